What follows belongs to an exercise in optimizing a design on an open flow for small area and a short achievable clock period; a production flow would make more cautious choices. RTL that was checked went through simulation tests only; none was proved equivalent to the original. Order is by start time. A run may have started before the one above it ended, and the first run may already hold edits. Some runs may be left out. An edit can pass the tests and still lose a function that they never use. For runs 2 to 6, 9, 10, 13, 17, 22, 24, 29 to 32 and 37, only the layout was checked, not whether the RTL still works. Power and IR drop assume default switching activity.

==> design/flow/design.v <==
package fpu_pkg;
	typedef struct packed {
		logic                  sign;
		logic [8-1:0] exp;
		logic [23-1:0] man;    
	} fpu_float_t;
	typedef struct packed {
		logic [5:0] op1;    
		logic [4:0] fmt;    
		logic [5:0] op2;    
	} fpu_instr_t;
	typedef enum logic [2:0] {
		OP_ADD,
		OP_SUB,
		OP_ABS,
		OP_NEG,
		OP_FTOI,
		OP_ITOF,
		OP_INVALID
	} fpu_op_t;
	typedef struct packed {
		logic [32-1:0] value;
		logic [4-1:0]  exc;    
	} fpu_res_t;
endpackage
`timescale 1ns/1ps
`default_nettype none
module fpu_lzc #(
	parameter int LOG = 6
) (
	input  logic [(1<<LOG)-1:0] value,
	output logic [LOG-1:0]      count
);
	localparam int N = 1 << LOG;
	logic [N-1:0]   v [LOG+1];
	logic [LOG-1:0] c [LOG+1][N];
	genvar l, j;
	generate
		for (j = 0; j < N; j++) begin : g_leaf
			assign v[0][j] = value[N-1-j];
			assign c[0][j] = '0;
		end
		for (l = 1; l <= LOG; l++) begin : g_lvl
			for (j = 0; j < (N >> l); j++) begin : g_node
				assign v[l][j] = v[l-1][2*j] | v[l-1][2*j+1];
				if (l == 1) begin : g_first
					assign c[l][j] = LOG'(~v[0][2*j]);
				end else begin : g_rest
					assign c[l][j] = v[l-1][2*j] ? LOG'(c[l-1][2*j][l-2:0])
					                             : LOG'({1'b1, c[l-1][2*j+1][l-2:0]});
				end
			end
			for (j = (N >> l); j < N; j++) begin : g_pad
				assign v[l][j] = 1'b0;
				assign c[l][j] = '0;
			end
		end
	endgenerate
	assign count = c[LOG][0];
endmodule
`default_nettype wire
`timescale 1ns/1ps
`default_nettype none
module fpu_addsub (
	input  fpu_pkg::fpu_instr_t        instr,
	input  fpu_pkg::fpu_float_t        a,
	input  fpu_pkg::fpu_float_t        b,
	output logic [34:0]                s,           
	output logic [8-1:0]      e_w,         
	output logic                       sign,        
	output logic                       float_sel,   
	output logic                       addsub,
	output logic                       eff_sub,     
	output logic                       spec,        
	output logic                       qnan,        
	output logic                       ftoi_ovf,
	output logic                       ftoi_nan,
	output logic                       invalid
);
	localparam int EW = 8;
	localparam int MW = 23;
	wire cop1   = (instr.op1 == 6'b010001);
	wire fmt_s  = (instr.fmt == 5'b10000);
	wire op_as  = cop1 && fmt_s && (instr.op2[5:1] == 5'd0);
	wire op_abs = cop1 && fmt_s && (instr.op2 == 6'b000101);
	wire op_neg = cop1 && fmt_s && (instr.op2 == 6'b000111);
	wire op_f2i = cop1 && (instr.fmt == 5'b00000) && (instr.op2 == 6'b000000);
	wire op_i2f = cop1 && (instr.fmt == 5'b00100) && (instr.op2 == 6'b000000);
	wire a_ez   = (a.exp == '0);
	wire b_ez   = (b.exp == '0);
	wire a_spec = &a.exp;
	wire b_spec = &b.exp;
	wire a_nan  = a_spec && (a.man != '0);
	wire b_nan  = b_spec && (b.man != '0);
	wire [MW:0]   a_m = {!a_ez, a.man};
	wire [MW:0]   b_m = {!b_ez, b.man};
	wire [EW-1:0] a_e = {a.exp[EW-1:1], a.exp[0] | a_ez};
	wire [EW-1:0] b_e = {b.exp[EW-1:1], b.exp[0] | b_ez};
	wire b_sign = b.sign ^ instr.op2[0];
	wire es     = a.sign ^ b_sign;
	wire a_ge   = {a.exp, a.man} >= {b.exp, b.man};
	wire w_a    = a_ge && !b_nan;    
	wire sp     = a_spec || b_spec;
	wire f_big  = (a.exp > 8'd158) || ((a.exp == 8'd158) && !(a.sign && (a.man == '0)));
	wire f_ok   = !f_big;
	wire [EW-1:0] e_b2 = op_f2i ? 8'd158 : b_e;
	wire [EW:0]   d_ab = {1'b0, a_e} - {1'b0, e_b2};
	wire [EW-1:0] d_ba = e_b2 - a_e;
	wire [EW-1:0] d    = d_ab[EW] ? d_ba : d_ab[EW-1:0];
	wire sel_lb = op_as && !sp && w_a;
	wire sel_la = (op_as && !sp && !w_a) || (op_f2i && f_ok);
	wire [MW:0] m_l = sel_lb ? b_m : (sel_la ? a_m : '0);
	logic [32:0] f;
	logic        st;
	always_comb begin
		f  = {m_l, 9'b0};
		st = 1'b0;
		for (int k = 0; k < 6; k++) begin
			if (d[k]) begin
				st = st | (|(f & ((33'd1 << (1 << k)) - 33'd1)));
				f  = f >> (1 << k);
			end
		end
		if (d[7:6] != 2'b00) begin
			st = st | (|f);
			f  = '0;
		end
	end
	wire [MW:0]  m_w = w_a ? a_m : b_m;
	wire [31:0]  x1n = {op_neg & ~a.sign, a.exp, a.man};
	wire [33:0]  x   = (op_abs | op_neg) ? {x1n, 2'b00} :
	                   op_as ? {m_w, 10'b0} : 34'd0;
	wire [33:0]  y   = {f, st} | (op_i2f ? {b, 2'b00} : 34'd0);
	wire sub = (op_as && !sp && es) || (op_f2i && a.sign) || (op_i2f && b.sign);
	wire [33:0] yx  = {y[33:1] ^ {33{sub}}, op_f2i | (y[0] ^ sub)};
	wire        y34 = sub && !op_i2f;
	wire        cin = sub || op_f2i;
	assign s = {1'b0, x} + {y34, yx} + 35'(cin);
	assign e_w       = op_as ? (w_a ? a_e : b_e) : 8'd158;
	assign float_sel = op_as | op_i2f;
	assign addsub    = op_as;
	assign eff_sub   = op_as & es;
	assign spec      = op_as & sp;
	wire w_sign  = a_ge ? a.sign : b_sign;
	wire sp_sign = (a_spec && !b_spec) ? a.sign :
	               (!a_spec && b_spec) ? b_sign :
	               b_nan ? b.sign :
	               a_nan ? a.sign :
	               (es | a.sign);
	assign sign = op_as ? (sp ? sp_sign : w_sign) : b.sign;
	assign qnan = a_nan | b_nan | (a_spec & b_spec & es);
	assign ftoi_nan = op_f2i & a_nan;
	assign ftoi_ovf = op_f2i & !a_nan & f_big;
	assign invalid  = !(op_as | op_abs | op_neg | op_f2i | op_i2f);
endmodule
`default_nettype wire
`timescale 1ns/1ps
`default_nettype none
module fpu_convert (
	input  logic [34:0]           s,
	input  logic [8-1:0] e_w,
	input  logic                  sign,
	input  logic                  float_sel,
	input  logic                  addsub,
	input  logic                  eff_sub,
	input  logic                  spec,
	input  logic                  qnan,
	input  logic                  ftoi_ovf,
	input  logic                  ftoi_nan,
	input  logic                  invalid,
	output fpu_pkg::fpu_res_t     result
);
	localparam int EW = 8;
	localparam int MW = 23;
	logic [34:0] mark;
	always_comb begin
		for (int i = 0; i < 35; i++)
			mark[i] = (e_w == EW'(34 - i));
	end
	logic [5:0] lz;
	fpu_lzc #(
		.LOG(6)
	) u_lzc (
		.value({s | mark, 1'b1, 28'd0}),
		.count(lz)
	);
	wire [34:0]   n    = s << lz;
	wire [MW:0]   m    = n[34:11];
	wire          g    = n[10];
	wire          st   = |n[9:0];
	wire          rnd  = g & (m[0] | st);
	wire [MW+1:0] m_r  = {1'b0, m} + (MW+2)'(rnd);
	wire [EW:0]   e0   = {1'b0, e_w} + 9'd1 - {3'b0, lz};
	wire [EW:0]   e_r  = e0 + {8'd0, m_r[MW+1]};
	wire          hid  = m_r[MW+1] | m_r[MW];
	wire          ovf  = (e_r >= 9'd255);
	wire          zero = (s == '0);
	wire          sgn  = sign & !(eff_sub & zero);
	logic [31:0] f_val;
	always_comb begin
		if (ovf)
			f_val = {sgn, 8'hff, spec ? {m_r[MW-1] | qnan, m_r[MW-2:0]} : 23'd0};
		else
			f_val = {sgn, hid ? e_r[EW-1:0] : 8'd0, m_r[MW-1:0]};
	end
	assign result.value = float_sel ? f_val : s[33:2];
	assign result.exc   = {invalid, 1'b0, ftoi_nan, ftoi_ovf | (addsub & !spec & ovf)};
endmodule
`default_nettype wire
`timescale 1ns/1ps
`default_nettype none
module fpu_issue (
	input  logic                  clk,
	input  logic                  arst_n,
	input  logic                  issue,
	input  logic [34:0]           s_d,
	input  logic [8-1:0] e_d,
	input  logic [8:0]            f_d,
	output logic [34:0]           s_q,
	output logic [8-1:0] e_q,
	output logic [8:0]            f_q,
	output logic                  done
);
	always_ff @(posedge clk) begin
		s_q <= s_d;
		e_q <= e_d;
		f_q <= f_d;
	end
	always_ff @(posedge clk or negedge arst_n) begin
		if (!arst_n)
			done <= 1'b0;
		else
			done <= issue;
	end
endmodule
`default_nettype wire
`timescale 1ns/1ps
`default_nettype none
module fpu_top (
	input  logic                   clk,
	input  logic                   arst_n,
	input  logic                   issue,
	input  fpu_pkg::fpu_instr_t    instr,
	input  logic [32-1:0] x1,
	input  logic [32-1:0] x2,
	output fpu_pkg::fpu_res_t      result,
	output logic                   done
);
	logic [34:0]           s_d, s_q;
	logic [8-1:0] e_d, e_q;
	logic [8:0]            f_d, f_q;
	fpu_addsub u_addsub (
		.instr    (instr),
		.a        (x1),
		.b        (x2),
		.s        (s_d),
		.e_w      (e_d),
		.sign     (f_d[0]),
		.float_sel(f_d[1]),
		.addsub   (f_d[2]),
		.eff_sub  (f_d[3]),
		.spec     (f_d[4]),
		.qnan     (f_d[5]),
		.ftoi_ovf (f_d[6]),
		.ftoi_nan (f_d[7]),
		.invalid  (f_d[8])
	);
	fpu_issue u_issue (
		.clk   (clk),
		.arst_n(arst_n),
		.issue (issue),
		.s_d   (s_d),
		.e_d   (e_d),
		.f_d   (f_d),
		.s_q   (s_q),
		.e_q   (e_q),
		.f_q   (f_q),
		.done  (done)
	);
	fpu_convert u_convert (
		.s        (s_q),
		.e_w      (e_q),
		.sign     (f_q[0]),
		.float_sel(f_q[1]),
		.addsub   (f_q[2]),
		.eff_sub  (f_q[3]),
		.spec     (f_q[4]),
		.qnan     (f_q[5]),
		.ftoi_ovf (f_q[6]),
		.ftoi_nan (f_q[7]),
		.invalid  (f_q[8]),
		.result   (result)
	);
endmodule
`default_nettype wire
==> design/flow/run.sh <==
#!/bin/bash
# synth_recipe.tcl (not shown) runs the flow's synth.tcl, then flattens the netlist and writes it again
# the make line also repeats each setting of config.mk as NAME=value (left out here)
make -C /OpenROAD-flow-scripts/flow DESIGN_CONFIG=/design/flow/config.mk WORK_HOME=/design/flow/orfs CLKGATE_MAP_FILE= SYNTH_SCRIPT=/design/flow/synth_recipe.tcl finish
==> design/flow/config.mk <==
export PLATFORM = sky130hd
export DESIGN_NAME = fpu_top
export DESIGN_NICKNAME = fpu_top
export VERILOG_FILES = /design/flow/design.v
export SDC_FILE = /design/flow/constraint.sdc
export NUM_CORES = 4
export LEC_CHECK = 0
export ABC_AREA = 1
export CAP_MARGIN = 20
export CORE_MARGIN = 2
export CORE_UTILIZATION = 50
export PLACE_DENSITY = 0.65
export SLEW_MARGIN = 20
==> design/flow/constraint.sdc <==
create_clock -name core_clock -period 19.0 [get_ports {clk}]
set_input_delay 3.8000 -clock core_clock [delete_from_list [all_inputs] [get_ports {clk}]]
set_output_delay 3.8000 -clock core_clock [all_outputs]
set_load 0.01 [all_outputs]
==> flow_metrics.env, run 1 <==
export IMPL_status="timing/DRC/antenna clean"
export IMPL_wl_per_cell_um=19.3
export IMPL_clockPowerShare_pct=4.0
export IMPL_grt_pass1_vias=14756
export IMPL_crit_path_frequent_cell="sky130_fd_sc_hd__nand2_1"
export IMPL_final_common_cell="sky130_fd_sc_hd__nand2_1"
export IMPL_power_switching_mw=1.64
export IMPL_max_slew_margin_pct=31.3
export IMPL_power_internal_mw=0.761
export IMPL_critPathTopFamily="compound AO/OA/AOI/OAI gates"
export IMPL_hold_path_class="input port to asynchronous set/reset pin"
export IMPL_top_usage_layer="met2"
export IMPL_synth_seq_cells=53
export IMPL_synthesis_area_per_instance_um2=5.34
export IMPL_globalRouteMet3Util_pct=8.91
export IMPL_power_per_cell_area_nw_per_um2=168
export IMPL_globalRouteTotalUtil_pct=39.0
export IMPL_cts_resized=0
export IMPL_yosys_area_top_type="sky130_fd_sc_hd__nand2_1"
export IMPL_max_stage_delay_ns=0.72
export IMPL_post_cts_buffers=0
export IMPL_buffer_ports_inserted=119
export IMPL_ant_nets=0
export IMPL_horizontal_extent_of_the_die_um=164
export IMPL_hpwl_um=43700
export IMPL_max_clock_path_buffers=2
export IMPL_post_synth_main_area_contributors="sky130_fd_sc_hd__nand2_1 24%, sky130_fd_sc_hd__nand3_1 9.8%, sky130_fd_sc_hd__ha_1 9.3%, sky130_fd_sc_hd__dfxtp_1 8.1%, sky130_fd_sc_hd__inv_1 7.6%"
export IMPL_finish_cell_count_without_fillers=2784
export IMPL_worst_path_max_fanout=29
export IMPL_worst_endpoint_arrival_ns=14.20
export IMPL_rsz0062_at_grt="no"
export IMPL_post_route_period_util_pct=73.8
export IMPL_finish_net_count=2635
export IMPL_cp_start_kind="input port"
export IMPL_max_freq_ghz=0.0713
export IMPL_worstSetupEndpointType="register"
export IMPL_tritoncts_num_buffers=5
export IMPL_cts_max_level=2
export IMPL_setup_violations_final=0
export IMPL_synth_distinct_cells=58
export IMPL_grt_use_met1_pct=56.6
export IMPL_tritoncts_clock_tree="built"
export IMPL_finalWirelength_um=53700
export IMPL_drtPass1Iterations=8
export IMPL_yosys_warnings=6
export IMPL_placeableCoreArea_um2=25200
export IMPL_combinational_fraction_of_design_power_pct=90.5
export IMPL_grt_ovfl_total=0
export IMPL_post_cts_hold_buffer_count=0
export IMPL_maximum_number_of_pins_on_one_net_before_global_route_repair=78
export IMPL_critical_path_buf_inv_count=6
export IMPL_final_cell_mix="806 x sky130_fd_sc_hd__nand2_1, 260 x sky130_fd_sc_hd__inv_1, 251 x sky130_fd_sc_hd__nand3_1, 181 x sky130_fd_sc_hd__nor2_1, 152 x sky130_fd_sc_hd__o21ai_0"
export IMPL_final_count_of_pins_violating_max_slew=0
export IMPL_leakage_nw=7.48
export IMPL_required_arrival_time_at_the_worst_endpoint_ns=19.19
export IMPL_effective_utilization_at_floorplan_pct=51.0
export IMPL_shortest_period_the_worst_path_allows_ns=14.02
export IMPL_finalHoldViolCount=0
export IMPL_fp_dieArea_um2=27000
export IMPL_layout_core_utilization_pct=56.7
export IMPL_totalNegativeSetupSlack_ns=0
export IMPL_clkSlewWorstSetupHoldPaths_ns=0.08
export IMPL_drv_cap=0
export IMPL_gr_usage_met2_pct=56.9
export IMPL_die_h_um=164
export IMPL_cts_root_buf="sky130_fd_sc_hd__clkbuf_16"
export IMPL_syn_num_nets=2586
export IMPL_seq_area_frac_synth_pct=8.30
export IMPL_proportion_of_netlist_area_held_by_the_largest_area_contributor_pct=23.6
export IMPL_antenna_found_initial=1
export IMPL_sequentialPowerShare_pct=5.4
export IMPL_io_pins=121
export IMPL_final_layout_size_suffix_gt1_share_pct=4.65
export IMPL_max_slew_worst_pin_slew_ns=1.03
export IMPL_slowest_cp_cell="sky130_fd_sc_hd__inv_1"
export IMPL_std_cell_rows=58
export IMPL_first_iter_violations=2247
export IMPL_syn_cell_area_um2=12800
export IMPL_peakVddDrop_mv=0.150
export IMPL_clock_sinks=53
export IMPL_power_switching_fraction_pct=68.3
export IMPL_area_growth_synth_to_final_pct=11.3
export IMPL_first_pass_grt_wire_length_um=81900
export IMPL_cp_class="input port to register"
export IMPL_drc_errors=0
export IMPL_placedCellCount=2774
export IMPL_total_vias_in_the_final_route=16826
export IMPL_syn_instance_count=2403
export IMPL_gpl_final_weighted_congestion=1.07
export IMPL_avgViaCountPerCell=6.04
-- flip-flops by register name (all words and copies together) (netlist names) --
register      flops
u_issue.done      1
u_issue.e_q       8
u_issue.f_q       9
u_issue.s_q      35
-- through the flow --
| step | cell area [um2] | hold WS (ns) | setup slack, ns | total power, mW |
|---|---|---|---|---|
| 2_1_floorplan | 12800 | 3.50 | 7.81 | 1.69 |
| 3_3_place_gp | 14100 | 3.95 | 5.23 | 2.18 |
| 3_5_place_dp | 14100 | 3.95 | 4.92 | 2.19 |
| 4_1_cts | 14300 | 3.61 | 5.21 | 2.30 |
| 5_1_grt | 14300 | 3.61 | 3.79 | 2.61 |
| 6_report | 14300 | 3.62 | 4.98 | 2.40 |
-- final cells by class --
class	instances	area, um2
Sequential cell	53	1070
Clock inverter	3	25.0
Timing Repair Buffer	134	1310
Antenna cell	1	2.50
Tap cell	330	413
Inverter	282	1060
Multi-Input combinational cell	1976	10300
Fill cell	2722	10900
Clock buffer	5	125
-- power by group through the flow --
stage / clock network (mW) / logic (mW) / registers [mW]
after floorplan: 0 / 1.56 / 0.126
after global placement: 0 / 2.05 / 0.132
after detailed placement: 0 / 2.06 / 0.132
after CTS: 0.0987 / 2.07 / 0.130
after global routing: 0.104 / 2.37 / 0.131
final: 0.0968 / 2.17 / 0.131
-- cells in the mapped netlist (all sizes together) --
library cell and instances:
nand2 822, inv 278, nand3 259, nor2 207, o21ai 202, a21oi 105
ha 95, xor2 64, o22ai 61, dfxtp 52, clkbuf 49, buf 43
nand4 39, o211ai 28, nor3 23, nor4 13, a31oi 10, xnor2 8
a21o 4, clkinv 4, fa 4, a211oi 3, a21boi 3, o21bai 3
or2 3, a221oi 2, a22oi 2, nand3b 2, nor3b 2, o21a 2
o311ai 2, o31ai 2, a31o 1, a32o 1, and2 1, and3 1
conb 1, dfrtp 1, or3b 1
-- worst paths after layout --
| kind | slack [ns] | from | depth (start not counted) | end |
|---|---|---|---|---|
| worst max-delay path | 4.98 | instr[7] | 51 | u_issue.s_q[34]$_DFF_P_ |
| worst min-delay path | 3.62 | arst_n | 1 | u_issue.done$_DFF_PN0_ |
| max in group asynchronous | 15.29 | arst_n | 1 | u_issue.done$_DFF_PN0_ |
| min in group core_clock | 3.92 | issue | 1 | u_issue.done$_DFF_PN0_ |
-- cell families (layout without fill, tap and decap cells) --
group	count (synthesis)	after routing	synth area share (%)
simple gates	1373	1373	46.2
fa+ha+maj	99	99	9.88
flops	53	53	8.30
compound gates	431	431	19.0
other cells	1	2	0.0292
xor+xnor	72	72	4.91
buf+inv	374	424	11.7
-- per-layer routing --
layer  vias up  part of all wire, %  routed length (um)
met1      7559                   43               23000
met3       126                   13                7250
li1       8046                    -                   -
met2      1095                   41               21800
met4         0                  3.1                1640
met5         -                    0                   0
==> run 2, diff against run 1 <==
--- a/design/flow/design.v
+++ b/design/flow/design.v
@@ -61,2 +61,33 @@
 `default_nettype wire
+`default_nettype none
+module fpu_pfx_add #(
+	parameter int W = 32
+) (
+	input  logic [W-1:0] x,
+	input  logic [W-1:0] y,
+	input  logic         cin,
+	output logic [W:0]   s
+);
+	localparam int N = W + 1;
+	localparam int L = $clog2(N);
+	logic [N-1:0] g [L+1];
+	logic [N-1:0] p [L+1];
+	always_comb begin
+		g[0] = {x & y, cin};
+		p[0] = {x ^ y, 1'b0};
+		for (int l = 0; l < L; l++) begin
+			for (int i = 0; i < N; i++) begin
+				if (((i >> l) & 1) != 0) begin
+					g[l+1][i] = g[l][i] | (p[l][i] & g[l][((i >> l) << l) - 1]);
+					p[l+1][i] = p[l][i] & p[l][((i >> l) << l) - 1];
+				end else begin
+					g[l+1][i] = g[l][i];
+					p[l+1][i] = p[l][i];
+				end
+			end
+		end
+	end
+	assign s = {1'b0, x ^ y} ^ g[L];
+endmodule
+`default_nettype wire
 `timescale 1ns/1ps
@@ -100,4 +131,9 @@
 	wire es     = a.sign ^ b_sign;
-	wire a_ge   = {a.exp, a.man} >= {b.exp, b.man};
-	wire w_a    = a_ge && !b_nan;    
+	logic [24:0] mge_s;
+	fpu_pfx_add #(.W(24)) u_cmp (
+		.x  (a_m),
+		.y  (~b_m),
+		.cin(1'b1),
+		.s  (mge_s)
+	);
 	wire sp     = a_spec || b_spec;
@@ -105,6 +141,8 @@
 	wire f_ok   = !f_big;
-	wire [EW-1:0] e_b2 = op_f2i ? 8'd158 : b_e;
-	wire [EW:0]   d_ab = {1'b0, a_e} - {1'b0, e_b2};
-	wire [EW-1:0] d_ba = e_b2 - a_e;
-	wire [EW-1:0] d    = d_ab[EW] ? d_ba : d_ab[EW-1:0];
+	wire [EW:0]   d_ab = {1'b0, a_e} - {1'b0, b_e};
+	wire [EW-1:0] d_ba = b_e - a_e;
+	wire [EW-1:0] d_f  = 8'd158 - a_e;
+	wire [EW-1:0] d    = op_f2i ? d_f : d_ab[EW] ? d_ba : d_ab[EW-1:0];
+	wire          a_ge = !d_ab[EW] && ((d_ab[EW-1:0] != '0) || mge_s[24]);
+	wire w_a    = a_ge && !b_nan;    
 	wire sel_lb = op_as && !sp && w_a;
@@ -112,17 +150,15 @@
 	wire [MW:0] m_l = sel_lb ? b_m : (sel_la ? a_m : '0);
-	logic [32:0] f;
+	wire [32:0] f = (d[7:6] != 2'b00) ? 33'd0 : ({m_l, 9'b0} >> d[5:0]);
+	logic [MW:0] m_or;
 	logic        st;
 	always_comb begin
-		f  = {m_l, 9'b0};
+		m_or[0] = m_l[0];
+		for (int i = 1; i <= MW; i++)
+			m_or[i] = m_or[i-1] | m_l[i];
 		st = 1'b0;
-		for (int k = 0; k < 6; k++) begin
-			if (d[k]) begin
-				st = st | (|(f & ((33'd1 << (1 << k)) - 33'd1)));
-				f  = f >> (1 << k);
-			end
-		end
-		if (d[7:6] != 2'b00) begin
-			st = st | (|f);
-			f  = '0;
-		end
+		for (int i = 10; i < 34; i++)
+			if (d == EW'(i))
+				st = m_or[i-10];
+		if (d >= 8'd34)
+			st = m_or[MW];
 	end
@@ -137,3 +173,10 @@
 	wire        cin = sub || op_f2i;
-	assign s = {1'b0, x} + {y34, yx} + 35'(cin);
+	logic [35:0] s_full;
+	fpu_pfx_add #(.W(35)) u_add (
+		.x  ({1'b0, x}),
+		.y  ({y34, yx}),
+		.cin(cin),
+		.s  (s_full)
+	);
+	assign s = s_full[34:0];
 	assign e_w       = op_as ? (w_a ? a_e : b_e) : 8'd158;
@@ -191,3 +234,9 @@
 	wire          rnd  = g & (m[0] | st);
-	wire [MW+1:0] m_r  = {1'b0, m} + (MW+2)'(rnd);
+	logic [MW+1:0] m_r;
+	fpu_pfx_add #(.W(MW+1)) u_rnd (
+		.x  (m),
+		.y  ('0),
+		.cin(rnd),
+		.s  (m_r)
+	);
 	wire [EW:0]   e0   = {1'b0, e_w} + 9'd1 - {3'b0, lz};
--- a/design/flow/config.mk
+++ b/design/flow/config.mk
@@ -7,4 +7,4 @@
 export LEC_CHECK = 0
-export ABC_AREA = 1
-export CAP_MARGIN = 20
+export ABC_AREA = 0
+export CAP_MARGIN = 50
 export CORE_MARGIN = 2
@@ -12,2 +12,2 @@
 export PLACE_DENSITY = 0.65
-export SLEW_MARGIN = 20
+export SLEW_MARGIN = 70
==> run 2 against run 1 <==
Still clean on timing, DRC and antenna. Hold slack gained 0.0026 ns. Final cell count shrank 21%. Clock power about the same. Die area is 3.1% lower. Wire length up 4.2%. Synthesized area is 3.2% lower.
==> flow_metrics.env, run 2 <==
export IMPL_cts_resized=0
export IMPL_cts_root_buf="sky130_fd_sc_hd__clkbuf_16"
export IMPL_synth_edf_count=0
export IMPL_yosys_cell_count_top_type="sky130_fd_sc_hd__nand2_1"
export IMPL_required_arrival_time_at_the_worst_endpoint_ns=15.20
export IMPL_tritoncts_clock_tree="built"
export IMPL_post_route_period_util_pct=72.5
export IMPL_final_cell_mix="189 x sky130_fd_sc_hd__nand2_1, 152 x sky130_fd_sc_hd__nor2_1, 130 x sky130_fd_sc_hd__a21oi_1, 109 x sky130_fd_sc_hd__mux2i_1, 107 x sky130_fd_sc_hd__inv_1"
export IMPL_final_count_of_pins_violating_max_slew=0
export IMPL_syn_instance_count=1811
export IMPL_finish_net_count=2059
export IMPL_syn_num_nets=1995
export IMPL_antenna_cells=0
export IMPL_slowest_cp_cell="sky130_fd_sc_hd__or4b_1"
export IMPL_fin_ws_ns=5.23
export IMPL_area_growth_synth_to_final_pct=16.4
export IMPL_peakVddDrop_mv=0.123
export IMPL_grt_ovfl_total=0
export IMPL_max_freq_ghz=0.0726
export IMPL_placeableCoreArea_um2=24400
export IMPL_avgViaCountPerCell=6.91
export IMPL_power_per_cell_area_nw_per_um2=92.4
export IMPL_layout_top_registers="u_issue.s_q x35, u_issue.f_q x9, u_issue.e_q x8"
export IMPL_clkSlewWorstSetupHoldPaths_ns=0.08
export IMPL_globalRouteTotalUtil_pct=41.5
export IMPL_synth_distinct_cells=102
export IMPL_yosys_warnings=12
export IMPL_cts_max_level=2
export IMPL_clock_sinks=53
export IMPL_status="timing/DRC/antenna clean"
export IMPL_first_iter_violations=2002
export IMPL_totalNegativeSetupSlack_ns=0
export IMPL_critPathTopFamily="simple AND/OR/NAND/NOR gates"
export IMPL_setup_violations_final=0
export IMPL_critical_path_buf_inv_count=7
export IMPL_worst_endpoint_arrival_ns=9.97
export IMPL_hpwl_um=43500
export IMPL_final_layout_size_suffix_gt1_share_pct=11.4
export IMPL_wl_per_cell_um=25.5
export IMPL_max_slew_worst_pin_slew_ns=0.502
export IMPL_worst_path_max_fanout=28
export IMPL_std_cell_rows=57
export IMPL_buffer_ports_inserted=119
export IMPL_post_synth_main_area_contributors="sky130_fd_sc_hd__ha_1 9.3%, sky130_fd_sc_hd__mux2i_1 9.3%, sky130_fd_sc_hd__dfxtp_1 8.4%, sky130_fd_sc_hd__nand2_1 5.9%, sky130_fd_sc_hd__a21oi_1 5.6%"
export IMPL_maximum_number_of_pins_on_one_net_before_global_route_repair=56
export IMPL_cp_start_kind="register"
export IMPL_largest_register_ffs=35
export IMPL_post_cts_buffers=0
export IMPL_grt_pass1_vias=14482
export IMPL_highest_signal_layer="met4"
export IMPL_synthFlopType="sky130_fd_sc_hd__dfxtp_1"
export IMPL_syn_cell_area_um2=12400
export IMPL_max_stage_delay_ns=0.73
export IMPL_place_worst_setup_slack_ns=5.72
export IMPL_route_met2_wl_um=25200
export IMPL_max_clock_path_buffers=2
export IMPL_drc_errors=0
export IMPL_met1_length_um=20700
export IMPL_worstSetupEndpointType="output pin"
export IMPL_io_pins=121
export IMPL_gpl_final_weighted_congestion=1.06
export IMPL_yosys_area_top_type="sky130_fd_sc_hd__ha_1"
export IMPL_list_of_most_frequent_post_synthesis_cells="194 x sky130_fd_sc_hd__nand2_1, 161 x sky130_fd_sc_hd__nor2_1, 138 x sky130_fd_sc_hd__a21oi_1"
export IMPL_fp_dieArea_um2=26100
export IMPL_tritoncts_num_buffers=5
export IMPL_hold_path_class="input port to asynchronous set/reset pin"
export IMPL_finalHoldViolCount=0
export IMPL_drtPass1Iterations=6
export IMPL_seq_area_frac_synth_pct=8.58
export IMPL_leakage_nw=5.93
export IMPL_final_common_cell="sky130_fd_sc_hd__nand2_1"
export IMPL_cp_class="register to output pin"
export IMPL_max_slew_margin_pct=66.4
export IMPL_die_h_um=162
export IMPL_met3_wirelength_um=5610
export IMPL_rsz0062_at_grt="no"
export IMPL_horizontal_extent_of_the_die_um=162
export IMPL_async_reset_ff_share_pct=1.89
export IMPL_first_pass_grt_wire_length_um=84800
export IMPL_synth_seq_cells=53
export IMPL_drv_cap=0
export IMPL_total_vias_in_the_final_route=15199
export IMPL_proportion_of_netlist_area_held_by_the_largest_area_contributor_pct=9.26
export IMPL_post_cts_hold_buffer_count=0
export IMPL_antenna_found_initial=0
export IMPL_top_register="u_issue.s_q"
export IMPL_ant_nets=0
export IMPL_shortest_period_the_worst_path_allows_ns=13.77
export IMPL_synthesis_area_per_instance_um2=6.86
export IMPL_effective_utilization_at_floorplan_pct=50.9
export IMPL_finalWirelength_um=56000
## run 2: cell types whose count changed after synthesis, sizes merged, moves of 58 or more
cell and delta:
nand2 -627, o21ai -82, mux2i +116, inv -167
nand3 -187, xnor2 +58
## run 2: power by group
group	total (mW)	internal, mW	switching (mW)	leakage, nW
sequential	0.121	0.115	0.00638	0.432
combinational	1.12	0.388	0.730	5.42
clock	0.0968	0.0506	0.0462	0.0763
total	1.34	0.553	0.783	5.93
## run 2: final timing paths
| check | from | slack [ns] | depth (start not counted) | to |
|---|---|---|---|---|
| setup / recovery | u_issue.e_q[6]$_SDFF_PN0_ | 5.23 | 38 | result[13] |
| max in group asynchronous | arst_n | 15.28 | 1 | u_issue.done$_DFF_PN0_ |
| min in group core_clock | issue | 3.92 | 1 | u_issue.done$_DFF_PN0_ |
| hold / removal | arst_n | 3.62 | 1 | u_issue.done$_DFF_PN0_ |
## run 2: per-layer routing
layer	global-route usage (%)	vias to the layer above
li1	-	6878
met1	50.1	6936
met2	68.3	1083
met3	6.36	302
met4	27.8	0
met5	0	-
## run 2: cell families (layout without fill, tap and decap cells)
| logic type | count (synthesis) | after routing | synth area share (%) |
|---|---|---|---|
| AO/OA/AOI/OAI | 581 | 581 | 31.7 |
| XOR/XNOR | 92 | 92 | 6.48 |
| adder cells (fa/ha/maj) | 100 | 100 | 10.6 |
| buffers and inverters | 219 | 284 | 6.98 |
| flip-flops | 53 | 53 | 8.58 |
| multiplexers | 134 | 134 | 11.4 |
| other | 1 | 1 | 0.0302 |
| AND/OR/NAND/NOR | 631 | 631 | 24.3 |
## run 2: area by class of cell
cell class                      instances  area [um2]
Multi-Input combinational cell       1539       11000
Clock inverter                          3        28.8
Timing Repair Buffer                  164        1380
Inverter                              112         428
Sequential cell                        53        1080
Fill cell                            2373        9920
Clock buffer                            5         125
Tap cell                              324         405
## run 2: stage by stage
stage               hold slack [ns]  instance area (um2)  power (mW)  utilization (%)  instances
global placement               3.95                13800        1.14             56.7       2173
CTS                            3.62                14300        1.30             58.8       2197
finish                         3.62                14500        1.34             59.3       2200
detailed placement             3.95                14200        1.20             58.2       2189
floorplan                      3.50                12400       0.856                -       1811
global route                   3.63                14500        1.41             59.3       2200
==> run 3, diff against run 2 <==
--- a/design/flow/config.mk
+++ b/design/flow/config.mk
@@ -7,3 +7,3 @@
 export LEC_CHECK = 0
-export ABC_AREA = 0
+export ABC_AREA = 1
 export CAP_MARGIN = 50
==> run 3 against run 2 <==
Still clean. Synthesized area fell by 1.1%. Synthesized cell count rose by 23%. Via count rose by 1.3%. Sequential power barely moved. Maximum frequency rose by 9.5%. Die area fell by 1.1%. First-iteration DRC count fell by 11%. Setup slack improved by 1.2 ns. Clock power fell by 3.5%. Largest cell class unchanged.
==> flow_metrics.env, run 3 <==
export IMPL_crit_path_frequent_cell="sky130_fd_sc_hd__nand2_1"
export IMPL_clkSlewWorstSetupHoldPaths_ns=0.08
export IMPL_io_pins=121
export IMPL_synthFlopType="sky130_fd_sc_hd__dfxtp_1"
export IMPL_syn_num_nets=2415
export IMPL_syn_cell_area_um2=12300
export IMPL_list_of_most_frequent_post_synthesis_cells="631 x sky130_fd_sc_hd__nand2_1, 306 x sky130_fd_sc_hd__inv_1, 189 x sky130_fd_sc_hd__nor2_1"
export IMPL_grt_pass1_vias=14248
export IMPL_yosys_area_top_type="sky130_fd_sc_hd__nand2_1"
export IMPL_top_register="u_issue.s_q"
export IMPL_largest_register_ffs=35
export IMPL_final_common_cell="sky130_fd_sc_hd__nand2_1"
export IMPL_shortest_period_the_worst_path_allows_ns=12.58
export IMPL_layout_filler_cells=2536
export IMPL_gpl_final_weighted_congestion=1.02
export IMPL_hpwl_um=40000
export IMPL_synth_distinct_cells=69
export IMPL_effective_utilization_at_floorplan_pct=50.7
export IMPL_first_iter_violations=1772
export IMPL_yosys_cell_count_top_type="sky130_fd_sc_hd__nand2_1"
export IMPL_fin_ws_ns=6.42
export IMPL_grt_use_met1_pct=44.2
export IMPL_gr_usage_met2_pct=62.6
export IMPL_post_cts_buffers=0
export IMPL_status="timing/DRC/antenna clean"
export IMPL_first_pass_grt_wire_length_um=74800
export IMPL_totalNegativeSetupSlack_ns=0
export IMPL_horizontal_extent_of_the_die_um=161
export IMPL_power_internal_mw=0.707
export IMPL_final_layout_size_suffix_gt1_share_pct=6.01
export IMPL_cts_max_level=2
export IMPL_cts_root_buf="sky130_fd_sc_hd__clkbuf_16"
export IMPL_power_switching_fraction_pct=64.9
export IMPL_combinational_fraction_of_design_power_pct=89.2
export IMPL_fp_dieArea_um2=25800
export IMPL_ant_nets=0
export IMPL_max_stage_delay_ns=0.49
export IMPL_finish_cell_count_without_fillers=2620
export IMPL_cp_start_kind="register"
export IMPL_hold_path_class="input port to asynchronous set/reset pin"
export IMPL_drc_errors=0
export IMPL_maximum_number_of_pins_on_one_net_before_global_route_repair=40
export IMPL_placeableCoreArea_um2=24200
export IMPL_finish_net_count=2479
export IMPL_power_per_cell_area_nw_per_um2=145
export IMPL_synth_seq_cells=53
export IMPL_cts_resized=0
export IMPL_die_h_um=161
export IMPL_post_synth_main_area_contributors="sky130_fd_sc_hd__nand2_1 19%, sky130_fd_sc_hd__ha_1 9.4%, sky130_fd_sc_hd__inv_1 9.4%, sky130_fd_sc_hd__dfxtp_1 8.5%, sky130_fd_sc_hd__o21ai_0 7.0%"
export IMPL_worst_path_max_fanout=29
export IMPL_final_cell_mix="627 x sky130_fd_sc_hd__nand2_1, 297 x sky130_fd_sc_hd__inv_1, 183 x sky130_fd_sc_hd__nor2_1, 164 x sky130_fd_sc_hd__o21ai_0, 159 x sky130_fd_sc_hd__nand3_1"
export IMPL_buffer_ports_inserted=119
export IMPL_leakage_nw=7.09
export IMPL_std_cell_rows=57
export IMPL_rsz0062_at_grt="no"
export IMPL_clockPowerShare_pct=4.6
export IMPL_wl_per_cell_um=18.5
export IMPL_max_clock_path_buffers=2
export IMPL_post_route_period_util_pct=66.2
export IMPL_seq_area_frac_synth_pct=8.68
export IMPL_globalRouteMet3Util_pct=4.08
export IMPL_finalHoldViolCount=0
export IMPL_area_growth_synth_to_final_pct=13.5
export IMPL_synthesis_area_per_instance_um2=5.51
export IMPL_proportion_of_netlist_area_held_by_the_largest_area_contributor_pct=19.3
export IMPL_post_cts_hold_buffer_count=0
export IMPL_setup_violations_final=0
export IMPL_layout_top_registers="u_issue.s_q x35, u_issue.f_q x9, u_issue.e_q x8"
export IMPL_grt_ovfl_total=0
export IMPL_required_arrival_time_at_the_worst_endpoint_ns=15.20
export IMPL_top_usage_layer="met2"
export IMPL_final_count_of_pins_violating_max_slew=0
export IMPL_place_worst_setup_slack_ns=6.88
export IMPL_worst_endpoint_arrival_ns=8.78
export IMPL_power_switching_mw=1.31
export IMPL_finalWirelength_um=48500
export IMPL_antenna_cells=0
export IMPL_yosys_warnings=12
export IMPL_synth_edf_count=0
export IMPL_total_vias_in_the_final_route=15404
export IMPL_tritoncts_clock_tree="built"
export IMPL_syn_instance_count=2231
export IMPL_drv_cap=0
export IMPL_placedCellCount=2611
export IMPL_drtPass1Iterations=6
export IMPL_tritoncts_num_buffers=5
export IMPL_slowest_cp_cell="sky130_fd_sc_hd__clkdlybuf4s50_1"
export IMPL_sequentialPowerShare_pct=6.2
export IMPL_antenna_found_initial=0
export IMPL_cp_class="register to output pin"
export IMPL_avgViaCountPerCell=5.88
export IMPL_peakVddDrop_mv=0.157
export IMPL_clock_sinks=53
export IMPL_globalRouteTotalUtil_pct=36.1
export IMPL_async_reset_ff_share_pct=1.89
export IMPL_worstSetupEndpointType="output pin"
export IMPL_max_freq_ghz=0.0795
## run 3: cell types whose count changed in the layout (fill, tap and decap cells not counted), moves of 23 or more
cell	change
sky130_fd_sc_hd__a21o_1	-25
sky130_fd_sc_hd__a21oi_1	-23
sky130_fd_sc_hd__buf_2	-35
sky130_fd_sc_hd__clkdlybuf4s50_1	+29
sky130_fd_sc_hd__inv_1	+190
sky130_fd_sc_hd__mux2i_1	-105
sky130_fd_sc_hd__nand2_1	+438
sky130_fd_sc_hd__nand3_1	+89
sky130_fd_sc_hd__nand4_1	+33
sky130_fd_sc_hd__nor2_1	+31
sky130_fd_sc_hd__o21ai_0	+63
sky130_fd_sc_hd__o21ai_1	+50
sky130_fd_sc_hd__xnor2_1	-57
sky130_fd_sc_hd__xor2_1	+27
## run 3: area by class of cell
cell class                 count  area, um2  area share [%]
inverter                     331       1260            9.07
sequential                    53       1070            7.65
clock buffer                   5        125           0.898
clock inverter                 3       28.8           0.206
timing repair buffer         137       1390            9.97
tap                          324        405            2.91
multi-input combinational   1767       9660            69.3
## run 3: metal layers
layer | vias to the layer above | wire length, um
met5 | - | 0
met4 | 0 | 2590
met3 | 174 | 4210
met2 | 857 | 22500
met1 | 6864 | 19200
li1 | 7509 | -
## run 3: final timing paths
| path | start | to | cells past startpoint | slack [ns] |
|---|---|---|---|---|
| min in group core_clock | issue | u_issue.done$_DFF_PN0_ | 1 | 3.93 |
| worst max-delay path | u_issue.e_q[6]$_SDFF_PN0_ | result[13] | 51 | 6.42 |
| worst min-delay path | arst_n | u_issue.done$_DFF_PN0_ | 1 | 3.63 |
| max in group asynchronous | arst_n | u_issue.done$_DFF_PN0_ | 1 | 15.27 |
## run 3: metrics by stage
step	utilization (%)	hold WS, ns	instance area (um2)	power, mW
finish	57.5	3.63	13900	2.02
global placement	55.8	3.95	13500	1.81
floorplan	-	3.50	12300	1.41
global route	57.5	3.63	13900	2.19
CTS	57.3	3.63	13900	1.97
detailed placement	56.7	3.95	13700	1.87
## run 3: critical path, delay by kind of cell, from the launching register on
| kind | cells | cell delay, ns |
|---|---|---|
| AO/OA/AOI/OAI | 7 | 0.86 |
| XOR/XNOR | 1 | 0.17 |
| adder cells (fa/ha/maj) | 4 | 1.04 |
| buffers and inverters | 10 | 1.90 |
| flip-flops | 1 | 0.35 |
| AND/OR/NAND/NOR | 29 | 4.12 |
## run 3: cells by family (layout without fill, tap and decap cells)
group,count (synthesis),count (layout),share of synthesized area [%]
DFF,53,53,8.68
AOI/OAI and AO/OA,465,465,21.4
muxes,4,4,0.326
buffers and inverters,411,476,13.6
adders and majority gates,100,100,10.7
xor gates and xnor gates,62,62,4.42
other,1,1,0.0305
and+or+nand+nor,1135,1135,40.8
## run 3: power groups by stage
stage / clock (mW) / sequential, mW / combinational (mW)
after detailed placement: 0 / 0.126 / 1.74
after CTS: 0.0953 / 0.124 / 1.75
after global placement: 0 / 0.126 / 1.69
final: 0.0934 / 0.124 / 1.80
after global routing: 0.0994 / 0.124 / 1.97
after floorplan: 0 / 0.124 / 1.29
==> run 4, diff against run 3 <==
==> design/flow/flow/run.sh (new file) <==
#!/bin/bash
# The standard layout (standard.sh, standard synthesis unchanged) with two changes to how
# the layout is optimised: the port buffers are a stronger buffer cell, and the resizer's
# repair_timing aims for extra setup slack so it works on the critical paths even though
# the 19 ns clock is met anyway. Each tool's output goes to the ORFS logs; make's output to
# standard.log.
set -e
bash standard.sh finish SETUP_SLACK_MARGIN=9 "BUFFER_PORTS_ARGS=-buffer_cell sky130_fd_sc_hd__buf_4" > standard.log 2>&1
==> design/flow/standard.sh (new file) <==
#!/bin/bash
# synth_recipe.tcl (not shown) runs the flow's synth.tcl, then flattens the netlist and writes it again
# the make line also repeats each setting of config.mk as NAME=value (left out here)
make -C /OpenROAD-flow-scripts/flow DESIGN_CONFIG=/design/flow/config.mk WORK_HOME=/design/flow/orfs CLKGATE_MAP_FILE= SYNTH_SCRIPT=/design/flow/synth_recipe.tcl "${@:-finish}"
removed: design/flow/run.sh
==> run 4 against run 3 <==
Setup slack better by 1.7 ns. Clock power down 0.4%. Highest routed layer unchanged. Final cell count up 6.2%. Global-route usage up 2.0 points. Sequential power about the same. Still clean on timing, DRC and antenna. Largest power group unchanged. Synthesized cell count unchanged. Via count up 7.8%. Maximum frequency up 15%. Hold slack worse by 0.38 ns. Synthesized area unchanged.
==> flow_metrics.env, run 4 <==
export IMPL_peakVddDrop_mv=0.141
export IMPL_final_layout_size_suffix_gt1_share_pct=26.9
export IMPL_buffer_ports_inserted=119
export IMPL_total_vias_in_the_final_route=16613
export IMPL_max_slew_worst_pin_slew_ns=0.553
export IMPL_synth_edf_count=0
export IMPL_slowest_cp_cell="sky130_fd_sc_hd__fa_2"
export IMPL_maximum_number_of_pins_on_one_net_before_global_route_repair=38
export IMPL_seq_area_frac_synth_pct=8.68
export IMPL_clock_sinks=53
export IMPL_synthesis_area_per_instance_um2=5.51
export IMPL_area_growth_synth_to_final_pct=33.6
export IMPL_worst_path_max_fanout=6
export IMPL_cp_start_kind="register"
export IMPL_setup_violations_final=0
export IMPL_hold_path_class="input port to asynchronous set/reset pin"
export IMPL_grt_ovfl_total=0
export IMPL_whs_ns=3.25
export IMPL_placeableCoreArea_um2=24200
export IMPL_first_iter_violations=1937
export IMPL_effective_utilization_at_floorplan_pct=50.7
export IMPL_clkSlewWorstSetupHoldPaths_ns=0.07
export IMPL_fp_dieArea_um2=25800
export IMPL_tritoncts_num_buffers=5
export IMPL_finalHoldViolCount=0
export IMPL_max_slew_margin_pct=63.0
export IMPL_cts_max_level=2
export IMPL_proportion_of_netlist_area_held_by_the_largest_area_contributor_pct=19.3
export IMPL_async_reset_ff_share_pct=1.89
export IMPL_synth_seq_cells=53
export IMPL_synthFlopType="sky130_fd_sc_hd__dfxtp_1"
export IMPL_largest_register_ffs=35
export IMPL_globalRouteTotalUtil_pct=38.1
export IMPL_antenna_cells=0
export IMPL_syn_instance_count=2231
export IMPL_syn_cell_area_um2=12300
export IMPL_worstSetupEndpointType="output pin"
export IMPL_required_arrival_time_at_the_worst_endpoint_ns=15.20
export IMPL_shortest_period_the_worst_path_allows_ns=10.92
export IMPL_totalNegativeSetupSlack_ns=0
export IMPL_horizontal_extent_of_the_die_um=161
export IMPL_final_cell_mix="571 x sky130_fd_sc_hd__nand2_1, 269 x sky130_fd_sc_hd__inv_1, 255 x sky130_fd_sc_hd__buf_4, 155 x sky130_fd_sc_hd__nor2_1, 135 x sky130_fd_sc_hd__o21ai_0"
export IMPL_hpwl_um=39500
export IMPL_ant_nets=0
export IMPL_std_cell_rows=57
export IMPL_drtPass1Iterations=7
export IMPL_rsz0062_at_grt="yes"
export IMPL_top_register="u_issue.s_q"
export IMPL_io_pins=121
export IMPL_die_h_um=161
export IMPL_cp_class="register to output pin"
export IMPL_post_cts_hold_buffer_count=0
export IMPL_antenna_found_initial=1
export IMPL_layout_top_registers="u_issue.s_q x35, u_issue.f_q x9, u_issue.e_q x8"
export IMPL_grt_pass1_vias=14864
export IMPL_list_of_most_frequent_post_synthesis_cells="631 x sky130_fd_sc_hd__nand2_1, 306 x sky130_fd_sc_hd__inv_1, 189 x sky130_fd_sc_hd__nor2_1"
export IMPL_cts_root_buf="sky130_fd_sc_hd__clkbuf_16"
export IMPL_tritoncts_clock_tree="built"
export IMPL_first_pass_grt_wire_length_um=78800
export IMPL_gpl_final_weighted_congestion=1.05
export IMPL_yosys_cell_count_top_type="sky130_fd_sc_hd__nand2_1"
export IMPL_max_stage_delay_ns=0.37
export IMPL_yosys_warnings=12
export IMPL_wl_per_cell_um=19.1
export IMPL_max_freq_ghz=0.0915
export IMPL_post_synth_main_area_contributors="sky130_fd_sc_hd__nand2_1 19%, sky130_fd_sc_hd__ha_1 9.4%, sky130_fd_sc_hd__inv_1 9.4%, sky130_fd_sc_hd__dfxtp_1 8.5%, sky130_fd_sc_hd__o21ai_0 7.0%"
export IMPL_power_per_cell_area_nw_per_um2=165
export IMPL_finish_net_count=2641
export IMPL_synth_distinct_cells=69
export IMPL_final_common_cell="sky130_fd_sc_hd__nand2_1"
export IMPL_finalWirelength_um=53300
export IMPL_worst_endpoint_arrival_ns=7.12
export IMPL_yosys_area_top_type="sky130_fd_sc_hd__nand2_1"
export IMPL_drv_cap=0
export IMPL_final_count_of_pins_violating_max_slew=0
export IMPL_avgViaCountPerCell=5.97
export IMPL_leakage_nw=8.31
export IMPL_syn_num_nets=2415
export IMPL_post_route_period_util_pct=57.5
export IMPL_status="timing/DRC/antenna clean"
export IMPL_drc_errors=0
export IMPL_max_clock_path_buffers=2
run 4: cell counts after synthesis:
No cell type changed its count.
run 4: cells by family after synthesis:
logic type | synth area share [%]
simple gates | 40.8
compound gates | 21.4
buf+inv | 13.6
fa+ha+maj | 10.7
xor+xnor | 4.42
flops | 8.68
mux | 0.326
other cells | 0.0305
run 4: critical path: cells and delay by family (launching register included):
kind,cells,cell delay [ns]
flops,1,0.35
buf+inv,11,1.34
simple gates,22,2.62
xor+xnor,1,0.15
compound gates,9,1.41
fa+ha+maj,4,0.90
run 4: power by group:
part	switching [mW]	leakage [nW]	internal, mW	total (mW)
combinational	1.60	7.81	0.884	2.49
sequential	0.00623	0.432	0.118	0.125
clock	0.0425	0.0763	0.0504	0.0930
total	1.65	8.31	1.05	2.70
run 4: final cells by class:
type                    count  area, um2
fillers                  2269       7830
repair inverters            2       13.8
repair buffers            293       2490
clock buffers               5        125
inverters                 331       1350
clock inverters             3       28.8
well taps                 324        405
flip-flops and latches     53       1080
multi-input cells        1771      10900
run 4: routing by layer:
layer  up-vias  share of wire [%]  global-route usage, %
met5         -                  0                      0
met1      7507                 38                   46.3
li1       7849                  -                      -
met3       271                8.3                   3.80
met4         0                7.4                   23.1
met2       986                 46                   64.9
run 4: through the flow:
| stage | total power [mW] | cell area [um2] | setup WS [ns] | std cells | utilization, % |
|---|---|---|---|---|---|
| after global routing | 2.87 | 16400 | 7.70 | 2782 | 67.7 |
| after CTS | 2.31 | 15000 | 8.25 | 2709 | 61.8 |
| final | 2.70 | 16400 | 8.08 | 2782 | 67.7 |
| after global placement | 1.80 | 13200 | 7.16 | 2602 | 54.6 |
| after floorplan | 1.41 | 12300 | 9.02 | 2231 | - |
| after detailed placement | 1.84 | 13400 | 7.42 | 2608 | 55.2 |
run 4: what timing repair did:
action | CTS | global route
setup buffers | 85 | 66
endpoints found under the setup margin | 64 | 64
cloned | 8 | 3
gates resized for setup | 177 | 224
pin swaps | 78 | 124
run 4: path summary, 6_finish.rpt:
kind                                      startpoint                     end  slack (ns)  depth (start not counted)
max in group asynchronous                     arst_n  u_issue.done$_DFF_PN0_       15.67                          1
setup / recovery           u_issue.e_q[6]$_SDFF_PN0_              result[10]        8.08                         47
hold / removal                                arst_n  u_issue.done$_DFF_PN0_        3.25                          1
min in group core_clock                        issue  u_issue.done$_DFF_PN0_        3.59                          1
==> run 5, diff against run 4 <==
--- a/design/flow/flow/run.sh
+++ b/design/flow/flow/run.sh
@@ -7,2 +7,2 @@
 set -e
-bash standard.sh finish SETUP_SLACK_MARGIN=9 "BUFFER_PORTS_ARGS=-buffer_cell sky130_fd_sc_hd__buf_4" > standard.log 2>&1
+bash standard.sh finish SETUP_SLACK_MARGIN=7 "BUFFER_PORTS_ARGS=-buffer_cell sky130_fd_sc_hd__buf_2" > standard.log 2>&1
==> run 5 against run 4 <==
Clock power decreased by 2.9%. Sequential power about the same. Flip-flop and latch count unchanged. Die area unchanged. Wire length decreased by 8.1%. Synthesized area unchanged. Critical path depth increased by 3. Via count decreased by 6.0%. Core utilization decreased by 11 points. Non-clock buffer count decreased by 131. Power decreased by 21%. Largest cell class unchanged.
==> flow_metrics.env, run 5 <==
export IMPL_horizontal_extent_of_the_die_um=161
export IMPL_grt_ovfl_total=0
export IMPL_worstSetupEndpointType="output pin"
export IMPL_clock_sinks=53
export IMPL_maximum_number_of_pins_on_one_net_before_global_route_repair=40
export IMPL_power_per_cell_area_nw_per_um2=156
export IMPL_crit_path_frequent_cell="sky130_fd_sc_hd__nand2_1"
export IMPL_clkSlewWorstSetupHoldPaths_ns=0.07
export IMPL_synth_seq_cells=53
export IMPL_slowest_cp_cell="sky130_fd_sc_hd__dfxtp_1"
export IMPL_sequentialPowerShare_pct=5.9
export IMPL_max_stage_delay_ns=0.56
export IMPL_top_register="u_issue.s_q"
export IMPL_drtPass1Iterations=8
export IMPL_layout_filler_cells=2586
export IMPL_yosys_area_top_type="sky130_fd_sc_hd__nand2_1"
export IMPL_synthesis_area_per_instance_um2=5.51
export IMPL_drv_cap=0
export IMPL_clockPowerShare_pct=4.2
export IMPL_post_synth_main_area_contributors="sky130_fd_sc_hd__nand2_1 19%, sky130_fd_sc_hd__ha_1 9.4%, sky130_fd_sc_hd__inv_1 9.4%, sky130_fd_sc_hd__dfxtp_1 8.5%, sky130_fd_sc_hd__o21ai_0 7.0%"
export IMPL_worst_endpoint_arrival_ns=7.64
export IMPL_fp_dieArea_um2=25800
export IMPL_finish_net_count=2506
export IMPL_io_pins=121
export IMPL_avgViaCountPerCell=5.90
export IMPL_finalHoldViolCount=0
export IMPL_async_reset_ff_share_pct=1.89
export IMPL_antenna_cells=0
export IMPL_gpl_final_weighted_congestion=1.05
export IMPL_placeableCoreArea_um2=24200
export IMPL_final_count_of_pins_violating_max_slew=0
export IMPL_rsz0062_at_grt="no"
export IMPL_synth_edf_count=0
export IMPL_drc_errors=0
export IMPL_max_freq_ghz=0.0874
export IMPL_tritoncts_clock_tree="built"
export IMPL_list_of_most_frequent_post_synthesis_cells="631 x sky130_fd_sc_hd__nand2_1, 306 x sky130_fd_sc_hd__inv_1, 189 x sky130_fd_sc_hd__nor2_1"
export IMPL_die_h_um=161
export IMPL_syn_instance_count=2231
export IMPL_peakVddDrop_mv=0.140
export IMPL_setup_violations_final=0
export IMPL_grt_pass1_vias=13966
export IMPL_buffer_ports_inserted=119
export IMPL_effective_utilization_at_floorplan_pct=50.7
export IMPL_globalRouteTotalUtil_pct=35.9
export IMPL_fin_ws_ns=7.56
export IMPL_post_route_period_util_pct=60.2
export IMPL_cp_start_kind="register"
export IMPL_totalNegativeSetupSlack_ns=0
export IMPL_largest_register_ffs=35
export IMPL_total_vias_in_the_final_route=15615
export IMPL_leakage_nw=7.32
export IMPL_first_iter_violations=1650
export IMPL_layout_top_registers="u_issue.s_q x35, u_issue.f_q x9, u_issue.e_q x8"
export IMPL_combinational_fraction_of_design_power_pct=89.9
export IMPL_hpwl_um=39700
export IMPL_cts_max_level=2
export IMPL_cp_class="register to output pin"
export IMPL_tritoncts_num_buffers=5
export IMPL_power_switching_mw=1.35
export IMPL_std_cell_rows=57
export IMPL_final_cell_mix="626 x sky130_fd_sc_hd__nand2_1, 297 x sky130_fd_sc_hd__inv_1, 180 x sky130_fd_sc_hd__nor2_1, 161 x sky130_fd_sc_hd__o21ai_0, 159 x sky130_fd_sc_hd__nand3_1"
export IMPL_area_growth_synth_to_final_pct=11.4
export IMPL_seq_area_frac_synth_pct=8.68
export IMPL_status="timing/DRC/antenna clean"
export IMPL_wl_per_cell_um=18.5
export IMPL_ant_nets=0
export IMPL_required_arrival_time_at_the_worst_endpoint_ns=15.20
export IMPL_synthFlopType="sky130_fd_sc_hd__dfxtp_1"
export IMPL_worst_path_max_fanout=15
export IMPL_place_worst_setup_slack_ns=7.21
export IMPL_power_switching_fraction_pct=63.4
export IMPL_finalWirelength_um=49000
export IMPL_final_common_cell="sky130_fd_sc_hd__nand2_1"
export IMPL_cts_root_buf="sky130_fd_sc_hd__clkbuf_16"
export IMPL_final_layout_size_suffix_gt1_share_pct=12.7
export IMPL_synth_distinct_cells=69
export IMPL_hold_path_class="input port to asynchronous set/reset pin"
export IMPL_proportion_of_netlist_area_held_by_the_largest_area_contributor_pct=19.3
export IMPL_syn_num_nets=2415
export IMPL_yosys_warnings=12
export IMPL_syn_cell_area_um2=12300
export IMPL_power_internal_mw=0.779
export IMPL_shortest_period_the_worst_path_allows_ns=11.44
export IMPL_first_pass_grt_wire_length_um=74000
export IMPL_antenna_found_initial=0
export IMPL_max_clock_path_buffers=2
export IMPL_yosys_cell_count_top_type="sky130_fd_sc_hd__nand2_1"
[run 5: cell counts after synthesis]
Identical to the previous run, type by type.
[run 5: area by class of cell]
type | instances | area (um2) | area share [%]
clock buffer | 5 | 125 | 0.914
sequential | 53 | 1070 | 7.79
timing repair buffer | 162 | 1010 | 7.37
multi-input combinational | 1769 | 9770 | 71.4
clock inverter | 3 | 28.8 | 0.210
tap | 324 | 405 | 2.96
inverter | 331 | 1280 | 9.35
[run 5: what timing repair did]
item	CTS	global route
cloned	0	3
hold buffers	0	0
gates resized for setup	1	25
pin swaps	0	13
setup endpoints to repair	15	30
setup buffers	0	26
[run 5: per-layer routing]
layer | up-vias | wire length, um | track usage, %
li1 | 7572 | - | -
met1 | 7008 | 19400 | 45.6
met2 | 867 | 22400 | 60.9
met3 | 168 | 4300 | 2.56
met4 | 0 | 2830 | 19.2
met5 | - | 0 | 0
[run 5: logic make-up (layout without fill, tap and decap cells)]
logic type	count (synthesis)	count (layout)	share of synthesized area, %
buffers and inverters	411	501	13.6
and+or+nand+nor	1135	1137	40.8
DFF	53	53	8.68
AOI/OAI and AO/OA	465	465	21.4
muxes	4	4	0.326
xor gates and xnor gates	62	62	4.42
adders and majority gates	100	100	10.7
other	1	1	0.0305
[run 5: critical path: cells and delay by family (launching register included)]
kind | cells | cell delay, ns
and+or+nand+nor | 34 | 4.29
DFF | 1 | 0.56
AOI/OAI and AO/OA | 4 | 0.54
xor gates and xnor gates | 1 | 0.16
adders and majority gates | 3 | 0.80
buffers and inverters | 8 | 0.98
[run 5: power groups by stage]
stage	clock network, mW	logic, mW	registers [mW]
2_1_floorplan	0	1.29	0.124
3_5_place_dp	0	1.73	0.127
4_1_cts	0.0933	1.74	0.124
3_3_place_gp	0	1.66	0.127
6_report	0.0903	1.91	0.125
5_1_grt	0.0968	2.09	0.125
[run 5: worst paths after layout]
check | start | to | slack, ns | depth (start not counted)
max | u_issue.e_q[4]$_SDFF_PN1_ | result[6] | 7.56 | 50
min in group core_clock | issue | u_issue.done$_DFF_PN0_ | 3.60 | 1
max in group asynchronous | arst_n | u_issue.done$_DFF_PN0_ | 15.66 | 1
min | arst_n | u_issue.done$_DFF_PN0_ | 3.26 | 1
[run 5: stage by stage]
step	total power, mW	cell area (um2)	hold slack (ns)	instances	utilization (%)
2_1_floorplan	1.41	12300	3.50	2231	-
3_3_place_gp	1.79	12900	3.57	2602	53.3
3_5_place_dp	1.86	13100	3.58	2609	54.2
4_1_cts	1.96	13300	3.25	2617	54.9
5_1_grt	2.31	13700	3.25	2647	56.4
6_report	2.13	13700	3.26	2647	56.4
==> run 6, diff against run 5 <==
--- a/design/flow/flow/run.sh
+++ b/design/flow/flow/run.sh
@@ -7,2 +7,2 @@
 set -e
-bash standard.sh finish SETUP_SLACK_MARGIN=7 "BUFFER_PORTS_ARGS=-buffer_cell sky130_fd_sc_hd__buf_2" > standard.log 2>&1
+bash standard.sh finish "BUFFER_PORTS_ARGS=-buffer_cell sky130_fd_sc_hd__buf_2" > standard.log 2>&1
==> run 6 against run 5 <==
Synthesized area stayed put. Synthesized cell count did not move. Combinational power down 6%. First-iteration DRC count grew 1.8%. Power decreased by 5.6%. Global-route usage stayed put. Critical path type unchanged. Largest cell class unchanged.
==> flow_metrics.env, run 6 <==
export IMPL_tritoncts_clock_tree="built"
export IMPL_power_per_cell_area_nw_per_um2=151
export IMPL_max_stage_delay_ns=0.38
export IMPL_placedCellCount=2609
export IMPL_post_cts_buffers=0
export IMPL_slowest_cp_cell="sky130_fd_sc_hd__nand3_2"
export IMPL_async_reset_ff_share_pct=1.89
export IMPL_antenna_found_initial=0
export IMPL_die_h_um=161
export IMPL_totalNegativeSetupSlack_ns=0
export IMPL_post_synth_main_area_contributors="sky130_fd_sc_hd__nand2_1 19%, sky130_fd_sc_hd__ha_1 9.4%, sky130_fd_sc_hd__inv_1 9.4%, sky130_fd_sc_hd__dfxtp_1 8.5%, sky130_fd_sc_hd__o21ai_0 7.0%"
export IMPL_total_vias_in_the_final_route=15420
export IMPL_tritoncts_num_buffers=5
export IMPL_grt_ovfl_total=0
export IMPL_cp_start_kind="register"
export IMPL_buffer_ports_inserted=119
export IMPL_fin_total_pwr_mw=2.01
export IMPL_io_pins=121
export IMPL_leakage_nw=7.16
export IMPL_yosys_area_top_type="sky130_fd_sc_hd__nand2_1"
export IMPL_hold_path_class="input port to asynchronous set/reset pin"
export IMPL_fin_ws_ns=6.74
export IMPL_yosys_warnings=12
export IMPL_post_route_cell_area_um2=13300
export IMPL_ant_nets=0
export IMPL_rsz0062_at_grt="no"
export IMPL_antenna_cells=0
export IMPL_top_register="u_issue.s_q"
export IMPL_fp_dieArea_um2=25800
export IMPL_worstSetupEndpointType="output pin"
export IMPL_seq_area_frac_synth_pct=8.68
export IMPL_layout_filler_cells=2595
export IMPL_finish_cell_count_without_fillers=2618
export IMPL_layout_top_registers="u_issue.s_q x35, u_issue.f_q x9, u_issue.e_q x8"
export IMPL_final_count_of_pins_violating_max_slew=0
export IMPL_post_route_period_util_pct=64.5
export IMPL_maximum_number_of_pins_on_one_net_before_global_route_repair=40
export IMPL_placeableCoreArea_um2=24200
export IMPL_finalWirelength_um=48100
export IMPL_max_clock_path_buffers=2
export IMPL_worst_path_max_fanout=19
export IMPL_first_iter_violations=1679
export IMPL_std_cell_rows=57
export IMPL_final_common_cell="sky130_fd_sc_hd__nand2_1"
export IMPL_final_cell_mix="627 x sky130_fd_sc_hd__nand2_1, 297 x sky130_fd_sc_hd__inv_1, 183 x sky130_fd_sc_hd__nor2_1, 162 x sky130_fd_sc_hd__o21ai_0, 159 x sky130_fd_sc_hd__nand3_1"
export IMPL_horizontal_extent_of_the_die_um=161
export IMPL_cts_max_level=2
export IMPL_final_layout_size_suffix_gt1_share_pct=11.2
export IMPL_placedInstanceArea_um2=13100
export IMPL_critical_path_buf_inv_count=8
export IMPL_worstSetupStartpoint="u_issue.e_q[6]$_SDFF_PN0_"
export IMPL_finalHoldViolCount=0
export IMPL_yosys_cell_count_top_type="sky130_fd_sc_hd__nand2_1"
export IMPL_grt_pass1_vias=13963
export IMPL_shortest_period_the_worst_path_allows_ns=12.26
export IMPL_largest_register_ffs=35
export IMPL_synth_seq_cells=53
export IMPL_status="timing/DRC/antenna clean"
export IMPL_peakVddDrop_mv=0.139
export IMPL_place_worst_setup_slack_ns=7.21
export IMPL_required_arrival_time_at_the_worst_endpoint_ns=15.20
export IMPL_gpl_final_weighted_congestion=1.05
export IMPL_clock_sinks=53
export IMPL_drc_errors=0
export IMPL_synthFlopType="sky130_fd_sc_hd__dfxtp_1"
export IMPL_cts_resized=0
export IMPL_crit_path_frequent_cell="sky130_fd_sc_hd__nand2_1"
export IMPL_crit_end="result[4]"
export IMPL_syn_num_nets=2415
export IMPL_critPathTopFamily="simple AND/OR/NAND/NOR gates"
export IMPL_finish_net_count=2477
export IMPL_proportion_of_netlist_area_held_by_the_largest_area_contributor_pct=19.3
export IMPL_clkSlewWorstSetupHoldPaths_ns=0.07
export IMPL_synthesis_area_per_instance_um2=5.51
export IMPL_cts_root_buf="sky130_fd_sc_hd__clkbuf_16"
export IMPL_list_of_most_frequent_post_synthesis_cells="631 x sky130_fd_sc_hd__nand2_1, 306 x sky130_fd_sc_hd__inv_1, 189 x sky130_fd_sc_hd__nor2_1"
export IMPL_first_pass_grt_wire_length_um=74000
export IMPL_worst_endpoint_arrival_ns=8.46
export IMPL_avgViaCountPerCell=5.89
export IMPL_hpwl_um=39700
export IMPL_synth_edf_count=0
export IMPL_wl_per_cell_um=18.4
export IMPL_area_growth_synth_to_final_pct=8.65
export IMPL_syn_instance_count=2231
export IMPL_globalRouteTotalUtil_pct=35.9
export IMPL_effective_utilization_at_floorplan_pct=50.7
export IMPL_cp_class="register to output pin"
export IMPL_setup_violations_final=0
export IMPL_post_cts_hold_buffer_count=0
export IMPL_drtPass1Iterations=8
export IMPL_drv_cap=0
export IMPL_synth_distinct_cells=69
export IMPL_cp_depth=50
export IMPL_syn_cell_area_um2=12300
export IMPL_max_freq_ghz=0.0816
-- run 6: cell count changes in the layout (fill, tap and decap cells not counted), sizes merged --
cell	previous run	this run
buf	160	134
inv	324	325
nand3	170	168
clkbuf	7	6
clkinv	10	9
-- run 6: worst min-delay path by stage --
stage / from / end / slack (ns) / depth (start not counted)
after floorplan: arst_n / u_issue.done$_DFF_PN0_ / 3.50 / 0
after global placement: arst_n / u_issue.done$_DFF_PN0_ / 3.57 / 1
after detailed placement: arst_n / u_issue.done$_DFF_PN0_ / 3.58 / 1
after CTS: arst_n / u_issue.done$_DFF_PN0_ / 3.25 / 1
after global routing: arst_n / u_issue.done$_DFF_PN0_ / 3.25 / 1
final: arst_n / u_issue.done$_DFF_PN0_ / 3.26 / 1
-- run 6: stage by stage --
step	hold slack [ns]	util, %
global route	3.25	55.0
global placement	3.57	53.3
CTS	3.25	54.8
floorplan	3.50	-
finish	3.26	55.0
detailed placement	3.58	54.2
-- run 6: power by group --
part | switching, mW | internal (mW)
clock network | 0.0399 | 0.0504
logic | 1.27 | 0.527
registers | 0.00622 | 0.118
total | 1.31 | 0.696
-- run 6: layout make-up --
class / count / area [um2] / area share, %
Clock inverter: 3 / 28.8 / 0.216
Inverter: 331 / 1270 / 9.50
Multi-Input combinational cell: 1767 / 9680 / 72.5
Tap cell: 324 / 405 / 3.04
Timing Repair Buffer: 135 / 774 / 5.80
Sequential cell: 53 / 1070 / 7.99
Clock buffer: 5 / 125 / 0.937
-- run 6: metal layers --
metal	vias to the layer above	track usage, %	wire (um)
met5	-	0	0
met4	0	19.2	2750
met3	177	2.56	3850
met2	819	60.9	22000
met1	6913	45.5	19600
li1	7511	-	-
-- run 6: cells by family (layout without fill, tap and decap cells) --
group | after synthesis | count (layout) | synth area share, %
AND/OR/NAND/NOR | 1135 | 1135 | 40.8
AO/OA/AOI/OAI | 465 | 465 | 21.4
buffers and inverters | 411 | 474 | 13.6
adder cells (fa/ha/maj) | 100 | 100 | 10.7
XOR/XNOR | 62 | 62 | 4.42
flip-flops | 53 | 53 | 8.68
multiplexers | 4 | 4 | 0.326
other | 1 | 1 | 0.0305
==> run 7, diff against run 6 <==
--- a/design/flow/design.v
+++ b/design/flow/design.v
@@ -193,3 +193,3 @@
 	assign sign = op_as ? (sp ? sp_sign : w_sign) : b.sign;
-	assign qnan = a_nan | b_nan | (a_spec & b_spec & es);
+	assign qnan = op_as & (a_nan | b_nan | (a_spec & b_spec & es));
 	assign ftoi_nan = op_f2i & a_nan;
@@ -242,14 +242,13 @@
 	wire [EW:0]   e0   = {1'b0, e_w} + 9'd1 - {3'b0, lz};
-	wire [EW:0]   e_r  = e0 + {8'd0, m_r[MW+1]};
+	wire [EW:0]   e1   = e0 + 9'd1;
+	wire          cy   = m_r[MW+1];
+	wire [EW-1:0] e_r  = cy ? e1[EW-1:0] : e0[EW-1:0];
+	wire          big  = e0[EW] | (&e0[EW-1:0]);
+	wire          ovf  = big | (cy & (e0 == 9'd254));
 	wire          hid  = m_r[MW+1] | m_r[MW];
-	wire          ovf  = (e_r >= 9'd255);
 	wire          zero = (s == '0);
 	wire          sgn  = sign & !(eff_sub & zero);
-	logic [31:0] f_val;
-	always_comb begin
-		if (ovf)
-			f_val = {sgn, 8'hff, spec ? {m_r[MW-1] | qnan, m_r[MW-2:0]} : 23'd0};
-		else
-			f_val = {sgn, hid ? e_r[EW-1:0] : 8'd0, m_r[MW-1:0]};
-	end
+	wire [EW-1:0] f_exp = big ? 8'hff : (hid ? e_r : 8'd0);
+	wire [MW-1:0] f_man = (big & !spec) ? 23'd0 : {m_r[MW-1] | qnan, m_r[MW-2:0]};
+	wire [31:0]   f_val = {sgn, f_exp, f_man};
 	assign result.value = float_sel ? f_val : s[33:2];
--- a/design/flow/flow/run.sh
+++ b/design/flow/flow/run.sh
@@ -7,2 +7,2 @@
 set -e
-bash standard.sh finish "BUFFER_PORTS_ARGS=-buffer_cell sky130_fd_sc_hd__buf_2" > standard.log 2>&1
+bash standard.sh finish SETUP_SLACK_MARGIN=7 "BUFFER_PORTS_ARGS=-buffer_cell sky130_fd_sc_hd__buf_2" > standard.log 2>&1
==> run 7 against run 6 <==
Core utilization decreased by 0.50 points. First-iteration DRC count is 17% lower. Combinational power is 8% lower. Critical path depth up 2. Power is 6.9% lower. Non-clock buffer count increased by 4. Final area rose by 2.0%.
==> flow_metrics.env, run 7 <==
export IMPL_status="timing/DRC/antenna clean"
export IMPL_top_register="u_issue.s_q"
export IMPL_antenna_found_initial=0
export IMPL_synth_distinct_cells=67
export IMPL_tritoncts_num_buffers=5
export IMPL_slowest_cp_cell="sky130_fd_sc_hd__fa_1"
export IMPL_leakage_nw=7.18
export IMPL_layout_top_registers="u_issue.s_q x35, u_issue.f_q x9, u_issue.e_q x8"
export IMPL_yosys_warnings=12
export IMPL_area_growth_synth_to_final_pct=8.30
export IMPL_syn_cell_area_um2=12600
export IMPL_finalHoldViolCount=0
export IMPL_globalRouteTotalUtil_pct=35.3
export IMPL_shortest_period_the_worst_path_allows_ns=11.16
export IMPL_post_cts_hold_buffer_count=0
export IMPL_final_common_cell="sky130_fd_sc_hd__nand2_1"
export IMPL_cp_depth=52
export IMPL_buffer_ports_inserted=119
export IMPL_io_pins=121
export IMPL_final_count_of_pins_violating_max_slew=0
export IMPL_power_per_cell_area_nw_per_um2=137
export IMPL_first_iter_violations=1387
export IMPL_crit_path_frequent_cell="sky130_fd_sc_hd__nand2_1"
export IMPL_first_pass_grt_wire_length_um=74200
export IMPL_synthesis_area_per_instance_um2=5.54
export IMPL_cp_start_kind="input port"
export IMPL_synth_seq_cells=53
export IMPL_yosys_cell_count_top_type="sky130_fd_sc_hd__nand2_1"
export IMPL_total_vias_in_the_final_route=15363
export IMPL_layout_core_utilization_pct=54.5
export IMPL_hold_path_class="input port to asynchronous set/reset pin"
export IMPL_totalNegativeSetupSlack_ns=0
export IMPL_tritoncts_clock_tree="built"
export IMPL_effective_utilization_at_floorplan_pct=50.4
export IMPL_post_cts_buffers=0
export IMPL_clock_sinks=53
export IMPL_synthFlopType="sky130_fd_sc_hd__dfxtp_1"
export IMPL_worst_endpoint_arrival_ns=11.34
export IMPL_final_cell_mix="661 x sky130_fd_sc_hd__nand2_1, 281 x sky130_fd_sc_hd__inv_1, 173 x sky130_fd_sc_hd__nor2_1, 144 x sky130_fd_sc_hd__o21ai_0, 124 x sky130_fd_sc_hd__a21oi_1"
export IMPL_placeableCoreArea_um2=25000
export IMPL_setup_violations_final=0
export IMPL_cp_class="input port to register"
export IMPL_fp_dieArea_um2=26400
export IMPL_finalWirelength_um=47900
export IMPL_worst_path_max_fanout=61
export IMPL_syn_num_nets=2455
export IMPL_rsz0062_at_grt="no"
export IMPL_required_arrival_time_at_the_worst_endpoint_ns=19.18
export IMPL_cts_max_level=2
export IMPL_maximum_number_of_pins_on_one_net_before_global_route_repair=70
export IMPL_max_freq_ghz=0.0896
export IMPL_horizontal_extent_of_the_die_um=163
export IMPL_critPathTopFamily="simple AND/OR/NAND/NOR gates"
export IMPL_drtPass1Iterations=6
export IMPL_cts_resized=0
export IMPL_drc_errors=0
export IMPL_finish_net_count=2514
export IMPL_max_clock_path_buffers=2
export IMPL_drv_cap=0
export IMPL_max_stage_delay_ns=0.39
export IMPL_grt_pass1_vias=14075
export IMPL_clkSlewWorstSetupHoldPaths_ns=0.07
export IMPL_seq_area_frac_synth_pct=8.48
export IMPL_ant_nets=0
export IMPL_proportion_of_netlist_area_held_by_the_largest_area_contributor_pct=19.9
export IMPL_wl_per_cell_um=18.0
export IMPL_async_reset_ff_share_pct=1.89
export IMPL_peakVddDrop_mv=0.175
export IMPL_yosys_area_top_type="sky130_fd_sc_hd__nand2_1"
export IMPL_cts_root_buf="sky130_fd_sc_hd__clkbuf_16"
export IMPL_gpl_final_weighted_congestion=1.05
export IMPL_std_cell_rows=58
export IMPL_syn_instance_count=2269
export IMPL_largest_register_ffs=35
export IMPL_final_layout_size_suffix_gt1_share_pct=12.5
export IMPL_die_h_um=163
export IMPL_hpwl_um=40100
export IMPL_critical_path_buf_inv_count=6
export IMPL_list_of_most_frequent_post_synthesis_cells="666 x sky130_fd_sc_hd__nand2_1, 287 x sky130_fd_sc_hd__inv_1, 177 x sky130_fd_sc_hd__nor2_1"
export IMPL_avgViaCountPerCell=5.78
export IMPL_grt_ovfl_total=0
export IMPL_antenna_cells=0
export IMPL_post_synth_main_area_contributors="sky130_fd_sc_hd__nand2_1 20%, sky130_fd_sc_hd__ha_1 9.5%, sky130_fd_sc_hd__inv_1 8.6%, sky130_fd_sc_hd__dfxtp_1 8.3%, sky130_fd_sc_hd__o21ai_0 5.9%"
export IMPL_post_route_period_util_pct=58.7
export IMPL_worstSetupEndpointType="register"
export IMPL_synth_edf_count=0
==> run 7: stage by stage <==
| step | cells | cell area (um2) | total power, mW | worst slack, ns | hold WS, ns |
|---|---|---|---|---|---|
| floorplan | 2269 | 12600 | 1.39 | 9.32 | 3.50 |
| global placement | 2645 | 13200 | 1.69 | 7.75 | 3.57 |
| detailed placement | 2647 | 13400 | 1.72 | 7.67 | 3.58 |
| CTS | 2655 | 13500 | 1.82 | 7.97 | 3.25 |
| global route | 2659 | 13600 | 2.06 | 7.16 | 3.25 |
| finish | 2659 | 13600 | 1.87 | 7.84 | 3.26 |
==> run 7: power breakdown <==
| group | total [mW] | switching (mW) | internal [mW] |
|---|---|---|---|
| clock network | 0.0923 | 0.0419 | 0.0504 |
| registers | 0.124 | 0.00650 | 0.117 |
| logic | 1.65 | 1.14 | 0.516 |
| total | 1.87 | 1.19 | 0.683 |
==> run 7: kinds of logic after synthesis <==
group,after synthesis,share of synthesized area [%]
simple gates,1098,37.7
compound gates,518,24.2
buf+inv,418,13.4
fa+ha+maj,102,10.6
xor+xnor,76,5.29
flops,53,8.48
mux,3,0.239
other cells,1,0.0298
==> run 7: cell type report <==
type	instances	area, um2
Clock buffer	5	125
Clock inverter	3	28.8
Fill cell	2789	11300
Inverter	331	1260
Multi-Input combinational cell	1798	9960
Sequential cell	53	1070
Tap cell	330	413
Timing Repair Buffer	139	769
==> run 7: path summary, 6_finish.rpt <==
check / to / startpoint
min in group core_clock: u_issue.done$_DFF_PN0_ / issue
max in group asynchronous: u_issue.done$_DFF_PN0_ / arst_n
worst max-delay path: u_issue.s_q[32]$_DFF_P_ / x1[25]
worst min-delay path: u_issue.done$_DFF_PN0_ / arst_n
==> run 7: routing by layer <==
| metal | GRT usage (%) | vias up | routed length, um |
|---|---|---|---|
| li1 | - | 7603 | - |
| met1 | 43.2 | 6966 | 19500 |
| met2 | 62.5 | 656 | 22800 |
| met3 | 2.95 | 138 | 3240 |
| met4 | 16.8 | 0 | 2350 |
| met5 | 0 | - | 0 |
==> run 8, diff against run 7 <==
--- a/design/flow/flow/run.sh
+++ b/design/flow/flow/run.sh
@@ -7,2 +7,2 @@
 set -e
-bash standard.sh finish SETUP_SLACK_MARGIN=7 "BUFFER_PORTS_ARGS=-buffer_cell sky130_fd_sc_hd__buf_2" > standard.log 2>&1
+bash standard.sh finish SETUP_SLACK_MARGIN=8 "BUFFER_PORTS_ARGS=-buffer_cell sky130_fd_sc_hd__buf_2" > standard.log 2>&1
==> run 8 against run 7 <==
Highest routed layer unchanged. Still clean on timing, DRC and antenna. Final cell count is 0.30% higher. Critical endpoint unchanged. Hold slack hardly changed. Sequential share of layout area is 0.066 points lower.
==> flow_metrics.env, run 8 <==
export IMPL_status="timing/DRC/antenna clean"
export IMPL_wl_per_cell_um=18.1
export IMPL_rsz0062_at_grt="yes"
export IMPL_shortest_period_the_worst_path_allows_ns=10.61
export IMPL_clock_sinks=53
export IMPL_whs_ns=3.26
export IMPL_async_reset_ff_share_pct=1.89
export IMPL_synth_seq_cells=53
export IMPL_clkSlewWorstSetupHoldPaths_ns=0.07
export IMPL_worstSetupEndpointType="register"
export IMPL_finalWirelength_um=48400
export IMPL_grt_pass1_vias=14075
export IMPL_hold_path_class="input port to asynchronous set/reset pin"
export IMPL_final_layout_size_suffix_gt1_share_pct=13.1
export IMPL_peakVddDrop_mv=0.175
export IMPL_post_route_period_util_pct=55.8
export IMPL_fin_total_pwr_mw=1.88
export IMPL_yosys_cell_count_top_type="sky130_fd_sc_hd__nand2_1"
export IMPL_worst_endpoint_arrival_ns=10.79
export IMPL_power_internal_mw=0.686
export IMPL_required_arrival_time_at_the_worst_endpoint_ns=19.18
export IMPL_fp_dieArea_um2=26400
export IMPL_top_register="u_issue.s_q"
export IMPL_first_pass_grt_wire_length_um=74200
export IMPL_synth_distinct_cells=67
export IMPL_grt_ovfl_total=0
export IMPL_yosys_warnings=12
export IMPL_worst_path_max_fanout=31
export IMPL_avgViaCountPerCell=5.77
export IMPL_total_vias_in_the_final_route=15398
export IMPL_syn_cell_area_um2=12600
export IMPL_leakage_nw=7.23
export IMPL_list_of_most_frequent_post_synthesis_cells="666 x sky130_fd_sc_hd__nand2_1, 287 x sky130_fd_sc_hd__inv_1, 177 x sky130_fd_sc_hd__nor2_1"
export IMPL_seq_area_frac_synth_pct=8.48
export IMPL_maximum_number_of_pins_on_one_net_before_global_route_repair=70
export IMPL_power_switching_mw=1.19
export IMPL_hpwl_um=40100
export IMPL_syn_instance_count=2269
export IMPL_critPathTopFamily="simple AND/OR/NAND/NOR gates"
export IMPL_std_cell_rows=58
export IMPL_ant_nets=0
export IMPL_globalRouteTotalUtil_pct=35.3
export IMPL_syn_num_nets=2455
export IMPL_tritoncts_clock_tree="built"
export IMPL_largest_register_ffs=35
export IMPL_tritoncts_num_buffers=5
export IMPL_max_stage_delay_ns=0.41
export IMPL_yosys_area_top_type="sky130_fd_sc_hd__nand2_1"
export IMPL_clockPowerShare_pct=4.9
export IMPL_final_cell_mix="660 x sky130_fd_sc_hd__nand2_1, 279 x sky130_fd_sc_hd__inv_1, 170 x sky130_fd_sc_hd__nor2_1, 144 x sky130_fd_sc_hd__o21ai_0, 124 x sky130_fd_sc_hd__a21oi_1"
export IMPL_cts_max_level=2
export IMPL_finalHoldViolCount=0
export IMPL_antenna_cells=0
export IMPL_combinational_fraction_of_design_power_pct=88.5
export IMPL_max_clock_path_buffers=2
export IMPL_sequentialPowerShare_pct=6.6
export IMPL_max_freq_ghz=0.0943
export IMPL_post_cts_hold_buffer_count=0
export IMPL_io_pins=121
export IMPL_slowest_cp_cell="sky130_fd_sc_hd__a21oi_1"
export IMPL_place_worst_setup_slack_ns=7.67
export IMPL_effective_utilization_at_floorplan_pct=50.4
export IMPL_horizontal_extent_of_the_die_um=163
export IMPL_placeableCoreArea_um2=25000
export IMPL_area_growth_synth_to_final_pct=9.22
export IMPL_proportion_of_netlist_area_held_by_the_largest_area_contributor_pct=19.9
export IMPL_synthesis_area_per_instance_um2=5.54
export IMPL_cp_start_kind="input port"
export IMPL_max_slew_margin_pct=56.0
export IMPL_power_per_cell_area_nw_per_um2=137
export IMPL_critical_path_buf_inv_count=5
export IMPL_setup_violations_final=0
export IMPL_drc_errors=0
export IMPL_antenna_found_initial=0
export IMPL_synthFlopType="sky130_fd_sc_hd__dfxtp_1"
export IMPL_final_count_of_pins_violating_max_slew=0
export IMPL_layout_top_registers="u_issue.s_q x35, u_issue.f_q x9, u_issue.e_q x8"
export IMPL_drtPass1Iterations=6
export IMPL_finish_net_count=2522
export IMPL_totalNegativeSetupSlack_ns=0
export IMPL_first_iter_violations=1369
export IMPL_buffer_ports_inserted=119
export IMPL_crit_path_frequent_cell="sky130_fd_sc_hd__nand2_1"
export IMPL_post_synth_main_area_contributors="sky130_fd_sc_hd__nand2_1 20%, sky130_fd_sc_hd__ha_1 9.5%, sky130_fd_sc_hd__inv_1 8.6%, sky130_fd_sc_hd__dfxtp_1 8.3%, sky130_fd_sc_hd__o21ai_0 5.9%"
export IMPL_power_switching_fraction_pct=63.5
export IMPL_die_h_um=163
export IMPL_fin_ws_ns=8.39
export IMPL_drv_cap=0
export IMPL_cp_class="input port to register"
export IMPL_cts_root_buf="sky130_fd_sc_hd__clkbuf_16"
export IMPL_synth_edf_count=0
export IMPL_max_slew_worst_pin_slew_ns=0.657
export IMPL_final_common_cell="sky130_fd_sc_hd__nand2_1"
export IMPL_gpl_final_weighted_congestion=1.05
-- run 8: cell counts after synthesis --
Identical to the previous run, type by type.
-- run 8: power groups by stage --
stage          logic (mW)  registers (mW)  clock network [mW]
3_3_place_gp         1.57           0.126                   0
2_1_floorplan        1.27           0.123                   0
4_1_cts              1.60           0.123              0.0953
3_5_place_dp         1.59           0.126                   0
6_report             1.66           0.124              0.0924
5_1_grt              1.84           0.124              0.0981
-- run 8: cell type report --
| class | count | area (um2) |
|---|---|---|
| Timing Repair Buffer | 146 | 848 |
| Sequential cell | 53 | 1070 |
| Clock inverter | 3 | 28.8 |
| Inverter | 331 | 1260 |
| Tap cell | 330 | 413 |
| Fill cell | 2775 | 11200 |
| Clock buffer | 5 | 125 |
| Multi-Input combinational cell | 1799 | 9980 |
-- run 8: through the flow --
| step | instance area, um2 | utilization (%) | cells |
|---|---|---|---|
| 4_1_cts | 13500 | 54.2 | 2655 |
| 3_5_place_dp | 13400 | 53.6 | 2647 |
| 2_1_floorplan | 12600 | - | 2269 |
| 6_report | 13700 | 55.0 | 2667 |
| 5_1_grt | 13700 | 55.0 | 2667 |
| 3_3_place_gp | 13200 | 53.1 | 2645 |
-- run 8: layer usage --
metal	part of all wire, %	GRT usage [%]
met3	6.5	2.95
met2	48	62.5
met1	41	43.2
met5	0	0
met4	5.1	16.8
-- run 8: worst max path at each step --
stage	depth (start not counted)	startpoint	slack (ns)	endpoint
2_1_floorplan	51	x1[25]	9.32	u_issue.s_q[32]$_DFF_P_
4_1_cts	52	x1[25]	8.02	u_issue.s_q[32]$_DFF_P_
5_1_grt	52	x1[25]	7.91	u_issue.s_q[32]$_DFF_P_
6_report	48	x1[25]	8.39	u_issue.s_q[32]$_DFF_P_
3_3_place_gp	54	x1[25]	7.75	u_issue.s_q[32]$_DFF_P_
3_5_place_dp	52	x1[25]	7.67	u_issue.s_q[32]$_DFF_P_
-- run 8: kinds of logic after synthesis --
| logic type | Yosys count | share of synthesized area [%] |
|---|---|---|
| compound gates | 518 | 24.2 |
| xor+xnor | 76 | 5.29 |
| fa+ha+maj | 102 | 10.6 |
| buf+inv | 418 | 13.4 |
| flops | 53 | 8.48 |
| mux | 3 | 0.239 |
| other cells | 1 | 0.0298 |
| simple gates | 1098 | 37.7 |
-- run 8: timing repair --
item,CTS,global route
cloned,0,2
pin swaps,0,4
setup buffers,0,6
gates resized for setup,1,10
endpoints found under the setup margin,1,34
==> run 9, diff against run 8 <==
--- a/design/flow/design.v
+++ b/design/flow/design.v
@@ -151,8 +151,10 @@
 	wire [32:0] f = (d[7:6] != 2'b00) ? 33'd0 : ({m_l, 9'b0} >> d[5:0]);
-	logic [MW:0] m_or;
+	logic [MW:0] m_or [6];
 	logic        st;
 	always_comb begin
-		m_or[0] = m_l[0];
-		for (int i = 1; i <= MW; i++)
-			m_or[i] = m_or[i-1] | m_l[i];
+		m_or[0] = m_l;
+		for (int l = 0; l < 5; l++)
+			for (int i = 0; i <= MW; i++)
+				m_or[l+1][i] = m_or[l][i] |
+				               ((((i >> l) & 1) != 0) ? m_or[l][((i >> l) << l) - 1] : 1'b0);
 		st = 1'b0;
@@ -160,5 +162,5 @@
 			if (d == EW'(i))
-				st = m_or[i-10];
+				st = m_or[5][i-10];
 		if (d >= 8'd34)
-			st = m_or[MW];
+			st = m_or[5][MW];
 	end
--- a/design/flow/flow/run.sh
+++ b/design/flow/flow/run.sh
@@ -7,2 +7,2 @@
 set -e
-bash standard.sh finish SETUP_SLACK_MARGIN=8 "BUFFER_PORTS_ARGS=-buffer_cell sky130_fd_sc_hd__buf_2" > standard.log 2>&1
+bash standard.sh finish SETUP_SLACK_MARGIN=7 "BUFFER_PORTS_ARGS=-buffer_cell sky130_fd_sc_hd__buf_2" > standard.log 2>&1
==> run 9 against run 8 <==
Still clean on timing, DRC and antenna. Hold slack improved by 0.0054 ns. Core utilization increased by 0.22 points. Sequential share of layout area increased by 0.15 points. Final area decreased by 1.9%. Sequential power about the same. Flip-flop and latch count unchanged. Critical path type unchanged.
==> flow_metrics.env, run 9 <==
export IMPL_status="timing/DRC/antenna clean"
export IMPL_clock_sinks=53
export IMPL_totalNegativeSetupSlack_ns=0
export IMPL_syn_cell_area_um2=12500
export IMPL_leakage_nw=7.28
export IMPL_max_clock_path_buffers=2
export IMPL_post_route_period_util_pct=57.9
export IMPL_buffer_ports_inserted=119
export IMPL_effective_utilization_at_floorplan_pct=51.1
export IMPL_final_count_of_pins_violating_max_slew=0
export IMPL_synth_distinct_cells=67
export IMPL_critPathTopFamily="simple AND/OR/NAND/NOR gates"
export IMPL_final_cell_mix="672 x sky130_fd_sc_hd__nand2_1, 268 x sky130_fd_sc_hd__inv_1, 200 x sky130_fd_sc_hd__nor2_1, 166 x sky130_fd_sc_hd__o21ai_0, 124 x sky130_fd_sc_hd__nand3_1"
export IMPL_worstSetupEndpointType="register"
export IMPL_first_iter_violations=1707
export IMPL_synthesis_area_per_instance_um2=5.51
export IMPL_power_per_cell_area_nw_per_um2=158
export IMPL_whs_ns=3.26
export IMPL_cts_root_buf="sky130_fd_sc_hd__clkbuf_16"
export IMPL_final_common_cell="sky130_fd_sc_hd__nand2_1"
export IMPL_finish_net_count=2505
export IMPL_gpl_final_weighted_congestion=1.06
export IMPL_max_freq_ghz=0.0909
export IMPL_tritoncts_clock_tree="built"
export IMPL_cp_start_kind="input port"
export IMPL_antenna_cells=0
export IMPL_shortest_period_the_worst_path_allows_ns=11.00
export IMPL_ant_nets=0
export IMPL_proportion_of_netlist_area_held_by_the_largest_area_contributor_pct=20.3
export IMPL_seq_area_frac_synth_pct=8.56
export IMPL_syn_instance_count=2260
export IMPL_total_vias_in_the_final_route=15319
export IMPL_list_of_most_frequent_post_synthesis_cells="674 x sky130_fd_sc_hd__nand2_1, 276 x sky130_fd_sc_hd__inv_1, 207 x sky130_fd_sc_hd__nor2_1"
export IMPL_globalRouteTotalUtil_pct=35.2
export IMPL_post_cts_buffers=0
export IMPL_std_cell_rows=57
export IMPL_synth_seq_cells=53
export IMPL_cts_resized=0
export IMPL_cts_max_level=2
export IMPL_horizontal_extent_of_the_die_um=162
export IMPL_hpwl_um=39100
export IMPL_synth_edf_count=0
export IMPL_worst_path_max_fanout=60
export IMPL_syn_num_nets=2446
export IMPL_first_pass_grt_wire_length_um=73400
export IMPL_finalWirelength_um=47500
export IMPL_synthFlopType="sky130_fd_sc_hd__dfxtp_1"
export IMPL_yosys_warnings=13
export IMPL_layout_top_registers="u_issue.s_q x35, u_issue.f_q x9, u_issue.e_q x8"
export IMPL_post_cts_hold_buffer_count=0
export IMPL_io_pins=121
export IMPL_drtPass1Iterations=6
export IMPL_tritoncts_num_buffers=5
export IMPL_fp_dieArea_um2=26200
export IMPL_max_stage_delay_ns=0.39
export IMPL_async_reset_ff_share_pct=1.89
export IMPL_yosys_area_top_type="sky130_fd_sc_hd__nand2_1"
export IMPL_grt_pass1_vias=13812
export IMPL_maximum_number_of_pins_on_one_net_before_global_route_repair=70
export IMPL_placeableCoreArea_um2=24400
export IMPL_drv_cap=0
export IMPL_grt_ovfl_total=0
export IMPL_hold_path_class="input port to asynchronous set/reset pin"
export IMPL_slowest_cp_cell="sky130_fd_sc_hd__fa_1"
export IMPL_die_h_um=162
export IMPL_peakVddDrop_mv=0.153
export IMPL_area_growth_synth_to_final_pct=8.12
export IMPL_setup_violations_final=0
export IMPL_rsz0062_at_grt="no"
export IMPL_top_register="u_issue.s_q"
export IMPL_post_synth_main_area_contributors="sky130_fd_sc_hd__nand2_1 20%, sky130_fd_sc_hd__ha_1 9.5%, sky130_fd_sc_hd__dfxtp_1 8.4%, sky130_fd_sc_hd__inv_1 8.3%, sky130_fd_sc_hd__o21ai_0 6.9%"
export IMPL_crit_path_frequent_cell="sky130_fd_sc_hd__nand2_1"
export IMPL_cp_class="input port to register"
export IMPL_wl_per_cell_um=18.0
export IMPL_drc_errors=0
export IMPL_antenna_found_initial=0
export IMPL_required_arrival_time_at_the_worst_endpoint_ns=19.19
export IMPL_avgViaCountPerCell=5.79
export IMPL_clkSlewWorstSetupHoldPaths_ns=0.07
export IMPL_critical_path_buf_inv_count=7
export IMPL_layout_core_utilization_pct=55.2
export IMPL_final_layout_size_suffix_gt1_share_pct=11.3
export IMPL_finalHoldViolCount=0
export IMPL_largest_register_ffs=35
export IMPL_worst_endpoint_arrival_ns=11.19
export IMPL_yosys_cell_count_top_type="sky130_fd_sc_hd__nand2_1"
run 9: final cells by class:
class	count	area, um2
Clock inverter	3	28.8
Timing Repair Buffer	140	762
Inverter	300	1130
Clock buffer	5	125
Fill cell	2671	10900
Tap cell	324	405
Sequential cell	53	1070
Multi-Input combinational cell	1819	9950
run 9: power breakdown:
group	internal [mW]	total (mW)	switching, mW
sequential	0.117	0.124	0.00730
combinational	0.588	1.91	1.32
clock	0.0504	0.0903	0.0399
run 9: final timing paths:
| check | start | to | cells past startpoint |
|---|---|---|---|
| setup / recovery | x1[28] | u_issue.s_q[32]$_DFF_P_ | 56 |
| hold / removal | arst_n | u_issue.done$_DFF_PN0_ | 1 |
| max in group asynchronous | arst_n | u_issue.done$_DFF_PN0_ | 1 |
| min in group core_clock | issue | u_issue.done$_DFF_PN0_ | 1 |
run 9: cells by family (layout without fill, tap and decap cells):
group                      after synthesis  after routing  synth area share (%)
and+or+nand+nor                       1133           1133                  38.9
AOI/OAI and AO/OA                      496            496                  22.9
buffers and inverters                  388            448                  12.7
adders and majority gates              102            102                  10.7
xor gates and xnor gates                83             83                  5.84
DFF                                     53             53                  8.56
muxes                                    4              4                 0.321
other                                    1              1                0.0301
run 9: per-layer routing:
metal | global-route usage [%] | vias to the layer above | share of wire, %
met5 | 0 | - | 0
met3 | 2.60 | 151 | 7.5
li1 | - | 7565 | -
met4 | 16.6 | 0 | 5.1
met2 | 60.0 | 760 | 46
met1 | 45.3 | 6843 | 41
run 9: metrics by stage:
stage / setup slack [ns] / power (mW) / area (um2) / std cells
after CTS: 8.19 / 2.08 / 13400 / 2643
after floorplan: 9.20 / 1.60 / 12500 / 2260
final: 8.00 / 2.13 / 13500 / 2644
after global placement: 7.64 / 1.94 / 13100 / 2631
after detailed placement: 7.90 / 1.98 / 13300 / 2635
after global routing: 7.17 / 2.34 / 13500 / 2644
==> run 10, diff against run 9 <==
--- a/design/flow/design.v
+++ b/design/flow/design.v
@@ -131,6 +131,6 @@
 	wire es     = a.sign ^ b_sign;
-	logic [24:0] mge_s;
-	fpu_pfx_add #(.W(24)) u_cmp (
-		.x  (a_m),
-		.y  (~b_m),
+	logic [23:0] mge_s;
+	fpu_pfx_add #(.W(23)) u_cmp (
+		.x  (a.man),
+		.y  (~b.man),
 		.cin(1'b1),
@@ -141,7 +141,7 @@
 	wire f_ok   = !f_big;
-	wire [EW:0]   d_ab = {1'b0, a_e} - {1'b0, b_e};
-	wire [EW-1:0] d_ba = b_e - a_e;
-	wire [EW-1:0] d_f  = 8'd158 - a_e;
+	wire [EW:0]   d_ab = {1'b0, a.exp} - {1'b0, b.exp};
+	wire [EW-1:0] d_ba = b.exp - a.exp;
+	wire [EW-1:0] d_f  = 8'd158 - a.exp;
 	wire [EW-1:0] d    = op_f2i ? d_f : d_ab[EW] ? d_ba : d_ab[EW-1:0];
-	wire          a_ge = !d_ab[EW] && ((d_ab[EW-1:0] != '0) || mge_s[24]);
+	wire          a_ge = !d_ab[EW] && ((d_ab[EW-1:0] != '0) || mge_s[23]);
 	wire w_a    = a_ge && !b_nan;    
@@ -149,3 +149,5 @@
 	wire sel_la = (op_as && !sp && !w_a) || (op_f2i && f_ok);
-	wire [MW:0] m_l = sel_lb ? b_m : (sel_la ? a_m : '0);
+	wire lo_ez  = sel_lb ? (b_ez & !a_ez) : (a_ez & !b_ez & !op_f2i);
+	wire [MW:0] m_l0 = sel_lb ? b_m : (sel_la ? a_m : '0);
+	wire [MW:0] m_l  = lo_ez ? {m_l0[MW-1:0], 1'b0} : m_l0;
 	wire [32:0] f = (d[7:6] != 2'b00) ? 33'd0 : ({m_l, 9'b0} >> d[5:0]);
--- a/design/flow/flow/run.sh
+++ b/design/flow/flow/run.sh
@@ -7,2 +7,2 @@
 set -e
-bash standard.sh finish SETUP_SLACK_MARGIN=7 "BUFFER_PORTS_ARGS=-buffer_cell sky130_fd_sc_hd__buf_2" > standard.log 2>&1
+bash standard.sh finish SETUP_SLACK_MARGIN=8 "BUFFER_PORTS_ARGS=-buffer_cell sky130_fd_sc_hd__buf_2" > standard.log 2>&1
==> run 10 against run 9 <==
Final cell count increased by 8.3%. Sequential power about the same. Critical path depth decreased by 13. Sequential share of layout area decreased by 0.53 points. Synthesized cell count increased by 8.7%. Clock-buffer cell count unchanged. Synthesized area increased by 6.5%. First-iteration DRC count increased by 2.1%. Global-route usage increased by 1.0 points. Flip-flop and latch count unchanged. Largest cell class unchanged. Non-clock buffer count increased by 12. Critical path type unchanged. Die area increased by 6.3%. Highest routed layer is now met5.
==> flow_metrics.env, run 10 <==
export IMPL_final_layout_size_suffix_gt1_share_pct=11.3
export IMPL_cp_class="input port to register"
export IMPL_yosys_warnings=16
export IMPL_totalNegativeSetupSlack_ns=0
export IMPL_post_cts_hold_buffer_count=0
export IMPL_finish_net_count=2715
export IMPL_first_iter_violations=1742
export IMPL_avgViaCountPerCell=5.77
export IMPL_yosys_area_top_type="sky130_fd_sc_hd__nand2_1"
export IMPL_top_register="u_issue.s_q"
export IMPL_largest_register_ffs=35
export IMPL_syn_num_nets=2645
export IMPL_seq_area_frac_synth_pct=8.04
export IMPL_worst_endpoint_arrival_ns=10.68
export IMPL_max_freq_ghz=0.0953
export IMPL_post_synth_main_area_contributors="sky130_fd_sc_hd__nand2_1 23%, sky130_fd_sc_hd__ha_1 9.2%, sky130_fd_sc_hd__inv_1 8.7%, sky130_fd_sc_hd__dfxtp_1 7.8%, sky130_fd_sc_hd__nand3_1 7.4%"
export IMPL_total_vias_in_the_final_route=16515
export IMPL_finalWirelength_um=51800
export IMPL_async_reset_ff_share_pct=1.89
export IMPL_globalRouteTotalUtil_pct=36.2
export IMPL_critPathTopFamily="compound AO/OA/AOI/OAI gates"
export IMPL_antenna_cells=0
export IMPL_status="timing/DRC/antenna clean"
export IMPL_tritoncts_num_buffers=5
export IMPL_syn_instance_count=2457
export IMPL_placedInstanceArea_um2=14200
export IMPL_synth_distinct_cells=74
export IMPL_worstSetupStartpoint="x1[23]"
export IMPL_max_clock_path_buffers=2
export IMPL_first_pass_grt_wire_length_um=81200
export IMPL_post_route_period_util_pct=55.2
export IMPL_drtPass1Iterations=6
export IMPL_cp_start_kind="input port"
export IMPL_leakage_nw=8.02
export IMPL_drv_cap=0
export IMPL_yosys_cell_count_top_type="sky130_fd_sc_hd__nand2_1"
export IMPL_die_h_um=167
export IMPL_horizontal_extent_of_the_die_um=167
export IMPL_hpwl_um=42900
export IMPL_grt_ovfl_total=0
export IMPL_buffer_ports_inserted=119
export IMPL_whs_ns=3.26
export IMPL_post_route_cell_area_um2=14400
export IMPL_final_count_of_pins_violating_max_slew=0
export IMPL_shortest_period_the_worst_path_allows_ns=10.49
export IMPL_required_arrival_time_at_the_worst_endpoint_ns=19.19
export IMPL_hold_path_class="input port to asynchronous set/reset pin"
export IMPL_max_stage_delay_ns=0.42
export IMPL_clkSlewWorstSetupHoldPaths_ns=0.07
export IMPL_maximum_number_of_pins_on_one_net_before_global_route_repair=65
export IMPL_setup_violations_final=0
export IMPL_synth_seq_cells=53
export IMPL_fin_total_pwr_mw=2.12
export IMPL_grt_pass1_vias=15015
export IMPL_cts_max_level=2
export IMPL_synth_edf_count=0
export IMPL_cts_root_buf="sky130_fd_sc_hd__clkbuf_16"
export IMPL_io_pins=121
export IMPL_list_of_most_frequent_post_synthesis_cells="824 x sky130_fd_sc_hd__nand2_1, 308 x sky130_fd_sc_hd__inv_1, 197 x sky130_fd_sc_hd__nand3_1"
export IMPL_clock_sinks=53
export IMPL_tritoncts_clock_tree="built"
export IMPL_slowest_cp_cell="sky130_fd_sc_hd__fa_1"
export IMPL_proportion_of_netlist_area_held_by_the_largest_area_contributor_pct=23.3
export IMPL_std_cell_rows=59
export IMPL_fp_dieArea_um2=27800
export IMPL_power_per_cell_area_nw_per_um2=147
export IMPL_gpl_final_weighted_congestion=1.06
export IMPL_synthFlopType="sky130_fd_sc_hd__dfxtp_1"
export IMPL_effective_utilization_at_floorplan_pct=50.9
export IMPL_syn_cell_area_um2=13300
export IMPL_worst_path_max_fanout=61
export IMPL_area_growth_synth_to_final_pct=8.87
export IMPL_critical_path_buf_inv_count=8
export IMPL_ant_nets=0
export IMPL_worstSetupEndpointType="register"
export IMPL_placeableCoreArea_um2=26100
export IMPL_drc_errors=0
export IMPL_rsz0062_at_grt="no"
export IMPL_synthesis_area_per_instance_um2=5.40
export IMPL_layout_top_registers="u_issue.s_q x35, u_issue.f_q x9, u_issue.e_q x8"
export IMPL_peakVddDrop_mv=0.218
export IMPL_finalHoldViolCount=0
export IMPL_final_cell_mix="823 x sky130_fd_sc_hd__nand2_1, 303 x sky130_fd_sc_hd__inv_1, 195 x sky130_fd_sc_hd__nand3_1, 178 x sky130_fd_sc_hd__nor2_1, 165 x sky130_fd_sc_hd__o21ai_0"
export IMPL_crit_path_frequent_cell="sky130_fd_sc_hd__nand2_1"
export IMPL_wl_per_cell_um=18.1
export IMPL_antenna_found_initial=1
export IMPL_final_common_cell="sky130_fd_sc_hd__nand2_1"
run 10: worst max-delay path by stage:
stage	end	slack (ns)	depth (start not counted)
finish	u_issue.s_q[32]$_DFF_P_	8.51	43
global route	u_issue.s_q[32]$_DFF_P_	8.01	42
CTS	u_issue.s_q[32]$_DFF_P_	8.54	43
detailed placement	u_issue.s_q[32]$_DFF_P_	8.23	43
global placement	u_issue.s_q[32]$_DFF_P_	8.04	36
floorplan	u_issue.s_q[32]$_DFF_P_	9.78	39
run 10: stage by stage:
step	util, %	instances	setup WS [ns]
detailed placement	54.5	2854	8.23
global route	55.4	2863	8.01
finish	55.4	2863	8.51
CTS	55.1	2862	8.54
floorplan	-	2457	9.78
global placement	53.7	2844	8.04
run 10: area by class of cell:
cell class	count	area [um2]
clock buffer	5	125
inverter	332	1270
multi-input combinational	1983	10700
fill	2798	11600
timing repair buffer	152	832
tap	335	419
clock inverter	3	28.8
sequential	53	1070
run 10: kinds of logic (layout without fill, tap and decap cells):
family	count (synthesis)	in the layout	share of synthesized area, %
xor+xnor	81	81	5.35
buf+inv	421	492	13.0
other cells	1	1	0.0283
simple gates	1351	1351	44.2
compound gates	441	441	18.9
fa+ha+maj	104	104	10.2
flops	53	53	8.04
mux	5	5	0.377
run 10: per-layer routing:
layer | wire [um] | global-route usage [%] | vias to the layer above
li1 | - | - | 8137
met1 | 21500 | 46.8 | 7364
met2 | 23300 | 60.8 | 850
met3 | 4070 | 2.90 | 162
met4 | 2860 | 17.8 | 2
met5 | 13 | 0 | -
run 10: report_power, final:
group	total, mW	switching [mW]	internal (mW)
logic	1.90	1.31	0.590
registers	0.126	0.00776	0.118
clock network	0.0920	0.0416	0.0504
run 10: what timing repair did:
action,CTS,global route
setup buffers,0,1
resized for setup,0,7
endpoints found under the setup margin,0,2
==> run 11, diff against run 10 <==
--- a/design/flow/design.v
+++ b/design/flow/design.v
@@ -131,6 +131,6 @@
 	wire es     = a.sign ^ b_sign;
-	logic [23:0] mge_s;
-	fpu_pfx_add #(.W(23)) u_cmp (
-		.x  (a.man),
-		.y  (~b.man),
+	logic [24:0] mge_s;
+	fpu_pfx_add #(.W(24)) u_cmp (
+		.x  (a_m),
+		.y  (~b_m),
 		.cin(1'b1),
@@ -141,7 +141,7 @@
 	wire f_ok   = !f_big;
-	wire [EW:0]   d_ab = {1'b0, a.exp} - {1'b0, b.exp};
-	wire [EW-1:0] d_ba = b.exp - a.exp;
-	wire [EW-1:0] d_f  = 8'd158 - a.exp;
+	wire [EW:0]   d_ab = {1'b0, a_e} - {1'b0, b_e};
+	wire [EW-1:0] d_ba = b_e - a_e;
+	wire [EW-1:0] d_f  = 8'd158 - a_e;
 	wire [EW-1:0] d    = op_f2i ? d_f : d_ab[EW] ? d_ba : d_ab[EW-1:0];
-	wire          a_ge = !d_ab[EW] && ((d_ab[EW-1:0] != '0) || mge_s[23]);
+	wire          a_ge = !d_ab[EW] && ((d_ab[EW-1:0] != '0) || mge_s[24]);
 	wire w_a    = a_ge && !b_nan;    
@@ -149,14 +149,10 @@
 	wire sel_la = (op_as && !sp && !w_a) || (op_f2i && f_ok);
-	wire lo_ez  = sel_lb ? (b_ez & !a_ez) : (a_ez & !b_ez & !op_f2i);
-	wire [MW:0] m_l0 = sel_lb ? b_m : (sel_la ? a_m : '0);
-	wire [MW:0] m_l  = lo_ez ? {m_l0[MW-1:0], 1'b0} : m_l0;
+	wire [MW:0] m_l = sel_lb ? b_m : (sel_la ? a_m : '0);
 	wire [32:0] f = (d[7:6] != 2'b00) ? 33'd0 : ({m_l, 9'b0} >> d[5:0]);
-	logic [MW:0] m_or [6];
+	logic [MW:0] m_or;
 	logic        st;
 	always_comb begin
-		m_or[0] = m_l;
-		for (int l = 0; l < 5; l++)
-			for (int i = 0; i <= MW; i++)
-				m_or[l+1][i] = m_or[l][i] |
-				               ((((i >> l) & 1) != 0) ? m_or[l][((i >> l) << l) - 1] : 1'b0);
+		m_or[0] = m_l[0];
+		for (int i = 1; i <= MW; i++)
+			m_or[i] = m_or[i-1] | m_l[i];
 		st = 1'b0;
@@ -164,5 +160,5 @@
 			if (d == EW'(i))
-				st = m_or[5][i-10];
+				st = m_or[i-10];
 		if (d >= 8'd34)
-			st = m_or[5][MW];
+			st = m_or[MW];
 	end
==> design/flow/flow/run.sh (replaced) <==
#!/bin/bash
# Layout flow: the standard layout (standard.sh, with its standard synthesis unchanged)
# with two changes to how the layout is optimised, none to the constraints:
#  - every port still gets a buffer, but a sky130_fd_sc_hd__buf_2 rather than the default
#    cell buffer_ports picks;
#  - the resizer's repair_timing aims for 8 ns of setup slack, so it works on the
#    critical paths although the 19 ns clock is met anyway.
# make's output goes to standard.log; each ORFS step's tool log is copied to tool_logs/.
set -e
bash standard.sh finish SETUP_SLACK_MARGIN=8 "BUFFER_PORTS_ARGS=-buffer_cell sky130_fd_sc_hd__buf_2" > standard.log 2>&1
mkdir -p tool_logs
cp orfs/logs/*/*/*/*.log tool_logs/ 2>/dev/null || true
--- a/design/flow/config.mk
+++ b/design/flow/config.mk
@@ -13 +13,2 @@
 export SLEW_MARGIN = 70
+export TNS_END_PERCENT = 10
==> run 11 against run 10 <==
Still clean. Power fell by 11%. Final area is 4.9% lower. Combinational power shrank 13%. Non-clock buffer count shrank 6. Synthesized area is 5.2% lower. Core utilization shrank 0.41 points.
==> flow_metrics.env, run 11 <==
export IMPL_mux_contribution_to_synthesized_area_pct=0.239
export IMPL_peakVddDrop_mv=0.175
export IMPL_max_slew_worst_pin_slew_ns=0.657
export IMPL_worst_endpoint_arrival_ns=10.79
export IMPL_post_route_cell_area_um2=13700
export IMPL_layout_filler_cells=2775
export IMPL_synth_fa_ha_area_share_pct=10.6
export IMPL_max_slew_margin_pct=56.0
export IMPL_synthesis_area_per_instance_um2=5.54
export IMPL_yosys_cell_count_top_type="sky130_fd_sc_hd__nand2_1"
export IMPL_crit_path_frequent_cell="sky130_fd_sc_hd__nand2_1"
export IMPL_clkSlewWorstSetupHoldPaths_ns=0.07
export IMPL_synthFlopType="sky130_fd_sc_hd__dfxtp_1"
export IMPL_drtPass1Iterations=6
export IMPL_yosys_warnings=12
export IMPL_placeableCoreArea_um2=25000
export IMPL_status="timing/DRC/antenna clean"
export IMPL_power_per_cell_area_nw_per_um2=137
export IMPL_wl_per_cell_um=18.1
export IMPL_layout_top_registers="u_issue.s_q x35, u_issue.f_q x9, u_issue.e_q x8"
export IMPL_hpwl_um=40100
export IMPL_first_iter_violations=1369
export IMPL_area_growth_synth_to_final_pct=9.22
export IMPL_drv_cap=0
export IMPL_async_reset_ff_share_pct=1.89
export IMPL_grt_pass1_vias=14075
export IMPL_shortest_period_the_worst_path_allows_ns=10.61
export IMPL_setup_violations_final=0
export IMPL_synth_distinct_cells=67
export IMPL_gpl_final_weighted_congestion=1.05
export IMPL_drc_errors=0
export IMPL_hold_path_class="input port to asynchronous set/reset pin"
export IMPL_synth_seq_cells=53
export IMPL_grt_ovfl_total=0
export IMPL_max_freq_ghz=0.0943
export IMPL_totalNegativeSetupSlack_ns=0
export IMPL_syn_num_nets=2455
export IMPL_largest_register_ffs=35
export IMPL_synth_simple_gate_area_share_pct=37.7
export IMPL_max_stage_delay_ns=0.41
export IMPL_syn_cell_area_um2=12600
export IMPL_cts_max_level=2
export IMPL_fp_dieArea_um2=26400
export IMPL_rsz0062_at_grt="yes"
export IMPL_syn_instance_count=2269
export IMPL_final_layout_size_suffix_gt1_share_pct=13.1
export IMPL_finalHoldViolCount=0
export IMPL_synth_edf_count=0
export IMPL_maximum_number_of_pins_on_one_net_before_global_route_repair=70
export IMPL_final_count_of_pins_violating_max_slew=0
export IMPL_avgViaCountPerCell=5.77
export IMPL_proportion_of_netlist_area_held_by_the_largest_area_contributor_pct=19.9
export IMPL_antenna_found_initial=0
export IMPL_final_common_cell="sky130_fd_sc_hd__nand2_1"
export IMPL_clock_sinks=53
export IMPL_post_synth_main_area_contributors="sky130_fd_sc_hd__nand2_1 20%, sky130_fd_sc_hd__ha_1 9.5%, sky130_fd_sc_hd__inv_1 8.6%, sky130_fd_sc_hd__dfxtp_1 8.3%, sky130_fd_sc_hd__o21ai_0 5.9%"
export IMPL_effective_utilization_at_floorplan_pct=50.4
export IMPL_top_register="u_issue.s_q"
export IMPL_required_arrival_time_at_the_worst_endpoint_ns=19.18
export IMPL_cp_start_kind="input port"
export IMPL_slowest_cp_cell="sky130_fd_sc_hd__a21oi_1"
export IMPL_xor_and_xnor_area_share_after_synthesis_pct=5.29
export IMPL_post_route_period_util_pct=55.8
export IMPL_placedInstanceArea_um2=13400
export IMPL_antenna_cells=0
export IMPL_tritoncts_num_buffers=5
export IMPL_std_cell_rows=58
export IMPL_post_cts_hold_buffer_count=0
export IMPL_list_of_most_frequent_post_synthesis_cells="666 x sky130_fd_sc_hd__nand2_1, 287 x sky130_fd_sc_hd__inv_1, 177 x sky130_fd_sc_hd__nor2_1"
export IMPL_io_pins=121
export IMPL_buffer_ports_inserted=119
export IMPL_tritoncts_clock_tree="built"
export IMPL_final_cell_mix="660 x sky130_fd_sc_hd__nand2_1, 279 x sky130_fd_sc_hd__inv_1, 170 x sky130_fd_sc_hd__nor2_1, 144 x sky130_fd_sc_hd__o21ai_0, 124 x sky130_fd_sc_hd__a21oi_1"
export IMPL_total_vias_in_the_final_route=15398
export IMPL_die_h_um=163
export IMPL_synth_compound_area_share_pct=24.2
export IMPL_cts_root_buf="sky130_fd_sc_hd__clkbuf_16"
export IMPL_yosys_area_top_type="sky130_fd_sc_hd__nand2_1"
export IMPL_leakage_nw=7.23
export IMPL_cp_class="input port to register"
export IMPL_first_pass_grt_wire_length_um=74200
export IMPL_dominant_combinational_cell_family_by_area_after_synthesis="simple AND/OR/NAND/NOR gates"
export IMPL_ant_nets=0
export IMPL_max_clock_path_buffers=2
export IMPL_finalWirelength_um=48400
export IMPL_finish_net_count=2522
export IMPL_worst_path_max_fanout=31
export IMPL_horizontal_extent_of_the_die_um=163
export IMPL_worstSetupEndpointType="register"
export IMPL_globalRouteTotalUtil_pct=35.3
export IMPL_seq_area_frac_synth_pct=8.48
-- run 11: cell types whose count changed after synthesis, sizes merged, moves of 11 or more --
cell,before,now
o21ai,227,257
nand2,837,679
nor3,35,22
o22ai,31,46
a22oi,9,24
a21oi,118,129
nand3,205,123
-- run 11: final cells by class --
cell class	instances	area (um2)	share of cell area, %
Multi-Input combinational cell	1799	9980	72.7
Inverter	331	1260	9.21
Sequential cell	53	1070	7.76
Tap cell	330	413	3.01
Clock inverter	3	28.8	0.210
Clock buffer	5	125	0.911
Timing Repair Buffer	146	848	6.18
-- run 11: where the power goes --
group | switching [mW] | total [mW] | internal [mW]
registers | 0.00647 | 0.124 | 0.117
logic | 1.14 | 1.66 | 0.519
clock network | 0.0419 | 0.0924 | 0.0504
total | 1.19 | 1.88 | 0.686
-- run 11: cells by family after synthesis --
family | after synthesis
xor gates and xnor gates | 76
adders and majority gates | 102
DFF | 53
other | 1
muxes | 3
and+or+nand+nor | 1098
buffers and inverters | 418
AOI/OAI and AO/OA | 518
-- run 11: repair_timing --
action,CTS,global route
gates cloned,0,2
pin swaps,0,4
gates resized for setup,1,10
setup buffers,0,6
setup endpoints to repair,1,34
-- run 11: path summary, 6_finish.rpt --
kind	startpoint	to	depth (start not counted)
min in group core_clock	issue	u_issue.done$_DFF_PN0_	1
max in group asynchronous	arst_n	u_issue.done$_DFF_PN0_	1
setup / recovery	x1[25]	u_issue.s_q[32]$_DFF_P_	48
hold / removal	arst_n	u_issue.done$_DFF_PN0_	1
-- run 11: layer usage --
layer / global-route usage (%) / share of wire (%) / vias to the layer above
met1: 43.2 / 41 / 6956
met3: 2.95 / 6.5 / 138
li1: - / - / 7639
met5: 0 / 0 / -
met2: 62.5 / 48 / 665
met4: 16.8 / 5.1 / 0
-- run 11: stage by stage --
step / setup WS [ns] / utilization (%) / hold WS (ns) / cells / power, mW
floorplan: 9.32 / - / 3.50 / 2269 / 1.39
global placement: 7.75 / 53.1 / 3.57 / 2645 / 1.69
detailed placement: 7.67 / 53.6 / 3.58 / 2647 / 1.72
CTS: 8.02 / 54.2 / 3.25 / 2655 / 1.82
global route: 7.91 / 55.0 / 3.25 / 2667 / 2.06
finish: 8.39 / 55.0 / 3.26 / 2667 / 1.88
-- run 11: critical path: cells and delay by family --
kind            cells  cell delay (ns)
fa+ha+maj           4             1.23
simple gates       35             4.19
buf+inv             5             0.72
compound gates      3             0.63
xor+xnor            1             0.18
==> run 12, diff against run 11 <==
--- a/design/flow/flow/run.sh
+++ b/design/flow/flow/run.sh
@@ -9,3 +9,3 @@
 set -e
-bash standard.sh finish SETUP_SLACK_MARGIN=8 "BUFFER_PORTS_ARGS=-buffer_cell sky130_fd_sc_hd__buf_2" > standard.log 2>&1
+bash standard.sh finish SETUP_SLACK_MARGIN=9 "BUFFER_PORTS_ARGS=-buffer_cell sky130_fd_sc_hd__buf_2" > standard.log 2>&1
 mkdir -p tool_logs
==> run 12 against run 11 <==
Still clean. Sequential power hardly changed. Via count rose by 3.2%. Setup slack gained 0.85 ns. Synthesized cell count unchanged. Final area rose by 6.4%. Hold slack got worse by 0.0012 ns. First-iteration DRC count is 17% higher. Clock power hardly changed. Wire length grew 4.2%. Non-clock buffer count grew 49. Critical path type is now register to output pin. Critical endpoint is now result[10]. Largest power group unchanged.
==> flow_metrics.env, run 12 <==
export IMPL_clkSlewWorstSetupHoldPaths_ns=0.07
export IMPL_critical_path_buf_inv_count=10
export IMPL_seq_area_frac_synth_pct=8.48
export IMPL_yosys_area_top_type="sky130_fd_sc_hd__nand2_1"
export IMPL_hold_path_class="input port to asynchronous set/reset pin"
export IMPL_cts_root_buf="sky130_fd_sc_hd__clkbuf_16"
export IMPL_worstSetupEndpointType="output pin"
export IMPL_finalHoldViolCount=0
export IMPL_clock_sinks=53
export IMPL_gpl_final_weighted_congestion=1.05
export IMPL_synth_distinct_cells=67
export IMPL_list_of_most_frequent_post_synthesis_cells="666 x sky130_fd_sc_hd__nand2_1, 287 x sky130_fd_sc_hd__inv_1, 177 x sky130_fd_sc_hd__nor2_1"
export IMPL_setup_violations_final=0
export IMPL_cp_class="register to output pin"
export IMPL_globalRouteTotalUtil_pct=36.3
export IMPL_buffer_ports_inserted=119
export IMPL_post_route_cell_area_um2=14600
export IMPL_tritoncts_num_buffers=5
export IMPL_grt_ovfl_total=0
export IMPL_power_per_cell_area_nw_per_um2=133
export IMPL_ant_nets=0
export IMPL_finalWirelength_um=50400
export IMPL_synth_seq_cells=53
export IMPL_final_cell_mix="646 x sky130_fd_sc_hd__nand2_1, 272 x sky130_fd_sc_hd__inv_1, 164 x sky130_fd_sc_hd__nor2_1, 137 x sky130_fd_sc_hd__o21ai_0, 119 x sky130_fd_sc_hd__buf_2"
export IMPL_total_vias_in_the_final_route=15896
export IMPL_horizontal_extent_of_the_die_um=163
export IMPL_drv_cap=0
export IMPL_synthesis_area_per_instance_um2=5.54
export IMPL_worst_endpoint_arrival_ns=5.95
export IMPL_layout_top_registers="u_issue.s_q x35, u_issue.f_q x9, u_issue.e_q x8"
export IMPL_wl_per_cell_um=18.6
export IMPL_synthFlopType="sky130_fd_sc_hd__dfxtp_1"
export IMPL_cts_max_level=2
export IMPL_syn_instance_count=2269
export IMPL_largest_register_ffs=35
export IMPL_rsz0062_at_grt="yes"
export IMPL_first_pass_grt_wire_length_um=76200
export IMPL_leakage_nw=7.59
export IMPL_final_count_of_pins_violating_max_slew=0
export IMPL_slowest_cp_cell="sky130_fd_sc_hd__fa_1"
export IMPL_placeableCoreArea_um2=25000
export IMPL_std_cell_rows=58
export IMPL_grt_pass1_vias=14492
export IMPL_synth_edf_count=0
export IMPL_crit_path_frequent_cell="sky130_fd_sc_hd__nor2_1"
export IMPL_final_layout_size_suffix_gt1_share_pct=17.7
export IMPL_syn_num_nets=2455
export IMPL_placedInstanceArea_um2=13400
export IMPL_fp_dieArea_um2=26400
export IMPL_max_stage_delay_ns=0.41
export IMPL_die_h_um=163
export IMPL_finish_net_count=2572
export IMPL_shortest_period_the_worst_path_allows_ns=9.75
export IMPL_antenna_cells=0
export IMPL_max_clock_path_buffers=2
export IMPL_status="timing/DRC/antenna clean"
export IMPL_totalNegativeSetupSlack_ns=0
export IMPL_syn_cell_area_um2=12600
export IMPL_io_pins=121
export IMPL_post_route_period_util_pct=51.3
export IMPL_tritoncts_clock_tree="built"
export IMPL_max_freq_ghz=0.103
export IMPL_critPathTopFamily="simple AND/OR/NAND/NOR gates"
export IMPL_first_iter_violations=1602
export IMPL_peakVddDrop_mv=0.176
export IMPL_yosys_cell_count_top_type="sky130_fd_sc_hd__nand2_1"
export IMPL_effective_utilization_at_floorplan_pct=50.4
export IMPL_required_arrival_time_at_the_worst_endpoint_ns=15.20
export IMPL_worstSetupStartpoint="u_issue.e_q[6]$_SDFF_PN0_"
export IMPL_drtPass1Iterations=6
export IMPL_drc_errors=0
export IMPL_top_register="u_issue.s_q"
export IMPL_placedCellCount=2647
export IMPL_worst_path_max_fanout=23
export IMPL_hpwl_um=40100
export IMPL_finish_cell_count_without_fillers=2717
export IMPL_proportion_of_netlist_area_held_by_the_largest_area_contributor_pct=19.9
export IMPL_antenna_found_initial=0
export IMPL_maximum_number_of_pins_on_one_net_before_global_route_repair=44
export IMPL_area_growth_synth_to_final_pct=16.2
export IMPL_avgViaCountPerCell=5.85
export IMPL_post_synth_main_area_contributors="sky130_fd_sc_hd__nand2_1 20%, sky130_fd_sc_hd__ha_1 9.5%, sky130_fd_sc_hd__inv_1 8.6%, sky130_fd_sc_hd__dfxtp_1 8.3%, sky130_fd_sc_hd__o21ai_0 5.9%"
export IMPL_async_reset_ff_share_pct=1.89
export IMPL_cp_start_kind="register"
export IMPL_final_common_cell="sky130_fd_sc_hd__nand2_1"
export IMPL_yosys_warnings=12
## run 12: what timing repair did
item                       in CTS  in global routing
hold buffers                    0                  0
hold endpoints to repair        0                  0
setup buffers                  30                 23
setup endpoints to repair      65                 63
gates resized for setup        39                 91
pin swaps                      17                 38
gates cloned                    4                  3
## run 12: kinds of logic (layout without fill, tap and decap cells)
logic type | after synthesis | count (layout) | synth area share [%]
and+or+nand+nor | 1098 | 1100 | 37.7
AOI/OAI and AO/OA | 518 | 518 | 24.2
muxes | 3 | 3 | 0.239
adders and majority gates | 102 | 102 | 10.6
xor gates and xnor gates | 76 | 76 | 5.29
DFF | 53 | 53 | 8.48
buffers and inverters | 418 | 534 | 13.4
other | 1 | 1 | 0.0298
## run 12: how the worst max path moves through the flow
| stage | end | slack [ns] | depth (start not counted) |
|---|---|---|---|
| floorplan | u_issue.s_q[32]$_DFF_P_ | 9.32 | 51 |
| global placement | u_issue.s_q[32]$_DFF_P_ | 7.75 | 54 |
| detailed placement | u_issue.s_q[32]$_DFF_P_ | 7.67 | 52 |
| CTS | u_issue.s_q[32]$_DFF_P_ | 9.00 | 52 |
| global route | result[10] | 8.87 | 34 |
| finish | result[10] | 9.25 | 34 |
## run 12: through the flow
| step | hold WS [ns] | power [mW] | utilization [%] | worst slack, ns |
|---|---|---|---|---|
| 6_report | 3.26 | 1.95 | 58.5 | 9.25 |
| 5_1_grt | 3.25 | 2.12 | 58.5 | 8.87 |
| 4_1_cts | 3.25 | 1.85 | 56.2 | 9.00 |
| 3_5_place_dp | 3.58 | 1.72 | 53.6 | 7.67 |
| 3_3_place_gp | 3.57 | 1.69 | 53.1 | 7.75 |
| 2_1_floorplan | 3.50 | 1.39 | - | 9.32 |
## run 12: cell type report
type / count / area (um2)
fill: 2656 / 10400
multi-input combinational: 1800 / 10300
timing repair buffer: 195 / 1340
inverter: 331 / 1290
sequential: 53 / 1070
tap: 330 / 413
clock buffer: 5 / 125
clock inverter: 3 / 28.8
## run 12: layer usage
layer | wire length, um | GRT usage (%) | up-vias
met3 | 3750 | 3.31 | 178
met2 | 23800 | 64.3 | 797
met4 | 3060 | 19.1 | 0
li1 | - | - | 7739
met1 | 19800 | 43.6 | 7182
met5 | 0 | 0 | -
## run 12: report_power, final
part           total (mW)  internal (mW)  leakage [nW]  switching [mW]
logic                1.73          0.538          7.08            1.19
registers           0.124          0.117         0.432         0.00655
clock network      0.0926         0.0504        0.0763          0.0421
total                1.95          0.706          7.59            1.24
==> run 13, diff against run 12 <==
--- a/design/flow/design.v
+++ b/design/flow/design.v
@@ -131,6 +131,6 @@
 	wire es     = a.sign ^ b_sign;
-	logic [24:0] mge_s;
-	fpu_pfx_add #(.W(24)) u_cmp (
-		.x  (a_m),
-		.y  (~b_m),
+	logic [23:0] mge_s;
+	fpu_pfx_add #(.W(23)) u_cmp (
+		.x  (a.man),
+		.y  (~b.man),
 		.cin(1'b1),
@@ -141,7 +141,7 @@
 	wire f_ok   = !f_big;
-	wire [EW:0]   d_ab = {1'b0, a_e} - {1'b0, b_e};
-	wire [EW-1:0] d_ba = b_e - a_e;
-	wire [EW-1:0] d_f  = 8'd158 - a_e;
+	wire [EW:0]   d_ab = {1'b0, a.exp} - {1'b0, b.exp};
+	wire [EW-1:0] d_ba = b.exp - a.exp;
+	wire [EW-1:0] d_f  = 8'd158 - a.exp;
 	wire [EW-1:0] d    = op_f2i ? d_f : d_ab[EW] ? d_ba : d_ab[EW-1:0];
-	wire          a_ge = !d_ab[EW] && ((d_ab[EW-1:0] != '0) || mge_s[24]);
+	wire          a_ge = !d_ab[EW] && ((d_ab[EW-1:0] != '0) || mge_s[23]);
 	wire w_a    = a_ge && !b_nan;    
@@ -149,10 +149,14 @@
 	wire sel_la = (op_as && !sp && !w_a) || (op_f2i && f_ok);
-	wire [MW:0] m_l = sel_lb ? b_m : (sel_la ? a_m : '0);
+	wire lo_ez  = sel_lb ? (b_ez & !a_ez) : (a_ez & !b_ez & !op_f2i);
+	wire [MW:0] m_l0 = sel_lb ? b_m : (sel_la ? a_m : '0);
+	wire [MW:0] m_l  = lo_ez ? {m_l0[MW-1:0], 1'b0} : m_l0;
 	wire [32:0] f = (d[7:6] != 2'b00) ? 33'd0 : ({m_l, 9'b0} >> d[5:0]);
-	logic [MW:0] m_or;
+	logic [MW:0] m_or [6];
 	logic        st;
 	always_comb begin
-		m_or[0] = m_l[0];
-		for (int i = 1; i <= MW; i++)
-			m_or[i] = m_or[i-1] | m_l[i];
+		m_or[0] = m_l;
+		for (int l = 0; l < 5; l++)
+			for (int i = 0; i <= MW; i++)
+				m_or[l+1][i] = m_or[l][i] |
+				               ((((i >> l) & 1) != 0) ? m_or[l][((i >> l) << l) - 1] : 1'b0);
 		st = 1'b0;
@@ -160,5 +164,5 @@
 			if (d == EW'(i))
-				st = m_or[i-10];
+				st = m_or[5][i-10];
 		if (d >= 8'd34)
-			st = m_or[MW];
+			st = m_or[5][MW];
 	end
@@ -229,3 +233,9 @@
 	);
-	wire [34:0]   n    = s << lz;
+	logic [34:0] n;
+	always_comb begin
+		n = s;
+		for (int k = 5; k >= 0; k--)
+			if (lz[k])
+				n = n << (1 << k);
+	end
 	wire [MW:0]   m    = n[34:11];
--- a/design/flow/flow/run.sh
+++ b/design/flow/flow/run.sh
@@ -9,3 +9,3 @@
 set -e
-bash standard.sh finish SETUP_SLACK_MARGIN=9 "BUFFER_PORTS_ARGS=-buffer_cell sky130_fd_sc_hd__buf_2" > standard.log 2>&1
+bash standard.sh finish SETUP_SLACK_MARGIN=8 "BUFFER_PORTS_ARGS=-buffer_cell sky130_fd_sc_hd__buf_2" > standard.log 2>&1
 mkdir -p tool_logs
--- a/design/flow/config.mk
+++ b/design/flow/config.mk
@@ -13,2 +13 @@
 export SLEW_MARGIN = 70
-export TNS_END_PERCENT = 10
==> run 13 against run 12 <==
Global-route usage fell by 0.33 points. Core utilization fell by 2.8 points. First-iteration DRC count fell by 18%. Flip-flop and latch count did not move. Sequential power barely moved. Critical path depth rose by 1. Die area fell by 0.42%. Power fell by 14%. Final cell count fell by 3.0%. Combinational power fell by 16%. Sequential share of layout area rose by 0.52 points. Clock power fell by 1%.
==> flow_metrics.env, run 13 <==
export IMPL_final_seq_area_um2=1070
export IMPL_max_stage_delay_ns=0.41
export IMPL_finalHoldViolCount=0
export IMPL_io_pins=121
export IMPL_worst_path_max_fanout=26
export IMPL_drtPass1Iterations=6
export IMPL_finalWirelength_um=48800
export IMPL_clkSlewWorstSetupHoldPaths_ns=0.07
export IMPL_avgViaCountPerCell=5.82
export IMPL_proportion_of_netlist_area_held_by_the_largest_area_contributor_pct=19.3
export IMPL_maximum_number_of_pins_on_one_net_before_global_route_repair=58
export IMPL_horizontal_extent_of_the_die_um=162
export IMPL_drc_errors=0
export IMPL_required_arrival_time_at_the_worst_endpoint_ns=15.20
export IMPL_max_freq_ghz=0.0959
export IMPL_syn_instance_count=2239
export IMPL_setup_violations_final=0
export IMPL_clock_sinks=53
export IMPL_cp_start_kind="register"
export IMPL_layout_core_utilization_pct=55.7
export IMPL_hold_path_class="input port to asynchronous set/reset pin"
export IMPL_post_synth_main_area_contributors="sky130_fd_sc_hd__nand2_1 19%, sky130_fd_sc_hd__ha_1 9.7%, sky130_fd_sc_hd__inv_1 9.2%, sky130_fd_sc_hd__dfxtp_1 8.3%, sky130_fd_sc_hd__o21ai_0 6.9%"
export IMPL_slowest_cp_cell="sky130_fd_sc_hd__fa_1"
export IMPL_final_common_cell="sky130_fd_sc_hd__nand2_1"
export IMPL_drv_cap=0
export IMPL_antenna_cells=0
export IMPL_shortest_period_the_worst_path_allows_ns=10.42
export IMPL_first_iter_violations=1316
export IMPL_synth_distinct_cells=70
export IMPL_syn_num_nets=2427
export IMPL_cts_root_buf="sky130_fd_sc_hd__clkbuf_16"
export IMPL_final_cell_mix="642 x sky130_fd_sc_hd__nand2_1, 302 x sky130_fd_sc_hd__inv_1, 211 x sky130_fd_sc_hd__nor2_1, 162 x sky130_fd_sc_hd__o21ai_0, 122 x sky130_fd_sc_hd__buf_2"
export IMPL_post_cts_hold_buffer_count=0
export IMPL_worstSetupEndpointType="output pin"
export IMPL_total_vias_in_the_final_route=15348
export IMPL_status="timing/DRC/antenna clean"
export IMPL_hpwl_um=40400
export IMPL_seq_area_frac_synth_pct=8.52
export IMPL_tritoncts_clock_tree="built"
export IMPL_ant_nets=0
export IMPL_grt_ovfl_total=0
export IMPL_finish_net_count=2499
export IMPL_list_of_most_frequent_post_synthesis_cells="645 x sky130_fd_sc_hd__nand2_1, 308 x sky130_fd_sc_hd__inv_1, 212 x sky130_fd_sc_hd__nor2_1"
export IMPL_synthFlopType="sky130_fd_sc_hd__dfxtp_1"
export IMPL_power_per_cell_area_nw_per_um2=123
export IMPL_effective_utilization_at_floorplan_pct=51.2
export IMPL_synthesis_area_per_instance_um2=5.59
export IMPL_antenna_found_initial=1
export IMPL_first_pass_grt_wire_length_um=74700
export IMPL_crit_path_frequent_cell="sky130_fd_sc_hd__inv_1"
export IMPL_top_register="u_issue.s_q"
export IMPL_peakVddDrop_mv=0.196
export IMPL_largest_register_ffs=35
export IMPL_die_h_um=162
export IMPL_wl_per_cell_um=18.5
export IMPL_tritoncts_num_buffers=5
export IMPL_multi_input_area_um2=9920
export IMPL_async_reset_ff_share_pct=1.89
export IMPL_layout_top_registers="u_issue.s_q x35, u_issue.f_q x9, u_issue.e_q x8"
export IMPL_syn_cell_area_um2=12500
export IMPL_cts_max_level=2
export IMPL_yosys_cell_count_top_type="sky130_fd_sc_hd__nand2_1"
export IMPL_yosys_warnings=16
export IMPL_area_growth_synth_to_final_pct=8.84
export IMPL_synth_seq_cells=53
export IMPL_globalRouteTotalUtil_pct=36.0
export IMPL_worst_endpoint_arrival_ns=6.62
export IMPL_final_count_of_pins_violating_max_slew=0
export IMPL_max_clock_path_buffers=2
export IMPL_std_cell_rows=57
export IMPL_placeableCoreArea_um2=24500
export IMPL_fp_dieArea_um2=26300
export IMPL_rsz0062_at_grt="yes"
export IMPL_cp_class="register to output pin"
export IMPL_layout_filler_cells=2635
export IMPL_leakage_nw=7.15
export IMPL_grt_pass1_vias=14066
export IMPL_yosys_area_top_type="sky130_fd_sc_hd__nand2_1"
export IMPL_post_route_period_util_pct=54.9
export IMPL_gpl_final_weighted_congestion=1.10
export IMPL_buffer_ports_inserted=119
export IMPL_totalNegativeSetupSlack_ns=0
export IMPL_final_layout_size_suffix_gt1_share_pct=10.8
export IMPL_synth_edf_count=0
## run 13: logic make-up after synthesis
family	after synthesis	synth area share [%]
compound gates	497	23.5
other cells	1	0.0300
mux	17	1.46
flops	53	8.52
buf+inv	409	13.4
xor+xnor	80	5.60
simple gates	1078	36.7
fa+ha+maj	104	10.8
## run 13: worst max-delay path, delay by kind of cell (launching register included)
| kind | cells | cell delay, ns |
|---|---|---|
| compound gates | 5 | 1.14 |
| xor+xnor | 1 | 0.31 |
| fa+ha+maj | 4 | 0.98 |
| simple gates | 13 | 1.77 |
| flops | 1 | 0.32 |
| buf+inv | 12 | 1.75 |
## run 13: final cells by class
cell class	count	area share [%]
multi-input combinational	1777	72.8
inverter	327	9.15
sequential	53	7.82
timing repair buffer	147	6.08
tap	324	2.98
clock buffer	6	1.02
clock inverter	2	0.119
## run 13: metal layers
metal,track usage (%),wire (um)
met1,45.6,20400
met4,19.7,2790
met2,60.2,22000
met3,3.47,3620
met5,0,11
## run 13: report_power, final
part           internal [mW]  switching [mW]  total [mW]
clock network         0.0528          0.0389      0.0917
logic                  0.490           0.973        1.46
registers              0.119         0.00587       0.125
total                  0.661            1.02        1.68
## run 13: worst max-delay path by stage
stage / from / end / slack [ns] / depth (start not counted)
after detailed placement: x1[23] / u_issue.s_q[32]$_DFF_P_ / 8.08 / 46
final: u_issue.e_q[6]$_SDFF_PN0_ / result[14] / 8.58 / 35
after floorplan: x1[23] / u_issue.s_q[32]$_DFF_P_ / 9.42 / 47
after global routing: u_issue.e_q[7]$_SDFF_PN1_ / result[14] / 7.97 / 35
after CTS: u_issue.e_q[7]$_SDFF_PN1_ / result[14] / 8.21 / 34
after global placement: x1[23] / u_issue.s_q[32]$_DFF_P_ / 7.75 / 47
## run 13: stage by stage
| step | total power [mW] | instance area (um2) | hold slack, ns | instances | worst slack, ns |
|---|---|---|---|---|---|
| 2_1_floorplan | 1.28 | 12500 | 3.50 | 2239 | 9.42 |
| 3_3_place_gp | 1.50 | 13200 | 3.57 | 2616 | 7.75 |
| 3_5_place_dp | 1.53 | 13300 | 3.58 | 2624 | 8.08 |
| 4_1_cts | 1.63 | 13500 | 3.25 | 2632 | 8.21 |
| 5_1_grt | 1.85 | 13600 | 3.24 | 2636 | 7.97 |
| 6_report | 1.68 | 13600 | 3.26 | 2636 | 8.58 |
## run 13: timing repair
action                                  4_1_cts  5_1_grt
setup buffers                                 0        2
resized for setup                             0       14
endpoints found under the setup margin        0       19
==> run 14, diff against run 13 <==
--- a/design/flow/design.v
+++ b/design/flow/design.v
@@ -131,6 +131,6 @@
 	wire es     = a.sign ^ b_sign;
-	logic [23:0] mge_s;
-	fpu_pfx_add #(.W(23)) u_cmp (
-		.x  (a.man),
-		.y  (~b.man),
+	logic [24:0] mge_s;
+	fpu_pfx_add #(.W(24)) u_cmp (
+		.x  (a_m),
+		.y  (~b_m),
 		.cin(1'b1),
@@ -141,7 +141,7 @@
 	wire f_ok   = !f_big;
-	wire [EW:0]   d_ab = {1'b0, a.exp} - {1'b0, b.exp};
-	wire [EW-1:0] d_ba = b.exp - a.exp;
-	wire [EW-1:0] d_f  = 8'd158 - a.exp;
+	wire [EW:0]   d_ab = {1'b0, a_e} - {1'b0, b_e};
+	wire [EW-1:0] d_ba = b_e - a_e;
+	wire [EW-1:0] d_f  = 8'd158 - a_e;
 	wire [EW-1:0] d    = op_f2i ? d_f : d_ab[EW] ? d_ba : d_ab[EW-1:0];
-	wire          a_ge = !d_ab[EW] && ((d_ab[EW-1:0] != '0) || mge_s[23]);
+	wire          a_ge = !d_ab[EW] && ((d_ab[EW-1:0] != '0) || mge_s[24]);
 	wire w_a    = a_ge && !b_nan;    
@@ -149,14 +149,10 @@
 	wire sel_la = (op_as && !sp && !w_a) || (op_f2i && f_ok);
-	wire lo_ez  = sel_lb ? (b_ez & !a_ez) : (a_ez & !b_ez & !op_f2i);
-	wire [MW:0] m_l0 = sel_lb ? b_m : (sel_la ? a_m : '0);
-	wire [MW:0] m_l  = lo_ez ? {m_l0[MW-1:0], 1'b0} : m_l0;
+	wire [MW:0] m_l = sel_lb ? b_m : (sel_la ? a_m : '0);
 	wire [32:0] f = (d[7:6] != 2'b00) ? 33'd0 : ({m_l, 9'b0} >> d[5:0]);
-	logic [MW:0] m_or [6];
+	logic [MW:0] m_or;
 	logic        st;
 	always_comb begin
-		m_or[0] = m_l;
-		for (int l = 0; l < 5; l++)
-			for (int i = 0; i <= MW; i++)
-				m_or[l+1][i] = m_or[l][i] |
-				               ((((i >> l) & 1) != 0) ? m_or[l][((i >> l) << l) - 1] : 1'b0);
+		m_or[0] = m_l[0];
+		for (int i = 1; i <= MW; i++)
+			m_or[i] = m_or[i-1] | m_l[i];
 		st = 1'b0;
@@ -164,5 +160,5 @@
 			if (d == EW'(i))
-				st = m_or[5][i-10];
+				st = m_or[i-10];
 		if (d >= 8'd34)
-			st = m_or[5][MW];
+			st = m_or[MW];
 	end
@@ -233,9 +229,3 @@
 	);
-	logic [34:0] n;
-	always_comb begin
-		n = s;
-		for (int k = 5; k >= 0; k--)
-			if (lz[k])
-				n = n << (1 << k);
-	end
+	wire [34:0]   n    = s << lz;
 	wire [MW:0]   m    = n[34:11];
==> run 14 against run 13 <==
Setup slack worse by 0.18 ns. Maximum frequency is 1.7% lower. Combinational power increased by 14%. First-iteration DRC count increased by 4.0%. Critical path type is now input port to register. Critical endpoint is now u_issue.s_q[32]$_DFF_P_. Largest cell class unchanged. Largest power group unchanged.
==> flow_metrics.env, run 14 <==
export IMPL_status="timing/DRC/antenna clean"
export IMPL_finalWirelength_um=48400
export IMPL_post_cts_hold_buffer_count=0
export IMPL_antenna_cells=0
export IMPL_first_iter_violations=1369
export IMPL_worstSetupEndpointType="register"
export IMPL_die_h_um=163
export IMPL_io_pins=121
export IMPL_final_count_of_pins_violating_max_slew=0
export IMPL_top_register="u_issue.s_q"
export IMPL_tritoncts_num_buffers=5
export IMPL_layout_top_registers="u_issue.s_q x35, u_issue.f_q x9, u_issue.e_q x8"
export IMPL_power_per_cell_area_nw_per_um2=137
export IMPL_drtPass1Iterations=6
export IMPL_place_worst_setup_slack_ns=7.67
export IMPL_slowest_cp_cell="sky130_fd_sc_hd__a21oi_1"
export IMPL_hold_path_class="input port to asynchronous set/reset pin"
export IMPL_post_route_period_util_pct=55.8
export IMPL_finish_net_count=2522
export IMPL_synth_distinct_cells=67
export IMPL_worst_endpoint_arrival_ns=10.79
export IMPL_worst_path_max_fanout=31
export IMPL_worstSetupStartpoint="x1[25]"
export IMPL_drc_errors=0
export IMPL_cts_root_buf="sky130_fd_sc_hd__clkbuf_16"
export IMPL_ant_nets=0
export IMPL_grt_ovfl_total=0
export IMPL_max_clock_path_buffers=2
export IMPL_yosys_area_top_type="sky130_fd_sc_hd__nand2_1"
export IMPL_buffer_ports_inserted=119
export IMPL_finalHoldViolCount=0
export IMPL_total_vias_in_the_final_route=15398
export IMPL_required_arrival_time_at_the_worst_endpoint_ns=19.18
export IMPL_crit_path_frequent_cell="sky130_fd_sc_hd__nand2_1"
export IMPL_peakVddDrop_mv=0.175
export IMPL_drv_cap=0
export IMPL_largest_register_ffs=35
export IMPL_cp_class="input port to register"
export IMPL_crit_end="u_issue.s_q[32]$_DFF_P_"
export IMPL_syn_instance_count=2269
export IMPL_maximum_number_of_pins_on_one_net_before_global_route_repair=70
export IMPL_synthFlopType="sky130_fd_sc_hd__dfxtp_1"
export IMPL_globalRouteTotalUtil_pct=35.3
export IMPL_area_growth_synth_to_final_pct=9.22
export IMPL_antenna_found_initial=0
export IMPL_synth_seq_cells=53
export IMPL_synth_edf_count=0
export IMPL_max_freq_ghz=0.0943
export IMPL_grt_pass1_vias=14075
export IMPL_synthesis_area_per_instance_um2=5.54
export IMPL_clock_sinks=53
export IMPL_tritoncts_clock_tree="built"
export IMPL_shortest_period_the_worst_path_allows_ns=10.61
export IMPL_totalNegativeSetupSlack_ns=0
export IMPL_final_layout_size_suffix_gt1_share_pct=13.1
export IMPL_max_slew_worst_pin_slew_ns=0.657
export IMPL_layout_filler_cells=2775
export IMPL_horizontal_extent_of_the_die_um=163
export IMPL_max_stage_delay_ns=0.41
export IMPL_first_pass_grt_wire_length_um=74200
export IMPL_placeableCoreArea_um2=25000
export IMPL_wl_per_cell_um=18.1
export IMPL_yosys_warnings=12
export IMPL_fp_dieArea_um2=26400
export IMPL_avgViaCountPerCell=5.77
export IMPL_seq_area_frac_synth_pct=8.48
export IMPL_std_cell_rows=58
export IMPL_leakage_nw=7.23
export IMPL_max_slew_margin_pct=56.0
export IMPL_hpwl_um=40100
export IMPL_yosys_cell_count_top_type="sky130_fd_sc_hd__nand2_1"
export IMPL_effective_utilization_at_floorplan_pct=50.4
export IMPL_clkSlewWorstSetupHoldPaths_ns=0.07
export IMPL_cts_max_level=2
export IMPL_rsz0062_at_grt="yes"
export IMPL_final_common_cell="sky130_fd_sc_hd__nand2_1"
export IMPL_syn_num_nets=2455
export IMPL_placedCellCount=2647
export IMPL_async_reset_ff_share_pct=1.89
export IMPL_finish_cell_count_without_fillers=2667
export IMPL_proportion_of_netlist_area_held_by_the_largest_area_contributor_pct=19.9
export IMPL_list_of_most_frequent_post_synthesis_cells="666 x sky130_fd_sc_hd__nand2_1, 287 x sky130_fd_sc_hd__inv_1, 177 x sky130_fd_sc_hd__nor2_1"
export IMPL_syn_cell_area_um2=12600
export IMPL_post_synth_main_area_contributors="sky130_fd_sc_hd__nand2_1 20%, sky130_fd_sc_hd__ha_1 9.5%, sky130_fd_sc_hd__inv_1 8.6%, sky130_fd_sc_hd__dfxtp_1 8.3%, sky130_fd_sc_hd__o21ai_0 5.9%"
export IMPL_fin_ws_ns=8.39
export IMPL_cp_start_kind="input port"
export IMPL_gpl_final_weighted_congestion=1.05
export IMPL_setup_violations_final=0
export IMPL_final_cell_mix="660 x sky130_fd_sc_hd__nand2_1, 279 x sky130_fd_sc_hd__inv_1, 170 x sky130_fd_sc_hd__nor2_1, 144 x sky130_fd_sc_hd__o21ai_0, 124 x sky130_fd_sc_hd__a21oi_1"
## run 14: power breakdown
group | internal (mW) | leakage [nW] | switching, mW
Clock | 0.0504 | 0.0763 | 0.0419
Sequential | 0.117 | 0.432 | 0.00647
Combinational | 0.519 | 6.72 | 1.14
## run 14: cell families (layout without fill, tap and decap cells)
logic type,after synthesis,in the layout,share of synthesized area (%)
muxes,3,3,0.239
other,1,1,0.0298
adders and majority gates,102,102,10.6
DFF,53,53,8.48
AOI/OAI and AO/OA,518,518,24.2
buffers and inverters,418,485,13.4
xor gates and xnor gates,76,76,5.29
and+or+nand+nor,1098,1099,37.7
## run 14: cell type report
cell class | count | area [um2] | share of cell area (%)
multi-input combinational | 1799 | 9980 | 72.7
inverter | 331 | 1260 | 9.21
sequential | 53 | 1070 | 7.76
timing repair buffer | 146 | 848 | 6.18
tap | 330 | 413 | 3.01
clock buffer | 5 | 125 | 0.911
clock inverter | 3 | 28.8 | 0.210
## run 14: repair_timing
item                       CTS  global route
setup endpoints to repair    1            34
pin swaps                    0             4
cloned                       0             2
setup buffers                0             6
gates resized for setup      1            10
## run 14: worst min-delay path by stage
stage,endpoint,slack [ns],depth (start not counted)
floorplan,u_issue.done$_DFF_PN0_,3.50,0
global placement,u_issue.done$_DFF_PN0_,3.57,1
detailed placement,u_issue.done$_DFF_PN0_,3.58,1
CTS,u_issue.done$_DFF_PN0_,3.25,1
global route,u_issue.done$_DFF_PN0_,3.25,1
finish,u_issue.done$_DFF_PN0_,3.26,1
## run 14: stage by stage
stage | cell area, um2 | utilization [%] | total power [mW] | hold WS (ns)
3_3_place_gp | 13200 | 53.1 | 1.69 | 3.57
6_report | 13700 | 55.0 | 1.88 | 3.26
3_5_place_dp | 13400 | 53.6 | 1.72 | 3.58
5_1_grt | 13700 | 55.0 | 2.06 | 3.25
4_1_cts | 13500 | 54.2 | 1.82 | 3.25
2_1_floorplan | 12600 | - | 1.39 | 3.50
## run 14: worst max-delay path: cells and delay by family
family                     cells  cell delay [ns]
AOI/OAI and AO/OA              3             0.63
and+or+nand+nor               35             4.19
xor gates and xnor gates       1             0.18
adders and majority gates      4             1.23
buffers and inverters          5             0.72
## run 14: per-layer routing
layer  wire length [um]  track usage [%]
met5                  0                0
met4               2490             16.8
met3               3120             2.95
met2              23000             62.5
met1              19800             43.2
==> run 15, diff against run 14 <==
--- a/design/flow/config.mk
+++ b/design/flow/config.mk
@@ -10,4 +10,4 @@
 export CORE_MARGIN = 2
-export CORE_UTILIZATION = 50
-export PLACE_DENSITY = 0.65
+export CORE_UTILIZATION = 65
+export PLACE_DENSITY = 0.75
 export SLEW_MARGIN = 70
==> run 15 against run 14 <==
Still clean. Final area barely moved. Sequential power barely moved. Via count rose by 4.7%. Final cell count fell by 2.5%. Setup slack improved by 0.097 ns. Wire length fell by 3.2%.
==> flow_metrics.env, run 15 <==
export IMPL_seq_area_frac_synth_pct=8.48
export IMPL_critPathTopFamily="simple AND/OR/NAND/NOR gates"
export IMPL_whs_ns=3.25
export IMPL_power_per_cell_area_nw_per_um2=136
export IMPL_final_common_cell="sky130_fd_sc_hd__nand2_1"
export IMPL_largest_register_ffs=35
export IMPL_setup_violations_final=0
export IMPL_top_register="u_issue.s_q"
export IMPL_std_cell_rows=50
export IMPL_placeableCoreArea_um2=18800
export IMPL_worstSetupStartpoint="x1[25]"
export IMPL_tritoncts_num_buffers=5
export IMPL_finalHoldViolCount=0
export IMPL_globalRouteTotalUtil_pct=43.8
export IMPL_shortest_period_the_worst_path_allows_ns=10.51
export IMPL_worst_endpoint_arrival_ns=10.70
export IMPL_cp_start_kind="input port"
export IMPL_antenna_cells=0
export IMPL_hold_path_class="input port to asynchronous set/reset pin"
export IMPL_post_route_period_util_pct=55.3
export IMPL_syn_num_nets=2455
export IMPL_synthesis_area_per_instance_um2=5.54
export IMPL_avgViaCountPerCell=6.20
export IMPL_drtPass1Iterations=7
export IMPL_synthFlopType="sky130_fd_sc_hd__dfxtp_1"
export IMPL_syn_instance_count=2269
export IMPL_max_freq_ghz=0.0952
export IMPL_post_synth_main_area_contributors="sky130_fd_sc_hd__nand2_1 20%, sky130_fd_sc_hd__ha_1 9.5%, sky130_fd_sc_hd__inv_1 8.6%, sky130_fd_sc_hd__dfxtp_1 8.3%, sky130_fd_sc_hd__o21ai_0 5.9%"
export IMPL_required_arrival_time_at_the_worst_endpoint_ns=19.19
export IMPL_max_clock_path_buffers=2
export IMPL_max_stage_delay_ns=0.54
export IMPL_hpwl_um=37400
export IMPL_effective_utilization_at_floorplan_pct=66.8
export IMPL_post_cts_hold_buffer_count=0
export IMPL_yosys_cell_count_top_type="sky130_fd_sc_hd__nand2_1"
export IMPL_rsz0062_at_grt="no"
export IMPL_cp_class="input port to register"
export IMPL_yosys_area_top_type="sky130_fd_sc_hd__nand2_1"
export IMPL_clock_sinks=53
export IMPL_fp_dieArea_um2=20500
export IMPL_final_count_of_pins_violating_max_slew=0
export IMPL_grt_ovfl_total=0
export IMPL_critical_path_buf_inv_count=4
export IMPL_gpl_final_weighted_congestion=1.11
export IMPL_crit_end="u_issue.s_q[32]$_DFF_P_"
export IMPL_horizontal_extent_of_the_die_um=143
export IMPL_worst_path_max_fanout=38
export IMPL_cts_root_buf="sky130_fd_sc_hd__clkbuf_16"
export IMPL_io_pins=121
export IMPL_ant_nets=0
export IMPL_status="timing/DRC/antenna clean"
export IMPL_first_iter_violations=2080
export IMPL_total_vias_in_the_final_route=16128
export IMPL_wl_per_cell_um=18.0
export IMPL_final_cell_mix="659 x sky130_fd_sc_hd__nand2_1, 280 x sky130_fd_sc_hd__inv_1, 171 x sky130_fd_sc_hd__nor2_1, 143 x sky130_fd_sc_hd__o21ai_0, 121 x sky130_fd_sc_hd__a21oi_1"
export IMPL_cp_depth=44
export IMPL_worstSetupEndpointType="register"
export IMPL_yosys_warnings=12
export IMPL_synth_edf_count=0
export IMPL_drv_cap=0
export IMPL_peakVddDrop_mv=0.131
export IMPL_clkSlewWorstSetupHoldPaths_ns=0.07
export IMPL_synth_distinct_cells=67
export IMPL_proportion_of_netlist_area_held_by_the_largest_area_contributor_pct=19.9
export IMPL_drc_errors=0
export IMPL_grt_pass1_vias=14528
export IMPL_layout_top_registers="u_issue.s_q x35, u_issue.f_q x9, u_issue.e_q x8"
export IMPL_leakage_nw=7.27
export IMPL_finalWirelength_um=46800
export IMPL_antenna_found_initial=0
export IMPL_async_reset_ff_share_pct=1.89
export IMPL_die_h_um=143
export IMPL_slowest_cp_cell="sky130_fd_sc_hd__fa_2"
export IMPL_totalNegativeSetupSlack_ns=0
export IMPL_synth_seq_cells=53
export IMPL_cts_max_level=2
export IMPL_buffer_ports_inserted=119
export IMPL_final_layout_size_suffix_gt1_share_pct=13.4
export IMPL_syn_cell_area_um2=12600
export IMPL_maximum_number_of_pins_on_one_net_before_global_route_repair=70
export IMPL_first_pass_grt_wire_length_um=71700
export IMPL_tritoncts_clock_tree="built"
export IMPL_finish_net_count=2525
export IMPL_list_of_most_frequent_post_synthesis_cells="666 x sky130_fd_sc_hd__nand2_1, 287 x sky130_fd_sc_hd__inv_1, 177 x sky130_fd_sc_hd__nor2_1"
export IMPL_area_growth_synth_to_final_pct=9.27
-- run 15: cell counts after synthesis --
No cell type changed its count.
-- run 15: worst min-delay path by stage --
stage / cells after the start / start / to / slack [ns]
final: 1 / arst_n / u_issue.done$_DFF_PN0_ / 3.25
after global routing: 1 / arst_n / u_issue.done$_DFF_PN0_ / 3.25
after CTS: 1 / arst_n / u_issue.done$_DFF_PN0_ / 3.26
after detailed placement: 1 / arst_n / u_issue.done$_DFF_PN0_ / 3.58
after global placement: 1 / arst_n / u_issue.done$_DFF_PN0_ / 3.57
after floorplan: 0 / arst_n / u_issue.done$_DFF_PN0_ / 3.50
-- run 15: cell families after synthesis --
group | share of synthesized area (%)
compound gates | 24.2
fa+ha+maj | 10.6
flops | 8.48
buf+inv | 13.4
other cells | 0.0298
simple gates | 37.7
mux | 0.239
xor+xnor | 5.29
-- run 15: power breakdown --
part           switching, mW  internal (mW)
clock network         0.0418         0.0504
registers            0.00645          0.117
logic                   1.14          0.513
total                   1.19          0.680
-- run 15: per-stage QoR --
stage | setup slack [ns] | utilization, % | std cells | cell area [um2] | total power, mW
after detailed placement | 7.69 | 70.7 | 2578 | 13300 | 1.68
after floorplan | 9.32 | - | 2269 | 12600 | 1.39
final | 8.49 | 73.0 | 2600 | 13700 | 1.87
after global routing | 7.90 | 73.0 | 2600 | 13700 | 2.04
after CTS | 8.04 | 71.5 | 2586 | 13500 | 1.78
after global placement | 7.87 | 69.8 | 2573 | 13100 | 1.64
-- run 15: layout make-up --
| type | count | area [um2] |
|---|---|---|
| Fill cell | 1708 | 5090 |
| Tap cell | 260 | 325 |
| Clock inverter | 3 | 28.8 |
| Inverter | 331 | 1260 |
| Clock buffer | 5 | 125 |
| Timing Repair Buffer | 150 | 877 |
| Sequential cell | 53 | 1070 |
| Multi-Input combinational cell | 1798 | 10000 |
-- run 15: per-layer routing --
metal | vias to the layer above | track usage [%] | part of all wire (%)
li1 | 7637 | - | -
met1 | 7087 | 51.4 | 37
met2 | 1125 | 73.8 | 45
met3 | 279 | 5.87 | 10
met4 | 0 | 29.9 | 7.7
met5 | - | 0 | 0
-- run 15: timing repair --
| item | in CTS | in global routing |
|---|---|---|
| gates cloned | 0 | 2 |
| endpoints found under the setup margin | 1 | 32 |
| setup buffers | 0 | 10 |
| pin swaps | 0 | 8 |
| gates resized for setup | 1 | 15 |
==> run 16, diff against run 15 <==
--- a/design/flow/config.mk
+++ b/design/flow/config.mk
@@ -8,6 +8,6 @@
 export ABC_AREA = 1
-export CAP_MARGIN = 50
+export CAP_MARGIN = 20
 export CORE_MARGIN = 2
-export CORE_UTILIZATION = 65
-export PLACE_DENSITY = 0.75
-export SLEW_MARGIN = 70
+export CORE_UTILIZATION = 50
+export PLACE_DENSITY = 0.65
+export SLEW_MARGIN = 20
==> run 16 against run 15 <==
Sequential power barely moved. Final cell count up 2.9%. Wire length rose by 4.4%. Final area is essentially flat. First-iteration DRC count down 25%. Flip-flop and latch count unchanged. Global-route usage is 8.6 points lower. Still clean on timing, DRC and antenna. Sequential share of layout area about the same. Clock-buffer cell count unchanged. Core utilization shrank 18 points. Maximum frequency is essentially flat.
==> flow_metrics.env, run 16 <==
export IMPL_final_count_of_pins_violating_max_slew=0
export IMPL_final_cell_mix="661 x sky130_fd_sc_hd__nand2_1, 282 x sky130_fd_sc_hd__inv_1, 171 x sky130_fd_sc_hd__nor2_1, 148 x sky130_fd_sc_hd__o21ai_0, 123 x sky130_fd_sc_hd__a21oi_1"
export IMPL_required_arrival_time_at_the_worst_endpoint_ns=19.18
export IMPL_hold_path_class="input port to asynchronous set/reset pin"
export IMPL_cts_root_buf="sky130_fd_sc_hd__clkbuf_16"
export IMPL_shortest_period_the_worst_path_allows_ns=10.51
export IMPL_placeableCoreArea_um2=25000
export IMPL_proportion_of_netlist_area_held_by_the_largest_area_contributor_pct=19.9
export IMPL_post_cts_hold_buffer_count=0
export IMPL_grt_ovfl_total=0
export IMPL_ant_nets=0
export IMPL_seq_area_frac_synth_pct=8.48
export IMPL_top_register="u_issue.s_q"
export IMPL_crit_path_frequent_cell="sky130_fd_sc_hd__nand2_1"
export IMPL_cp_class="input port to register"
export IMPL_synthesis_area_per_instance_um2=5.54
export IMPL_clock_sinks=53
export IMPL_fp_dieArea_um2=26400
export IMPL_worst_endpoint_arrival_ns=10.69
export IMPL_final_common_cell="sky130_fd_sc_hd__nand2_1"
export IMPL_slowest_cp_cell="sky130_fd_sc_hd__fa_1"
export IMPL_buffer_ports_inserted=119
export IMPL_syn_cell_area_um2=12600
export IMPL_layout_top_registers="u_issue.s_q x35, u_issue.f_q x9, u_issue.e_q x8"
export IMPL_power_switching_fraction_pct=63.8
export IMPL_max_freq_ghz=0.0951
export IMPL_leakage_nw=7.26
export IMPL_antenna_cells=0
export IMPL_io_pins=121
export IMPL_std_cell_rows=58
export IMPL_die_h_um=163
export IMPL_whs_ns=3.26
export IMPL_yosys_area_top_type="sky130_fd_sc_hd__nand2_1"
export IMPL_wl_per_cell_um=18.3
export IMPL_setup_violations_final=0
export IMPL_drc_errors=0
export IMPL_total_vias_in_the_final_route=15533
export IMPL_hpwl_um=40000
export IMPL_yosys_warnings=12
export IMPL_gpl_final_weighted_congestion=1.05
export IMPL_cp_start_kind="input port"
export IMPL_drv_cap=0
export IMPL_maximum_number_of_pins_on_one_net_before_global_route_repair=70
export IMPL_tritoncts_num_buffers=5
export IMPL_combinational_fraction_of_design_power_pct=88.3
export IMPL_list_of_most_frequent_post_synthesis_cells="666 x sky130_fd_sc_hd__nand2_1, 287 x sky130_fd_sc_hd__inv_1, 177 x sky130_fd_sc_hd__nor2_1"
export IMPL_finalWirelength_um=48900
export IMPL_yosys_cell_count_top_type="sky130_fd_sc_hd__nand2_1"
export IMPL_syn_num_nets=2455
export IMPL_clockPowerShare_pct=5.0
export IMPL_avgViaCountPerCell=5.80
export IMPL_final_layout_size_suffix_gt1_share_pct=12.7
export IMPL_antenna_found_initial=0
export IMPL_power_switching_mw=1.18
export IMPL_drtPass1Iterations=6
export IMPL_post_synth_main_area_contributors="sky130_fd_sc_hd__nand2_1 20%, sky130_fd_sc_hd__ha_1 9.5%, sky130_fd_sc_hd__inv_1 8.6%, sky130_fd_sc_hd__dfxtp_1 8.3%, sky130_fd_sc_hd__o21ai_0 5.9%"
export IMPL_finalHoldViolCount=0
export IMPL_area_growth_synth_to_final_pct=9.19
export IMPL_synthFlopType="sky130_fd_sc_hd__dfxtp_1"
export IMPL_synth_distinct_cells=67
export IMPL_cts_max_level=2
export IMPL_worstSetupEndpointType="register"
export IMPL_synth_seq_cells=53
export IMPL_grt_pass1_vias=13914
export IMPL_worst_path_max_fanout=38
export IMPL_clkSlewWorstSetupHoldPaths_ns=0.07
export IMPL_horizontal_extent_of_the_die_um=163
export IMPL_tritoncts_clock_tree="built"
export IMPL_status="timing/DRC/antenna clean"
export IMPL_sequentialPowerShare_pct=6.7
export IMPL_power_per_cell_area_nw_per_um2=134
export IMPL_first_pass_grt_wire_length_um=73700
export IMPL_max_clock_path_buffers=2
export IMPL_post_route_period_util_pct=55.3
export IMPL_largest_register_ffs=35
export IMPL_max_slew_worst_pin_slew_ns=1.13
export IMPL_peakVddDrop_mv=0.171
export IMPL_power_internal_mw=0.667
export IMPL_globalRouteTotalUtil_pct=35.2
export IMPL_max_slew_margin_pct=24.6
export IMPL_synth_edf_count=0
export IMPL_finish_net_count=2531
export IMPL_effective_utilization_at_floorplan_pct=50.4
export IMPL_max_stage_delay_ns=0.40
export IMPL_first_iter_violations=1561
export IMPL_async_reset_ff_share_pct=1.89
export IMPL_syn_instance_count=2269
export IMPL_rsz0062_at_grt="yes"
export IMPL_totalNegativeSetupSlack_ns=0
==> run 16: power by group through the flow <==
stage | Sequential, mW | Clock, mW | Combinational (mW)
floorplan | 0.123 | 0 | 1.27
global placement | 0.126 | 0 | 1.57
detailed placement | 0.126 | 0 | 1.57
CTS | 0.123 | 0.0941 | 1.58
global route | 0.124 | 0.0969 | 1.81
finish | 0.124 | 0.0915 | 1.63
==> run 16: worst max-delay path: cells and delay by family <==
kind / cells / cell delay (ns)
XOR/XNOR: 2 / 0.36
AND/OR/NAND/NOR: 24 / 2.62
AO/OA/AOI/OAI: 7 / 1.46
buffers and inverters: 7 / 1.08
adder cells (fa/ha/maj): 4 / 1.32
==> run 16: per-stage QoR <==
step           setup slack, ns  cells  instance area (um2)  utilization [%]  power, mW
2_1_floorplan             9.32   2269                12600                -       1.39
3_3_place_gp              7.75   2645                13200             53.1       1.69
3_5_place_dp              7.55   2645                13200             53.1       1.70
4_1_cts                   8.03   2653                13400             53.7       1.80
5_1_grt                   7.92   2676                13700             55.0       2.03
6_report                  8.49   2676                13700             55.0       1.84
==> run 16: final timing paths <==
path	from	endpoint	slack [ns]	cells after the start
max	x1[26]	u_issue.s_q[32]$_DFF_P_	8.49	44
min	arst_n	u_issue.done$_DFF_PN0_	3.26	1
max in group asynchronous	arst_n	u_issue.done$_DFF_PN0_	15.65	1
min in group core_clock	issue	u_issue.done$_DFF_PN0_	3.61	1
==> run 16: area by class of cell <==
class                           instances  area (um2)
Inverter                              331        1270
Fill cell                            2765       11200
Timing Repair inverter                  1        5.00
Multi-Input combinational cell       1799        9910
Clock inverter                          3        28.8
Timing Repair Buffer                  154         913
Tap cell                              330         413
Clock buffer                            5         125
Sequential cell                        53        1070
==> run 16: what timing repair did <==
item	in CTS	in global routing
pin swaps	0	7
gates resized for setup	2	29
setup endpoints to repair	4	63
cloned	0	4
setup buffers	0	19
==> run 16: per-layer routing <==
metal	wire length (um)	track usage, %
met5	0	0
met1	19800	43.6
met4	2520	15.4
met3	3360	2.09
met2	23200	62.8
==> run 16: kinds of logic after synthesis <==
family / synth area share [%]
AND/OR/NAND/NOR: 37.7
other: 0.0298
multiplexers: 0.239
buffers and inverters: 13.4
flip-flops: 8.48
AO/OA/AOI/OAI: 24.2
adder cells (fa/ha/maj): 10.6
XOR/XNOR: 5.29
==> run 17, diff against run 16 <==
--- a/design/flow/design.v
+++ b/design/flow/design.v
@@ -151,8 +151,10 @@
 	wire [32:0] f = (d[7:6] != 2'b00) ? 33'd0 : ({m_l, 9'b0} >> d[5:0]);
-	logic [MW:0] m_or;
+	logic [MW:0] m_or [6];
 	logic        st;
 	always_comb begin
-		m_or[0] = m_l[0];
-		for (int i = 1; i <= MW; i++)
-			m_or[i] = m_or[i-1] | m_l[i];
+		m_or[0] = m_l;
+		for (int l = 0; l < 5; l++)
+			for (int i = 0; i <= MW; i++)
+				m_or[l+1][i] = m_or[l][i] |
+				               ((((i >> l) & 1) != 0) ? m_or[l][((i >> l) << l) - 1] : 1'b0);
 		st = 1'b0;
@@ -160,5 +162,5 @@
 			if (d == EW'(i))
-				st = m_or[i-10];
+				st = m_or[5][i-10];
 		if (d >= 8'd34)
-			st = m_or[MW];
+			st = m_or[5][MW];
 	end
--- a/design/flow/config.mk
+++ b/design/flow/config.mk
@@ -8,3 +8,3 @@
 export ABC_AREA = 1
-export CAP_MARGIN = 20
+export CAP_MARGIN = 50
 export CORE_MARGIN = 2
@@ -12,2 +12,2 @@
 export PLACE_DENSITY = 0.65
-export SLEW_MARGIN = 20
+export SLEW_MARGIN = 70
==> run 17 against run 16 <==
Via count fell by 0.80%. Core utilization rose by 0.75 points. Critical path depth grew 5. Hold slack worse by 0.00087 ns. Maximum frequency rose by 1.5%. Final cell count down 1.0%. Synthesized cell count shrank 0.40%. Setup slack gained 0.16 ns. Final area decreased by 0.97%. Clock-buffer cell count did not move. Wire length is 2.4% lower. Non-clock buffer count decreased by 9. Largest power group unchanged. Highest routed layer unchanged.
==> flow_metrics.env, run 17 <==
export IMPL_required_arrival_time_at_the_worst_endpoint_ns=19.19
export IMPL_leakage_nw=7.33
export IMPL_worst_path_max_fanout=60
export IMPL_avgViaCountPerCell=5.82
export IMPL_grt_ovfl_total=0
export IMPL_final_cell_mix="668 x sky130_fd_sc_hd__nand2_1, 265 x sky130_fd_sc_hd__inv_1, 196 x sky130_fd_sc_hd__nor2_1, 163 x sky130_fd_sc_hd__o21ai_0, 124 x sky130_fd_sc_hd__nand3_1"
export IMPL_top_register="u_issue.s_q"
export IMPL_antenna_found_initial=0
export IMPL_hold_path_class="input port to asynchronous set/reset pin"
export IMPL_hpwl_um=39100
export IMPL_gpl_final_weighted_congestion=1.06
export IMPL_finalWirelength_um=47700
export IMPL_first_pass_grt_wire_length_um=73400
export IMPL_max_stage_delay_ns=0.39
export IMPL_final_layout_size_suffix_gt1_share_pct=12.2
export IMPL_horizontal_extent_of_the_die_um=162
export IMPL_peakVddDrop_mv=0.153
export IMPL_final_count_of_pins_violating_max_slew=0
export IMPL_fp_dieArea_um2=26200
export IMPL_top_usage_layer="met2"
export IMPL_finish_net_count=2510
export IMPL_cp_depth=49
export IMPL_first_iter_violations=1756
export IMPL_status="timing/DRC/antenna clean"
export IMPL_ant_nets=0
export IMPL_layout_top_registers="u_issue.s_q x35, u_issue.f_q x9, u_issue.e_q x8"
export IMPL_clkSlewWorstSetupHoldPaths_ns=0.07
export IMPL_cp_class="input port to register"
export IMPL_area_growth_synth_to_final_pct=9.13
export IMPL_post_synth_main_area_contributors="sky130_fd_sc_hd__nand2_1 20%, sky130_fd_sc_hd__ha_1 9.5%, sky130_fd_sc_hd__dfxtp_1 8.4%, sky130_fd_sc_hd__inv_1 8.3%, sky130_fd_sc_hd__o21ai_0 6.9%"
export IMPL_placedCellCount=2635
export IMPL_yosys_area_top_type="sky130_fd_sc_hd__nand2_1"
export IMPL_syn_cell_area_um2=12500
export IMPL_crit_path_frequent_cell="sky130_fd_sc_hd__nand2_1"
export IMPL_critical_path_buf_inv_count=5
export IMPL_critPathTopFamily="simple AND/OR/NAND/NOR gates"
export IMPL_yosys_cell_count_top_type="sky130_fd_sc_hd__nand2_1"
export IMPL_largest_register_ffs=35
export IMPL_synthFlopType="sky130_fd_sc_hd__dfxtp_1"
export IMPL_syn_instance_count=2260
export IMPL_effective_utilization_at_floorplan_pct=51.1
export IMPL_finalHoldViolCount=0
export IMPL_synth_distinct_cells=67
export IMPL_finish_cell_count_without_fillers=2649
export IMPL_wl_per_cell_um=18.0
export IMPL_list_of_most_frequent_post_synthesis_cells="674 x sky130_fd_sc_hd__nand2_1, 276 x sky130_fd_sc_hd__inv_1, 207 x sky130_fd_sc_hd__nor2_1"
export IMPL_total_vias_in_the_final_route=15409
export IMPL_placeableCoreArea_um2=24400
export IMPL_synth_edf_count=0
export IMPL_post_route_period_util_pct=54.5
export IMPL_max_freq_ghz=0.0965
export IMPL_globalRouteTotalUtil_pct=35.2
export IMPL_tritoncts_clock_tree="built"
export IMPL_shortest_period_the_worst_path_allows_ns=10.36
export IMPL_seq_area_frac_synth_pct=8.56
export IMPL_die_h_um=162
export IMPL_cts_max_level=2
export IMPL_grt_use_met1_pct=45.3
export IMPL_synth_seq_cells=53
export IMPL_io_pins=121
export IMPL_worst_endpoint_arrival_ns=10.54
export IMPL_buffer_ports_inserted=119
export IMPL_drtPass1Iterations=6
export IMPL_layout_filler_cells=2664
export IMPL_grt_pass1_vias=13812
export IMPL_globalRouteMet3Util_pct=2.60
export IMPL_syn_num_nets=2446
export IMPL_maximum_number_of_pins_on_one_net_before_global_route_repair=70
export IMPL_gr_usage_met2_pct=60.0
export IMPL_setup_violations_final=0
export IMPL_slowest_cp_cell="sky130_fd_sc_hd__fa_1"
export IMPL_clock_sinks=53
export IMPL_final_common_cell="sky130_fd_sc_hd__nand2_1"
export IMPL_yosys_warnings=13
export IMPL_cts_root_buf="sky130_fd_sc_hd__clkbuf_16"
export IMPL_rsz0062_at_grt="no"
export IMPL_std_cell_rows=57
export IMPL_drc_errors=0
export IMPL_proportion_of_netlist_area_held_by_the_largest_area_contributor_pct=20.3
export IMPL_antenna_cells=0
export IMPL_max_clock_path_buffers=2
export IMPL_worstSetupEndpointType="register"
export IMPL_synthesis_area_per_instance_um2=5.51
export IMPL_tritoncts_num_buffers=5
export IMPL_drv_cap=0
export IMPL_totalNegativeSetupSlack_ns=0
export IMPL_async_reset_ff_share_pct=1.89
export IMPL_cp_start_kind="input port"
export IMPL_power_per_cell_area_nw_per_um2=157
[run 17: worst max path at each step]
stage,from,to,slack [ns]
finish,x1[28],u_issue.s_q[32]$_DFF_P_,8.64
global route,x1[28],u_issue.s_q[32]$_DFF_P_,7.95
CTS,x1[28],u_issue.s_q[32]$_DFF_P_,8.19
global placement,x1[28],u_issue.s_q[32]$_DFF_P_,7.64
detailed placement,x1[28],u_issue.s_q[32]$_DFF_P_,7.90
floorplan,x1[28],u_issue.s_q[32]$_DFF_P_,9.20
[run 17: through the flow]
step / power (mW) / worst slack [ns] / instance area [um2] / hold WS [ns] / util [%]
floorplan: 1.60 / 9.20 / 12500 / 3.50 / -
global placement: 1.94 / 7.64 / 13100 / 3.57 / 53.8
detailed placement: 1.98 / 7.90 / 13300 / 3.58 / 54.4
CTS: 2.08 / 8.19 / 13400 / 3.26 / 55.0
global route: 2.34 / 7.95 / 13600 / 3.25 / 55.7
finish: 2.13 / 8.64 / 13600 / 3.26 / 55.7
[run 17: area by class of cell]
type | count | area, um2 | area share, %
sequential | 53 | 1070 | 7.84
multi-input combinational | 1819 | 10000 | 73.7
inverter | 300 | 1140 | 8.37
clock buffer | 5 | 125 | 0.920
timing repair buffer | 145 | 808 | 5.95
tap | 324 | 405 | 2.98
clock inverter | 3 | 28.8 | 0.212
[run 17: cells by family after synthesis]
family                   share of synthesized area, %
AND/OR/NAND/NOR                                  38.9
AO/OA/AOI/OAI                                    22.9
buffers and inverters                            12.7
adder cells (fa/ha/maj)                          10.7
XOR/XNOR                                         5.84
flip-flops                                       8.56
multiplexers                                    0.321
other                                          0.0301
[run 17: what timing repair did]
item | in CTS | in global routing
setup buffers | 0 | 5
endpoints found under the setup margin | 0 | 31
hold buffers | 0 | 0
gates resized for setup | 0 | 28
[run 17: metal layers]
layer	share of wire (%)	up-vias
met4	4.9	0
met3	7.8	145
met2	46	767
met1	41	6921
li1	-	7576
met5	0	-
[run 17: where the power goes]
part | internal, mW | total [mW] | switching [mW] | leakage, nW
registers | 0.117 | 0.124 | 0.00728 | 0.432
logic | 0.589 | 1.91 | 1.32 | 6.82
clock network | 0.0504 | 0.0902 | 0.0399 | 0.0763
==> run 18, diff against run 17 <==
--- a/design/flow/design.v
+++ b/design/flow/design.v
@@ -231,3 +231,9 @@
 	);
-	wire [34:0]   n    = s << lz;
+	logic [34:0] n;
+	always_comb begin
+		n = s;
+		for (int k = 5; k >= 0; k--)
+			if (lz[k])
+				n = n << (1 << k);
+	end
 	wire [MW:0]   m    = n[34:11];
==> run 18 against run 17 <==
First-iteration DRC count fell by 5.0%. Synthesized area fell by 3.7%. Via count fell by 4.0%. Global-route usage barely moved. Largest power group unchanged.
==> flow_metrics.env, run 18 <==
export IMPL_status="timing/DRC/antenna clean"
export IMPL_max_freq_ghz=0.0957
export IMPL_layout_core_utilization_pct=55.9
export IMPL_final_cell_mix="591 x sky130_fd_sc_hd__nand2_1, 284 x sky130_fd_sc_hd__inv_1, 209 x sky130_fd_sc_hd__nor2_1, 137 x sky130_fd_sc_hd__o21ai_0, 121 x sky130_fd_sc_hd__a21oi_1"
export IMPL_rsz0062_at_grt="no"
export IMPL_io_pins=121
export IMPL_slowest_cp_cell="sky130_fd_sc_hd__fa_1"
export IMPL_finalHoldViolCount=0
export IMPL_synthesis_area_per_instance_um2=5.56
export IMPL_wl_per_cell_um=18.2
export IMPL_placeableCoreArea_um2=23500
export IMPL_horizontal_extent_of_the_die_um=159
export IMPL_worstSetupEndpointType="register"
export IMPL_crit_path_frequent_cell="sky130_fd_sc_hd__nor2_1"
export IMPL_clkSlewWorstSetupHoldPaths_ns=0.07
export IMPL_final_count_of_pins_violating_max_slew=0
export IMPL_peakVddDrop_mv=0.170
export IMPL_final_layout_size_suffix_gt1_share_pct=11.9
export IMPL_cts_root_buf="sky130_fd_sc_hd__clkbuf_16"
export IMPL_cts_max_level=2
export IMPL_largest_register_ffs=35
export IMPL_max_stage_delay_ns=0.42
export IMPL_yosys_area_top_type="sky130_fd_sc_hd__nand2_1"
export IMPL_clockPowerShare_pct=7.9
export IMPL_worst_path_max_fanout=24
export IMPL_max_clock_path_buffers=2
export IMPL_worst_endpoint_arrival_ns=10.63
export IMPL_cp_start_kind="input port"
export IMPL_layout_top_registers="u_issue.s_q x35, u_issue.f_q x9, u_issue.e_q x8"
export IMPL_die_h_um=159
export IMPL_sequentialPowerShare_pct=9.5
export IMPL_drc_errors=0
export IMPL_fp_dieArea_um2=25200
export IMPL_avgViaCountPerCell=5.80
export IMPL_ant_nets=0
export IMPL_syn_cell_area_um2=12000
export IMPL_post_route_period_util_pct=55.0
export IMPL_finish_net_count=2419
export IMPL_first_iter_violations=1668
export IMPL_yosys_warnings=13
export IMPL_proportion_of_netlist_area_held_by_the_largest_area_contributor_pct=18.7
export IMPL_grt_ovfl_total=0
export IMPL_synthFlopType="sky130_fd_sc_hd__dfxtp_1"
export IMPL_area_growth_synth_to_final_pct=9.69
export IMPL_total_vias_in_the_final_route=14799
export IMPL_drtPass1Iterations=6
export IMPL_hpwl_um=38400
export IMPL_effective_utilization_at_floorplan_pct=50.9
export IMPL_post_cts_hold_buffer_count=0
export IMPL_seq_area_frac_synth_pct=8.89
export IMPL_power_internal_mw=0.530
export IMPL_shortest_period_the_worst_path_allows_ns=10.45
export IMPL_setup_violations_final=0
export IMPL_antenna_cells=0
export IMPL_cp_class="input port to register"
export IMPL_gpl_final_weighted_congestion=1.07
export IMPL_maximum_number_of_pins_on_one_net_before_global_route_repair=54
export IMPL_first_pass_grt_wire_length_um=72100
export IMPL_top_register="u_issue.s_q"
export IMPL_max_slew_worst_pin_slew_ns=0.492
export IMPL_fin_ws_ns=8.55
export IMPL_grt_pass1_vias=13787
export IMPL_synth_seq_cells=53
export IMPL_async_reset_ff_share_pct=1.89
export IMPL_placedInstanceArea_um2=12800
export IMPL_totalNegativeSetupSlack_ns=0
export IMPL_post_route_cell_area_um2=13200
export IMPL_list_of_most_frequent_post_synthesis_cells="597 x sky130_fd_sc_hd__nand2_1, 294 x sky130_fd_sc_hd__inv_1, 217 x sky130_fd_sc_hd__nor2_1"
export IMPL_power_switching_mw=0.781
export IMPL_clock_sinks=53
export IMPL_post_synth_main_area_contributors="sky130_fd_sc_hd__nand2_1 19%, sky130_fd_sc_hd__ha_1 9.9%, sky130_fd_sc_hd__inv_1 9.2%, sky130_fd_sc_hd__dfxtp_1 8.7%, sky130_fd_sc_hd__nor2_1 6.8%"
export IMPL_std_cell_rows=56
export IMPL_max_slew_margin_pct=67.0
export IMPL_tritoncts_clock_tree="built"
export IMPL_antenna_found_initial=0
export IMPL_hold_path_class="input port to asynchronous set/reset pin"
export IMPL_syn_num_nets=2344
export IMPL_final_common_cell="sky130_fd_sc_hd__nand2_1"
export IMPL_power_per_cell_area_nw_per_um2=99.7
export IMPL_drv_cap=0
export IMPL_buffer_ports_inserted=119
export IMPL_synth_edf_count=0
export IMPL_synth_distinct_cells=68
export IMPL_yosys_cell_count_top_type="sky130_fd_sc_hd__nand2_1"
export IMPL_globalRouteTotalUtil_pct=35.3
export IMPL_combinational_fraction_of_design_power_pct=82.6
export IMPL_place_worst_setup_slack_ns=7.95
export IMPL_required_arrival_time_at_the_worst_endpoint_ns=19.18
export IMPL_tritoncts_num_buffers=5
export IMPL_leakage_nw=6.85
export IMPL_power_switching_fraction_pct=59.6
export IMPL_finalWirelength_um=46600
export IMPL_syn_instance_count=2158
==> run 18: changes by cell type after synthesis, sizes merged, moves of 9 or more <==
cell	previous run	this run
xor2	67	58
o21ai	259	223
inv	290	312
nand2	683	606
a21oi	117	127
nand3	133	105
==> run 18: cells by family (layout without fill, tap and decap cells) <==
logic type               count (synthesis)  in the layout  share of synthesized area [%]
AND/OR/NAND/NOR                       1039           1041                           37.0
AO/OA/AOI/OAI                          481            481                           23.2
other                                    1              1                         0.0313
XOR/XNOR                                81             81                           5.91
flip-flops                              53             53                           8.89
multiplexers                             9              9                          0.751
buffers and inverters                  392            466                           13.1
adder cells (fa/ha/maj)                102            102                           11.1
==> run 18: final timing paths <==
path,startpoint,endpoint
min in group core_clock,issue,u_issue.done$_DFF_PN0_
max in group asynchronous,arst_n,u_issue.done$_DFF_PN0_
max,x2[23],u_issue.s_q[32]$_DFF_P_
min,arst_n,u_issue.done$_DFF_PN0_
==> run 18: what timing repair did <==
item / in CTS / in global routing
resized for setup: 0 / 19
setup endpoints to repair: 0 / 23
setup buffers: 0 / 6
==> run 18: power groups by stage <==
stage	registers [mW]	logic (mW)	clock network [mW]
floorplan	0.124	0.838	0
global placement	0.127	1.02	0
detailed placement	0.128	1.05	0
CTS	0.125	1.06	0.105
global route	0.126	1.21	0.109
finish	0.125	1.08	0.103
==> run 18: layout make-up <==
class,count,area (um2)
Clock buffer,5,125
Multi-Input combinational cell,1715,9520
Tap cell,319,399
Fill cell,2536,10400
Sequential cell,53,1070
Inverter,317,1210
Clock inverter,3,50.0
Timing Repair Buffer,141,783
==> run 18: stage by stage <==
| stage | cells | total power [mW] | hold WS, ns |
|---|---|---|---|
| 2_1_floorplan | 2158 | 0.962 | 3.50 |
| 3_3_place_gp | 2532 | 1.15 | 3.57 |
| 3_5_place_dp | 2537 | 1.18 | 3.58 |
| 4_1_cts | 2545 | 1.29 | 3.26 |
| 5_1_grt | 2553 | 1.44 | 3.26 |
| 6_report | 2553 | 1.31 | 3.26 |
==> run 18: routing by layer <==
metal	wire (um)	track usage, %	up-vias
met5	0	0	-
met4	2450	16.8	0
met3	4100	2.85	154
met2	21100	59.8	777
met1	18900	45.3	6623
li1	-	-	7245
==> run 18: critical path: cells and delay by family <==
| kind | cells | cell delay, ns |
|---|---|---|
| fa+ha+maj | 4 | 1.26 |
| simple gates | 30 | 3.50 |
| buf+inv | 4 | 0.51 |
| compound gates | 6 | 1.17 |
| xor+xnor | 2 | 0.34 |
==> run 19, diff against run 18 <==
--- a/design/flow/design.v
+++ b/design/flow/design.v
@@ -151,10 +151,8 @@
 	wire [32:0] f = (d[7:6] != 2'b00) ? 33'd0 : ({m_l, 9'b0} >> d[5:0]);
-	logic [MW:0] m_or [6];
+	logic [MW:0] m_or;
 	logic        st;
 	always_comb begin
-		m_or[0] = m_l;
-		for (int l = 0; l < 5; l++)
-			for (int i = 0; i <= MW; i++)
-				m_or[l+1][i] = m_or[l][i] |
-				               ((((i >> l) & 1) != 0) ? m_or[l][((i >> l) << l) - 1] : 1'b0);
+		m_or[0] = m_l[0];
+		for (int i = 1; i <= MW; i++)
+			m_or[i] = m_or[i-1] | m_l[i];
 		st = 1'b0;
@@ -162,5 +160,5 @@
 			if (d == EW'(i))
-				st = m_or[5][i-10];
+				st = m_or[i-10];
 		if (d >= 8'd34)
-			st = m_or[5][MW];
+			st = m_or[MW];
 	end
@@ -231,9 +229,3 @@
 	);
-	logic [34:0] n;
-	always_comb begin
-		n = s;
-		for (int k = 5; k >= 0; k--)
-			if (lz[k])
-				n = n << (1 << k);
-	end
+	wire [34:0]   n    = s << lz;
 	wire [MW:0]   m    = n[34:11];
--- a/design/flow/flow/run.sh
+++ b/design/flow/flow/run.sh
@@ -9,3 +9,3 @@
 set -e
-bash standard.sh finish SETUP_SLACK_MARGIN=8 "BUFFER_PORTS_ARGS=-buffer_cell sky130_fd_sc_hd__buf_2" > standard.log 2>&1
+bash standard.sh finish SETUP_SLACK_MARGIN=9 "BUFFER_PORTS_ARGS=-buffer_cell sky130_fd_sc_hd__buf_2" > standard.log 2>&1
 mkdir -p tool_logs
==> run 19 against run 18 <==
First-iteration DRC count is 10% lower. Sequential power hardly changed. Flip-flop and latch count did not move. Clock-buffer cell count is the same. Global-route usage is 1.0 points higher. Via count rose by 7.9%. Sequential share of layout area down 0.84 points. Synthesized cell count is 5.1% higher. Non-clock buffer count is 55 higher. Maximum frequency rose by 7.4%. Power rose by 50%.
==> flow_metrics.env, run 19 <==
export IMPL_effective_utilization_at_floorplan_pct=50.4
export IMPL_finalHoldViolCount=0
export IMPL_layout_top_registers="u_issue.s_q x35, u_issue.f_q x9, u_issue.e_q x8"
export IMPL_tritoncts_num_buffers=5
export IMPL_io_pins=121
export IMPL_final_cell_mix="646 x sky130_fd_sc_hd__nand2_1, 271 x sky130_fd_sc_hd__inv_1, 163 x sky130_fd_sc_hd__nor2_1, 136 x sky130_fd_sc_hd__o21ai_0, 119 x sky130_fd_sc_hd__buf_2"
export IMPL_antenna_found_initial=0
export IMPL_finish_net_count=2573
export IMPL_layout_filler_cells=2643
export IMPL_crit_path_frequent_cell="sky130_fd_sc_hd__nand2_1"
export IMPL_max_freq_ghz=0.103
export IMPL_cts_max_level=2
export IMPL_async_reset_ff_share_pct=1.89
export IMPL_slowest_cp_cell="sky130_fd_sc_hd__a221oi_1"
export IMPL_yosys_cell_count_top_type="sky130_fd_sc_hd__nand2_1"
export IMPL_drtPass1Iterations=7
export IMPL_worst_endpoint_arrival_ns=9.91
export IMPL_ant_nets=0
export IMPL_post_cts_hold_buffer_count=0
export IMPL_drc_errors=0
export IMPL_final_common_cell="sky130_fd_sc_hd__nand2_1"
export IMPL_cts_root_buf="sky130_fd_sc_hd__clkbuf_16"
export IMPL_syn_cell_area_um2=12600
export IMPL_total_vias_in_the_final_route=15972
export IMPL_required_arrival_time_at_the_worst_endpoint_ns=19.18
export IMPL_status="timing/DRC/antenna clean"
export IMPL_synth_distinct_cells=67
export IMPL_cp_class="input port to register"
export IMPL_placeableCoreArea_um2=25000
export IMPL_power_per_cell_area_nw_per_um2=134
export IMPL_leakage_nw=7.62
export IMPL_yosys_area_top_type="sky130_fd_sc_hd__nand2_1"
export IMPL_seq_area_frac_synth_pct=8.48
export IMPL_rsz0062_at_grt="yes"
export IMPL_area_growth_synth_to_final_pct=16.8
export IMPL_horizontal_extent_of_the_die_um=163
export IMPL_placedInstanceArea_um2=13400
export IMPL_antenna_cells=0
export IMPL_grt_ovfl_total=0
export IMPL_final_count_of_pins_violating_max_slew=0
export IMPL_totalNegativeSetupSlack_ns=0
export IMPL_setup_violations_final=0
export IMPL_buffer_ports_inserted=119
export IMPL_synth_seq_cells=53
export IMPL_max_stage_delay_ns=0.47
export IMPL_max_clock_path_buffers=2
export IMPL_largest_register_ffs=35
export IMPL_syn_instance_count=2269
export IMPL_first_iter_violations=1500
export IMPL_gpl_final_weighted_congestion=1.05
export IMPL_std_cell_rows=58
export IMPL_drv_cap=0
export IMPL_peakVddDrop_mv=0.176
export IMPL_die_h_um=163
export IMPL_first_pass_grt_wire_length_um=76200
export IMPL_globalRouteTotalUtil_pct=36.3
export IMPL_top_register="u_issue.s_q"
export IMPL_list_of_most_frequent_post_synthesis_cells="666 x sky130_fd_sc_hd__nand2_1, 287 x sky130_fd_sc_hd__inv_1, 177 x sky130_fd_sc_hd__nor2_1"
export IMPL_syn_num_nets=2455
export IMPL_shortest_period_the_worst_path_allows_ns=9.73
export IMPL_maximum_number_of_pins_on_one_net_before_global_route_repair=44
export IMPL_proportion_of_netlist_area_held_by_the_largest_area_contributor_pct=19.9
export IMPL_final_layout_size_suffix_gt1_share_pct=17.9
export IMPL_hold_path_class="input port to asynchronous set/reset pin"
export IMPL_wl_per_cell_um=18.6
export IMPL_worstSetupEndpointType="register"
export IMPL_synth_edf_count=0
export IMPL_multi_input_area_um2=10400
export IMPL_post_route_cell_area_um2=14700
export IMPL_synthFlopType="sky130_fd_sc_hd__dfxtp_1"
export IMPL_hpwl_um=40100
export IMPL_post_synth_main_area_contributors="sky130_fd_sc_hd__nand2_1 20%, sky130_fd_sc_hd__ha_1 9.5%, sky130_fd_sc_hd__inv_1 8.6%, sky130_fd_sc_hd__dfxtp_1 8.3%, sky130_fd_sc_hd__o21ai_0 5.9%"
export IMPL_tritoncts_clock_tree="built"
export IMPL_yosys_warnings=12
export IMPL_grt_pass1_vias=14492
export IMPL_worst_path_max_fanout=8
export IMPL_avgViaCountPerCell=5.88
export IMPL_cp_start_kind="input port"
export IMPL_finalWirelength_um=50700
export IMPL_synthesis_area_per_instance_um2=5.54
export IMPL_clock_sinks=53
export IMPL_post_route_period_util_pct=51.2
export IMPL_clkSlewWorstSetupHoldPaths_ns=0.07
export IMPL_fp_dieArea_um2=26400
export IMPL_final_seq_area_um2=1070
run 19: changes by cell type after synthesis, sizes merged, moves of 11 or more:
cell   change
o22ai     +11
nor2      -43
nand4     +20
o21ai     +34
nand3     +18
nand2     +73
a31oi     -13
run 19: per-layer routing:
layer / GRT usage, % / wire length [um] / vias up
li1: - / - / 7736
met2: 64.3 / 24000 / 798
met4: 19.1 / 3120 / 0
met3: 3.31 / 3490 / 194
met5: 0 / 0 / -
met1: 43.6 / 20000 / 7244
run 19: worst max path at each step:
stage	start	end	slack, ns	depth (start not counted)
floorplan	x1[25]	u_issue.s_q[32]$_DFF_P_	9.32	51
global placement	x1[25]	u_issue.s_q[32]$_DFF_P_	7.75	54
detailed placement	x1[25]	u_issue.s_q[32]$_DFF_P_	7.67	52
CTS	x1[25]	u_issue.s_q[32]$_DFF_P_	9.00	52
global route	x1[26]	u_issue.s_q[31]$_DFF_P_	8.91	38
finish	x1[26]	u_issue.s_q[31]$_DFF_P_	9.27	40
run 19: stage by stage:
stage          hold slack, ns  std cells  total power, mW  worst slack [ns]  utilization, %
3_5_place_dp             3.58       2647             1.72              7.67            53.6
6_report                 3.26       2718             1.96              9.27            58.8
5_1_grt                  3.25       2718             2.14              8.91            58.8
2_1_floorplan            3.50       2269             1.39              9.32               -
4_1_cts                  3.25       2689             1.85              9.00            56.2
3_3_place_gp             3.57       2645             1.69              7.75            53.1
run 19: area by class of cell:
class / instances / share of cell area, %
Clock buffer: 5 / 0.852
Clock inverter: 3 / 0.196
Inverter: 331 / 8.84
Multi-Input combinational cell: 1800 / 70.7
Sequential cell: 53 / 7.26
Tap cell: 330 / 2.81
Timing Repair Buffer: 196 / 9.30
run 19: power breakdown:
part | total (mW) | internal [mW] | switching (mW)
Combinational | 1.75 | 0.548 | 1.20
Sequential | 0.124 | 0.117 | 0.00665
Clock | 0.0924 | 0.0504 | 0.0420
Total | 1.96 | 0.715 | 1.25
run 19: worst max-delay path, delay by kind of cell:
kind	cells	cell delay [ns]
AO/OA/AOI/OAI	5	1.15
XOR/XNOR	1	0.13
adder cells (fa/ha/maj)	4	1.28
buffers and inverters	7	0.85
AND/OR/NAND/NOR	23	2.68
run 19: cell families after synthesis:
| family | after synthesis | share of synthesized area [%] |
|---|---|---|
| flops | 53 | 8.48 |
| other cells | 1 | 0.0298 |
| mux | 3 | 0.239 |
| simple gates | 1098 | 37.7 |
| fa+ha+maj | 102 | 10.6 |
| compound gates | 518 | 24.2 |
| xor+xnor | 76 | 5.29 |
| buf+inv | 418 | 13.4 |
run 19: timing repair:
item                                    CTS  global route
pin swaps                                17            39
endpoints found under the setup margin   65            63
resized for setup                        39           102
cloned                                    4             4
setup buffers                            30            23
==> run 20, diff against run 19 <==
--- a/design/flow/design.v
+++ b/design/flow/design.v
@@ -151,8 +151,10 @@
 	wire [32:0] f = (d[7:6] != 2'b00) ? 33'd0 : ({m_l, 9'b0} >> d[5:0]);
-	logic [MW:0] m_or;
+	logic [MW:0] m_or [6];
 	logic        st;
 	always_comb begin
-		m_or[0] = m_l[0];
-		for (int i = 1; i <= MW; i++)
-			m_or[i] = m_or[i-1] | m_l[i];
+		m_or[0] = m_l;
+		for (int l = 0; l < 5; l++)
+			for (int i = 0; i <= MW; i++)
+				m_or[l+1][i] = m_or[l][i] |
+				               ((((i >> l) & 1) != 0) ? m_or[l][((i >> l) << l) - 1] : 1'b0);
 		st = 1'b0;
@@ -160,5 +162,5 @@
 			if (d == EW'(i))
-				st = m_or[i-10];
+				st = m_or[5][i-10];
 		if (d >= 8'd34)
-			st = m_or[MW];
+			st = m_or[5][MW];
 	end
@@ -229,3 +231,9 @@
 	);
-	wire [34:0]   n    = s << lz;
+	logic [34:0] n;
+	always_comb begin
+		n = s;
+		for (int k = 5; k >= 0; k--)
+			if (lz[k])
+				n = n << (1 << k);
+	end
 	wire [MW:0]   m    = n[34:11];
==> run 20 against run 19 <==
Still clean. Maximum frequency shrank 0.52%. Critical endpoint unchanged. Largest cell class unchanged. Synthesized cell count shrank 4.9%. Highest routed layer is now met5. Clock-buffer cell count unchanged.
==> flow_metrics.env, run 20 <==
export IMPL_area_growth_synth_to_final_pct=17.2
export IMPL_gpl_final_weighted_congestion=1.07
export IMPL_peakVddDrop_mv=0.181
export IMPL_finalHoldViolCount=0
export IMPL_finish_cell_count_without_fillers=2600
export IMPL_post_cts_hold_buffer_count=0
export IMPL_combinational_fraction_of_design_power_pct=83.4
export IMPL_power_internal_mw=0.565
export IMPL_multi_input_area_um2=9900
export IMPL_power_per_cell_area_nw_per_um2=97.9
export IMPL_drv_cap=0
export IMPL_synth_seq_cells=53
export IMPL_horizontal_extent_of_the_die_um=159
export IMPL_globalRouteTotalUtil_pct=35.6
export IMPL_required_arrival_time_at_the_worst_endpoint_ns=19.17
export IMPL_tritoncts_clock_tree="built"
export IMPL_shortest_period_the_worst_path_allows_ns=9.78
export IMPL_drc_errors=0
export IMPL_seq_area_frac_synth_pct=8.89
export IMPL_slowest_cp_cell="sky130_fd_sc_hd__fa_2"
export IMPL_sequentialPowerShare_pct=9.1
export IMPL_cp_class="input port to register"
export IMPL_layout_filler_cells=2407
export IMPL_cp_start_kind="input port"
export IMPL_std_cell_rows=56
export IMPL_total_vias_in_the_final_route=15261
export IMPL_clock_sinks=53
export IMPL_maximum_number_of_pins_on_one_net_before_global_route_repair=54
export IMPL_totalNegativeSetupSlack_ns=0
export IMPL_largest_register_ffs=35
export IMPL_max_slew_worst_pin_slew_ns=0.488
export IMPL_max_stage_delay_ns=0.44
export IMPL_post_route_period_util_pct=51.5
export IMPL_power_switching_fraction_pct=58.9
export IMPL_top_register="u_issue.s_q"
export IMPL_rsz0062_at_grt="yes"
export IMPL_placeableCoreArea_um2=23500
export IMPL_antenna_found_initial=1
export IMPL_worst_endpoint_arrival_ns=9.95
export IMPL_yosys_area_top_type="sky130_fd_sc_hd__nand2_1"
export IMPL_tritoncts_num_buffers=5
export IMPL_max_freq_ghz=0.102
export IMPL_final_layout_size_suffix_gt1_share_pct=16.5
export IMPL_first_iter_violations=1727
export IMPL_list_of_most_frequent_post_synthesis_cells="597 x sky130_fd_sc_hd__nand2_1, 294 x sky130_fd_sc_hd__inv_1, 217 x sky130_fd_sc_hd__nor2_1"
export IMPL_ant_nets=0
export IMPL_cts_max_level=2
export IMPL_power_switching_mw=0.810
export IMPL_finish_net_count=2466
export IMPL_placedCellCount=2537
export IMPL_buffer_ports_inserted=119
export IMPL_io_pins=121
export IMPL_synth_edf_count=0
export IMPL_final_cell_mix="581 x sky130_fd_sc_hd__nand2_1, 277 x sky130_fd_sc_hd__inv_1, 191 x sky130_fd_sc_hd__nor2_1, 123 x sky130_fd_sc_hd__o21ai_0, 117 x sky130_fd_sc_hd__buf_2"
export IMPL_max_clock_path_buffers=2
export IMPL_clockPowerShare_pct=7.5
export IMPL_worstSetupEndpointType="register"
export IMPL_effective_utilization_at_floorplan_pct=50.9
export IMPL_leakage_nw=7.20
export IMPL_die_h_um=159
export IMPL_fp_dieArea_um2=25200
export IMPL_crit_path_frequent_cell="sky130_fd_sc_hd__nand2_1"
export IMPL_hold_path_class="input port to asynchronous set/reset pin"
export IMPL_antenna_cells=0
export IMPL_post_synth_main_area_contributors="sky130_fd_sc_hd__nand2_1 19%, sky130_fd_sc_hd__ha_1 9.9%, sky130_fd_sc_hd__inv_1 9.2%, sky130_fd_sc_hd__dfxtp_1 8.7%, sky130_fd_sc_hd__nor2_1 6.8%"
export IMPL_drtPass1Iterations=6
export IMPL_async_reset_ff_share_pct=1.89
export IMPL_yosys_cell_count_top_type="sky130_fd_sc_hd__nand2_1"
export IMPL_wl_per_cell_um=18.6
export IMPL_final_common_cell="sky130_fd_sc_hd__nand2_1"
export IMPL_layout_top_registers="u_issue.s_q x35, u_issue.f_q x9, u_issue.e_q x8"
export IMPL_final_count_of_pins_violating_max_slew=0
export IMPL_first_pass_grt_wire_length_um=72800
export IMPL_synthesis_area_per_instance_um2=5.56
export IMPL_fin_ws_ns=9.22
export IMPL_cts_root_buf="sky130_fd_sc_hd__clkbuf_16"
export IMPL_syn_num_nets=2344
export IMPL_worst_path_max_fanout=6
export IMPL_syn_cell_area_um2=12000
export IMPL_status="timing/DRC/antenna clean"
export IMPL_setup_violations_final=0
export IMPL_hpwl_um=38400
export IMPL_synthFlopType="sky130_fd_sc_hd__dfxtp_1"
export IMPL_place_worst_setup_slack_ns=7.95
export IMPL_finalWirelength_um=48300
export IMPL_avgViaCountPerCell=5.87
export IMPL_max_slew_margin_pct=67.2
export IMPL_syn_instance_count=2158
export IMPL_grt_pass1_vias=13933
export IMPL_final_seq_area_um2=1070
export IMPL_clkSlewWorstSetupHoldPaths_ns=0.07
export IMPL_synth_distinct_cells=68
export IMPL_grt_ovfl_total=0
export IMPL_proportion_of_netlist_area_held_by_the_largest_area_contributor_pct=18.7
export IMPL_yosys_warnings=13
-- run 20: changes by cell type after synthesis, moves of 9 or more --
| cell | before | now |
|---|---|---|
| sky130_fd_sc_hd__nand2_1 | 666 | 597 |
| sky130_fd_sc_hd__nor2_1 | 177 | 217 |
| sky130_fd_sc_hd__nand4_1 | 50 | 28 |
| sky130_fd_sc_hd__nand3_1 | 116 | 97 |
| sky130_fd_sc_hd__inv_2 | 34 | 17 |
| sky130_fd_sc_hd__o21ai_2 | 24 | 7 |
| sky130_fd_sc_hd__a31oi_1 | 4 | 20 |
| sky130_fd_sc_hd__o21ai_1 | 84 | 68 |
| sky130_fd_sc_hd__o22ai_1 | 46 | 34 |
| sky130_fd_sc_hd__buf_2 | 26 | 15 |
| sky130_fd_sc_hd__nor3_1 | 18 | 29 |
| sky130_fd_sc_hd__a22oi_1 | 24 | 14 |
| sky130_fd_sc_hd__nor4_1 | 9 | 18 |
-- run 20: per-layer routing --
layer / track usage [%] / up-vias / wire, um
li1: - / 7365 / -
met1: 45.2 / 6820 / 19200
met2: 60.8 / 875 / 21900
met3: 3.19 / 199 / 4220
met4: 16.8 / 2 / 2960
met5: 0 / - / 13
-- run 20: worst paths after layout --
kind / slack, ns / endpoint / start
hold / removal: 3.26 / u_issue.done$_DFF_PN0_ / arst_n
max in group asynchronous: 15.66 / u_issue.done$_DFF_PN0_ / arst_n
setup / recovery: 9.22 / u_issue.s_q[31]$_DFF_P_ / x2[27]
min in group core_clock: 3.61 / u_issue.done$_DFF_PN0_ / issue
-- run 20: timing repair --
item | in CTS | in global routing
resized for setup | 36 | 117
setup buffers | 12 | 36
cloned | 1 | 6
pin swaps | 15 | 50
endpoints found under the setup margin | 32 | 62
-- run 20: area by class of cell --
type,instances,area share [%]
clock buffer,5,0.890
clock inverter,3,0.356
inverter,317,8.81
multi-input combinational,1714,70.4
sequential,53,7.59
tap,319,2.84
timing repair buffer,189,9.07
-- run 20: worst max-delay path: cells and delay by family --
| family | cells | cell delay (ns) |
|---|---|---|
| buffers and inverters | 6 | 0.74 |
| XOR/XNOR | 1 | 0.18 |
| adder cells (fa/ha/maj) | 4 | 1.33 |
| AO/OA/AOI/OAI | 8 | 1.75 |
| AND/OR/NAND/NOR | 20 | 2.12 |
-- run 20: cell families after synthesis --
kind of cell,after synthesis,synth area share (%)
AOI/OAI and AO/OA,481,23.2
xor gates and xnor gates,81,5.91
adders and majority gates,102,11.1
buffers and inverters,392,13.1
DFF,53,8.89
muxes,9,0.751
other,1,0.0313
and+or+nand+nor,1039,37.0
-- run 20: power by group through the flow --
| stage | Clock [mW] | Sequential [mW] | Combinational (mW) |
|---|---|---|---|
| 5_1_grt | 0.109 | 0.126 | 1.27 |
| 2_1_floorplan | 0 | 0.124 | 0.838 |
| 6_report | 0.103 | 0.125 | 1.15 |
| 4_1_cts | 0.105 | 0.125 | 1.06 |
| 3_3_place_gp | 0 | 0.127 | 1.02 |
| 3_5_place_dp | 0 | 0.128 | 1.05 |
-- run 20: stage by stage --
step	total power, mW	cell area (um2)	util, %	hold WS [ns]
final	1.38	14100	59.7	3.26
after detailed placement	1.18	12800	54.5	3.58
after global placement	1.15	12700	53.9	3.57
after floorplan	0.962	12000	-	3.50
after global routing	1.51	14100	59.7	3.26
after CTS	1.29	13200	56.2	3.26
==> run 21, diff against run 20 <==
--- a/design/flow/flow/run.sh
+++ b/design/flow/flow/run.sh
@@ -9,3 +9,3 @@
 set -e
-bash standard.sh finish SETUP_SLACK_MARGIN=9 "BUFFER_PORTS_ARGS=-buffer_cell sky130_fd_sc_hd__buf_2" > standard.log 2>&1
+bash standard.sh finish SETUP_SLACK_MARGIN=8 "BUFFER_PORTS_ARGS=-buffer_cell sky130_fd_sc_hd__buf_2" > standard.log 2>&1
 mkdir -p tool_logs
--- a/design/flow/config.mk
+++ b/design/flow/config.mk
@@ -7,3 +7,3 @@
 export LEC_CHECK = 0
-export ABC_AREA = 1
+export ABC_AREA = 0
 export CAP_MARGIN = 50
==> run 21 against run 20 <==
Global-route usage grew 1.7 points. Power shrank 2.6%. Largest cell class unchanged. Final cell count shrank 14%. Critical path type unchanged.
==> flow_metrics.env, run 21 <==
export IMPL_tritoncts_num_buffers=5
export IMPL_status="timing/DRC/antenna clean"
export IMPL_first_pass_grt_wire_length_um=76900
export IMPL_yosys_warnings=13
export IMPL_mux_contribution_to_synthesized_area_pct=10.2
export IMPL_drv_cap=0
export IMPL_clkSlewWorstSetupHoldPaths_ns=0.07
export IMPL_post_route_period_util_pct=57.5
export IMPL_proportion_of_netlist_area_held_by_the_largest_area_contributor_pct=9.80
export IMPL_synthesis_area_per_instance_um2=6.78
export IMPL_worst_endpoint_arrival_ns=11.11
export IMPL_final_common_cell="sky130_fd_sc_hd__nand2_1"
export IMPL_horizontal_extent_of_the_die_um=160
export IMPL_tritoncts_clock_tree="built"
export IMPL_finalWirelength_um=50900
export IMPL_final_layout_size_suffix_gt1_share_pct=20.4
export IMPL_crit_path_frequent_cell="sky130_fd_sc_hd__a21oi_1"
export IMPL_synthFlopType="sky130_fd_sc_hd__dfxtp_1"
export IMPL_buffer_ports_inserted=119
export IMPL_worstSetupEndpointType="register"
export IMPL_max_stage_delay_ns=0.54
export IMPL_async_reset_ff_share_pct=1.89
export IMPL_list_of_most_frequent_post_synthesis_cells="202 x sky130_fd_sc_hd__nand2_1, 164 x sky130_fd_sc_hd__nor2_1, 154 x sky130_fd_sc_hd__a21oi_1"
export IMPL_layout_top_registers="u_issue.s_q x35, u_issue.f_q x9, u_issue.e_q x8"
export IMPL_layout_core_utilization_pct=59.6
export IMPL_syn_num_nets=1974
export IMPL_hpwl_um=38800
export IMPL_cp_start_kind="input port"
export IMPL_die_h_um=160
export IMPL_top_register="u_issue.s_q"
export IMPL_drc_errors=0
export IMPL_cts_root_buf="sky130_fd_sc_hd__clkbuf_16"
export IMPL_maximum_number_of_pins_on_one_net_before_global_route_repair=50
export IMPL_synth_distinct_cells=109
export IMPL_clock_sinks=53
export IMPL_gpl_final_weighted_congestion=1.01
export IMPL_cts_max_level=2
export IMPL_post_route_cell_area_um2=14300
export IMPL_post_cts_hold_buffer_count=0
export IMPL_setup_violations_final=0
export IMPL_globalRouteTotalUtil_pct=37.3
export IMPL_power_per_cell_area_nw_per_um2=93.6
export IMPL_max_freq_ghz=0.0916
export IMPL_hold_path_class="input port to asynchronous set/reset pin"
export IMPL_antenna_cells=0
export IMPL_drtPass1Iterations=9
export IMPL_worst_path_max_fanout=6
export IMPL_std_cell_rows=57
export IMPL_final_cell_mix="197 x sky130_fd_sc_hd__nand2_1, 148 x sky130_fd_sc_hd__nor2_1, 146 x sky130_fd_sc_hd__a21oi_1, 119 x sky130_fd_sc_hd__o21ai_0, 116 x sky130_fd_sc_hd__buf_2"
export IMPL_grt_pass1_vias=14026
export IMPL_first_iter_violations=1693
export IMPL_synth_fa_ha_area_share_pct=11.0
export IMPL_max_slew_worst_pin_slew_ns=0.696
export IMPL_antenna_found_initial=0
export IMPL_wl_per_cell_um=22.9
export IMPL_slowest_cp_cell="sky130_fd_sc_hd__or4_4"
export IMPL_dominant_combinational_cell_family_by_area_after_synthesis="compound AO/OA/AOI/OAI gates"
export IMPL_synth_compound_area_share_pct=31.2
export IMPL_rsz0062_at_grt="yes"
export IMPL_yosys_area_top_type="sky130_fd_sc_hd__ha_1"
export IMPL_placedCellCount=2163
export IMPL_totalNegativeSetupSlack_ns=0
export IMPL_xor_and_xnor_area_share_after_synthesis_pct=6.99
export IMPL_grt_ovfl_total=0
export IMPL_max_clock_path_buffers=2
export IMPL_area_growth_synth_to_final_pct=18.0
export IMPL_post_synth_main_area_contributors="sky130_fd_sc_hd__ha_1 9.8%, sky130_fd_sc_hd__dfxtp_1 8.6%, sky130_fd_sc_hd__mux2i_1 7.9%, sky130_fd_sc_hd__a21oi_1 6.4%, sky130_fd_sc_hd__nand2_1 6.3%"
export IMPL_placeableCoreArea_um2=24000
export IMPL_syn_instance_count=1788
export IMPL_io_pins=121
export IMPL_required_arrival_time_at_the_worst_endpoint_ns=19.19
export IMPL_largest_register_ffs=35
export IMPL_yosys_cell_count_top_type="sky130_fd_sc_hd__nand2_1"
export IMPL_finalHoldViolCount=0
export IMPL_fin_total_pwr_mw=1.34
export IMPL_final_count_of_pins_violating_max_slew=0
export IMPL_shortest_period_the_worst_path_allows_ns=10.92
export IMPL_synth_edf_count=0
export IMPL_effective_utilization_at_floorplan_pct=50.5
export IMPL_finish_cell_count_without_fillers=2226
export IMPL_cp_class="input port to register"
export IMPL_leakage_nw=6.20
export IMPL_placedInstanceArea_um2=13300
export IMPL_avgViaCountPerCell=6.70
export IMPL_total_vias_in_the_final_route=14921
export IMPL_finish_net_count=2087
export IMPL_peakVddDrop_mv=0.107
export IMPL_syn_cell_area_um2=12100
export IMPL_ant_nets=0
export IMPL_synth_simple_gate_area_share_pct=24.7
export IMPL_fp_dieArea_um2=25500
export IMPL_synth_seq_cells=53
export IMPL_max_slew_margin_pct=53.3
export IMPL_seq_area_frac_synth_pct=8.79
[run 21: changes by cell type after synthesis, moves of 21 or more]
cell / previous run / this run
sky130_fd_sc_hd__a21o_1: 0 / 26
sky130_fd_sc_hd__a21oi_1: 123 / 154
sky130_fd_sc_hd__a22oi_1: 14 / 44
sky130_fd_sc_hd__clkbuf_1: 38 / 67
sky130_fd_sc_hd__inv_1: 294 / 117
sky130_fd_sc_hd__mux2_2: 0 / 21
sky130_fd_sc_hd__mux2i_1: 9 / 96
sky130_fd_sc_hd__nand2_1: 597 / 202
sky130_fd_sc_hd__nand3_1: 97 / 44
sky130_fd_sc_hd__nor2_1: 217 / 164
sky130_fd_sc_hd__o21ai_1: 68 / 9
sky130_fd_sc_hd__xnor2_1: 23 / 61
sky130_fd_sc_hd__xor2_1: 58 / 34
[run 21: per-stage QoR]
stage,hold WS (ns),worst slack [ns]
floorplan,3.50,8.04
global placement,3.57,6.81
detailed placement,3.58,6.74
CTS,3.26,8.02
global route,3.25,7.83
finish,3.26,8.08
[run 21: cell type report]
class                           instances  area, um2
Multi-Input combinational cell       1517      10900
Fill cell                            2302       9720
Timing Repair Buffer                  203       1340
Sequential cell                        53       1080
Inverter                              121        460
Tap cell                              324        405
Clock buffer                            5        125
Clock inverter                          3       28.8
[run 21: logic make-up after synthesis]
kind of cell	Yosys count
AOI/OAI and AO/OA	583
other	1
xor gates and xnor gates	96
DFF	53
and+or+nand+nor	613
adders and majority gates	102
muxes	120
buffers and inverters	220
[run 21: path summary, 6_finish.rpt]
| check | end | slack [ns] | cells past startpoint | start |
|---|---|---|---|---|
| worst max-delay path | u_issue.s_q[32]$_DFF_P_ | 8.08 | 38 | x2[25] |
| worst min-delay path | u_issue.done$_DFF_PN0_ | 3.26 | 1 | arst_n |
| max in group asynchronous | u_issue.done$_DFF_PN0_ | 15.65 | 1 | arst_n |
| min in group core_clock | u_issue.done$_DFF_PN0_ | 3.61 | 1 | issue |
[run 21: repair_timing]
action,CTS,global route
gates cloned,1,4
resized for setup,29,59
pin swaps,10,41
endpoints found under the setup margin,19,6
setup buffers,8,34
[run 21: routing by layer]
metal | track usage (%) | share of wire, % | up-vias
met2 | 64.1 | 46 | 950
met5 | 0 | 0 | -
met3 | 4.44 | 9.2 | 261
met4 | 19.4 | 6.2 | 0
li1 | - | - | 6801
met1 | 45.7 | 38 | 6909
[run 21: report_power, final]
part	internal, mW	switching [mW]	total (mW)
registers	0.117	0.0170	0.134
logic	0.430	0.685	1.12
clock network	0.0504	0.0396	0.0900
[run 21: critical path, delay by kind of cell]
kind | cells | cell delay (ns)
buf+inv | 4 | 0.52
compound gates | 15 | 3.13
fa+ha+maj | 4 | 0.98
xor+xnor | 3 | 0.28
simple gates | 12 | 2.38
==> run 22, diff against run 21 <==
--- a/design/flow/design.v
+++ b/design/flow/design.v
@@ -99,3 +99,3 @@
 	output logic [34:0]                s,           
-	output logic [8-1:0]      e_w,         
+	output logic [8:0]        e_w1,        
 	output logic                       sign,        
@@ -141,5 +141,11 @@
 	wire f_ok   = !f_big;
-	wire [EW:0]   d_ab = {1'b0, a_e} - {1'b0, b_e};
-	wire [EW-1:0] d_ba = b_e - a_e;
-	wire [EW-1:0] d_f  = 8'd158 - a_e;
+	wire [EW-1:0] h_ab0 = {1'b0, a.exp[EW-1:1]} - {1'b0, b.exp[EW-1:1]};
+	wire [EW-1:0] h_ab1 = h_ab0 - 8'd1;
+	wire [EW-1:0] h_ba0 = {1'b0, b.exp[EW-1:1]} - {1'b0, a.exp[EW-1:1]};
+	wire [EW-1:0] h_ba1 = h_ba0 - 8'd1;
+	wire          a0    = a_e[0];
+	wire          b0    = b_e[0];
+	wire [EW:0]   d_ab  = {(!a0 && b0) ? h_ab1 : h_ab0, a0 ^ b0};
+	wire [EW-1:0] d_ba  = {(a0 && !b0) ? h_ba1[EW-2:0] : h_ba0[EW-2:0], a0 ^ b0};
+	wire [EW-1:0] d_f   = 8'd158 - a.exp;    
 	wire [EW-1:0] d    = op_f2i ? d_f : d_ab[EW] ? d_ba : d_ab[EW-1:0];
@@ -183,3 +189,4 @@
 	assign s = s_full[34:0];
-	assign e_w       = op_as ? (w_a ? a_e : b_e) : 8'd158;
+	wire [EW-1:0] e_w = op_as ? (w_a ? a_e : b_e) : 8'd158;
+	assign e_w1      = {1'b0, e_w} + 9'd1;
 	assign float_sel = op_as | op_i2f;
@@ -205,3 +212,3 @@
 	input  logic [34:0]           s,
-	input  logic [8-1:0] e_w,
+	input  logic [8:0]   e_w1,
 	input  logic                  sign,
@@ -222,3 +229,3 @@
 		for (int i = 0; i < 35; i++)
-			mark[i] = (e_w == EW'(34 - i));
+			mark[i] = (e_w1 == 9'(35 - i));
 	end
@@ -249,3 +256,3 @@
 	);
-	wire [EW:0]   e0   = {1'b0, e_w} + 9'd1 - {3'b0, lz};
+	wire [EW:0]   e0   = e_w1 - {3'b0, lz};
 	wire [EW:0]   e1   = e0 + 9'd1;
@@ -272,6 +279,6 @@
 	input  logic [34:0]           s_d,
-	input  logic [8-1:0] e_d,
+	input  logic [8:0]   e_d,
 	input  logic [8:0]            f_d,
 	output logic [34:0]           s_q,
-	output logic [8-1:0] e_q,
+	output logic [8:0]   e_q,
 	output logic [8:0]            f_q,
@@ -305,3 +312,3 @@
 	logic [34:0]           s_d, s_q;
-	logic [8-1:0] e_d, e_q;
+	logic [8:0]   e_d, e_q;
 	logic [8:0]            f_d, f_q;
@@ -312,3 +319,3 @@
 		.s        (s_d),
-		.e_w      (e_d),
+		.e_w1     (e_d),
 		.sign     (f_d[0]),
@@ -337,3 +344,3 @@
 		.s        (s_q),
-		.e_w      (e_q),
+		.e_w1     (e_q),
 		.sign     (f_q[0]),
--- a/design/flow/config.mk
+++ b/design/flow/config.mk
@@ -7,3 +7,3 @@
 export LEC_CHECK = 0
-export ABC_AREA = 0
+export ABC_AREA = 1
 export CAP_MARGIN = 50
==> run 22 against run 21 <==
Combinational power rose by 19%. Still clean. Non-clock buffer count is 57 lower. Power grew 16%. Sequential power decreased by 3%.
==> flow_metrics.env, run 22 <==
export IMPL_die_h_um=163
export IMPL_synth_edf_count=0
export IMPL_place_worst_setup_slack_ns=7.45
export IMPL_ant_nets=0
export IMPL_finalWirelength_um=50700
export IMPL_post_route_cell_area_um2=13800
export IMPL_power_switching_mw=0.959
export IMPL_grt_pass1_vias=14416
export IMPL_cts_max_level=2
export IMPL_first_iter_violations=1387
export IMPL_synthesis_area_per_instance_um2=5.74
export IMPL_wl_per_cell_um=19.4
export IMPL_whs_ns=3.26
export IMPL_globalRouteTotalUtil_pct=37.1
export IMPL_hpwl_um=41900
export IMPL_post_synth_main_area_contributors="sky130_fd_sc_hd__nand2_1 16%, sky130_fd_sc_hd__ha_1 9.1%, sky130_fd_sc_hd__inv_1 8.6%, sky130_fd_sc_hd__dfxtp_1 8.4%, sky130_fd_sc_hd__o21ai_0 7.2%"
export IMPL_std_cell_rows=58
export IMPL_horizontal_extent_of_the_die_um=163
export IMPL_slowest_cp_cell="sky130_fd_sc_hd__fa_1"
export IMPL_antenna_found_initial=0
export IMPL_top_register="u_issue.s_q"
export IMPL_synthFlopType="sky130_fd_sc_hd__dfxtp_1"
export IMPL_critical_path_buf_inv_count=7
export IMPL_finalHoldViolCount=0
export IMPL_maximum_number_of_pins_on_one_net_before_global_route_repair=65
export IMPL_required_arrival_time_at_the_worst_endpoint_ns=19.19
export IMPL_cts_root_buf="sky130_fd_sc_hd__clkbuf_16"
export IMPL_combinational_fraction_of_design_power_pct=85.6
export IMPL_setup_violations_final=0
export IMPL_placedInstanceArea_um2=13400
export IMPL_peakVddDrop_mv=0.125
export IMPL_totalNegativeSetupSlack_ns=0
export IMPL_total_vias_in_the_final_route=15314
export IMPL_yosys_warnings=13
export IMPL_leakage_nw=7.05
export IMPL_fin_ws_ns=8.46
export IMPL_power_internal_mw=0.596
export IMPL_power_switching_fraction_pct=61.7
export IMPL_shortest_period_the_worst_path_allows_ns=10.54
export IMPL_syn_instance_count=2203
export IMPL_worst_endpoint_arrival_ns=10.72
export IMPL_largest_register_ffs=35
export IMPL_cp_depth=46
export IMPL_grt_ovfl_total=0
export IMPL_antenna_cells=0
export IMPL_first_pass_grt_wire_length_um=77200
export IMPL_hold_path_class="input port to asynchronous set/reset pin"
export IMPL_post_cts_hold_buffer_count=0
export IMPL_drc_errors=0
export IMPL_critPathTopFamily="simple AND/OR/NAND/NOR gates"
export IMPL_crit_path_frequent_cell="sky130_fd_sc_hd__nor2_1"
export IMPL_fp_dieArea_um2=26600
export IMPL_clkSlewWorstSetupHoldPaths_ns=0.07
export IMPL_power_per_cell_area_nw_per_um2=113
export IMPL_worstSetupEndpointType="register"
export IMPL_synth_distinct_cells=82
export IMPL_gpl_final_weighted_congestion=1.04
export IMPL_cp_start_kind="input port"
export IMPL_avgViaCountPerCell=5.87
export IMPL_synth_seq_cells=54
export IMPL_cp_class="input port to register"
export IMPL_status="timing/DRC/antenna clean"
export IMPL_final_layout_size_suffix_gt1_share_pct=14.4
export IMPL_clock_sinks=54
export IMPL_final_cell_mix="538 x sky130_fd_sc_hd__nand2_1, 284 x sky130_fd_sc_hd__inv_1, 197 x sky130_fd_sc_hd__nor2_1, 169 x sky130_fd_sc_hd__o21ai_0, 119 x sky130_fd_sc_hd__buf_2"
export IMPL_layout_top_registers="u_issue.s_q x35, u_issue.e_q x9, u_issue.f_q x9"
export IMPL_async_reset_ff_share_pct=1.85
export IMPL_seq_area_frac_synth_pct=8.59
export IMPL_final_common_cell="sky130_fd_sc_hd__nand2_1"
export IMPL_drv_cap=0
export IMPL_max_stage_delay_ns=0.49
export IMPL_proportion_of_netlist_area_held_by_the_largest_area_contributor_pct=16.0
export IMPL_max_clock_path_buffers=2
export IMPL_fin_total_pwr_mw=1.55
export IMPL_syn_num_nets=2386
export IMPL_rsz0062_at_grt="no"
export IMPL_drtPass1Iterations=6
export IMPL_placeableCoreArea_um2=25000
export IMPL_syn_cell_area_um2=12600
export IMPL_max_freq_ghz=0.0949
export IMPL_buffer_ports_inserted=119
export IMPL_clockPowerShare_pct=6.0
export IMPL_sequentialPowerShare_pct=8.4
export IMPL_yosys_area_top_type="sky130_fd_sc_hd__nand2_1"
export IMPL_effective_utilization_at_floorplan_pct=50.5
export IMPL_final_count_of_pins_violating_max_slew=0
export IMPL_yosys_cell_count_top_type="sky130_fd_sc_hd__nand2_1"
export IMPL_worst_path_max_fanout=32
export IMPL_io_pins=121
export IMPL_area_growth_synth_to_final_pct=9.12
export IMPL_tritoncts_clock_tree="built"
export IMPL_list_of_most_frequent_post_synthesis_cells="540 x sky130_fd_sc_hd__nand2_1, 290 x sky130_fd_sc_hd__inv_1, 202 x sky130_fd_sc_hd__nor2_1"
export IMPL_finish_net_count=2460
export IMPL_post_route_period_util_pct=55.4
export IMPL_tritoncts_num_buffers=5
run 22: layer usage:
metal  part of all wire, %  GRT usage [%]
met4                   5.5           18.7
met5                     0              0
met2                    46           63.9
met3                   8.4           5.59
met1                    40           45.0
run 22: cell families (layout without fill, tap and decap cells):
group	after synthesis	after routing	share of synthesized area, %
adder cells (fa/ha/maj)	99	99	10.2
flip-flops	54	54	8.59
multiplexers	9	9	0.742
XOR/XNOR	94	94	6.57
AND/OR/NAND/NOR	1018	1018	35.9
buffers and inverters	408	483	13.4
other	1	1	0.0297
AO/OA/AOI/OAI	520	520	24.6
run 22: timing repair:
action | CTS | global route
cloned | 0 | 1
setup buffers | 0 | 5
resized for setup | 4 | 18
endpoints found under the setup margin | 2 | 26
pin swaps | 0 | 2
run 22: per-stage QoR:
stage | utilization, % | instances
6_report | 55.1 | 2608
2_1_floorplan | - | 2203
3_5_place_dp | 53.7 | 2593
3_3_place_gp | 53.2 | 2587
4_1_cts | 54.4 | 2601
5_1_grt | 55.1 | 2608
run 22: final cells by class:
cell class              count  area [um2]
clock inverters             3        28.8
well taps                 330         413
fillers                  2684       11200
multi-input cells        1741       10100
repair buffers            146         835
flip-flops and latches     54        1090
inverters                 329        1250
clock buffers               5         125
run 22: power groups by stage:
| stage | registers, mW | clock network, mW | logic [mW] |
|---|---|---|---|
| after floorplan | 0.128 | 0 | 1.03 |
| after detailed placement | 0.133 | 0 | 1.29 |
| after CTS | 0.130 | 0.0963 | 1.29 |
| after global routing | 0.131 | 0.100 | 1.48 |
| after global placement | 0.133 | 0 | 1.25 |
| final | 0.130 | 0.0934 | 1.33 |
run 22: path summary, 6_finish.rpt:
kind                         from  slack (ns)                       to
max                        x1[24]        8.46  u_issue.s_q[32]$_DFF_P_
min                        arst_n        3.26   u_issue.done$_DFF_PN0_
max in group asynchronous  arst_n       15.66   u_issue.done$_DFF_PN0_
min in group core_clock     issue        3.60   u_issue.done$_DFF_PN0_
==> run 23, diff against run 22 <==
--- a/design/flow/design.v
+++ b/design/flow/design.v
@@ -99,3 +99,3 @@
 	output logic [34:0]                s,           
-	output logic [8:0]        e_w1,        
+	output logic [8-1:0]      e_w,         
 	output logic                       sign,        
@@ -141,11 +141,5 @@
 	wire f_ok   = !f_big;
-	wire [EW-1:0] h_ab0 = {1'b0, a.exp[EW-1:1]} - {1'b0, b.exp[EW-1:1]};
-	wire [EW-1:0] h_ab1 = h_ab0 - 8'd1;
-	wire [EW-1:0] h_ba0 = {1'b0, b.exp[EW-1:1]} - {1'b0, a.exp[EW-1:1]};
-	wire [EW-1:0] h_ba1 = h_ba0 - 8'd1;
-	wire          a0    = a_e[0];
-	wire          b0    = b_e[0];
-	wire [EW:0]   d_ab  = {(!a0 && b0) ? h_ab1 : h_ab0, a0 ^ b0};
-	wire [EW-1:0] d_ba  = {(a0 && !b0) ? h_ba1[EW-2:0] : h_ba0[EW-2:0], a0 ^ b0};
-	wire [EW-1:0] d_f   = 8'd158 - a.exp;    
+	wire [EW:0]   d_ab = {1'b0, a_e} - {1'b0, b_e};
+	wire [EW-1:0] d_ba = b_e - a_e;
+	wire [EW-1:0] d_f  = 8'd158 - a_e;
 	wire [EW-1:0] d    = op_f2i ? d_f : d_ab[EW] ? d_ba : d_ab[EW-1:0];
@@ -189,4 +183,3 @@
 	assign s = s_full[34:0];
-	wire [EW-1:0] e_w = op_as ? (w_a ? a_e : b_e) : 8'd158;
-	assign e_w1      = {1'b0, e_w} + 9'd1;
+	assign e_w       = op_as ? (w_a ? a_e : b_e) : 8'd158;
 	assign float_sel = op_as | op_i2f;
@@ -212,3 +205,3 @@
 	input  logic [34:0]           s,
-	input  logic [8:0]   e_w1,
+	input  logic [8-1:0] e_w,
 	input  logic                  sign,
@@ -229,3 +222,3 @@
 		for (int i = 0; i < 35; i++)
-			mark[i] = (e_w1 == 9'(35 - i));
+			mark[i] = (e_w == EW'(34 - i));
 	end
@@ -256,3 +249,3 @@
 	);
-	wire [EW:0]   e0   = e_w1 - {3'b0, lz};
+	wire [EW:0]   e0   = {1'b0, e_w} + 9'd1 - {3'b0, lz};
 	wire [EW:0]   e1   = e0 + 9'd1;
@@ -279,6 +272,6 @@
 	input  logic [34:0]           s_d,
-	input  logic [8:0]   e_d,
+	input  logic [8-1:0] e_d,
 	input  logic [8:0]            f_d,
 	output logic [34:0]           s_q,
-	output logic [8:0]   e_q,
+	output logic [8-1:0] e_q,
 	output logic [8:0]            f_q,
@@ -312,3 +305,3 @@
 	logic [34:0]           s_d, s_q;
-	logic [8:0]   e_d, e_q;
+	logic [8-1:0] e_d, e_q;
 	logic [8:0]            f_d, f_q;
@@ -319,3 +312,3 @@
 		.s        (s_d),
-		.e_w1     (e_d),
+		.e_w      (e_d),
 		.sign     (f_d[0]),
@@ -344,3 +337,3 @@
 		.s        (s_q),
-		.e_w1     (e_q),
+		.e_w      (e_q),
 		.sign     (f_q[0]),
--- a/design/flow/flow/run.sh
+++ b/design/flow/flow/run.sh
@@ -9,3 +9,3 @@
 set -e
-bash standard.sh finish SETUP_SLACK_MARGIN=8 "BUFFER_PORTS_ARGS=-buffer_cell sky130_fd_sc_hd__buf_2" > standard.log 2>&1
+bash standard.sh finish SETUP_SLACK_MARGIN=10 "BUFFER_PORTS_ARGS=-buffer_cell sky130_fd_sc_hd__buf_2" > standard.log 2>&1
 mkdir -p tool_logs
==> run 23 against run 22 <==
Combinational power grew 18%. Critical path depth shrank 7. Setup slack gained 0.95 ns. Largest power group unchanged. Highest routed layer unchanged.
==> flow_metrics.env, run 23 <==
export IMPL_status="timing/DRC/antenna clean"
export IMPL_synth_fa_ha_area_share_pct=11.1
export IMPL_clkSlewWorstSetupHoldPaths_ns=0.07
export IMPL_power_switching_fraction_pct=55.1
export IMPL_final_cell_mix="531 x sky130_fd_sc_hd__nand2_1, 262 x sky130_fd_sc_hd__inv_1, 169 x sky130_fd_sc_hd__nor2_1, 149 x sky130_fd_sc_hd__buf_4, 112 x sky130_fd_sc_hd__buf_2"
export IMPL_max_slew_worst_pin_slew_ns=0.510
export IMPL_worst_path_max_fanout=7
export IMPL_leakage_nw=8.12
export IMPL_post_route_period_util_pct=50.5
export IMPL_peakVddDrop_mv=0.192
export IMPL_hpwl_um=38400
export IMPL_die_h_um=159
export IMPL_finalHoldViolCount=0
export IMPL_final_common_cell="sky130_fd_sc_hd__nand2_1"
export IMPL_final_seq_area_um2=1070
export IMPL_area_growth_synth_to_final_pct=35.1
export IMPL_seq_area_frac_synth_pct=8.89
export IMPL_synthFlopType="sky130_fd_sc_hd__dfxtp_1"
export IMPL_drtPass1Iterations=7
export IMPL_max_slew_margin_pct=65.0
export IMPL_syn_instance_count=2158
export IMPL_totalNegativeSetupSlack_ns=0
export IMPL_io_pins=121
export IMPL_finalWirelength_um=53000
export IMPL_total_vias_in_the_final_route=16316
export IMPL_async_reset_ff_share_pct=1.89
export IMPL_synth_simple_gate_area_share_pct=37.0
export IMPL_clock_sinks=53
export IMPL_required_arrival_time_at_the_worst_endpoint_ns=19.19
export IMPL_xor_and_xnor_area_share_after_synthesis_pct=5.91
export IMPL_cp_start_kind="input port"
export IMPL_worst_endpoint_arrival_ns=9.78
export IMPL_grt_pass1_vias=14581
export IMPL_synth_distinct_cells=68
export IMPL_syn_num_nets=2344
export IMPL_grt_ovfl_total=0
export IMPL_setup_violations_final=0
export IMPL_shortest_period_the_worst_path_allows_ns=9.59
export IMPL_largest_register_ffs=35
export IMPL_final_count_of_pins_violating_max_slew=0
export IMPL_power_internal_mw=0.803
export IMPL_sequentialPowerShare_pct=7.0
export IMPL_first_iter_violations=1667
export IMPL_yosys_warnings=13
export IMPL_cts_root_buf="sky130_fd_sc_hd__clkbuf_16"
export IMPL_first_pass_grt_wire_length_um=77100
export IMPL_max_freq_ghz=0.104
export IMPL_globalRouteTotalUtil_pct=37.8
export IMPL_wl_per_cell_um=19.5
export IMPL_tritoncts_clock_tree="built"
export IMPL_synth_seq_cells=53
export IMPL_power_per_cell_area_nw_per_um2=110
export IMPL_whs_ns=3.26
export IMPL_max_clock_path_buffers=2
export IMPL_tritoncts_num_buffers=5
export IMPL_mux_contribution_to_synthesized_area_pct=0.751
export IMPL_fin_total_pwr_mw=1.79
export IMPL_antenna_found_initial=0
export IMPL_clockPowerShare_pct=5.0
export IMPL_multi_input_area_um2=10800
export IMPL_buffer_ports_inserted=119
export IMPL_synth_edf_count=0
export IMPL_fp_dieArea_um2=25200
export IMPL_layout_filler_cells=2160
export IMPL_std_cell_rows=56
export IMPL_combinational_fraction_of_design_power_pct=87.9
export IMPL_yosys_cell_count_top_type="sky130_fd_sc_hd__nand2_1"
export IMPL_proportion_of_netlist_area_held_by_the_largest_area_contributor_pct=18.7
export IMPL_top_register="u_issue.s_q"
export IMPL_antenna_cells=0
export IMPL_list_of_most_frequent_post_synthesis_cells="597 x sky130_fd_sc_hd__nand2_1, 294 x sky130_fd_sc_hd__inv_1, 217 x sky130_fd_sc_hd__nor2_1"
export IMPL_gpl_final_weighted_congestion=1.02
export IMPL_power_switching_mw=0.985
export IMPL_cp_class="input port to register"
export IMPL_post_synth_main_area_contributors="sky130_fd_sc_hd__nand2_1 19%, sky130_fd_sc_hd__ha_1 9.9%, sky130_fd_sc_hd__inv_1 9.2%, sky130_fd_sc_hd__dfxtp_1 8.7%, sky130_fd_sc_hd__nor2_1 6.8%"
export IMPL_drv_cap=0
export IMPL_effective_utilization_at_floorplan_pct=50.9
export IMPL_syn_cell_area_um2=12000
export IMPL_hold_path_class="input port to asynchronous set/reset pin"
export IMPL_ant_nets=0
export IMPL_worstSetupEndpointType="register"
export IMPL_yosys_area_top_type="sky130_fd_sc_hd__nand2_1"
export IMPL_placeableCoreArea_um2=23500
export IMPL_horizontal_extent_of_the_die_um=159
export IMPL_finish_net_count=2590
export IMPL_slowest_cp_cell="sky130_fd_sc_hd__fa_2"
export IMPL_synth_compound_area_share_pct=23.2
export IMPL_dominant_combinational_cell_family_by_area_after_synthesis="simple AND/OR/NAND/NOR gates"
export IMPL_cts_max_level=2
export IMPL_avgViaCountPerCell=5.99
export IMPL_maximum_number_of_pins_on_one_net_before_global_route_repair=38
export IMPL_synthesis_area_per_instance_um2=5.56
export IMPL_drc_errors=0
export IMPL_final_layout_size_suffix_gt1_share_pct=28.3
export IMPL_max_stage_delay_ns=0.53
export IMPL_rsz0062_at_grt="yes"
export IMPL_layout_top_registers="u_issue.s_q x35, u_issue.f_q x9, u_issue.e_q x8"
-- run 23: changes by cell type in the layout (fill, tap and decap cells not counted), moves of 22 or more --
cell,delta
sky130_fd_sc_hd__o21ai_0,-68
sky130_fd_sc_hd__o21ai_2,+24
sky130_fd_sc_hd__nand2_2,+26
sky130_fd_sc_hd__nor2_2,+22
sky130_fd_sc_hd__buf_4,+128
sky130_fd_sc_hd__inv_1,-22
sky130_fd_sc_hd__nor2_1,-28
-- run 23: final cells by class --
| cell class | instances | share of cell area (%) |
|---|---|---|
| timing repair buffer | 308 | 15.1 |
| multi-input combinational | 1717 | 66.9 |
| clock buffer | 5 | 0.772 |
| timing repair inverter | 2 | 0.0926 |
| sequential | 53 | 6.62 |
| inverter | 317 | 7.90 |
| clock inverter | 3 | 0.178 |
| tap | 319 | 2.46 |
-- run 23: metrics by stage --
step | utilization [%] | instance area [um2] | setup slack, ns | cells
2_1_floorplan | - | 12100 | 9.64 | 2158
6_report | 68.8 | 16200 | 9.41 | 2724
5_1_grt | 68.8 | 16200 | 9.08 | 2724
4_1_cts | 61.8 | 14600 | 9.52 | 2630
3_5_place_dp | 55.1 | 13000 | 8.13 | 2538
3_3_place_gp | 54.3 | 12800 | 8.13 | 2530
-- run 23: power by group through the flow --
stage / Sequential (mW) / Combinational (mW) / Clock, mW
6_report: 0.125 / 1.57 / 0.0901
5_1_grt: 0.126 / 1.69 / 0.0966
4_1_cts: 0.125 / 1.30 / 0.0921
3_5_place_dp: 0.127 / 1.06 / 0
3_3_place_gp: 0.127 / 1.03 / 0
2_1_floorplan: 0.124 / 0.841 / 0
-- run 23: logic make-up after synthesis --
family	Yosys count
fa+ha+maj	102
buf+inv	392
other cells	1
xor+xnor	81
compound gates	481
mux	9
flops	53
simple gates	1039
-- run 23: layer usage --
layer	GRT usage (%)	vias up	share of wire [%]
li1	-	7617	-
met1	46.8	7344	38
met2	63.1	1071	45
met3	4.31	284	8.9
met4	22.9	0	7.7
met5	0	-	0
-- run 23: path summary, 6_finish.rpt --
check	from	endpoint	slack (ns)	cells after the start
max in group asynchronous	arst_n	u_issue.done$_DFF_PN0_	15.65	1
min in group core_clock	issue	u_issue.done$_DFF_PN0_	3.61	1
worst max-delay path	x1[30]	u_issue.s_q[15]$_DFF_P_	9.41	39
worst min-delay path	arst_n	u_issue.done$_DFF_PN0_	3.26	1
-- run 23: worst max-delay path, delay by kind of cell --
family                     cells  cell delay (ns)
xor gates and xnor gates       1             0.17
and+or+nand+nor               17             1.85
buffers and inverters         10             1.01
AOI/OAI and AO/OA              7             1.39
adders and majority gates      4             1.57
-- run 23: what timing repair did --
action                                  CTS  global route
gates resized for setup                 156           266
endpoints found under the setup margin   67            66
gates cloned                              8             4
pin swaps                                64           128
hold buffers                              0             0
setup buffers                            76            88
==> run 24, diff against run 23 <==
--- a/design/flow/design.v
+++ b/design/flow/design.v
@@ -141,5 +141,11 @@
 	wire f_ok   = !f_big;
-	wire [EW:0]   d_ab = {1'b0, a_e} - {1'b0, b_e};
-	wire [EW-1:0] d_ba = b_e - a_e;
-	wire [EW-1:0] d_f  = 8'd158 - a_e;
+	wire [EW-1:0] h_ab0 = {1'b0, a.exp[EW-1:1]} - {1'b0, b.exp[EW-1:1]};
+	wire [EW-1:0] h_ab1 = h_ab0 - 8'd1;
+	wire [EW-1:0] h_ba0 = {1'b0, b.exp[EW-1:1]} - {1'b0, a.exp[EW-1:1]};
+	wire [EW-1:0] h_ba1 = h_ba0 - 8'd1;
+	wire          a0    = a_e[0];
+	wire          b0    = b_e[0];
+	wire [EW:0]   d_ab  = {(!a0 && b0) ? h_ab1 : h_ab0, a0 ^ b0};
+	wire [EW-1:0] d_ba  = {(a0 && !b0) ? h_ba1[EW-2:0] : h_ba0[EW-2:0], a0 ^ b0};
+	wire [EW-1:0] d_f   = 8'd158 - a.exp;    
 	wire [EW-1:0] d    = op_f2i ? d_f : d_ab[EW] ? d_ba : d_ab[EW-1:0];
--- a/design/flow/flow/run.sh
+++ b/design/flow/flow/run.sh
@@ -9,3 +9,3 @@
 set -e
-bash standard.sh finish SETUP_SLACK_MARGIN=10 "BUFFER_PORTS_ARGS=-buffer_cell sky130_fd_sc_hd__buf_2" > standard.log 2>&1
+bash standard.sh finish SETUP_SLACK_MARGIN=8 "BUFFER_PORTS_ARGS=-buffer_cell sky130_fd_sc_hd__buf_2" > standard.log 2>&1
 mkdir -p tool_logs
==> run 24 against run 23 <==
Synthesized cell count grew 2.4%. Power shrank 20%. Sequential share of layout area grew 1.1 points. Clock power grew 0.6%. Critical path depth shrank 4. Core utilization shrank 12 points. Flip-flop and latch count is the same. Wire length shrank 5.7%. Setup slack lost 0.92 ns. Final area shrank 15%. Combinational power shrank 23%. Critical path type is now register to output pin. Critical endpoint is now result[10]. Largest power group unchanged.
==> flow_metrics.env, run 24 <==
export IMPL_status="timing/DRC/antenna clean"
export IMPL_post_route_period_util_pct=55.3
export IMPL_slowest_cp_cell="sky130_fd_sc_hd__fa_1"
export IMPL_setup_violations_final=0
export IMPL_drtPass1Iterations=6
export IMPL_max_clock_path_buffers=2
export IMPL_yosys_warnings=13
export IMPL_xor_and_xnor_area_share_after_synthesis_pct=5.51
export IMPL_finalWirelength_um=50000
export IMPL_power_per_cell_area_nw_per_um2=103
export IMPL_hold_path_class="input port to asynchronous set/reset pin"
export IMPL_worst_path_max_fanout=26
export IMPL_clockPowerShare_pct=6.4
export IMPL_synth_fa_ha_area_share_pct=11.1
export IMPL_shortest_period_the_worst_path_allows_ns=10.51
export IMPL_async_reset_ff_share_pct=1.89
export IMPL_totalNegativeSetupSlack_ns=0
export IMPL_list_of_most_frequent_post_synthesis_cells="592 x sky130_fd_sc_hd__nand2_1, 287 x sky130_fd_sc_hd__inv_1, 193 x sky130_fd_sc_hd__nor2_1"
export IMPL_synth_distinct_cells=70
export IMPL_sequentialPowerShare_pct=8.6
export IMPL_synthesis_area_per_instance_um2=5.61
export IMPL_leakage_nw=7.16
export IMPL_finalHoldViolCount=0
export IMPL_placeableCoreArea_um2=24300
export IMPL_worst_endpoint_arrival_ns=6.71
export IMPL_crit_path_frequent_cell="sky130_fd_sc_hd__nor2_1"
export IMPL_tritoncts_clock_tree="built"
export IMPL_cts_max_level=2
export IMPL_mux_contribution_to_synthesized_area_pct=0.888
export IMPL_layout_filler_cells=2588
export IMPL_cp_start_kind="register"
export IMPL_power_switching_mw=0.864
export IMPL_yosys_cell_count_top_type="sky130_fd_sc_hd__nand2_1"
export IMPL_die_h_um=161
export IMPL_yosys_area_top_type="sky130_fd_sc_hd__nand2_1"
export IMPL_max_freq_ghz=0.0951
export IMPL_layout_top_registers="u_issue.s_q x35, u_issue.f_q x9, u_issue.e_q x8"
export IMPL_fp_dieArea_um2=26100
export IMPL_drc_errors=0
export IMPL_buffer_ports_inserted=119
export IMPL_total_vias_in_the_final_route=15519
export IMPL_worstSetupEndpointType="output pin"
export IMPL_required_arrival_time_at_the_worst_endpoint_ns=15.20
export IMPL_synthFlopType="sky130_fd_sc_hd__dfxtp_1"
export IMPL_cp_class="register to output pin"
export IMPL_final_cell_mix="590 x sky130_fd_sc_hd__nand2_1, 279 x sky130_fd_sc_hd__inv_1, 185 x sky130_fd_sc_hd__nor2_1, 159 x sky130_fd_sc_hd__o21ai_0, 121 x sky130_fd_sc_hd__buf_2"
export IMPL_final_count_of_pins_violating_max_slew=0
export IMPL_power_switching_fraction_pct=60.7
export IMPL_post_synth_main_area_contributors="sky130_fd_sc_hd__nand2_1 18%, sky130_fd_sc_hd__ha_1 10%, sky130_fd_sc_hd__inv_1 8.7%, sky130_fd_sc_hd__dfxtp_1 8.4%, sky130_fd_sc_hd__o21ai_0 6.8%"
export IMPL_grt_ovfl_total=0
export IMPL_avgViaCountPerCell=5.92
export IMPL_gpl_final_weighted_congestion=1.03
export IMPL_synth_seq_cells=53
export IMPL_io_pins=121
export IMPL_syn_cell_area_um2=12400
export IMPL_ant_nets=0
export IMPL_synth_compound_area_share_pct=23.8
export IMPL_tritoncts_num_buffers=5
export IMPL_layout_core_utilization_pct=56.8
export IMPL_horizontal_extent_of_the_die_um=161
export IMPL_maximum_number_of_pins_on_one_net_before_global_route_repair=62
export IMPL_first_pass_grt_wire_length_um=76600
export IMPL_dominant_combinational_cell_family_by_area_after_synthesis="simple AND/OR/NAND/NOR gates"
export IMPL_finish_cell_count_without_fillers=2620
export IMPL_placedCellCount=2596
export IMPL_clkSlewWorstSetupHoldPaths_ns=0.07
export IMPL_final_common_cell="sky130_fd_sc_hd__nand2_1"
export IMPL_seq_area_frac_synth_pct=8.60
export IMPL_effective_utilization_at_floorplan_pct=51.0
export IMPL_top_register="u_issue.s_q"
export IMPL_clock_sinks=53
export IMPL_area_growth_synth_to_final_pct=11.5
export IMPL_std_cell_rows=57
export IMPL_antenna_found_initial=0
export IMPL_synth_edf_count=0
export IMPL_power_internal_mw=0.560
export IMPL_syn_instance_count=2209
export IMPL_finish_net_count=2485
export IMPL_hpwl_um=40700
export IMPL_synth_simple_gate_area_share_pct=37.3
export IMPL_proportion_of_netlist_area_held_by_the_largest_area_contributor_pct=17.9
export IMPL_globalRouteTotalUtil_pct=36.7
export IMPL_cts_root_buf="sky130_fd_sc_hd__clkbuf_16"
export IMPL_peakVddDrop_mv=0.166
export IMPL_antenna_cells=0
export IMPL_wl_per_cell_um=19.1
export IMPL_worstSetupStartpoint="u_issue.e_q[6]$_SDFF_PN0_"
export IMPL_combinational_fraction_of_design_power_pct=85.1
export IMPL_rsz0062_at_grt="no"
export IMPL_largest_register_ffs=35
export IMPL_syn_num_nets=2399
export IMPL_first_iter_violations=1724
export IMPL_grt_pass1_vias=14472
export IMPL_drv_cap=0
export IMPL_final_layout_size_suffix_gt1_share_pct=14.1
export IMPL_max_stage_delay_ns=0.40
[run 24: cell count changes in the layout (fill, tap and decap cells not counted), sizes merged, moves of 4 or more]
cell and delta:
buf -153, o21ai +32, nor2 -23, nand3 +22, a21oi -19, nor3 +9, o22ai +8, o221ai -7
a211oi -4, a221oi +4, ha +4, inv +4
[run 24: routing by layer]
| metal | vias up | wire, um | GRT usage, % |
|---|---|---|---|
| li1 | 7518 | - | - |
| met1 | 7071 | 20500 | 46.9 |
| met4 | 0 | 2420 | 16.3 |
| met3 | 147 | 3830 | 2.57 |
| met5 | - | 0 | 0 |
| met2 | 783 | 23200 | 63.4 |
[run 24: cell families (layout without fill, tap and decap cells)]
kind of cell / count (synthesis) / in the layout
adders and majority gates: 106 / 106
AOI/OAI and AO/OA: 509 / 509
buffers and inverters: 395 / 482
other: 1 / 1
DFF: 53 / 53
and+or+nand+nor: 1056 / 1056
xor gates and xnor gates: 78 / 78
muxes: 11 / 11
[run 24: timing repair]
| item | in CTS | in global routing |
|---|---|---|
| resized for setup | 0 | 45 |
| endpoints found under the setup margin | 0 | 17 |
| setup buffers | 0 | 13 |
| hold buffers | 0 | 0 |
[run 24: worst max-delay path, delay by kind of cell (launching register included)]
kind	cells	cell delay (ns)
flops	1	0.34
simple gates	13	1.79
buf+inv	12	1.76
fa+ha+maj	4	1.11
compound gates	5	1.12
xor+xnor	1	0.24
[run 24: worst max-delay path by stage]
stage | endpoint | cells past startpoint
after floorplan | u_issue.s_q[32]$_DFF_P_ | 45
after global placement | u_issue.s_q[32]$_DFF_P_ | 38
after detailed placement | u_issue.s_q[32]$_DFF_P_ | 47
after CTS | u_issue.s_q[32]$_DFF_P_ | 47
after global routing | u_issue.s_q[32]$_DFF_P_ | 49
final | result[10] | 35
[run 24: area by class of cell]
cell class                      instances  area (um2)  share of cell area, %
Clock inverter                          3        28.8                  0.208
Timing Repair Buffer                  153         896                   6.48
Tap cell                              324         405                   2.93
Multi-Input combinational cell       1761       10100                   72.8
Clock buffer                            5         125                  0.905
Sequential cell                        53        1070                   7.72
Inverter                              321        1230                   8.93
[run 24: power by group through the flow]
stage / clock (mW) / combinational [mW] / sequential [mW]
6_report: 0.0906 / 1.21 / 0.122
5_1_grt: 0.0964 / 1.35 / 0.122
4_1_cts: 0.0920 / 1.16 / 0.122
3_5_place_dp: 0 / 1.16 / 0.124
3_3_place_gp: 0 / 1.12 / 0.124
2_1_floorplan: 0 / 0.924 / 0.122
[run 24: metrics by stage]
step	total power, mW	worst slack, ns	hold WS, ns	area [um2]
after detailed placement	1.28	7.81	3.58	13300
final	1.42	8.49	3.26	13800
after floorplan	1.05	9.25	3.50	12400
after CTS	1.38	8.08	3.26	13400
after global routing	1.57	7.97	3.25	13800
after global placement	1.24	7.88	3.57	13100
==> run 25, diff against run 24 <==
--- a/design/flow/design.v
+++ b/design/flow/design.v
@@ -141,11 +141,5 @@
 	wire f_ok   = !f_big;
-	wire [EW-1:0] h_ab0 = {1'b0, a.exp[EW-1:1]} - {1'b0, b.exp[EW-1:1]};
-	wire [EW-1:0] h_ab1 = h_ab0 - 8'd1;
-	wire [EW-1:0] h_ba0 = {1'b0, b.exp[EW-1:1]} - {1'b0, a.exp[EW-1:1]};
-	wire [EW-1:0] h_ba1 = h_ba0 - 8'd1;
-	wire          a0    = a_e[0];
-	wire          b0    = b_e[0];
-	wire [EW:0]   d_ab  = {(!a0 && b0) ? h_ab1 : h_ab0, a0 ^ b0};
-	wire [EW-1:0] d_ba  = {(a0 && !b0) ? h_ba1[EW-2:0] : h_ba0[EW-2:0], a0 ^ b0};
-	wire [EW-1:0] d_f   = 8'd158 - a.exp;    
+	wire [EW:0]   d_ab = {1'b0, a_e} - {1'b0, b_e};
+	wire [EW-1:0] d_ba = b_e - a_e;
+	wire [EW-1:0] d_f  = 8'd158 - a_e;
 	wire [EW-1:0] d    = op_f2i ? d_f : d_ab[EW] ? d_ba : d_ab[EW-1:0];
--- a/design/flow/flow/run.sh
+++ b/design/flow/flow/run.sh
@@ -9,3 +9,3 @@
 set -e
-bash standard.sh finish SETUP_SLACK_MARGIN=8 "BUFFER_PORTS_ARGS=-buffer_cell sky130_fd_sc_hd__buf_2" > standard.log 2>&1
+bash standard.sh finish SETUP_SLACK_MARGIN=9 "BUFFER_PORTS_ARGS=-buffer_cell sky130_fd_sc_hd__buf_2" > standard.log 2>&1
 mkdir -p tool_logs
--- a/design/flow/config.mk
+++ b/design/flow/config.mk
@@ -8,3 +8,3 @@
 export ABC_AREA = 1
-export CAP_MARGIN = 50
+export CAP_MARGIN = 20
 export CORE_MARGIN = 2
@@ -12,2 +12,2 @@
 export PLACE_DENSITY = 0.65
-export SLEW_MARGIN = 70
+export SLEW_MARGIN = 20
==> run 25 against run 24 <==
Via count shrank 1.5%. Final cell count decreased by 1.0%. Clock power rose by 2%. Wire length shrank 1.8%. Largest cell class unchanged.
==> flow_metrics.env, run 25 <==
export IMPL_slowest_cp_cell="sky130_fd_sc_hd__fa_2"
export IMPL_grt_ovfl_total=0
export IMPL_finalWirelength_um=49100
export IMPL_totalNegativeSetupSlack_ns=0
export IMPL_total_vias_in_the_final_route=15288
export IMPL_shortest_period_the_worst_path_allows_ns=9.96
export IMPL_setup_violations_final=0
export IMPL_synth_seq_cells=53
export IMPL_syn_cell_area_um2=12000
export IMPL_worst_endpoint_arrival_ns=10.14
export IMPL_cp_start_kind="input port"
export IMPL_hold_path_class="input port to asynchronous set/reset pin"
export IMPL_power_switching_mw=0.824
export IMPL_layout_top_registers="u_issue.s_q x35, u_issue.f_q x9, u_issue.e_q x8"
export IMPL_peakVddDrop_mv=0.156
export IMPL_synth_distinct_cells=68
export IMPL_grt_pass1_vias=13657
export IMPL_clkSlewWorstSetupHoldPaths_ns=0.08
export IMPL_power_internal_mw=0.542
export IMPL_max_stage_delay_ns=0.42
export IMPL_first_pass_grt_wire_length_um=73300
export IMPL_syn_instance_count=2158
export IMPL_synthFlopType="sky130_fd_sc_hd__dfxtp_1"
export IMPL_final_layout_size_suffix_gt1_share_pct=16.8
export IMPL_top_register="u_issue.s_q"
export IMPL_power_per_cell_area_nw_per_um2=97.9
export IMPL_yosys_cell_count_top_type="sky130_fd_sc_hd__nand2_1"
export IMPL_cts_root_buf="sky130_fd_sc_hd__clkbuf_16"
export IMPL_multi_input_area_um2=9930
export IMPL_drv_cap=0
export IMPL_first_iter_violations=1708
export IMPL_worst_path_max_fanout=7
export IMPL_power_switching_fraction_pct=60.3
export IMPL_sequentialPowerShare_pct=9.2
export IMPL_combinational_fraction_of_design_power_pct=84.1
export IMPL_io_pins=121
export IMPL_max_freq_ghz=0.100
export IMPL_yosys_area_top_type="sky130_fd_sc_hd__nand2_1"
export IMPL_largest_register_ffs=35
export IMPL_gpl_final_weighted_congestion=1.07
export IMPL_proportion_of_netlist_area_held_by_the_largest_area_contributor_pct=18.7
export IMPL_finish_net_count=2459
export IMPL_yosys_warnings=13
export IMPL_die_h_um=159
export IMPL_worstSetupEndpointType="register"
export IMPL_status="timing/DRC/antenna clean"
export IMPL_post_route_cell_area_um2=14000
export IMPL_tritoncts_num_buffers=5
export IMPL_placedInstanceArea_um2=12700
export IMPL_globalRouteTotalUtil_pct=36.0
export IMPL_drtPass1Iterations=6
export IMPL_final_seq_area_um2=1070
export IMPL_finalHoldViolCount=0
export IMPL_synth_edf_count=0
export IMPL_final_common_cell="sky130_fd_sc_hd__nand2_1"
export IMPL_required_arrival_time_at_the_worst_endpoint_ns=19.18
export IMPL_fp_dieArea_um2=25200
export IMPL_horizontal_extent_of_the_die_um=159
export IMPL_hpwl_um=38200
export IMPL_antenna_cells=0
export IMPL_drc_errors=0
export IMPL_effective_utilization_at_floorplan_pct=50.9
export IMPL_clockPowerShare_pct=6.7
export IMPL_wl_per_cell_um=18.9
export IMPL_final_count_of_pins_violating_max_slew=0
export IMPL_tritoncts_clock_tree="built"
export IMPL_placeableCoreArea_um2=23500
export IMPL_async_reset_ff_share_pct=1.89
export IMPL_seq_area_frac_synth_pct=8.89
export IMPL_final_cell_mix="563 x sky130_fd_sc_hd__nand2_1, 278 x sky130_fd_sc_hd__inv_1, 196 x sky130_fd_sc_hd__nor2_1, 132 x sky130_fd_sc_hd__o21ai_0, 117 x sky130_fd_sc_hd__a21oi_1"
export IMPL_max_slew_worst_pin_slew_ns=1.03
export IMPL_max_slew_margin_pct=31.0
export IMPL_layout_filler_cells=2483
export IMPL_std_cell_rows=56
export IMPL_area_growth_synth_to_final_pct=16.3
export IMPL_maximum_number_of_pins_on_one_net_before_global_route_repair=38
export IMPL_synthesis_area_per_instance_um2=5.56
export IMPL_post_synth_main_area_contributors="sky130_fd_sc_hd__nand2_1 19%, sky130_fd_sc_hd__ha_1 9.9%, sky130_fd_sc_hd__inv_1 9.2%, sky130_fd_sc_hd__dfxtp_1 8.7%, sky130_fd_sc_hd__nor2_1 6.8%"
export IMPL_list_of_most_frequent_post_synthesis_cells="597 x sky130_fd_sc_hd__nand2_1, 294 x sky130_fd_sc_hd__inv_1, 217 x sky130_fd_sc_hd__nor2_1"
export IMPL_cp_class="input port to register"
export IMPL_syn_num_nets=2344
export IMPL_cts_max_level=2
export IMPL_leakage_nw=7.19
export IMPL_rsz0062_at_grt="yes"
export IMPL_clock_sinks=53
export IMPL_max_clock_path_buffers=2
export IMPL_ant_nets=0
export IMPL_buffer_ports_inserted=119
export IMPL_post_route_period_util_pct=52.4
export IMPL_avgViaCountPerCell=5.90
export IMPL_antenna_found_initial=0
-- run 25: cell count changes in the layout (fill, tap and decap cells not counted), moves of 11 or more --
| cell | delta |
|---|---|
| sky130_fd_sc_hd__nor2_1 | +11 |
| sky130_fd_sc_hd__nand2_2 | +16 |
| sky130_fd_sc_hd__nand3_1 | -24 |
| sky130_fd_sc_hd__buf_4 | +23 |
| sky130_fd_sc_hd__o21ai_0 | -27 |
| sky130_fd_sc_hd__a21oi_1 | +17 |
| sky130_fd_sc_hd__nand2_1 | -27 |
-- run 25: final timing paths --
path	from	end	slack (ns)	depth (start not counted)
worst max-delay path	x2[27]	u_issue.s_q[32]$_DFF_P_	9.04	41
worst min-delay path	arst_n	u_issue.done$_DFF_PN0_	3.26	1
max in group asynchronous	arst_n	u_issue.done$_DFF_PN0_	15.66	1
min in group core_clock	issue	u_issue.done$_DFF_PN0_	3.60	1
-- run 25: logic make-up after synthesis --
logic type | share of synthesized area [%]
flip-flops | 8.89
other | 0.0313
adder cells (fa/ha/maj) | 11.1
XOR/XNOR | 5.91
buffers and inverters | 13.1
multiplexers | 0.751
AO/OA/AOI/OAI | 23.2
AND/OR/NAND/NOR | 37.0
-- run 25: layer usage --
layer	vias up	global-route usage, %	wire, um	part of all wire, %
li1	7358	-	-	-
met1	6850	45.6	19500	40
met2	871	60.8	22200	45
met3	209	3.24	4190	8.5
met4	0	18.6	3260	6.6
met5	-	0	0	0
-- run 25: repair_timing --
action	CTS	global route
gates cloned	6	6
setup endpoints to repair	41	63
resized for setup	38	147
setup buffers	5	36
endpoints found under the hold margin	0	0
pin swaps	5	53
hold buffers	0	0
-- run 25: area by class of cell --
cell class                 count  area share, %
multi-input combinational   1718           71.2
inverter                     317           8.82
timing repair buffer         177           8.36
sequential                    53           7.64
tap                          319           2.86
clock buffer                   5          0.897
clock inverter                 3          0.206
timing repair inverter         1         0.0359
-- run 25: metrics by stage --
step                      utilization, %  total power [mW]  hold slack [ns]  setup slack (ns)  std cells
after global placement              53.9              1.15             3.57              7.63       2532
after global routing                59.3              1.49             3.26              8.66       2593
final                               59.3              1.37             3.26              9.04       2593
after floorplan                        -             0.962             3.50              9.32       2158
after detailed placement            53.9              1.16             3.58              7.42       2532
after CTS                           55.7              1.28             3.26              8.93       2551
-- run 25: power by group through the flow --
stage | combinational, mW | sequential, mW | clock, mW
after floorplan | 0.838 | 0.124 | 0
after global placement | 1.02 | 0.127 | 0
after detailed placement | 1.04 | 0.128 | 0
after CTS | 1.06 | 0.125 | 0.0934
after global routing | 1.26 | 0.125 | 0.0963
final | 1.15 | 0.125 | 0.0920
-- run 25: worst max-delay path, delay by kind of cell --
family	cells	cell delay, ns
compound gates	6	1.37
xor+xnor	2	0.36
fa+ha+maj	4	1.26
buf+inv	7	0.84
simple gates	22	2.50
==> run 26, diff against run 25 <==
--- a/design/flow/flow/run.sh
+++ b/design/flow/flow/run.sh
@@ -5,3 +5,3 @@
 #    cell buffer_ports picks;
-#  - the resizer's repair_timing aims for 8 ns of setup slack, so it works on the
+#  - the resizer's repair_timing aims for 9 ns of setup slack, so it works on the
 #    critical paths although the 19 ns clock is met anyway.
--- a/design/flow/config.mk
+++ b/design/flow/config.mk
@@ -8,3 +8,3 @@
 export ABC_AREA = 1
-export CAP_MARGIN = 20
+export CAP_MARGIN = 50
 export CORE_MARGIN = 2
@@ -12,2 +12,2 @@
 export PLACE_DENSITY = 0.65
-export SLEW_MARGIN = 20
+export SLEW_MARGIN = 70
==> run 26 against run 25 <==
Still clean. Flip-flop and latch count did not move. Clock-buffer cell count unchanged. Non-clock buffer count increased by 12. Combinational power about the same. Setup slack better by 0.18 ns. Maximum frequency is 1.9% higher. Critical path type unchanged. Largest power group unchanged.
==> flow_metrics.env, run 26 <==
export IMPL_required_arrival_time_at_the_worst_endpoint_ns=19.17
export IMPL_antenna_cells=0
export IMPL_cts_max_level=2
export IMPL_antenna_found_initial=1
export IMPL_layout_top_registers="u_issue.s_q x35, u_issue.f_q x9, u_issue.e_q x8"
export IMPL_sequentialPowerShare_pct=9.1
export IMPL_finalHoldViolCount=0
export IMPL_worst_endpoint_arrival_ns=9.95
export IMPL_max_stage_delay_ns=0.44
export IMPL_combinational_fraction_of_design_power_pct=83.4
export IMPL_tritoncts_clock_tree="built"
export IMPL_first_iter_violations=1727
export IMPL_cp_class="input port to register"
export IMPL_finish_net_count=2466
export IMPL_power_per_cell_area_nw_per_um2=97.9
export IMPL_yosys_cell_count_top_type="sky130_fd_sc_hd__nand2_1"
export IMPL_fp_dieArea_um2=25200
export IMPL_hold_path_class="input port to asynchronous set/reset pin"
export IMPL_cp_start_kind="input port"
export IMPL_syn_num_nets=2344
export IMPL_drv_cap=0
export IMPL_synthesis_area_per_instance_um2=5.56
export IMPL_status="timing/DRC/antenna clean"
export IMPL_drc_errors=0
export IMPL_clock_sinks=53
export IMPL_crit_path_frequent_cell="sky130_fd_sc_hd__nand2_1"
export IMPL_proportion_of_netlist_area_held_by_the_largest_area_contributor_pct=18.7
export IMPL_rsz0062_at_grt="yes"
export IMPL_total_vias_in_the_final_route=15261
export IMPL_async_reset_ff_share_pct=1.89
export IMPL_hpwl_um=38400
export IMPL_tritoncts_num_buffers=5
export IMPL_final_cell_mix="581 x sky130_fd_sc_hd__nand2_1, 277 x sky130_fd_sc_hd__inv_1, 191 x sky130_fd_sc_hd__nor2_1, 123 x sky130_fd_sc_hd__o21ai_0, 117 x sky130_fd_sc_hd__buf_2"
export IMPL_yosys_warnings=13
export IMPL_effective_utilization_at_floorplan_pct=50.9
export IMPL_fin_total_pwr_mw=1.38
export IMPL_std_cell_rows=56
export IMPL_clkSlewWorstSetupHoldPaths_ns=0.07
export IMPL_wl_per_cell_um=18.6
export IMPL_grt_ovfl_total=0
export IMPL_gpl_final_weighted_congestion=1.07
export IMPL_finalWirelength_um=48300
export IMPL_drtPass1Iterations=6
export IMPL_max_slew_margin_pct=67.2
export IMPL_top_register="u_issue.s_q"
export IMPL_setup_violations_final=0
export IMPL_maximum_number_of_pins_on_one_net_before_global_route_repair=54
export IMPL_peakVddDrop_mv=0.181
export IMPL_syn_cell_area_um2=12000
export IMPL_synth_distinct_cells=68
export IMPL_list_of_most_frequent_post_synthesis_cells="597 x sky130_fd_sc_hd__nand2_1, 294 x sky130_fd_sc_hd__inv_1, 217 x sky130_fd_sc_hd__nor2_1"
export IMPL_seq_area_frac_synth_pct=8.89
export IMPL_ant_nets=0
export IMPL_totalNegativeSetupSlack_ns=0
export IMPL_io_pins=121
export IMPL_buffer_ports_inserted=119
export IMPL_power_switching_mw=0.810
export IMPL_power_internal_mw=0.565
export IMPL_globalRouteTotalUtil_pct=35.6
export IMPL_final_common_cell="sky130_fd_sc_hd__nand2_1"
export IMPL_power_switching_fraction_pct=58.9
export IMPL_worst_path_max_fanout=6
export IMPL_cts_root_buf="sky130_fd_sc_hd__clkbuf_16"
export IMPL_horizontal_extent_of_the_die_um=159
export IMPL_yosys_area_top_type="sky130_fd_sc_hd__nand2_1"
export IMPL_clockPowerShare_pct=7.5
export IMPL_placeableCoreArea_um2=23500
export IMPL_synth_seq_cells=53
export IMPL_leakage_nw=7.20
export IMPL_synth_edf_count=0
export IMPL_largest_register_ffs=35
export IMPL_max_freq_ghz=0.102
export IMPL_post_synth_main_area_contributors="sky130_fd_sc_hd__nand2_1 19%, sky130_fd_sc_hd__ha_1 9.9%, sky130_fd_sc_hd__inv_1 9.2%, sky130_fd_sc_hd__dfxtp_1 8.7%, sky130_fd_sc_hd__nor2_1 6.8%"
export IMPL_max_clock_path_buffers=2
export IMPL_first_pass_grt_wire_length_um=72800
export IMPL_final_layout_size_suffix_gt1_share_pct=16.5
export IMPL_post_route_period_util_pct=51.5
export IMPL_max_slew_worst_pin_slew_ns=0.488
export IMPL_syn_instance_count=2158
export IMPL_slowest_cp_cell="sky130_fd_sc_hd__fa_2"
export IMPL_synthFlopType="sky130_fd_sc_hd__dfxtp_1"
export IMPL_shortest_period_the_worst_path_allows_ns=9.78
export IMPL_die_h_um=159
export IMPL_final_count_of_pins_violating_max_slew=0
export IMPL_grt_pass1_vias=13933
export IMPL_avgViaCountPerCell=5.87
export IMPL_area_growth_synth_to_final_pct=17.2
export IMPL_worstSetupEndpointType="register"
-- run 26: changes by cell type in the layout (fill, tap and decap cells not counted), moves of 3 or more --
cell,change
sky130_fd_sc_hd__nand2_2,-16
sky130_fd_sc_hd__nand3_2,-4
sky130_fd_sc_hd__nor2_4,+3
sky130_fd_sc_hd__nand2_4,-3
sky130_fd_sc_hd__buf_6,+3
sky130_fd_sc_hd__nor2_1,-5
sky130_fd_sc_hd__o22ai_2,-3
sky130_fd_sc_hd__buf_4,+9
sky130_fd_sc_hd__nand2_1,+18
sky130_fd_sc_hd__o21ai_0,-9
sky130_fd_sc_hd__o21ai_1,+10
-- run 26: what timing repair did --
item / 4_1_cts / 5_1_grt
hold endpoints to repair: 0 / 0
setup buffers: 12 / 36
hold buffers: 0 / 0
gates cloned: 1 / 6
resized for setup: 36 / 117
pin swaps: 15 / 50
endpoints found under the setup margin: 32 / 62
-- run 26: worst max path at each step --
stage	startpoint	endpoint	slack [ns]
final	x2[27]	u_issue.s_q[31]$_DFF_P_	9.22
after floorplan	x1[24]	u_issue.s_q[32]$_DFF_P_	9.32
after CTS	x2[23]	u_issue.s_q[32]$_DFF_P_	9.02
after global routing	x2[27]	u_issue.s_q[32]$_DFF_P_	8.84
after global placement	x2[23]	u_issue.s_q[32]$_DFF_P_	7.63
after detailed placement	x2[23]	u_issue.s_q[32]$_DFF_P_	7.95
-- run 26: through the flow --
| stage | worst slack (ns) | util [%] | std cells | instance area, um2 | hold WS [ns] |
|---|---|---|---|---|---|
| floorplan | 9.32 | - | 2158 | 12000 | 3.50 |
| global placement | 7.63 | 53.9 | 2532 | 12700 | 3.57 |
| detailed placement | 7.95 | 54.5 | 2537 | 12800 | 3.58 |
| CTS | 9.02 | 56.2 | 2558 | 13200 | 3.26 |
| global route | 8.84 | 59.7 | 2600 | 14100 | 3.26 |
| finish | 9.22 | 59.7 | 2600 | 14100 | 3.26 |
-- run 26: final cells by class --
| type | instances | area, um2 |
|---|---|---|
| Timing Repair Buffer | 189 | 1270 |
| Inverter | 317 | 1240 |
| Clock inverter | 3 | 50.0 |
| Clock buffer | 5 | 125 |
| Fill cell | 2407 | 9490 |
| Sequential cell | 53 | 1070 |
| Multi-Input combinational cell | 1714 | 9900 |
| Tap cell | 319 | 399 |
-- run 26: worst max-delay path: cells and delay by family --
kind | cells | cell delay [ns]
simple gates | 20 | 2.12
fa+ha+maj | 4 | 1.33
compound gates | 8 | 1.75
xor+xnor | 1 | 0.18
buf+inv | 6 | 0.74
-- run 26: cell families after synthesis --
family | share of synthesized area (%)
multiplexers | 0.751
adder cells (fa/ha/maj) | 11.1
buffers and inverters | 13.1
AND/OR/NAND/NOR | 37.0
flip-flops | 8.89
XOR/XNOR | 5.91
AO/OA/AOI/OAI | 23.2
other | 0.0313
-- run 26: metal layers --
layer  global-route usage [%]  routed length, um
met5                        0                 13
met1                     45.2              19200
met3                     3.19               4220
met4                     16.8               2960
met2                     60.8              21900
-- run 26: power groups by stage --
stage | registers [mW] | clock network (mW) | logic [mW]
global route | 0.126 | 0.109 | 1.27
floorplan | 0.124 | 0 | 0.838
global placement | 0.127 | 0 | 1.02
finish | 0.125 | 0.103 | 1.15
detailed placement | 0.128 | 0 | 1.05
CTS | 0.125 | 0.105 | 1.06
==> run 27, diff against run 26 <==
--- a/design/flow/flow/run.sh
+++ b/design/flow/flow/run.sh
@@ -3,3 +3,3 @@
 # with two changes to how the layout is optimised, none to the constraints:
-#  - every port still gets a buffer, but a sky130_fd_sc_hd__buf_2 rather than the default
+#  - every port still gets a buffer, but a sky130_fd_sc_hd__buf_1 rather than the default
 #    cell buffer_ports picks;
@@ -9,3 +9,3 @@
 set -e
-bash standard.sh finish SETUP_SLACK_MARGIN=9 "BUFFER_PORTS_ARGS=-buffer_cell sky130_fd_sc_hd__buf_2" > standard.log 2>&1
+bash standard.sh finish SETUP_SLACK_MARGIN=9 "BUFFER_PORTS_ARGS=-buffer_cell sky130_fd_sc_hd__buf_1" > standard.log 2>&1
 mkdir -p tool_logs
==> run 27 against run 26 <==
Still clean. Synthesized area is the same. Global-route usage down 0.48 points. Setup slack better by 0.072 ns. Final cell count increased by 0.58%. First-iteration DRC count is 1.6% lower. Critical path type unchanged. Largest cell class unchanged. Highest routed layer is now met4.
==> flow_metrics.env, run 27 <==
export IMPL_effective_utilization_at_floorplan_pct=50.9
export IMPL_setup_violations_final=0
export IMPL_layout_top_registers="u_issue.s_q x35, u_issue.f_q x9, u_issue.e_q x8"
export IMPL_rsz0062_at_grt="yes"
export IMPL_clkSlewWorstSetupHoldPaths_ns=0.08
export IMPL_layout_core_utilization_pct=59.8
export IMPL_hold_path_class="input port to asynchronous set/reset pin"
export IMPL_die_h_um=159
export IMPL_tritoncts_clock_tree="built"
export IMPL_power_internal_mw=0.561
export IMPL_slowest_cp_cell="sky130_fd_sc_hd__fa_2"
export IMPL_final_count_of_pins_violating_max_slew=0
export IMPL_worst_endpoint_arrival_ns=9.89
export IMPL_shortest_period_the_worst_path_allows_ns=9.71
export IMPL_yosys_warnings=13
export IMPL_yosys_cell_count_top_type="sky130_fd_sc_hd__nand2_1"
export IMPL_finalHoldViolCount=0
export IMPL_post_synth_main_area_contributors="sky130_fd_sc_hd__nand2_1 19%, sky130_fd_sc_hd__ha_1 9.9%, sky130_fd_sc_hd__inv_1 9.2%, sky130_fd_sc_hd__dfxtp_1 8.7%, sky130_fd_sc_hd__nor2_1 6.8%"
export IMPL_area_growth_synth_to_final_pct=17.4
export IMPL_post_cts_hold_buffer_count=0
export IMPL_synth_seq_cells=53
export IMPL_final_cell_mix="575 x sky130_fd_sc_hd__nand2_1, 274 x sky130_fd_sc_hd__inv_1, 192 x sky130_fd_sc_hd__nor2_1, 125 x sky130_fd_sc_hd__o21ai_0, 114 x sky130_fd_sc_hd__a21oi_1"
export IMPL_placeableCoreArea_um2=23500
export IMPL_io_pins=121
export IMPL_sequentialPowerShare_pct=9.1
export IMPL_finish_cell_count_without_fillers=2615
export IMPL_worst_path_max_fanout=14
export IMPL_ant_nets=0
export IMPL_max_slew_worst_pin_slew_ns=0.529
export IMPL_power_switching_mw=0.810
export IMPL_top_register="u_issue.s_q"
export IMPL_max_freq_ghz=0.103
export IMPL_max_slew_margin_pct=64.7
export IMPL_max_stage_delay_ns=0.53
export IMPL_wl_per_cell_um=18.4
export IMPL_peakVddDrop_mv=0.149
export IMPL_fp_dieArea_um2=25200
export IMPL_proportion_of_netlist_area_held_by_the_largest_area_contributor_pct=18.7
export IMPL_worstSetupEndpointType="register"
export IMPL_async_reset_ff_share_pct=1.89
export IMPL_finalWirelength_um=48100
export IMPL_final_layout_size_suffix_gt1_share_pct=13.1
export IMPL_power_switching_fraction_pct=59.1
export IMPL_required_arrival_time_at_the_worst_endpoint_ns=19.19
export IMPL_cp_class="input port to register"
export IMPL_combinational_fraction_of_design_power_pct=83.5
export IMPL_maximum_number_of_pins_on_one_net_before_global_route_repair=54
export IMPL_placedCellCount=2538
export IMPL_yosys_area_top_type="sky130_fd_sc_hd__nand2_1"
export IMPL_drtPass1Iterations=6
export IMPL_max_clock_path_buffers=2
export IMPL_tritoncts_num_buffers=5
export IMPL_horizontal_extent_of_the_die_um=159
export IMPL_largest_register_ffs=35
export IMPL_list_of_most_frequent_post_synthesis_cells="597 x sky130_fd_sc_hd__nand2_1, 294 x sky130_fd_sc_hd__inv_1, 217 x sky130_fd_sc_hd__nor2_1"
export IMPL_seq_area_frac_synth_pct=8.89
export IMPL_final_common_cell="sky130_fd_sc_hd__nand2_1"
export IMPL_fin_total_pwr_mw=1.37
export IMPL_status="timing/DRC/antenna clean"
export IMPL_first_pass_grt_wire_length_um=72000
export IMPL_total_vias_in_the_final_route=15283
export IMPL_cp_start_kind="input port"
export IMPL_cts_max_level=2
export IMPL_grt_ovfl_total=0
export IMPL_syn_cell_area_um2=12000
export IMPL_finish_net_count=2480
export IMPL_crit_path_frequent_cell="sky130_fd_sc_hd__nand2_1"
export IMPL_post_route_cell_area_um2=14100
export IMPL_antenna_found_initial=1
export IMPL_clock_sinks=53
export IMPL_synth_edf_count=0
export IMPL_cts_root_buf="sky130_fd_sc_hd__clkbuf_16"
export IMPL_grt_pass1_vias=13752
export IMPL_power_per_cell_area_nw_per_um2=97.3
export IMPL_synthesis_area_per_instance_um2=5.56
export IMPL_post_route_period_util_pct=51.1
export IMPL_avgViaCountPerCell=5.84
export IMPL_syn_num_nets=2344
export IMPL_globalRouteTotalUtil_pct=35.1
export IMPL_drv_cap=0
export IMPL_first_iter_violations=1699
export IMPL_syn_instance_count=2158
export IMPL_synthFlopType="sky130_fd_sc_hd__dfxtp_1"
export IMPL_totalNegativeSetupSlack_ns=0
export IMPL_drc_errors=0
export IMPL_leakage_nw=6.94
export IMPL_synth_distinct_cells=68
export IMPL_gpl_final_weighted_congestion=1.07
export IMPL_hpwl_um=37900
export IMPL_std_cell_rows=56
export IMPL_buffer_ports_inserted=119
export IMPL_clockPowerShare_pct=7.4
export IMPL_placedInstanceArea_um2=12700
## run 27: metrics by stage
| step | hold slack [ns] | worst slack, ns |
|---|---|---|
| 5_1_grt | 3.25 | 8.80 |
| 2_1_floorplan | 3.50 | 9.32 |
| 3_5_place_dp | 3.56 | 7.78 |
| 4_1_cts | 3.25 | 8.96 |
| 6_report | 3.25 | 9.29 |
| 3_3_place_gp | 3.56 | 7.52 |
## run 27: path summary, 6_finish.rpt
kind | endpoint | slack [ns] | startpoint
min | u_issue.done$_DFF_PN0_ | 3.25 | arst_n
min in group core_clock | u_issue.done$_DFF_PN0_ | 3.60 | issue
max | u_issue.s_q[15]$_DFF_P_ | 9.29 | x1[23]
max in group asynchronous | u_issue.done$_DFF_PN0_ | 15.66 | arst_n
## run 27: critical path: cells and delay by family
kind                     cells  cell delay, ns
AND/OR/NAND/NOR             32            3.16
adder cells (fa/ha/maj)      4            1.13
buffers and inverters        9            0.90
AO/OA/AOI/OAI                6            0.89
## run 27: repair_timing
item	CTS	global route
pin swaps	9	53
gates resized for setup	32	150
endpoints found under the setup margin	34	63
setup buffers	11	50
endpoints found under the hold margin	0	0
gates cloned	1	5
## run 27: final cells by class
cell class | instances | area, um2
sequential | 53 | 1070
tap | 319 | 399
inverter | 317 | 1230
clock buffer | 5 | 125
clock inverter | 3 | 43.8
fill | 2490 | 9460
multi-input combinational | 1714 | 9950
timing repair buffer | 203 | 1260
antenna | 1 | 2.50
## run 27: power groups by stage
stage | clock network (mW) | logic (mW) | registers (mW)
2_1_floorplan | 0 | 0.838 | 0.124
3_3_place_gp | 0 | 1.02 | 0.127
3_5_place_dp | 0 | 1.05 | 0.127
4_1_cts | 0.103 | 1.06 | 0.125
5_1_grt | 0.107 | 1.27 | 0.125
6_report | 0.101 | 1.14 | 0.125
## run 27: logic make-up (layout without fill, tap and decap cells)
family | count (synthesis) | in the layout | share of synthesized area, %
adder cells (fa/ha/maj) | 102 | 102 | 11.1
buffers and inverters | 392 | 528 | 13.1
AND/OR/NAND/NOR | 1039 | 1040 | 37.0
other | 1 | 2 | 0.0313
flip-flops | 53 | 53 | 8.89
multiplexers | 9 | 9 | 0.751
XOR/XNOR | 81 | 81 | 5.91
AO/OA/AOI/OAI | 481 | 481 | 23.2
## run 27: routing by layer
layer	vias to the layer above	track usage (%)	routed length, um
li1	7397	-	-
met1	6819	44.5	19400
met2	858	59.1	21500
met3	209	3.81	4220
met4	0	17.6	2920
met5	-	0	0
==> run 28, diff against run 27 <==
--- a/design/flow/flow/run.sh
+++ b/design/flow/flow/run.sh
@@ -3,3 +3,3 @@
 # with two changes to how the layout is optimised, none to the constraints:
-#  - every port still gets a buffer, but a sky130_fd_sc_hd__buf_1 rather than the default
+#  - every port still gets a buffer, but a sky130_fd_sc_hd__buf_2 rather than the default
 #    cell buffer_ports picks;
@@ -9,3 +9,3 @@
 set -e
-bash standard.sh finish SETUP_SLACK_MARGIN=9 "BUFFER_PORTS_ARGS=-buffer_cell sky130_fd_sc_hd__buf_1" > standard.log 2>&1
+bash standard.sh finish SETUP_SLACK_MARGIN=9 "BUFFER_PORTS_ARGS=-buffer_cell sky130_fd_sc_hd__buf_2" > standard.log 2>&1
 mkdir -p tool_logs
--- a/design/flow/config.mk
+++ b/design/flow/config.mk
@@ -11,3 +11,3 @@
 export CORE_UTILIZATION = 50
-export PLACE_DENSITY = 0.65
+export PLACE_DENSITY = 0.85
 export SLEW_MARGIN = 70
==> run 28 against run 27 <==
Still clean. Clock power decreased by 12%. Critical path depth shrank 9. Die area is the same. Setup slack got worse by 0.32 ns. Wire length rose by 2.1%. Core utilization up 0.49 points. Critical endpoint is now u_issue.s_q[32]$_DFF_P_.
==> flow_metrics.env, run 28 <==
export IMPL_seq_area_frac_synth_pct=8.89
export IMPL_antenna_found_initial=0
export IMPL_power_per_cell_area_nw_per_um2=99.9
export IMPL_required_arrival_time_at_the_worst_endpoint_ns=19.18
export IMPL_synth_simple_gate_area_share_pct=37.0
export IMPL_worst_endpoint_arrival_ns=10.21
export IMPL_finish_cell_count_without_fillers=2606
export IMPL_yosys_warnings=13
export IMPL_max_freq_ghz=0.0997
export IMPL_ant_nets=0
export IMPL_top_register="u_issue.s_q"
export IMPL_yosys_cell_count_top_type="sky130_fd_sc_hd__nand2_1"
export IMPL_status="timing/DRC/antenna clean"
export IMPL_max_slew_worst_pin_slew_ns=0.569
export IMPL_first_iter_violations=1613
export IMPL_leakage_nw=7.29
export IMPL_avgViaCountPerCell=5.95
export IMPL_tritoncts_num_buffers=5
export IMPL_clkSlewWorstSetupHoldPaths_ns=0.07
export IMPL_drc_errors=0
export IMPL_maximum_number_of_pins_on_one_net_before_global_route_repair=54
export IMPL_first_pass_grt_wire_length_um=74500
export IMPL_setup_violations_final=0
export IMPL_rsz0062_at_grt="yes"
export IMPL_final_cell_mix="568 x sky130_fd_sc_hd__nand2_1, 273 x sky130_fd_sc_hd__inv_1, 193 x sky130_fd_sc_hd__nor2_1, 129 x sky130_fd_sc_hd__o21ai_0, 114 x sky130_fd_sc_hd__buf_2"
export IMPL_mux_contribution_to_synthesized_area_pct=0.751
export IMPL_buffer_ports_inserted=119
export IMPL_synth_edf_count=0
export IMPL_placeableCoreArea_um2=23500
export IMPL_finalHoldViolCount=0
export IMPL_cp_class="input port to register"
export IMPL_wl_per_cell_um=18.8
export IMPL_fp_dieArea_um2=25200
export IMPL_finalWirelength_um=49100
export IMPL_final_common_cell="sky130_fd_sc_hd__nand2_1"
export IMPL_hold_path_class="input port to asynchronous set/reset pin"
export IMPL_synth_fa_ha_area_share_pct=11.1
export IMPL_finish_net_count=2472
export IMPL_area_growth_synth_to_final_pct=18.3
export IMPL_total_vias_in_the_final_route=15507
export IMPL_shortest_period_the_worst_path_allows_ns=10.03
export IMPL_synthFlopType="sky130_fd_sc_hd__dfxtp_1"
export IMPL_drv_cap=0
export IMPL_antenna_cells=0
export IMPL_synth_compound_area_share_pct=23.2
export IMPL_proportion_of_netlist_area_held_by_the_largest_area_contributor_pct=18.7
export IMPL_gpl_final_weighted_congestion=1.00
export IMPL_cp_start_kind="input port"
export IMPL_die_h_um=159
export IMPL_critPathTopFamily="simple AND/OR/NAND/NOR gates"
export IMPL_tritoncts_clock_tree="built"
export IMPL_drtPass1Iterations=6
export IMPL_yosys_area_top_type="sky130_fd_sc_hd__nand2_1"
export IMPL_post_route_period_util_pct=52.8
export IMPL_layout_top_registers="u_issue.s_q x35, u_issue.f_q x9, u_issue.e_q x8"
export IMPL_syn_num_nets=2344
export IMPL_layout_core_utilization_pct=60.3
export IMPL_slowest_cp_cell="sky130_fd_sc_hd__fa_2"
export IMPL_cts_max_level=2
export IMPL_io_pins=121
export IMPL_hpwl_um=39300
export IMPL_synth_distinct_cells=68
export IMPL_max_slew_margin_pct=61.7
export IMPL_totalNegativeSetupSlack_ns=0
export IMPL_effective_utilization_at_floorplan_pct=50.9
export IMPL_globalRouteTotalUtil_pct=36.3
export IMPL_grt_ovfl_total=0
export IMPL_syn_cell_area_um2=12000
export IMPL_final_layout_size_suffix_gt1_share_pct=18.0
export IMPL_grt_pass1_vias=14169
export IMPL_dominant_combinational_cell_family_by_area_after_synthesis="simple AND/OR/NAND/NOR gates"
export IMPL_max_clock_path_buffers=2
export IMPL_cts_root_buf="sky130_fd_sc_hd__clkbuf_16"
export IMPL_async_reset_ff_share_pct=1.89
export IMPL_list_of_most_frequent_post_synthesis_cells="597 x sky130_fd_sc_hd__nand2_1, 294 x sky130_fd_sc_hd__inv_1, 217 x sky130_fd_sc_hd__nor2_1"
export IMPL_worstSetupStartpoint="x2[27]"
export IMPL_final_count_of_pins_violating_max_slew=0
export IMPL_synth_seq_cells=53
export IMPL_std_cell_rows=56
export IMPL_post_synth_main_area_contributors="sky130_fd_sc_hd__nand2_1 19%, sky130_fd_sc_hd__ha_1 9.9%, sky130_fd_sc_hd__inv_1 9.2%, sky130_fd_sc_hd__dfxtp_1 8.7%, sky130_fd_sc_hd__nor2_1 6.8%"
export IMPL_post_cts_hold_buffer_count=0
export IMPL_xor_and_xnor_area_share_after_synthesis_pct=5.91
export IMPL_worst_path_max_fanout=10
export IMPL_crit_path_frequent_cell="sky130_fd_sc_hd__nand2_1"
export IMPL_largest_register_ffs=35
export IMPL_clock_sinks=53
export IMPL_placedCellCount=2539
export IMPL_max_stage_delay_ns=0.44
export IMPL_peakVddDrop_mv=0.150
export IMPL_synthesis_area_per_instance_um2=5.56
export IMPL_worstSetupEndpointType="register"
export IMPL_horizontal_extent_of_the_die_um=159
export IMPL_critical_path_buf_inv_count=7
export IMPL_syn_instance_count=2158
==> run 28: cell families after synthesis <==
family / count (synthesis)
AND/OR/NAND/NOR: 1039
AO/OA/AOI/OAI: 481
other: 1
XOR/XNOR: 81
flip-flops: 53
adder cells (fa/ha/maj): 102
multiplexers: 9
buffers and inverters: 392
==> run 28: stage by stage <==
| stage | hold slack, ns | area (um2) | worst slack [ns] | total power, mW |
|---|---|---|---|---|
| global placement | 3.57 | 12700 | 7.86 | 1.16 |
| CTS | 3.26 | 13300 | 9.02 | 1.31 |
| finish | 3.26 | 14200 | 8.97 | 1.42 |
| floorplan | 3.50 | 12000 | 9.32 | 0.962 |
| detailed placement | 3.58 | 12900 | 7.99 | 1.19 |
| global route | 3.25 | 14200 | 8.59 | 1.55 |
==> run 28: what timing repair did <==
| item | CTS | global route |
|---|---|---|
| setup buffers | 17 | 39 |
| gates cloned | 1 | 2 |
| endpoints found under the setup margin | 50 | 62 |
| pin swaps | 21 | 58 |
| gates resized for setup | 43 | 140 |
==> run 28: path summary, 6_finish.rpt <==
path | to | cells after the start
setup / recovery | u_issue.s_q[32]$_DFF_P_ | 42
hold / removal | u_issue.done$_DFF_PN0_ | 1
max in group asynchronous | u_issue.done$_DFF_PN0_ | 1
min in group core_clock | u_issue.done$_DFF_PN0_ | 1
==> run 28: layout make-up <==
| class | instances | area (um2) |
|---|---|---|
| clock buffers | 5 | 125 |
| clock inverters | 3 | 25.0 |
| well taps | 319 | 399 |
| inverters | 317 | 1240 |
| multi-input cells | 1713 | 9980 |
| fillers | 2419 | 9350 |
| flip-flops and latches | 53 | 1070 |
| repair buffers | 196 | 1360 |
==> run 28: report_power, final <==
part           leakage [nW]  switching, mW  internal, mW  total [mW]
clock                0.0704         0.0396        0.0494      0.0891
combinational          6.79          0.790         0.414        1.20
sequential            0.432        0.00810         0.117       0.125
==> run 28: routing by layer <==
layer | share of wire [%] | vias up | global-route usage, %
li1 | - | 7361 | -
met1 | 40 | 7012 | 46.0
met2 | 46 | 947 | 61.7
met3 | 9.1 | 187 | 4.18
met4 | 5.2 | 0 | 16.9
met5 | 0 | - | 0
==> run 29, diff against run 28 <==
--- a/design/flow/design.v
+++ b/design/flow/design.v
@@ -99,3 +99,3 @@
 	output logic [34:0]                s,           
-	output logic [8-1:0]      e_w,         
+	output logic [8:0]        e_w1,        
 	output logic                       sign,        
@@ -182,4 +182,5 @@
 	);
-	assign s = s_full[34:0];
-	assign e_w       = op_as ? (w_a ? a_e : b_e) : 8'd158;
+	assign s = {s_full[34:2], s_full[1] | s_full[0], 1'b0};    
+	wire [EW-1:0] e_w = op_as ? (w_a ? a_e : b_e) : 8'd158;
+	assign e_w1      = {1'b0, e_w} + 9'd1;
 	assign float_sel = op_as | op_i2f;
@@ -205,3 +206,3 @@
 	input  logic [34:0]           s,
-	input  logic [8-1:0] e_w,
+	input  logic [8:0]   e_w1,
 	input  logic                  sign,
@@ -222,3 +223,3 @@
 		for (int i = 0; i < 35; i++)
-			mark[i] = (e_w == EW'(34 - i));
+			mark[i] = (e_w1 == 9'(35 - i));
 	end
@@ -249,3 +250,3 @@
 	);
-	wire [EW:0]   e0   = {1'b0, e_w} + 9'd1 - {3'b0, lz};
+	wire [EW:0]   e0   = e_w1 - {3'b0, lz};
 	wire [EW:0]   e1   = e0 + 9'd1;
@@ -272,6 +273,6 @@
 	input  logic [34:0]           s_d,
-	input  logic [8-1:0] e_d,
+	input  logic [8:0]   e_d,
 	input  logic [8:0]            f_d,
 	output logic [34:0]           s_q,
-	output logic [8-1:0] e_q,
+	output logic [8:0]   e_q,
 	output logic [8:0]            f_q,
@@ -305,3 +306,3 @@
 	logic [34:0]           s_d, s_q;
-	logic [8-1:0] e_d, e_q;
+	logic [8:0]   e_d, e_q;
 	logic [8:0]            f_d, f_q;
@@ -312,3 +313,3 @@
 		.s        (s_d),
-		.e_w      (e_d),
+		.e_w1     (e_d),
 		.sign     (f_d[0]),
@@ -337,3 +338,3 @@
 		.s        (s_q),
-		.e_w      (e_q),
+		.e_w1     (e_q),
 		.sign     (f_q[0]),
--- a/design/flow/flow/run.sh
+++ b/design/flow/flow/run.sh
@@ -9,3 +9,3 @@
 set -e
-bash standard.sh finish SETUP_SLACK_MARGIN=9 "BUFFER_PORTS_ARGS=-buffer_cell sky130_fd_sc_hd__buf_2" > standard.log 2>&1
+bash standard.sh finish SETUP_SLACK_MARGIN=8 "BUFFER_PORTS_ARGS=-buffer_cell sky130_fd_sc_hd__buf_2" > standard.log 2>&1
 mkdir -p tool_logs
--- a/design/flow/config.mk
+++ b/design/flow/config.mk
@@ -11,3 +11,3 @@
 export CORE_UTILIZATION = 50
-export PLACE_DENSITY = 0.85
+export PLACE_DENSITY = 0.65
 export SLEW_MARGIN = 70
==> run 29 against run 28 <==
Still clean on timing, DRC and antenna. First-iteration DRC count decreased by 9.4%. Final area is 6.4% lower. Maximum frequency is 5.6% lower. Global-route usage is 0.75 points lower. Sequential power about the same. Die area fell by 0.42%. Critical path depth rose by 1. Synthesized cell count rose by 0.42%. Core utilization decreased by 3.7 points. Synthesized area down 0.43%. Power fell by 15%. Setup slack lost 0.59 ns. Critical path type unchanged. Largest power group unchanged.
==> flow_metrics.env, run 29 <==
export IMPL_clkSlewWorstSetupHoldPaths_ns=0.07
export IMPL_xor_and_xnor_area_share_after_synthesis_pct=6.01
export IMPL_drv_cap=0
export IMPL_critPathTopFamily="simple AND/OR/NAND/NOR gates"
export IMPL_clock_sinks=53
export IMPL_tritoncts_clock_tree="built"
export IMPL_post_route_period_util_pct=55.9
export IMPL_critical_path_buf_inv_count=8
export IMPL_drtPass1Iterations=7
export IMPL_async_reset_ff_share_pct=1.89
export IMPL_final_common_cell="sky130_fd_sc_hd__nand2_1"
export IMPL_antenna_found_initial=0
export IMPL_final_cell_mix="582 x sky130_fd_sc_hd__nand2_1, 325 x sky130_fd_sc_hd__inv_1, 187 x sky130_fd_sc_hd__nor2_1, 178 x sky130_fd_sc_hd__o21ai_0, 120 x sky130_fd_sc_hd__buf_2"
export IMPL_tritoncts_num_buffers=5
export IMPL_area_growth_synth_to_final_pct=11.2
export IMPL_total_vias_in_the_final_route=14973
export IMPL_slowest_cp_cell="sky130_fd_sc_hd__fa_1"
export IMPL_required_arrival_time_at_the_worst_endpoint_ns=19.18
export IMPL_wl_per_cell_um=18.0
export IMPL_rsz0062_at_grt="no"
export IMPL_mux_contribution_to_synthesized_area_pct=0.168
export IMPL_shortest_period_the_worst_path_allows_ns=10.62
export IMPL_first_pass_grt_wire_length_um=70300
export IMPL_fp_dieArea_um2=25100
export IMPL_io_pins=121
export IMPL_multi_input_area_um2=9420
export IMPL_list_of_most_frequent_post_synthesis_cells="587 x sky130_fd_sc_hd__nand2_1, 333 x sky130_fd_sc_hd__inv_1, 193 x sky130_fd_sc_hd__nor2_1"
export IMPL_seq_area_frac_synth_pct=8.93
export IMPL_max_clock_path_buffers=2
export IMPL_ant_nets=0
export IMPL_max_freq_ghz=0.0942
export IMPL_largest_register_ffs=34
export IMPL_worstSetupEndpointType="register"
export IMPL_yosys_cell_count_top_type="sky130_fd_sc_hd__nand2_1"
export IMPL_status="timing/DRC/antenna clean"
export IMPL_top_register="u_issue.s_q"
export IMPL_worst_path_max_fanout=34
export IMPL_first_iter_violations=1462
export IMPL_final_seq_area_um2=1070
export IMPL_layout_top_registers="u_issue.s_q x34, u_issue.e_q x9, u_issue.f_q x9"
export IMPL_final_count_of_pins_violating_max_slew=0
export IMPL_power_per_cell_area_nw_per_um2=90.5
export IMPL_synth_simple_gate_area_share_pct=35.7
export IMPL_syn_instance_count=2167
export IMPL_yosys_area_top_type="sky130_fd_sc_hd__nand2_1"
export IMPL_maximum_number_of_pins_on_one_net_before_global_route_repair=68
export IMPL_synthFlopType="sky130_fd_sc_hd__dfxtp_1"
export IMPL_max_stage_delay_ns=0.40
export IMPL_hpwl_um=38700
export IMPL_globalRouteTotalUtil_pct=35.6
export IMPL_synth_edf_count=0
export IMPL_leakage_nw=6.84
export IMPL_worst_endpoint_arrival_ns=10.80
export IMPL_grt_ovfl_total=0
export IMPL_synth_seq_cells=53
export IMPL_peakVddDrop_mv=0.0959
export IMPL_final_layout_size_suffix_gt1_share_pct=12.3
export IMPL_grt_pass1_vias=13467
export IMPL_totalNegativeSetupSlack_ns=0
export IMPL_drc_errors=0
export IMPL_proportion_of_netlist_area_held_by_the_largest_area_contributor_pct=18.4
export IMPL_std_cell_rows=56
export IMPL_post_synth_main_area_contributors="sky130_fd_sc_hd__nand2_1 18%, sky130_fd_sc_hd__inv_1 10%, sky130_fd_sc_hd__ha_1 9.2%, sky130_fd_sc_hd__dfxtp_1 8.7%, sky130_fd_sc_hd__o21ai_0 8.0%"
export IMPL_cp_class="input port to register"
export IMPL_synth_fa_ha_area_share_pct=10.4
export IMPL_finalWirelength_um=46400
export IMPL_layout_filler_cells=2516
export IMPL_syn_num_nets=2346
export IMPL_syn_cell_area_um2=11900
export IMPL_placeableCoreArea_um2=23500
export IMPL_synth_distinct_cells=64
export IMPL_cp_start_kind="input port"
export IMPL_synth_compound_area_share_pct=24.8
export IMPL_hold_path_class="input port to asynchronous set/reset pin"
export IMPL_effective_utilization_at_floorplan_pct=50.9
export IMPL_antenna_cells=0
export IMPL_post_cts_hold_buffer_count=0
export IMPL_crit_path_frequent_cell="sky130_fd_sc_hd__nand2_1"
export IMPL_avgViaCountPerCell=5.82
export IMPL_finish_net_count=2430
export IMPL_buffer_ports_inserted=119
export IMPL_yosys_warnings=13
export IMPL_dominant_combinational_cell_family_by_area_after_synthesis="simple AND/OR/NAND/NOR gates"
export IMPL_finalHoldViolCount=0
export IMPL_cts_root_buf="sky130_fd_sc_hd__clkbuf_16"
export IMPL_horizontal_extent_of_the_die_um=159
export IMPL_die_h_um=159
export IMPL_cts_max_level=2
export IMPL_gpl_final_weighted_congestion=1.06
export IMPL_synthesis_area_per_instance_um2=5.51
export IMPL_fin_total_pwr_mw=1.20
export IMPL_setup_violations_final=0
-- run 29: cell count changes in the layout (fill, tap and decap cells not counted), sizes merged, moves of 16 or more --
cell and delta:
nand4 +16, buf -41, o21ai +34, a21oi -26, nor2 -26, nand3 -20
inv +41
-- run 29: power breakdown --
group          switching [mW]  internal [mW]
logic                   0.686          0.300
clock network          0.0398         0.0504
registers             0.00735          0.119
total                   0.733          0.469
-- run 29: cell type report --
type,instances,area share [%]
clock inverter,3,0.217
sequential,53,8.06
tap,319,3.01
timing repair buffer,153,6.72
clock buffer,5,0.942
multi-input combinational,1683,71.0
inverter,355,10.1
-- run 29: final timing paths --
check	cells past startpoint	start	endpoint
max	43	x1[29]	u_issue.s_q[32]$_DFF_P_
min	1	arst_n	u_issue.done$_DFF_PN0_
max in group asynchronous	1	arst_n	u_issue.done$_DFF_PN0_
min in group core_clock	1	issue	u_issue.done$_DFF_PN0_
-- run 29: kinds of logic (layout without fill, tap and decap cells) --
kind of cell / Yosys count / in the layout
flip-flops: 53 / 53
buffers and inverters: 431 / 516
AND/OR/NAND/NOR: 996 / 996
AO/OA/AOI/OAI: 507 / 507
XOR/XNOR: 82 / 82
other: 1 / 1
multiplexers: 2 / 2
adder cells (fa/ha/maj): 95 / 95
-- run 29: what timing repair did --
item | in CTS | in global routing
resized for setup | 2 | 29
setup endpoints to repair | 2 | 28
setup buffers | 0 | 11
gates cloned | 0 | 1
pin swaps | 0 | 4
-- run 29: metrics by stage --
| stage | std cells | hold WS, ns | area (um2) | util [%] | setup slack [ns] |
|---|---|---|---|---|---|
| floorplan | 2167 | 3.50 | 11900 | - | 9.08 |
| global placement | 2544 | 3.57 | 12700 | 54.2 | 7.57 |
| detailed placement | 2550 | 3.58 | 12800 | 54.7 | 7.49 |
| CTS | 2558 | 3.26 | 13000 | 55.4 | 8.02 |
| global route | 2571 | 3.26 | 13300 | 56.6 | 7.94 |
| finish | 2571 | 3.27 | 13300 | 56.6 | 8.38 |
-- run 29: per-layer routing --
| metal | track usage (%) | part of all wire [%] | vias up |
|---|---|---|---|
| met5 | 0 | 0 | - |
| met4 | 19.1 | 5.5 | 0 |
| met3 | 4.35 | 8.4 | 168 |
| met2 | 59.1 | 45 | 821 |
| met1 | 45.0 | 41 | 6683 |
| li1 | - | - | 7301 |
==> run 30, diff against run 29 <==
--- a/design/flow/flow/run.sh
+++ b/design/flow/flow/run.sh
@@ -9,3 +9,3 @@
 set -e
-bash standard.sh finish SETUP_SLACK_MARGIN=8 "BUFFER_PORTS_ARGS=-buffer_cell sky130_fd_sc_hd__buf_2" > standard.log 2>&1
+bash standard.sh finish SETUP_SLACK_MARGIN=9 "BUFFER_PORTS_ARGS=-buffer_cell sky130_fd_sc_hd__buf_2" > standard.log 2>&1
 mkdir -p tool_logs
==> run 30 against run 29 <==
Sequential power hardly changed. Combinational power is 6% higher. Power is 5.3% higher. Final cell count is 1.8% higher. Largest cell class unchanged. Largest power group unchanged.
==> flow_metrics.env, run 30 <==
export IMPL_first_iter_violations=1542
export IMPL_clock_sinks=53
export IMPL_synthFlopType="sky130_fd_sc_hd__dfxtp_1"
export IMPL_grt_ovfl_total=0
export IMPL_yosys_warnings=13
export IMPL_drc_errors=0
export IMPL_rsz0062_at_grt="yes"
export IMPL_finish_net_count=2476
export IMPL_cts_max_level=2
export IMPL_grt_pass1_vias=13567
export IMPL_std_cell_rows=56
export IMPL_wl_per_cell_um=18.5
export IMPL_totalNegativeSetupSlack_ns=0
export IMPL_proportion_of_netlist_area_held_by_the_largest_area_contributor_pct=18.4
export IMPL_drv_cap=0
export IMPL_globalRouteTotalUtil_pct=36.1
export IMPL_worstSetupEndpointType="register"
export IMPL_horizontal_extent_of_the_die_um=159
export IMPL_post_route_period_util_pct=51.5
export IMPL_synthesis_area_per_instance_um2=5.51
export IMPL_peakVddDrop_mv=0.0960
export IMPL_gpl_final_weighted_congestion=1.06
export IMPL_syn_cell_area_um2=11900
export IMPL_area_growth_synth_to_final_pct=18.6
export IMPL_clkSlewWorstSetupHoldPaths_ns=0.07
export IMPL_drtPass1Iterations=7
export IMPL_layout_top_registers="u_issue.s_q x34, u_issue.e_q x9, u_issue.f_q x9"
export IMPL_top_register="u_issue.s_q"
export IMPL_worstSetupStartpoint="x1[30]"
export IMPL_max_freq_ghz=0.102
export IMPL_total_vias_in_the_final_route=15390
export IMPL_setup_violations_final=0
export IMPL_shortest_period_the_worst_path_allows_ns=9.78
export IMPL_post_route_cell_area_um2=14200
export IMPL_tritoncts_clock_tree="built"
export IMPL_final_count_of_pins_violating_max_slew=0
export IMPL_yosys_area_top_type="sky130_fd_sc_hd__nand2_1"
export IMPL_post_cts_hold_buffer_count=0
export IMPL_synth_edf_count=0
export IMPL_cp_class="input port to register"
export IMPL_io_pins=121
export IMPL_leakage_nw=7.17
export IMPL_tritoncts_num_buffers=5
export IMPL_cts_root_buf="sky130_fd_sc_hd__clkbuf_16"
export IMPL_placeableCoreArea_um2=23500
export IMPL_max_clock_path_buffers=2
export IMPL_post_synth_main_area_contributors="sky130_fd_sc_hd__nand2_1 18%, sky130_fd_sc_hd__inv_1 10%, sky130_fd_sc_hd__ha_1 9.2%, sky130_fd_sc_hd__dfxtp_1 8.7%, sky130_fd_sc_hd__o21ai_0 8.0%"
export IMPL_final_layout_size_suffix_gt1_share_pct=17.4
export IMPL_avgViaCountPerCell=5.88
export IMPL_effective_utilization_at_floorplan_pct=50.9
export IMPL_synth_distinct_cells=64
export IMPL_max_stage_delay_ns=0.42
export IMPL_antenna_cells=0
export IMPL_list_of_most_frequent_post_synthesis_cells="587 x sky130_fd_sc_hd__nand2_1, 333 x sky130_fd_sc_hd__inv_1, 193 x sky130_fd_sc_hd__nor2_1"
export IMPL_hpwl_um=38700
export IMPL_buffer_ports_inserted=119
export IMPL_placedInstanceArea_um2=12800
export IMPL_antenna_found_initial=0
export IMPL_crit_end="u_issue.s_q[31]$_DFF_P_"
export IMPL_worst_path_max_fanout=9
export IMPL_ant_nets=0
export IMPL_first_pass_grt_wire_length_um=71200
export IMPL_fp_dieArea_um2=25100
export IMPL_maximum_number_of_pins_on_one_net_before_global_route_repair=37
export IMPL_syn_instance_count=2167
export IMPL_yosys_cell_count_top_type="sky130_fd_sc_hd__nand2_1"
export IMPL_crit_path_frequent_cell="sky130_fd_sc_hd__nand2_1"
export IMPL_finalHoldViolCount=0
export IMPL_async_reset_ff_share_pct=1.89
export IMPL_final_common_cell="sky130_fd_sc_hd__nand2_1"
export IMPL_cp_start_kind="input port"
export IMPL_power_per_cell_area_nw_per_um2=89.3
export IMPL_hold_path_class="input port to asynchronous set/reset pin"
export IMPL_fin_total_pwr_mw=1.27
export IMPL_status="timing/DRC/antenna clean"
export IMPL_slowest_cp_cell="sky130_fd_sc_hd__fa_2"
export IMPL_seq_area_frac_synth_pct=8.93
export IMPL_required_arrival_time_at_the_worst_endpoint_ns=19.18
export IMPL_syn_num_nets=2346
export IMPL_final_cell_mix="559 x sky130_fd_sc_hd__nand2_1, 318 x sky130_fd_sc_hd__inv_1, 175 x sky130_fd_sc_hd__nor2_1, 163 x sky130_fd_sc_hd__o21ai_0, 119 x sky130_fd_sc_hd__buf_2"
export IMPL_worst_endpoint_arrival_ns=9.96
export IMPL_die_h_um=159
export IMPL_synth_seq_cells=53
export IMPL_finalWirelength_um=48500
export IMPL_largest_register_ffs=34
==> run 30: cell counts after synthesis <==
Identical to the previous run, type by type.
==> run 30: per-stage QoR <==
stage	util, %	cells	hold WS [ns]	worst slack, ns
after floorplan	-	2167	3.50	9.08
after global placement	54.2	2544	3.57	7.57
after detailed placement	54.7	2550	3.58	7.49
after CTS	56.4	2570	3.26	8.93
after global routing	60.3	2617	3.26	8.85
final	60.3	2617	3.27	9.22
==> run 30: layout make-up <==
| cell class | count | area (um2) |
|---|---|---|
| sequential | 53 | 1070 |
| clock buffer | 5 | 125 |
| timing repair buffer | 197 | 1360 |
| fill | 2435 | 9310 |
| multi-input combinational | 1685 | 9810 |
| tap | 319 | 399 |
| inverter | 355 | 1370 |
| clock inverter | 3 | 28.8 |
==> run 30: critical path, delay by kind of cell <==
| family | cells | cell delay [ns] |
|---|---|---|
| AO/OA/AOI/OAI | 2 | 0.29 |
| adder cells (fa/ha/maj) | 4 | 1.16 |
| buffers and inverters | 7 | 0.83 |
| AND/OR/NAND/NOR | 40 | 3.86 |
==> run 30: routing by layer <==
| metal | track usage (%) | vias to the layer above | part of all wire [%] |
|---|---|---|---|
| met5 | 0 | - | 0 |
| met3 | 4.25 | 217 | 8.5 |
| met2 | 59.7 | 865 | 44 |
| met1 | 45.7 | 6898 | 40 |
| li1 | - | 7410 | - |
| met4 | 20.2 | 0 | 6.7 |
==> run 30: power by group <==
group	switching, mW	internal, mW
logic	0.712	0.337
registers	0.00738	0.119
clock network	0.0403	0.0504
total	0.759	0.506
==> run 30: cells by family after synthesis <==
group                      synth area share, %
xor gates and xnor gates                  6.01
muxes                                    0.168
DFF                                       8.93
adders and majority gates                 10.4
buffers and inverters                     14.1
other                                   0.0314
and+or+nand+nor                           35.7
AOI/OAI and AO/OA                         24.8
==> run 30: how the worst min path moves through the flow <==
stage	startpoint	end	slack [ns]	depth (start not counted)
2_1_floorplan	arst_n	u_issue.done$_DFF_PN0_	3.50	0
3_3_place_gp	arst_n	u_issue.done$_DFF_PN0_	3.57	1
3_5_place_dp	arst_n	u_issue.done$_DFF_PN0_	3.58	1
4_1_cts	arst_n	u_issue.done$_DFF_PN0_	3.26	1
5_1_grt	arst_n	u_issue.done$_DFF_PN0_	3.26	1
6_report	arst_n	u_issue.done$_DFF_PN0_	3.27	1
==> run 30: timing repair <==
action / 4_1_cts / 5_1_grt
setup buffers: 10 / 40
endpoints found under the setup margin: 42 / 57
cloned: 2 / 6
pin swaps: 11 / 42
resized for setup: 33 / 142
==> run 31, diff against run 30 <==
--- a/design/flow/design.v
+++ b/design/flow/design.v
@@ -99,3 +99,3 @@
 	output logic [34:0]                s,           
-	output logic [8:0]        e_w1,        
+	output logic [8-1:0]      e_w,         
 	output logic                       sign,        
@@ -150,3 +150,7 @@
 	wire [MW:0] m_l = sel_lb ? b_m : (sel_la ? a_m : '0);
-	wire [32:0] f = (d[7:6] != 2'b00) ? 33'd0 : ({m_l, 9'b0} >> d[5:0]);
+	wire sub = (op_as && !sp && es) || (op_f2i && a.sign) || (op_i2f && b.sign);
+	wire [MW:0]  m_li = m_l ^ {(MW+1){sub}};
+	wire signed [33:0] f_s = {sub, m_li, {9{sub}}};
+	wire signed [33:0] f_w = f_s >>> d[5:0];
+	wire [32:0]  f    = (d[7:6] != 2'b00) ? {33{sub}} : f_w[32:0];
 	logic [MW:0] m_or [6];
@@ -170,5 +174,3 @@
 	                   op_as ? {m_w, 10'b0} : 34'd0;
-	wire [33:0]  y   = {f, st} | (op_i2f ? {b, 2'b00} : 34'd0);
-	wire sub = (op_as && !sp && es) || (op_f2i && a.sign) || (op_i2f && b.sign);
-	wire [33:0] yx  = {y[33:1] ^ {33{sub}}, op_f2i | (y[0] ^ sub)};
+	wire [33:0] yx  = {f ^ (op_i2f ? {b, 1'b0} : 33'd0), op_f2i | (st ^ sub)};
 	wire        y34 = sub && !op_i2f;
@@ -182,5 +184,4 @@
 	);
-	assign s = {s_full[34:2], s_full[1] | s_full[0], 1'b0};    
-	wire [EW-1:0] e_w = op_as ? (w_a ? a_e : b_e) : 8'd158;
-	assign e_w1      = {1'b0, e_w} + 9'd1;
+	assign s = s_full[34:0];
+	assign e_w       = op_as ? (w_a ? a_e : b_e) : 8'd158;
 	assign float_sel = op_as | op_i2f;
@@ -206,3 +207,3 @@
 	input  logic [34:0]           s,
-	input  logic [8:0]   e_w1,
+	input  logic [8-1:0] e_w,
 	input  logic                  sign,
@@ -223,3 +224,3 @@
 		for (int i = 0; i < 35; i++)
-			mark[i] = (e_w1 == 9'(35 - i));
+			mark[i] = (e_w == EW'(34 - i));
 	end
@@ -250,3 +251,3 @@
 	);
-	wire [EW:0]   e0   = e_w1 - {3'b0, lz};
+	wire [EW:0]   e0   = {1'b0, e_w} + 9'd1 - {3'b0, lz};
 	wire [EW:0]   e1   = e0 + 9'd1;
@@ -273,6 +274,6 @@
 	input  logic [34:0]           s_d,
-	input  logic [8:0]   e_d,
+	input  logic [8-1:0] e_d,
 	input  logic [8:0]            f_d,
 	output logic [34:0]           s_q,
-	output logic [8:0]   e_q,
+	output logic [8-1:0] e_q,
 	output logic [8:0]            f_q,
@@ -306,3 +307,3 @@
 	logic [34:0]           s_d, s_q;
-	logic [8:0]   e_d, e_q;
+	logic [8-1:0] e_d, e_q;
 	logic [8:0]            f_d, f_q;
@@ -313,3 +314,3 @@
 		.s        (s_d),
-		.e_w1     (e_d),
+		.e_w      (e_d),
 		.sign     (f_d[0]),
@@ -338,3 +339,3 @@
 		.s        (s_q),
-		.e_w1     (e_q),
+		.e_w      (e_q),
 		.sign     (f_q[0]),
--- a/design/flow/flow/run.sh
+++ b/design/flow/flow/run.sh
@@ -9,3 +9,3 @@
 set -e
-bash standard.sh finish SETUP_SLACK_MARGIN=9 "BUFFER_PORTS_ARGS=-buffer_cell sky130_fd_sc_hd__buf_2" > standard.log 2>&1
+bash standard.sh finish SETUP_SLACK_MARGIN=8 "BUFFER_PORTS_ARGS=-buffer_cell sky130_fd_sc_hd__buf_2" > standard.log 2>&1
 mkdir -p tool_logs
==> run 31 against run 30 <==
Global-route usage down 0.52 points. Sequential share of layout area rose by 0.17 points. Final cell count increased by 0.46%. Critical path type unchanged. Highest routed layer unchanged. Die area increased by 3.7%.
==> flow_metrics.env, run 31 <==
export IMPL_fp_dieArea_um2=26100
export IMPL_syn_instance_count=2214
export IMPL_power_switching_fraction_pct=60.7
export IMPL_power_switching_mw=0.938
export IMPL_grt_pass1_vias=13872
export IMPL_finalHoldViolCount=0
export IMPL_final_layout_size_suffix_gt1_share_pct=14.1
export IMPL_tritoncts_num_buffers=5
export IMPL_synth_edf_count=0
export IMPL_grt_ovfl_total=0
export IMPL_first_iter_violations=1522
export IMPL_async_reset_ff_share_pct=1.89
export IMPL_rsz0062_at_grt="no"
export IMPL_synthesis_area_per_instance_um2=5.60
export IMPL_synth_distinct_cells=74
export IMPL_finish_net_count=2490
export IMPL_post_route_period_util_pct=55.8
export IMPL_yosys_cell_count_top_type="sky130_fd_sc_hd__nand2_1"
export IMPL_antenna_cells=0
export IMPL_peakVddDrop_mv=0.118
export IMPL_layout_filler_cells=2607
export IMPL_post_cts_hold_buffer_count=0
export IMPL_worstSetupStartpoint="x1[28]"
export IMPL_max_freq_ghz=0.0942
export IMPL_final_cell_mix="599 x sky130_fd_sc_hd__nand2_1, 283 x sky130_fd_sc_hd__inv_1, 187 x sky130_fd_sc_hd__nor2_1, 167 x sky130_fd_sc_hd__o21ai_0, 144 x sky130_fd_sc_hd__a21oi_1"
export IMPL_drtPass1Iterations=6
export IMPL_syn_cell_area_um2=12400
export IMPL_cp_start_kind="input port"
export IMPL_horizontal_extent_of_the_die_um=161
export IMPL_post_synth_main_area_contributors="sky130_fd_sc_hd__nand2_1 18%, sky130_fd_sc_hd__ha_1 9.6%, sky130_fd_sc_hd__inv_1 8.8%, sky130_fd_sc_hd__dfxtp_1 8.4%, sky130_fd_sc_hd__o21ai_0 7.7%"
export IMPL_max_stage_delay_ns=0.40
export IMPL_area_growth_synth_to_final_pct=11.5
export IMPL_std_cell_rows=57
export IMPL_cp_depth=50
export IMPL_status="timing/DRC/antenna clean"
export IMPL_tritoncts_clock_tree="built"
export IMPL_total_vias_in_the_final_route=15435
export IMPL_proportion_of_netlist_area_held_by_the_largest_area_contributor_pct=18.3
export IMPL_worstSetupEndpointType="register"
export IMPL_placedCellCount=2594
export IMPL_cts_root_buf="sky130_fd_sc_hd__clkbuf_16"
export IMPL_max_slew_worst_pin_slew_ns=0.550
export IMPL_required_arrival_time_at_the_worst_endpoint_ns=19.18
export IMPL_hpwl_um=39400
export IMPL_final_common_cell="sky130_fd_sc_hd__nand2_1"
export IMPL_worst_endpoint_arrival_ns=10.80
export IMPL_maximum_number_of_pins_on_one_net_before_global_route_repair=43
export IMPL_shortest_period_the_worst_path_allows_ns=10.61
export IMPL_top_register="u_issue.s_q"
export IMPL_power_internal_mw=0.608
export IMPL_crit_end="u_issue.s_q[32]$_DFF_P_"
export IMPL_clock_sinks=53
export IMPL_drv_cap=0
export IMPL_yosys_area_top_type="sky130_fd_sc_hd__nand2_1"
export IMPL_critPathTopFamily="simple AND/OR/NAND/NOR gates"
export IMPL_route_met2_wl_um=21800
export IMPL_max_slew_margin_pct=63.3
export IMPL_critical_path_buf_inv_count=6
export IMPL_cp_class="input port to register"
export IMPL_first_pass_grt_wire_length_um=74000
export IMPL_finalWirelength_um=48900
export IMPL_syn_num_nets=2400
export IMPL_synthFlopType="sky130_fd_sc_hd__dfxtp_1"
export IMPL_gpl_final_weighted_congestion=1.05
export IMPL_max_clock_path_buffers=2
export IMPL_crit_path_frequent_cell="sky130_fd_sc_hd__nand2_1"
export IMPL_totalNegativeSetupSlack_ns=0
export IMPL_list_of_most_frequent_post_synthesis_cells="605 x sky130_fd_sc_hd__nand2_1, 291 x sky130_fd_sc_hd__inv_1, 203 x sky130_fd_sc_hd__nor2_1"
export IMPL_drc_errors=0
export IMPL_clkSlewWorstSetupHoldPaths_ns=0.07
export IMPL_buffer_ports_inserted=119
export IMPL_effective_utilization_at_floorplan_pct=51.0
export IMPL_placeableCoreArea_um2=24300
export IMPL_layout_core_utilization_pct=56.9
export IMPL_finish_cell_count_without_fillers=2629
export IMPL_highest_signal_layer="met4"
export IMPL_final_count_of_pins_violating_max_slew=0
export IMPL_clockPowerShare_pct=5.8
export IMPL_slowest_cp_cell="sky130_fd_sc_hd__a22oi_1"
export IMPL_die_h_um=161
export IMPL_cts_max_level=2
export IMPL_yosys_warnings=13
export IMPL_synth_seq_cells=53
export IMPL_layout_top_registers="u_issue.s_q x35, u_issue.f_q x9, u_issue.e_q x8"
export IMPL_avgViaCountPerCell=5.87
export IMPL_antenna_found_initial=0
export IMPL_leakage_nw=7.32
export IMPL_ant_nets=0
export IMPL_largest_register_ffs=35
export IMPL_hold_path_class="input port to asynchronous set/reset pin"
export IMPL_met3_wirelength_um=4370
export IMPL_io_pins=121
export IMPL_wl_per_cell_um=18.6
export IMPL_worst_path_max_fanout=16
export IMPL_sequentialPowerShare_pct=9.0
export IMPL_combinational_fraction_of_design_power_pct=85.1
export IMPL_setup_violations_final=0
export IMPL_power_per_cell_area_nw_per_um2=112
export IMPL_seq_area_frac_synth_pct=8.60
export IMPL_met1_length_um=20100
export IMPL_globalRouteTotalUtil_pct=35.6
[run 31: cell types whose count changed in the layout (fill, tap and decap cells not counted), moves of 18 or more]
cell                      change
sky130_fd_sc_hd__o22ai_1     -23
sky130_fd_sc_hd__buf_4       -27
sky130_fd_sc_hd__inv_1       -35
sky130_fd_sc_hd__nand2_1     +40
sky130_fd_sc_hd__nand3_1     +18
sky130_fd_sc_hd__a21oi_1     +56
[run 31: cell families (layout without fill, tap and decap cells)]
family,Yosys count,in the layout,share of synthesized area (%)
simple gates,1025,1027,35.7
compound gates,523,523,23.9
buf+inv,401,490,13.2
fa+ha+maj,102,102,10.7
xor+xnor,100,100,7.06
flops,53,53,8.60
mux,9,9,0.727
other cells,1,1,0.0302
[run 31: cell type report]
type                            count  area [um2]  share of cell area (%)
Inverter                          324        1240                    9.00
Timing Repair Buffer              158         953                    6.89
Clock buffer                        5         125                   0.905
Clock inverter                      3        28.8                   0.208
Tap cell                          324         405                    2.93
Sequential cell                    53        1070                    7.74
Multi-Input combinational cell   1762       10000                    72.3
[run 31: worst min path at each step]
stage | to | cells after the start | slack [ns]
global route | u_issue.done$_DFF_PN0_ | 1 | 3.26
detailed placement | u_issue.done$_DFF_PN0_ | 1 | 3.58
CTS | u_issue.done$_DFF_PN0_ | 1 | 3.26
floorplan | u_issue.done$_DFF_PN0_ | 0 | 3.50
finish | u_issue.done$_DFF_PN0_ | 1 | 3.26
global placement | u_issue.done$_DFF_PN0_ | 1 | 3.57
[run 31: metal layers]
metal,track usage (%),up-vias
li1,-,7454
met1,46.7,6932
met2,59.9,874
met3,2.98,175
met4,15.4,0
met5,0,-
[run 31: stage by stage]
step	total power [mW]	worst slack, ns	hold WS (ns)	instance area, um2
after detailed placement	1.36	7.43	3.58	13200
after CTS	1.46	8.03	3.26	13400
after global placement	1.34	7.50	3.57	13100
after global routing	1.70	7.93	3.26	13800
after floorplan	1.12	8.93	3.50	12400
final	1.55	8.39	3.26	13800
[run 31: power groups by stage]
stage | combinational (mW) | sequential (mW) | clock, mW
6_report | 1.32 | 0.139 | 0.0903
5_1_grt | 1.46 | 0.140 | 0.0976
4_1_cts | 1.23 | 0.138 | 0.0929
3_5_place_dp | 1.22 | 0.141 | 0
3_3_place_gp | 1.19 | 0.141 | 0
2_1_floorplan | 0.992 | 0.132 | 0
[run 31: repair_timing]
item | CTS | global route
endpoints found under the setup margin | 2 | 43
setup buffers | 1 | 22
pin swaps | 1 | 10
endpoints found under the hold margin | 0 | 0
gates resized for setup | 4 | 53
gates cloned | 1 | 3
==> run 32, diff against run 31 <==
--- a/design/flow/flow/run.sh
+++ b/design/flow/flow/run.sh
@@ -9,3 +9,3 @@
 set -e
-bash standard.sh finish SETUP_SLACK_MARGIN=8 "BUFFER_PORTS_ARGS=-buffer_cell sky130_fd_sc_hd__buf_2" > standard.log 2>&1
+bash standard.sh finish SETUP_SLACK_MARGIN=9 "BUFFER_PORTS_ARGS=-buffer_cell sky130_fd_sc_hd__buf_2" > standard.log 2>&1
 mkdir -p tool_logs
==> run 32 against run 31 <==
Sequential power about the same. Flip-flop and latch count unchanged. Synthesized cell count is the same. Global-route usage is 1.5 points higher. Final cell count up 3.5%. First-iteration DRC count is 20% higher. Die area stayed put. Sequential share of layout area fell by 0.71 points. Maximum frequency grew 6.0%. Combinational power is 8% higher. Final area grew 10%. Hold slack lost 0.0016 ns.
==> flow_metrics.env, run 32 <==
export IMPL_status="timing/DRC/antenna clean"
export IMPL_max_stage_delay_ns=0.31
export IMPL_final_cell_mix="575 x sky130_fd_sc_hd__nand2_1, 269 x sky130_fd_sc_hd__inv_1, 179 x sky130_fd_sc_hd__nor2_1, 154 x sky130_fd_sc_hd__o21ai_0, 139 x sky130_fd_sc_hd__a21oi_1"
export IMPL_first_iter_violations=1825
export IMPL_setup_violations_final=0
export IMPL_synth_edf_count=0
export IMPL_antenna_cells=0
export IMPL_cts_max_level=2
export IMPL_synth_seq_cells=53
export IMPL_finish_net_count=2581
export IMPL_synth_fa_ha_area_share_pct=10.7
export IMPL_sequentialPowerShare_pct=8.3
export IMPL_fp_dieArea_um2=26100
export IMPL_syn_num_nets=2400
export IMPL_layout_core_utilization_pct=62.6
export IMPL_final_layout_size_suffix_gt1_share_pct=20.7
export IMPL_io_pins=121
export IMPL_synth_distinct_cells=74
export IMPL_totalNegativeSetupSlack_ns=0
export IMPL_worst_endpoint_arrival_ns=10.20
export IMPL_die_h_um=161
export IMPL_gpl_final_weighted_congestion=1.08
export IMPL_worst_path_max_fanout=8
export IMPL_syn_cell_area_um2=12400
export IMPL_combinational_fraction_of_design_power_pct=85.5
export IMPL_finish_cell_count_without_fillers=2720
export IMPL_shortest_period_the_worst_path_allows_ns=10.01
export IMPL_hold_path_class="input port to asynchronous set/reset pin"
export IMPL_proportion_of_netlist_area_held_by_the_largest_area_contributor_pct=18.3
export IMPL_clockPowerShare_pct=6.2
export IMPL_fin_total_pwr_mw=1.66
export IMPL_syn_instance_count=2214
export IMPL_max_clock_path_buffers=2
export IMPL_total_vias_in_the_final_route=16003
export IMPL_fin_ws_ns=8.99
export IMPL_synth_compound_area_share_pct=23.9
export IMPL_power_per_cell_area_nw_per_um2=109
export IMPL_post_route_cell_area_um2=15200
export IMPL_drtPass1Iterations=6
export IMPL_worstSetupStartpoint="x2[23]"
export IMPL_synth_simple_gate_area_share_pct=35.7
export IMPL_list_of_most_frequent_post_synthesis_cells="605 x sky130_fd_sc_hd__nand2_1, 291 x sky130_fd_sc_hd__inv_1, 203 x sky130_fd_sc_hd__nor2_1"
export IMPL_xor_and_xnor_area_share_after_synthesis_pct=7.06
export IMPL_grt_ovfl_total=0
export IMPL_std_cell_rows=57
export IMPL_grt_pass1_vias=14535
export IMPL_yosys_warnings=13
export IMPL_seq_area_frac_synth_pct=8.60
export IMPL_power_internal_mw=0.670
export IMPL_crit_end="u_issue.s_q[30]$_DFF_P_"
export IMPL_drv_cap=0
export IMPL_worstSetupEndpointType="register"
export IMPL_async_reset_ff_share_pct=1.89
export IMPL_final_common_cell="sky130_fd_sc_hd__nand2_1"
export IMPL_required_arrival_time_at_the_worst_endpoint_ns=19.19
export IMPL_final_count_of_pins_violating_max_slew=0
export IMPL_place_worst_setup_slack_ns=7.40
export IMPL_placedInstanceArea_um2=13200
export IMPL_placedCellCount=2595
export IMPL_rsz0062_at_grt="yes"
export IMPL_clock_sinks=53
export IMPL_synthFlopType="sky130_fd_sc_hd__dfxtp_1"
export IMPL_yosys_cell_count_top_type="sky130_fd_sc_hd__nand2_1"
export IMPL_leakage_nw=7.94
export IMPL_finalWirelength_um=52500
export IMPL_whs_ns=3.26
export IMPL_synthesis_area_per_instance_um2=5.60
export IMPL_slowest_cp_cell="sky130_fd_sc_hd__ha_1"
export IMPL_area_growth_synth_to_final_pct=22.9
export IMPL_peakVddDrop_mv=0.126
export IMPL_mux_contribution_to_synthesized_area_pct=0.727
export IMPL_post_synth_main_area_contributors="sky130_fd_sc_hd__nand2_1 18%, sky130_fd_sc_hd__ha_1 9.6%, sky130_fd_sc_hd__inv_1 8.8%, sky130_fd_sc_hd__dfxtp_1 8.4%, sky130_fd_sc_hd__o21ai_0 7.7%"
export IMPL_ant_nets=0
export IMPL_tritoncts_num_buffers=5
export IMPL_maximum_number_of_pins_on_one_net_before_global_route_repair=43
export IMPL_first_pass_grt_wire_length_um=76800
export IMPL_horizontal_extent_of_the_die_um=161
export IMPL_finalHoldViolCount=0
export IMPL_clkSlewWorstSetupHoldPaths_ns=0.07
export IMPL_max_slew_worst_pin_slew_ns=0.765
export IMPL_wl_per_cell_um=19.3
export IMPL_cp_start_kind="input port"
export IMPL_cts_root_buf="sky130_fd_sc_hd__clkbuf_16"
export IMPL_tritoncts_clock_tree="built"
export IMPL_yosys_area_top_type="sky130_fd_sc_hd__nand2_1"
export IMPL_drc_errors=0
export IMPL_dominant_combinational_cell_family_by_area_after_synthesis="simple AND/OR/NAND/NOR gates"
export IMPL_avgViaCountPerCell=5.88
export IMPL_buffer_ports_inserted=119
export IMPL_globalRouteTotalUtil_pct=37.1
export IMPL_post_route_period_util_pct=52.7
export IMPL_max_freq_ghz=0.0999
export IMPL_hpwl_um=39700
export IMPL_largest_register_ffs=35
export IMPL_crit_path_frequent_cell="sky130_fd_sc_hd__nor2_1"
export IMPL_cp_class="input port to register"
export IMPL_max_slew_margin_pct=49.0
export IMPL_effective_utilization_at_floorplan_pct=51.0
export IMPL_power_switching_mw=0.988
export IMPL_power_switching_fraction_pct=59.6
export IMPL_top_register="u_issue.s_q"
export IMPL_antenna_found_initial=0
export IMPL_placeableCoreArea_um2=24300
export IMPL_layout_top_registers="u_issue.s_q x35, u_issue.f_q x9, u_issue.e_q x8"
==> run 32: cell type report <==
type	instances	area, um2
fill	2464	9080
clock inverter	3	47.5
sequential	53	1070
tap	324	405
inverter	324	1320
multi-input combinational	1763	10500
timing repair buffer	248	1810
clock buffer	5	125
==> run 32: power by group through the flow <==
stage / logic, mW / registers (mW) / clock network (mW)
6_report: 1.42 / 0.138 / 0.103
5_1_grt: 1.56 / 0.138 / 0.109
4_1_cts: 1.27 / 0.137 / 0.105
3_5_place_dp: 1.22 / 0.140 / 0
3_3_place_gp: 1.19 / 0.140 / 0
2_1_floorplan: 0.992 / 0.132 / 0
==> run 32: how the worst min path moves through the flow <==
stage / startpoint / cells after the start / endpoint / slack [ns]
finish: arst_n / 1 / u_issue.done$_DFF_PN0_ / 3.26
global route: arst_n / 1 / u_issue.done$_DFF_PN0_ / 3.25
CTS: arst_n / 1 / u_issue.done$_DFF_PN0_ / 3.26
detailed placement: arst_n / 1 / u_issue.done$_DFF_PN0_ / 3.58
global placement: arst_n / 1 / u_issue.done$_DFF_PN0_ / 3.57
floorplan: arst_n / 0 / u_issue.done$_DFF_PN0_ / 3.50
==> run 32: cells by family after synthesis <==
kind of cell,count (synthesis)
buffers and inverters,401
AOI/OAI and AO/OA,523
and+or+nand+nor,1025
other,1
DFF,53
xor gates and xnor gates,100
adders and majority gates,102
muxes,9
==> run 32: metal layers <==
layer | global-route usage [%] | routed length, um | up-vias
met5 | 0 | 0 | -
met4 | 19.0 | 3230 | 0
met3 | 3.39 | 4860 | 230
met2 | 62.6 | 23800 | 952
met1 | 47.2 | 20500 | 7175
li1 | - | - | 7646
==> run 32: worst max-delay path: cells and delay by family <==
family                   cells  cell delay (ns)
buffers and inverters       14             1.38
XOR/XNOR                     2             0.39
AO/OA/AOI/OAI                8             1.30
adder cells (fa/ha/maj)      3             0.65
AND/OR/NAND/NOR             27             2.66
==> run 32: what timing repair did <==
item                                    4_1_cts  5_1_grt
endpoints found under the setup margin       64       64
setup buffers                                44       65
gates cloned                                  3        5
pin swaps                                    22       73
gates resized for setup                      63      184
hold endpoints to repair                      0        0
hold buffers                                  0        0
==> run 33, diff against run 32 <==
--- a/design/flow/design.v
+++ b/design/flow/design.v
@@ -150,7 +150,3 @@
 	wire [MW:0] m_l = sel_lb ? b_m : (sel_la ? a_m : '0);
-	wire sub = (op_as && !sp && es) || (op_f2i && a.sign) || (op_i2f && b.sign);
-	wire [MW:0]  m_li = m_l ^ {(MW+1){sub}};
-	wire signed [33:0] f_s = {sub, m_li, {9{sub}}};
-	wire signed [33:0] f_w = f_s >>> d[5:0];
-	wire [32:0]  f    = (d[7:6] != 2'b00) ? {33{sub}} : f_w[32:0];
+	wire [32:0] f = (d[7:6] != 2'b00) ? 33'd0 : ({m_l, 9'b0} >> d[5:0]);
 	logic [MW:0] m_or [6];
@@ -174,3 +170,5 @@
 	                   op_as ? {m_w, 10'b0} : 34'd0;
-	wire [33:0] yx  = {f ^ (op_i2f ? {b, 1'b0} : 33'd0), op_f2i | (st ^ sub)};
+	wire [33:0]  y   = {f, st} | (op_i2f ? {b, 2'b00} : 34'd0);
+	wire sub = (op_as && !sp && es) || (op_f2i && a.sign) || (op_i2f && b.sign);
+	wire [33:0] yx  = {y[33:1] ^ {33{sub}}, op_f2i | (y[0] ^ sub)};
 	wire        y34 = sub && !op_i2f;
--- a/design/flow/flow/run.sh
+++ b/design/flow/flow/run.sh
@@ -9,3 +9,3 @@
 set -e
-bash standard.sh finish SETUP_SLACK_MARGIN=9 "BUFFER_PORTS_ARGS=-buffer_cell sky130_fd_sc_hd__buf_2" > standard.log 2>&1
+bash standard.sh finish SETUP_SLACK_MARGIN=8.5 "BUFFER_PORTS_ARGS=-buffer_cell sky130_fd_sc_hd__buf_2" > standard.log 2>&1
 mkdir -p tool_logs
==> run 33 against run 32 <==
Final cell count decreased by 5.9%. Flip-flop and latch count unchanged. Core utilization decreased by 5.9 points. Synthesized area decreased by 3.3%. Synthesized cell count decreased by 2.5%. Combinational power decreased by 23%. Critical path type unchanged. Largest power group unchanged.
==> flow_metrics.env, run 33 <==
export IMPL_fp_dieArea_um2=25200
export IMPL_synthesis_area_per_instance_um2=5.56
export IMPL_cp_class="input port to register"
export IMPL_worst_path_max_fanout=25
export IMPL_synth_distinct_cells=68
export IMPL_finalHoldViolCount=0
export IMPL_cts_max_level=2
export IMPL_required_arrival_time_at_the_worst_endpoint_ns=19.18
export IMPL_final_cell_mix="589 x sky130_fd_sc_hd__nand2_1, 282 x sky130_fd_sc_hd__inv_1, 203 x sky130_fd_sc_hd__nor2_1, 136 x sky130_fd_sc_hd__o21ai_0, 121 x sky130_fd_sc_hd__a21oi_1"
export IMPL_worstSetupEndpointType="register"
export IMPL_wl_per_cell_um=18.4
export IMPL_syn_cell_area_um2=12000
export IMPL_post_route_period_util_pct=53.4
export IMPL_final_common_cell="sky130_fd_sc_hd__nand2_1"
export IMPL_antenna_cells=0
export IMPL_placedInstanceArea_um2=12800
export IMPL_io_pins=121
export IMPL_horizontal_extent_of_the_die_um=159
export IMPL_maximum_number_of_pins_on_one_net_before_global_route_repair=54
export IMPL_status="timing/DRC/antenna clean"
export IMPL_area_growth_synth_to_final_pct=11.4
export IMPL_std_cell_rows=56
export IMPL_totalNegativeSetupSlack_ns=0
export IMPL_yosys_cell_count_top_type="sky130_fd_sc_hd__nand2_1"
export IMPL_power_per_cell_area_nw_per_um2=98.7
export IMPL_hpwl_um=38400
export IMPL_max_slew_margin_pct=60.0
export IMPL_globalRouteTotalUtil_pct=35.3
export IMPL_xor_and_xnor_area_share_after_synthesis_pct=5.91
export IMPL_die_h_um=159
export IMPL_placeableCoreArea_um2=23500
export IMPL_yosys_warnings=13
export IMPL_tritoncts_num_buffers=5
export IMPL_gpl_final_weighted_congestion=1.07
export IMPL_grt_ovfl_total=0
export IMPL_first_iter_violations=1652
export IMPL_syn_num_nets=2344
export IMPL_synth_compound_area_share_pct=23.2
export IMPL_max_stage_delay_ns=0.39
export IMPL_worst_endpoint_arrival_ns=10.31
export IMPL_total_vias_in_the_final_route=14921
export IMPL_synth_edf_count=0
export IMPL_post_cts_hold_buffer_count=0
export IMPL_top_register="u_issue.s_q"
export IMPL_drc_errors=0
export IMPL_final_count_of_pins_violating_max_slew=0
export IMPL_synth_fa_ha_area_share_pct=11.1
export IMPL_first_pass_grt_wire_length_um=72100
export IMPL_yosys_area_top_type="sky130_fd_sc_hd__nand2_1"
export IMPL_list_of_most_frequent_post_synthesis_cells="597 x sky130_fd_sc_hd__nand2_1, 294 x sky130_fd_sc_hd__inv_1, 217 x sky130_fd_sc_hd__nor2_1"
export IMPL_max_clock_path_buffers=2
export IMPL_cp_start_kind="input port"
export IMPL_leakage_nw=6.91
export IMPL_avgViaCountPerCell=5.83
export IMPL_synthFlopType="sky130_fd_sc_hd__dfxtp_1"
export IMPL_effective_utilization_at_floorplan_pct=50.9
export IMPL_seq_area_frac_synth_pct=8.89
export IMPL_peakVddDrop_mv=0.170
export IMPL_post_route_cell_area_um2=13400
export IMPL_hold_path_class="input port to asynchronous set/reset pin"
export IMPL_syn_instance_count=2158
export IMPL_clock_sinks=53
export IMPL_cts_root_buf="sky130_fd_sc_hd__clkbuf_16"
export IMPL_antenna_found_initial=0
export IMPL_max_slew_worst_pin_slew_ns=0.599
export IMPL_shortest_period_the_worst_path_allows_ns=10.14
export IMPL_buffer_ports_inserted=119
export IMPL_slowest_cp_cell="sky130_fd_sc_hd__fa_1"
export IMPL_async_reset_ff_share_pct=1.89
export IMPL_layout_filler_cells=2508
export IMPL_drv_cap=0
export IMPL_drtPass1Iterations=6
export IMPL_post_synth_main_area_contributors="sky130_fd_sc_hd__nand2_1 19%, sky130_fd_sc_hd__ha_1 9.9%, sky130_fd_sc_hd__inv_1 9.2%, sky130_fd_sc_hd__dfxtp_1 8.7%, sky130_fd_sc_hd__nor2_1 6.8%"
export IMPL_layout_top_registers="u_issue.s_q x35, u_issue.f_q x9, u_issue.e_q x8"
export IMPL_final_layout_size_suffix_gt1_share_pct=12.9
export IMPL_largest_register_ffs=35
export IMPL_dominant_combinational_cell_family_by_area_after_synthesis="simple AND/OR/NAND/NOR gates"
export IMPL_crit_path_frequent_cell="sky130_fd_sc_hd__nor2_2"
export IMPL_ant_nets=0
export IMPL_clkSlewWorstSetupHoldPaths_ns=0.07
export IMPL_rsz0062_at_grt="yes"
export IMPL_tritoncts_clock_tree="built"
export IMPL_max_freq_ghz=0.0986
export IMPL_proportion_of_netlist_area_held_by_the_largest_area_contributor_pct=18.7
export IMPL_setup_violations_final=0
export IMPL_synth_seq_cells=53
export IMPL_grt_pass1_vias=13794
export IMPL_finish_net_count=2426
export IMPL_mux_contribution_to_synthesized_area_pct=0.751
export IMPL_synth_simple_gate_area_share_pct=37.0
export IMPL_finalWirelength_um=47100
==> run 33: cell count changes in the layout (fill, tap and decap cells not counted), sizes merged, moves of 6 or more <==
cell and delta:
a31oi +9, inv -9, buf -96, nand2 -10
xor2 -15, o211ai -6, a21oi -24, o221ai +6
o22ai +23, o21ai -46, nor2 +18, nor3 +6
==> run 33: area by class of cell <==
| type | instances | area, um2 | share of cell area (%) |
|---|---|---|---|
| repair buffers | 148 | 867 | 6.49 |
| clock buffers | 5 | 125 | 0.936 |
| inverters | 317 | 1220 | 9.14 |
| well taps | 319 | 399 | 2.99 |
| flip-flops and latches | 53 | 1070 | 7.98 |
| multi-input cells | 1715 | 9630 | 72.1 |
| clock inverters | 3 | 50.0 | 0.375 |
==> run 33: how the worst max path moves through the flow <==
stage	slack, ns	end	start	cells after the start
2_1_floorplan	9.32	u_issue.s_q[32]$_DFF_P_	x1[24]	42
3_3_place_gp	7.63	u_issue.s_q[32]$_DFF_P_	x2[23]	47
3_5_place_dp	7.95	u_issue.s_q[32]$_DFF_P_	x2[23]	48
4_1_cts	8.50	u_issue.s_q[32]$_DFF_P_	x2[23]	48
5_1_grt	8.26	u_issue.s_q[32]$_DFF_P_	x2[23]	50
6_report	8.86	u_issue.s_q[32]$_DFF_P_	x2[23]	42
==> run 33: power by group <==
part	switching [mW]	internal, mW	leakage [nW]
combinational	0.737	0.353	6.40
sequential	0.00798	0.117	0.432
clock	0.0402	0.0632	0.0859
==> run 33: metal layers <==
metal | up-vias | share of wire [%] | track usage [%]
met5 | - | 0 | 0
met1 | 6677 | 40 | 45.3
met3 | 174 | 8.7 | 2.87
met4 | 0 | 5.5 | 16.8
li1 | 7284 | - | -
met2 | 786 | 45 | 59.8
==> run 33: what timing repair did <==
item                       in CTS  in global routing
setup endpoints to repair       4                 35
cloned                          0                  3
pin swaps                       0                 12
gates resized for setup         3                 48
setup buffers                   0                 12
==> run 33: critical path: cells and delay by family <==
kind | cells | cell delay [ns]
fa+ha+maj | 4 | 1.09
xor+xnor | 2 | 0.33
simple gates | 25 | 3.20
compound gates | 6 | 0.90
buf+inv | 5 | 0.95
==> run 33: cell families (layout without fill, tap and decap cells) <==
family / after synthesis / count (layout)
AOI/OAI and AO/OA: 481 / 481
xor gates and xnor gates: 81 / 81
adders and majority gates: 102 / 102
buffers and inverters: 392 / 473
DFF: 53 / 53
muxes: 9 / 9
other: 1 / 1
and+or+nand+nor: 1039 / 1041
==> run 33: metrics by stage <==
step	util (%)	power [mW]	setup WS, ns	std cells	hold slack [ns]
after CTS	55.3	1.29	8.50	2545	3.26
after global routing	56.8	1.45	8.26	2560	3.26
final	56.8	1.32	8.86	2560	3.26
after global placement	53.9	1.15	7.63	2532	3.57
after detailed placement	54.5	1.18	7.95	2537	3.58
after floorplan	-	0.962	9.32	2158	3.50
==> run 34, diff against run 33 <==
--- a/design/flow/flow/run.sh
+++ b/design/flow/flow/run.sh
@@ -9,3 +9,3 @@
 set -e
-bash standard.sh finish SETUP_SLACK_MARGIN=8.5 "BUFFER_PORTS_ARGS=-buffer_cell sky130_fd_sc_hd__buf_2" > standard.log 2>&1
+bash standard.sh finish SETUP_SLACK_MARGIN=9 "BUFFER_PORTS_ARGS=-buffer_cell sky130_fd_sc_hd__buf_2" > standard.log 2>&1
 mkdir -p tool_logs
--- a/design/flow/config.mk
+++ b/design/flow/config.mk
@@ -10,4 +10,4 @@
 export CORE_MARGIN = 2
-export CORE_UTILIZATION = 50
-export PLACE_DENSITY = 0.65
+export CORE_UTILIZATION = 40
+export PLACE_DENSITY = 0.6
 export SLEW_MARGIN = 70
==> run 34 against run 33 <==
Still clean on timing, DRC and antenna. Hold slack worse by 0.0025 ns. First-iteration DRC count shrank 5.2%. Synthesized area is the same. Final area is 6.2% higher. Via count grew 2.0%. Final cell count rose by 4.8%. Critical path depth rose by 3. Critical path type unchanged.
==> flow_metrics.env, run 34 <==
export IMPL_finalWirelength_um=49800
export IMPL_layout_top_registers="u_issue.s_q x35, u_issue.f_q x9, u_issue.e_q x8"
export IMPL_layout_filler_cells=3294
export IMPL_synthFlopType="sky130_fd_sc_hd__dfxtp_1"
export IMPL_power_internal_mw=0.556
export IMPL_peakVddDrop_mv=0.0769
export IMPL_critical_path_buf_inv_count=5
export IMPL_yosys_cell_count_top_type="sky130_fd_sc_hd__nand2_1"
export IMPL_clockPowerShare_pct=6.6
export IMPL_max_freq_ghz=0.103
export IMPL_post_route_period_util_pct=51.3
export IMPL_sequentialPowerShare_pct=9.1
export IMPL_hpwl_um=39600
export IMPL_max_stage_delay_ns=0.34
export IMPL_largest_register_ffs=35
export IMPL_grt_pass1_vias=13559
export IMPL_yosys_area_top_type="sky130_fd_sc_hd__nand2_1"
export IMPL_cp_class="input port to register"
export IMPL_whs_ns=3.26
export IMPL_final_common_cell="sky130_fd_sc_hd__nand2_1"
export IMPL_totalNegativeSetupSlack_ns=0
export IMPL_proportion_of_netlist_area_held_by_the_largest_area_contributor_pct=18.7
export IMPL_status="timing/DRC/antenna clean"
export IMPL_finish_net_count=2479
export IMPL_worstSetupEndpointType="register"
export IMPL_buffer_ports_inserted=119
export IMPL_first_pass_grt_wire_length_um=73900
export IMPL_power_switching_mw=0.810
export IMPL_clock_sinks=53
export IMPL_power_switching_fraction_pct=59.3
export IMPL_syn_instance_count=2158
export IMPL_avgViaCountPerCell=5.67
export IMPL_synth_distinct_cells=68
export IMPL_final_seq_area_um2=1070
export IMPL_seq_area_frac_synth_pct=8.89
export IMPL_antenna_cells=0
export IMPL_cts_root_buf="sky130_fd_sc_hd__clkbuf_16"
export IMPL_rsz0062_at_grt="yes"
export IMPL_worst_path_max_fanout=6
export IMPL_syn_num_nets=2344
export IMPL_synth_edf_count=0
export IMPL_placeableCoreArea_um2=29600
export IMPL_shortest_period_the_worst_path_allows_ns=9.75
export IMPL_drc_errors=0
export IMPL_crit_path_frequent_cell="sky130_fd_sc_hd__nor2_1"
export IMPL_final_count_of_pins_violating_max_slew=0
export IMPL_die_h_um=177
export IMPL_final_layout_size_suffix_gt1_share_pct=17.1
export IMPL_power_per_cell_area_nw_per_um2=96.3
export IMPL_max_clock_path_buffers=2
export IMPL_max_slew_margin_pct=64.8
export IMPL_leakage_nw=7.25
export IMPL_ant_nets=0
export IMPL_combinational_fraction_of_design_power_pct=84.3
export IMPL_async_reset_ff_share_pct=1.89
export IMPL_critPathTopFamily="simple AND/OR/NAND/NOR gates"
export IMPL_std_cell_rows=63
export IMPL_tritoncts_clock_tree="built"
export IMPL_syn_cell_area_um2=12000
export IMPL_first_iter_violations=1566
export IMPL_drv_cap=0
export IMPL_top_register="u_issue.s_q"
export IMPL_worst_endpoint_arrival_ns=9.93
export IMPL_gpl_final_weighted_congestion=1.06
export IMPL_yosys_warnings=13
export IMPL_slowest_cp_cell="sky130_fd_sc_hd__fa_2"
export IMPL_tritoncts_num_buffers=5
export IMPL_required_arrival_time_at_the_worst_endpoint_ns=19.18
export IMPL_synthesis_area_per_instance_um2=5.56
export IMPL_synth_seq_cells=53
export IMPL_maximum_number_of_pins_on_one_net_before_global_route_repair=54
export IMPL_io_pins=121
export IMPL_wl_per_cell_um=18.6
export IMPL_cp_start_kind="input port"
export IMPL_area_growth_synth_to_final_pct=18.3
export IMPL_grt_ovfl_total=0
export IMPL_antenna_found_initial=0
export IMPL_list_of_most_frequent_post_synthesis_cells="597 x sky130_fd_sc_hd__nand2_1, 294 x sky130_fd_sc_hd__inv_1, 217 x sky130_fd_sc_hd__nor2_1"
export IMPL_hold_path_class="input port to asynchronous set/reset pin"
export IMPL_fp_dieArea_um2=31400
export IMPL_effective_utilization_at_floorplan_pct=40.6
export IMPL_horizontal_extent_of_the_die_um=177
export IMPL_post_synth_main_area_contributors="sky130_fd_sc_hd__nand2_1 19%, sky130_fd_sc_hd__ha_1 9.9%, sky130_fd_sc_hd__inv_1 9.2%, sky130_fd_sc_hd__dfxtp_1 8.7%, sky130_fd_sc_hd__nor2_1 6.8%"
export IMPL_globalRouteTotalUtil_pct=30.1
export IMPL_total_vias_in_the_final_route=15217
export IMPL_drtPass1Iterations=6
export IMPL_final_cell_mix="578 x sky130_fd_sc_hd__nand2_1, 278 x sky130_fd_sc_hd__inv_1, 197 x sky130_fd_sc_hd__nor2_1, 123 x sky130_fd_sc_hd__o21ai_0, 118 x sky130_fd_sc_hd__buf_2"
export IMPL_cts_max_level=2
export IMPL_setup_violations_final=0
export IMPL_max_slew_worst_pin_slew_ns=0.527
export IMPL_finalHoldViolCount=0
export IMPL_clkSlewWorstSetupHoldPaths_ns=0.08
export IMPL_multi_input_area_um2=9880
run 34: logic make-up (layout without fill, tap and decap cells):
group | count (synthesis) | count (layout) | share of synthesized area (%)
AO/OA/AOI/OAI | 481 | 481 | 23.2
XOR/XNOR | 81 | 81 | 5.91
adder cells (fa/ha/maj) | 102 | 102 | 11.1
buffers and inverters | 392 | 527 | 13.1
flip-flops | 53 | 53 | 8.89
multiplexers | 9 | 9 | 0.751
other | 1 | 1 | 0.0313
AND/OR/NAND/NOR | 1039 | 1040 | 37.0
run 34: layer usage:
layer / part of all wire [%] / track usage, %
met5: 0 / 0
met4: 5.1 / 12.2
met3: 8.1 / 1.91
met2: 46 / 50.5
met1: 41 / 39.9
run 34: worst paths after layout:
path | start | to | slack (ns) | cells past startpoint
worst max-delay path | x2[27] | u_issue.s_q[32]$_DFF_P_ | 9.25 | 45
worst min-delay path | arst_n | u_issue.done$_DFF_PN0_ | 3.26 | 1
max in group asynchronous | arst_n | u_issue.done$_DFF_PN0_ | 15.66 | 1
min in group core_clock | issue | u_issue.done$_DFF_PN0_ | 3.60 | 1
run 34: through the flow:
stage	utilization [%]	cells	power, mW	instance area [um2]	worst slack, ns
floorplan	-	2158	0.962	12000	9.32
global placement	43.3	2604	1.16	12800	7.54
detailed placement	43.7	2609	1.18	12900	7.83
CTS	44.9	2632	1.29	13300	9.00
global route	48.0	2684	1.50	14200	8.81
finish	48.0	2684	1.37	14200	9.25
run 34: repair_timing:
item,in CTS,in global routing
endpoints found under the setup margin,33,51
setup buffers,14,46
pin swaps,14,36
cloned,1,6
hold buffers,0,0
resized for setup,28,116
run 34: final cells by class:
class | count | share of cell area [%]
multi-input cells | 1714 | 69.7
repair buffers | 202 | 9.62
clock buffers | 5 | 0.882
inverters | 317 | 8.66
clock inverters | 3 | 0.203
flip-flops and latches | 53 | 7.52
well taps | 390 | 3.44
run 34: power groups by stage:
| stage | Clock [mW] | Combinational (mW) | Sequential, mW |
|---|---|---|---|
| final | 0.0900 | 1.15 | 0.125 |
| after global routing | 0.0984 | 1.28 | 0.125 |
| after CTS | 0.0937 | 1.07 | 0.125 |
| after detailed placement | 0 | 1.06 | 0.127 |
| after global placement | 0 | 1.03 | 0.127 |
| after floorplan | 0 | 0.838 | 0.124 |
==> run 35, diff against run 34 <==
--- a/design/flow/flow/run.sh
+++ b/design/flow/flow/run.sh
@@ -5,3 +5,3 @@
 #    cell buffer_ports picks;
-#  - the resizer's repair_timing aims for 9 ns of setup slack, so it works on the
+#  - the resizer's repair_timing aims for 8.5 ns of setup slack, so it works on the
 #    critical paths although the 19 ns clock is met anyway.
@@ -9,3 +9,3 @@
 set -e
-bash standard.sh finish SETUP_SLACK_MARGIN=9 "BUFFER_PORTS_ARGS=-buffer_cell sky130_fd_sc_hd__buf_2" > standard.log 2>&1
+bash standard.sh finish SETUP_SLACK_MARGIN=8.5 "BUFFER_PORTS_ARGS=-buffer_cell sky130_fd_sc_hd__buf_2" > standard.log 2>&1
 mkdir -p tool_logs
--- a/design/flow/config.mk
+++ b/design/flow/config.mk
@@ -10,4 +10,4 @@
 export CORE_MARGIN = 2
-export CORE_UTILIZATION = 40
-export PLACE_DENSITY = 0.6
+export CORE_UTILIZATION = 50
+export PLACE_DENSITY = 0.65
 export SLEW_MARGIN = 70
==> run 35 against run 34 <==
Final area shrank 5.8%. Global-route usage is 5.2 points higher. Core utilization is 8.8 points higher. Synthesized area unchanged. Critical path depth fell by 3. Hold slack improved by 0.0025 ns. Still clean on timing, DRC and antenna. Setup slack lost 0.39 ns. Sequential share of layout area up 0.46 points. Combinational power down 5%. Sequential power about the same. Highest routed layer unchanged. Via count decreased by 1.9%. Largest cell class unchanged. Final cell count down 4.6%.
==> flow_metrics.env, run 35 <==
export IMPL_grt_pass1_vias=13794
export IMPL_rsz0062_at_grt="yes"
export IMPL_post_route_cell_area_um2=13400
export IMPL_totalNegativeSetupSlack_ns=0
export IMPL_std_cell_rows=56
export IMPL_cts_max_level=2
export IMPL_avgViaCountPerCell=5.83
export IMPL_finalHoldViolCount=0
export IMPL_cp_start_kind="input port"
export IMPL_async_reset_ff_share_pct=1.89
export IMPL_syn_cell_area_um2=12000
export IMPL_cts_root_buf="sky130_fd_sc_hd__clkbuf_16"
export IMPL_whs_ns=3.26
export IMPL_fin_ws_ns=8.86
export IMPL_horizontal_extent_of_the_die_um=159
export IMPL_cp_depth=42
export IMPL_area_growth_synth_to_final_pct=11.4
export IMPL_hpwl_um=38400
export IMPL_placeableCoreArea_um2=23500
export IMPL_post_route_period_util_pct=53.4
export IMPL_ant_nets=0
export IMPL_peakVddDrop_mv=0.170
export IMPL_buffer_ports_inserted=119
export IMPL_layout_core_utilization_pct=56.8
export IMPL_top_register="u_issue.s_q"
export IMPL_antenna_found_initial=0
export IMPL_gpl_final_weighted_congestion=1.07
export IMPL_hold_path_class="input port to asynchronous set/reset pin"
export IMPL_effective_utilization_at_floorplan_pct=50.9
export IMPL_final_cell_mix="589 x sky130_fd_sc_hd__nand2_1, 282 x sky130_fd_sc_hd__inv_1, 203 x sky130_fd_sc_hd__nor2_1, 136 x sky130_fd_sc_hd__o21ai_0, 121 x sky130_fd_sc_hd__a21oi_1"
export IMPL_final_common_cell="sky130_fd_sc_hd__nand2_1"
export IMPL_list_of_most_frequent_post_synthesis_cells="597 x sky130_fd_sc_hd__nand2_1, 294 x sky130_fd_sc_hd__inv_1, 217 x sky130_fd_sc_hd__nor2_1"
export IMPL_shortest_period_the_worst_path_allows_ns=10.14
export IMPL_crit_path_frequent_cell="sky130_fd_sc_hd__nor2_2"
export IMPL_slowest_cp_cell="sky130_fd_sc_hd__fa_1"
export IMPL_globalRouteTotalUtil_pct=35.3
export IMPL_io_pins=121
export IMPL_synth_distinct_cells=68
export IMPL_required_arrival_time_at_the_worst_endpoint_ns=19.18
export IMPL_finish_net_count=2426
export IMPL_max_stage_delay_ns=0.39
export IMPL_drv_cap=0
export IMPL_status="timing/DRC/antenna clean"
export IMPL_syn_instance_count=2158
export IMPL_drtPass1Iterations=6
export IMPL_placedInstanceArea_um2=12800
export IMPL_proportion_of_netlist_area_held_by_the_largest_area_contributor_pct=18.7
export IMPL_power_per_cell_area_nw_per_um2=98.7
export IMPL_fin_total_pwr_mw=1.32
export IMPL_syn_num_nets=2344
export IMPL_synthesis_area_per_instance_um2=5.56
export IMPL_place_worst_setup_slack_ns=7.95
export IMPL_antenna_cells=0
export IMPL_worstSetupEndpointType="register"
export IMPL_synth_seq_cells=53
export IMPL_die_h_um=159
export IMPL_yosys_cell_count_top_type="sky130_fd_sc_hd__nand2_1"
export IMPL_setup_violations_final=0
export IMPL_maximum_number_of_pins_on_one_net_before_global_route_repair=54
export IMPL_grt_ovfl_total=0
export IMPL_drc_errors=0
export IMPL_max_slew_margin_pct=60.0
export IMPL_synthFlopType="sky130_fd_sc_hd__dfxtp_1"
export IMPL_post_cts_hold_buffer_count=0
export IMPL_total_vias_in_the_final_route=14921
export IMPL_max_freq_ghz=0.0986
export IMPL_finalWirelength_um=47100
export IMPL_wl_per_cell_um=18.4
export IMPL_post_synth_main_area_contributors="sky130_fd_sc_hd__nand2_1 19%, sky130_fd_sc_hd__ha_1 9.9%, sky130_fd_sc_hd__inv_1 9.2%, sky130_fd_sc_hd__dfxtp_1 8.7%, sky130_fd_sc_hd__nor2_1 6.8%"
export IMPL_clkSlewWorstSetupHoldPaths_ns=0.07
export IMPL_largest_register_ffs=35
export IMPL_tritoncts_clock_tree="built"
export IMPL_fp_dieArea_um2=25200
export IMPL_critical_path_buf_inv_count=5
export IMPL_max_slew_worst_pin_slew_ns=0.599
export IMPL_yosys_area_top_type="sky130_fd_sc_hd__nand2_1"
export IMPL_final_layout_size_suffix_gt1_share_pct=12.9
export IMPL_cp_class="input port to register"
export IMPL_placedCellCount=2537
export IMPL_seq_area_frac_synth_pct=8.89
export IMPL_tritoncts_num_buffers=5
export IMPL_critPathTopFamily="simple AND/OR/NAND/NOR gates"
export IMPL_leakage_nw=6.91
export IMPL_layout_top_registers="u_issue.s_q x35, u_issue.f_q x9, u_issue.e_q x8"
export IMPL_clock_sinks=53
export IMPL_first_iter_violations=1652
export IMPL_final_count_of_pins_violating_max_slew=0
export IMPL_worst_endpoint_arrival_ns=10.31
export IMPL_synth_edf_count=0
export IMPL_yosys_warnings=13
export IMPL_first_pass_grt_wire_length_um=72100
export IMPL_worst_path_max_fanout=25
export IMPL_layout_filler_cells=2508
export IMPL_max_clock_path_buffers=2
export IMPL_finish_cell_count_without_fillers=2560
## run 35: changes by cell type in the layout (fill, tap and decap cells not counted), moves of 7 or more
cell,change
sky130_fd_sc_hd__buf_4,-43
sky130_fd_sc_hd__o21ai_0,+13
sky130_fd_sc_hd__nand2_1,+11
sky130_fd_sc_hd__nand2_2,-7
sky130_fd_sc_hd__o21ai_2,-7
sky130_fd_sc_hd__buf_6,-8
## run 35: final cells by class
type	count	area [um2]	area share, %
timing repair buffer	148	867	6.49
clock inverter	3	50.0	0.375
clock buffer	5	125	0.936
multi-input combinational	1715	9630	72.1
inverter	317	1220	9.14
sequential	53	1070	7.98
tap	319	399	2.99
## run 35: layer usage
layer,track usage (%),vias up,routed length [um]
met3,2.87,174,4110
met4,16.8,0,2600
met5,0,-,0
met2,59.8,786,21300
met1,45.3,6677,19000
li1,-,7284,-
## run 35: where the power goes
part	leakage, nW	total (mW)	switching, mW	internal [mW]
combinational	6.40	1.09	0.737	0.353
sequential	0.432	0.125	0.00798	0.117
clock	0.0859	0.103	0.0402	0.0632
## run 35: path summary, 6_finish.rpt
| check | from | slack (ns) | end |
|---|---|---|---|
| setup / recovery | x2[23] | 8.86 | u_issue.s_q[32]$_DFF_P_ |
| max in group asynchronous | arst_n | 15.66 | u_issue.done$_DFF_PN0_ |
| min in group core_clock | issue | 3.61 | u_issue.done$_DFF_PN0_ |
| hold / removal | arst_n | 3.26 | u_issue.done$_DFF_PN0_ |
## run 35: cells by family after synthesis
kind of cell / Yosys count / synth area share [%]
buffers and inverters: 392 / 13.1
other: 1 / 0.0313
XOR/XNOR: 81 / 5.91
multiplexers: 9 / 0.751
adder cells (fa/ha/maj): 102 / 11.1
AO/OA/AOI/OAI: 481 / 23.2
flip-flops: 53 / 8.89
AND/OR/NAND/NOR: 1039 / 37.0
## run 35: what timing repair did
action | CTS | global route
setup buffers | 0 | 12
cloned | 0 | 3
endpoints found under the setup margin | 4 | 35
gates resized for setup | 3 | 48
pin swaps | 0 | 12
==> run 36, diff against run 35 <==
--- a/design/flow/config.mk
+++ b/design/flow/config.mk
@@ -10,4 +10,4 @@
 export CORE_MARGIN = 2
-export CORE_UTILIZATION = 50
-export PLACE_DENSITY = 0.65
+export CORE_UTILIZATION = 40
+export PLACE_DENSITY = 0.6
 export SLEW_MARGIN = 70
==> run 36 against run 35 <==
Power down 0.44%. Final cell count increased by 2.9%. Clock power shrank 13%. Setup slack better by 0.0087 ns. Synthesized area is the same. Critical path type unchanged. Highest routed layer unchanged.
==> flow_metrics.env, run 36 <==
export IMPL_final_count_of_pins_violating_max_slew=0
export IMPL_syn_cell_area_um2=12000
export IMPL_final_layout_size_suffix_gt1_share_pct=13.3
export IMPL_syn_num_nets=2344
export IMPL_first_pass_grt_wire_length_um=73500
export IMPL_synthFlopType="sky130_fd_sc_hd__dfxtp_1"
export IMPL_worst_path_max_fanout=23
export IMPL_gpl_final_weighted_congestion=1.06
export IMPL_async_reset_ff_share_pct=1.89
export IMPL_tritoncts_clock_tree="built"
export IMPL_synth_seq_cells=53
export IMPL_proportion_of_netlist_area_held_by_the_largest_area_contributor_pct=18.7
export IMPL_area_growth_synth_to_final_pct=12.3
export IMPL_synth_edf_count=0
export IMPL_clkSlewWorstSetupHoldPaths_ns=0.08
export IMPL_io_pins=121
export IMPL_hpwl_um=39600
export IMPL_buffer_ports_inserted=119
export IMPL_effective_utilization_at_floorplan_pct=40.6
export IMPL_cp_start_kind="input port"
export IMPL_max_stage_delay_ns=0.38
export IMPL_top_register="u_issue.s_q"
export IMPL_slowest_cp_cell="sky130_fd_sc_hd__fa_1"
export IMPL_seq_area_frac_synth_pct=8.89
export IMPL_setup_violations_final=0
export IMPL_yosys_cell_count_top_type="sky130_fd_sc_hd__nand2_1"
export IMPL_avgViaCountPerCell=5.63
export IMPL_largest_register_ffs=35
export IMPL_wl_per_cell_um=18.4
export IMPL_max_clock_path_buffers=2
export IMPL_placeableCoreArea_um2=29600
export IMPL_cts_root_buf="sky130_fd_sc_hd__clkbuf_16"
export IMPL_globalRouteTotalUtil_pct=29.9
export IMPL_power_per_cell_area_nw_per_um2=97.4
export IMPL_cp_class="input port to register"
export IMPL_syn_instance_count=2158
export IMPL_worst_endpoint_arrival_ns=10.30
export IMPL_synthesis_area_per_instance_um2=5.56
export IMPL_die_h_um=177
export IMPL_finalHoldViolCount=0
export IMPL_required_arrival_time_at_the_worst_endpoint_ns=19.18
export IMPL_maximum_number_of_pins_on_one_net_before_global_route_repair=54
export IMPL_layout_top_registers="u_issue.s_q x35, u_issue.f_q x9, u_issue.e_q x8"
export IMPL_finalWirelength_um=48300
export IMPL_max_slew_worst_pin_slew_ns=0.510
export IMPL_hold_path_class="input port to asynchronous set/reset pin"
export IMPL_grt_pass1_vias=13429
export IMPL_crit_path_frequent_cell="sky130_fd_sc_hd__nor2_2"
export IMPL_layout_filler_cells=3368
export IMPL_status="timing/DRC/antenna clean"
export IMPL_drtPass1Iterations=8
export IMPL_horizontal_extent_of_the_die_um=177
export IMPL_list_of_most_frequent_post_synthesis_cells="597 x sky130_fd_sc_hd__nand2_1, 294 x sky130_fd_sc_hd__inv_1, 217 x sky130_fd_sc_hd__nor2_1"
export IMPL_totalNegativeSetupSlack_ns=0
export IMPL_post_route_period_util_pct=53.3
export IMPL_peakVddDrop_mv=0.0750
export IMPL_drv_cap=0
export IMPL_fin_ws_ns=8.87
export IMPL_finish_net_count=2429
export IMPL_antenna_cells=0
export IMPL_total_vias_in_the_final_route=14831
export IMPL_first_iter_violations=1575
export IMPL_final_cell_mix="585 x sky130_fd_sc_hd__nand2_1, 284 x sky130_fd_sc_hd__inv_1, 202 x sky130_fd_sc_hd__nor2_1, 135 x sky130_fd_sc_hd__o21ai_0, 119 x sky130_fd_sc_hd__a21oi_1"
export IMPL_final_common_cell="sky130_fd_sc_hd__nand2_1"
export IMPL_leakage_nw=6.93
export IMPL_cts_max_level=2
export IMPL_fp_dieArea_um2=31400
export IMPL_std_cell_rows=63
export IMPL_fin_total_pwr_mw=1.31
export IMPL_grt_ovfl_total=0
export IMPL_yosys_area_top_type="sky130_fd_sc_hd__nand2_1"
export IMPL_post_synth_main_area_contributors="sky130_fd_sc_hd__nand2_1 19%, sky130_fd_sc_hd__ha_1 9.9%, sky130_fd_sc_hd__inv_1 9.2%, sky130_fd_sc_hd__dfxtp_1 8.7%, sky130_fd_sc_hd__nor2_1 6.8%"
export IMPL_ant_nets=0
export IMPL_worstSetupEndpointType="register"
export IMPL_rsz0062_at_grt="yes"
export IMPL_shortest_period_the_worst_path_allows_ns=10.13
export IMPL_synth_distinct_cells=68
export IMPL_max_slew_margin_pct=65.9
export IMPL_antenna_found_initial=0
export IMPL_max_freq_ghz=0.0987
export IMPL_drc_errors=0
export IMPL_clock_sinks=53
export IMPL_tritoncts_num_buffers=5
export IMPL_place_worst_setup_slack_ns=7.83
export IMPL_post_cts_hold_buffer_count=0
export IMPL_yosys_warnings=13
[run 36: changes by cell type in the layout (fill, tap and decap cells not counted), sizes merged]
cell,previous run,this run
clkinvlp,5,3
nand2,608,607
buf,147,149
inv,308,311
bufinv,1,0
clkbuf,6,8
[run 36: routing by layer]
layer | wire length [um] | up-vias | global-route usage (%)
li1 | - | 7259 | -
met1 | 20800 | 6706 | 39.9
met2 | 22000 | 735 | 49.9
met3 | 3480 | 131 | 1.95
met4 | 2120 | 0 | 12.0
met5 | 0 | - | 0
[run 36: area by class of cell]
type	count	area [um2]	area share [%]
flip-flops and latches	53	1070	7.91
multi-input cells	1714	9630	71.4
well taps	390	488	3.62
clock inverters	3	28.8	0.214
clock buffers	5	125	0.929
repair buffers	152	921	6.83
inverters	317	1220	9.04
[run 36: critical path, delay by kind of cell]
kind,cells,cell delay (ns)
adders and majority gates,4,0.98
buffers and inverters,6,0.72
AOI/OAI and AO/OA,1,0.19
xor gates and xnor gates,2,0.38
and+or+nand+nor,36,4.22
[run 36: path summary, 6_finish.rpt]
check	from	to	slack [ns]	depth (start not counted)
min in group core_clock	issue	u_issue.done$_DFF_PN0_	3.60	1
max in group asynchronous	arst_n	u_issue.done$_DFF_PN0_	15.66	1
max	x2[27]	u_issue.s_q[32]$_DFF_P_	8.87	49
min	arst_n	u_issue.done$_DFF_PN0_	3.26	1
[run 36: cells by family (layout without fill, tap and decap cells)]
| family | Yosys count | in the layout | synth area share (%) |
|---|---|---|---|
| AND/OR/NAND/NOR | 1039 | 1040 | 37.0 |
| AO/OA/AOI/OAI | 481 | 481 | 23.2 |
| buffers and inverters | 392 | 477 | 13.1 |
| adder cells (fa/ha/maj) | 102 | 102 | 11.1 |
| XOR/XNOR | 81 | 81 | 5.91 |
| flip-flops | 53 | 53 | 8.89 |
| multiplexers | 9 | 9 | 0.751 |
| other | 1 | 1 | 0.0313 |
[run 36: per-stage QoR]
stage	std cells	hold WS, ns	util, %	instance area, um2
after floorplan	2158	3.50	-	12000
after CTS	2620	3.25	44.3	13100
after detailed placement	2609	3.58	43.7	12900
after global routing	2634	3.25	45.6	13500
final	2634	3.26	45.6	13500
after global placement	2604	3.57	43.3	12800
[run 36: timing repair]
item,in CTS,in global routing
resized for setup,7,52
pin swaps,1,15
endpoints found under the setup margin,19,35
setup buffers,2,12
cloned,1,2
[run 36: where the power goes]
group	switching [mW]	total, mW	internal [mW]
Sequential	0.00744	0.125	0.117
Combinational	0.741	1.10	0.356
Clock	0.0396	0.0900	0.0504
==> run 37, diff against run 36 <==
--- a/design/flow/design.v
+++ b/design/flow/design.v
@@ -131,6 +131,6 @@
 	wire es     = a.sign ^ b_sign;
-	logic [24:0] mge_s;
-	fpu_pfx_add #(.W(24)) u_cmp (
-		.x  (a_m),
-		.y  (~b_m),
+	logic [23:0] mge_s;
+	fpu_pfx_add #(.W(23)) u_cmp (
+		.x  (a.man),
+		.y  (~b.man),
 		.cin(1'b1),
@@ -141,7 +141,7 @@
 	wire f_ok   = !f_big;
-	wire [EW:0]   d_ab = {1'b0, a_e} - {1'b0, b_e};
-	wire [EW-1:0] d_ba = b_e - a_e;
-	wire [EW-1:0] d_f  = 8'd158 - a_e;
+	wire [EW:0]   d_ab = {1'b0, a.exp} - {1'b0, b.exp};
+	wire [EW-1:0] d_ba = b.exp - a.exp;
+	wire [EW-1:0] d_f  = 8'd158 - a.exp;
 	wire [EW-1:0] d    = op_f2i ? d_f : d_ab[EW] ? d_ba : d_ab[EW-1:0];
-	wire          a_ge = !d_ab[EW] && ((d_ab[EW-1:0] != '0) || mge_s[24]);
+	wire          a_ge = !d_ab[EW] && ((d_ab[EW-1:0] != '0) || mge_s[23]);
 	wire w_a    = a_ge && !b_nan;    
@@ -149,3 +149,5 @@
 	wire sel_la = (op_as && !sp && !w_a) || (op_f2i && f_ok);
-	wire [MW:0] m_l = sel_lb ? b_m : (sel_la ? a_m : '0);
+	wire lo_ez  = sel_lb ? (b_ez & !a_ez) : (a_ez & !b_ez & !op_f2i);
+	wire [MW:0] m_l0 = sel_lb ? b_m : (sel_la ? a_m : '0);
+	wire [MW:0] m_l  = lo_ez ? {m_l0[MW-1:0], 1'b0} : m_l0;
 	wire [32:0] f = (d[7:6] != 2'b00) ? 33'd0 : ({m_l, 9'b0} >> d[5:0]);
--- a/design/flow/config.mk
+++ b/design/flow/config.mk
@@ -10,4 +10,4 @@
 export CORE_MARGIN = 2
-export CORE_UTILIZATION = 40
-export PLACE_DENSITY = 0.6
+export CORE_UTILIZATION = 50
+export PLACE_DENSITY = 0.65
 export SLEW_MARGIN = 70
==> run 37 against run 36 <==
Via count grew 4.1%. Sequential share of layout area down 0.24 points. Global-route usage rose by 6.4 points. Wire length up 3.1%. Combinational power increased by 36%.
==> flow_metrics.env, run 37 <==
export IMPL_hpwl_um=40400
export IMPL_area_growth_synth_to_final_pct=11.0
export IMPL_globalRouteTotalUtil_pct=36.3
export IMPL_gpl_final_weighted_congestion=1.10
export IMPL_cp_start_kind="input port"
export IMPL_finish_net_count=2511
export IMPL_final_common_cell="sky130_fd_sc_hd__nand2_1"
export IMPL_seq_area_frac_synth_pct=8.52
export IMPL_layout_core_utilization_pct=56.8
export IMPL_synth_distinct_cells=70
export IMPL_worstSetupEndpointType="register"
export IMPL_peakVddDrop_mv=0.197
export IMPL_effective_utilization_at_floorplan_pct=51.2
export IMPL_finalWirelength_um=49900
export IMPL_max_slew_margin_pct=56.2
export IMPL_die_h_um=162
export IMPL_post_synth_main_area_contributors="sky130_fd_sc_hd__nand2_1 19%, sky130_fd_sc_hd__ha_1 9.7%, sky130_fd_sc_hd__inv_1 9.2%, sky130_fd_sc_hd__dfxtp_1 8.3%, sky130_fd_sc_hd__o21ai_0 6.9%"
export IMPL_final_seq_area_um2=1070
export IMPL_antenna_cells=0
export IMPL_io_pins=121
export IMPL_clock_sinks=53
export IMPL_crit_path_frequent_cell="sky130_fd_sc_hd__nand2_1"
export IMPL_drtPass1Iterations=5
export IMPL_yosys_area_top_type="sky130_fd_sc_hd__nand2_1"
export IMPL_layout_top_registers="u_issue.s_q x35, u_issue.f_q x9, u_issue.e_q x8"
export IMPL_final_layout_size_suffix_gt1_share_pct=12.3
export IMPL_synth_edf_count=0
export IMPL_status="timing/DRC/antenna clean"
export IMPL_tritoncts_num_buffers=5
export IMPL_worst_path_max_fanout=29
export IMPL_yosys_warnings=16
export IMPL_maximum_number_of_pins_on_one_net_before_global_route_repair=58
export IMPL_setup_violations_final=0
export IMPL_cp_class="input port to register"
export IMPL_shortest_period_the_worst_path_allows_ns=10.14
export IMPL_async_reset_ff_share_pct=1.89
export IMPL_largest_register_ffs=35
export IMPL_syn_num_nets=2427
export IMPL_fin_total_pwr_mw=1.71
export IMPL_final_cell_mix="640 x sky130_fd_sc_hd__nand2_1, 301 x sky130_fd_sc_hd__inv_1, 201 x sky130_fd_sc_hd__nor2_1, 158 x sky130_fd_sc_hd__o21ai_0, 121 x sky130_fd_sc_hd__buf_2"
export IMPL_total_vias_in_the_final_route=15439
export IMPL_avgViaCountPerCell=5.83
export IMPL_finalHoldViolCount=0
export IMPL_post_route_period_util_pct=53.4
export IMPL_wl_per_cell_um=18.8
export IMPL_cts_max_level=2
export IMPL_max_clock_path_buffers=2
export IMPL_list_of_most_frequent_post_synthesis_cells="645 x sky130_fd_sc_hd__nand2_1, 308 x sky130_fd_sc_hd__inv_1, 212 x sky130_fd_sc_hd__nor2_1"
export IMPL_drc_errors=0
export IMPL_layout_filler_cells=2610
export IMPL_tritoncts_clock_tree="built"
export IMPL_ant_nets=0
export IMPL_max_freq_ghz=0.0986
export IMPL_std_cell_rows=57
export IMPL_critical_path_buf_inv_count=8
export IMPL_totalNegativeSetupSlack_ns=0
export IMPL_top_register="u_issue.s_q"
export IMPL_proportion_of_netlist_area_held_by_the_largest_area_contributor_pct=19.3
export IMPL_synthFlopType="sky130_fd_sc_hd__dfxtp_1"
export IMPL_horizontal_extent_of_the_die_um=162
export IMPL_syn_cell_area_um2=12500
export IMPL_antenna_found_initial=1
export IMPL_rsz0062_at_grt="yes"
export IMPL_placeableCoreArea_um2=24500
export IMPL_post_cts_hold_buffer_count=0
export IMPL_syn_instance_count=2239
export IMPL_first_pass_grt_wire_length_um=75300
export IMPL_cts_root_buf="sky130_fd_sc_hd__clkbuf_16"
export IMPL_required_arrival_time_at_the_worst_endpoint_ns=19.18
export IMPL_final_count_of_pins_violating_max_slew=0
export IMPL_grt_ovfl_total=0
export IMPL_hold_path_class="input port to asynchronous set/reset pin"
export IMPL_multi_input_area_um2=10100
export IMPL_max_slew_worst_pin_slew_ns=0.657
export IMPL_first_iter_violations=1435
export IMPL_buffer_ports_inserted=119
export IMPL_max_stage_delay_ns=0.42
export IMPL_synthesis_area_per_instance_um2=5.59
export IMPL_drv_cap=0
export IMPL_critPathTopFamily="compound AO/OA/AOI/OAI gates"
export IMPL_leakage_nw=7.27
export IMPL_power_per_cell_area_nw_per_um2=123
export IMPL_synth_seq_cells=53
export IMPL_worst_endpoint_arrival_ns=10.32
export IMPL_yosys_cell_count_top_type="sky130_fd_sc_hd__nand2_1"
export IMPL_slowest_cp_cell="sky130_fd_sc_hd__fa_1"
export IMPL_grt_pass1_vias=14100
export IMPL_fp_dieArea_um2=26300
export IMPL_clkSlewWorstSetupHoldPaths_ns=0.07
-- run 37: metrics by stage --
stage / hold WS, ns / instance area, um2 / setup WS [ns] / cells
after floorplan: 3.50 / 12500 / 9.42 / 2239
after global placement: 3.57 / 13200 / 7.75 / 2616
after detailed placement: 3.58 / 13300 / 8.08 / 2624
after CTS: 3.25 / 13500 / 8.53 / 2633
after global routing: 3.24 / 13900 / 8.41 / 2648
final: 3.26 / 13900 / 8.86 / 2648
-- run 37: area by class of cell --
class	count	share of cell area, %
clock inverters	2	0.117
inverters	327	9.11
flip-flops and latches	53	7.67
well taps	324	2.92
repair buffers	157	6.79
clock buffers	6	1.00
multi-input cells	1779	72.4
-- run 37: repair_timing --
item,in CTS,in global routing
setup endpoints to repair,8,55
cloned,1,3
setup buffers,0,11
pin swaps,1,9
resized for setup,6,51
-- run 37: cells by family after synthesis --
| logic type | share of synthesized area, % |
|---|---|
| buffers and inverters | 13.4 |
| adders and majority gates | 10.8 |
| DFF | 8.52 |
| AOI/OAI and AO/OA | 23.5 |
| other | 0.0300 |
| xor gates and xnor gates | 5.60 |
| muxes | 1.46 |
| and+or+nand+nor | 36.7 |
-- run 37: worst max path at each step --
stage          startpoint                 endpoint  slack (ns)  cells after the start
3_5_place_dp       x1[23]  u_issue.s_q[32]$_DFF_P_        8.08                     46
3_3_place_gp       x1[23]  u_issue.s_q[32]$_DFF_P_        7.75                     47
4_1_cts            x1[23]  u_issue.s_q[32]$_DFF_P_        8.53                     46
5_1_grt            x1[29]  u_issue.s_q[32]$_DFF_P_        8.41                     48
6_report           x1[23]  u_issue.s_q[32]$_DFF_P_        8.86                     42
2_1_floorplan      x1[23]  u_issue.s_q[32]$_DFF_P_        9.42                     47
-- run 37: routing by layer --
metal,GRT usage [%],wire (um),vias to the layer above
met4,20.2,3020,2
met3,3.55,3850,158
met5,0,11,-
met1,45.9,20500,6981
met2,60.6,22500,751
li1,-,-,7547
-- run 37: power breakdown --
| group | total [mW] | leakage, nW | internal (mW) | switching (mW) |
|---|---|---|---|---|
| Clock | 0.0917 | 0.0735 | 0.0528 | 0.0389 |
| Sequential | 0.125 | 0.433 | 0.119 | 0.00590 |
| Combinational | 1.50 | 6.76 | 0.502 | 0.994 |
| Total | 1.71 | 7.27 | 0.674 | 1.04 |

[afterwards: timing with drivers on the ports]
Ports are ideal in the flow. The routed layouts listed here were re-timed in OpenROAD. Step 1 assumes that a clkbuf_16 drives the clock port and a buf_2 every other input. Step 2, shift: input delay + t, output delay - t, t = (earliest + latest rising clock arrival at the registers) / 2. This alone moves slack from input paths to output paths. Three values: no drivers, after step 1, after step 2; two values: the first two.
| run | t, ns | slack for setup (ns) | slew at the worst register clock pin (ns) |
|---|---|---|---|
| run 1 | 0.353 | 4.984 / 5.009 / 4.656 | 0.08 / 0.08 |
| run 2 | 0.342 | 5.230 / 5.190 / 5.532 | 0.08 / 0.08 |
| run 3 | 0.334 | 6.421 / 6.383 / 6.717 | 0.08 / 0.08 |
| run 4 | 0.338 | 8.075 / 8.038 / 8.376 | 0.07 / 0.07 |
| run 5 | 0.326 | 7.557 / 7.522 / 7.549 | 0.07 / 0.07 |
| run 6 | 0.325 | 6.740 / 6.706 / 7.031 | 0.07 / 0.07 |
| run 7 | 0.333 | 7.842 / 7.862 / 7.529 | 0.07 / 0.07 |
| run 8 | 0.333 | 8.395 / 8.415 / 8.082 | 0.07 / 0.07 |
| run 9 | 0.333 | 7.995 / 8.019 / 7.686 | 0.07 / 0.07 |
| run 10 | 0.342 | 8.509 / 8.537 / 8.195 | 0.07 / 0.07 |
| run 11 | 0.333 | 8.395 / 8.415 / 8.082 | 0.07 / 0.07 |
| run 12 | 0.333 | 9.245 / 9.207 / 8.935 | 0.07 / 0.07 |
| run 13 | 0.331 | 8.578 / 8.539 / 8.311 | 0.07 / 0.07 |
| run 14 | 0.333 | 8.395 / 8.415 / 8.082 | 0.07 / 0.07 |
| run 15 | 0.330 | 8.492 / 8.505 / 8.176 | 0.07 / 0.07 |
| run 16 | 0.328 | 8.486 / 8.503 / 8.175 | 0.07 / 0.07 |
| run 17 | 0.333 | 8.641 / 8.664 / 8.332 | 0.07 / 0.07 |
| run 18 | 0.325 | 8.548 / 8.567 / 8.243 | 0.07 / 0.07 |
| run 19 | 0.334 | 9.272 / 9.265 / 8.931 | 0.07 / 0.07 |
| run 20 | 0.326 | 9.221 / 9.226 / 8.900 | 0.07 / 0.07 |
| run 21 | 0.328 | 8.077 / 8.089 / 7.762 | 0.07 / 0.07 |
| run 22 | 0.330 | 8.465 / 8.482 / 8.152 | 0.07 / 0.07 |
| run 23 | 0.331 | 9.410 / 9.423 / 9.093 | 0.07 / 0.07 |
| run 24 | 0.331 | 8.486 / 8.450 / 8.220 | 0.07 / 0.07 |
| run 25 | 0.329 | 9.040 / 9.040 / 8.712 | 0.08 / 0.08 |
| run 26 | 0.326 | 9.221 / 9.226 / 8.900 | 0.07 / 0.07 |
| run 27 | 0.329 | 9.293 / 9.297 / 8.968 | 0.08 / 0.08 |
| run 28 | 0.332 | 8.970 / 8.969 / 8.638 | 0.07 / 0.07 |
| run 29 | 0.324 | 8.380 / 8.403 / 8.079 | 0.07 / 0.07 |
| run 30 | 0.324 | 9.216 / 9.229 / 8.905 | 0.07 / 0.07 |
| run 31 | 0.325 | 8.389 / 8.409 / 8.084 | 0.07 / 0.07 |
| run 32 | 0.330 | 8.990 / 8.994 / 8.665 | 0.07 / 0.07 |
| run 33 | 0.326 | 8.863 / 8.883 / 8.557 | 0.07 / 0.07 |
| run 34 | 0.334 | 9.249 / 9.274 / 8.941 | 0.08 / 0.08 |
| run 35 | 0.326 | 8.863 / 8.883 / 8.557 | 0.07 / 0.07 |
| run 36 | 0.330 | 8.872 / 8.894 / 8.564 | 0.08 / 0.08 |
| run 37 | 0.336 | 8.862 / 8.883 / 8.551 | 0.07 / 0.07 |
After both steps every run listed still meets setup and hold. For run 19, which loses most, drivers alone change the setup slack by -0.007 ns; drivers and shift together by -0.341 ns.
